This design comes from an exercise in tuning for small area, a short achievable clock period and few clock cycles per item on the open sky130 flow, not from production work.
Where RTL was checked, it was by simulation tests only, not by an equivalence proof against the original.
Runs are listed by start time; runs that overlapped did not see each other's results, and the first one shown may already differ from the original design.
Some runs may be left out. An edit can pass the tests and still lose a function that they never use.
The RTL of runs 7 to 12 and 14 to 16 was laid out without a check of its function.
Power is estimated from default activity; no workload was simulated.

==> flow/design.v <==
`timescale 1ns/1ns
package fx_pkg;
  typedef logic [16-1:0] fx_word_t;
  typedef logic [32-1:0] fx_prod_t;
endpackage
`timescale 1ns/1ns
module fx_partial_stage (
  input  logic             clk,
  input  logic             rst_n,
  input  logic             in_valid,
  output logic             in_ready,
  input  fx_pkg::fx_word_t num_a,
  input  fx_pkg::fx_word_t num_b,
  input  logic             op_mul,
  output logic             down_valid,
  input  logic             down_ready,
  output logic             down_op_mul,
  output logic [16:0] down_add_sum,
  output fx_pkg::fx_prod_t [4-1:0] down_group_sum
);
  fx_pkg::fx_prod_t                     a_ext;               
  fx_pkg::fx_prod_t                     pp [16];      
  fx_pkg::fx_prod_t [4-1:0] grp;
  logic [16:0]           sum_ab;
  logic                         accept;
  assign a_ext = {{(32 - 16){1'b0}}, num_a};
  always_comb
  begin
    for (int i = 0; i < 16; i++)
    begin
      pp[i] = (a_ext << i) & {32{num_b[i]}};
    end
  end
  always_comb
  begin
    for (int k = 0; k < 4; k++)
    begin
      grp[k] = '0;
      for (int j = k; j < 16; j += 4)
      begin
        grp[k] = grp[k] + pp[j];
      end
    end
  end
  assign sum_ab = {1'b0, num_a} + {1'b0, num_b};  
  assign in_ready = !down_valid || down_ready;
  assign accept   = in_valid && in_ready;
  always_ff @(posedge clk)
  begin
    if (!rst_n)
      down_valid <= 1'b0;
    else if (accept)
      down_valid <= 1'b1;
    else if (down_ready)
      down_valid <= 1'b0;
  end
  always_ff @(posedge clk)
  begin
    if (accept)
    begin
      down_op_mul    <= op_mul;
      down_add_sum   <= sum_ab;
      down_group_sum <= grp;
    end
  end
endmodule
`timescale 1ns/1ns
module fx_reduce_stage (
  input  logic             clk,
  input  logic             rst_n,
  input  logic             up_valid,
  output logic             up_ready,
  input  logic             up_op_mul,
  input  logic [16:0] up_add_sum,
  input  fx_pkg::fx_prod_t [4-1:0] up_group_sum,
  output logic             out_valid,
  input  logic             out_ready,
  output fx_pkg::fx_word_t result,
  output logic             overflow,
  output logic             precision_lost
);
  fx_pkg::fx_prod_t product;
  fx_pkg::fx_word_t res_next;
  logic     ovf_next;
  logic     lost_next;
  logic     accept;
  always_comb
  begin
    product = '0;
    for (int k = 0; k < 4; k++)
    begin
      product = product + up_group_sum[k];
    end
  end
  always_comb
  begin
    if (up_op_mul)
    begin
      res_next  = product[8 +: 16];                      
      ovf_next  = |product[32-1:16+8];       
      lost_next = |product[8-1:0];                              
    end
    else
    begin
      res_next  = up_add_sum[16-1:0];
      ovf_next  = up_add_sum[16];
      lost_next = 1'b0;  
    end
  end
  assign up_ready = !out_valid || out_ready;
  assign accept   = up_valid && up_ready;
  always_ff @(posedge clk)
  begin
    if (!rst_n)
      out_valid <= 1'b0;
    else if (accept)
      out_valid <= 1'b1;
    else if (out_ready)
      out_valid <= 1'b0;
  end
  always_ff @(posedge clk)
  begin
    if (accept)
    begin
      result         <= res_next;
      overflow       <= ovf_next;
      precision_lost <= lost_next;
    end
  end
endmodule
`timescale 1ns/1ns
module fx_arith_top (
  input  logic             clk,
  input  logic             rst_n,
  input  logic             in_valid,
  output logic             in_ready,
  input  fx_pkg::fx_word_t num_a,     
  input  fx_pkg::fx_word_t num_b,     
  input  logic             op_mul,
  output logic             out_valid,
  input  logic             out_ready,
  output fx_pkg::fx_word_t result,
  output logic             overflow,
  output logic             precision_lost
);
  logic                                 stage_valid;
  logic                                 stage_ready;
  logic                                 stage_op_mul;
  logic [16:0]                   stage_add_sum;
  fx_pkg::fx_prod_t [4-1:0] stage_group_sum;
  fx_partial_stage i_partial_stage (
    .clk      (clk),
    .rst_n    (rst_n),
    .in_valid (in_valid),
    .in_ready (in_ready),
    .num_a    (num_a),
    .num_b    (num_b),
    .op_mul   (op_mul),
    .down_valid     (stage_valid),
    .down_ready     (stage_ready),
    .down_op_mul    (stage_op_mul),
    .down_add_sum   (stage_add_sum),
    .down_group_sum (stage_group_sum)
  );
  fx_reduce_stage i_reduce_stage (
    .clk            (clk),
    .rst_n          (rst_n),
    .up_valid       (stage_valid),
    .up_ready       (stage_ready),
    .up_op_mul      (stage_op_mul),
    .up_add_sum     (stage_add_sum),
    .up_group_sum   (stage_group_sum),
    .out_valid      (out_valid),
    .out_ready      (out_ready),
    .result         (result),
    .overflow       (overflow),
    .precision_lost (precision_lost)
  );
endmodule
==> flow/run.sh <==
#!/bin/bash
# synth_recipe.tcl (not shown) runs the flow's synth.tcl, then flattens the netlist and writes it again
# the make line also repeats each setting of config.mk as NAME=value (left out here)
make -C /OpenROAD-flow-scripts/flow DESIGN_CONFIG=/design/flow/config.mk WORK_HOME=/design/flow/orfs CLKGATE_MAP_FILE= SYNTH_SCRIPT=/design/flow/synth_recipe.tcl finish
==> flow/config.mk <==
export PLATFORM = sky130hd
export DESIGN_NAME = fx_arith_top
export DESIGN_NICKNAME = fx_arith_top
export VERILOG_FILES = /design/flow/design.v
export SDC_FILE = /design/flow/constraint.sdc
export NUM_CORES = 4
export LEC_CHECK = 0
export CAP_MARGIN = 20
export CORE_MARGIN = 2
export CORE_UTILIZATION = 40
export SLEW_MARGIN = 20
==> flow/constraint.sdc <==
create_clock -name core_clock -period 5.5 [get_ports {clk}]
set_input_delay 1.1000 -clock core_clock [delete_from_list [all_inputs] [get_ports {clk}]]
set_output_delay 1.1000 -clock core_clock [all_outputs]
set_load 0.01 [all_outputs]
==> results of run 1 <==
==> registers in the layout (all words and copies together) (netlist names) <==
register                        flops
i_partial_stage.down_group_sum    116
i_partial_stage.down_add_sum       17
i_reduce_stage.result              16
i_partial_stage.down_op_mul         1
i_partial_stage.down_valid          1
i_reduce_stage.out_valid            1
i_reduce_stage.overflow             1
i_reduce_stage.precision_lost       1
==> layer usage <==
metal / wire length [µm] / share of wire [%] / global-route usage (%) / vias to the layer above
met5: 0 / 0 / 0 / -
met4: 907 / 2.2 / 6.603 / 0
met3: 1610 / 3.9 / 2.233 / 57
met2: 19270 / 47 / 34.80 / 246
met1: 19150 / 47 / 27.37 / 5827
li1: - / - / - / 5837
==> layout by cell type, fill, tap and decap left out, types with 6 or more instances in the layout <==
cell | netlist | routed
nor2_1 | 62 | 62
nand2_1 | 187 | 187
xnor2_1 | 76 | 76
and3_1 | 14 | 14
ha_1 | 223 | 223
nand2b_1 | 15 | 15
clkdlybuf4s50_1 | 0 | 56
nand3_1 | 20 | 20
and2_1 | 102 | 101
buf_12 | 0 | 15
o21ai_1 | 8 | 8
a21o_1 | 35 | 35
edfxtp_1 | 152 | 152
fa_1 | 125 | 125
xor2_1 | 30 | 30
clkbuf_16 | 0 | 17
a211o_1 | 6 | 6
a21oi_1 | 82 | 82
or3_1 | 9 | 9
buf_4 | 0 | 79
a211oi_1 | 12 | 12
inv_1 | 267 | 267
o21bai_1 | 14 | 14
mux2_2 | 16 | 16
o21ai_0 | 48 | 48
o21a_1 | 15 | 15
nor2b_1 | 13 | 12
nor3_1 | 19 | 19
==> layout make-up <==
type,instances,area (µm²),area share (%)
clock buffers,19,432.9,2.311
repair buffers,150,1454,7.761
multi-input cells,1207,10460,55.83
inverters,267,1002,5.350
flip-flops and latches,154,4604,24.58
clock inverters,12,123.9,0.6612
well taps,525,656.9,3.506
==> Yosys cell counts (all sizes together), types with 16 or more instances <==
cell type,count,area [µm²]
o21ai,57,289.0
nand3,20,100.1
inv,267,1002
nor3,19,95.09
and2,102,638.1
ha,223,2790
nand2,187,701.9
fa,125,2502
a21oi,86,445.4
xnor2,76,665.6
xor2,30,262.8
edfxtp,152,4564
nor2,62,232.7
a21o,35,262.8
mux2,16,180.2
clkbuf,38,142.6
==> worst paths after layout <==
path                                           start                            endpoint  slack [ps]  cells past startpoint
hold / removal            i_partial_stage.down_valid            i_reduce_stage.out_valid         510                      1
setup / recovery                            num_a[4]  i_partial_stage.down_group_sum[26]         420                     17
setup reg to reg  i_partial_stage.down_group_sum[35]             i_reduce_stage.overflow         880                     16
hold reg to reg           i_partial_stage.down_valid            i_reduce_stage.out_valid         510                      1
==> power by group <==
group | internal (mW) | switching, mW
combinational | 1.93 | 2.27
sequential | 1.63 | 0.0807
clock | 0.663 | 0.511
total | 4.21 | 2.87
==> per-stage QoR <==
stage	instance area, µm²	worst slack, ps	utilization, %
after floorplan	16210	590.5	-
after global placement	18180	0.9877	45.65
after detailed placement	18180	-36.83	45.65
after CTS	18730	432.7	47.04
after global routing	18730	125.2	47.04
final	18730	418.6	47.04
==> kinds of logic after synthesis <==
family | count (synthesis) | synth area share, %
XOR/XNOR | 106 | 5.728
buffers and inverters | 306 | 7.087
AO/OA/AOI/OAI | 277 | 11.27
AND/OR/NAND/NOR | 459 | 13.68
multiplexers | 17 | 1.173
flip-flops | 154 | 28.41
adder cells (fa/ha/maj) | 348 | 32.65
==> impl_metrics.tcl, run 1 <==
set metrics [dict create \
    final_layout_size_suffix_gt1_share_pct 8.734 \
    firstDrtPassIters 5 \
    chipHeight_um 205.3 \
    start_kind "input pin" \
    path_buf_inv 3 \
    gr-total-overflow 0 \
    first_iter_violations 641 \
    cts_tree "built" \
    crit_family "compound AO/OA/AOI/OAI gates" \
    numCtsBuffers 17 \
    ys_seq_area_share_pct 28.41 \
    syn_inst 1667 \
    relSlewSlack_pct 34.49 \
    fin_skew_ps 13.40 \
    p_per_area_nw_per_um2 378.0 \
    syn_avg_cell_area_um2 9.723 \
    ant_nets 0 \
    grt_max_degree 75 \
    drc 0 \
    power.leakage_nw 9.082 \
    fmax_mhz 196.8 \
    total_power_mw 7.081 \
    synth.cell_area_um2 16210 \
    max_stage_delay_ps 610 \
    cp.arrival_ps 5260 \
    fin_crit_sh_pct 92.39 \
    ys_ff_latch 154 \
    grt_pass1_vias 12430 \
    area_delta_synth_final_pct 15.59 \
    hold_buffers 0 \
    crit_top_cell "ha_1" \
    async_reset_ff_share_pct 0 \
    die_area_um2 42150 \
    clk_pin_slew_ps 70 \
    max-cap-violations 0 \
    worstPathCellList "clkdlybuf4s50_1 > ha_1 > inv_1 > fa_1 > inv_1 > ha_1 > ha_1 > a21o_1 > a21oi_2 > o21bai_1 > a2111o_1 > a311oi_1 > nor2_1 > a21oi_2 > o21ai_2 > o41ai_2 > xor2_1" \
    clk_latency_ps 440 \
    maxSlewViolCount 0 \
    crit_fanout 5 \
    ys_types 64 \
    drt-total-wl_um 40950 \
    grt_antenna_before_repair 1 \
    setup_viol 0 \
    setup_tns_ps 0 \
    post_cts_resize_count 0 \
    worstHoldPathType "flip-flop to flip-flop" \
    layout.nets 2182 \
    die_w_um 205.3 \
    final_cell_count_no_fill 2334 \
    vias 11970 \
    avgViaCountPerCell 5.127 \
    required_ps 5680 \
    coreArea_um2 39820 \
    track_usage_pct 20.49 \
    hpwlAfterDp_um 32600 \
    floorplan.initialDensity_pct 40.70 \
    holdWs_ps 509.5 \
    routedWlPerCell_um 17.54 \
    synth_ff_type "edfxtp_1" \
    place_inst 2303 \
    path_class "input pin to flip-flop" \
    post-cts-setup-buffer-count 0 \
    min_period_ps 5081 \
    final_hold_viol_count 0 \
    grt_pass1_wl_um 65580 \
    ir_drop_v 0.0002384 \
    end_kind "flip-flop" \
    fp-row-count 73 \
    synth_edf_count 152 \
    rsz0062_at_grt "no" \
    antennaDiodeCount 0 \
    yosys_warnings 3 \
    htreeDepth 4 \
    ioPinCount 57 \
    fillCellCount 3777 \
    clkSinkCount 154 \
    io_buffers 56 \
    tightest_slew_ps 978.2 \
    gp_congestion 0.8799 \
    cts_buffer_depth 2 \
    outcome "no timing/DRC/antenna violations" \
    slowest_stage "clkdlybuf4s50_1" \
    root_buffer "clkbuf_16" \
]
Testbench counts, summed over its fixed seeds: cycles 12,016, items 12,000.
==> inputs of run 2 (changes only) <==
==> flow/design.v (replaced) <==
`timescale 1ns/1ns
package fx_pkg;
  typedef logic [16-1:0] fx_word_t;
  typedef logic [32-1:0] fx_prod_t;
endpackage
`timescale 1ns/1ns
module fx_arith_top (
  input  logic             clk,
  input  logic             rst_n,
  input  logic             in_valid,
  output logic             in_ready,
  input  fx_pkg::fx_word_t num_a,     
  input  fx_pkg::fx_word_t num_b,     
  input  logic             op_mul,
  output logic             out_valid,
  input  logic             out_ready,
  output fx_pkg::fx_word_t result,
  output logic             overflow,
  output logic             precision_lost
);
  logic bo0;
  logic bt0;
  logic bn0;
  logic pp0_0;
  logic pp0_1;
  logic pp0_2;
  logic pp0_3;
  logic pp0_4;
  logic pp0_5;
  logic pp0_6;
  logic pp0_7;
  logic pp0_8;
  logic pp0_9;
  logic pp0_10;
  logic pp0_11;
  logic pp0_12;
  logic pp0_13;
  logic pp0_14;
  logic pp0_15;
  logic pp0_16;
  logic bo1;
  logic bt1;
  logic bn1;
  logic pp1_0;
  logic pp1_1;
  logic pp1_2;
  logic pp1_3;
  logic pp1_4;
  logic pp1_5;
  logic pp1_6;
  logic pp1_7;
  logic pp1_8;
  logic pp1_9;
  logic pp1_10;
  logic pp1_11;
  logic pp1_12;
  logic pp1_13;
  logic pp1_14;
  logic pp1_15;
  logic pp1_16;
  logic bo2;
  logic bt2;
  logic bn2;
  logic pp2_0;
  logic pp2_1;
  logic pp2_2;
  logic pp2_3;
  logic pp2_4;
  logic pp2_5;
  logic pp2_6;
  logic pp2_7;
  logic pp2_8;
  logic pp2_9;
  logic pp2_10;
  logic pp2_11;
  logic pp2_12;
  logic pp2_13;
  logic pp2_14;
  logic pp2_15;
  logic pp2_16;
  logic bo3;
  logic bt3;
  logic bn3;
  logic pp3_0;
  logic pp3_1;
  logic pp3_2;
  logic pp3_3;
  logic pp3_4;
  logic pp3_5;
  logic pp3_6;
  logic pp3_7;
  logic pp3_8;
  logic pp3_9;
  logic pp3_10;
  logic pp3_11;
  logic pp3_12;
  logic pp3_13;
  logic pp3_14;
  logic pp3_15;
  logic pp3_16;
  logic bo4;
  logic bt4;
  logic bn4;
  logic pp4_0;
  logic pp4_1;
  logic pp4_2;
  logic pp4_3;
  logic pp4_4;
  logic pp4_5;
  logic pp4_6;
  logic pp4_7;
  logic pp4_8;
  logic pp4_9;
  logic pp4_10;
  logic pp4_11;
  logic pp4_12;
  logic pp4_13;
  logic pp4_14;
  logic pp4_15;
  logic pp4_16;
  logic bo5;
  logic bt5;
  logic bn5;
  logic pp5_0;
  logic pp5_1;
  logic pp5_2;
  logic pp5_3;
  logic pp5_4;
  logic pp5_5;
  logic pp5_6;
  logic pp5_7;
  logic pp5_8;
  logic pp5_9;
  logic pp5_10;
  logic pp5_11;
  logic pp5_12;
  logic pp5_13;
  logic pp5_14;
  logic pp5_15;
  logic pp5_16;
  logic bo6;
  logic bt6;
  logic bn6;
  logic pp6_0;
  logic pp6_1;
  logic pp6_2;
  logic pp6_3;
  logic pp6_4;
  logic pp6_5;
  logic pp6_6;
  logic pp6_7;
  logic pp6_8;
  logic pp6_9;
  logic pp6_10;
  logic pp6_11;
  logic pp6_12;
  logic pp6_13;
  logic pp6_14;
  logic pp6_15;
  logic pp6_16;
  logic bo7;
  logic bt7;
  logic bn7;
  logic pp7_0;
  logic pp7_1;
  logic pp7_2;
  logic pp7_3;
  logic pp7_4;
  logic pp7_5;
  logic pp7_6;
  logic pp7_7;
  logic pp7_8;
  logic pp7_9;
  logic pp7_10;
  logic pp7_11;
  logic pp7_12;
  logic pp7_13;
  logic pp7_14;
  logic pp7_15;
  logic pp7_16;
  logic bd8;
  logic pp8_0;
  logic pp8_1;
  logic pp8_2;
  logic pp8_3;
  logic pp8_4;
  logic pp8_5;
  logic pp8_6;
  logic pp8_7;
  logic pp8_8;
  logic pp8_9;
  logic pp8_10;
  logic pp8_11;
  logic pp8_12;
  logic pp8_13;
  logic pp8_14;
  logic pp8_15;
  logic pa_0;
  logic pa_1;
  logic pa_2;
  logic pa_3;
  logic pa_4;
  logic pa_5;
  logic pa_6;
  logic pa_7;
  logic pa_8;
  logic pa_9;
  logic pa_10;
  logic pa_11;
  logic pa_12;
  logic pa_13;
  logic pa_14;
  logic pa_15;
  logic hs0;
  logic hc0;
  logic hs1;
  logic hc1;
  logic s0;
  logic c0;
  logic s1;
  logic c1;
  logic hs2;
  logic hc2;
  logic s2;
  logic c2;
  logic hs3;
  logic hc3;
  logic s3;
  logic c3;
  logic hs4;
  logic hc4;
  logic hs5;
  logic hc5;
  logic hs6;
  logic hc6;
  logic s4;
  logic c4;
  logic hs7;
  logic hc7;
  logic s5;
  logic c5;
  logic hs8;
  logic hc8;
  logic s6;
  logic c6;
  logic s7;
  logic c7;
  logic hs9;
  logic hc9;
  logic s8;
  logic c8;
  logic s9;
  logic c9;
  logic hs10;
  logic hc10;
  logic s10;
  logic c10;
  logic s11;
  logic c11;
  logic s12;
  logic c12;
  logic s13;
  logic c13;
  logic s14;
  logic c14;
  logic s15;
  logic c15;
  logic s16;
  logic c16;
  logic s17;
  logic c17;
  logic s18;
  logic c18;
  logic s19;
  logic c19;
  logic s20;
  logic c20;
  logic s21;
  logic c21;
  logic s22;
  logic c22;
  logic s23;
  logic c23;
  logic s24;
  logic c24;
  logic s25;
  logic c25;
  logic s26;
  logic c26;
  logic s27;
  logic c27;
  logic s28;
  logic c28;
  logic s29;
  logic c29;
  logic s30;
  logic c30;
  logic s31;
  logic c31;
  logic s32;
  logic c32;
  logic s33;
  logic c33;
  logic s34;
  logic c34;
  logic s35;
  logic c35;
  logic hs11;
  logic hc11;
  logic s36;
  logic c36;
  logic s37;
  logic c37;
  logic s38;
  logic c38;
  logic hs12;
  logic hc12;
  logic hs13;
  logic hc13;
  logic s39;
  logic c39;
  logic hs14;
  logic hc14;
  logic s40;
  logic c40;
  logic s41;
  logic c41;
  logic s42;
  logic c42;
  logic s43;
  logic c43;
  logic s44;
  logic c44;
  logic s45;
  logic c45;
  logic s46;
  logic c46;
  logic s47;
  logic c47;
  logic s48;
  logic c48;
  logic s49;
  logic c49;
  logic s50;
  logic c50;
  logic s51;
  logic c51;
  logic s52;
  logic c52;
  logic s53;
  logic c53;
  logic s54;
  logic c54;
  logic s55;
  logic c55;
  logic s56;
  logic c56;
  logic s57;
  logic c57;
  logic s58;
  logic c58;
  logic s59;
  logic c59;
  logic s60;
  logic c60;
  logic s61;
  logic c61;
  logic s62;
  logic c62;
  logic s63;
  logic c63;
  logic s64;
  logic c64;
  logic s65;
  logic c65;
  logic s66;
  logic c66;
  logic s67;
  logic c67;
  logic s68;
  logic c68;
  logic s69;
  logic c69;
  logic s70;
  logic c70;
  logic s71;
  logic c71;
  logic s72;
  logic c72;
  logic s73;
  logic c73;
  logic s74;
  logic c74;
  logic hs15;
  logic hc15;
  logic s75;
  logic c75;
  logic hs16;
  logic hc16;
  logic hs17;
  logic hc17;
  logic hs18;
  logic hc18;
  logic s76;
  logic c76;
  logic s77;
  logic c77;
  logic s78;
  logic c78;
  logic s79;
  logic c79;
  logic s80;
  logic c80;
  logic s81;
  logic c81;
  logic s82;
  logic c82;
  logic s83;
  logic c83;
  logic s84;
  logic c84;
  logic s85;
  logic c85;
  logic s86;
  logic c86;
  logic s87;
  logic c87;
  logic s88;
  logic c88;
  logic s89;
  logic c89;
  logic s90;
  logic c90;
  logic s91;
  logic c91;
  logic s92;
  logic c92;
  logic s93;
  logic c93;
  logic s94;
  logic c94;
  logic s95;
  logic c95;
  logic s96;
  logic c96;
  logic s97;
  logic c97;
  logic s98;
  logic c98;
  logic s99;
  logic c99;
  logic hs19;
  logic hc19;
  logic hs20;
  logic hc20;
  logic hs21;
  logic hc21;
  logic s100;
  logic c100;
  logic s101;
  logic c101;
  logic s102;
  logic c102;
  logic s103;
  logic c103;
  logic s104;
  logic c104;
  logic s105;
  logic c105;
  logic s106;
  logic c106;
  logic s107;
  logic c107;
  logic s108;
  logic c108;
  logic s109;
  logic c109;
  logic s110;
  logic c110;
  logic s111;
  logic c111;
  logic s112;
  logic c112;
  logic s113;
  logic c113;
  logic s114;
  logic c114;
  logic s115;
  logic c115;
  logic s116;
  logic c116;
  logic s117;
  logic c117;
  logic s118;
  logic c118;
  logic s119;
  logic c119;
  logic s120;
  logic c120;
  logic s121;
  logic c121;
  logic s122;
  logic c122;
  logic s123;
  logic c123;
  logic s124;
  logic c124;
  logic s125;
  logic c125;
  logic s126;
  logic c126;
  logic s127;
  logic c127;
  logic [31:0] rx, ry, p;
  assign bo0 = op_mul & num_b[0];
  assign bt0 = op_mul & (num_b[1] & ~num_b[0]);
  assign bn0 = op_mul & num_b[1];
  assign pp0_0 = ((bo0 & num_a[0])) ^ bn0;
  assign pp0_1 = ((bo0 & num_a[1]) | (bt0 & num_a[0])) ^ bn0;
  assign pp0_2 = ((bo0 & num_a[2]) | (bt0 & num_a[1])) ^ bn0;
  assign pp0_3 = ((bo0 & num_a[3]) | (bt0 & num_a[2])) ^ bn0;
  assign pp0_4 = ((bo0 & num_a[4]) | (bt0 & num_a[3])) ^ bn0;
  assign pp0_5 = ((bo0 & num_a[5]) | (bt0 & num_a[4])) ^ bn0;
  assign pp0_6 = ((bo0 & num_a[6]) | (bt0 & num_a[5])) ^ bn0;
  assign pp0_7 = ((bo0 & num_a[7]) | (bt0 & num_a[6])) ^ bn0;
  assign pp0_8 = ((bo0 & num_a[8]) | (bt0 & num_a[7])) ^ bn0;
  assign pp0_9 = ((bo0 & num_a[9]) | (bt0 & num_a[8])) ^ bn0;
  assign pp0_10 = ((bo0 & num_a[10]) | (bt0 & num_a[9])) ^ bn0;
  assign pp0_11 = ((bo0 & num_a[11]) | (bt0 & num_a[10])) ^ bn0;
  assign pp0_12 = ((bo0 & num_a[12]) | (bt0 & num_a[11])) ^ bn0;
  assign pp0_13 = ((bo0 & num_a[13]) | (bt0 & num_a[12])) ^ bn0;
  assign pp0_14 = ((bo0 & num_a[14]) | (bt0 & num_a[13])) ^ bn0;
  assign pp0_15 = ((bo0 & num_a[15]) | (bt0 & num_a[14])) ^ bn0;
  assign pp0_16 = ((bt0 & num_a[15])) ^ bn0;
  assign bo1 = op_mul & (num_b[2] ^ num_b[1]);
  assign bt1 = op_mul & ((num_b[3] & ~num_b[2] & ~num_b[1]) | (~num_b[3] & num_b[2] & num_b[1]));
  assign bn1 = op_mul & num_b[3];
  assign pp1_0 = ((bo1 & num_a[0])) ^ bn1;
  assign pp1_1 = ((bo1 & num_a[1]) | (bt1 & num_a[0])) ^ bn1;
  assign pp1_2 = ((bo1 & num_a[2]) | (bt1 & num_a[1])) ^ bn1;
  assign pp1_3 = ((bo1 & num_a[3]) | (bt1 & num_a[2])) ^ bn1;
  assign pp1_4 = ((bo1 & num_a[4]) | (bt1 & num_a[3])) ^ bn1;
  assign pp1_5 = ((bo1 & num_a[5]) | (bt1 & num_a[4])) ^ bn1;
  assign pp1_6 = ((bo1 & num_a[6]) | (bt1 & num_a[5])) ^ bn1;
  assign pp1_7 = ((bo1 & num_a[7]) | (bt1 & num_a[6])) ^ bn1;
  assign pp1_8 = ((bo1 & num_a[8]) | (bt1 & num_a[7])) ^ bn1;
  assign pp1_9 = ((bo1 & num_a[9]) | (bt1 & num_a[8])) ^ bn1;
  assign pp1_10 = ((bo1 & num_a[10]) | (bt1 & num_a[9])) ^ bn1;
  assign pp1_11 = ((bo1 & num_a[11]) | (bt1 & num_a[10])) ^ bn1;
  assign pp1_12 = ((bo1 & num_a[12]) | (bt1 & num_a[11])) ^ bn1;
  assign pp1_13 = ((bo1 & num_a[13]) | (bt1 & num_a[12])) ^ bn1;
  assign pp1_14 = ((bo1 & num_a[14]) | (bt1 & num_a[13])) ^ bn1;
  assign pp1_15 = ((bo1 & num_a[15]) | (bt1 & num_a[14])) ^ bn1;
  assign pp1_16 = ((bt1 & num_a[15])) ^ bn1;
  assign bo2 = op_mul & (num_b[4] ^ num_b[3]);
  assign bt2 = op_mul & ((num_b[5] & ~num_b[4] & ~num_b[3]) | (~num_b[5] & num_b[4] & num_b[3]));
  assign bn2 = op_mul & num_b[5];
  assign pp2_0 = ((bo2 & num_a[0])) ^ bn2;
  assign pp2_1 = ((bo2 & num_a[1]) | (bt2 & num_a[0])) ^ bn2;
  assign pp2_2 = ((bo2 & num_a[2]) | (bt2 & num_a[1])) ^ bn2;
  assign pp2_3 = ((bo2 & num_a[3]) | (bt2 & num_a[2])) ^ bn2;
  assign pp2_4 = ((bo2 & num_a[4]) | (bt2 & num_a[3])) ^ bn2;
  assign pp2_5 = ((bo2 & num_a[5]) | (bt2 & num_a[4])) ^ bn2;
  assign pp2_6 = ((bo2 & num_a[6]) | (bt2 & num_a[5])) ^ bn2;
  assign pp2_7 = ((bo2 & num_a[7]) | (bt2 & num_a[6])) ^ bn2;
  assign pp2_8 = ((bo2 & num_a[8]) | (bt2 & num_a[7])) ^ bn2;
  assign pp2_9 = ((bo2 & num_a[9]) | (bt2 & num_a[8])) ^ bn2;
  assign pp2_10 = ((bo2 & num_a[10]) | (bt2 & num_a[9])) ^ bn2;
  assign pp2_11 = ((bo2 & num_a[11]) | (bt2 & num_a[10])) ^ bn2;
  assign pp2_12 = ((bo2 & num_a[12]) | (bt2 & num_a[11])) ^ bn2;
  assign pp2_13 = ((bo2 & num_a[13]) | (bt2 & num_a[12])) ^ bn2;
  assign pp2_14 = ((bo2 & num_a[14]) | (bt2 & num_a[13])) ^ bn2;
  assign pp2_15 = ((bo2 & num_a[15]) | (bt2 & num_a[14])) ^ bn2;
  assign pp2_16 = ((bt2 & num_a[15])) ^ bn2;
  assign bo3 = op_mul & (num_b[6] ^ num_b[5]);
  assign bt3 = op_mul & ((num_b[7] & ~num_b[6] & ~num_b[5]) | (~num_b[7] & num_b[6] & num_b[5]));
  assign bn3 = op_mul & num_b[7];
  assign pp3_0 = ((bo3 & num_a[0])) ^ bn3;
  assign pp3_1 = ((bo3 & num_a[1]) | (bt3 & num_a[0])) ^ bn3;
  assign pp3_2 = ((bo3 & num_a[2]) | (bt3 & num_a[1])) ^ bn3;
  assign pp3_3 = ((bo3 & num_a[3]) | (bt3 & num_a[2])) ^ bn3;
  assign pp3_4 = ((bo3 & num_a[4]) | (bt3 & num_a[3])) ^ bn3;
  assign pp3_5 = ((bo3 & num_a[5]) | (bt3 & num_a[4])) ^ bn3;
  assign pp3_6 = ((bo3 & num_a[6]) | (bt3 & num_a[5])) ^ bn3;
  assign pp3_7 = ((bo3 & num_a[7]) | (bt3 & num_a[6])) ^ bn3;
  assign pp3_8 = ((bo3 & num_a[8]) | (bt3 & num_a[7])) ^ bn3;
  assign pp3_9 = ((bo3 & num_a[9]) | (bt3 & num_a[8])) ^ bn3;
  assign pp3_10 = ((bo3 & num_a[10]) | (bt3 & num_a[9])) ^ bn3;
  assign pp3_11 = ((bo3 & num_a[11]) | (bt3 & num_a[10])) ^ bn3;
  assign pp3_12 = ((bo3 & num_a[12]) | (bt3 & num_a[11])) ^ bn3;
  assign pp3_13 = ((bo3 & num_a[13]) | (bt3 & num_a[12])) ^ bn3;
  assign pp3_14 = ((bo3 & num_a[14]) | (bt3 & num_a[13])) ^ bn3;
  assign pp3_15 = ((bo3 & num_a[15]) | (bt3 & num_a[14])) ^ bn3;
  assign pp3_16 = ((bt3 & num_a[15])) ^ bn3;
  assign bo4 = ~op_mul | (num_b[8] ^ num_b[7]);
  assign bt4 = op_mul & ((num_b[9] & ~num_b[8] & ~num_b[7]) | (~num_b[9] & num_b[8] & num_b[7]));
  assign bn4 = op_mul & num_b[9];
  assign pp4_0 = ((bo4 & num_a[0])) ^ bn4;
  assign pp4_1 = ((bo4 & num_a[1]) | (bt4 & num_a[0])) ^ bn4;
  assign pp4_2 = ((bo4 & num_a[2]) | (bt4 & num_a[1])) ^ bn4;
  assign pp4_3 = ((bo4 & num_a[3]) | (bt4 & num_a[2])) ^ bn4;
  assign pp4_4 = ((bo4 & num_a[4]) | (bt4 & num_a[3])) ^ bn4;
  assign pp4_5 = ((bo4 & num_a[5]) | (bt4 & num_a[4])) ^ bn4;
  assign pp4_6 = ((bo4 & num_a[6]) | (bt4 & num_a[5])) ^ bn4;
  assign pp4_7 = ((bo4 & num_a[7]) | (bt4 & num_a[6])) ^ bn4;
  assign pp4_8 = ((bo4 & num_a[8]) | (bt4 & num_a[7])) ^ bn4;
  assign pp4_9 = ((bo4 & num_a[9]) | (bt4 & num_a[8])) ^ bn4;
  assign pp4_10 = ((bo4 & num_a[10]) | (bt4 & num_a[9])) ^ bn4;
  assign pp4_11 = ((bo4 & num_a[11]) | (bt4 & num_a[10])) ^ bn4;
  assign pp4_12 = ((bo4 & num_a[12]) | (bt4 & num_a[11])) ^ bn4;
  assign pp4_13 = ((bo4 & num_a[13]) | (bt4 & num_a[12])) ^ bn4;
  assign pp4_14 = ((bo4 & num_a[14]) | (bt4 & num_a[13])) ^ bn4;
  assign pp4_15 = ((bo4 & num_a[15]) | (bt4 & num_a[14])) ^ bn4;
  assign pp4_16 = ((bt4 & num_a[15])) ^ bn4;
  assign bo5 = op_mul & (num_b[10] ^ num_b[9]);
  assign bt5 = op_mul & ((num_b[11] & ~num_b[10] & ~num_b[9]) | (~num_b[11] & num_b[10] & num_b[9]));
  assign bn5 = op_mul & num_b[11];
  assign pp5_0 = ((bo5 & num_a[0])) ^ bn5;
  assign pp5_1 = ((bo5 & num_a[1]) | (bt5 & num_a[0])) ^ bn5;
  assign pp5_2 = ((bo5 & num_a[2]) | (bt5 & num_a[1])) ^ bn5;
  assign pp5_3 = ((bo5 & num_a[3]) | (bt5 & num_a[2])) ^ bn5;
  assign pp5_4 = ((bo5 & num_a[4]) | (bt5 & num_a[3])) ^ bn5;
  assign pp5_5 = ((bo5 & num_a[5]) | (bt5 & num_a[4])) ^ bn5;
  assign pp5_6 = ((bo5 & num_a[6]) | (bt5 & num_a[5])) ^ bn5;
  assign pp5_7 = ((bo5 & num_a[7]) | (bt5 & num_a[6])) ^ bn5;
  assign pp5_8 = ((bo5 & num_a[8]) | (bt5 & num_a[7])) ^ bn5;
  assign pp5_9 = ((bo5 & num_a[9]) | (bt5 & num_a[8])) ^ bn5;
  assign pp5_10 = ((bo5 & num_a[10]) | (bt5 & num_a[9])) ^ bn5;
  assign pp5_11 = ((bo5 & num_a[11]) | (bt5 & num_a[10])) ^ bn5;
  assign pp5_12 = ((bo5 & num_a[12]) | (bt5 & num_a[11])) ^ bn5;
  assign pp5_13 = ((bo5 & num_a[13]) | (bt5 & num_a[12])) ^ bn5;
  assign pp5_14 = ((bo5 & num_a[14]) | (bt5 & num_a[13])) ^ bn5;
  assign pp5_15 = ((bo5 & num_a[15]) | (bt5 & num_a[14])) ^ bn5;
  assign pp5_16 = ((bt5 & num_a[15])) ^ bn5;
  assign bo6 = op_mul & (num_b[12] ^ num_b[11]);
  assign bt6 = op_mul & ((num_b[13] & ~num_b[12] & ~num_b[11]) | (~num_b[13] & num_b[12] & num_b[11]));
  assign bn6 = op_mul & num_b[13];
  assign pp6_0 = ((bo6 & num_a[0])) ^ bn6;
  assign pp6_1 = ((bo6 & num_a[1]) | (bt6 & num_a[0])) ^ bn6;
  assign pp6_2 = ((bo6 & num_a[2]) | (bt6 & num_a[1])) ^ bn6;
  assign pp6_3 = ((bo6 & num_a[3]) | (bt6 & num_a[2])) ^ bn6;
  assign pp6_4 = ((bo6 & num_a[4]) | (bt6 & num_a[3])) ^ bn6;
  assign pp6_5 = ((bo6 & num_a[5]) | (bt6 & num_a[4])) ^ bn6;
  assign pp6_6 = ((bo6 & num_a[6]) | (bt6 & num_a[5])) ^ bn6;
  assign pp6_7 = ((bo6 & num_a[7]) | (bt6 & num_a[6])) ^ bn6;
  assign pp6_8 = ((bo6 & num_a[8]) | (bt6 & num_a[7])) ^ bn6;
  assign pp6_9 = ((bo6 & num_a[9]) | (bt6 & num_a[8])) ^ bn6;
  assign pp6_10 = ((bo6 & num_a[10]) | (bt6 & num_a[9])) ^ bn6;
  assign pp6_11 = ((bo6 & num_a[11]) | (bt6 & num_a[10])) ^ bn6;
  assign pp6_12 = ((bo6 & num_a[12]) | (bt6 & num_a[11])) ^ bn6;
  assign pp6_13 = ((bo6 & num_a[13]) | (bt6 & num_a[12])) ^ bn6;
  assign pp6_14 = ((bo6 & num_a[14]) | (bt6 & num_a[13])) ^ bn6;
  assign pp6_15 = ((bo6 & num_a[15]) | (bt6 & num_a[14])) ^ bn6;
  assign pp6_16 = ((bt6 & num_a[15])) ^ bn6;
  assign bo7 = op_mul & (num_b[14] ^ num_b[13]);
  assign bt7 = op_mul & ((num_b[15] & ~num_b[14] & ~num_b[13]) | (~num_b[15] & num_b[14] & num_b[13]));
  assign bn7 = op_mul & num_b[15];
  assign pp7_0 = ((bo7 & num_a[0])) ^ bn7;
  assign pp7_1 = ((bo7 & num_a[1]) | (bt7 & num_a[0])) ^ bn7;
  assign pp7_2 = ((bo7 & num_a[2]) | (bt7 & num_a[1])) ^ bn7;
  assign pp7_3 = ((bo7 & num_a[3]) | (bt7 & num_a[2])) ^ bn7;
  assign pp7_4 = ((bo7 & num_a[4]) | (bt7 & num_a[3])) ^ bn7;
  assign pp7_5 = ((bo7 & num_a[5]) | (bt7 & num_a[4])) ^ bn7;
  assign pp7_6 = ((bo7 & num_a[6]) | (bt7 & num_a[5])) ^ bn7;
  assign pp7_7 = ((bo7 & num_a[7]) | (bt7 & num_a[6])) ^ bn7;
  assign pp7_8 = ((bo7 & num_a[8]) | (bt7 & num_a[7])) ^ bn7;
  assign pp7_9 = ((bo7 & num_a[9]) | (bt7 & num_a[8])) ^ bn7;
  assign pp7_10 = ((bo7 & num_a[10]) | (bt7 & num_a[9])) ^ bn7;
  assign pp7_11 = ((bo7 & num_a[11]) | (bt7 & num_a[10])) ^ bn7;
  assign pp7_12 = ((bo7 & num_a[12]) | (bt7 & num_a[11])) ^ bn7;
  assign pp7_13 = ((bo7 & num_a[13]) | (bt7 & num_a[12])) ^ bn7;
  assign pp7_14 = ((bo7 & num_a[14]) | (bt7 & num_a[13])) ^ bn7;
  assign pp7_15 = ((bo7 & num_a[15]) | (bt7 & num_a[14])) ^ bn7;
  assign pp7_16 = ((bt7 & num_a[15])) ^ bn7;
  assign bd8 = op_mul & num_b[15];
  assign pp8_0 = bd8 & num_a[0];
  assign pp8_1 = bd8 & num_a[1];
  assign pp8_2 = bd8 & num_a[2];
  assign pp8_3 = bd8 & num_a[3];
  assign pp8_4 = bd8 & num_a[4];
  assign pp8_5 = bd8 & num_a[5];
  assign pp8_6 = bd8 & num_a[6];
  assign pp8_7 = bd8 & num_a[7];
  assign pp8_8 = bd8 & num_a[8];
  assign pp8_9 = bd8 & num_a[9];
  assign pp8_10 = bd8 & num_a[10];
  assign pp8_11 = bd8 & num_a[11];
  assign pp8_12 = bd8 & num_a[12];
  assign pp8_13 = bd8 & num_a[13];
  assign pp8_14 = bd8 & num_a[14];
  assign pp8_15 = bd8 & num_a[15];
  assign pa_0 = ~op_mul & num_b[0];
  assign pa_1 = ~op_mul & num_b[1];
  assign pa_2 = ~op_mul & num_b[2];
  assign pa_3 = ~op_mul & num_b[3];
  assign pa_4 = ~op_mul & num_b[4];
  assign pa_5 = ~op_mul & num_b[5];
  assign pa_6 = ~op_mul & num_b[6];
  assign pa_7 = ~op_mul & num_b[7];
  assign pa_8 = ~op_mul & num_b[8];
  assign pa_9 = ~op_mul & num_b[9];
  assign pa_10 = ~op_mul & num_b[10];
  assign pa_11 = ~op_mul & num_b[11];
  assign pa_12 = ~op_mul & num_b[12];
  assign pa_13 = ~op_mul & num_b[13];
  assign pa_14 = ~op_mul & num_b[14];
  assign pa_15 = ~op_mul & num_b[15];
  assign hs0 = pa_6 ^ bn7;
  assign hc0 = pa_6 & bn7;
  assign hs1 = pa_7 ^ pp0_15;
  assign hc1 = pa_7 & pp0_15;
  assign s0 = pa_8 ^ pp8_0 ^ pp0_16;
  assign c0 = (pa_8 & pp8_0) | (pa_8 & pp0_16) | (pp8_0 & pp0_16);
  assign s1 = ~(pa_9 ^ ~bn0);
  assign c1 = pa_9 | ~bn0;
  assign hs2 = pp8_1 ^ pp1_15;
  assign hc2 = pp8_1 & pp1_15;
  assign s2 = ~(pa_10 ^ pp8_2);
  assign c2 = pa_10 | pp8_2;
  assign hs3 = pp1_16 ^ pp2_14;
  assign hc3 = pp1_16 & pp2_14;
  assign s3 = pa_11 ^ ~bn1 ^ pp8_3;
  assign c3 = (pa_11 & ~bn1) | (pa_11 & pp8_3) | (~bn1 & pp8_3);
  assign hs4 = ~pa_12;
  assign hc4 = pa_12;
  assign hs5 = pa_0 ^ bn4;
  assign hc5 = pa_0 & bn4;
  assign hs6 = pa_1 ^ pp0_9;
  assign hc6 = pa_1 & pp0_9;
  assign s4 = pa_2 ^ bn5 ^ pp0_10;
  assign c4 = (pa_2 & bn5) | (pa_2 & pp0_10) | (bn5 & pp0_10);
  assign hs7 = pp1_8 ^ pp2_6;
  assign hc7 = pp1_8 & pp2_6;
  assign s5 = pa_3 ^ pp0_11 ^ pp1_9;
  assign c5 = (pa_3 & pp0_11) | (pa_3 & pp1_9) | (pp0_11 & pp1_9);
  assign hs8 = pp2_7 ^ pp3_5;
  assign hc8 = pp2_7 & pp3_5;
  assign s6 = pa_4 ^ bn6 ^ pp0_12;
  assign c6 = (pa_4 & bn6) | (pa_4 & pp0_12) | (bn6 & pp0_12);
  assign s7 = pp1_10 ^ pp2_8 ^ pp3_6;
  assign c7 = (pp1_10 & pp2_8) | (pp1_10 & pp3_6) | (pp2_8 & pp3_6);
  assign hs9 = pp4_4 ^ pp5_2;
  assign hc9 = pp4_4 & pp5_2;
  assign s8 = pa_5 ^ pp0_13 ^ pp1_11;
  assign c8 = (pa_5 & pp0_13) | (pa_5 & pp1_11) | (pp0_13 & pp1_11);
  assign s9 = pp2_9 ^ pp3_7 ^ pp4_5;
  assign c9 = (pp2_9 & pp3_7) | (pp2_9 & pp4_5) | (pp3_7 & pp4_5);
  assign hs10 = pp5_3 ^ pp6_1;
  assign hc10 = pp5_3 & pp6_1;
  assign s10 = pp0_14 ^ pp1_12 ^ pp2_10;
  assign c10 = (pp0_14 & pp1_12) | (pp0_14 & pp2_10) | (pp1_12 & pp2_10);
  assign s11 = pp3_8 ^ pp4_6 ^ pp5_4;
  assign c11 = (pp3_8 & pp4_6) | (pp3_8 & pp5_4) | (pp4_6 & pp5_4);
  assign s12 = pp6_2 ^ pp7_0 ^ hs0;
  assign c12 = (pp6_2 & pp7_0) | (pp6_2 & hs0) | (pp7_0 & hs0);
  assign s13 = pp1_13 ^ pp2_11 ^ pp3_9;
  assign c13 = (pp1_13 & pp2_11) | (pp1_13 & pp3_9) | (pp2_11 & pp3_9);
  assign s14 = pp4_7 ^ pp5_5 ^ pp6_3;
  assign c14 = (pp4_7 & pp5_5) | (pp4_7 & pp6_3) | (pp5_5 & pp6_3);
  assign s15 = pp7_1 ^ hc0 ^ hs1;
  assign c15 = (pp7_1 & hc0) | (pp7_1 & hs1) | (hc0 & hs1);
  assign s16 = pp1_14 ^ pp2_12 ^ pp3_10;
  assign c16 = (pp1_14 & pp2_12) | (pp1_14 & pp3_10) | (pp2_12 & pp3_10);
  assign s17 = pp4_8 ^ pp5_6 ^ pp6_4;
  assign c17 = (pp4_8 & pp5_6) | (pp4_8 & pp6_4) | (pp5_6 & pp6_4);
  assign s18 = pp7_2 ^ hc1 ^ s0;
  assign c18 = (pp7_2 & hc1) | (pp7_2 & s0) | (hc1 & s0);
  assign s19 = pp2_13 ^ pp3_11 ^ pp4_9;
  assign c19 = (pp2_13 & pp3_11) | (pp2_13 & pp4_9) | (pp3_11 & pp4_9);
  assign s20 = pp5_7 ^ pp6_5 ^ pp7_3;
  assign c20 = (pp5_7 & pp6_5) | (pp5_7 & pp7_3) | (pp6_5 & pp7_3);
  assign s21 = s1 ^ c0 ^ hs2;
  assign c21 = (s1 & c0) | (s1 & hs2) | (c0 & hs2);
  assign s22 = pp3_12 ^ pp4_10 ^ pp5_8;
  assign c22 = (pp3_12 & pp4_10) | (pp3_12 & pp5_8) | (pp4_10 & pp5_8);
  assign s23 = pp6_6 ^ pp7_4 ^ c1;
  assign c23 = (pp6_6 & pp7_4) | (pp6_6 & c1) | (pp7_4 & c1);
  assign s24 = s2 ^ hc2 ^ hs3;
  assign c24 = (s2 & hc2) | (s2 & hs3) | (hc2 & hs3);
  assign s25 = pp2_15 ^ pp3_13 ^ pp4_11;
  assign c25 = (pp2_15 & pp3_13) | (pp2_15 & pp4_11) | (pp3_13 & pp4_11);
  assign s26 = pp5_9 ^ pp6_7 ^ pp7_5;
  assign c26 = (pp5_9 & pp6_7) | (pp5_9 & pp7_5) | (pp6_7 & pp7_5);
  assign s27 = c2 ^ s3 ^ hc3;
  assign c27 = (c2 & s3) | (c2 & hc3) | (s3 & hc3);
  assign s28 = pp8_4 ^ pp2_16 ^ pp3_14;
  assign c28 = (pp8_4 & pp2_16) | (pp8_4 & pp3_14) | (pp2_16 & pp3_14);
  assign s29 = pp4_12 ^ pp5_10 ^ pp6_8;
  assign c29 = (pp4_12 & pp5_10) | (pp4_12 & pp6_8) | (pp5_10 & pp6_8);
  assign s30 = pp7_6 ^ hs4 ^ c3;
  assign c30 = (pp7_6 & hs4) | (pp7_6 & c3) | (hs4 & c3);
  assign s31 = pa_13 ^ ~bn2 ^ pp8_5;
  assign c31 = (pa_13 & ~bn2) | (pa_13 & pp8_5) | (~bn2 & pp8_5);
  assign s32 = pp3_15 ^ pp4_13 ^ pp5_11;
  assign c32 = (pp3_15 & pp4_13) | (pp3_15 & pp5_11) | (pp4_13 & pp5_11);
  assign s33 = pp6_9 ^ pp7_7 ^ hc4;
  assign c33 = (pp6_9 & pp7_7) | (pp6_9 & hc4) | (pp7_7 & hc4);
  assign s34 = ~(pa_14 ^ pp8_6);
  assign c34 = pa_14 | pp8_6;
  assign s35 = pp3_16 ^ pp4_14 ^ pp5_12;
  assign c35 = (pp3_16 & pp4_14) | (pp3_16 & pp5_12) | (pp4_14 & pp5_12);
  assign hs11 = pp6_10 ^ pp7_8;
  assign hc11 = pp6_10 & pp7_8;
  assign s36 = pa_15 ^ ~bn3 ^ pp8_7;
  assign c36 = (pa_15 & ~bn3) | (pa_15 & pp8_7) | (~bn3 & pp8_7);
  assign s37 = pp4_15 ^ pp5_13 ^ pp6_11;
  assign c37 = (pp4_15 & pp5_13) | (pp4_15 & pp6_11) | (pp5_13 & pp6_11);
  assign s38 = ~(pp8_8 ^ pp4_16);
  assign c38 = pp8_8 | pp4_16;
  assign hs12 = bn3 ^ pp0_6;
  assign hc12 = bn3 & pp0_6;
  assign hs13 = pp0_7 ^ pp1_5;
  assign hc13 = pp0_7 & pp1_5;
  assign s39 = pp0_8 ^ pp1_6 ^ pp2_4;
  assign c39 = (pp0_8 & pp1_6) | (pp0_8 & pp2_4) | (pp1_6 & pp2_4);
  assign hs14 = pp3_2 ^ pp4_0;
  assign hc14 = pp3_2 & pp4_0;
  assign s40 = pp1_7 ^ pp2_5 ^ pp3_3;
  assign c40 = (pp1_7 & pp2_5) | (pp1_7 & pp3_3) | (pp2_5 & pp3_3);
  assign s41 = pp4_1 ^ hc5 ^ hs6;
  assign c41 = (pp4_1 & hc5) | (pp4_1 & hs6) | (hc5 & hs6);
  assign s42 = pp3_4 ^ pp4_2 ^ pp5_0;
  assign c42 = (pp3_4 & pp4_2) | (pp3_4 & pp5_0) | (pp4_2 & pp5_0);
  assign s43 = hc6 ^ s4 ^ hs7;
  assign c43 = (hc6 & s4) | (hc6 & hs7) | (s4 & hs7);
  assign s44 = pp4_3 ^ pp5_1 ^ c4;
  assign c44 = (pp4_3 & pp5_1) | (pp4_3 & c4) | (pp5_1 & c4);
  assign s45 = hc7 ^ s5 ^ hs8;
  assign c45 = (hc7 & s5) | (hc7 & hs8) | (s5 & hs8);
  assign s46 = pp6_0 ^ c5 ^ hc8;
  assign c46 = (pp6_0 & c5) | (pp6_0 & hc8) | (c5 & hc8);
  assign s47 = s6 ^ s7 ^ hs9;
  assign c47 = (s6 & s7) | (s6 & hs9) | (s7 & hs9);
  assign s48 = c6 ^ c7 ^ hc9;
  assign c48 = (c6 & c7) | (c6 & hc9) | (c7 & hc9);
  assign s49 = s8 ^ s9 ^ hs10;
  assign c49 = (s8 & s9) | (s8 & hs10) | (s9 & hs10);
  assign s50 = c8 ^ c9 ^ hc10;
  assign c50 = (c8 & c9) | (c8 & hc10) | (c9 & hc10);
  assign s51 = s10 ^ s11 ^ s12;
  assign c51 = (s10 & s11) | (s10 & s12) | (s11 & s12);
  assign s52 = c10 ^ c11 ^ s13;
  assign c52 = (c10 & c11) | (c10 & s13) | (c11 & s13);
  assign s53 = s14 ^ c12 ^ s15;
  assign c53 = (s14 & c12) | (s14 & s15) | (c12 & s15);
  assign s54 = c13 ^ c14 ^ s16;
  assign c54 = (c13 & c14) | (c13 & s16) | (c14 & s16);
  assign s55 = s17 ^ c15 ^ s18;
  assign c55 = (s17 & c15) | (s17 & s18) | (c15 & s18);
  assign s56 = c16 ^ c17 ^ s19;
  assign c56 = (c16 & c17) | (c16 & s19) | (c17 & s19);
  assign s57 = s20 ^ c18 ^ s21;
  assign c57 = (s20 & c18) | (s20 & s21) | (c18 & s21);
  assign s58 = c19 ^ c20 ^ s22;
  assign c58 = (c19 & c20) | (c19 & s22) | (c20 & s22);
  assign s59 = s23 ^ c21 ^ s24;
  assign c59 = (s23 & c21) | (s23 & s24) | (c21 & s24);
  assign s60 = c22 ^ c23 ^ s25;
  assign c60 = (c22 & c23) | (c22 & s25) | (c23 & s25);
  assign s61 = s26 ^ c24 ^ s27;
  assign c61 = (s26 & c24) | (s26 & s27) | (c24 & s27);
  assign s62 = c25 ^ c26 ^ s28;
  assign c62 = (c25 & c26) | (c25 & s28) | (c26 & s28);
  assign s63 = s29 ^ s30 ^ c27;
  assign c63 = (s29 & s30) | (s29 & c27) | (s30 & c27);
  assign s64 = s31 ^ c28 ^ c29;
  assign c64 = (s31 & c28) | (s31 & c29) | (c28 & c29);
  assign s65 = s32 ^ s33 ^ c30;
  assign c65 = (s32 & s33) | (s32 & c30) | (s33 & c30);
  assign s66 = c31 ^ s34 ^ c32;
  assign c66 = (c31 & s34) | (c31 & c32) | (s34 & c32);
  assign s67 = c33 ^ s35 ^ hs11;
  assign c67 = (c33 & s35) | (c33 & hs11) | (s35 & hs11);
  assign s68 = pp7_9 ^ c34 ^ s36;
  assign c68 = (pp7_9 & c34) | (pp7_9 & s36) | (c34 & s36);
  assign s69 = c35 ^ hc11 ^ s37;
  assign c69 = (c35 & hc11) | (c35 & s37) | (hc11 & s37);
  assign s70 = pp5_14 ^ pp6_12 ^ pp7_10;
  assign c70 = (pp5_14 & pp6_12) | (pp5_14 & pp7_10) | (pp6_12 & pp7_10);
  assign s71 = c36 ^ c37 ^ s38;
  assign c71 = (c36 & c37) | (c36 & s38) | (c37 & s38);
  assign s72 = ~bn4 ^ pp8_9 ^ pp5_15;
  assign c72 = (~bn4 & pp8_9) | (~bn4 & pp5_15) | (pp8_9 & pp5_15);
  assign s73 = pp6_13 ^ pp7_11 ^ c38;
  assign c73 = (pp6_13 & pp7_11) | (pp6_13 & c38) | (pp7_11 & c38);
  assign s74 = ~(pp8_10 ^ pp5_16);
  assign c74 = pp8_10 | pp5_16;
  assign hs15 = pp6_14 ^ pp7_12;
  assign hc15 = pp6_14 & pp7_12;
  assign s75 = ~bn5 ^ pp8_11 ^ pp6_15;
  assign c75 = (~bn5 & pp8_11) | (~bn5 & pp6_15) | (pp8_11 & pp6_15);
  assign hs16 = ~pp8_12;
  assign hc16 = pp8_12;
  assign hs17 = bn2 ^ pp0_4;
  assign hc17 = bn2 & pp0_4;
  assign hs18 = pp0_5 ^ pp1_3;
  assign hc18 = pp0_5 & pp1_3;
  assign s76 = pp1_4 ^ pp2_2 ^ pp3_0;
  assign c76 = (pp1_4 & pp2_2) | (pp1_4 & pp3_0) | (pp2_2 & pp3_0);
  assign s77 = pp2_3 ^ pp3_1 ^ hc12;
  assign c77 = (pp2_3 & pp3_1) | (pp2_3 & hc12) | (pp3_1 & hc12);
  assign s78 = hs5 ^ hc13 ^ s39;
  assign c78 = (hs5 & hc13) | (hs5 & s39) | (hc13 & s39);
  assign s79 = c39 ^ hc14 ^ s40;
  assign c79 = (c39 & hc14) | (c39 & s40) | (hc14 & s40);
  assign s80 = c40 ^ s42 ^ c41;
  assign c80 = (c40 & s42) | (c40 & c41) | (s42 & c41);
  assign s81 = c42 ^ c43 ^ s44;
  assign c81 = (c42 & c43) | (c42 & s44) | (c43 & s44);
  assign s82 = c44 ^ c45 ^ s46;
  assign c82 = (c44 & c45) | (c44 & s46) | (c45 & s46);
  assign s83 = c46 ^ c47 ^ s48;
  assign c83 = (c46 & c47) | (c46 & s48) | (c47 & s48);
  assign s84 = c48 ^ c49 ^ s50;
  assign c84 = (c48 & c49) | (c48 & s50) | (c49 & s50);
  assign s85 = c50 ^ s52 ^ c51;
  assign c85 = (c50 & s52) | (c50 & c51) | (s52 & c51);
  assign s86 = c52 ^ s54 ^ c53;
  assign c86 = (c52 & s54) | (c52 & c53) | (s54 & c53);
  assign s87 = c54 ^ s56 ^ c55;
  assign c87 = (c54 & s56) | (c54 & c55) | (s56 & c55);
  assign s88 = c56 ^ s58 ^ c57;
  assign c88 = (c56 & s58) | (c56 & c57) | (s58 & c57);
  assign s89 = c58 ^ s60 ^ c59;
  assign c89 = (c58 & s60) | (c58 & c59) | (s60 & c59);
  assign s90 = c60 ^ s62 ^ c61;
  assign c90 = (c60 & s62) | (c60 & c61) | (s62 & c61);
  assign s91 = c62 ^ s64 ^ s65;
  assign c91 = (c62 & s64) | (c62 & s65) | (s64 & s65);
  assign s92 = c64 ^ s66 ^ c65;
  assign c92 = (c64 & s66) | (c64 & c65) | (s66 & c65);
  assign s93 = s68 ^ c66 ^ c67;
  assign c93 = (s68 & c66) | (s68 & c67) | (c66 & c67);
  assign s94 = s70 ^ c68 ^ c69;
  assign c94 = (s70 & c68) | (s70 & c69) | (c68 & c69);
  assign s95 = c70 ^ s72 ^ c71;
  assign c95 = (c70 & s72) | (c70 & c71) | (s72 & c71);
  assign s96 = c72 ^ s74 ^ hs15;
  assign c96 = (c72 & s74) | (c72 & hs15) | (s74 & hs15);
  assign s97 = pp7_13 ^ c74 ^ hc15;
  assign c97 = (pp7_13 & c74) | (pp7_13 & hc15) | (c74 & hc15);
  assign s98 = pp6_16 ^ pp7_14 ^ hs16;
  assign c98 = (pp6_16 & pp7_14) | (pp6_16 & hs16) | (pp7_14 & hs16);
  assign s99 = ~bn6 ^ pp8_13 ^ pp7_15;
  assign c99 = (~bn6 & pp8_13) | (~bn6 & pp7_15) | (pp8_13 & pp7_15);
  assign hs19 = ~pp8_14;
  assign hc19 = pp8_14;
  assign hs20 = bn1 ^ pp0_2;
  assign hc20 = bn1 & pp0_2;
  assign hs21 = pp0_3 ^ pp1_1;
  assign hc21 = pp0_3 & pp1_1;
  assign s100 = pp1_2 ^ pp2_0 ^ hs17;
  assign c100 = (pp1_2 & pp2_0) | (pp1_2 & hs17) | (pp2_0 & hs17);
  assign s101 = pp2_1 ^ hc17 ^ hs18;
  assign c101 = (pp2_1 & hc17) | (pp2_1 & hs18) | (hc17 & hs18);
  assign s102 = hc18 ^ s76 ^ hs12;
  assign c102 = (hc18 & s76) | (hc18 & hs12) | (s76 & hs12);
  assign s103 = c76 ^ hs13 ^ s77;
  assign c103 = (c76 & hs13) | (c76 & s77) | (hs13 & s77);
  assign s104 = hs14 ^ c77 ^ s78;
  assign c104 = (hs14 & c77) | (hs14 & s78) | (c77 & s78);
  assign s105 = c78 ^ s79 ^ s41;
  assign c105 = (c78 & s79) | (c78 & s41) | (s79 & s41);
  assign s106 = c79 ^ s43 ^ s80;
  assign c106 = (c79 & s43) | (c79 & s80) | (s43 & s80);
  assign s107 = s45 ^ c80 ^ s81;
  assign c107 = (s45 & c80) | (s45 & s81) | (c80 & s81);
  assign s108 = s47 ^ c81 ^ s82;
  assign c108 = (s47 & c81) | (s47 & s82) | (c81 & s82);
  assign s109 = s49 ^ c82 ^ s83;
  assign c109 = (s49 & c82) | (s49 & s83) | (c82 & s83);
  assign s110 = s51 ^ c83 ^ s84;
  assign c110 = (s51 & c83) | (s51 & s84) | (c83 & s84);
  assign s111 = c84 ^ s53 ^ s85;
  assign c111 = (c84 & s53) | (c84 & s85) | (s53 & s85);
  assign s112 = c85 ^ s55 ^ s86;
  assign c112 = (c85 & s55) | (c85 & s86) | (s55 & s86);
  assign s113 = s57 ^ c86 ^ s87;
  assign c113 = (s57 & c86) | (s57 & s87) | (c86 & s87);
  assign s114 = s59 ^ c87 ^ s88;
  assign c114 = (s59 & c87) | (s59 & s88) | (c87 & s88);
  assign s115 = s61 ^ c88 ^ s89;
  assign c115 = (s61 & c88) | (s61 & s89) | (c88 & s89);
  assign s116 = s63 ^ c89 ^ s90;
  assign c116 = (s63 & c89) | (s63 & s90) | (c89 & s90);
  assign s117 = c63 ^ s91 ^ c90;
  assign c117 = (c63 & s91) | (c63 & c90) | (s91 & c90);
  assign s118 = s67 ^ c91 ^ s92;
  assign c118 = (s67 & c91) | (s67 & s92) | (c91 & s92);
  assign s119 = s69 ^ c92 ^ s93;
  assign c119 = (s69 & c92) | (s69 & s93) | (c92 & s93);
  assign s120 = s71 ^ c93 ^ s94;
  assign c120 = (s71 & c93) | (s71 & s94) | (c93 & s94);
  assign s121 = s73 ^ c94 ^ s95;
  assign c121 = (s73 & c94) | (s73 & s95) | (c94 & s95);
  assign s122 = c73 ^ s96 ^ c95;
  assign c122 = (c73 & s96) | (c73 & c95) | (s96 & c95);
  assign s123 = s75 ^ c96 ^ s97;
  assign c123 = (s75 & c96) | (s75 & s97) | (c96 & s97);
  assign s124 = c75 ^ s98 ^ c97;
  assign c124 = (c75 & s98) | (c75 & c97) | (s98 & c97);
  assign s125 = hc16 ^ s99 ^ c98;
  assign c125 = (hc16 & s99) | (hc16 & c98) | (s99 & c98);
  assign s126 = pp7_16 ^ hs19 ^ c99;
  assign c126 = (pp7_16 & hs19) | (pp7_16 & c99) | (hs19 & c99);
  assign s127 = ~bn7 ^ pp8_15 ^ hc19;
  assign c127 = (~bn7 & pp8_15) | (~bn7 & hc19) | (pp8_15 & hc19);
  assign rx = {c126, c125, c124, c123, c122, c121, c120, c119, c118, c117, c116, c115, c114, c113, c112, c111, c110, c109, c108, c107, c106, c105, c104, c103, c102, c101, c100, hc21, hc20, hs20, pp0_1, bn0};
  assign ry = {s127, s126, s125, s124, s123, s122, s121, s120, s119, s118, s117, s116, s115, s114, s113, s112, s111, s110, s109, s108, s107, s106, s105, s104, s103, s102, s101, s100, hs21, pp1_0, 1'b0, pp0_0};
  assign p = rx + ry;
  assign in_ready = !out_valid || out_ready;
  always_ff @(posedge clk)
  begin
    if (!rst_n)
      out_valid <= 1'b0;
    else if (in_ready)
      out_valid <= in_valid;
  end
  always_ff @(posedge clk)
  begin
    if (in_ready)
    begin
      result         <= p[8 +: 16];
      overflow       <= |p[32-1:16+8];
      precision_lost <= |p[8-1:0];
    end
  end
endmodule
--- a/flow/config.mk
+++ b/flow/config.mk
@@ -5,6 +5,7 @@
 export SDC_FILE = /design/flow/constraint.sdc
 export NUM_CORES = 4
 export LEC_CHECK = 0
+export ABC_AREA = 1
 export CAP_MARGIN = 20
 export CORE_MARGIN = 2
 export CORE_UTILIZATION = 40
==> run 2 against run 1 <==
Compared with the run above: the layout now fails its checks (setup timing); setup slack got worse by 640 ps; fmax fell by 11%; design area is 30% lower; global-route usage increased by 6.6 points; synthesized area is 47% lower; sequential share of layout area decreased by 20 points; synthesized cell count shrank 33%; sequential cell count decreased by 135; clock skew decreased by 11 ps; highest routed layer unchanged; final cell count shrank 28%; routed wire length is 26% lower; via count shrank 25%.
==> impl_metrics.tcl, run 2 <==
set metrics [dict create \
    outcome "failed layout checks" \
    so_faults "setup timing" \
    clk_pin_slew_ps 50 \
    worstHoldPathType "flip-flop to flip-flop" \
    setup_viol 3 \
    maxSlewViolCount 0 \
    die_w_um 150.9 \
    chipHeight_um 150.9 \
    fp-row-count 53 \
    synth_top_area_cell "fa_1" \
    worstPathCellList "buf_2 > buf_4 > a21oi_4 > nand2_4 > buf_12 > buf_16 > o22ai_2 > xor2_2 > fa_1 > fa_1 > fa_1 > fa_1 > inv_2 > ha_4 > nand2_4 > nor2_4 > buf_4 > buf_4 > buf_4 > nand4_1 > nand3_1 > nand2_1 > nor2_1 > nand3_1" \
    ys_types 44 \
    layout_setup_ws_ps -222.4 \
    grt_max_degree 21 \
    htreeDepth 1 \
    crit_fanout 5 \
    drt-total-wl_um 30400 \
    clk_latency_ps 240 \
    largest_register "result" \
    max_stage_delay_ps 560 \
    gp_congestion 0.9520 \
    required_ps 5490 \
    grt_antenna_before_repair 0 \
    synth_ff_type "edfxtp_1" \
    path_buf_inv 8 \
    hp-start "out_valid" \
    ff2ff_path_depth 2 \
    largest_reg_flops 16 \
    first_iter_violations 567 \
    cts_buffer_depth 2 \
    crit_family "adder cells" \
    yosysMostFrequentCell "inv_1" \
    r2r-end "precision_lost" \
    r2r_slack_ps 4580 \
    seqCellArea_um2 560.5 \
    avgViaCountPerCell 5.322 \
    layout.nets 1615 \
    track_usage_pct 27.09 \
    rsz0062_at_grt "yes" \
    final_hold_viol_count 0 \
    fin_skew_ps 2.422 \
    hpwlAfterDp_um 24220 \
    area_delta_synth_final_pct 51.67 \
    firstDrtPassIters 5 \
    vias 8957 \
    antennaDiodeCount 0 \
    gr-total-overflow 0 \
    root_buffer "clkbuf_16" \
    synth_area_leaders "fa_1, xor2_1, inv_1" \
    syn_inst 1112 \
    floorplan.initialDensity_pct 40.96 \
    final_cell_mix "buf_4, inv_1, xor2_1" \
    fillCellCount 1803 \
    ys_seq_area_share_pct 6.490 \
    path_class "input pin to flip-flop" \
    drc 0 \
    multiInputGateArea_um2 8352 \
    cp.arrival_ps 5720 \
    fin_crit_sh_pct 104.0 \
    final_layout_size_suffix_gt1_share_pct 41.19 \
    final_common_cell "buf_4" \
    holdWs_ps 761.9 \
    synth.cell_area_um2 8637 \
    cts_tree "built" \
    die_area_um2 22780 \
    async_reset_ff_share_pct 0 \
    ioPinCount 57 \
    end_kind "flip-flop" \
    yosys_warnings 1 \
    synth_edf_count 18 \
    io_buffers 56 \
    synthTopCellsByCount "inv_1, xor2_1, nand2_1, fa_1, o22ai_1" \
    yosys.area.top_type_share_pct 27.12 \
    min_period_ps 5722 \
    fmax_mhz 174.8 \
    slowest_stage "fa_1" \
    max-cap-violations 0 \
    syn_avg_cell_area_um2 7.767 \
    coreArea_um2 21090 \
    grt_pass1_wl_um 48050 \
    ys_ff_latch 19 \
    routedWlPerCell_um 18.06 \
    grt_pass1_vias 9251 \
    numCtsBuffers 3 \
    hold_end "overflow" \
    start_kind "input pin" \
    dp_slack_ps -1031 \
    min_delay_path_depth 2 \
    clkSinkCount 19 \
    r2r_start "out_valid" \
    ant_nets 0 \
]
-- run 2: worst max-delay path by stage --
stage | slack [ps] | from | end | depth (start not counted)
floorplan | -80 | num_b[3] | overflow | 24
global placement | -1040 | op_mul | overflow | 28
detailed placement | -1030 | op_mul | overflow | 27
CTS | -120 | op_mul | overflow | 26
global route | -470 | op_mul | overflow | 25
finish | -220 | num_b[5] | overflow | 24
-- run 2: worst register-to-register path: stages, from the launching register on --
cell and delay [ps]:
dfxtp_1 300, nand2_1 60, buf_4 240
-- run 2: final cells by class --
type | instances | share of cell area [%]
Sequential cell | 19 | 4.279
Clock buffer | 4 | 0.6017
Tap cell | 275 | 2.627
Timing Repair Buffer | 338 | 22.22
Multi-Input combinational cell | 831 | 63.75
Timing Repair inverter | 1 | 0.02865
Inverter | 215 | 6.495
-- run 2: stage by stage --
| step | std cells | utilization [%] | instance area, µm² | setup TNS [ps] |
|---|---|---|---|---|
| global placement | 1635 | 54.74 | 11540 | -11360 |
| finish | 1683 | 62.12 | 13100 | -232.7 |
| global route | 1683 | 62.12 | 13100 | -1471 |
| CTS | 1674 | 59.87 | 12630 | -123.0 |
| detailed placement | 1635 | 54.74 | 11540 | -11690 |
| floorplan | 1113 | - | 9050 | -75.85 |
-- run 2: what timing repair did --
action / 4_1_cts / 5_1_grt
endpoints found under the setup margin: 16 / 13
gates resized for setup: 245 / 95
hold buffers: 0 / 0
pin swaps: 115 / 74
endpoints found under the hold margin: 0 / 0
cloned: 3 / 0
setup buffers: 33 / 12
-- run 2: logic make-up (layout without fill, tap and decap cells) --
logic type	Yosys count	in the layout	synth area share [%]
simple gates	290	290	14.40
xor+xnor	155	155	15.72
buf+inv	263	558	12.26
compound gates	215	215	16.44
flops	19	19	6.490
fa+ha+maj	169	169	34.65
other cells	1	2	0.04342
-- run 2: metal layers --
layer | up-vias | share of wire, % | global-route usage, %
met3 | 106 | 6.7 | 3.554
met2 | 383 | 48 | 46.34
met5 | - | 0 | 0
li1 | 4164 | - | -
met4 | 0 | 5.2 | 12.10
met1 | 4304 | 40 | 34.21
Testbench counts for the RTL of run 2, summed over its fixed seeds: cycles 12,008, items 12,000.
Power of run 2 is left out: the tool's default activity adds up to more than one toggle a clock period on the data nets, which glitch-free logic cannot reach.
==> inputs of run 3 (changes only) <==
==> flow/design.v (replaced) <==
`timescale 1ns/1ns
package fx_pkg;
  typedef logic [16-1:0] fx_word_t;
  typedef logic [32-1:0] fx_prod_t;
endpackage
`timescale 1ns/1ns
module fx_arith_top (
  input  logic             clk,
  input  logic             rst_n,
  input  logic             in_valid,
  output logic             in_ready,
  input  fx_pkg::fx_word_t num_a,     
  input  fx_pkg::fx_word_t num_b,     
  input  logic             op_mul,
  output logic             out_valid,
  input  logic             out_ready,
  output fx_pkg::fx_word_t result,
  output logic             overflow,
  output logic             precision_lost
);
  logic bo0;
  logic bt0;
  logic bn0;
  logic pp0_0;
  logic pp0_1;
  logic pp0_2;
  logic pp0_3;
  logic pp0_4;
  logic pp0_5;
  logic pp0_6;
  logic pp0_7;
  logic pp0_8;
  logic pp0_9;
  logic pp0_10;
  logic pp0_11;
  logic pp0_12;
  logic pp0_13;
  logic pp0_14;
  logic pp0_15;
  logic pp0_16;
  logic bo1;
  logic bt1;
  logic bn1;
  logic pp1_0;
  logic pp1_1;
  logic pp1_2;
  logic pp1_3;
  logic pp1_4;
  logic pp1_5;
  logic pp1_6;
  logic pp1_7;
  logic pp1_8;
  logic pp1_9;
  logic pp1_10;
  logic pp1_11;
  logic pp1_12;
  logic pp1_13;
  logic pp1_14;
  logic pp1_15;
  logic pp1_16;
  logic bo2;
  logic bt2;
  logic bn2;
  logic pp2_0;
  logic pp2_1;
  logic pp2_2;
  logic pp2_3;
  logic pp2_4;
  logic pp2_5;
  logic pp2_6;
  logic pp2_7;
  logic pp2_8;
  logic pp2_9;
  logic pp2_10;
  logic pp2_11;
  logic pp2_12;
  logic pp2_13;
  logic pp2_14;
  logic pp2_15;
  logic pp2_16;
  logic bo3;
  logic bt3;
  logic bn3;
  logic pp3_0;
  logic pp3_1;
  logic pp3_2;
  logic pp3_3;
  logic pp3_4;
  logic pp3_5;
  logic pp3_6;
  logic pp3_7;
  logic pp3_8;
  logic pp3_9;
  logic pp3_10;
  logic pp3_11;
  logic pp3_12;
  logic pp3_13;
  logic pp3_14;
  logic pp3_15;
  logic pp3_16;
  logic bo4;
  logic bt4;
  logic bn4;
  logic pp4_0;
  logic pp4_1;
  logic pp4_2;
  logic pp4_3;
  logic pp4_4;
  logic pp4_5;
  logic pp4_6;
  logic pp4_7;
  logic pp4_8;
  logic pp4_9;
  logic pp4_10;
  logic pp4_11;
  logic pp4_12;
  logic pp4_13;
  logic pp4_14;
  logic pp4_15;
  logic pp4_16;
  logic bo5;
  logic bt5;
  logic bn5;
  logic pp5_0;
  logic pp5_1;
  logic pp5_2;
  logic pp5_3;
  logic pp5_4;
  logic pp5_5;
  logic pp5_6;
  logic pp5_7;
  logic pp5_8;
  logic pp5_9;
  logic pp5_10;
  logic pp5_11;
  logic pp5_12;
  logic pp5_13;
  logic pp5_14;
  logic pp5_15;
  logic pp5_16;
  logic bo6;
  logic bt6;
  logic bn6;
  logic pp6_0;
  logic pp6_1;
  logic pp6_2;
  logic pp6_3;
  logic pp6_4;
  logic pp6_5;
  logic pp6_6;
  logic pp6_7;
  logic pp6_8;
  logic pp6_9;
  logic pp6_10;
  logic pp6_11;
  logic pp6_12;
  logic pp6_13;
  logic pp6_14;
  logic pp6_15;
  logic pp6_16;
  logic bo7;
  logic bt7;
  logic bn7;
  logic pp7_0;
  logic pp7_1;
  logic pp7_2;
  logic pp7_3;
  logic pp7_4;
  logic pp7_5;
  logic pp7_6;
  logic pp7_7;
  logic pp7_8;
  logic pp7_9;
  logic pp7_10;
  logic pp7_11;
  logic pp7_12;
  logic pp7_13;
  logic pp7_14;
  logic pp7_15;
  logic pp7_16;
  logic bd8;
  logic pp8_0;
  logic pp8_1;
  logic pp8_2;
  logic pp8_3;
  logic pp8_4;
  logic pp8_5;
  logic pp8_6;
  logic pp8_7;
  logic pp8_8;
  logic pp8_9;
  logic pp8_10;
  logic pp8_11;
  logic pp8_12;
  logic pp8_13;
  logic pp8_14;
  logic pp8_15;
  logic pa_0;
  logic pa_1;
  logic pa_2;
  logic pa_3;
  logic pa_4;
  logic pa_5;
  logic pa_6;
  logic pa_7;
  logic pa_8;
  logic pa_9;
  logic pa_10;
  logic pa_11;
  logic pa_12;
  logic pa_13;
  logic pa_14;
  logic pa_15;
  logic hs0;
  logic hc0;
  logic hs1;
  logic hc1;
  logic s0;
  logic c0;
  logic s1;
  logic c1;
  logic hs2;
  logic hc2;
  logic s2;
  logic c2;
  logic hs3;
  logic hc3;
  logic s3;
  logic c3;
  logic hs4;
  logic hc4;
  logic hs5;
  logic hc5;
  logic hs6;
  logic hc6;
  logic s4;
  logic c4;
  logic hs7;
  logic hc7;
  logic s5;
  logic c5;
  logic hs8;
  logic hc8;
  logic s6;
  logic c6;
  logic s7;
  logic c7;
  logic hs9;
  logic hc9;
  logic s8;
  logic c8;
  logic s9;
  logic c9;
  logic hs10;
  logic hc10;
  logic s10;
  logic c10;
  logic s11;
  logic c11;
  logic s12;
  logic c12;
  logic s13;
  logic c13;
  logic s14;
  logic c14;
  logic s15;
  logic c15;
  logic s16;
  logic c16;
  logic s17;
  logic c17;
  logic s18;
  logic c18;
  logic s19;
  logic c19;
  logic s20;
  logic c20;
  logic s21;
  logic c21;
  logic s22;
  logic c22;
  logic s23;
  logic c23;
  logic s24;
  logic c24;
  logic s25;
  logic c25;
  logic s26;
  logic c26;
  logic s27;
  logic c27;
  logic s28;
  logic c28;
  logic s29;
  logic c29;
  logic s30;
  logic c30;
  logic s31;
  logic c31;
  logic s32;
  logic c32;
  logic s33;
  logic c33;
  logic s34;
  logic c34;
  logic s35;
  logic c35;
  logic hs11;
  logic hc11;
  logic s36;
  logic c36;
  logic s37;
  logic c37;
  logic s38;
  logic c38;
  logic hs12;
  logic hc12;
  logic hs13;
  logic hc13;
  logic s39;
  logic c39;
  logic hs14;
  logic hc14;
  logic s40;
  logic c40;
  logic s41;
  logic c41;
  logic s42;
  logic c42;
  logic s43;
  logic c43;
  logic s44;
  logic c44;
  logic s45;
  logic c45;
  logic s46;
  logic c46;
  logic s47;
  logic c47;
  logic s48;
  logic c48;
  logic s49;
  logic c49;
  logic s50;
  logic c50;
  logic s51;
  logic c51;
  logic s52;
  logic c52;
  logic s53;
  logic c53;
  logic s54;
  logic c54;
  logic s55;
  logic c55;
  logic s56;
  logic c56;
  logic s57;
  logic c57;
  logic s58;
  logic c58;
  logic s59;
  logic c59;
  logic s60;
  logic c60;
  logic s61;
  logic c61;
  logic s62;
  logic c62;
  logic s63;
  logic c63;
  logic s64;
  logic c64;
  logic s65;
  logic c65;
  logic s66;
  logic c66;
  logic s67;
  logic c67;
  logic s68;
  logic c68;
  logic s69;
  logic c69;
  logic s70;
  logic c70;
  logic s71;
  logic c71;
  logic s72;
  logic c72;
  logic s73;
  logic c73;
  logic s74;
  logic c74;
  logic hs15;
  logic hc15;
  logic s75;
  logic c75;
  logic hs16;
  logic hc16;
  logic hs17;
  logic hc17;
  logic hs18;
  logic hc18;
  logic s76;
  logic c76;
  logic s77;
  logic c77;
  logic s78;
  logic c78;
  logic s79;
  logic c79;
  logic s80;
  logic c80;
  logic s81;
  logic c81;
  logic s82;
  logic c82;
  logic s83;
  logic c83;
  logic s84;
  logic c84;
  logic s85;
  logic c85;
  logic s86;
  logic c86;
  logic s87;
  logic c87;
  logic s88;
  logic c88;
  logic s89;
  logic c89;
  logic s90;
  logic c90;
  logic s91;
  logic c91;
  logic s92;
  logic c92;
  logic s93;
  logic c93;
  logic s94;
  logic c94;
  logic s95;
  logic c95;
  logic s96;
  logic c96;
  logic s97;
  logic c97;
  logic s98;
  logic c98;
  logic s99;
  logic c99;
  logic hs19;
  logic hc19;
  logic hs20;
  logic hc20;
  logic hs21;
  logic hc21;
  logic s100;
  logic c100;
  logic s101;
  logic c101;
  logic s102;
  logic c102;
  logic s103;
  logic c103;
  logic s104;
  logic c104;
  logic s105;
  logic c105;
  logic s106;
  logic c106;
  logic s107;
  logic c107;
  logic s108;
  logic c108;
  logic s109;
  logic c109;
  logic s110;
  logic c110;
  logic s111;
  logic c111;
  logic s112;
  logic c112;
  logic s113;
  logic c113;
  logic s114;
  logic c114;
  logic s115;
  logic c115;
  logic s116;
  logic c116;
  logic s117;
  logic c117;
  logic s118;
  logic c118;
  logic s119;
  logic c119;
  logic s120;
  logic c120;
  logic s121;
  logic c121;
  logic s122;
  logic c122;
  logic s123;
  logic c123;
  logic s124;
  logic c124;
  logic s125;
  logic c125;
  logic s126;
  logic c126;
  logic s127;
  logic c127;
  logic [31:0] rx, ry, p;
  assign bo0 = op_mul & num_b[0];
  assign bt0 = op_mul & (num_b[1] & ~num_b[0]);
  assign bn0 = op_mul & num_b[1];
  assign pp0_0 = ~(((bo0 & num_a[0])) ^ bn0);
  assign pp0_1 = ~(((bo0 & num_a[1]) | (bt0 & num_a[0])) ^ bn0);
  assign pp0_2 = ~(((bo0 & num_a[2]) | (bt0 & num_a[1])) ^ bn0);
  assign pp0_3 = ~(((bo0 & num_a[3]) | (bt0 & num_a[2])) ^ bn0);
  assign pp0_4 = ~(((bo0 & num_a[4]) | (bt0 & num_a[3])) ^ bn0);
  assign pp0_5 = ~(((bo0 & num_a[5]) | (bt0 & num_a[4])) ^ bn0);
  assign pp0_6 = ~(((bo0 & num_a[6]) | (bt0 & num_a[5])) ^ bn0);
  assign pp0_7 = ~(((bo0 & num_a[7]) | (bt0 & num_a[6])) ^ bn0);
  assign pp0_8 = ~(((bo0 & num_a[8]) | (bt0 & num_a[7])) ^ bn0);
  assign pp0_9 = ~(((bo0 & num_a[9]) | (bt0 & num_a[8])) ^ bn0);
  assign pp0_10 = ~(((bo0 & num_a[10]) | (bt0 & num_a[9])) ^ bn0);
  assign pp0_11 = ~(((bo0 & num_a[11]) | (bt0 & num_a[10])) ^ bn0);
  assign pp0_12 = ~(((bo0 & num_a[12]) | (bt0 & num_a[11])) ^ bn0);
  assign pp0_13 = ~(((bo0 & num_a[13]) | (bt0 & num_a[12])) ^ bn0);
  assign pp0_14 = ~(((bo0 & num_a[14]) | (bt0 & num_a[13])) ^ bn0);
  assign pp0_15 = ~(((bo0 & num_a[15]) | (bt0 & num_a[14])) ^ bn0);
  assign pp0_16 = ~(((bt0 & num_a[15])) ^ bn0);
  assign bo1 = op_mul & (num_b[2] ^ num_b[1]);
  assign bt1 = op_mul & ((num_b[3] & ~num_b[2] & ~num_b[1]) | (~num_b[3] & num_b[2] & num_b[1]));
  assign bn1 = op_mul & num_b[3];
  assign pp1_0 = ~(((bo1 & num_a[0])) ^ bn1);
  assign pp1_1 = ~(((bo1 & num_a[1]) | (bt1 & num_a[0])) ^ bn1);
  assign pp1_2 = ~(((bo1 & num_a[2]) | (bt1 & num_a[1])) ^ bn1);
  assign pp1_3 = ~(((bo1 & num_a[3]) | (bt1 & num_a[2])) ^ bn1);
  assign pp1_4 = ~(((bo1 & num_a[4]) | (bt1 & num_a[3])) ^ bn1);
  assign pp1_5 = ~(((bo1 & num_a[5]) | (bt1 & num_a[4])) ^ bn1);
  assign pp1_6 = ~(((bo1 & num_a[6]) | (bt1 & num_a[5])) ^ bn1);
  assign pp1_7 = ~(((bo1 & num_a[7]) | (bt1 & num_a[6])) ^ bn1);
  assign pp1_8 = ~(((bo1 & num_a[8]) | (bt1 & num_a[7])) ^ bn1);
  assign pp1_9 = ~(((bo1 & num_a[9]) | (bt1 & num_a[8])) ^ bn1);
  assign pp1_10 = ~(((bo1 & num_a[10]) | (bt1 & num_a[9])) ^ bn1);
  assign pp1_11 = ~(((bo1 & num_a[11]) | (bt1 & num_a[10])) ^ bn1);
  assign pp1_12 = ~(((bo1 & num_a[12]) | (bt1 & num_a[11])) ^ bn1);
  assign pp1_13 = ~(((bo1 & num_a[13]) | (bt1 & num_a[12])) ^ bn1);
  assign pp1_14 = ~(((bo1 & num_a[14]) | (bt1 & num_a[13])) ^ bn1);
  assign pp1_15 = ~(((bo1 & num_a[15]) | (bt1 & num_a[14])) ^ bn1);
  assign pp1_16 = ~(((bt1 & num_a[15])) ^ bn1);
  assign bo2 = op_mul & (num_b[4] ^ num_b[3]);
  assign bt2 = op_mul & ((num_b[5] & ~num_b[4] & ~num_b[3]) | (~num_b[5] & num_b[4] & num_b[3]));
  assign bn2 = op_mul & num_b[5];
  assign pp2_0 = ~(((bo2 & num_a[0])) ^ bn2);
  assign pp2_1 = ~(((bo2 & num_a[1]) | (bt2 & num_a[0])) ^ bn2);
  assign pp2_2 = ~(((bo2 & num_a[2]) | (bt2 & num_a[1])) ^ bn2);
  assign pp2_3 = ~(((bo2 & num_a[3]) | (bt2 & num_a[2])) ^ bn2);
  assign pp2_4 = ~(((bo2 & num_a[4]) | (bt2 & num_a[3])) ^ bn2);
  assign pp2_5 = ~(((bo2 & num_a[5]) | (bt2 & num_a[4])) ^ bn2);
  assign pp2_6 = ~(((bo2 & num_a[6]) | (bt2 & num_a[5])) ^ bn2);
  assign pp2_7 = ~(((bo2 & num_a[7]) | (bt2 & num_a[6])) ^ bn2);
  assign pp2_8 = ~(((bo2 & num_a[8]) | (bt2 & num_a[7])) ^ bn2);
  assign pp2_9 = ~(((bo2 & num_a[9]) | (bt2 & num_a[8])) ^ bn2);
  assign pp2_10 = ~(((bo2 & num_a[10]) | (bt2 & num_a[9])) ^ bn2);
  assign pp2_11 = ~(((bo2 & num_a[11]) | (bt2 & num_a[10])) ^ bn2);
  assign pp2_12 = ~(((bo2 & num_a[12]) | (bt2 & num_a[11])) ^ bn2);
  assign pp2_13 = ~(((bo2 & num_a[13]) | (bt2 & num_a[12])) ^ bn2);
  assign pp2_14 = ~(((bo2 & num_a[14]) | (bt2 & num_a[13])) ^ bn2);
  assign pp2_15 = ~(((bo2 & num_a[15]) | (bt2 & num_a[14])) ^ bn2);
  assign pp2_16 = ~(((bt2 & num_a[15])) ^ bn2);
  assign bo3 = op_mul & (num_b[6] ^ num_b[5]);
  assign bt3 = op_mul & ((num_b[7] & ~num_b[6] & ~num_b[5]) | (~num_b[7] & num_b[6] & num_b[5]));
  assign bn3 = op_mul & num_b[7];
  assign pp3_0 = ~(((bo3 & num_a[0])) ^ bn3);
  assign pp3_1 = ~(((bo3 & num_a[1]) | (bt3 & num_a[0])) ^ bn3);
  assign pp3_2 = ~(((bo3 & num_a[2]) | (bt3 & num_a[1])) ^ bn3);
  assign pp3_3 = ~(((bo3 & num_a[3]) | (bt3 & num_a[2])) ^ bn3);
  assign pp3_4 = ~(((bo3 & num_a[4]) | (bt3 & num_a[3])) ^ bn3);
  assign pp3_5 = ~(((bo3 & num_a[5]) | (bt3 & num_a[4])) ^ bn3);
  assign pp3_6 = ~(((bo3 & num_a[6]) | (bt3 & num_a[5])) ^ bn3);
  assign pp3_7 = ~(((bo3 & num_a[7]) | (bt3 & num_a[6])) ^ bn3);
  assign pp3_8 = ~(((bo3 & num_a[8]) | (bt3 & num_a[7])) ^ bn3);
  assign pp3_9 = ~(((bo3 & num_a[9]) | (bt3 & num_a[8])) ^ bn3);
  assign pp3_10 = ~(((bo3 & num_a[10]) | (bt3 & num_a[9])) ^ bn3);
  assign pp3_11 = ~(((bo3 & num_a[11]) | (bt3 & num_a[10])) ^ bn3);
  assign pp3_12 = ~(((bo3 & num_a[12]) | (bt3 & num_a[11])) ^ bn3);
  assign pp3_13 = ~(((bo3 & num_a[13]) | (bt3 & num_a[12])) ^ bn3);
  assign pp3_14 = ~(((bo3 & num_a[14]) | (bt3 & num_a[13])) ^ bn3);
  assign pp3_15 = ~(((bo3 & num_a[15]) | (bt3 & num_a[14])) ^ bn3);
  assign pp3_16 = ~(((bt3 & num_a[15])) ^ bn3);
  assign bo4 = ~op_mul | (num_b[8] ^ num_b[7]);
  assign bt4 = op_mul & ((num_b[9] & ~num_b[8] & ~num_b[7]) | (~num_b[9] & num_b[8] & num_b[7]));
  assign bn4 = op_mul & num_b[9];
  assign pp4_0 = ~(((bo4 & num_a[0])) ^ bn4);
  assign pp4_1 = ~(((bo4 & num_a[1]) | (bt4 & num_a[0])) ^ bn4);
  assign pp4_2 = ~(((bo4 & num_a[2]) | (bt4 & num_a[1])) ^ bn4);
  assign pp4_3 = ~(((bo4 & num_a[3]) | (bt4 & num_a[2])) ^ bn4);
  assign pp4_4 = ~(((bo4 & num_a[4]) | (bt4 & num_a[3])) ^ bn4);
  assign pp4_5 = ~(((bo4 & num_a[5]) | (bt4 & num_a[4])) ^ bn4);
  assign pp4_6 = ~(((bo4 & num_a[6]) | (bt4 & num_a[5])) ^ bn4);
  assign pp4_7 = ~(((bo4 & num_a[7]) | (bt4 & num_a[6])) ^ bn4);
  assign pp4_8 = ~(((bo4 & num_a[8]) | (bt4 & num_a[7])) ^ bn4);
  assign pp4_9 = ~(((bo4 & num_a[9]) | (bt4 & num_a[8])) ^ bn4);
  assign pp4_10 = ~(((bo4 & num_a[10]) | (bt4 & num_a[9])) ^ bn4);
  assign pp4_11 = ~(((bo4 & num_a[11]) | (bt4 & num_a[10])) ^ bn4);
  assign pp4_12 = ~(((bo4 & num_a[12]) | (bt4 & num_a[11])) ^ bn4);
  assign pp4_13 = ~(((bo4 & num_a[13]) | (bt4 & num_a[12])) ^ bn4);
  assign pp4_14 = ~(((bo4 & num_a[14]) | (bt4 & num_a[13])) ^ bn4);
  assign pp4_15 = ~(((bo4 & num_a[15]) | (bt4 & num_a[14])) ^ bn4);
  assign pp4_16 = ~(((bt4 & num_a[15])) ^ bn4);
  assign bo5 = op_mul & (num_b[10] ^ num_b[9]);
  assign bt5 = op_mul & ((num_b[11] & ~num_b[10] & ~num_b[9]) | (~num_b[11] & num_b[10] & num_b[9]));
  assign bn5 = op_mul & num_b[11];
  assign pp5_0 = ~(((bo5 & num_a[0])) ^ bn5);
  assign pp5_1 = ~(((bo5 & num_a[1]) | (bt5 & num_a[0])) ^ bn5);
  assign pp5_2 = ~(((bo5 & num_a[2]) | (bt5 & num_a[1])) ^ bn5);
  assign pp5_3 = ~(((bo5 & num_a[3]) | (bt5 & num_a[2])) ^ bn5);
  assign pp5_4 = ~(((bo5 & num_a[4]) | (bt5 & num_a[3])) ^ bn5);
  assign pp5_5 = ~(((bo5 & num_a[5]) | (bt5 & num_a[4])) ^ bn5);
  assign pp5_6 = ~(((bo5 & num_a[6]) | (bt5 & num_a[5])) ^ bn5);
  assign pp5_7 = ~(((bo5 & num_a[7]) | (bt5 & num_a[6])) ^ bn5);
  assign pp5_8 = ~(((bo5 & num_a[8]) | (bt5 & num_a[7])) ^ bn5);
  assign pp5_9 = ~(((bo5 & num_a[9]) | (bt5 & num_a[8])) ^ bn5);
  assign pp5_10 = ~(((bo5 & num_a[10]) | (bt5 & num_a[9])) ^ bn5);
  assign pp5_11 = ~(((bo5 & num_a[11]) | (bt5 & num_a[10])) ^ bn5);
  assign pp5_12 = ~(((bo5 & num_a[12]) | (bt5 & num_a[11])) ^ bn5);
  assign pp5_13 = ~(((bo5 & num_a[13]) | (bt5 & num_a[12])) ^ bn5);
  assign pp5_14 = ~(((bo5 & num_a[14]) | (bt5 & num_a[13])) ^ bn5);
  assign pp5_15 = ~(((bo5 & num_a[15]) | (bt5 & num_a[14])) ^ bn5);
  assign pp5_16 = ~(((bt5 & num_a[15])) ^ bn5);
  assign bo6 = op_mul & (num_b[12] ^ num_b[11]);
  assign bt6 = op_mul & ((num_b[13] & ~num_b[12] & ~num_b[11]) | (~num_b[13] & num_b[12] & num_b[11]));
  assign bn6 = op_mul & num_b[13];
  assign pp6_0 = ~(((bo6 & num_a[0])) ^ bn6);
  assign pp6_1 = ~(((bo6 & num_a[1]) | (bt6 & num_a[0])) ^ bn6);
  assign pp6_2 = ~(((bo6 & num_a[2]) | (bt6 & num_a[1])) ^ bn6);
  assign pp6_3 = ~(((bo6 & num_a[3]) | (bt6 & num_a[2])) ^ bn6);
  assign pp6_4 = ~(((bo6 & num_a[4]) | (bt6 & num_a[3])) ^ bn6);
  assign pp6_5 = ~(((bo6 & num_a[5]) | (bt6 & num_a[4])) ^ bn6);
  assign pp6_6 = ~(((bo6 & num_a[6]) | (bt6 & num_a[5])) ^ bn6);
  assign pp6_7 = ~(((bo6 & num_a[7]) | (bt6 & num_a[6])) ^ bn6);
  assign pp6_8 = ~(((bo6 & num_a[8]) | (bt6 & num_a[7])) ^ bn6);
  assign pp6_9 = ~(((bo6 & num_a[9]) | (bt6 & num_a[8])) ^ bn6);
  assign pp6_10 = ~(((bo6 & num_a[10]) | (bt6 & num_a[9])) ^ bn6);
  assign pp6_11 = ~(((bo6 & num_a[11]) | (bt6 & num_a[10])) ^ bn6);
  assign pp6_12 = ~(((bo6 & num_a[12]) | (bt6 & num_a[11])) ^ bn6);
  assign pp6_13 = ~(((bo6 & num_a[13]) | (bt6 & num_a[12])) ^ bn6);
  assign pp6_14 = ~(((bo6 & num_a[14]) | (bt6 & num_a[13])) ^ bn6);
  assign pp6_15 = ~(((bo6 & num_a[15]) | (bt6 & num_a[14])) ^ bn6);
  assign pp6_16 = ~(((bt6 & num_a[15])) ^ bn6);
  assign bo7 = op_mul & (num_b[14] ^ num_b[13]);
  assign bt7 = op_mul & ((num_b[15] & ~num_b[14] & ~num_b[13]) | (~num_b[15] & num_b[14] & num_b[13]));
  assign bn7 = op_mul & num_b[15];
  assign pp7_0 = ~(((bo7 & num_a[0])) ^ bn7);
  assign pp7_1 = ~(((bo7 & num_a[1]) | (bt7 & num_a[0])) ^ bn7);
  assign pp7_2 = ~(((bo7 & num_a[2]) | (bt7 & num_a[1])) ^ bn7);
  assign pp7_3 = ~(((bo7 & num_a[3]) | (bt7 & num_a[2])) ^ bn7);
  assign pp7_4 = ~(((bo7 & num_a[4]) | (bt7 & num_a[3])) ^ bn7);
  assign pp7_5 = ~(((bo7 & num_a[5]) | (bt7 & num_a[4])) ^ bn7);
  assign pp7_6 = ~(((bo7 & num_a[6]) | (bt7 & num_a[5])) ^ bn7);
  assign pp7_7 = ~(((bo7 & num_a[7]) | (bt7 & num_a[6])) ^ bn7);
  assign pp7_8 = ~(((bo7 & num_a[8]) | (bt7 & num_a[7])) ^ bn7);
  assign pp7_9 = ~(((bo7 & num_a[9]) | (bt7 & num_a[8])) ^ bn7);
  assign pp7_10 = ~(((bo7 & num_a[10]) | (bt7 & num_a[9])) ^ bn7);
  assign pp7_11 = ~(((bo7 & num_a[11]) | (bt7 & num_a[10])) ^ bn7);
  assign pp7_12 = ~(((bo7 & num_a[12]) | (bt7 & num_a[11])) ^ bn7);
  assign pp7_13 = ~(((bo7 & num_a[13]) | (bt7 & num_a[12])) ^ bn7);
  assign pp7_14 = ~(((bo7 & num_a[14]) | (bt7 & num_a[13])) ^ bn7);
  assign pp7_15 = ~(((bo7 & num_a[15]) | (bt7 & num_a[14])) ^ bn7);
  assign pp7_16 = ~(((bt7 & num_a[15])) ^ bn7);
  assign bd8 = op_mul & num_b[15];
  assign pp8_0 = ~(bd8 & num_a[0]);
  assign pp8_1 = ~(bd8 & num_a[1]);
  assign pp8_2 = ~(bd8 & num_a[2]);
  assign pp8_3 = ~(bd8 & num_a[3]);
  assign pp8_4 = ~(bd8 & num_a[4]);
  assign pp8_5 = ~(bd8 & num_a[5]);
  assign pp8_6 = ~(bd8 & num_a[6]);
  assign pp8_7 = ~(bd8 & num_a[7]);
  assign pp8_8 = ~(bd8 & num_a[8]);
  assign pp8_9 = ~(bd8 & num_a[9]);
  assign pp8_10 = ~(bd8 & num_a[10]);
  assign pp8_11 = ~(bd8 & num_a[11]);
  assign pp8_12 = ~(bd8 & num_a[12]);
  assign pp8_13 = ~(bd8 & num_a[13]);
  assign pp8_14 = ~(bd8 & num_a[14]);
  assign pp8_15 = ~(bd8 & num_a[15]);
  assign pa_0 = ~(~op_mul & num_b[0]);
  assign pa_1 = ~(~op_mul & num_b[1]);
  assign pa_2 = ~(~op_mul & num_b[2]);
  assign pa_3 = ~(~op_mul & num_b[3]);
  assign pa_4 = ~(~op_mul & num_b[4]);
  assign pa_5 = ~(~op_mul & num_b[5]);
  assign pa_6 = ~(~op_mul & num_b[6]);
  assign pa_7 = ~(~op_mul & num_b[7]);
  assign pa_8 = ~(~op_mul & num_b[8]);
  assign pa_9 = ~(~op_mul & num_b[9]);
  assign pa_10 = ~(~op_mul & num_b[10]);
  assign pa_11 = ~(~op_mul & num_b[11]);
  assign pa_12 = ~(~op_mul & num_b[12]);
  assign pa_13 = ~(~op_mul & num_b[13]);
  assign pa_14 = ~(~op_mul & num_b[14]);
  assign pa_15 = ~(~op_mul & num_b[15]);
  assign hs0 = ~(pa_6 ^ ~bn7);
  assign hc0 = pa_6 | ~bn7;
  assign hs1 = ~(pa_7 ^ pp0_15);
  assign hc1 = pa_7 | pp0_15;
  fx_fa u_s0 (.a(pa_8), .b(pp8_0), .c(pp0_16), .s(s0), .co(c0));
  fx_ha u_s1 (.a(pa_9), .b(bn0), .s(s1), .co(c1));
  assign hs2 = ~(pp8_1 ^ pp1_15);
  assign hc2 = pp8_1 | pp1_15;
  fx_ha u_s2 (.a(pa_10), .b(pp8_2), .s(s2), .co(c2));
  assign hs3 = ~(pp1_16 ^ pp2_14);
  assign hc3 = pp1_16 | pp2_14;
  fx_fa u_s3 (.a(pa_11), .b(bn1), .c(pp8_3), .s(s3), .co(c3));
  assign hs4 = ~pa_12;
  assign hc4 = pa_12;
  assign hs5 = ~(pa_0 ^ ~bn4);
  assign hc5 = pa_0 | ~bn4;
  assign hs6 = ~(pa_1 ^ pp0_9);
  assign hc6 = pa_1 | pp0_9;
  fx_fa u_s4 (.a(pa_2), .b(~bn5), .c(pp0_10), .s(s4), .co(c4));
  assign hs7 = ~(pp1_8 ^ pp2_6);
  assign hc7 = pp1_8 | pp2_6;
  fx_fa u_s5 (.a(pa_3), .b(pp0_11), .c(pp1_9), .s(s5), .co(c5));
  assign hs8 = ~(pp2_7 ^ pp3_5);
  assign hc8 = pp2_7 | pp3_5;
  fx_fa u_s6 (.a(pa_4), .b(~bn6), .c(pp0_12), .s(s6), .co(c6));
  fx_fa u_s7 (.a(pp1_10), .b(pp2_8), .c(pp3_6), .s(s7), .co(c7));
  assign hs9 = ~(pp4_4 ^ pp5_2);
  assign hc9 = pp4_4 | pp5_2;
  fx_fa u_s8 (.a(pa_5), .b(pp0_13), .c(pp1_11), .s(s8), .co(c8));
  fx_fa u_s9 (.a(pp2_9), .b(pp3_7), .c(pp4_5), .s(s9), .co(c9));
  assign hs10 = ~(pp5_3 ^ pp6_1);
  assign hc10 = pp5_3 | pp6_1;
  fx_fa u_s10 (.a(pp0_14), .b(pp1_12), .c(pp2_10), .s(s10), .co(c10));
  fx_fa u_s11 (.a(pp3_8), .b(pp4_6), .c(pp5_4), .s(s11), .co(c11));
  fx_fa u_s12 (.a(pp6_2), .b(pp7_0), .c(hs0), .s(s12), .co(c12));
  fx_fa u_s13 (.a(pp1_13), .b(pp2_11), .c(pp3_9), .s(s13), .co(c13));
  fx_fa u_s14 (.a(pp4_7), .b(pp5_5), .c(pp6_3), .s(s14), .co(c14));
  fx_fa u_s15 (.a(pp7_1), .b(hc0), .c(hs1), .s(s15), .co(c15));
  fx_fa u_s16 (.a(pp1_14), .b(pp2_12), .c(pp3_10), .s(s16), .co(c16));
  fx_fa u_s17 (.a(pp4_8), .b(pp5_6), .c(pp6_4), .s(s17), .co(c17));
  fx_fa u_s18 (.a(pp7_2), .b(hc1), .c(s0), .s(s18), .co(c18));
  fx_fa u_s19 (.a(pp2_13), .b(pp3_11), .c(pp4_9), .s(s19), .co(c19));
  fx_fa u_s20 (.a(pp5_7), .b(pp6_5), .c(pp7_3), .s(s20), .co(c20));
  fx_fa u_s21 (.a(s1), .b(c0), .c(hs2), .s(s21), .co(c21));
  fx_fa u_s22 (.a(pp3_12), .b(pp4_10), .c(pp5_8), .s(s22), .co(c22));
  fx_fa u_s23 (.a(pp6_6), .b(pp7_4), .c(c1), .s(s23), .co(c23));
  fx_fa u_s24 (.a(s2), .b(hc2), .c(hs3), .s(s24), .co(c24));
  fx_fa u_s25 (.a(pp2_15), .b(pp3_13), .c(pp4_11), .s(s25), .co(c25));
  fx_fa u_s26 (.a(pp5_9), .b(pp6_7), .c(pp7_5), .s(s26), .co(c26));
  fx_fa u_s27 (.a(c2), .b(s3), .c(hc3), .s(s27), .co(c27));
  fx_fa u_s28 (.a(pp8_4), .b(pp2_16), .c(pp3_14), .s(s28), .co(c28));
  fx_fa u_s29 (.a(pp4_12), .b(pp5_10), .c(pp6_8), .s(s29), .co(c29));
  fx_fa u_s30 (.a(pp7_6), .b(hs4), .c(c3), .s(s30), .co(c30));
  fx_fa u_s31 (.a(pa_13), .b(bn2), .c(pp8_5), .s(s31), .co(c31));
  fx_fa u_s32 (.a(pp3_15), .b(pp4_13), .c(pp5_11), .s(s32), .co(c32));
  fx_fa u_s33 (.a(pp6_9), .b(pp7_7), .c(hc4), .s(s33), .co(c33));
  fx_ha u_s34 (.a(pa_14), .b(pp8_6), .s(s34), .co(c34));
  fx_fa u_s35 (.a(pp3_16), .b(pp4_14), .c(pp5_12), .s(s35), .co(c35));
  assign hs11 = ~(pp6_10 ^ pp7_8);
  assign hc11 = pp6_10 | pp7_8;
  fx_fa u_s36 (.a(pa_15), .b(bn3), .c(pp8_7), .s(s36), .co(c36));
  fx_fa u_s37 (.a(pp4_15), .b(pp5_13), .c(pp6_11), .s(s37), .co(c37));
  fx_ha u_s38 (.a(pp8_8), .b(pp4_16), .s(s38), .co(c38));
  assign hs12 = ~(~bn3 ^ pp0_6);
  assign hc12 = ~bn3 | pp0_6;
  assign hs13 = ~(pp0_7 ^ pp1_5);
  assign hc13 = pp0_7 | pp1_5;
  fx_fa u_s39 (.a(pp0_8), .b(pp1_6), .c(pp2_4), .s(s39), .co(c39));
  assign hs14 = ~(pp3_2 ^ pp4_0);
  assign hc14 = pp3_2 | pp4_0;
  fx_fa u_s40 (.a(pp1_7), .b(pp2_5), .c(pp3_3), .s(s40), .co(c40));
  fx_fa u_s41 (.a(pp4_1), .b(hc5), .c(hs6), .s(s41), .co(c41));
  fx_fa u_s42 (.a(pp3_4), .b(pp4_2), .c(pp5_0), .s(s42), .co(c42));
  fx_fa u_s43 (.a(hc6), .b(s4), .c(hs7), .s(s43), .co(c43));
  fx_fa u_s44 (.a(pp4_3), .b(pp5_1), .c(c4), .s(s44), .co(c44));
  fx_fa u_s45 (.a(hc7), .b(s5), .c(hs8), .s(s45), .co(c45));
  fx_fa u_s46 (.a(pp6_0), .b(c5), .c(hc8), .s(s46), .co(c46));
  fx_fa u_s47 (.a(s6), .b(s7), .c(hs9), .s(s47), .co(c47));
  fx_fa u_s48 (.a(c6), .b(c7), .c(hc9), .s(s48), .co(c48));
  fx_fa u_s49 (.a(s8), .b(s9), .c(hs10), .s(s49), .co(c49));
  fx_fa u_s50 (.a(c8), .b(c9), .c(hc10), .s(s50), .co(c50));
  fx_fa u_s51 (.a(s10), .b(s11), .c(s12), .s(s51), .co(c51));
  fx_fa u_s52 (.a(c10), .b(c11), .c(s13), .s(s52), .co(c52));
  fx_fa u_s53 (.a(s14), .b(c12), .c(s15), .s(s53), .co(c53));
  fx_fa u_s54 (.a(c13), .b(c14), .c(s16), .s(s54), .co(c54));
  fx_fa u_s55 (.a(s17), .b(c15), .c(s18), .s(s55), .co(c55));
  fx_fa u_s56 (.a(c16), .b(c17), .c(s19), .s(s56), .co(c56));
  fx_fa u_s57 (.a(s20), .b(c18), .c(s21), .s(s57), .co(c57));
  fx_fa u_s58 (.a(c19), .b(c20), .c(s22), .s(s58), .co(c58));
  fx_fa u_s59 (.a(s23), .b(c21), .c(s24), .s(s59), .co(c59));
  fx_fa u_s60 (.a(c22), .b(c23), .c(s25), .s(s60), .co(c60));
  fx_fa u_s61 (.a(s26), .b(c24), .c(s27), .s(s61), .co(c61));
  fx_fa u_s62 (.a(c25), .b(c26), .c(s28), .s(s62), .co(c62));
  fx_fa u_s63 (.a(s29), .b(s30), .c(c27), .s(s63), .co(c63));
  fx_fa u_s64 (.a(s31), .b(c28), .c(c29), .s(s64), .co(c64));
  fx_fa u_s65 (.a(s32), .b(s33), .c(c30), .s(s65), .co(c65));
  fx_fa u_s66 (.a(c31), .b(s34), .c(c32), .s(s66), .co(c66));
  fx_fa u_s67 (.a(c33), .b(s35), .c(hs11), .s(s67), .co(c67));
  fx_fa u_s68 (.a(pp7_9), .b(c34), .c(s36), .s(s68), .co(c68));
  fx_fa u_s69 (.a(c35), .b(hc11), .c(s37), .s(s69), .co(c69));
  fx_fa u_s70 (.a(pp5_14), .b(pp6_12), .c(pp7_10), .s(s70), .co(c70));
  fx_fa u_s71 (.a(c36), .b(c37), .c(s38), .s(s71), .co(c71));
  fx_fa u_s72 (.a(bn4), .b(pp8_9), .c(pp5_15), .s(s72), .co(c72));
  fx_fa u_s73 (.a(pp6_13), .b(pp7_11), .c(c38), .s(s73), .co(c73));
  fx_ha u_s74 (.a(pp8_10), .b(pp5_16), .s(s74), .co(c74));
  assign hs15 = ~(pp6_14 ^ pp7_12);
  assign hc15 = pp6_14 | pp7_12;
  fx_fa u_s75 (.a(bn5), .b(pp8_11), .c(pp6_15), .s(s75), .co(c75));
  assign hs16 = ~pp8_12;
  assign hc16 = pp8_12;
  assign hs17 = ~(~bn2 ^ pp0_4);
  assign hc17 = ~bn2 | pp0_4;
  assign hs18 = ~(pp0_5 ^ pp1_3);
  assign hc18 = pp0_5 | pp1_3;
  fx_fa u_s76 (.a(pp1_4), .b(pp2_2), .c(pp3_0), .s(s76), .co(c76));
  fx_fa u_s77 (.a(pp2_3), .b(pp3_1), .c(hc12), .s(s77), .co(c77));
  fx_fa u_s78 (.a(hs5), .b(hc13), .c(s39), .s(s78), .co(c78));
  fx_fa u_s79 (.a(c39), .b(hc14), .c(s40), .s(s79), .co(c79));
  fx_fa u_s80 (.a(c40), .b(s42), .c(c41), .s(s80), .co(c80));
  fx_fa u_s81 (.a(c42), .b(c43), .c(s44), .s(s81), .co(c81));
  fx_fa u_s82 (.a(c44), .b(c45), .c(s46), .s(s82), .co(c82));
  fx_fa u_s83 (.a(c46), .b(c47), .c(s48), .s(s83), .co(c83));
  fx_fa u_s84 (.a(c48), .b(c49), .c(s50), .s(s84), .co(c84));
  fx_fa u_s85 (.a(c50), .b(s52), .c(c51), .s(s85), .co(c85));
  fx_fa u_s86 (.a(c52), .b(s54), .c(c53), .s(s86), .co(c86));
  fx_fa u_s87 (.a(c54), .b(s56), .c(c55), .s(s87), .co(c87));
  fx_fa u_s88 (.a(c56), .b(s58), .c(c57), .s(s88), .co(c88));
  fx_fa u_s89 (.a(c58), .b(s60), .c(c59), .s(s89), .co(c89));
  fx_fa u_s90 (.a(c60), .b(s62), .c(c61), .s(s90), .co(c90));
  fx_fa u_s91 (.a(c62), .b(s64), .c(s65), .s(s91), .co(c91));
  fx_fa u_s92 (.a(c64), .b(s66), .c(c65), .s(s92), .co(c92));
  fx_fa u_s93 (.a(s68), .b(c66), .c(c67), .s(s93), .co(c93));
  fx_fa u_s94 (.a(s70), .b(c68), .c(c69), .s(s94), .co(c94));
  fx_fa u_s95 (.a(c70), .b(s72), .c(c71), .s(s95), .co(c95));
  fx_fa u_s96 (.a(c72), .b(s74), .c(hs15), .s(s96), .co(c96));
  fx_fa u_s97 (.a(pp7_13), .b(c74), .c(hc15), .s(s97), .co(c97));
  fx_fa u_s98 (.a(pp6_16), .b(pp7_14), .c(hs16), .s(s98), .co(c98));
  fx_fa u_s99 (.a(bn6), .b(pp8_13), .c(pp7_15), .s(s99), .co(c99));
  assign hs19 = ~pp8_14;
  assign hc19 = pp8_14;
  assign hs20 = ~(~bn1 ^ pp0_2);
  assign hc20 = ~bn1 | pp0_2;
  assign hs21 = ~(pp0_3 ^ pp1_1);
  assign hc21 = pp0_3 | pp1_1;
  fx_fa u_s100 (.a(pp1_2), .b(pp2_0), .c(hs17), .s(s100), .co(c100));
  fx_fa u_s101 (.a(pp2_1), .b(hc17), .c(hs18), .s(s101), .co(c101));
  fx_fa u_s102 (.a(hc18), .b(s76), .c(hs12), .s(s102), .co(c102));
  fx_fa u_s103 (.a(c76), .b(hs13), .c(s77), .s(s103), .co(c103));
  fx_fa u_s104 (.a(hs14), .b(c77), .c(s78), .s(s104), .co(c104));
  fx_fa u_s105 (.a(c78), .b(s79), .c(s41), .s(s105), .co(c105));
  fx_fa u_s106 (.a(c79), .b(s43), .c(s80), .s(s106), .co(c106));
  fx_fa u_s107 (.a(s45), .b(c80), .c(s81), .s(s107), .co(c107));
  fx_fa u_s108 (.a(s47), .b(c81), .c(s82), .s(s108), .co(c108));
  fx_fa u_s109 (.a(s49), .b(c82), .c(s83), .s(s109), .co(c109));
  fx_fa u_s110 (.a(s51), .b(c83), .c(s84), .s(s110), .co(c110));
  fx_fa u_s111 (.a(c84), .b(s53), .c(s85), .s(s111), .co(c111));
  fx_fa u_s112 (.a(c85), .b(s55), .c(s86), .s(s112), .co(c112));
  fx_fa u_s113 (.a(s57), .b(c86), .c(s87), .s(s113), .co(c113));
  fx_fa u_s114 (.a(s59), .b(c87), .c(s88), .s(s114), .co(c114));
  fx_fa u_s115 (.a(s61), .b(c88), .c(s89), .s(s115), .co(c115));
  fx_fa u_s116 (.a(s63), .b(c89), .c(s90), .s(s116), .co(c116));
  fx_fa u_s117 (.a(c63), .b(s91), .c(c90), .s(s117), .co(c117));
  fx_fa u_s118 (.a(s67), .b(c91), .c(s92), .s(s118), .co(c118));
  fx_fa u_s119 (.a(s69), .b(c92), .c(s93), .s(s119), .co(c119));
  fx_fa u_s120 (.a(s71), .b(c93), .c(s94), .s(s120), .co(c120));
  fx_fa u_s121 (.a(s73), .b(c94), .c(s95), .s(s121), .co(c121));
  fx_fa u_s122 (.a(c73), .b(s96), .c(c95), .s(s122), .co(c122));
  fx_fa u_s123 (.a(s75), .b(c96), .c(s97), .s(s123), .co(c123));
  fx_fa u_s124 (.a(c75), .b(s98), .c(c97), .s(s124), .co(c124));
  fx_fa u_s125 (.a(hc16), .b(s99), .c(c98), .s(s125), .co(c125));
  fx_fa u_s126 (.a(pp7_16), .b(hs19), .c(c99), .s(s126), .co(c126));
  fx_fa u_s127 (.a(bn7), .b(pp8_15), .c(hc19), .s(s127), .co(c127));
  assign rx = {c126, c125, c124, c123, c122, c121, c120, c119, c118, c117, c116, c115, c114, c113, c112, c111, c110, c109, c108, c107, c106, c105, c104, c103, c102, c101, c100, hc21, hc20, hs20, pp0_1, ~bn0};
  assign ry = {s127, s126, s125, s124, s123, s122, s121, s120, s119, s118, s117, s116, s115, s114, s113, s112, s111, s110, s109, s108, s107, s106, s105, s104, s103, s102, s101, s100, hs21, pp1_0, 1'b1, pp0_0};
  assign p = ~(rx + ry + 32'd1);
  assign in_ready = !out_valid || out_ready;
  always_ff @(posedge clk)
  begin
    if (!rst_n)
      out_valid <= 1'b0;
    else if (in_ready)
      out_valid <= in_valid;
  end
  always_ff @(posedge clk)
  begin
    if (in_ready)
    begin
      result         <= p[8 +: 16];
      overflow       <= |p[32-1:16+8];
      precision_lost <= |p[8-1:0];
    end
  end
endmodule
module fx_fa (
  input  logic a,
  input  logic b,
  input  logic c,
  output logic s,
  output logic co
);
  assign s  = a ^ b ^ c;
  assign co = (a & b) | (a & c) | (b & c);
endmodule
module fx_ha (
  input  logic a,
  input  logic b,
  output logic s,
  output logic co
);
  assign s  = a ^ b;
  assign co = a & b;
endmodule
--- a/flow/config.mk
+++ b/flow/config.mk
@@ -10,3 +10,4 @@
 export CORE_MARGIN = 2
 export CORE_UTILIZATION = 40
 export SLEW_MARGIN = 20
+export SYNTH_HIERARCHICAL = 1
==> run 3 against run 2 <==
Compared with the run above: the layout still fails its checks (setup timing); global-route usage down 0.84 points; setup slack got worse by 9.8 ps; die area down 5.6%; critical path depth shrank 1; core utilization rose by 0.87 points; sequential share of layout area is 0.15 points higher; non-clock buffer count shrank 18; critical path type unchanged.
==> impl_metrics.tcl, run 3 <==
set metrics [dict create \
    outcome "failed layout checks" \
    so_faults "setup timing" \
    die_w_um 146.6 \
    crit_fanout 6 \
    largest_register "result" \
    numCtsBuffers 3 \
    first_iter_violations 641 \
    track_usage_pct 26.25 \
    grt_pass1_vias 8536 \
    fp-row-count 52 \
    ys_types 40 \
    hpwlAfterDp_um 22100 \
    async_reset_ff_share_pct 0 \
    setup_viol 3 \
    antennaDiodeCount 0 \
    grt_pass1_wl_um 44390 \
    relSlewSlack_pct 55.35 \
    clk_latency_ps 250 \
    worstHoldPathType "flip-flop to flip-flop" \
    min_delay_path_depth 2 \
    path_buf_inv 7 \
    r2r_slack_ps 4520 \
    synthTopCellsByCount "nand2_1, xor2_1, fa_1, o22ai_1, inv_1" \
    hold_end "result[13]" \
    ioPinCount 57 \
    ys_ff_latch 19 \
    final_common_cell "buf_4" \
    gr-total-overflow 0 \
    rsz0062_at_grt "yes" \
    htreeDepth 1 \
    cp.arrival_ps 5740 \
    root_buffer "clkbuf_16" \
    end_kind "flip-flop" \
    fin_crit_sh_pct 104.2 \
    setup_tns_ps -283.1 \
    synth_edf_count 18 \
    maxSlewViolCount 0 \
    synth_top_area_cell "fa_1" \
    synth.cell_area_um2 8138 \
    hp-start "out_valid" \
    firstDrtPassIters 6 \
    cts_tree "built" \
    path_class "input pin to flip-flop" \
    yosys_warnings 7 \
    required_ps 5500 \
    layout_setup_ws_ps -232.2 \
    avgViaCountPerCell 5.496 \
    final_layout_size_suffix_gt1_share_pct 44.04 \
    syn_avg_cell_area_um2 8.237 \
    fmax_mhz 174.5 \
    clkSinkCount 19 \
    ant_nets 0 \
    start_kind "input pin" \
    worstPathCellList "buf_8 > inv_4 > buf_12 > nor3_4 > inv_4 > buf_6 > buf_6 > o22ai_2 > xor2_1 > fa_1 > fa_1 > fa_1 > fa_1 > ha_4 > nand2_4 > nor2_4 > inv_2 > nor4_4 > nand2_2 > nand3_2 > nand3_1 > nor2_1 > nand2_1" \
    largest_reg_flops 16 \
    slowest_stage "fa_1" \
    ff2ff_path_depth 2 \
    coreArea_um2 20100 \
    final_hold_viol_count 0 \
    final_cell_mix "buf_4, xor2_1, nand2_1" \
    io_buffers 56 \
    r2r-end "result[7]" \
    crit_top_cell "fa_1" \
    worstSetupStartpoint "op_mul" \
    synth_ff_type "edfxtp_1" \
    tightest_slew_ps 663.7 \
    chipHeight_um 146.6 \
    grt_antenna_before_repair 0 \
    yosys.area.top_type_share_pct 30.26 \
    synth_area_leaders "fa_1, xor2_1, o22ai_1" \
    area_delta_synth_final_pct 55.63 \
    ys_seq_area_share_pct 6.888 \
    min_period_ps 5732 \
    fin_skew_ps 3.674 \
    die_area_um2 21500 \
    drt-total-wl_um 29160 \
    floorplan.initialDensity_pct 40.48 \
    layout.nets 1483 \
    cts_buffer_depth 2 \
    yosysMostFrequentCell "nand2_1" \
    gp_congestion 0.9342 \
    syn_inst 988 \
    max-cap-violations 0 \
    vias 8448 \
    clk_pin_slew_ps 50 \
    routedWlPerCell_um 18.97 \
    drc 0 \
    max_stage_delay_ps 570 \
    crit_family "adder cells" \
    r2r_start "out_valid" \
    grt_max_degree 20 \
]
[run 3: how the worst max path moves through the flow]
stage	end	slack, ps	cells after the start
after detailed placement	overflow	-1070	24
after global routing	overflow	-400	24
after floorplan	overflow	-170	27
after CTS	overflow	-190	25
final	overflow	-230	23
after global placement	overflow	-1180	23
[run 3: metal layers]
| layer | global-route usage (%) | vias up | part of all wire, % |
|---|---|---|---|
| met1 | 32.81 | 4073 | 40 |
| met2 | 45.00 | 399 | 47 |
| met3 | 3.875 | 127 | 6.3 |
| met5 | 0 | - | 0 |
| met4 | 11.75 | 0 | 6.3 |
| li1 | - | 3849 | - |
[run 3: final cells by class]
type / instances / area [µm²]
Inverter: 115 / 479.2
Tap cell: 270 / 337.8
Fill cell: 1629 / 7440
Timing Repair Buffer: 320 / 2805
Clock buffer: 4 / 78.83
Sequential cell: 19 / 560.5
Timing Repair inverter: 1 / 7.507
Multi-Input combinational cell: 808 / 8396
[run 3: what timing repair did]
action                                  in CTS  in global routing
setup buffers                               38                 25
gates resized for setup                    216                174
cloned                                       2                  0
hold buffers                                 0                  0
endpoints found under the setup margin      15                 13
hold endpoints to repair                     0                  0
pin swaps                                  100                127
[run 3: modules after synthesis (local to each module, per instance)]
module	copies in the design	area (µm²)	flip-flops and latches	cells
fx_arith_top	1	5613	19	860
fx_fa	123	20.02	0	1
fx_ha	5	12.51	0	1
[run 3: worst reg2reg max path, cell delays in order, from the launching register on]
cell     delay, ps
dfxtp_1        300
nand2_1         80
buf_4          270
[run 3: through the flow]
stage	util (%)	area, µm²	hold slack (ps)	cells	setup WS, ps
finish	62.99	12660	805.8	1537	-232.2
global route	62.99	12660	850.2	1537	-398.3
CTS	58.68	11800	816.0	1516	-192.3
detailed placement	52.94	10640	804.0	1472	-1067
global placement	52.94	10640	798.1	1472	-1177
floorplan	-	8307	1031	988	-172.0
[run 3: logic make-up (layout without fill, tap and decap cells)]
logic type               after synthesis  after routing  synth area share, %
AO/OA/AOI/OAI                        208            208                15.64
XOR/XNOR                             152            152                16.36
adder cells (fa/ha/maj)              178            178                38.71
flip-flops                            19             19                6.888
AND/OR/NAND/NOR                      270            270                14.34
buffers and inverters                161            440                8.056
Testbench counts for the RTL of run 3, summed over its fixed seeds: cycles 12,008, items 12,000.
Power of run 3 is left out for the same reason.
==> inputs of run 4 (changes only) <==
--- a/flow/design.v
+++ b/flow/design.v
@@ -879,7 +879,17 @@
   fx_fa u_s127 (.a(bn7), .b(pp8_15), .c(hc19), .s(s127), .co(c127));
   assign rx = {c126, c125, c124, c123, c122, c121, c120, c119, c118, c117, c116, c115, c114, c113, c112, c111, c110, c109, c108, c107, c106, c105, c104, c103, c102, c101, c100, hc21, hc20, hs20, pp0_1, ~bn0};
   assign ry = {s127, s126, s125, s124, s123, s122, s121, s120, s119, s118, s117, s116, s115, s114, s113, s112, s111, s110, s109, s108, s107, s106, s105, s104, s103, s102, s101, s100, hs21, pp1_0, 1'b1, pp0_0};
-  assign p = ~(rx + ry + 32'd1);
+  logic [31:0] x, y;
+  logic        cy8_d, lost_d, ovf0_d, ovf1_d;
+  logic [15:0] sum_x, sum_y;
+  logic        carry8, ovf_nc, ovf_c;
+  logic        cy24;
+  assign x = ~rx;   
+  assign y = ~ry;
+  assign cy8_d  = (({1'b0, x[7:0]} + {1'b0, y[7:0]}) >> 8) != 9'd0;
+  assign lost_d = |((x[7:0] ^ y[7:0]) ^ {x[6:0] | y[6:0], 1'b0});
+  assign ovf0_d = |((x[31:24] ^ y[31:24]) ^ {x[30:24] | y[30:24], 1'b0});
+  assign ovf1_d = ~&(x[31:24] ^ y[31:24]);
   assign in_ready = !out_valid || out_ready;
   always_ff @(posedge clk)
   begin
@@ -892,11 +902,16 @@
   begin
     if (in_ready)
     begin
-      result         <= p[8 +: 16];
-      overflow       <= |p[32-1:16+8];
-      precision_lost <= |p[8-1:0];
+      sum_x          <= rx[23:8];
+      sum_y          <= ry[23:8];
+      carry8         <= cy8_d;
+      precision_lost <= lost_d;
+      ovf_nc         <= ovf0_d;
+      ovf_c          <= ovf1_d;
     end
   end
+  assign {cy24, result} = {1'b0, ~sum_x} + {1'b0, ~sum_y} + {16'd0, carry8};
+  assign overflow = cy24 ? ovf_c : ovf_nc;
 endmodule
 module fx_fa (
   input  logic a,
==> run 4 against run 3 <==
Compared with the run above: the run now finishes clean; via count increased by 4.6%; critical path type unchanged; critical endpoint is now ovf_nc; register-to-register slack worse by 230 ps; fmax grew 11%; sequential share of layout area up 5.8 points; count of clock-buffer cells in the layout grew 2; hold slack improved by 110 ps; die area up 16%; final cell count up 9.6%.
==> impl_metrics.tcl, run 4 <==
set metrics [dict create \
    clkPwrFrac_pct 6.6 \
    gr-total-overflow 0 \
    cts_buffer_depth 2 \
    syn_avg_cell_area_um2 7.286 \
    hpwlAfterDp_um 23710 \
    internal_power_mw 2.186 \
    area_delta_synth_final_pct 14.20 \
    fin_crit_sh_pct 94.30 \
    coreArea_um2 23330 \
    synth_edf_count 36 \
    vias 8836 \
    floorplan.initialDensity_pct 40.59 \
    utilization_pct 46.36 \
    worstSetupStartpoint "op_mul" \
    final_common_cell "nand2_1" \
    antennaDiodeCount 0 \
    p_per_area_nw_per_um2 380.0 \
    synth_top_area_cell "fa_1" \
    grt_antenna_before_repair 0 \
    rsz0062_at_grt "no" \
    path_buf_inv 2 \
    outcome "no timing/DRC/antenna violations" \
    dp_slack_ps 56.13 \
    synthTopCellsByCount "nand2_1, inv_1, fa_1, o211ai_1, ha_1" \
    synth_ff_type "edfxtp_1" \
    synth.cell_area_um2 9472 \
    ys_seq_area_share_pct 11.62 \
    clkSinkCount 37 \
    setup_tns_ps 0 \
    p_sw_mw 1.925 \
    fmax_mhz 192.8 \
    syn_inst 1300 \
    min_period_ps 5187 \
    yosysMostFrequentCell "nand2_1" \
    crit_top_cell "fa_1" \
    ant_nets 0 \
    required_ps 5520 \
    r2r_start "out_valid" \
    synth_area_leaders "fa_1, nand2_1, edfxtp_1" \
    slowest_stage "clkdlybuf4s50_1" \
    fillCellCount 2361 \
    yosys.area.top_type_share_pct 26.42 \
    io_buffers 56 \
    first_iter_violations 918 \
    worstHoldPathType "flip-flop to flip-flop" \
    end_kind "flip-flop" \
    path_class "input pin to flip-flop" \
    crit_fanout 27 \
    grt_pass1_vias 8486 \
    ioPinCount 57 \
    start_kind "input pin" \
    total_power_mw 4.111 \
    hp-start "out_valid" \
    grt_pass1_wl_um 46860 \
    clk_latency_ps 280 \
    die_w_um 157.9 \
    final_cell_mix "nand2_1, inv_1, fa_1" \
    async_reset_ff_share_pct 0 \
    yosys_warnings 7 \
    worstPathCellList "clkdlybuf4s50_1 > buf_12 > nand2_2 > nand2_1 > nand3_2 > o21ai_0 > xor2_1 > fa_1 > fa_1 > fa_1 > fa_1 > ha_1 > nand2_1 > o21ai_0 > a21oi_1 > nor3b_2 > nand3_1" \
    cts_tree "built" \
    htreeDepth 2 \
    die_area_um2 24930 \
    fp-row-count 56 \
    relSlewSlack_pct 59.63 \
    chipHeight_um 157.9 \
    firstDrtPassIters 6 \
    post-cts-setup-buffer-count 0 \
    ys_ff_latch 37 \
    drt-total-wl_um 28930 \
    layout.nets 1583 \
    drc 0 \
    hold_buffers 0 \
    power.leakage_nw 4.928 \
    layout_setup_ws_ps 313.3 \
    pwr-share-seq_pct 14.2 \
    tightest_slew_ps 604.9 \
    gp_congestion 0.9602 \
    crit_family "adder cells" \
    max-cap-violations 0 \
    track_usage_pct 24.34 \
    cp.arrival_ps 5210 \
    max_stage_delay_ps 500 \
    routedWlPerCell_um 17.18 \
    final_layout_size_suffix_gt1_share_pct 9.011 \
    maxSlewViolCount 0 \
    ys_types 38 \
    final_hold_viol_count 0 \
    root_buffer "clkbuf_16" \
    grt_max_degree 38 \
    avgViaCountPerCell 5.247 \
    power_frac_comb_pct 79.1 \
    swShare_pct 46.83 \
    clk_pin_slew_ps 60 \
    setup_viol 0 \
    numCtsBuffers 5 \
    reg_top3 "sum_x: 16 flops, sum_y: 16 flops" \
    ir_drop_v 0.0002570 \
    fin_skew_ps 4.885 \
]
-- run 4: cell count changes after synthesis, moves of 18 or more --
cell | before | now
nor2_1 | 68 | 24
o21ai_1 | 2 | 33
edfxtp_1 | 18 | 36
xor2_1 | 136 | 54
a21oi_1 | 44 | 14
nand2_1 | 137 | 473
clkbuf_1 | 21 | 43
o21ai_0 | 21 | 53
inv_1 | 104 | 164
o22ai_1 | 119 | 17
o211ai_1 | 1 | 75
-- run 4: power groups by stage --
| stage | logic (mW) | registers [mW] | clock network (mW) |
|---|---|---|---|
| 2_1_floorplan | 2.17 | 0.582 | 0 |
| 3_3_place_gp | 3.20 | 0.590 | 0 |
| 3_5_place_dp | 3.27 | 0.594 | 0 |
| 4_1_cts | 3.28 | 0.588 | 0.283 |
| 5_1_grt | 3.75 | 0.600 | 0.291 |
| 6_report | 3.25 | 0.585 | 0.273 |
-- run 4: path summary, 6_finish.rpt --
path         slack [ps]  cells after the start   endpoint
max reg2reg        4290                      2  sum_x[12]
max                 310                     17     ovf_nc
min                 910                      2   sum_x[1]
min reg2reg         910                      2   sum_x[1]
-- run 4: tightest hold or removal path, stage by stage (launching register included) --
cell     delay, ps
dfxtp_1        320
nand2_1         90
buf_4          280
-- run 4: repair_timing --
item,in CTS,in global routing
endpoints found under the hold margin,0,0
setup endpoints to repair,0,1
resized for setup,0,4
-- run 4: kinds of logic (layout without fill, tap and decap cells) --
group           after synthesis  after routing  synth area share, %
simple gates                567            567                24.23
buf+inv                     248            313                10.87
compound gates              210            210                14.15
fa+ha+maj                   182            182                33.95
xor+xnor                     56             56                5.178
flops                        37             37                11.62
-- run 4: layout make-up --
cell class | count | area [µm²] | area share, %
Sequential cell | 37 | 1101 | 10.18
Tap cell | 319 | 399.1 | 3.690
Multi-Input combinational cell | 1015 | 7358 | 68.03
Inverter | 170 | 640.6 | 5.923
Timing Repair Buffer | 135 | 1179 | 10.90
Clock inverter | 2 | 10.01 | 0.09254
Clock buffer | 6 | 128.9 | 1.191
-- run 4: per-module statistics from Yosys (local to each module, per instance) --
module / cell area [µm²] / copies in the design
fx_fa: 20.02 / 123
fx_ha: 12.51 / 5
fx_arith_top: 6947 / 1
-- run 4: routing by layer --
layer  global-route usage (%)  wire length, µm  vias to the layer above
met4                    7.143              794                        0
met5                        0                0                        -
met2                    38.20            12670                      349
li1                         -                -                     4283
met3                    3.039             2342                       48
met1                    35.16            13120                     4156
-- run 4: stage by stage --
step / cells / hold WS [ps] / instance area [µm²]
final: 1684 / 914.7 / 10820
after floorplan: 1300 / 1241 / 9472
after global placement: 1676 / 913.4 / 10660
after global routing: 1684 / 988.3 / 10820
after detailed placement: 1676 / 923.5 / 10660
after CTS: 1684 / 934.2 / 10800
Testbench counts for the RTL of run 4, summed over its fixed seeds: cycles 12,008, items 12,000.
==> inputs of run 5 (changes only) <==
--- a/flow/design.v
+++ b/flow/design.v
@@ -22,160 +22,280 @@
   logic bt0;
   logic bn0;
   logic pp0_0;
+  logic sel0_1;
   logic pp0_1;
+  logic sel0_2;
   logic pp0_2;
+  logic sel0_3;
   logic pp0_3;
+  logic sel0_4;
   logic pp0_4;
+  logic sel0_5;
   logic pp0_5;
+  logic sel0_6;
   logic pp0_6;
+  logic sel0_7;
   logic pp0_7;
+  logic sel0_8;
   logic pp0_8;
+  logic sel0_9;
   logic pp0_9;
+  logic sel0_10;
   logic pp0_10;
+  logic sel0_11;
   logic pp0_11;
+  logic sel0_12;
   logic pp0_12;
+  logic sel0_13;
   logic pp0_13;
+  logic sel0_14;
   logic pp0_14;
+  logic sel0_15;
   logic pp0_15;
   logic pp0_16;
   logic bo1;
   logic bt1;
   logic bn1;
   logic pp1_0;
+  logic sel1_1;
   logic pp1_1;
+  logic sel1_2;
   logic pp1_2;
+  logic sel1_3;
   logic pp1_3;
+  logic sel1_4;
   logic pp1_4;
+  logic sel1_5;
   logic pp1_5;
+  logic sel1_6;
   logic pp1_6;
+  logic sel1_7;
   logic pp1_7;
+  logic sel1_8;
   logic pp1_8;
+  logic sel1_9;
   logic pp1_9;
+  logic sel1_10;
   logic pp1_10;
+  logic sel1_11;
   logic pp1_11;
+  logic sel1_12;
   logic pp1_12;
+  logic sel1_13;
   logic pp1_13;
+  logic sel1_14;
   logic pp1_14;
+  logic sel1_15;
   logic pp1_15;
   logic pp1_16;
   logic bo2;
   logic bt2;
   logic bn2;
   logic pp2_0;
+  logic sel2_1;
   logic pp2_1;
+  logic sel2_2;
   logic pp2_2;
+  logic sel2_3;
   logic pp2_3;
+  logic sel2_4;
   logic pp2_4;
+  logic sel2_5;
   logic pp2_5;
+  logic sel2_6;
   logic pp2_6;
+  logic sel2_7;
   logic pp2_7;
+  logic sel2_8;
   logic pp2_8;
+  logic sel2_9;
   logic pp2_9;
+  logic sel2_10;
   logic pp2_10;
+  logic sel2_11;
   logic pp2_11;
+  logic sel2_12;
   logic pp2_12;
+  logic sel2_13;
   logic pp2_13;
+  logic sel2_14;
   logic pp2_14;
+  logic sel2_15;
   logic pp2_15;
   logic pp2_16;
   logic bo3;
   logic bt3;
   logic bn3;
   logic pp3_0;
+  logic sel3_1;
   logic pp3_1;
+  logic sel3_2;
   logic pp3_2;
+  logic sel3_3;
   logic pp3_3;
+  logic sel3_4;
   logic pp3_4;
+  logic sel3_5;
   logic pp3_5;
+  logic sel3_6;
   logic pp3_6;
+  logic sel3_7;
   logic pp3_7;
+  logic sel3_8;
   logic pp3_8;
+  logic sel3_9;
   logic pp3_9;
+  logic sel3_10;
   logic pp3_10;
+  logic sel3_11;
   logic pp3_11;
+  logic sel3_12;
   logic pp3_12;
+  logic sel3_13;
   logic pp3_13;
+  logic sel3_14;
   logic pp3_14;
+  logic sel3_15;
   logic pp3_15;
   logic pp3_16;
   logic bo4;
   logic bt4;
   logic bn4;
   logic pp4_0;
+  logic sel4_1;
   logic pp4_1;
+  logic sel4_2;
   logic pp4_2;
+  logic sel4_3;
   logic pp4_3;
+  logic sel4_4;
   logic pp4_4;
+  logic sel4_5;
   logic pp4_5;
+  logic sel4_6;
   logic pp4_6;
+  logic sel4_7;
   logic pp4_7;
+  logic sel4_8;
   logic pp4_8;
+  logic sel4_9;
   logic pp4_9;
+  logic sel4_10;
   logic pp4_10;
+  logic sel4_11;
   logic pp4_11;
+  logic sel4_12;
   logic pp4_12;
+  logic sel4_13;
   logic pp4_13;
+  logic sel4_14;
   logic pp4_14;
+  logic sel4_15;
   logic pp4_15;
   logic pp4_16;
   logic bo5;
   logic bt5;
   logic bn5;
   logic pp5_0;
+  logic sel5_1;
   logic pp5_1;
+  logic sel5_2;
   logic pp5_2;
+  logic sel5_3;
   logic pp5_3;
+  logic sel5_4;
   logic pp5_4;
+  logic sel5_5;
   logic pp5_5;
+  logic sel5_6;
   logic pp5_6;
+  logic sel5_7;
   logic pp5_7;
+  logic sel5_8;
   logic pp5_8;
+  logic sel5_9;
   logic pp5_9;
+  logic sel5_10;
   logic pp5_10;
+  logic sel5_11;
   logic pp5_11;
+  logic sel5_12;
   logic pp5_12;
+  logic sel5_13;
   logic pp5_13;
+  logic sel5_14;
   logic pp5_14;
+  logic sel5_15;
   logic pp5_15;
   logic pp5_16;
   logic bo6;
   logic bt6;
   logic bn6;
   logic pp6_0;
+  logic sel6_1;
   logic pp6_1;
+  logic sel6_2;
   logic pp6_2;
+  logic sel6_3;
   logic pp6_3;
+  logic sel6_4;
   logic pp6_4;
+  logic sel6_5;
   logic pp6_5;
+  logic sel6_6;
   logic pp6_6;
+  logic sel6_7;
   logic pp6_7;
+  logic sel6_8;
   logic pp6_8;
+  logic sel6_9;
   logic pp6_9;
+  logic sel6_10;
   logic pp6_10;
+  logic sel6_11;
   logic pp6_11;
+  logic sel6_12;
   logic pp6_12;
+  logic sel6_13;
   logic pp6_13;
+  logic sel6_14;
   logic pp6_14;
+  logic sel6_15;
   logic pp6_15;
   logic pp6_16;
   logic bo7;
   logic bt7;
   logic bn7;
   logic pp7_0;
+  logic sel7_1;
   logic pp7_1;
+  logic sel7_2;
   logic pp7_2;
+  logic sel7_3;
   logic pp7_3;
+  logic sel7_4;
   logic pp7_4;
+  logic sel7_5;
   logic pp7_5;
+  logic sel7_6;
   logic pp7_6;
+  logic sel7_7;
   logic pp7_7;
+  logic sel7_8;
   logic pp7_8;
+  logic sel7_9;
   logic pp7_9;
+  logic sel7_10;
   logic pp7_10;
+  logic sel7_11;
   logic pp7_11;
+  logic sel7_12;
   logic pp7_12;
+  logic sel7_13;
   logic pp7_13;
+  logic sel7_14;
   logic pp7_14;
+  logic sel7_15;
   logic pp7_15;
   logic pp7_16;
   logic bd8;
@@ -516,161 +636,281 @@
   assign bt0 = op_mul & (num_b[1] & ~num_b[0]);
   assign bn0 = op_mul & num_b[1];
   assign pp0_0 = ~(((bo0 & num_a[0])) ^ bn0);
-  assign pp0_1 = ~(((bo0 & num_a[1]) | (bt0 & num_a[0])) ^ bn0);
-  assign pp0_2 = ~(((bo0 & num_a[2]) | (bt0 & num_a[1])) ^ bn0);
-  assign pp0_3 = ~(((bo0 & num_a[3]) | (bt0 & num_a[2])) ^ bn0);
-  assign pp0_4 = ~(((bo0 & num_a[4]) | (bt0 & num_a[3])) ^ bn0);
-  assign pp0_5 = ~(((bo0 & num_a[5]) | (bt0 & num_a[4])) ^ bn0);
-  assign pp0_6 = ~(((bo0 & num_a[6]) | (bt0 & num_a[5])) ^ bn0);
-  assign pp0_7 = ~(((bo0 & num_a[7]) | (bt0 & num_a[6])) ^ bn0);
-  assign pp0_8 = ~(((bo0 & num_a[8]) | (bt0 & num_a[7])) ^ bn0);
-  assign pp0_9 = ~(((bo0 & num_a[9]) | (bt0 & num_a[8])) ^ bn0);
-  assign pp0_10 = ~(((bo0 & num_a[10]) | (bt0 & num_a[9])) ^ bn0);
-  assign pp0_11 = ~(((bo0 & num_a[11]) | (bt0 & num_a[10])) ^ bn0);
-  assign pp0_12 = ~(((bo0 & num_a[12]) | (bt0 & num_a[11])) ^ bn0);
-  assign pp0_13 = ~(((bo0 & num_a[13]) | (bt0 & num_a[12])) ^ bn0);
-  assign pp0_14 = ~(((bo0 & num_a[14]) | (bt0 & num_a[13])) ^ bn0);
-  assign pp0_15 = ~(((bo0 & num_a[15]) | (bt0 & num_a[14])) ^ bn0);
+  fx_aoi22 u_sel0_1 (.a(bo0), .b(num_a[1]), .c(bt0), .d(num_a[0]), .y(sel0_1));
+  fx_xor2 u_pp0_1 (.a(sel0_1), .b(bn0), .y(pp0_1));
+  fx_aoi22 u_sel0_2 (.a(bo0), .b(num_a[2]), .c(bt0), .d(num_a[1]), .y(sel0_2));
+  fx_xor2 u_pp0_2 (.a(sel0_2), .b(bn0), .y(pp0_2));
+  fx_aoi22 u_sel0_3 (.a(bo0), .b(num_a[3]), .c(bt0), .d(num_a[2]), .y(sel0_3));
+  fx_xor2 u_pp0_3 (.a(sel0_3), .b(bn0), .y(pp0_3));
+  fx_aoi22 u_sel0_4 (.a(bo0), .b(num_a[4]), .c(bt0), .d(num_a[3]), .y(sel0_4));
+  fx_xor2 u_pp0_4 (.a(sel0_4), .b(bn0), .y(pp0_4));
+  fx_aoi22 u_sel0_5 (.a(bo0), .b(num_a[5]), .c(bt0), .d(num_a[4]), .y(sel0_5));
+  fx_xor2 u_pp0_5 (.a(sel0_5), .b(bn0), .y(pp0_5));
+  fx_aoi22 u_sel0_6 (.a(bo0), .b(num_a[6]), .c(bt0), .d(num_a[5]), .y(sel0_6));
+  fx_xor2 u_pp0_6 (.a(sel0_6), .b(bn0), .y(pp0_6));
+  fx_aoi22 u_sel0_7 (.a(bo0), .b(num_a[7]), .c(bt0), .d(num_a[6]), .y(sel0_7));
+  fx_xor2 u_pp0_7 (.a(sel0_7), .b(bn0), .y(pp0_7));
+  fx_aoi22 u_sel0_8 (.a(bo0), .b(num_a[8]), .c(bt0), .d(num_a[7]), .y(sel0_8));
+  fx_xor2 u_pp0_8 (.a(sel0_8), .b(bn0), .y(pp0_8));
+  fx_aoi22 u_sel0_9 (.a(bo0), .b(num_a[9]), .c(bt0), .d(num_a[8]), .y(sel0_9));
+  fx_xor2 u_pp0_9 (.a(sel0_9), .b(bn0), .y(pp0_9));
+  fx_aoi22 u_sel0_10 (.a(bo0), .b(num_a[10]), .c(bt0), .d(num_a[9]), .y(sel0_10));
+  fx_xor2 u_pp0_10 (.a(sel0_10), .b(bn0), .y(pp0_10));
+  fx_aoi22 u_sel0_11 (.a(bo0), .b(num_a[11]), .c(bt0), .d(num_a[10]), .y(sel0_11));
+  fx_xor2 u_pp0_11 (.a(sel0_11), .b(bn0), .y(pp0_11));
+  fx_aoi22 u_sel0_12 (.a(bo0), .b(num_a[12]), .c(bt0), .d(num_a[11]), .y(sel0_12));
+  fx_xor2 u_pp0_12 (.a(sel0_12), .b(bn0), .y(pp0_12));
+  fx_aoi22 u_sel0_13 (.a(bo0), .b(num_a[13]), .c(bt0), .d(num_a[12]), .y(sel0_13));
+  fx_xor2 u_pp0_13 (.a(sel0_13), .b(bn0), .y(pp0_13));
+  fx_aoi22 u_sel0_14 (.a(bo0), .b(num_a[14]), .c(bt0), .d(num_a[13]), .y(sel0_14));
+  fx_xor2 u_pp0_14 (.a(sel0_14), .b(bn0), .y(pp0_14));
+  fx_aoi22 u_sel0_15 (.a(bo0), .b(num_a[15]), .c(bt0), .d(num_a[14]), .y(sel0_15));
+  fx_xor2 u_pp0_15 (.a(sel0_15), .b(bn0), .y(pp0_15));
   assign pp0_16 = ~(((bt0 & num_a[15])) ^ bn0);
   assign bo1 = op_mul & (num_b[2] ^ num_b[1]);
   assign bt1 = op_mul & ((num_b[3] & ~num_b[2] & ~num_b[1]) | (~num_b[3] & num_b[2] & num_b[1]));
   assign bn1 = op_mul & num_b[3];
   assign pp1_0 = ~(((bo1 & num_a[0])) ^ bn1);
-  assign pp1_1 = ~(((bo1 & num_a[1]) | (bt1 & num_a[0])) ^ bn1);
-  assign pp1_2 = ~(((bo1 & num_a[2]) | (bt1 & num_a[1])) ^ bn1);
-  assign pp1_3 = ~(((bo1 & num_a[3]) | (bt1 & num_a[2])) ^ bn1);
-  assign pp1_4 = ~(((bo1 & num_a[4]) | (bt1 & num_a[3])) ^ bn1);
-  assign pp1_5 = ~(((bo1 & num_a[5]) | (bt1 & num_a[4])) ^ bn1);
-  assign pp1_6 = ~(((bo1 & num_a[6]) | (bt1 & num_a[5])) ^ bn1);
-  assign pp1_7 = ~(((bo1 & num_a[7]) | (bt1 & num_a[6])) ^ bn1);
-  assign pp1_8 = ~(((bo1 & num_a[8]) | (bt1 & num_a[7])) ^ bn1);
-  assign pp1_9 = ~(((bo1 & num_a[9]) | (bt1 & num_a[8])) ^ bn1);
-  assign pp1_10 = ~(((bo1 & num_a[10]) | (bt1 & num_a[9])) ^ bn1);
-  assign pp1_11 = ~(((bo1 & num_a[11]) | (bt1 & num_a[10])) ^ bn1);
-  assign pp1_12 = ~(((bo1 & num_a[12]) | (bt1 & num_a[11])) ^ bn1);
-  assign pp1_13 = ~(((bo1 & num_a[13]) | (bt1 & num_a[12])) ^ bn1);
-  assign pp1_14 = ~(((bo1 & num_a[14]) | (bt1 & num_a[13])) ^ bn1);
-  assign pp1_15 = ~(((bo1 & num_a[15]) | (bt1 & num_a[14])) ^ bn1);
+  fx_aoi22 u_sel1_1 (.a(bo1), .b(num_a[1]), .c(bt1), .d(num_a[0]), .y(sel1_1));
+  fx_xor2 u_pp1_1 (.a(sel1_1), .b(bn1), .y(pp1_1));
+  fx_aoi22 u_sel1_2 (.a(bo1), .b(num_a[2]), .c(bt1), .d(num_a[1]), .y(sel1_2));
+  fx_xor2 u_pp1_2 (.a(sel1_2), .b(bn1), .y(pp1_2));
+  fx_aoi22 u_sel1_3 (.a(bo1), .b(num_a[3]), .c(bt1), .d(num_a[2]), .y(sel1_3));
+  fx_xor2 u_pp1_3 (.a(sel1_3), .b(bn1), .y(pp1_3));
+  fx_aoi22 u_sel1_4 (.a(bo1), .b(num_a[4]), .c(bt1), .d(num_a[3]), .y(sel1_4));
+  fx_xor2 u_pp1_4 (.a(sel1_4), .b(bn1), .y(pp1_4));
+  fx_aoi22 u_sel1_5 (.a(bo1), .b(num_a[5]), .c(bt1), .d(num_a[4]), .y(sel1_5));
+  fx_xor2 u_pp1_5 (.a(sel1_5), .b(bn1), .y(pp1_5));
+  fx_aoi22 u_sel1_6 (.a(bo1), .b(num_a[6]), .c(bt1), .d(num_a[5]), .y(sel1_6));
+  fx_xor2 u_pp1_6 (.a(sel1_6), .b(bn1), .y(pp1_6));
+  fx_aoi22 u_sel1_7 (.a(bo1), .b(num_a[7]), .c(bt1), .d(num_a[6]), .y(sel1_7));
+  fx_xor2 u_pp1_7 (.a(sel1_7), .b(bn1), .y(pp1_7));
+  fx_aoi22 u_sel1_8 (.a(bo1), .b(num_a[8]), .c(bt1), .d(num_a[7]), .y(sel1_8));
+  fx_xor2 u_pp1_8 (.a(sel1_8), .b(bn1), .y(pp1_8));
+  fx_aoi22 u_sel1_9 (.a(bo1), .b(num_a[9]), .c(bt1), .d(num_a[8]), .y(sel1_9));
+  fx_xor2 u_pp1_9 (.a(sel1_9), .b(bn1), .y(pp1_9));
+  fx_aoi22 u_sel1_10 (.a(bo1), .b(num_a[10]), .c(bt1), .d(num_a[9]), .y(sel1_10));
+  fx_xor2 u_pp1_10 (.a(sel1_10), .b(bn1), .y(pp1_10));
+  fx_aoi22 u_sel1_11 (.a(bo1), .b(num_a[11]), .c(bt1), .d(num_a[10]), .y(sel1_11));
+  fx_xor2 u_pp1_11 (.a(sel1_11), .b(bn1), .y(pp1_11));
+  fx_aoi22 u_sel1_12 (.a(bo1), .b(num_a[12]), .c(bt1), .d(num_a[11]), .y(sel1_12));
+  fx_xor2 u_pp1_12 (.a(sel1_12), .b(bn1), .y(pp1_12));
+  fx_aoi22 u_sel1_13 (.a(bo1), .b(num_a[13]), .c(bt1), .d(num_a[12]), .y(sel1_13));
+  fx_xor2 u_pp1_13 (.a(sel1_13), .b(bn1), .y(pp1_13));
+  fx_aoi22 u_sel1_14 (.a(bo1), .b(num_a[14]), .c(bt1), .d(num_a[13]), .y(sel1_14));
+  fx_xor2 u_pp1_14 (.a(sel1_14), .b(bn1), .y(pp1_14));
+  fx_aoi22 u_sel1_15 (.a(bo1), .b(num_a[15]), .c(bt1), .d(num_a[14]), .y(sel1_15));
+  fx_xor2 u_pp1_15 (.a(sel1_15), .b(bn1), .y(pp1_15));
   assign pp1_16 = ~(((bt1 & num_a[15])) ^ bn1);
   assign bo2 = op_mul & (num_b[4] ^ num_b[3]);
   assign bt2 = op_mul & ((num_b[5] & ~num_b[4] & ~num_b[3]) | (~num_b[5] & num_b[4] & num_b[3]));
   assign bn2 = op_mul & num_b[5];
   assign pp2_0 = ~(((bo2 & num_a[0])) ^ bn2);
-  assign pp2_1 = ~(((bo2 & num_a[1]) | (bt2 & num_a[0])) ^ bn2);
-  assign pp2_2 = ~(((bo2 & num_a[2]) | (bt2 & num_a[1])) ^ bn2);
-  assign pp2_3 = ~(((bo2 & num_a[3]) | (bt2 & num_a[2])) ^ bn2);
-  assign pp2_4 = ~(((bo2 & num_a[4]) | (bt2 & num_a[3])) ^ bn2);
-  assign pp2_5 = ~(((bo2 & num_a[5]) | (bt2 & num_a[4])) ^ bn2);
-  assign pp2_6 = ~(((bo2 & num_a[6]) | (bt2 & num_a[5])) ^ bn2);
-  assign pp2_7 = ~(((bo2 & num_a[7]) | (bt2 & num_a[6])) ^ bn2);
-  assign pp2_8 = ~(((bo2 & num_a[8]) | (bt2 & num_a[7])) ^ bn2);
-  assign pp2_9 = ~(((bo2 & num_a[9]) | (bt2 & num_a[8])) ^ bn2);
-  assign pp2_10 = ~(((bo2 & num_a[10]) | (bt2 & num_a[9])) ^ bn2);
-  assign pp2_11 = ~(((bo2 & num_a[11]) | (bt2 & num_a[10])) ^ bn2);
-  assign pp2_12 = ~(((bo2 & num_a[12]) | (bt2 & num_a[11])) ^ bn2);
-  assign pp2_13 = ~(((bo2 & num_a[13]) | (bt2 & num_a[12])) ^ bn2);
-  assign pp2_14 = ~(((bo2 & num_a[14]) | (bt2 & num_a[13])) ^ bn2);
-  assign pp2_15 = ~(((bo2 & num_a[15]) | (bt2 & num_a[14])) ^ bn2);
+  fx_aoi22 u_sel2_1 (.a(bo2), .b(num_a[1]), .c(bt2), .d(num_a[0]), .y(sel2_1));
+  fx_xor2 u_pp2_1 (.a(sel2_1), .b(bn2), .y(pp2_1));
+  fx_aoi22 u_sel2_2 (.a(bo2), .b(num_a[2]), .c(bt2), .d(num_a[1]), .y(sel2_2));
+  fx_xor2 u_pp2_2 (.a(sel2_2), .b(bn2), .y(pp2_2));
+  fx_aoi22 u_sel2_3 (.a(bo2), .b(num_a[3]), .c(bt2), .d(num_a[2]), .y(sel2_3));
+  fx_xor2 u_pp2_3 (.a(sel2_3), .b(bn2), .y(pp2_3));
+  fx_aoi22 u_sel2_4 (.a(bo2), .b(num_a[4]), .c(bt2), .d(num_a[3]), .y(sel2_4));
+  fx_xor2 u_pp2_4 (.a(sel2_4), .b(bn2), .y(pp2_4));
+  fx_aoi22 u_sel2_5 (.a(bo2), .b(num_a[5]), .c(bt2), .d(num_a[4]), .y(sel2_5));
+  fx_xor2 u_pp2_5 (.a(sel2_5), .b(bn2), .y(pp2_5));
+  fx_aoi22 u_sel2_6 (.a(bo2), .b(num_a[6]), .c(bt2), .d(num_a[5]), .y(sel2_6));
+  fx_xor2 u_pp2_6 (.a(sel2_6), .b(bn2), .y(pp2_6));
+  fx_aoi22 u_sel2_7 (.a(bo2), .b(num_a[7]), .c(bt2), .d(num_a[6]), .y(sel2_7));
+  fx_xor2 u_pp2_7 (.a(sel2_7), .b(bn2), .y(pp2_7));
+  fx_aoi22 u_sel2_8 (.a(bo2), .b(num_a[8]), .c(bt2), .d(num_a[7]), .y(sel2_8));
+  fx_xor2 u_pp2_8 (.a(sel2_8), .b(bn2), .y(pp2_8));
+  fx_aoi22 u_sel2_9 (.a(bo2), .b(num_a[9]), .c(bt2), .d(num_a[8]), .y(sel2_9));
+  fx_xor2 u_pp2_9 (.a(sel2_9), .b(bn2), .y(pp2_9));
+  fx_aoi22 u_sel2_10 (.a(bo2), .b(num_a[10]), .c(bt2), .d(num_a[9]), .y(sel2_10));
+  fx_xor2 u_pp2_10 (.a(sel2_10), .b(bn2), .y(pp2_10));
+  fx_aoi22 u_sel2_11 (.a(bo2), .b(num_a[11]), .c(bt2), .d(num_a[10]), .y(sel2_11));
+  fx_xor2 u_pp2_11 (.a(sel2_11), .b(bn2), .y(pp2_11));
+  fx_aoi22 u_sel2_12 (.a(bo2), .b(num_a[12]), .c(bt2), .d(num_a[11]), .y(sel2_12));
+  fx_xor2 u_pp2_12 (.a(sel2_12), .b(bn2), .y(pp2_12));
+  fx_aoi22 u_sel2_13 (.a(bo2), .b(num_a[13]), .c(bt2), .d(num_a[12]), .y(sel2_13));
+  fx_xor2 u_pp2_13 (.a(sel2_13), .b(bn2), .y(pp2_13));
+  fx_aoi22 u_sel2_14 (.a(bo2), .b(num_a[14]), .c(bt2), .d(num_a[13]), .y(sel2_14));
+  fx_xor2 u_pp2_14 (.a(sel2_14), .b(bn2), .y(pp2_14));
+  fx_aoi22 u_sel2_15 (.a(bo2), .b(num_a[15]), .c(bt2), .d(num_a[14]), .y(sel2_15));
+  fx_xor2 u_pp2_15 (.a(sel2_15), .b(bn2), .y(pp2_15));
   assign pp2_16 = ~(((bt2 & num_a[15])) ^ bn2);
   assign bo3 = op_mul & (num_b[6] ^ num_b[5]);
   assign bt3 = op_mul & ((num_b[7] & ~num_b[6] & ~num_b[5]) | (~num_b[7] & num_b[6] & num_b[5]));
   assign bn3 = op_mul & num_b[7];
   assign pp3_0 = ~(((bo3 & num_a[0])) ^ bn3);
-  assign pp3_1 = ~(((bo3 & num_a[1]) | (bt3 & num_a[0])) ^ bn3);
-  assign pp3_2 = ~(((bo3 & num_a[2]) | (bt3 & num_a[1])) ^ bn3);
-  assign pp3_3 = ~(((bo3 & num_a[3]) | (bt3 & num_a[2])) ^ bn3);
-  assign pp3_4 = ~(((bo3 & num_a[4]) | (bt3 & num_a[3])) ^ bn3);
-  assign pp3_5 = ~(((bo3 & num_a[5]) | (bt3 & num_a[4])) ^ bn3);
-  assign pp3_6 = ~(((bo3 & num_a[6]) | (bt3 & num_a[5])) ^ bn3);
-  assign pp3_7 = ~(((bo3 & num_a[7]) | (bt3 & num_a[6])) ^ bn3);
-  assign pp3_8 = ~(((bo3 & num_a[8]) | (bt3 & num_a[7])) ^ bn3);
-  assign pp3_9 = ~(((bo3 & num_a[9]) | (bt3 & num_a[8])) ^ bn3);
-  assign pp3_10 = ~(((bo3 & num_a[10]) | (bt3 & num_a[9])) ^ bn3);
-  assign pp3_11 = ~(((bo3 & num_a[11]) | (bt3 & num_a[10])) ^ bn3);
-  assign pp3_12 = ~(((bo3 & num_a[12]) | (bt3 & num_a[11])) ^ bn3);
-  assign pp3_13 = ~(((bo3 & num_a[13]) | (bt3 & num_a[12])) ^ bn3);
-  assign pp3_14 = ~(((bo3 & num_a[14]) | (bt3 & num_a[13])) ^ bn3);
-  assign pp3_15 = ~(((bo3 & num_a[15]) | (bt3 & num_a[14])) ^ bn3);
+  fx_aoi22 u_sel3_1 (.a(bo3), .b(num_a[1]), .c(bt3), .d(num_a[0]), .y(sel3_1));
+  fx_xor2 u_pp3_1 (.a(sel3_1), .b(bn3), .y(pp3_1));
+  fx_aoi22 u_sel3_2 (.a(bo3), .b(num_a[2]), .c(bt3), .d(num_a[1]), .y(sel3_2));
+  fx_xor2 u_pp3_2 (.a(sel3_2), .b(bn3), .y(pp3_2));
+  fx_aoi22 u_sel3_3 (.a(bo3), .b(num_a[3]), .c(bt3), .d(num_a[2]), .y(sel3_3));
+  fx_xor2 u_pp3_3 (.a(sel3_3), .b(bn3), .y(pp3_3));
+  fx_aoi22 u_sel3_4 (.a(bo3), .b(num_a[4]), .c(bt3), .d(num_a[3]), .y(sel3_4));
+  fx_xor2 u_pp3_4 (.a(sel3_4), .b(bn3), .y(pp3_4));
+  fx_aoi22 u_sel3_5 (.a(bo3), .b(num_a[5]), .c(bt3), .d(num_a[4]), .y(sel3_5));
+  fx_xor2 u_pp3_5 (.a(sel3_5), .b(bn3), .y(pp3_5));
+  fx_aoi22 u_sel3_6 (.a(bo3), .b(num_a[6]), .c(bt3), .d(num_a[5]), .y(sel3_6));
+  fx_xor2 u_pp3_6 (.a(sel3_6), .b(bn3), .y(pp3_6));
+  fx_aoi22 u_sel3_7 (.a(bo3), .b(num_a[7]), .c(bt3), .d(num_a[6]), .y(sel3_7));
+  fx_xor2 u_pp3_7 (.a(sel3_7), .b(bn3), .y(pp3_7));
+  fx_aoi22 u_sel3_8 (.a(bo3), .b(num_a[8]), .c(bt3), .d(num_a[7]), .y(sel3_8));
+  fx_xor2 u_pp3_8 (.a(sel3_8), .b(bn3), .y(pp3_8));
+  fx_aoi22 u_sel3_9 (.a(bo3), .b(num_a[9]), .c(bt3), .d(num_a[8]), .y(sel3_9));
+  fx_xor2 u_pp3_9 (.a(sel3_9), .b(bn3), .y(pp3_9));
+  fx_aoi22 u_sel3_10 (.a(bo3), .b(num_a[10]), .c(bt3), .d(num_a[9]), .y(sel3_10));
+  fx_xor2 u_pp3_10 (.a(sel3_10), .b(bn3), .y(pp3_10));
+  fx_aoi22 u_sel3_11 (.a(bo3), .b(num_a[11]), .c(bt3), .d(num_a[10]), .y(sel3_11));
+  fx_xor2 u_pp3_11 (.a(sel3_11), .b(bn3), .y(pp3_11));
+  fx_aoi22 u_sel3_12 (.a(bo3), .b(num_a[12]), .c(bt3), .d(num_a[11]), .y(sel3_12));
+  fx_xor2 u_pp3_12 (.a(sel3_12), .b(bn3), .y(pp3_12));
+  fx_aoi22 u_sel3_13 (.a(bo3), .b(num_a[13]), .c(bt3), .d(num_a[12]), .y(sel3_13));
+  fx_xor2 u_pp3_13 (.a(sel3_13), .b(bn3), .y(pp3_13));
+  fx_aoi22 u_sel3_14 (.a(bo3), .b(num_a[14]), .c(bt3), .d(num_a[13]), .y(sel3_14));
+  fx_xor2 u_pp3_14 (.a(sel3_14), .b(bn3), .y(pp3_14));
+  fx_aoi22 u_sel3_15 (.a(bo3), .b(num_a[15]), .c(bt3), .d(num_a[14]), .y(sel3_15));
+  fx_xor2 u_pp3_15 (.a(sel3_15), .b(bn3), .y(pp3_15));
   assign pp3_16 = ~(((bt3 & num_a[15])) ^ bn3);
   assign bo4 = ~op_mul | (num_b[8] ^ num_b[7]);
   assign bt4 = op_mul & ((num_b[9] & ~num_b[8] & ~num_b[7]) | (~num_b[9] & num_b[8] & num_b[7]));
   assign bn4 = op_mul & num_b[9];
   assign pp4_0 = ~(((bo4 & num_a[0])) ^ bn4);
-  assign pp4_1 = ~(((bo4 & num_a[1]) | (bt4 & num_a[0])) ^ bn4);
-  assign pp4_2 = ~(((bo4 & num_a[2]) | (bt4 & num_a[1])) ^ bn4);
-  assign pp4_3 = ~(((bo4 & num_a[3]) | (bt4 & num_a[2])) ^ bn4);
-  assign pp4_4 = ~(((bo4 & num_a[4]) | (bt4 & num_a[3])) ^ bn4);
-  assign pp4_5 = ~(((bo4 & num_a[5]) | (bt4 & num_a[4])) ^ bn4);
-  assign pp4_6 = ~(((bo4 & num_a[6]) | (bt4 & num_a[5])) ^ bn4);
-  assign pp4_7 = ~(((bo4 & num_a[7]) | (bt4 & num_a[6])) ^ bn4);
-  assign pp4_8 = ~(((bo4 & num_a[8]) | (bt4 & num_a[7])) ^ bn4);
-  assign pp4_9 = ~(((bo4 & num_a[9]) | (bt4 & num_a[8])) ^ bn4);
-  assign pp4_10 = ~(((bo4 & num_a[10]) | (bt4 & num_a[9])) ^ bn4);
-  assign pp4_11 = ~(((bo4 & num_a[11]) | (bt4 & num_a[10])) ^ bn4);
-  assign pp4_12 = ~(((bo4 & num_a[12]) | (bt4 & num_a[11])) ^ bn4);
-  assign pp4_13 = ~(((bo4 & num_a[13]) | (bt4 & num_a[12])) ^ bn4);
-  assign pp4_14 = ~(((bo4 & num_a[14]) | (bt4 & num_a[13])) ^ bn4);
-  assign pp4_15 = ~(((bo4 & num_a[15]) | (bt4 & num_a[14])) ^ bn4);
+  fx_aoi22 u_sel4_1 (.a(bo4), .b(num_a[1]), .c(bt4), .d(num_a[0]), .y(sel4_1));
+  fx_xor2 u_pp4_1 (.a(sel4_1), .b(bn4), .y(pp4_1));
+  fx_aoi22 u_sel4_2 (.a(bo4), .b(num_a[2]), .c(bt4), .d(num_a[1]), .y(sel4_2));
+  fx_xor2 u_pp4_2 (.a(sel4_2), .b(bn4), .y(pp4_2));
+  fx_aoi22 u_sel4_3 (.a(bo4), .b(num_a[3]), .c(bt4), .d(num_a[2]), .y(sel4_3));
+  fx_xor2 u_pp4_3 (.a(sel4_3), .b(bn4), .y(pp4_3));
+  fx_aoi22 u_sel4_4 (.a(bo4), .b(num_a[4]), .c(bt4), .d(num_a[3]), .y(sel4_4));
+  fx_xor2 u_pp4_4 (.a(sel4_4), .b(bn4), .y(pp4_4));
+  fx_aoi22 u_sel4_5 (.a(bo4), .b(num_a[5]), .c(bt4), .d(num_a[4]), .y(sel4_5));
+  fx_xor2 u_pp4_5 (.a(sel4_5), .b(bn4), .y(pp4_5));
+  fx_aoi22 u_sel4_6 (.a(bo4), .b(num_a[6]), .c(bt4), .d(num_a[5]), .y(sel4_6));
+  fx_xor2 u_pp4_6 (.a(sel4_6), .b(bn4), .y(pp4_6));
+  fx_aoi22 u_sel4_7 (.a(bo4), .b(num_a[7]), .c(bt4), .d(num_a[6]), .y(sel4_7));
+  fx_xor2 u_pp4_7 (.a(sel4_7), .b(bn4), .y(pp4_7));
+  fx_aoi22 u_sel4_8 (.a(bo4), .b(num_a[8]), .c(bt4), .d(num_a[7]), .y(sel4_8));
+  fx_xor2 u_pp4_8 (.a(sel4_8), .b(bn4), .y(pp4_8));
+  fx_aoi22 u_sel4_9 (.a(bo4), .b(num_a[9]), .c(bt4), .d(num_a[8]), .y(sel4_9));
+  fx_xor2 u_pp4_9 (.a(sel4_9), .b(bn4), .y(pp4_9));
+  fx_aoi22 u_sel4_10 (.a(bo4), .b(num_a[10]), .c(bt4), .d(num_a[9]), .y(sel4_10));
+  fx_xor2 u_pp4_10 (.a(sel4_10), .b(bn4), .y(pp4_10));
+  fx_aoi22 u_sel4_11 (.a(bo4), .b(num_a[11]), .c(bt4), .d(num_a[10]), .y(sel4_11));
+  fx_xor2 u_pp4_11 (.a(sel4_11), .b(bn4), .y(pp4_11));
+  fx_aoi22 u_sel4_12 (.a(bo4), .b(num_a[12]), .c(bt4), .d(num_a[11]), .y(sel4_12));
+  fx_xor2 u_pp4_12 (.a(sel4_12), .b(bn4), .y(pp4_12));
+  fx_aoi22 u_sel4_13 (.a(bo4), .b(num_a[13]), .c(bt4), .d(num_a[12]), .y(sel4_13));
+  fx_xor2 u_pp4_13 (.a(sel4_13), .b(bn4), .y(pp4_13));
+  fx_aoi22 u_sel4_14 (.a(bo4), .b(num_a[14]), .c(bt4), .d(num_a[13]), .y(sel4_14));
+  fx_xor2 u_pp4_14 (.a(sel4_14), .b(bn4), .y(pp4_14));
+  fx_aoi22 u_sel4_15 (.a(bo4), .b(num_a[15]), .c(bt4), .d(num_a[14]), .y(sel4_15));
+  fx_xor2 u_pp4_15 (.a(sel4_15), .b(bn4), .y(pp4_15));
   assign pp4_16 = ~(((bt4 & num_a[15])) ^ bn4);
   assign bo5 = op_mul & (num_b[10] ^ num_b[9]);
   assign bt5 = op_mul & ((num_b[11] & ~num_b[10] & ~num_b[9]) | (~num_b[11] & num_b[10] & num_b[9]));
   assign bn5 = op_mul & num_b[11];
   assign pp5_0 = ~(((bo5 & num_a[0])) ^ bn5);
-  assign pp5_1 = ~(((bo5 & num_a[1]) | (bt5 & num_a[0])) ^ bn5);
-  assign pp5_2 = ~(((bo5 & num_a[2]) | (bt5 & num_a[1])) ^ bn5);
-  assign pp5_3 = ~(((bo5 & num_a[3]) | (bt5 & num_a[2])) ^ bn5);
-  assign pp5_4 = ~(((bo5 & num_a[4]) | (bt5 & num_a[3])) ^ bn5);
-  assign pp5_5 = ~(((bo5 & num_a[5]) | (bt5 & num_a[4])) ^ bn5);
-  assign pp5_6 = ~(((bo5 & num_a[6]) | (bt5 & num_a[5])) ^ bn5);
-  assign pp5_7 = ~(((bo5 & num_a[7]) | (bt5 & num_a[6])) ^ bn5);
-  assign pp5_8 = ~(((bo5 & num_a[8]) | (bt5 & num_a[7])) ^ bn5);
-  assign pp5_9 = ~(((bo5 & num_a[9]) | (bt5 & num_a[8])) ^ bn5);
-  assign pp5_10 = ~(((bo5 & num_a[10]) | (bt5 & num_a[9])) ^ bn5);
-  assign pp5_11 = ~(((bo5 & num_a[11]) | (bt5 & num_a[10])) ^ bn5);
-  assign pp5_12 = ~(((bo5 & num_a[12]) | (bt5 & num_a[11])) ^ bn5);
-  assign pp5_13 = ~(((bo5 & num_a[13]) | (bt5 & num_a[12])) ^ bn5);
-  assign pp5_14 = ~(((bo5 & num_a[14]) | (bt5 & num_a[13])) ^ bn5);
-  assign pp5_15 = ~(((bo5 & num_a[15]) | (bt5 & num_a[14])) ^ bn5);
+  fx_aoi22 u_sel5_1 (.a(bo5), .b(num_a[1]), .c(bt5), .d(num_a[0]), .y(sel5_1));
+  fx_xor2 u_pp5_1 (.a(sel5_1), .b(bn5), .y(pp5_1));
+  fx_aoi22 u_sel5_2 (.a(bo5), .b(num_a[2]), .c(bt5), .d(num_a[1]), .y(sel5_2));
+  fx_xor2 u_pp5_2 (.a(sel5_2), .b(bn5), .y(pp5_2));
+  fx_aoi22 u_sel5_3 (.a(bo5), .b(num_a[3]), .c(bt5), .d(num_a[2]), .y(sel5_3));
+  fx_xor2 u_pp5_3 (.a(sel5_3), .b(bn5), .y(pp5_3));
+  fx_aoi22 u_sel5_4 (.a(bo5), .b(num_a[4]), .c(bt5), .d(num_a[3]), .y(sel5_4));
+  fx_xor2 u_pp5_4 (.a(sel5_4), .b(bn5), .y(pp5_4));
+  fx_aoi22 u_sel5_5 (.a(bo5), .b(num_a[5]), .c(bt5), .d(num_a[4]), .y(sel5_5));
+  fx_xor2 u_pp5_5 (.a(sel5_5), .b(bn5), .y(pp5_5));
+  fx_aoi22 u_sel5_6 (.a(bo5), .b(num_a[6]), .c(bt5), .d(num_a[5]), .y(sel5_6));
+  fx_xor2 u_pp5_6 (.a(sel5_6), .b(bn5), .y(pp5_6));
+  fx_aoi22 u_sel5_7 (.a(bo5), .b(num_a[7]), .c(bt5), .d(num_a[6]), .y(sel5_7));
+  fx_xor2 u_pp5_7 (.a(sel5_7), .b(bn5), .y(pp5_7));
+  fx_aoi22 u_sel5_8 (.a(bo5), .b(num_a[8]), .c(bt5), .d(num_a[7]), .y(sel5_8));
+  fx_xor2 u_pp5_8 (.a(sel5_8), .b(bn5), .y(pp5_8));
+  fx_aoi22 u_sel5_9 (.a(bo5), .b(num_a[9]), .c(bt5), .d(num_a[8]), .y(sel5_9));
+  fx_xor2 u_pp5_9 (.a(sel5_9), .b(bn5), .y(pp5_9));
+  fx_aoi22 u_sel5_10 (.a(bo5), .b(num_a[10]), .c(bt5), .d(num_a[9]), .y(sel5_10));
+  fx_xor2 u_pp5_10 (.a(sel5_10), .b(bn5), .y(pp5_10));
+  fx_aoi22 u_sel5_11 (.a(bo5), .b(num_a[11]), .c(bt5), .d(num_a[10]), .y(sel5_11));
+  fx_xor2 u_pp5_11 (.a(sel5_11), .b(bn5), .y(pp5_11));
+  fx_aoi22 u_sel5_12 (.a(bo5), .b(num_a[12]), .c(bt5), .d(num_a[11]), .y(sel5_12));
+  fx_xor2 u_pp5_12 (.a(sel5_12), .b(bn5), .y(pp5_12));
+  fx_aoi22 u_sel5_13 (.a(bo5), .b(num_a[13]), .c(bt5), .d(num_a[12]), .y(sel5_13));
+  fx_xor2 u_pp5_13 (.a(sel5_13), .b(bn5), .y(pp5_13));
+  fx_aoi22 u_sel5_14 (.a(bo5), .b(num_a[14]), .c(bt5), .d(num_a[13]), .y(sel5_14));
+  fx_xor2 u_pp5_14 (.a(sel5_14), .b(bn5), .y(pp5_14));
+  fx_aoi22 u_sel5_15 (.a(bo5), .b(num_a[15]), .c(bt5), .d(num_a[14]), .y(sel5_15));
+  fx_xor2 u_pp5_15 (.a(sel5_15), .b(bn5), .y(pp5_15));
   assign pp5_16 = ~(((bt5 & num_a[15])) ^ bn5);
   assign bo6 = op_mul & (num_b[12] ^ num_b[11]);
   assign bt6 = op_mul & ((num_b[13] & ~num_b[12] & ~num_b[11]) | (~num_b[13] & num_b[12] & num_b[11]));
   assign bn6 = op_mul & num_b[13];
   assign pp6_0 = ~(((bo6 & num_a[0])) ^ bn6);
-  assign pp6_1 = ~(((bo6 & num_a[1]) | (bt6 & num_a[0])) ^ bn6);
-  assign pp6_2 = ~(((bo6 & num_a[2]) | (bt6 & num_a[1])) ^ bn6);
-  assign pp6_3 = ~(((bo6 & num_a[3]) | (bt6 & num_a[2])) ^ bn6);
-  assign pp6_4 = ~(((bo6 & num_a[4]) | (bt6 & num_a[3])) ^ bn6);
-  assign pp6_5 = ~(((bo6 & num_a[5]) | (bt6 & num_a[4])) ^ bn6);
-  assign pp6_6 = ~(((bo6 & num_a[6]) | (bt6 & num_a[5])) ^ bn6);
-  assign pp6_7 = ~(((bo6 & num_a[7]) | (bt6 & num_a[6])) ^ bn6);
-  assign pp6_8 = ~(((bo6 & num_a[8]) | (bt6 & num_a[7])) ^ bn6);
-  assign pp6_9 = ~(((bo6 & num_a[9]) | (bt6 & num_a[8])) ^ bn6);
-  assign pp6_10 = ~(((bo6 & num_a[10]) | (bt6 & num_a[9])) ^ bn6);
-  assign pp6_11 = ~(((bo6 & num_a[11]) | (bt6 & num_a[10])) ^ bn6);
-  assign pp6_12 = ~(((bo6 & num_a[12]) | (bt6 & num_a[11])) ^ bn6);
-  assign pp6_13 = ~(((bo6 & num_a[13]) | (bt6 & num_a[12])) ^ bn6);
-  assign pp6_14 = ~(((bo6 & num_a[14]) | (bt6 & num_a[13])) ^ bn6);
-  assign pp6_15 = ~(((bo6 & num_a[15]) | (bt6 & num_a[14])) ^ bn6);
+  fx_aoi22 u_sel6_1 (.a(bo6), .b(num_a[1]), .c(bt6), .d(num_a[0]), .y(sel6_1));
+  fx_xor2 u_pp6_1 (.a(sel6_1), .b(bn6), .y(pp6_1));
+  fx_aoi22 u_sel6_2 (.a(bo6), .b(num_a[2]), .c(bt6), .d(num_a[1]), .y(sel6_2));
+  fx_xor2 u_pp6_2 (.a(sel6_2), .b(bn6), .y(pp6_2));
+  fx_aoi22 u_sel6_3 (.a(bo6), .b(num_a[3]), .c(bt6), .d(num_a[2]), .y(sel6_3));
+  fx_xor2 u_pp6_3 (.a(sel6_3), .b(bn6), .y(pp6_3));
+  fx_aoi22 u_sel6_4 (.a(bo6), .b(num_a[4]), .c(bt6), .d(num_a[3]), .y(sel6_4));
+  fx_xor2 u_pp6_4 (.a(sel6_4), .b(bn6), .y(pp6_4));
+  fx_aoi22 u_sel6_5 (.a(bo6), .b(num_a[5]), .c(bt6), .d(num_a[4]), .y(sel6_5));
+  fx_xor2 u_pp6_5 (.a(sel6_5), .b(bn6), .y(pp6_5));
+  fx_aoi22 u_sel6_6 (.a(bo6), .b(num_a[6]), .c(bt6), .d(num_a[5]), .y(sel6_6));
+  fx_xor2 u_pp6_6 (.a(sel6_6), .b(bn6), .y(pp6_6));
+  fx_aoi22 u_sel6_7 (.a(bo6), .b(num_a[7]), .c(bt6), .d(num_a[6]), .y(sel6_7));
+  fx_xor2 u_pp6_7 (.a(sel6_7), .b(bn6), .y(pp6_7));
+  fx_aoi22 u_sel6_8 (.a(bo6), .b(num_a[8]), .c(bt6), .d(num_a[7]), .y(sel6_8));
+  fx_xor2 u_pp6_8 (.a(sel6_8), .b(bn6), .y(pp6_8));
+  fx_aoi22 u_sel6_9 (.a(bo6), .b(num_a[9]), .c(bt6), .d(num_a[8]), .y(sel6_9));
+  fx_xor2 u_pp6_9 (.a(sel6_9), .b(bn6), .y(pp6_9));
+  fx_aoi22 u_sel6_10 (.a(bo6), .b(num_a[10]), .c(bt6), .d(num_a[9]), .y(sel6_10));
+  fx_xor2 u_pp6_10 (.a(sel6_10), .b(bn6), .y(pp6_10));
+  fx_aoi22 u_sel6_11 (.a(bo6), .b(num_a[11]), .c(bt6), .d(num_a[10]), .y(sel6_11));
+  fx_xor2 u_pp6_11 (.a(sel6_11), .b(bn6), .y(pp6_11));
+  fx_aoi22 u_sel6_12 (.a(bo6), .b(num_a[12]), .c(bt6), .d(num_a[11]), .y(sel6_12));
+  fx_xor2 u_pp6_12 (.a(sel6_12), .b(bn6), .y(pp6_12));
+  fx_aoi22 u_sel6_13 (.a(bo6), .b(num_a[13]), .c(bt6), .d(num_a[12]), .y(sel6_13));
+  fx_xor2 u_pp6_13 (.a(sel6_13), .b(bn6), .y(pp6_13));
+  fx_aoi22 u_sel6_14 (.a(bo6), .b(num_a[14]), .c(bt6), .d(num_a[13]), .y(sel6_14));
+  fx_xor2 u_pp6_14 (.a(sel6_14), .b(bn6), .y(pp6_14));
+  fx_aoi22 u_sel6_15 (.a(bo6), .b(num_a[15]), .c(bt6), .d(num_a[14]), .y(sel6_15));
+  fx_xor2 u_pp6_15 (.a(sel6_15), .b(bn6), .y(pp6_15));
   assign pp6_16 = ~(((bt6 & num_a[15])) ^ bn6);
   assign bo7 = op_mul & (num_b[14] ^ num_b[13]);
   assign bt7 = op_mul & ((num_b[15] & ~num_b[14] & ~num_b[13]) | (~num_b[15] & num_b[14] & num_b[13]));
   assign bn7 = op_mul & num_b[15];
   assign pp7_0 = ~(((bo7 & num_a[0])) ^ bn7);
-  assign pp7_1 = ~(((bo7 & num_a[1]) | (bt7 & num_a[0])) ^ bn7);
-  assign pp7_2 = ~(((bo7 & num_a[2]) | (bt7 & num_a[1])) ^ bn7);
-  assign pp7_3 = ~(((bo7 & num_a[3]) | (bt7 & num_a[2])) ^ bn7);
-  assign pp7_4 = ~(((bo7 & num_a[4]) | (bt7 & num_a[3])) ^ bn7);
-  assign pp7_5 = ~(((bo7 & num_a[5]) | (bt7 & num_a[4])) ^ bn7);
-  assign pp7_6 = ~(((bo7 & num_a[6]) | (bt7 & num_a[5])) ^ bn7);
-  assign pp7_7 = ~(((bo7 & num_a[7]) | (bt7 & num_a[6])) ^ bn7);
-  assign pp7_8 = ~(((bo7 & num_a[8]) | (bt7 & num_a[7])) ^ bn7);
-  assign pp7_9 = ~(((bo7 & num_a[9]) | (bt7 & num_a[8])) ^ bn7);
-  assign pp7_10 = ~(((bo7 & num_a[10]) | (bt7 & num_a[9])) ^ bn7);
-  assign pp7_11 = ~(((bo7 & num_a[11]) | (bt7 & num_a[10])) ^ bn7);
-  assign pp7_12 = ~(((bo7 & num_a[12]) | (bt7 & num_a[11])) ^ bn7);
-  assign pp7_13 = ~(((bo7 & num_a[13]) | (bt7 & num_a[12])) ^ bn7);
-  assign pp7_14 = ~(((bo7 & num_a[14]) | (bt7 & num_a[13])) ^ bn7);
-  assign pp7_15 = ~(((bo7 & num_a[15]) | (bt7 & num_a[14])) ^ bn7);
+  fx_aoi22 u_sel7_1 (.a(bo7), .b(num_a[1]), .c(bt7), .d(num_a[0]), .y(sel7_1));
+  fx_xor2 u_pp7_1 (.a(sel7_1), .b(bn7), .y(pp7_1));
+  fx_aoi22 u_sel7_2 (.a(bo7), .b(num_a[2]), .c(bt7), .d(num_a[1]), .y(sel7_2));
+  fx_xor2 u_pp7_2 (.a(sel7_2), .b(bn7), .y(pp7_2));
+  fx_aoi22 u_sel7_3 (.a(bo7), .b(num_a[3]), .c(bt7), .d(num_a[2]), .y(sel7_3));
+  fx_xor2 u_pp7_3 (.a(sel7_3), .b(bn7), .y(pp7_3));
+  fx_aoi22 u_sel7_4 (.a(bo7), .b(num_a[4]), .c(bt7), .d(num_a[3]), .y(sel7_4));
+  fx_xor2 u_pp7_4 (.a(sel7_4), .b(bn7), .y(pp7_4));
+  fx_aoi22 u_sel7_5 (.a(bo7), .b(num_a[5]), .c(bt7), .d(num_a[4]), .y(sel7_5));
+  fx_xor2 u_pp7_5 (.a(sel7_5), .b(bn7), .y(pp7_5));
+  fx_aoi22 u_sel7_6 (.a(bo7), .b(num_a[6]), .c(bt7), .d(num_a[5]), .y(sel7_6));
+  fx_xor2 u_pp7_6 (.a(sel7_6), .b(bn7), .y(pp7_6));
+  fx_aoi22 u_sel7_7 (.a(bo7), .b(num_a[7]), .c(bt7), .d(num_a[6]), .y(sel7_7));
+  fx_xor2 u_pp7_7 (.a(sel7_7), .b(bn7), .y(pp7_7));
+  fx_aoi22 u_sel7_8 (.a(bo7), .b(num_a[8]), .c(bt7), .d(num_a[7]), .y(sel7_8));
+  fx_xor2 u_pp7_8 (.a(sel7_8), .b(bn7), .y(pp7_8));
+  fx_aoi22 u_sel7_9 (.a(bo7), .b(num_a[9]), .c(bt7), .d(num_a[8]), .y(sel7_9));
+  fx_xor2 u_pp7_9 (.a(sel7_9), .b(bn7), .y(pp7_9));
+  fx_aoi22 u_sel7_10 (.a(bo7), .b(num_a[10]), .c(bt7), .d(num_a[9]), .y(sel7_10));
+  fx_xor2 u_pp7_10 (.a(sel7_10), .b(bn7), .y(pp7_10));
+  fx_aoi22 u_sel7_11 (.a(bo7), .b(num_a[11]), .c(bt7), .d(num_a[10]), .y(sel7_11));
+  fx_xor2 u_pp7_11 (.a(sel7_11), .b(bn7), .y(pp7_11));
+  fx_aoi22 u_sel7_12 (.a(bo7), .b(num_a[12]), .c(bt7), .d(num_a[11]), .y(sel7_12));
+  fx_xor2 u_pp7_12 (.a(sel7_12), .b(bn7), .y(pp7_12));
+  fx_aoi22 u_sel7_13 (.a(bo7), .b(num_a[13]), .c(bt7), .d(num_a[12]), .y(sel7_13));
+  fx_xor2 u_pp7_13 (.a(sel7_13), .b(bn7), .y(pp7_13));
+  fx_aoi22 u_sel7_14 (.a(bo7), .b(num_a[14]), .c(bt7), .d(num_a[13]), .y(sel7_14));
+  fx_xor2 u_pp7_14 (.a(sel7_14), .b(bn7), .y(pp7_14));
+  fx_aoi22 u_sel7_15 (.a(bo7), .b(num_a[15]), .c(bt7), .d(num_a[14]), .y(sel7_15));
+  fx_xor2 u_pp7_15 (.a(sel7_15), .b(bn7), .y(pp7_15));
   assign pp7_16 = ~(((bt7 & num_a[15])) ^ bn7);
   assign bd8 = op_mul & num_b[15];
   assign pp8_0 = ~(bd8 & num_a[0]);
@@ -705,38 +945,28 @@
   assign pa_13 = ~(~op_mul & num_b[13]);
   assign pa_14 = ~(~op_mul & num_b[14]);
   assign pa_15 = ~(~op_mul & num_b[15]);
-  assign hs0 = ~(pa_6 ^ ~bn7);
-  assign hc0 = pa_6 | ~bn7;
-  assign hs1 = ~(pa_7 ^ pp0_15);
-  assign hc1 = pa_7 | pp0_15;
+  fx_hai u_hs0 (.a(pa_6), .b(~bn7), .s(hs0), .co(hc0));
+  fx_hai u_hs1 (.a(pa_7), .b(pp0_15), .s(hs1), .co(hc1));
   fx_fa u_s0 (.a(pa_8), .b(pp8_0), .c(pp0_16), .s(s0), .co(c0));
   fx_ha u_s1 (.a(pa_9), .b(bn0), .s(s1), .co(c1));
-  assign hs2 = ~(pp8_1 ^ pp1_15);
-  assign hc2 = pp8_1 | pp1_15;
+  fx_hai u_hs2 (.a(pp8_1), .b(pp1_15), .s(hs2), .co(hc2));
   fx_ha u_s2 (.a(pa_10), .b(pp8_2), .s(s2), .co(c2));
-  assign hs3 = ~(pp1_16 ^ pp2_14);
-  assign hc3 = pp1_16 | pp2_14;
+  fx_hai u_hs3 (.a(pp1_16), .b(pp2_14), .s(hs3), .co(hc3));
   fx_fa u_s3 (.a(pa_11), .b(bn1), .c(pp8_3), .s(s3), .co(c3));
   assign hs4 = ~pa_12;
   assign hc4 = pa_12;
-  assign hs5 = ~(pa_0 ^ ~bn4);
-  assign hc5 = pa_0 | ~bn4;
-  assign hs6 = ~(pa_1 ^ pp0_9);
-  assign hc6 = pa_1 | pp0_9;
+  fx_hai u_hs5 (.a(pa_0), .b(~bn4), .s(hs5), .co(hc5));
+  fx_hai u_hs6 (.a(pa_1), .b(pp0_9), .s(hs6), .co(hc6));
   fx_fa u_s4 (.a(pa_2), .b(~bn5), .c(pp0_10), .s(s4), .co(c4));
-  assign hs7 = ~(pp1_8 ^ pp2_6);
-  assign hc7 = pp1_8 | pp2_6;
+  fx_hai u_hs7 (.a(pp1_8), .b(pp2_6), .s(hs7), .co(hc7));
   fx_fa u_s5 (.a(pa_3), .b(pp0_11), .c(pp1_9), .s(s5), .co(c5));
-  assign hs8 = ~(pp2_7 ^ pp3_5);
-  assign hc8 = pp2_7 | pp3_5;
+  fx_hai u_hs8 (.a(pp2_7), .b(pp3_5), .s(hs8), .co(hc8));
   fx_fa u_s6 (.a(pa_4), .b(~bn6), .c(pp0_12), .s(s6), .co(c6));
   fx_fa u_s7 (.a(pp1_10), .b(pp2_8), .c(pp3_6), .s(s7), .co(c7));
-  assign hs9 = ~(pp4_4 ^ pp5_2);
-  assign hc9 = pp4_4 | pp5_2;
+  fx_hai u_hs9 (.a(pp4_4), .b(pp5_2), .s(hs9), .co(hc9));
   fx_fa u_s8 (.a(pa_5), .b(pp0_13), .c(pp1_11), .s(s8), .co(c8));
   fx_fa u_s9 (.a(pp2_9), .b(pp3_7), .c(pp4_5), .s(s9), .co(c9));
-  assign hs10 = ~(pp5_3 ^ pp6_1);
-  assign hc10 = pp5_3 | pp6_1;
+  fx_hai u_hs10 (.a(pp5_3), .b(pp6_1), .s(hs10), .co(hc10));
   fx_fa u_s10 (.a(pp0_14), .b(pp1_12), .c(pp2_10), .s(s10), .co(c10));
   fx_fa u_s11 (.a(pp3_8), .b(pp4_6), .c(pp5_4), .s(s11), .co(c11));
   fx_fa u_s12 (.a(pp6_2), .b(pp7_0), .c(hs0), .s(s12), .co(c12));
@@ -763,18 +993,14 @@
   fx_fa u_s33 (.a(pp6_9), .b(pp7_7), .c(hc4), .s(s33), .co(c33));
   fx_ha u_s34 (.a(pa_14), .b(pp8_6), .s(s34), .co(c34));
   fx_fa u_s35 (.a(pp3_16), .b(pp4_14), .c(pp5_12), .s(s35), .co(c35));
-  assign hs11 = ~(pp6_10 ^ pp7_8);
-  assign hc11 = pp6_10 | pp7_8;
+  fx_hai u_hs11 (.a(pp6_10), .b(pp7_8), .s(hs11), .co(hc11));
   fx_fa u_s36 (.a(pa_15), .b(bn3), .c(pp8_7), .s(s36), .co(c36));
   fx_fa u_s37 (.a(pp4_15), .b(pp5_13), .c(pp6_11), .s(s37), .co(c37));
   fx_ha u_s38 (.a(pp8_8), .b(pp4_16), .s(s38), .co(c38));
-  assign hs12 = ~(~bn3 ^ pp0_6);
-  assign hc12 = ~bn3 | pp0_6;
-  assign hs13 = ~(pp0_7 ^ pp1_5);
-  assign hc13 = pp0_7 | pp1_5;
+  fx_hai u_hs12 (.a(~bn3), .b(pp0_6), .s(hs12), .co(hc12));
+  fx_hai u_hs13 (.a(pp0_7), .b(pp1_5), .s(hs13), .co(hc13));
   fx_fa u_s39 (.a(pp0_8), .b(pp1_6), .c(pp2_4), .s(s39), .co(c39));
-  assign hs14 = ~(pp3_2 ^ pp4_0);
-  assign hc14 = pp3_2 | pp4_0;
+  fx_hai u_hs14 (.a(pp3_2), .b(pp4_0), .s(hs14), .co(hc14));
   fx_fa u_s40 (.a(pp1_7), .b(pp2_5), .c(pp3_3), .s(s40), .co(c40));
   fx_fa u_s41 (.a(pp4_1), .b(hc5), .c(hs6), .s(s41), .co(c41));
   fx_fa u_s42 (.a(pp3_4), .b(pp4_2), .c(pp5_0), .s(s42), .co(c42));
@@ -810,15 +1036,12 @@
   fx_fa u_s72 (.a(bn4), .b(pp8_9), .c(pp5_15), .s(s72), .co(c72));
   fx_fa u_s73 (.a(pp6_13), .b(pp7_11), .c(c38), .s(s73), .co(c73));
   fx_ha u_s74 (.a(pp8_10), .b(pp5_16), .s(s74), .co(c74));
-  assign hs15 = ~(pp6_14 ^ pp7_12);
-  assign hc15 = pp6_14 | pp7_12;
+  fx_hai u_hs15 (.a(pp6_14), .b(pp7_12), .s(hs15), .co(hc15));
   fx_fa u_s75 (.a(bn5), .b(pp8_11), .c(pp6_15), .s(s75), .co(c75));
   assign hs16 = ~pp8_12;
   assign hc16 = pp8_12;
-  assign hs17 = ~(~bn2 ^ pp0_4);
-  assign hc17 = ~bn2 | pp0_4;
-  assign hs18 = ~(pp0_5 ^ pp1_3);
-  assign hc18 = pp0_5 | pp1_3;
+  fx_hai u_hs17 (.a(~bn2), .b(pp0_4), .s(hs17), .co(hc17));
+  fx_hai u_hs18 (.a(pp0_5), .b(pp1_3), .s(hs18), .co(hc18));
   fx_fa u_s76 (.a(pp1_4), .b(pp2_2), .c(pp3_0), .s(s76), .co(c76));
   fx_fa u_s77 (.a(pp2_3), .b(pp3_1), .c(hc12), .s(s77), .co(c77));
   fx_fa u_s78 (.a(hs5), .b(hc13), .c(s39), .s(s78), .co(c78));
@@ -845,10 +1068,8 @@
   fx_fa u_s99 (.a(bn6), .b(pp8_13), .c(pp7_15), .s(s99), .co(c99));
   assign hs19 = ~pp8_14;
   assign hc19 = pp8_14;
-  assign hs20 = ~(~bn1 ^ pp0_2);
-  assign hc20 = ~bn1 | pp0_2;
-  assign hs21 = ~(pp0_3 ^ pp1_1);
-  assign hc21 = pp0_3 | pp1_1;
+  fx_hai u_hs20 (.a(~bn1), .b(pp0_2), .s(hs20), .co(hc20));
+  fx_hai u_hs21 (.a(pp0_3), .b(pp1_1), .s(hs21), .co(hc21));
   fx_fa u_s100 (.a(pp1_2), .b(pp2_0), .c(hs17), .s(s100), .co(c100));
   fx_fa u_s101 (.a(pp2_1), .b(hc17), .c(hs18), .s(s101), .co(c101));
   fx_fa u_s102 (.a(hc18), .b(s76), .c(hs12), .s(s102), .co(c102));
@@ -910,7 +1131,9 @@
       ovf_c          <= ovf1_d;
     end
   end
-  assign {cy24, result} = {1'b0, ~sum_x} + {1'b0, ~sum_y} + {16'd0, carry8};
+  logic [16:0] sum_n;
+  assign sum_n = {1'b0, sum_x} + {1'b0, sum_y} + {16'd0, ~carry8};
+  assign {cy24, result} = ~sum_n;
   assign overflow = cy24 ? ovf_c : ovf_nc;
 endmodule
 module fx_fa (
@@ -923,6 +1146,15 @@
   assign s  = a ^ b ^ c;
   assign co = (a & b) | (a & c) | (b & c);
 endmodule
+module fx_hai (
+  input  logic a,
+  input  logic b,
+  output logic s,
+  output logic co
+);
+  assign s  = ~(a ^ b);
+  assign co = a | b;
+endmodule
 module fx_ha (
   input  logic a,
   input  logic b,
@@ -932,3 +1164,26 @@
   assign s  = a ^ b;
   assign co = a & b;
 endmodule
+module fx_aoi22 (
+  input  logic a,
+  input  logic b,
+  input  logic c,
+  input  logic d,
+  output logic y
+);
+  assign y = ~((a & b) | (c & d));
+endmodule
+module fx_xor2 (
+  input  logic a,
+  input  logic b,
+  output logic y
+);
+  assign y = a ^ b;
+endmodule
+module fx_xnor2 (
+  input  logic a,
+  input  logic b,
+  output logic y
+);
+  assign y = ~(a ^ b);
+endmodule
==> flow/flow/run.sh (new file) <==
#!/bin/bash
# Own layout flow: the standard flow, with the design's one-gate modules
# (full and half adders, Booth select gates) given as the cells they stand
# for. Everything else, registers included, goes through the standard
# synthesis unchanged.
set -euo pipefail
work=$(pwd)
python3 flow/subst.py design.v flow/cells.v > design_cells.v 2> subst.log
bash standard.sh VERILOG_FILES="$work/design_cells.v" finish > standard.log 2>&1
==> flow/flow/cells.v (new file) <==
// Cell-level bodies for the design's one-gate modules. flow/run.sh puts
// these in place of the RTL bodies before synthesis, so that each module
// becomes exactly the cell named here; the function is the same.
module fx_fa (input a, input b, input c, output s, output co);
  sky130_fd_sc_hd__fa_1 u (.A(a), .B(b), .CIN(c), .SUM(s), .COUT(co));
endmodule

module fx_ha (input a, input b, output s, output co);
  sky130_fd_sc_hd__ha_1 u (.A(a), .B(b), .SUM(s), .COUT(co));
endmodule

module fx_hai (input a, input b, output s, output co);
  sky130_fd_sc_hd__xnor2_1 us (.A(a), .B(b), .Y(s));
  sky130_fd_sc_hd__or2_1 uc (.A(a), .B(b), .X(co));
endmodule

module fx_aoi22 (input a, input b, input c, input d, output y);
  sky130_fd_sc_hd__a22oi_1 u (.A1(a), .A2(b), .B1(c), .B2(d), .Y(y));
endmodule

module fx_xor2 (input a, input b, output y);
  sky130_fd_sc_hd__xor2_1 u (.A(a), .B(b), .X(y));
endmodule

module fx_xnor2 (input a, input b, output y);
  sky130_fd_sc_hd__xnor2_1 u (.A(a), .B(b), .Y(y));
endmodule
==> flow/flow/subst.py (new file) <==
#!/usr/bin/env python3
"""subst.py DESIGN CELLS: DESIGN with every module that CELLS defines taken
out, and CELLS appended, on stdout."""
import re
import sys

design = open(sys.argv[1]).read()
cells = open(sys.argv[2]).read()
names = re.findall(r'^\s*module\s+(\w+)', cells, re.M)
for n in names:
    pat = re.compile(r'^\s*module\s+' + n + r'\b.*?^\s*endmodule\b[^\n]*\n?', re.M | re.S)
    design, k = pat.subn('', design)
    print(f'{n}: replaced {k}', file=sys.stderr)
sys.stdout.write(design + '\n' + cells)
==> flow/standard.sh (new file) <==
#!/bin/bash
# synth_recipe.tcl (not shown) runs the flow's synth.tcl, then flattens the netlist and writes it again
# the make line also repeats each setting of config.mk as NAME=value (left out here)
make -C /OpenROAD-flow-scripts/flow DESIGN_CONFIG=/design/flow/config.mk WORK_HOME=/design/flow/orfs CLKGATE_MAP_FILE= SYNTH_SCRIPT=/design/flow/synth_recipe.tcl "${@:-finish}"
--- a/flow/config.mk
+++ b/flow/config.mk
@@ -10,4 +10,3 @@
 export CORE_MARGIN = 2
 export CORE_UTILIZATION = 40
 export SLEW_MARGIN = 20
-export SYNTH_HIERARCHICAL = 1
removed: flow/run.sh
==> run 5 against run 4 <==
Compared with the run above: still clean on timing, DRC and antenna; routed wire length down 24%; core utilization increased by 1.2 points; fmax fell by 0.54%; hold slack got worse by 70 ps; via count is 26% lower; critical path depth fell by 2; die area decreased by 14%; power up 2.1%; critical path type unchanged; largest power group unchanged.
==> impl_metrics.tcl, run 5 <==
set metrics [dict create \
    area_delta_synth_final_pct 17.78 \
    drc 0 \
    cts_tree "built" \
    relSlewSlack_pct 52.29 \
    gp_congestion 0.8938 \
    root_buffer "clkbuf_16" \
    coreArea_um2 20040 \
    holdWs_ps 844.5 \
    die_area_um2 21400 \
    yosys.area.top_type_share_pct 30.90 \
    rsz0062_at_grt "no" \
    hpwlAfterDp_um 18030 \
    numCtsBuffers 5 \
    htreeDepth 2 \
    io_buffers 56 \
    yosys_warnings 1 \
    synth_ff_type "edfxtp_1" \
    syn_avg_cell_area_um2 9.374 \
    worstHoldPathType "flip-flop to flip-flop" \
    ys_seq_area_share_pct 13.59 \
    ir_drop_v 0.0001738 \
    synth_area_leaders "fa_1, xor2_1, edfxtp_1" \
    drt-total-wl_um 21990 \
    ys_ff_latch 37 \
    max-cap-violations 0 \
    layout.nets 1179 \
    fmax_mhz 191.8 \
    reg_top3 "sum_x: 16 flops, sum_y: 16 flops" \
    syn_inst 864 \
    r2r-end "sum_y[15]" \
    p_per_area_nw_per_um2 440.1 \
    hp-start "out_valid" \
    crit_fanout 13 \
    maxSlewViolCount 0 \
    tightest_slew_ps 713.0 \
    clk_latency_ps 280 \
    final_common_cell "nand2_1" \
    chipHeight_um 146.3 \
    synthAdderAreaFrac_pct 37.08 \
    fin_skew_ps 7.952 \
    cp.arrival_ps 5240 \
    ff2ff_path_depth 2 \
    ioPinCount 57 \
    synth_comb_area_leader "adder cells" \
    synth_edf_count 36 \
    cts_buffer_depth 2 \
    clkSinkCount 37 \
    final_hold_viol_count 0 \
    post-cts-setup-buffer-count 0 \
    power.leakage_nw 3.822 \
    fp-row-count 52 \
    muxShareOfSynthArea_pct 0 \
    die_w_um 146.3 \
    vias 6542 \
    start_kind "input pin" \
    gr-total-overflow 0 \
    antennaDiodeCount 0 \
    ys_types 31 \
    path_class "input pin to flip-flop" \
    fillCellCount 1995 \
    layout_setup_ws_ps 285.3 \
    avgViaCountPerCell 5.242 \
    synth.cell_area_um2 8099 \
    firstDrtPassIters 5 \
    hold_buffers 0 \
    fin_crit_sh_pct 94.81 \
    synthTopCellsByCount "nand2_1, xor2_1, fa_1, a22oi_1, inv_1" \
    grt_antenna_before_repair 0 \
    clk_pin_slew_ps 60 \
    routedWlPerCell_um 17.62 \
    required_ps 5530 \
    grt_pass1_vias 6636 \
    r2r_start "out_valid" \
    post_cts_resize_count 0 \
    yosysMostFrequentCell "nand2_1" \
    synth_compound_area_share_pct 13.35 \
    hold_end "precision_lost" \
    track_usage_pct 20.97 \
    final_cell_mix "nand2_1, xor2_1, fa_1" \
    grt_max_degree 39 \
    setup_tns_ps 0 \
    outcome "no timing/DRC/antenna violations" \
    r2r_slack_ps 4380 \
    min_period_ps 5215 \
    setup_viol 0 \
    synth_top_area_cell "fa_1" \
    end_kind "flip-flop" \
    final_layout_size_suffix_gt1_share_pct 8.282 \
    floorplan.initialDensity_pct 40.42 \
    async_reset_ff_share_pct 0 \
    min_delay_path_depth 2 \
    ant_nets 0 \
    dp_slack_ps 38.24 \
    grt_pass1_wl_um 35670 \
    synth-xor-area-share_pct 18.28 \
    synth-simple-area-share_pct 13.63 \
    first_iter_violations 504 \
]
run 5: power by group:
group / internal (mW) / switching (mW) / total (mW)
sequential: 0.567 / 0.0433 / 0.611
clock: 0.166 / 0.106 / 0.272
combinational: 1.56 / 1.76 / 3.32
total: 2.29 / 1.90 / 4.20
run 5: area by class of cell:
| cell class | count | area, µm² | area share, % |
|---|---|---|---|
| Timing Repair Buffer | 112 | 993.5 | 10.41 |
| Sequential cell | 37 | 1101 | 11.54 |
| Multi-Input combinational cell | 741 | 6668 | 69.90 |
| Clock inverter | 2 | 10.01 | 0.1049 |
| Clock buffer | 6 | 128.9 | 1.351 |
| Inverter | 80 | 300.3 | 3.148 |
| Tap cell | 270 | 337.8 | 3.541 |
run 5: worst max-delay path by stage:
stage / startpoint / end / slack, ps / cells past startpoint
2_1_floorplan: num_b[7] / ovf_nc / 310 / 13
3_3_place_gp: op_mul / ovf_nc / 40 / 15
3_5_place_dp: op_mul / ovf_nc / 40 / 15
4_1_cts: op_mul / ovf_nc / 320 / 15
5_1_grt: op_mul / ovf_nc / 40 / 15
6_report: op_mul / ovf_nc / 290 / 15
run 5: metrics by stage:
| stage | utilization, % | std cells | instance area (µm²) | total power, mW |
|---|---|---|---|---|
| after floorplan | - | 864 | 8099 | 2.840 |
| after global placement | 46.91 | 1240 | 9400 | 3.929 |
| after detailed placement | 46.91 | 1240 | 9400 | 3.978 |
| after CTS | 47.60 | 1248 | 9539 | 4.264 |
| after global routing | 47.60 | 1248 | 9539 | 4.706 |
| final | 47.60 | 1248 | 9539 | 4.198 |
run 5: logic make-up after synthesis:
logic type | count (synthesis)
AO/OA/AOI/OAI | 149
XOR/XNOR | 169
adder cells (fa/ha/maj) | 165
buffers and inverters | 86
flip-flops | 37
AND/OR/NAND/NOR | 258
run 5: worst max-delay path, cell delays in order:
cell and delay, ps:
clkdlybuf4s50_1 520, buf_4 240, nand2_1 150, a21oi_2 330
a22oi_1 140, xor2_1 210, fa_1 460, fa_1 420
fa_1 520, fa_1 420, ha_1 320, xor2_1 160
nand3_1 90, nor2_1 100, nand2_1 50
run 5: layer usage:
layer | wire length (µm) | GRT usage [%] | vias up
met5 | 0 | 0 | -
met4 | 393 | 5.194 | 0
met3 | 1393 | 1.875 | 26
met2 | 10230 | 34.50 | 229
met1 | 9972 | 30.08 | 3169
li1 | - | - | 3118
Testbench counts for the RTL of run 5, summed over its fixed seeds: cycles 12,008, items 12,000.
==> inputs of run 6 (changes only) <==
==> flow/flow/run.sh (replaced) <==
#!/bin/bash
# Own layout flow: the standard flow, with the design's one-gate modules
# (full and half adders, Booth select gates) given as the cells they stand
# for. Everything else, registers included, goes through the standard
# synthesis unchanged. Ports are buffered with plain buffers rather than
# delay cells, and the resizer may change a cell's footprint.
set -euo pipefail
work=$(pwd)
python3 flow/subst.py design.v flow/cells.v > design_cells.v 2> subst.log
bash standard.sh VERILOG_FILES="$work/design_cells.v" \
  BUFFER_PORTS_ARGS="-buffer_cell sky130_fd_sc_hd__buf_1" \
  MATCH_CELL_FOOTPRINT=0 finish > standard.log 2>&1
==> run 6 against run 5 <==
Compared with the run above: still clean; synthesized cell count did not move; clock power is essentially flat; critical path depth unchanged; routed wire length is 1.0% lower; design area decreased by 4.6%; die area did not move; first-iteration DRC count grew 15%; fmax up 5.7%; synthesized area unchanged; hold slack better by 30 ps; critical endpoint unchanged; largest power group unchanged.
==> impl_metrics.tcl, run 6 <==
set metrics [dict create \
    outcome "no timing/DRC/antenna violations" \
    grt_antenna_before_repair 0 \
    synth-xor-area-share_pct 18.28 \
    p_per_area_nw_per_um2 429.2 \
    ir_drop_v 0.0002132 \
    cts_buffer_depth 2 \
    synth_edf_count 36 \
    die_w_um 146.3 \
    gp_congestion 0.9008 \
    setup_viol 0 \
    final_layout_size_suffix_gt1_share_pct 7.438 \
    post_cts_resize_count 0 \
    yosys_warnings 1 \
    fin_skew_ps 8.223 \
    r2r-end "sum_y[14]" \
    synth_ff_type "edfxtp_1" \
    path_buf_inv 1 \
    vias 6534 \
    fin_crit_sh_pct 89.67 \
    synth.cell_area_um2 8099 \
    syn_avg_cell_area_um2 9.374 \
    synthAdderAreaFrac_pct 37.08 \
    syn_inst 864 \
    maxSlewViolCount 0 \
    min_period_ps 4932 \
    final_hold_viol_count 0 \
    ioPinCount 57 \
    clk_pin_slew_ps 60 \
    hold_end "sum_y[1]" \
    track_usage_pct 20.87 \
    hold_buffers 0 \
    fmax_mhz 202.8 \
    final_common_cell "nand2_1" \
    cts_tree "built" \
    area_delta_synth_final_pct 12.41 \
    clk_latency_ps 280 \
    layout.nets 1169 \
    worstPathCellList "buf_1 > or2_2 > nand2_1 > nor2_2 > a22oi_1 > xor2_1 > fa_1 > fa_1 > fa_1 > fa_1 > ha_1 > nand2_1 > nand2_1 > nor4_1 > nand2_1" \
    min_delay_path_depth 2 \
    grt_pass1_wl_um 35790 \
    crit_family "adder cells" \
    htreeDepth 2 \
    post-cts-setup-buffer-count 0 \
    reg_top3 "sum_x: 16 flops, sum_y: 16 flops" \
    clkSinkCount 37 \
    yosys.area.top_type_share_pct 30.90 \
    synth_top_area_cell "fa_1" \
    ff2ff_path_depth 2 \
    layout_setup_ws_ps 568.2 \
    drt-total-wl_um 21760 \
    synth_compound_area_share_pct 13.35 \
    slowest_stage "nor2_2" \
    cp.arrival_ps 4960 \
    hp-start "out_valid" \
    max_stage_delay_ps 560 \
    yosysMostFrequentCell "nand2_1" \
    worstHoldPathType "flip-flop to flip-flop" \
    hpwlAfterDp_um 17750 \
    place_area_um2 8962 \
    start_kind "input pin" \
    synth-simple-area-share_pct 13.63 \
    root_buffer "clkbuf_16" \
    crit_fanout 16 \
    ys_ff_latch 37 \
    r2r_start "out_valid" \
    avgViaCountPerCell 5.278 \
    antennaDiodeCount 0 \
    grt_pass1_vias 6656 \
    floorplan.initialDensity_pct 40.42 \
    r2r_slack_ps 4350 \
    gr-total-overflow 0 \
    fillCellCount 2005 \
    synth_comb_area_leader "adder cells" \
    path_class "input pin to flip-flop" \
    fp-row-count 52 \
    grt_max_degree 39 \
    max-cap-violations 0 \
    async_reset_ff_share_pct 0 \
    firstDrtPassIters 5 \
    routedWlPerCell_um 17.58 \
    muxShareOfSynthArea_pct 0 \
    end_kind "flip-flop" \
    die_area_um2 21400 \
    setup_tns_ps 0 \
    tightest_slew_ps 744.7 \
    rsz0062_at_grt "no" \
    dp_slack_ps -56.21 \
    final_area_um2 9104 \
    first_iter_violations 578 \
    ys_seq_area_share_pct 13.59 \
    ys_types 31 \
    numCtsBuffers 5 \
    synth_area_leaders "fa_1, xor2_1, edfxtp_1" \
    ant_nets 0 \
    io_buffers 56 \
    power.leakage_nw 3.616 \
    final_cell_mix "nand2_1, xor2_1, fa_1" \
    drc 0 \
    synthTopCellsByCount "nand2_1, xor2_1, fa_1, a22oi_1, inv_1" \
    coreArea_um2 20040 \
    required_ps 5530 \
    chipHeight_um 146.3 \
    relSlewSlack_pct 50.35 \
]
-- run 6: changes by cell type in the layout (fill, tap and decap cells not counted) --
cell             delta
clkdlybuf4s50_1    -56
buf_12              -1
nor2_1              -1
buf_1              +56
nor2_2              +1
buf_4               -9
-- run 6: area by class of cell --
cell class,instances,area [µm²],area share [%]
Clock buffer,6,128.9,1.416
Clock inverter,2,10.01,0.1100
Inverter,80,300.3,3.299
Multi-Input combinational cell,741,6670,73.27
Sequential cell,37,1101,12.09
Tap cell,270,337.8,3.711
Timing Repair Buffer,102,555.5,6.102
-- run 6: how the worst max path moves through the flow --
| stage | start | end | slack [ps] | cells after the start |
|---|---|---|---|---|
| 5_1_grt | num_b[9] | ovf_nc | 250 | 15 |
| 6_report | num_b[10] | ovf_nc | 570 | 15 |
| 2_1_floorplan | num_b[7] | ovf_nc | 310 | 13 |
| 4_1_cts | num_b[10] | ovf_nc | 240 | 15 |
| 3_3_place_gp | num_b[10] | ovf_nc | -5 | 15 |
| 3_5_place_dp | num_b[10] | ovf_nc | -60 | 15 |
-- run 6: worst reg2reg max path: stages, from the launching register on --
cell	delay, ps
dfxtp_1	310
nand2_1	60
buf_4	400
-- run 6: kinds of logic (layout without fill, tap and decap cells) --
logic type | after synthesis | in the layout
simple gates | 258 | 258
xor+xnor | 169 | 169
fa+ha+maj | 165 | 165
compound gates | 149 | 149
buf+inv | 86 | 190
flops | 37 | 37
-- run 6: per-layer routing --
metal  GRT usage [%]  wire length [µm]
met1           30.32             10120
met2           33.14              9755
met3           2.500              1329
met4           5.777               563
met5               0                 0
-- run 6: power breakdown --
part           total (mW)  leakage (nW)  internal [mW]  switching (mW)
sequential          0.612         0.366          0.568          0.0447
clock               0.275        0.0706          0.166           0.108
combinational        3.02          3.18           1.25            1.77
total                3.91          3.62           1.99            1.92
-- run 6: stage by stage --
stage / instances / hold WS, ps / utilization (%) / total power [mW]
after global routing: 1238 / 951.3 / 45.43 / 4.445
after detailed placement: 1230 / 868.9 / 44.72 / 3.668
final: 1238 / 874.2 / 45.43 / 3.907
after floorplan: 864 / 1241 / - / 2.840
after CTS: 1238 / 887.2 / 45.42 / 3.958
after global placement: 1230 / 856.2 / 44.72 / 3.625
## Run 7: large edit since run 6, in outline
flow/design.v: 1189 -> 1190 lines; modules unchanged: 5
  fx_arith_top: edited, 1132 -> 1125 lines, shown in part
  fx_mux2i: new, 8 lines
  fx_nand2: new, 7 lines
  removed: fx_xnor2
==> module fx_arith_top, changes in run 7, first 105 of 1668 lines <==
@@ -14,285 +14,292 @@
 );
   logic bo0;
   logic bt0;
-  logic bn0;
+  logic seln0_0;
   logic pp0_0;
-  logic sel0_1;
+  logic seln0_1;
   logic pp0_1;
-  logic sel0_2;
+  logic seln0_2;
   logic pp0_2;
-  logic sel0_3;
+  logic seln0_3;
   logic pp0_3;
-  logic sel0_4;
+  logic seln0_4;
   logic pp0_4;
-  logic sel0_5;
+  logic seln0_5;
   logic pp0_5;
-  logic sel0_6;
+  logic seln0_6;
   logic pp0_6;
-  logic sel0_7;
+  logic seln0_7;
   logic pp0_7;
-  logic sel0_8;
+  logic seln0_8;
   logic pp0_8;
-  logic sel0_9;
+  logic seln0_9;
   logic pp0_9;
-  logic sel0_10;
+  logic seln0_10;
   logic pp0_10;
-  logic sel0_11;
+  logic seln0_11;
   logic pp0_11;
-  logic sel0_12;
+  logic seln0_12;
   logic pp0_12;
-  logic sel0_13;
+  logic seln0_13;
   logic pp0_13;
-  logic sel0_14;
+  logic seln0_14;
   logic pp0_14;
-  logic sel0_15;
+  logic seln0_15;
   logic pp0_15;
+  logic seln0_16;
   logic pp0_16;
   logic bo1;
   logic bt1;
-  logic bn1;
+  logic seln1_0;
   logic pp1_0;
-  logic sel1_1;
+  logic seln1_1;
   logic pp1_1;
-  logic sel1_2;
+  logic seln1_2;
   logic pp1_2;
-  logic sel1_3;
+  logic seln1_3;
   logic pp1_3;
-  logic sel1_4;
+  logic seln1_4;
   logic pp1_4;
-  logic sel1_5;
+  logic seln1_5;
   logic pp1_5;
-  logic sel1_6;
+  logic seln1_6;
   logic pp1_6;
-  logic sel1_7;
+  logic seln1_7;
   logic pp1_7;
-  logic sel1_8;
+  logic seln1_8;
   logic pp1_8;
-  logic sel1_9;
+  logic seln1_9;
   logic pp1_9;
-  logic sel1_10;
+  logic seln1_10;
   logic pp1_10;
-  logic sel1_11;
+  logic seln1_11;
   logic pp1_11;
-  logic sel1_12;
+  logic seln1_12;
   logic pp1_12;
-  logic sel1_13;
+  logic seln1_13;
   logic pp1_13;
-  logic sel1_14;
+  logic seln1_14;
   logic pp1_14;
-  logic sel1_15;
+  logic seln1_15;
   logic pp1_15;
+  logic seln1_16;
==> module fx_mux2i as of run 7 <==
module fx_mux2i (
  input  logic a0,
  input  logic a1,
  input  logic s,
  output logic y
);
  assign y = ~(s ? a1 : a0);
endmodule
==> module fx_nand2 as of run 7 <==
module fx_nand2 (
  input  logic a,
  input  logic b,
  output logic y
);
  assign y = ~(a & b);
endmodule
--- a/flow/flow/cells.v
+++ b/flow/flow/cells.v
@@ -25,3 +25,11 @@
 module fx_xnor2 (input a, input b, output y);
   sky130_fd_sc_hd__xnor2_1 u (.A(a), .B(b), .Y(y));
 endmodule
+
+module fx_nand2 (input a, input b, output y);
+  sky130_fd_sc_hd__nand2_1 u (.A(a), .B(b), .Y(y));
+endmodule
+
+module fx_mux2i (input a0, input a1, input s, output y);
+  sky130_fd_sc_hd__mux2i_1 u (.A0(a0), .A1(a1), .S(s), .Y(y));
+endmodule
==> run 7 against run 6 <==
Compared with the run above: hold slack worse by 14 ps; count of clock-buffer cells in the layout fell by 1; clock skew is 3.4 ps lower; routed wire length up 3.9%.
==> impl_metrics.tcl, run 7 <==
set metrics [dict create \
    yosys_warnings 1 \
    antennaDiodeCount 0 \
    root_buffer "clkbuf_16" \
    cts_tree "built" \
    synth_area_leaders "fa_1, xor2_1, edfxtp_1" \
    min_period_ps 4928 \
    synth_ff_type "edfxtp_1" \
    r2r_slack_ps 4350 \
    outcome "no timing/DRC/antenna violations" \
    syn_avg_cell_area_um2 9.235 \
    floorplan.initialDensity_pct 40.97 \
    grt_max_degree 39 \
    fin_crit_sh_pct 89.60 \
    gp_congestion 0.9498 \
    synth.cell_area_um2 8025 \
    min_delay_path_depth 2 \
    yosys.area.top_type_share_pct 27.69 \
    area_delta_synth_final_pct 13.63 \
    maxSlewViolCount 0 \
    post-cts-setup-buffer-count 0 \
    clk_latency_ps 280 \
    track_usage_pct 21.88 \
    ys_seq_area_share_pct 13.72 \
    chipHeight_um 145.6 \
    fmax_mhz 202.9 \
    place_inst 1241 \
    final_cell_count_no_fill 1249 \
    worstHoldPathType "flip-flop to flip-flop" \
    fin_skew_ps 4.851 \
    utilization_pct 46.55 \
    ys_types 26 \
    ioPinCount 57 \
    routedWlPerCell_um 18.10 \
    final_layout_size_suffix_gt1_share_pct 7.317 \
    setup_viol 0 \
    drc 0 \
    hp-start "out_valid" \
    ff2ff_path_depth 2 \
    r2r-end "sum_y[14]" \
    grt_antenna_before_repair 0 \
    async_reset_ff_share_pct 0 \
    r2r_start "out_valid" \
    fillCellCount 1920 \
    ant_nets 0 \
    grt_pass1_wl_um 37010 \
    relSlewSlack_pct 47.52 \
    total_power_mw 4.273 \
    synth_top_area_cell "fa_1" \
    io_buffers 56 \
    post_cts_resize_count 0 \
    firstDrtPassIters 5 \
    gr-max-usage-layer "met2" \
    final_area_um2 9119 \
    numCtsBuffers 5 \
    clkSinkCount 37 \
    crit_fanout 7 \
    final_common_cell "xor2_1" \
    hold_end "carry8" \
    clk_pin_slew_ps 60 \
    reg_top3 "sum_x: 16 flops, sum_y: 16 flops" \
    max-cap-violations 0 \
    cts_buffer_depth 2 \
    final_cell_mix "xor2_1, nand2_1, a22oi_1" \
    synth_edf_count 36 \
    drt-total-wl_um 22600 \
    met1_usage_pct 30.24 \
    end_kind "flip-flop" \
    ir_drop_v 0.0001901 \
    power.leakage_nw 4.080 \
    fp-row-count 51 \
    avgViaCountPerCell 5.315 \
    grt_use_met2_pct 34.83 \
    final_hold_viol_count 0 \
    first_iter_violations 572 \
    ys_ff_latch 37 \
    cp.arrival_ps 4980 \
    required_ps 5550 \
    rsz0062_at_grt "no" \
    place_area_um2 8952 \
    yosysMostFrequentCell "xor2_1" \
    hpwlAfterDp_um 18060 \
    synthTopCellsByCount "xor2_1, nand2_1, a22oi_1, fa_1, inv_1" \
    die_area_um2 21210 \
    gr-total-overflow 0 \
    syn_inst 869 \
    htreeDepth 2 \
    hold_buffers 0 \
    layout.nets 1169 \
    coreArea_um2 19590 \
    grt_pass1_vias 6775 \
    path_class "input pin to flip-flop" \
    die_w_um 145.6 \
    tightest_slew_ps 787.1 \
    setup_tns_ps 0 \
    p_per_area_nw_per_um2 468.6 \
    vias 6638 \
    start_kind "input pin" \
    met3_usage_pct 4.514 \
]
[run 7: cell count changes after synthesis, sizes merged, moves of 5 or more]
cell,delta
inv,+30
nand2,-35
mux2i,+32
nand3b,-5
fa,-14
nand3,+7
nor2,+5
o21ai,-5
[run 7: how the worst max path moves through the flow]
stage,startpoint,end,slack (ps),cells after the start
3_3_place_gp,num_b[7],ovf_nc,350,15
4_1_cts,num_b[7],ovf_nc,580,15
2_1_floorplan,num_b[8],ovf_nc,480,15
3_5_place_dp,num_b[7],ovf_nc,290,15
6_report,num_b[7],ovf_nc,570,15
5_1_grt,num_b[7],ovf_nc,220,15
[run 7: logic make-up (layout without fill, tap and decap cells)]
logic type / after synthesis / after routing / synth area share, %
AO/OA/AOI/OAI: 148 / 148 / 13.14
XOR/XNOR: 167 / 167 / 18.23
adder cells (fa/ha/maj): 149 / 149 / 33.61
AND/OR/NAND/NOR: 226 / 226 / 12.16
multiplexers: 32 / 32 / 3.991
buffers and inverters: 110 / 225 / 5.145
flip-flops: 37 / 37 / 13.72
[run 7: final cells by class]
class | instances | area, µm² | area share, %
clock buffers | 5 | 125.1 | 1.372
clock inverters | 3 | 41.29 | 0.4528
inverters | 110 | 412.9 | 4.528
multi-input cells | 722 | 6511 | 71.40
flip-flops and latches | 37 | 1101 | 12.07
well taps | 265 | 331.6 | 3.636
repair buffers | 107 | 595.6 | 6.531
[run 7: metal layers]
metal  up-vias  part of all wire, %  wire (µm)
li1       3141                    -          -
met5         -                    0          0
met3        35                  8.0       1812
met2       245                   45      10090
met4         0                  2.5        566
met1      3217                   45      10130
[run 7: report_power, final]
part / switching (mW) / leakage (nW) / internal (mW)
combinational: 1.97 / 3.62 / 1.43
clock: 0.115 / 0.0775 / 0.212
sequential: 0.0395 / 0.381 / 0.510
total: 2.12 / 4.08 / 2.15
[run 7: metrics by stage]
stage	setup WS (ps)	hold slack, ps
after global placement	346.8	857.0
final	571.9	859.9
after CTS	576.2	877.0
after detailed placement	290.4	863.6
after floorplan	483.1	1241
after global routing	215.5	910.6
[run 7: worst max-delay path: stages]
cell	delay [ps]
buf_1	340
nand2_1	140
a21oi_1	380
a22oi_1	140
xor2_1	220
fa_1	460
fa_1	450
fa_1	400
fa_1	470
ha_1	300
o21bai_1	160
nor3_1	180
nand3_1	100
nand2_1	70
inv_1	40
==> inputs of run 8 (changes only) <==
--- a/flow/config.mk
+++ b/flow/config.mk
@@ -9,4 +9,5 @@
 export CAP_MARGIN = 20
 export CORE_MARGIN = 2
 export CORE_UTILIZATION = 40
+export SETUP_SLACK_MARGIN = 0.6
 export SLEW_MARGIN = 20
==> run 8 against run 7 <==
Compared with the run above: fmax is 5.9% higher; critical path type unchanged; global-route usage is 0.24 points lower; clock power is 2% higher; clock skew rose by 0.74 ps; critical endpoint unchanged.
==> impl_metrics.tcl, run 8 <==
set metrics [dict create \
    gr-total-overflow 0 \
    track_usage_pct 21.64 \
    outcome "no timing/DRC/antenna violations" \
    io_buffers 56 \
    setup_tns_ps 0 \
    synth.cell_area_um2 8025 \
    power.leakage_nw 4.117 \
    min_period_ps 4654 \
    grt_antenna_before_repair 0 \
    grt_use_met2_pct 34.34 \
    rsz0062_at_grt "no" \
    reg_top3 "sum_x: 16 flops, sum_y: 16 flops" \
    yosys.area.top_type_share_pct 27.69 \
    swShare_pct 49.88 \
    met1_usage_pct 30.70 \
    vias 6587 \
    path_class "input pin to flip-flop" \
    grt_pass1_wl_um 36480 \
    grt_pass1_vias 6712 \
    syn_avg_cell_area_um2 9.235 \
    syn_inst 869 \
    ys_ff_latch 37 \
    ys_seq_area_share_pct 13.72 \
    ioPinCount 57 \
    required_ps 5540 \
    yosys_warnings 1 \
    drc 0 \
    pwr-share-seq_pct 12.6 \
    synth_area_leaders "fa_1, xor2_1, edfxtp_1" \
    avgViaCountPerCell 5.257 \
    drt-total-wl_um 22740 \
    routedWlPerCell_um 18.15 \
    firstDrtPassIters 8 \
    hold_buffers 0 \
    cp.arrival_ps 4690 \
    fin_crit_sh_pct 84.61 \
    fp-row-count 51 \
    yosysMostFrequentCell "xor2_1" \
    htreeDepth 2 \
    ant_nets 0 \
    fmax_mhz 214.9 \
    cts_tree "built" \
    hpwlAfterDp_um 18340 \
    final_cell_count_no_fill 1253 \
    fin_skew_ps 5.589 \
    start_kind "input pin" \
    floorplan.initialDensity_pct 40.97 \
    cts_buffer_depth 2 \
    root_buffer "clkbuf_16" \
    die_area_um2 21210 \
    synth_ff_type "edfxtp_1" \
    synthTopCellsByCount "xor2_1, nand2_1, a22oi_1, fa_1, inv_1" \
    max-cap-violations 0 \
    coreArea_um2 19590 \
    crit_fanout 6 \
    layout.nets 1173 \
    final_cell_mix "xor2_1, nand2_1, a22oi_1" \
    synth_edf_count 36 \
    power_frac_comb_pct 79.8 \
    numCtsBuffers 5 \
    antennaDiodeCount 0 \
    worstHoldPathType "flip-flop to flip-flop" \
    clk_pin_slew_ps 60 \
    gr-max-usage-layer "met2" \
    area_delta_synth_final_pct 14.58 \
    synth_top_area_cell "fa_1" \
    ir_drop_v 0.0001566 \
    async_reset_ff_share_pct 0 \
    internal_power_mw 2.189 \
    final_layout_size_suffix_gt1_share_pct 9.413 \
    grt_max_degree 39 \
    p_sw_mw 2.178 \
    final_hold_viol_count 0 \
    first_iter_violations 534 \
    place_inst 1243 \
    maxSlewViolCount 0 \
    end_kind "flip-flop" \
    gp_congestion 0.9245 \
    p_per_area_nw_per_um2 474.9 \
    ys_types 26 \
    final_common_cell "xor2_1" \
    clkPwrFrac_pct 7.6 \
    tightest_slew_ps 870.9 \
    clk_latency_ps 280 \
    met3_usage_pct 4.044 \
    relSlewSlack_pct 41.94 \
    clkSinkCount 37 \
    die_w_um 145.6 \
    setup_viol 0 \
    chipHeight_um 145.6 \
]
[run 8: cell types whose count changed in the layout (fill, tap and decap cells not counted), sizes merged]
cell / delta
clkinv: -1
buf: -2
clkinvlp: +1
inv: -1
clkbuf: +7
[run 8: kinds of logic after synthesis]
logic type / Yosys count / share of synthesized area (%)
muxes: 32 / 3.991
DFF: 37 / 13.72
adders and majority gates: 149 / 33.61
xor gates and xnor gates: 167 / 18.23
AOI/OAI and AO/OA: 148 / 13.14
buffers and inverters: 110 / 5.145
and+or+nand+nor: 226 / 12.16
[run 8: power groups by stage]
| stage | registers (mW) | logic (mW) | clock network, mW |
|---|---|---|---|
| 3_3_place_gp | 0.553 | 3.39 | 0 |
| 6_report | 0.552 | 3.48 | 0.332 |
| 5_1_grt | 0.566 | 3.97 | 0.349 |
| 2_1_floorplan | 0.546 | 2.49 | 0 |
| 3_5_place_dp | 0.559 | 3.45 | 0 |
| 4_1_cts | 0.554 | 3.46 | 0.340 |
[run 8: worst paths after layout]
check	start	end	slack, ps	depth (start not counted)
min	out_valid	sum_y[0]	850	2
max reg2reg	out_valid	sum_x[15]	4380	2
min reg2reg	out_valid	sum_y[0]	850	2
max	num_b[8]	ovf_nc	850	15
[run 8: through the flow]
| step | cell area, µm² | total power [mW] | setup slack (ps) | hold slack (ps) | utilization (%) |
|---|---|---|---|---|---|
| 3_5_place_dp | 8985 | 4.012 | 366.1 | 847.0 | 45.86 |
| 4_1_cts | 9161 | 4.355 | 654.1 | 861.5 | 46.77 |
| 6_report | 9195 | 4.367 | 846.3 | 851.4 | 46.94 |
| 2_1_floorplan | 8043 | 3.031 | 630.3 | 1241 | - |
| 3_3_place_gp | 8985 | 3.940 | 429.1 | 843.6 | 45.86 |
| 5_1_grt | 9195 | 4.884 | 650.2 | 921.1 | 46.94 |
[run 8: layout make-up]
| cell class | instances | area [µm²] |
|---|---|---|
| repair buffers | 111 | 633.1 |
| clock inverters | 2 | 37.54 |
| fillers | 1923 | 10400 |
| flip-flops and latches | 37 | 1101 |
| inverters | 110 | 416.7 |
| multi-input cells | 722 | 6536 |
| clock buffers | 6 | 138.9 |
| well taps | 265 | 331.6 |
[run 8: metal layers]
layer,up-vias,wire length [µm]
met5,-,0
met4,0,280
met3,20,1951
li1,3145,-
met2,245,10260
met1,3177,10240
[run 8: worst max-delay path, stage by stage]
cell      delay [ps]
buf_1            230
nand2_1          150
a21oi_2          280
a22oi_1          120
xor2_1           210
fa_1             470
fa_1             390
fa_1             500
fa_1             410
ha_1             290
o21bai_1         170
nor3_2           170
nand3_1           90
nand2_1           70
inv_1             40
[run 8: what timing repair did]
item | 4_1_cts | 5_1_grt
gates resized for setup | 0 | 11
setup buffers | 0 | 2
setup endpoints to repair | 0 | 1
==> inputs of run 9 (changes only) <==
--- a/flow/config.mk
+++ b/flow/config.mk
@@ -9,5 +9,5 @@
 export CAP_MARGIN = 20
 export CORE_MARGIN = 2
 export CORE_UTILIZATION = 40
-export SETUP_SLACK_MARGIN = 0.6
+export SETUP_SLACK_MARGIN = 1.4
 export SLEW_MARGIN = 20
==> run 9 against run 8 <==
Compared with the run above: still clean on timing, DRC and antenna; critical path depth increased by 1; global-route usage increased by 1.8 points; die area unchanged; synthesized cell count unchanged.
==> impl_metrics.tcl, run 9 <==
set metrics [dict create \
    numCtsBuffers 5 \
    maxSlewViolCount 0 \
    outcome "no timing/DRC/antenna violations" \
    final_area_um2 10340 \
    final_common_cell "nand2_1" \
    routedWlPerCell_um 18.96 \
    yosys_warnings 1 \
    synth_top_area_cell "fa_1" \
    min_period_ps 4397 \
    avgViaCountPerCell 5.326 \
    fmax_mhz 227.4 \
    relSlewSlack_pct 51.01 \
    ys_types 26 \
    floorplan.initialDensity_pct 40.97 \
    ys_seq_area_share_pct 13.72 \
    htreeDepth 2 \
    cts_buffer_depth 2 \
    io_buffers 56 \
    grt_max_degree 39 \
    drt-total-wl_um 24670 \
    required_ps 5550 \
    layout_setup_ws_ps 1103 \
    synth_edf_count 36 \
    ioPinCount 57 \
    yosysMostFrequentCell "xor2_1" \
    dp_slack_ps 276.6 \
    final_cell_count_no_fill 1301 \
    path_class "input pin to flip-flop" \
    async_reset_ff_share_pct 0 \
    ir_drop_v 0.0002379 \
    synth_area_leaders "fa_1, xor2_1, edfxtp_1" \
    fp-row-count 51 \
    place_inst 1242 \
    grt_pass1_wl_um 39250 \
    final_layout_size_suffix_gt1_share_pct 25.97 \
    area_delta_synth_final_pct 28.91 \
    synthTopCellsByCount "xor2_1, nand2_1, a22oi_1, fa_1, inv_1" \
    reg_top3 "sum_x: 16 flops, sum_y: 16 flops" \
    ant_nets 0 \
    start_kind "input pin" \
    final_hold_viol_count 0 \
    coreArea_um2 19590 \
    clk_pin_slew_ps 60 \
    max-cap-violations 0 \
    grt_antenna_before_repair 0 \
    vias 6929 \
    hpwlAfterDp_um 18830 \
    setup_tns_ps 0 \
    cts_tree "built" \
    yosys.area.top_type_share_pct 27.69 \
    chipHeight_um 145.6 \
    antennaDiodeCount 0 \
    ys_ff_latch 37 \
    cp.arrival_ps 4450 \
    crit_fanout 4 \
    grt_pass1_vias 7162 \
    fin_skew_ps 5.332 \
    layout.nets 1221 \
    first_iter_violations 579 \
    track_usage_pct 23.42 \
    clkSinkCount 37 \
    gr-total-overflow 0 \
    syn_avg_cell_area_um2 9.235 \
    synth.cell_area_um2 8025 \
    place_area_um2 9206 \
    end_kind "flip-flop" \
    p_per_area_nw_per_um2 449.7 \
    final_cell_mix "nand2_1, xor2_1, inv_1" \
    rsz0062_at_grt "yes" \
    clk_latency_ps 290 \
    setup_viol 0 \
    drc 0 \
    fin_crit_sh_pct 79.95 \
    syn_inst 869 \
    root_buffer "clkbuf_16" \
    power.leakage_nw 4.452 \
    synth_ff_type "edfxtp_1" \
    die_area_um2 21210 \
    tightest_slew_ps 734.8 \
    die_w_um 145.6 \
    gp_congestion 0.9122 \
    firstDrtPassIters 5 \
    worstHoldPathType "flip-flop to flip-flop" \
]
run 9: changes by cell type in the layout (fill, tap and decap cells not counted), sizes merged:
cell / delta
bufinv: -1
buf: +39
inv: -5
clkinv: +2
clkinvlp: +5
clkbuf: +7
nor2: +1
run 9: final timing paths:
path                                start   endpoint  slack [ps]  cells past startpoint
worst max register to register  out_valid  sum_y[13]        4360                      2
worst min-delay path            out_valid   sum_y[0]         860                      2
worst min register to register  out_valid   sum_y[0]         860                      2
worst max-delay path            num_b[11]     ovf_nc        1100                     16
run 9: cell type report:
class / instances / area, µm²
multi-input combinational: 723 / 7127
clock inverter: 3 / 17.52
inverter: 110 / 435.4
clock buffer: 5 / 125.1
sequential: 37 / 1101
tap: 265 / 331.6
fill: 1816 / 9245
timing repair buffer: 158 / 1207
run 9: power by group:
group | internal, mW | switching [mW] | leakage [nW]
logic | 1.69 | 2.13 | 4.00
registers | 0.510 | 0.0437 | 0.381
clock network | 0.166 | 0.116 | 0.0696
total | 2.36 | 2.29 | 4.45
run 9: layer usage:
layer	global-route usage, %	vias up	part of all wire, %
met5	0	-	0
li1	-	3239	-
met2	38.44	281	47
met1	31.60	3375	42
met3	4.702	34	7.9
met4	6.569	0	2.2
run 9: per-stage QoR:
| step | power, mW | utilization (%) | hold slack (ps) |
|---|---|---|---|
| 6_report | 4.652 | 52.81 | 862.9 |
| 5_1_grt | 5.193 | 52.81 | 909.3 |
| 4_1_cts | 4.451 | 51.12 | 880.2 |
| 3_5_place_dp | 4.012 | 47.00 | 865.8 |
| 3_3_place_gp | 3.965 | 47.00 | 856.2 |
| 2_1_floorplan | 3.053 | - | 1241 |
run 9: repair_timing:
item | 4_1_cts | 5_1_grt
gates cloned | 1 | 0
pin swaps | 42 | 46
endpoints found under the setup margin | 33 | 22
resized for setup | 127 | 52
setup buffers | 39 | 11
hold buffers | 0 | 0
endpoints found under the hold margin | 0 | 0
run 9: cell families (layout without fill, tap and decap cells):
| group | Yosys count | count (layout) | synth area share, % |
|---|---|---|---|
| AOI/OAI and AO/OA | 148 | 148 | 13.14 |
| and+or+nand+nor | 226 | 227 | 12.16 |
| adders and majority gates | 149 | 149 | 33.61 |
| DFF | 37 | 37 | 13.72 |
| muxes | 32 | 32 | 3.991 |
| buffers and inverters | 110 | 276 | 5.145 |
| xor gates and xnor gates | 167 | 167 | 18.23 |
run 9: worst max-delay path, cell delays in order:
cell and delay (ps):
buf_6 100, clkinvlp_4 160, a21oi_4 290, buf_6 150, a22oi_1 70, xor2_1 190, or2_1 280, fa_2 370
fa_1 480, fa_1 550, ha_4 210, o21bai_4 160, nor3_2 140, nand3_1 80, nand2_1 70, inv_1 40
==> inputs of run 10 (changes only) <==
--- a/flow/config.mk
+++ b/flow/config.mk
@@ -9,5 +9,5 @@
 export CAP_MARGIN = 20
 export CORE_MARGIN = 2
 export CORE_UTILIZATION = 40
-export SETUP_SLACK_MARGIN = 1.4
+export SETUP_SLACK_MARGIN = 1.0
 export SLEW_MARGIN = 20
==> run 10 against run 9 <==
Compared with the run above: largest power group unchanged; sequential power barely moved; count of clock-buffer cells in the layout increased by 1; fmax decreased by 2.8%; critical endpoint unchanged; sequential cell count stayed put; highest routed layer unchanged; clock power up 17%; global-route usage down 0.26 points; combinational power is 6.8% lower; design area is 6.0% lower; non-clock buffer count down 21; sequential share of layout area increased by 0.68 points; final cell count shrank 1.7%; synthesized cell count unchanged.
==> impl_metrics.tcl, run 10 <==
set metrics [dict create \
    fp-row-count 51 \
    yosys_warnings 1 \
    antennaDiodeCount 0 \
    ys_types 26 \
    floorplan.initialDensity_pct 40.97 \
    drc 0 \
    required_ps 5540 \
    syn_inst 869 \
    internal_power_mw 2.247 \
    synth_top_area_cell "fa_1" \
    power.leakage_nw 4.271 \
    track_usage_pct 23.16 \
    hold_buffers 0 \
    vias 6800 \
    final_layout_size_suffix_gt1_share_pct 16.77 \
    ys_ff_latch 37 \
    multiInputGateArea_um2 6788 \
    ir_drop_v 0.0001783 \
    clk_pin_slew_ps 60 \
    numCtsBuffers 5 \
    final_hold_viol_count 0 \
    fin_skew_ps 4.707 \
    max-cap-violations 0 \
    fillCellCount 1893 \
    cts_buffer_depth 2 \
    gr-total-overflow 0 \
    io_buffers 56 \
    chipHeight_um 145.6 \
    grt_antenna_before_repair 0 \
    end_kind "flip-flop" \
    async_reset_ff_share_pct 0 \
    setup_tns_ps 0 \
    firstDrtPassIters 6 \
    utilization_pct 49.62 \
    p_per_area_nw_per_um2 457.0 \
    hp-start "out_valid" \
    clk_latency_ps 280 \
    ff2ff_path_depth 2 \
    hpwlAfterDp_um 18290 \
    fin_crit_sh_pct 82.29 \
    first_iter_violations 650 \
    cts_tree "built" \
    final_cell_mix "xor2_1, nand2_1, a22oi_1" \
    ys_seq_area_share_pct 13.72 \
    r2r_start "out_valid" \
    seqCellArea_um2 1101 \
    synthTopCellsByCount "xor2_1, nand2_1, a22oi_1, fa_1, inv_1" \
    synth_ff_type "edfxtp_1" \
    min_period_ps 4526 \
    path_class "input pin to flip-flop" \
    ioPinCount 57 \
    reg_top3 "sum_x: 16 flops, sum_y: 16 flops" \
    fmax_mhz 221.0 \
    setup_viol 0 \
    start_kind "input pin" \
    grt_pass1_wl_um 38630 \
    relSlewSlack_pct 52.00 \
    clkPwrFrac_pct 7.4 \
    yosysMostFrequentCell "xor2_1" \
    avgViaCountPerCell 5.317 \
    synth_edf_count 36 \
    gp_congestion 0.9010 \
    p_sw_mw 2.195 \
    final_common_cell "xor2_1" \
    coreArea_um2 19590 \
    routedWlPerCell_um 18.84 \
    drt-total-wl_um 24100 \
    root_buffer "clkbuf_16" \
    grt_pass1_vias 6899 \
    cp.arrival_ps 4570 \
    grt_max_degree 39 \
    power_frac_comb_pct 80.1 \
    rsz0062_at_grt "yes" \
    htreeDepth 2 \
    crit_fanout 5 \
    layout.nets 1199 \
    clkSinkCount 37 \
    swShare_pct 49.42 \
    area_delta_synth_final_pct 21.13 \
    min_delay_path_depth 2 \
    worstHoldPathType "flip-flop to flip-flop" \
    die_w_um 145.6 \
    holdWs_ps 873.3 \
    maxSlewViolCount 0 \
    synth.cell_area_um2 8025 \
    ant_nets 0 \
    outcome "no timing/DRC/antenna violations" \
    worstSetupStartpoint "num_b[7]" \
    tightest_slew_ps 720.0 \
    pwr-share-seq_pct 12.4 \
    die_area_um2 21210 \
    synth_area_leaders "fa_1, xor2_1, edfxtp_1" \
    yosys.area.top_type_share_pct 27.69 \
    syn_avg_cell_area_um2 9.235 \
]
## run 10: final timing paths
| check | slack (ps) | end |
|---|---|---|
| setup reg to reg | 4360 | sum_x[14] |
| hold reg to reg | 870 | precision_lost |
| setup / recovery | 970 | ovf_nc |
| hold / removal | 870 | precision_lost |
## run 10: power groups by stage
stage	registers (mW)	logic [mW]	clock network (mW)
after CTS	0.556	3.52	0.339
final	0.553	3.56	0.330
after floorplan	0.546	2.50	0
after global routing	0.565	4.07	0.348
after global placement	0.555	3.42	0
after detailed placement	0.560	3.47	0
## run 10: final cells by class
class | instances | share of cell area (%)
Tap cell | 265 | 3.411
Multi-Input combinational cell | 722 | 69.83
Timing Repair Buffer | 137 | 9.178
Inverter | 110 | 4.441
Clock buffer | 6 | 1.429
Sequential cell | 37 | 11.33
Clock inverter | 2 | 0.3862
## run 10: what timing repair did
action                                  CTS  global route
resized for setup                        26            33
endpoints found under the setup margin   14            10
pin swaps                                 9            19
setup buffers                            24             8
gates cloned                              1             0
## run 10: per-stage QoR
| stage | setup slack [ps] | cell area [µm²] | cells | power (mW) |
|---|---|---|---|---|
| after floorplan | 980.1 | 8192 | 869 | 3.047 |
| after global placement | 242.1 | 9096 | 1238 | 3.975 |
| after detailed placement | 241.3 | 9096 | 1238 | 4.035 |
| after CTS | 993.4 | 9537 | 1271 | 4.418 |
| after global routing | 827.3 | 9721 | 1279 | 4.985 |
| final | 974.2 | 9721 | 1279 | 4.442 |
## run 10: routing by layer
metal	wire (µm)	global-route usage (%)	vias to the layer above
met5	0	0	-
met4	410	5.490	0
met3	2625	5.705	27
met2	10690	36.07	315
met1	10380	32.65	3254
li1	-	-	3204
## run 10: cell families after synthesis
kind of cell	after synthesis	synth area share, %
compound gates	148	13.14
mux	32	3.991
fa+ha+maj	149	33.61
flops	37	13.72
buf+inv	110	5.145
simple gates	226	12.16
xor+xnor	167	18.23
## run 10: critical path: stages
cell      delay (ps)
clkbuf_2         120
buf_6            140
nor2_4           130
buf_4            130
nor2_4            50
a22oi_2          200
xor2_2           170
fa_1             440
fa_2             350
fa_1             500
fa_1             420
ha_1             300
o21bai_1         150
nor3_1           140
nand3_1           90
nand2_1           70
inv_1             40
==> inputs of run 11 (changes only) <==
--- a/flow/config.mk
+++ b/flow/config.mk
@@ -9,5 +9,6 @@
 export CAP_MARGIN = 20
 export CORE_MARGIN = 2
 export CORE_UTILIZATION = 40
-export SETUP_SLACK_MARGIN = 1.0
+export GPL_TIMING_DRIVEN = 0
+export SETUP_SLACK_MARGIN = 0.6
 export SLEW_MARGIN = 20
==> run 11 against run 10 <==
Compared with the run above: clock skew is essentially flat; routed wire length shrank 3.9%; fmax shrank 6.2%; setup slack lost 300 ps; non-clock buffer count shrank 31; sequential share of layout area grew 0.26 points; count of clock-buffer cells in the layout shrank 1; hold slack gained 170 ps; critical path depth grew 1; global-route usage shrank 1.1 points; power shrank 4.0%; combinational power shrank 3%; largest cell class unchanged.
==> impl_metrics.tcl, run 11 <==
set metrics [dict create \
    crit_fanout 21 \
    drt-total-wl_um 23150 \
    first_iter_violations 588 \
    ant_nets 0 \
    hp-start "in_valid" \
    top_layer "met4" \
    drc 0 \
    max-cap-violations 0 \
    gr-total-overflow 0 \
    utilization_pct 48.52 \
    synth_area_leaders "fa_1, xor2_1, edfxtp_1" \
    clkSinkCount 37 \
    grt_pass1_vias 6726 \
    required_ps 5530 \
    yosys.area.top_type_share_pct 27.69 \
    io_buffers 56 \
    layout.nets 1168 \
    vias 6633 \
    track_usage_pct 22.06 \
    fp-row-count 51 \
    ys_seq_area_share_pct 13.72 \
    setup_viol 0 \
    final_hold_viol_count 0 \
    grt_antenna_before_repair 0 \
    power.leakage_nw 4.185 \
    ir_drop_v 0.0001824 \
    min_delay_path_depth 3 \
    wl_met3_um 1546 \
    yosys_warnings 1 \
    final_layout_size_suffix_gt1_share_pct 12.72 \
    synth_top_area_cell "fa_1" \
    yosysMostFrequentCell "xor2_1" \
    total_power_mw 4.266 \
    floorplan.initialDensity_pct 40.97 \
    worstHoldPathType "input pin to flip-flop" \
    avgViaCountPerCell 5.315 \
    routedWlPerCell_um 18.55 \
    synth.cell_area_um2 8025 \
    tightest_slew_ps 1147 \
    routed-wl-met2_um 10970 \
    fin_crit_sh_pct 87.76 \
    reg_top3 "sum_x: 16 flops, sum_y: 16 flops" \
    seqCellArea_um2 1101 \
    cp.arrival_ps 4860 \
    die_area_um2 21210 \
    async_reset_ff_share_pct 0 \
    p_sw_mw 2.134 \
    syn_inst 869 \
    die_w_um 145.6 \
    clkPwrFrac_pct 6.3 \
    fin_skew_ps 4.848 \
    synth_edf_count 36 \
    antennaDiodeCount 0 \
    drt-met1-wl_um 10120 \
    power_frac_comb_pct 80.8 \
    coreArea_um2 19590 \
    cts_buffer_depth 2 \
    relSlewSlack_pct 23.51 \
    holdWs_ps 1039 \
    grt_pass1_wl_um 37200 \
    pwr-share-seq_pct 12.9 \
    r2r_start "out_valid" \
    fmax_mhz 207.2 \
    chipHeight_um 145.6 \
    final_common_cell "xor2_1" \
    min_period_ps 4827 \
    hold_end "out_valid" \
    r2r-end "sum_x[11]" \
    gp_congestion 0.8478 \
    ys_ff_latch 37 \
    hold_buffers 0 \
    path_class "input pin to flip-flop" \
    root_buffer "clkbuf_16" \
    final_area_um2 9504 \
    swShare_pct 50.02 \
    fillCellCount 1856 \
    setup_tns_ps 0 \
    r2r_slack_ps 4190 \
    htreeDepth 2 \
    clk_pin_slew_ps 60 \
    firstDrtPassIters 5 \
    maxSlewViolCount 0 \
    final_cell_mix "xor2_1, nand2_1, a22oi_1" \
    hpwlAfterDp_um 15680 \
    end_kind "flip-flop" \
    cts_tree "built" \
    multiInputGateArea_um2 6684 \
    area_delta_synth_final_pct 18.43 \
    numCtsBuffers 5 \
    syn_avg_cell_area_um2 9.235 \
    ff2ff_path_depth 1 \
    synth_ff_type "edfxtp_1" \
    ys_types 26 \
    place_area_um2 8746 \
    p_per_area_nw_per_um2 448.8 \
    clk_latency_ps 280 \
    synthTopCellsByCount "xor2_1, nand2_1, a22oi_1, fa_1, inv_1" \
    grt_max_degree 39 \
    ioPinCount 57 \
    outcome "no timing/DRC/antenna violations" \
    internal_power_mw 2.132 \
    start_kind "input pin" \
    rsz0062_at_grt "yes" \
]
[run 11: changes by cell type in the layout (fill, tap and decap cells not counted), moves of 5 or more]
cell,change
a22oi_2,-7
a22oi_1,+7
nor2_2,+5
buf_4,-32
nor2_4,-5
fa_1,+11
fa_2,-11
buf_1,-8
buf_12,+5
[run 11: logic make-up (layout without fill, tap and decap cells)]
logic type,Yosys count,in the layout,share of synthesized area (%)
flip-flops,37,37,13.72
AND/OR/NAND/NOR,226,226,12.16
buffers and inverters,110,224,5.145
adder cells (fa/ha/maj),149,149,33.61
multiplexers,32,32,3.991
AO/OA/AOI/OAI,148,148,13.14
XOR/XNOR,167,167,18.23
[run 11: stage by stage]
step,worst slack [ps],cells
finish,673.4,1248
global route,527.6,1248
CTS,606.9,1236
detailed placement,-727.6,1196
global placement,-2342,1190
floorplan,630.3,869
[run 11: per-layer routing]
layer	GRT usage, %	vias to the layer above
met3	2.727	32
met4	6.373	0
met5	0	-
met2	36.78	264
li1	-	3138
met1	30.30	3199
[run 11: how the worst max path moves through the flow]
stage              start     end  cells past startpoint
3_5_place_dp    num_b[7]  ovf_nc                     15
6_report        num_b[7]  ovf_nc                     18
3_3_place_gp   num_b[15]  ovf_nc                     15
2_1_floorplan   num_b[9]  ovf_nc                     15
4_1_cts        num_b[15]  ovf_nc                     17
5_1_grt         num_b[7]  ovf_nc                     18
[run 11: cell type report]
cell class	count	area share [%]
clock buffers	5	1.316
clock inverters	3	0.1843
inverters	110	4.542
multi-input cells	722	70.33
flip-flops and latches	37	11.59
well taps	265	3.489
repair buffers	106	8.557
[run 11: worst max-delay path, cell delays in order]
cell,delay (ps)
buf_16,170
clkinvlp_4,170
buf_4,170
a21oi_4,180
buf_4,170
buf_4,130
nand2_1,60
xor2_1,180
ha_1,310
fa_1,440
fa_2,370
fa_1,480
ha_1,300
o21bai_1,160
nor3_1,170
nand3_1,110
nand2_2,110
inv_1,60
[run 11: repair_timing]
action | in CTS | in global routing
setup endpoints to repair | 25 | 15
pin swaps | 7 | 2
cloned | 1 | 0
setup buffers | 31 | 11
resized for setup | 53 | 28
hold endpoints to repair | 0 | 0
[run 11: power by group through the flow]
stage,logic (mW),registers [mW],clock network (mW)
finish,3.45,0.550,0.268
detailed placement,3.39,0.557,0
floorplan,2.49,0.546,0
global placement,3.33,0.556,0
global route,3.98,0.564,0.286
CTS,3.45,0.553,0.272
==> inputs of run 12 (changes only) <==
--- a/flow/config.mk
+++ b/flow/config.mk
@@ -10,5 +10,5 @@
 export CORE_MARGIN = 2
 export CORE_UTILIZATION = 40
 export GPL_TIMING_DRIVEN = 0
-export SETUP_SLACK_MARGIN = 0.6
+export SETUP_SLACK_MARGIN = 0.8
 export SLEW_MARGIN = 20
==> run 12 against run 11 <==
Compared with the run above: largest power group unchanged; via count grew 1.9%; combinational power grew 2%; die area is the same; sequential share of layout area shrank 0.16 points; clock skew grew 1.4 ps; hold slack is essentially flat; still clean.
==> impl_metrics.tcl, run 12 <==
set metrics [dict create \
    outcome "no timing/DRC/antenna violations" \
    synth_ff_type "edfxtp_1" \
    root_buffer "clkbuf_16" \
    grt_pass1_wl_um 38230 \
    seqCellArea_um2 1101 \
    fillCellCount 1864 \
    layout.nets 1170 \
    slowest_stage "fa_1" \
    hold_buffers 0 \
    tightest_slew_ps 1125 \
    final_layout_size_suffix_gt1_share_pct 14.11 \
    crit_fanout 6 \
    utilization_pct 49.19 \
    drt-total-wl_um 23450 \
    multiInputGateArea_um2 6741 \
    cts_buffer_depth 2 \
    fp-row-count 51 \
    fin_skew_ps 6.274 \
    firstDrtPassIters 6 \
    required_ps 5530 \
    ys_types 26 \
    maxSlewViolCount 0 \
    gp_congestion 0.8487 \
    cts_tree "built" \
    gr-max-usage-layer "met2" \
    setup_viol 0 \
    holdWs_ps 1038 \
    yosys_warnings 1 \
    grt_antenna_before_repair 0 \
    die_w_um 145.6 \
    syn_avg_cell_area_um2 9.235 \
    drc 0 \
    final_common_cell "xor2_1" \
    synth_edf_count 36 \
    async_reset_ff_share_pct 0 \
    htreeDepth 2 \
    met1_usage_pct 31.54 \
    total_power_mw 4.385 \
    met3_usage_pct 1.787 \
    min_period_ps 4649 \
    synth_area_leaders "fa_1, xor2_1, edfxtp_1" \
    yosysMostFrequentCell "xor2_1" \
    grt_use_met2_pct 37.68 \
    max-cap-violations 0 \
    clk_latency_ps 280 \
    rsz0062_at_grt "yes" \
    max_stage_delay_ps 560 \
    syn_inst 869 \
    synthTopCellsByCount "xor2_1, nand2_1, a22oi_1, fa_1, inv_1" \
    clk_pin_slew_ps 50 \
    hpwlAfterDp_um 15550 \
    power.leakage_nw 4.226 \
    final_cell_mix "xor2_1, nand2_1, a22oi_1" \
    start_kind "input pin" \
    path_class "input pin to flip-flop" \
    ys_ff_latch 37 \
    ys_seq_area_share_pct 13.72 \
    coreArea_um2 19590 \
    floorplan.initialDensity_pct 40.97 \
    worstHoldPathType "input pin to flip-flop" \
    grt_pass1_vias 6954 \
    chipHeight_um 145.6 \
    crit_top_cell "fa_1" \
    yosys.area.top_type_share_pct 27.69 \
    avgViaCountPerCell 5.406 \
    ir_drop_v 0.0002053 \
    io_buffers 56 \
    fin_crit_sh_pct 84.52 \
    die_area_um2 21210 \
    track_usage_pct 22.58 \
    ant_nets 0 \
    p_per_area_nw_per_um2 455.1 \
    numCtsBuffers 5 \
    routedWlPerCell_um 18.76 \
    end_kind "flip-flop" \
    cp.arrival_ps 4680 \
    gr-total-overflow 0 \
    grt_max_degree 39 \
    crit_family "adder cells" \
    vias 6757 \
    worstPathCellList "clkbuf_4 > buf_12 > nor2_4 > nor2_2 > a21oi_4 > buf_6 > nand2_1 > xor2_1 > ha_1 > fa_1 > fa_2 > fa_1 > ha_4 > o21bai_1 > nor3_1 > nand3_1 > nand2_2 > inv_1" \
    synth.cell_area_um2 8025 \
    relSlewSlack_pct 25.02 \
    fmax_mhz 215.1 \
    ioPinCount 57 \
    clkSinkCount 37 \
    synth_top_area_cell "fa_1" \
    final_hold_viol_count 0 \
    path_buf_inv 4 \
    first_iter_violations 550 \
    area_delta_synth_final_pct 20.08 \
    antennaDiodeCount 0 \
    reg_top3 "sum_x: 16 flops, sum_y: 16 flops" \
]
[run 12: final cells by class]
class | count | share of cell area (%)
multi-input cells | 722 | 69.96
repair buffers | 108 | 8.829
inverters | 110 | 4.518
well taps | 265 | 3.441
flip-flops and latches | 37 | 11.43
clock buffers | 6 | 1.441
clock inverters | 2 | 0.3895
[run 12: final timing paths]
path | from | to | slack, ps | cells past startpoint
max reg2reg | out_valid | sum_y[11] | 4210 | 1
min reg2reg | out_valid | out_valid | 1120 | 2
min | in_valid | out_valid | 1040 | 3
max | num_b[5] | ovf_nc | 850 | 18
[run 12: stage by stage]
step / cells / setup slack (ps) / cell area [µm²] / TNS [ps]
after global placement: 1190 / -1799 / 8633 / -44040
after global routing: 1250 / 735.4 / 9637 / 0
after detailed placement: 1196 / -515.2 / 8776 / -786.6
after CTS: 1241 / 789.8 / 9518 / 0
final: 1250 / 851.2 / 9637 / 0
after floorplan: 869 / 808.1 / 8092 / 0
[run 12: logic make-up after synthesis]
logic type	after synthesis	share of synthesized area, %
compound gates	148	13.14
xor+xnor	167	18.23
fa+ha+maj	149	33.61
buf+inv	110	5.145
flops	37	13.72
mux	32	3.991
simple gates	226	12.16
[run 12: timing repair]
item,4_1_cts,5_1_grt
setup buffers,34,8
cloned,3,0
pin swaps,11,15
setup endpoints to repair,28,11
gates resized for setup,84,18
[run 12: power by group]
| group | total (mW) | switching (mW) | internal (mW) |
|---|---|---|---|
| clock | 0.324 | 0.0982 | 0.226 |
| combinational | 3.51 | 2.03 | 1.49 |
| sequential | 0.550 | 0.0403 | 0.510 |
| total | 4.39 | 2.16 | 2.22 |
[run 12: layer usage]
metal | vias up | routed length (µm)
li1 | 3147 | -
met1 | 3285 | 10100
met2 | 285 | 11120
met3 | 40 | 1681
met4 | 0 | 552
met5 | - | 0
==> inputs of run 13 (changes only) <==
--- a/flow/design.v
+++ b/flow/design.v
@@ -1096,16 +1096,18 @@
   assign y_d = {dy15, dy14, dy13, dy12, dy11, dy10, dy9, dy8, dy7, dy6, dy5, dy4, dy3, dy2, dy1, dy0};
   logic [31:0] x, y;
   logic [15:0] x_d, y_d;
-  logic        cy8, lost, ovf0, ovf1;
+  logic        cy8;
+  logic [7:0]  tl, th, ph;
   logic [15:0] sum_x, sum_y;
-  logic        carry8, ovf_nc, ovf_c;
+  logic        carry8;
+  logic [1:0]  lost_h, ovf_nc, ovf_c_n;
   logic        cy24;
   assign x = ~rx;
   assign y = ~ry;
   assign cy8  = (({1'b0, x[7:0]} + {1'b0, y[7:0]}) >> 8) != 9'd0;
-  assign lost = |((x[7:0] ^ y[7:0]) ^ {x[6:0] | y[6:0], 1'b0});
-  assign ovf0 = |((x[31:24] ^ y[31:24]) ^ {x[30:24] | y[30:24], 1'b0});
-  assign ovf1 = ~&(x[31:24] ^ y[31:24]);
+  assign tl   = (x[7:0] ^ y[7:0]) ^ {x[6:0] | y[6:0], 1'b0};
+  assign th   = (x[31:24] ^ y[31:24]) ^ {x[30:24] | y[30:24], 1'b0};
+  assign ph   = x[31:24] ^ y[31:24];
   assign in_ready = !out_valid || out_ready;
   always_ff @(posedge clk)
   begin
@@ -1118,16 +1120,17 @@
   begin
     if (in_ready)
     begin
-      sum_x          <= x_d;
-      sum_y          <= y_d;
-      carry8         <= op_mul & cy8;
-      precision_lost <= op_mul & lost;
-      ovf_nc         <= op_mul & ovf0;
-      ovf_c          <= !op_mul | ovf1;
+      sum_x   <= x_d;
+      sum_y   <= y_d;
+      carry8  <= op_mul & cy8;
+      lost_h  <= {op_mul & |tl[7:4], op_mul & |tl[3:0]};
+      ovf_nc  <= {op_mul & |th[7:4], op_mul & |th[3:0]};    
+      ovf_c_n <= {op_mul & &ph[7:4], op_mul & &ph[3:0]};    
     end
   end
   assign {cy24, result} = {1'b0, sum_x} + {1'b0, sum_y} + {16'd0, carry8};
-  assign overflow       = cy24 ? ovf_c : ovf_nc;
+  assign overflow       = cy24 ? ~&ovf_c_n : |ovf_nc;
+  assign precision_lost = |lost_h;
 endmodule
 module fx_aoi22 (
   input  logic a,
--- a/flow/config.mk
+++ b/flow/config.mk
@@ -9,6 +9,5 @@
 export CAP_MARGIN = 20
 export CORE_MARGIN = 2
 export CORE_UTILIZATION = 40
-export GPL_TIMING_DRIVEN = 0
-export SETUP_SLACK_MARGIN = 0.8
+export SETUP_SLACK_MARGIN = 0.6
 export SLEW_MARGIN = 20
==> run 13 against run 12 <==
Compared with the run above: synthesized area up 1.0%; final cell count is 0.24% lower; critical endpoint is now sum_y[7]; largest cell class unchanged; core utilization fell by 3.3 points; first-iteration DRC count fell by 10%; critical path type unchanged.
==> impl_metrics.tcl, run 13 <==
set metrics [dict create \
    outcome "no timing/DRC/antenna violations" \
    max-cap-violations 0 \
    synthTopCellsByCount "xor2_1, nand2_1, a22oi_1, fa_1, inv_1" \
    ys_ff_latch 40 \
    firstDrtPassIters 5 \
    fillCellCount 2000 \
    layout.nets 1162 \
    ir_drop_v 0.0001443 \
    area_delta_synth_final_pct 13.45 \
    pwr-share-seq_pct 13.8 \
    yosys.area.top_type_share_pct 27.40 \
    multiInputGateArea_um2 6518 \
    first_iter_violations 494 \
    fin_skew_ps 7.390 \
    synth-simple-area-share_pct 11.48 \
    fmax_mhz 219.0 \
    floorplan.initialDensity_pct 40.47 \
    reg_top3 "sum_x: 16 flops, sum_y: 16 flops" \
    max_stage_delay_ps 530 \
    r2r-end "sum_y[15]" \
    ys_types 26 \
    place_inst 1239 \
    die_area_um2 21430 \
    synth_compound_area_share_pct 12.68 \
    cp.arrival_ps 4640 \
    async_reset_ff_share_pct 0 \
    required_ps 5570 \
    ant_nets 0 \
    hpwlAfterDp_um 17940 \
    cts_buffer_depth 2 \
    root_buffer "clkbuf_16" \
    power_frac_comb_pct 78.6 \
    post-cts-setup-buffer-count 0 \
    end_kind "flip-flop" \
    swShare_pct 49.63 \
    syn_avg_cell_area_um2 9.385 \
    vias 6568 \
    fin_crit_sh_pct 83.01 \
    rsz0062_at_grt "no" \
    cts_tree "built" \
    place_area_um2 9030 \
    tightest_slew_ps 786.6 \
    chipHeight_um 146.4 \
    fp-row-count 52 \
    maxSlewViolCount 0 \
    synth_top_area_cell "fa_1" \
    r2r_slack_ps 4230 \
    hold_buffers 0 \
    ioPinCount 57 \
    internal_power_mw 2.178 \
    path_class "input pin to flip-flop" \
    r2r_start "out_valid" \
    io_buffers 56 \
    ff2ff_path_depth 2 \
    slowest_stage "fa_1" \
    track_usage_pct 22.53 \
    synth-xor-area-share_pct 18.79 \
    hold_end "sum_y[1]" \
    synth_area_leaders "fa_1, xor2_1, edfxtp_1" \
    final_layout_size_suffix_gt1_share_pct 7.472 \
    routedWlPerCell_um 18.69 \
    drc 0 \
    muxShareOfSynthArea_pct 4.089 \
    grt_pass1_vias 6858 \
    total_power_mw 4.324 \
    final_common_cell "xor2_1" \
    synth_edf_count 39 \
    crit_top_cell "fa_1" \
    seqCellArea_um2 1191 \
    grt_antenna_before_repair 0 \
    clk_latency_ps 290 \
    numCtsBuffers 5 \
    gp_congestion 0.9185 \
    clkSinkCount 40 \
    power.leakage_nw 4.112 \
    final_area_um2 9200 \
    synth_ff_type "edfxtp_1" \
    synth.cell_area_um2 8109 \
    yosysMostFrequentCell "xor2_1" \
    clk_pin_slew_ps 60 \
    worstHoldPathType "flip-flop to flip-flop" \
    yosys_warnings 1 \
    final_hold_viol_count 0 \
    die_w_um 146.4 \
    final_cell_count_no_fill 1247 \
    post_cts_resize_count 0 \
    crit_fanout 9 \
    coreArea_um2 20040 \
    setup_tns_ps 0 \
    syn_inst 864 \
    avgViaCountPerCell 5.267 \
    ys_seq_area_share_pct 14.69 \
    clkPwrFrac_pct 7.6 \
    hp-start "out_valid" \
    worstPathCellList "buf_1 > nor2_1 > nor2_1 > buf_4 > a22oi_1 > xor2_1 > fa_1 > fa_1 > fa_1 > fa_1 > mux2i_1" \
    utilization_pct 45.91 \
    start_kind "input pin" \
    synth_comb_area_leader "adder cells" \
    min_period_ps 4565 \
    grt_max_degree 41 \
    setup_viol 0 \
    p_per_area_nw_per_um2 470.0 \
    final_cell_mix "xor2_1, nand2_1, a22oi_1" \
    relSlewSlack_pct 47.56 \
    antennaDiodeCount 0 \
    gr-total-overflow 0 \
    p_sw_mw 2.146 \
    htreeDepth 2 \
    synthAdderAreaFrac_pct 33.27 \
    min_delay_path_depth 2 \
    grt_pass1_wl_um 37740 \
    drt-total-wl_um 23300 \
]
[run 13: changes by cell type after synthesis, sizes merged, moves of 2 or more]
cell and change:
nor2 +3, nand3 -2, nand2 -9, inv -2, edfxtp +3, o21ai -2, o21a -2, xor2 +8
[run 13: layer usage]
| metal | vias up | GRT usage (%) | share of wire (%) |
|---|---|---|---|
| met2 | 227 | 38.02 | 49 |
| li1 | 3116 | - | - |
| met3 | 21 | 2.969 | 6.9 |
| met4 | 0 | 6.165 | 1.9 |
| met1 | 3204 | 30.63 | 43 |
| met5 | - | 0 | 0 |
[run 13: final cells by class]
| cell class | count | share of cell area [%] |
|---|---|---|
| well taps | 270 | 3.672 |
| clock inverters | 3 | 0.4624 |
| flip-flops and latches | 40 | 12.95 |
| clock buffers | 5 | 1.360 |
| inverters | 108 | 4.406 |
| multi-input cells | 716 | 70.84 |
| repair buffers | 105 | 6.310 |
[run 13: power by group through the flow]
stage          clock, mW  sequential [mW]  combinational, mW
5_1_grt            0.350            0.615               3.90
3_5_place_dp           0            0.605               3.41
6_report           0.329            0.596               3.40
3_3_place_gp           0            0.600               3.36
2_1_floorplan          0            0.591               2.48
4_1_cts            0.338            0.599               3.42
[run 13: per-stage QoR]
step	hold WS [ps]	worst slack [ps]
3_5_place_dp	998.2	507.8
5_1_grt	1022	744.1
6_report	969.9	934.5
3_3_place_gp	990.2	505.7
4_1_cts	1012	795.1
2_1_floorplan	1241	716.0
[run 13: kinds of logic (layout without fill, tap and decap cells)]
| logic type | after synthesis | count (layout) |
|---|---|---|
| AO/OA/AOI/OAI | 144 | 144 |
| multiplexers | 33 | 33 |
| buffers and inverters | 108 | 221 |
| XOR/XNOR | 174 | 174 |
| adder cells (fa/ha/maj) | 149 | 149 |
| AND/OR/NAND/NOR | 216 | 216 |
| flip-flops | 40 | 40 |
[run 13: worst max-delay path, delay by kind of cell]
family	cells	cell delay, ps
buf+inv	2	470
compound gates	1	120
fa+ha+maj	4	1870
mux	1	310
xor+xnor	1	250
simple gates	2	520
[run 13: worst max path at each step]
stage	depth (start not counted)	end	startpoint	slack (ps)
detailed placement	11	sum_y[7]	num_b[3]	510
global placement	11	sum_y[7]	num_b[3]	510
finish	11	sum_y[7]	num_b[5]	930
CTS	11	sum_y[7]	num_b[3]	800
global route	12	ovf_nc[0]	num_b[5]	740
floorplan	12	ovf_nc[0]	num_b[8]	720
Testbench counts for the RTL of run 13, summed over its fixed seeds: cycles 12,008, items 12,000.
==> inputs of run 14 (changes only) <==
--- a/flow/design.v
+++ b/flow/design.v
@@ -1096,18 +1096,16 @@
   assign y_d = {dy15, dy14, dy13, dy12, dy11, dy10, dy9, dy8, dy7, dy6, dy5, dy4, dy3, dy2, dy1, dy0};
   logic [31:0] x, y;
   logic [15:0] x_d, y_d;
-  logic        cy8;
-  logic [7:0]  tl, th, ph;
+  logic        cy8, lost, ovf0, ovf1;
   logic [15:0] sum_x, sum_y;
-  logic        carry8;
-  logic [1:0]  lost_h, ovf_nc, ovf_c_n;
+  logic        carry8, ovf_nc, ovf_c;
   logic        cy24;
   assign x = ~rx;
   assign y = ~ry;
   assign cy8  = (({1'b0, x[7:0]} + {1'b0, y[7:0]}) >> 8) != 9'd0;
-  assign tl   = (x[7:0] ^ y[7:0]) ^ {x[6:0] | y[6:0], 1'b0};
-  assign th   = (x[31:24] ^ y[31:24]) ^ {x[30:24] | y[30:24], 1'b0};
-  assign ph   = x[31:24] ^ y[31:24];
+  assign lost = |((x[7:0] ^ y[7:0]) ^ {x[6:0] | y[6:0], 1'b0});
+  assign ovf0 = |((x[31:24] ^ y[31:24]) ^ {x[30:24] | y[30:24], 1'b0});
+  assign ovf1 = ~&(x[31:24] ^ y[31:24]);
   assign in_ready = !out_valid || out_ready;
   always_ff @(posedge clk)
   begin
@@ -1120,17 +1118,16 @@
   begin
     if (in_ready)
     begin
-      sum_x   <= x_d;
-      sum_y   <= y_d;
-      carry8  <= op_mul & cy8;
-      lost_h  <= {op_mul & |tl[7:4], op_mul & |tl[3:0]};
-      ovf_nc  <= {op_mul & |th[7:4], op_mul & |th[3:0]};    
-      ovf_c_n <= {op_mul & &ph[7:4], op_mul & &ph[3:0]};    
+      sum_x          <= x_d;
+      sum_y          <= y_d;
+      carry8         <= op_mul & cy8;
+      precision_lost <= op_mul & lost;
+      ovf_nc         <= op_mul & ovf0;
+      ovf_c          <= !op_mul | ovf1;
     end
   end
   assign {cy24, result} = {1'b0, sum_x} + {1'b0, sum_y} + {16'd0, carry8};
-  assign overflow       = cy24 ? ~&ovf_c_n : |ovf_nc;
-  assign precision_lost = |lost_h;
+  assign overflow       = cy24 ? ovf_c : ovf_nc;
 endmodule
 module fx_aoi22 (
   input  logic a,
--- a/flow/config.mk
+++ b/flow/config.mk
@@ -9,5 +9,6 @@
 export CAP_MARGIN = 20
 export CORE_MARGIN = 2
 export CORE_UTILIZATION = 40
+export CTS_BUF_LIST = sky130_fd_sc_hd__clkbuf_4 sky130_fd_sc_hd__clkbuf_8
 export SETUP_SLACK_MARGIN = 0.6
 export SLEW_MARGIN = 20
==> run 14 against run 13 <==
Compared with the run above: still clean; clock skew rose by 2.4 ps; design area fell by 0.67%; critical path type unchanged; global-route usage fell by 0.93 points; die area fell by 1.0%; hold slack got worse by 120 ps; count of clock-buffer cells in the layout rose by 1; largest power group unchanged.
==> impl_metrics.tcl, run 14 <==
set metrics [dict create \
    antennaDiodeCount 0 \
    die_w_um 145.6 \
    area_delta_synth_final_pct 13.88 \
    syn_avg_cell_area_um2 9.235 \
    syn_inst 869 \
    reg_top3 "sum_x: 16 flops, sum_y: 16 flops" \
    r2r_slack_ps 4380 \
    multiInputGateArea_um2 6536 \
    hpwlAfterDp_um 18340 \
    crit_fanout 6 \
    final_area_um2 9139 \
    fillCellCount 1923 \
    floorplan.initialDensity_pct 40.97 \
    fin_crit_sh_pct 84.64 \
    fmax_mhz 214.8 \
    final_cell_count_no_fill 1253 \
    setup_viol 0 \
    clk_pin_slew_ps 80 \
    worstHoldPathType "flip-flop to flip-flop" \
    cts_buffer_depth 2 \
    ioPinCount 57 \
    track_usage_pct 21.60 \
    synthTopCellsByCount "xor2_1, nand2_1, a22oi_1, fa_1, inv_1" \
    p_per_area_nw_per_um2 467.7 \
    async_reset_ff_share_pct 0 \
    ys_types 26 \
    end_kind "flip-flop" \
    setup_tns_ps 0 \
    drc 0 \
    drt-total-wl_um 22580 \
    clk_latency_ps 290 \
    first_iter_violations 553 \
    start_kind "input pin" \
    synth.cell_area_um2 8025 \
    htreeDepth 2 \
    avgViaCountPerCell 5.239 \
    total_power_mw 4.274 \
    utilization_pct 46.65 \
    synth_ff_type "edfxtp_1" \
    clkSinkCount 37 \
    cts_tree "built" \
    ff2ff_path_depth 2 \
    grt_pass1_vias 6702 \
    final_common_cell "xor2_1" \
    firstDrtPassIters 6 \
    coreArea_um2 19590 \
    layout.nets 1173 \
    ys_ff_latch 37 \
    gr-total-overflow 0 \
    ys_seq_area_share_pct 13.72 \
    seqCellArea_um2 1101 \
    path_class "input pin to flip-flop" \
    synth_area_leaders "fa_1, xor2_1, edfxtp_1" \
    required_ps 5550 \
    place_area_um2 8985 \
    hold_buffers 0 \
    grt_max_degree 39 \
    ant_nets 0 \
    min_period_ps 4655 \
    yosysMostFrequentCell "xor2_1" \
    final_layout_size_suffix_gt1_share_pct 9.413 \
    chipHeight_um 145.6 \
    io_buffers 56 \
    ir_drop_v 0.0001407 \
    max-cap-violations 0 \
    fin_skew_ps 9.769 \
    yosys_warnings 1 \
    final_hold_viol_count 0 \
    die_area_um2 21210 \
    power.leakage_nw 4.091 \
    fp-row-count 51 \
    rsz0062_at_grt "no" \
    routedWlPerCell_um 18.02 \
    numCtsBuffers 5 \
    tightest_slew_ps 848.7 \
    maxSlewViolCount 0 \
    synth_edf_count 36 \
    relSlewSlack_pct 43.42 \
    min_delay_path_depth 2 \
    synth_top_area_cell "fa_1" \
    vias 6564 \
    final_cell_mix "xor2_1, nand2_1, a22oi_1" \
    root_buffer "clkbuf_8" \
    yosys.area.top_type_share_pct 27.69 \
    grt_antenna_before_repair 0 \
    outcome "no timing/DRC/antenna violations" \
    place_inst 1243 \
    cp.arrival_ps 4710 \
    grt_pass1_wl_um 36410 \
    gp_congestion 0.9245 \
]
run 14: cell types whose count changed in the layout (fill, tap and decap cells not counted), sizes merged, moves of 2 or more:
cell / delta
edfxtp: -3
o21a: +2
clkbuf: +7
xor2: -8
nor2: -3
o21ai: +2
nand3: +2
nand2: +9
run 14: critical path, stage by stage:
cell      delay (ps)
buf_1            230
nand2_1          150
a21oi_2          290
a22oi_1          130
xor2_1           210
fa_1             470
fa_1             390
fa_1             500
fa_1             410
ha_1             290
o21bai_1         170
nor3_2           170
nand3_1           90
nand2_1           70
inv_1             40
run 14: path summary, 6_finish.rpt:
path | from | endpoint
setup / recovery | num_b[8] | ovf_nc
hold / removal | out_valid | carry8
setup reg to reg | out_valid | sum_x[15]
hold reg to reg | out_valid | carry8
run 14: report_power, final:
part           total (mW)  internal, mW  leakage (nW)  switching [mW]
Sequential          0.551         0.509         0.381          0.0422
Clock               0.242         0.147        0.0574          0.0948
Combinational        3.48          1.45          3.65            2.03
run 14: metrics by stage:
step / worst slack (ps) / hold slack (ps)
finish: 844.9 / 854.3
global route: 674.5 / 926.0
CTS: 674.0 / 866.4
detailed placement: 366.1 / 847.0
global placement: 429.1 / 843.6
floorplan: 630.3 / 1241
run 14: cell families (layout without fill, tap and decap cells):
family	count (synthesis)	after routing	synth area share, %
multiplexers	32	32	3.991
AND/OR/NAND/NOR	226	226	12.16
buffers and inverters	110	229	5.145
AO/OA/AOI/OAI	148	148	13.14
adder cells (fa/ha/maj)	149	149	33.61
XOR/XNOR	167	167	18.23
flip-flops	37	37	13.72
run 14: repair_timing:
| action | 4_1_cts | 5_1_grt |
|---|---|---|
| setup buffers | 0 | 2 |
| gates resized for setup | 0 | 11 |
| endpoints found under the setup margin | 0 | 1 |
run 14: layout make-up:
type / count / area share (%)
multi-input cells: 722 / 71.52
flip-flops and latches: 37 / 12.05
repair buffers: 111 / 6.928
inverters: 110 / 4.559
well taps: 265 / 3.628
clock buffers: 6 / 0.9036
clock inverters: 2 / 0.4107
run 14: per-layer routing:
metal | wire length [µm] | global-route usage (%)
met1 | 10180 | 30.62
met2 | 10270 | 34.31
met3 | 1859 | 4.138
met4 | 269 | 5.098
met5 | 0 | 0
--- run 15: outline of the changes from run 14 ---
flow/design.v: 1190 -> 1212 lines; modules unchanged: 7
  fx_arith_top: edited, 1125 -> 1147 lines, shown in part
==> module fx_arith_top as of run 15, first 96 of 1147 lines <==
module fx_arith_top (
  input  logic             clk,
  input  logic             rst_n,
  input  logic             in_valid,
  output logic             in_ready,
  input  fx_pkg::fx_word_t num_a,     
  input  fx_pkg::fx_word_t num_b,     
  input  logic             op_mul,
  output logic             out_valid,
  input  logic             out_ready,
  output fx_pkg::fx_word_t result,
  output logic             overflow,
  output logic             precision_lost
);
  logic bo0;
  logic bt0;
  logic seln0_0;
  logic pp0_0;
  logic seln0_1;
  logic pp0_1;
  logic seln0_2;
  logic pp0_2;
  logic seln0_3;
  logic pp0_3;
  logic seln0_4;
  logic pp0_4;
  logic seln0_5;
  logic pp0_5;
  logic seln0_6;
  logic pp0_6;
  logic seln0_7;
  logic pp0_7;
  logic seln0_8;
  logic pp0_8;
  logic seln0_9;
  logic pp0_9;
  logic seln0_10;
  logic pp0_10;
  logic seln0_11;
  logic pp0_11;
  logic seln0_12;
  logic pp0_12;
  logic seln0_13;
  logic pp0_13;
  logic seln0_14;
  logic pp0_14;
  logic seln0_15;
  logic pp0_15;
  logic seln0_16;
  logic pp0_16;
  logic bo1;
  logic bt1;
  logic seln1_0;
  logic pp1_0;
  logic seln1_1;
  logic pp1_1;
  logic seln1_2;
  logic pp1_2;
  logic seln1_3;
  logic pp1_3;
  logic seln1_4;
  logic pp1_4;
  logic seln1_5;
  logic pp1_5;
  logic seln1_6;
  logic pp1_6;
  logic seln1_7;
  logic pp1_7;
  logic seln1_8;
  logic pp1_8;
  logic seln1_9;
  logic pp1_9;
  logic seln1_10;
  logic pp1_10;
  logic seln1_11;
  logic pp1_11;
  logic seln1_12;
  logic pp1_12;
  logic seln1_13;
  logic pp1_13;
  logic seln1_14;
  logic pp1_14;
  logic seln1_15;
  logic pp1_15;
  logic seln1_16;
  logic pp1_16;
  logic bo2;
  logic bt2;
  logic seln2_0;
  logic pp2_0;
  logic seln2_1;
  logic pp2_1;
  logic seln2_2;
  logic pp2_2;
  logic seln2_3;
  logic pp2_3;
--- a/flow/config.mk
+++ b/flow/config.mk
@@ -10,5 +10,5 @@
 export CORE_MARGIN = 2
 export CORE_UTILIZATION = 40
 export CTS_BUF_LIST = sky130_fd_sc_hd__clkbuf_4 sky130_fd_sc_hd__clkbuf_8
-export SETUP_SLACK_MARGIN = 0.6
+export SETUP_SLACK_MARGIN = 1.5
 export SLEW_MARGIN = 20
==> run 15 against run 14 <==
Compared with the run above: critical endpoint is now sum_y[8]; die area up 13%; global-route usage increased by 0.25 points; sequential share of layout area grew 7.8 points; routed wire length up 14%; sequential power grew 74%; synthesized area increased by 14%; final cell count grew 7.8%; critical path depth is 3 lower; count of clock-buffer cells in the layout increased by 3; core utilization grew 2.6 points; combinational power increased by 12%.
==> impl_metrics.tcl, run 15 <==
set metrics [dict create \
    die_w_um 155.1 \
    seqCellArea_um2 2202 \
    hpwlAfterDp_um 17970 \
    min_period_ps 3934 \
    syn_inst 902 \
    async_reset_ff_share_pct 0 \
    final_layout_size_suffix_gt1_share_pct 18.01 \
    cts_buffer_depth 2 \
    grt_pass1_vias 7169 \
    final_cell_count_no_fill 1351 \
    required_ps 5610 \
    path_class "flip-flop to flip-flop" \
    die_area_um2 24050 \
    fin_crit_sh_pct 71.54 \
    hp-start "v1" \
    io_buffers 56 \
    clk_latency_ps 400 \
    swShare_pct 47.63 \
    place_inst 1265 \
    rsz0062_at_grt "yes" \
    vias 7204 \
    relSlewSlack_pct 39.10 \
    root_buffer "clkbuf_8" \
    layout.nets 1247 \
    pwr-share-seq_pct 18.0 \
    fp-row-count 55 \
    ys_seq_area_share_pct 24.12 \
    ir_drop_v 0.0001894 \
    clkSinkCount 74 \
    worstPathCellList "buf_4 > nand2_2 > inv_1 > nor2_4 > buf_4 > a22oi_1 > xor2_1 > fa_1 > fa_1 > fa_1 > fa_1 > mux2i_1" \
    clk_pin_slew_ps 80 \
    grt_max_degree 40 \
    synth_edf_count 72 \
    power_frac_comb_pct 72.9 \
    ys_types 25 \
    track_usage_pct 21.85 \
    synthTopCellsByCount "xor2_1, nand2_1, a22oi_1, fa_1, inv_1" \
    max_stage_delay_ps 590 \
    fillCellCount 2088 \
    final_cell_mix "xor2_1, nand2_1, a22oi_1" \
    slowest_stage "fa_1" \
    worstHoldPathType "flip-flop to flip-flop" \
    start_kind "flip-flop" \
    internal_power_mw 2.795 \
    multiInputGateArea_um2 6907 \
    synth_top_area_cell "fa_1" \
    fin_skew_ps 17.25 \
    gp_congestion 0.9109 \
    first_iter_violations 598 \
    crit_top_cell "fa_1" \
    htreeDepth 3 \
    firstDrtPassIters 5 \
    coreArea_um2 22500 \
    synth.cell_area_um2 9129 \
    end_kind "flip-flop" \
    worstSetupStartpoint "b_q[5]" \
    syn_avg_cell_area_um2 10.12 \
    yosysMostFrequentCell "xor2_1" \
    maxSlewViolCount 0 \
    drc 0 \
    ioPinCount 57 \
    setup_tns_ps 0 \
    setup_viol 0 \
    antennaDiodeCount 0 \
    tightest_slew_ps 913.5 \
    avgViaCountPerCell 5.332 \
    final_common_cell "xor2_1" \
    chipHeight_um 155.1 \
    synth_area_leaders "fa_1, edfxtp_1, xor2_1" \
    floorplan.initialDensity_pct 40.57 \
    grt_pass1_wl_um 40130 \
    p_sw_mw 2.542 \
    synth_ff_type "edfxtp_1" \
    ant_nets 0 \
    final_hold_viol_count 0 \
    power.leakage_nw 4.740 \
    cp.arrival_ps 4050 \
    clkPwrFrac_pct 9.1 \
    r2r_start "b_q[5]" \
    drt-total-wl_um 25760 \
    outcome "no timing/DRC/antenna violations" \
    routedWlPerCell_um 19.06 \
    crit_fanout 7 \
    yosys.area.top_type_share_pct 24.34 \
    gr-total-overflow 0 \
    numCtsBuffers 9 \
    fmax_mhz 254.2 \
    area_delta_synth_final_pct 21.34 \
    ys_ff_latch 74 \
    cts_tree "built" \
    p_per_area_nw_per_um2 481.8 \
    grt_antenna_before_repair 0 \
    max-cap-violations 0 \
    yosys_warnings 1 \
]
run 15: timing repair:
action / 4_1_cts / 5_1_grt
setup buffers: 17 / 50
gates cloned: 0 / 3
gates resized for setup: 6 / 31
hold buffers: 0 / 0
setup endpoints to repair: 15 / 15
pin swaps: 2 / 27
endpoints found under the hold margin: 0 / 0
run 15: logic make-up (layout without fill, tap and decap cells):
logic type,count (synthesis),after routing,synth area share (%)
AOI/OAI and AO/OA,146,146,11.40
xor gates and xnor gates,173,173,16.60
adders and majority gates,149,149,29.55
buffers and inverters,108,269,4.441
DFF,74,74,24.12
muxes,32,32,3.509
and+or+nand+nor,220,223,10.38
run 15: worst max-delay path, delay by kind of cell, from the launching register on:
| family | cells | cell delay, ps |
|---|---|---|
| fa+ha+maj | 4 | 2030 |
| mux | 1 | 100 |
| flops | 1 | 500 |
| compound gates | 1 | 90 |
| xor+xnor | 1 | 200 |
| buf+inv | 3 | 430 |
| simple gates | 2 | 310 |
run 15: area by class of cell:
class | count | share of cell area (%)
well taps | 285 | 3.219
clock buffers | 9 | 1.118
repair buffers | 145 | 8.867
inverters | 108 | 3.739
multi-input cells | 723 | 62.35
clock inverters | 7 | 0.8246
flip-flops and latches | 74 | 19.88
run 15: worst paths after layout:
check	slack (ps)	end	depth (start not counted)
min	470	out_valid	2
max	1570	sum_y[8]	12
min reg2reg	470	out_valid	2
max reg2reg	1570	sum_y[8]	12
run 15: stage by stage:
step	cell area (µm²)	utilization (%)	power (mW)	setup slack (ps)	hold WS (ps)
4_1_cts	10470	46.53	5.223	1455	473.6
5_1_grt	11080	49.22	5.922	1457	523.2
3_3_place_gp	10090	44.84	4.647	1237	448.0
3_5_place_dp	10090	44.84	4.691	1168	457.7
2_1_floorplan	9354	-	3.672	1298	426.7
6_report	11080	49.22	5.337	1566	472.3
run 15: power groups by stage:
stage	clock (mW)	combinational [mW]	sequential [mW]
after global routing	0.517	4.43	0.979
after CTS	0.499	3.76	0.964
final	0.487	3.89	0.959
after global placement	0	3.67	0.976
after floorplan	0	2.70	0.969
after detailed placement	0	3.71	0.979
run 15: routing by layer:
layer / vias up / routed length [µm] / GRT usage (%)
li1: 3366 / - / -
met1: 3493 / 11420 / 30.33
met2: 313 / 11530 / 34.07
met3: 32 / 2247 / 4.958
met4: 0 / 559 / 7.011
met5: - / 0 / 0
==> inputs of run 16 (changes only) <==
--- a/flow/config.mk
+++ b/flow/config.mk
@@ -10,5 +10,5 @@
 export CORE_MARGIN = 2
 export CORE_UTILIZATION = 40
 export CTS_BUF_LIST = sky130_fd_sc_hd__clkbuf_4 sky130_fd_sc_hd__clkbuf_8
-export SETUP_SLACK_MARGIN = 1.5
+export SETUP_SLACK_MARGIN = 2.0
 export SLEW_MARGIN = 20
==> run 16 against run 15 <==
Compared with the run above: fmax increased by 0.79%; sequential power decreased by 0.8%; largest power group unchanged; sequential share of layout area decreased by 2.0 points; synthesized area unchanged; core utilization increased by 5.6 points; power increased by 7.1%; final cell count increased by 4.6%.
==> impl_metrics.tcl, run 16 <==
set metrics [dict create \
    outcome "no timing/DRC/antenna violations" \
    track_usage_pct 24.97 \
    clk_pin_slew_ps 90 \
    synth-simple-area-share_pct 10.38 \
    yosys.area.top_type_share_pct 24.34 \
    hold_buffers 0 \
    gr-total-overflow 0 \
    coreArea_um2 22500 \
    power.leakage_nw 5.167 \
    worstPathCellList "buf_4 > buf_4 > buf_4 > buf_4 > xor2_1 > fa_1 > fa_2 > fa_2 > fa_2 > ha_4 > xor2_2 > a41oi_2" \
    drc 0 \
    yosys_warnings 1 \
    clk_latency_ps 400 \
    ys_types 25 \
    final_layout_size_suffix_gt1_share_pct 32.18 \
    final_common_cell "xor2_1" \
    firstDrtPassIters 6 \
    synth_compound_area_share_pct 11.40 \
    final_cell_mix "xor2_1, nand2_1, buf_4" \
    grt_pass1_vias 8129 \
    tightest_slew_ps 1080 \
    end_kind "flip-flop" \
    die_area_um2 24050 \
    crit_top_cell "buf_4" \
    ir_drop_v 0.0002048 \
    path_class "flip-flop to flip-flop" \
    grt_antenna_before_repair 0 \
    first_iter_violations 758 \
    avgViaCountPerCell 5.519 \
    synth_edf_count 72 \
    synth_comb_area_leader "adder cells" \
    die_w_um 155.1 \
    yosysMostFrequentCell "xor2_1" \
    synthTopCellsByCount "xor2_1, nand2_1, a22oi_1, fa_1, inv_1" \
    hpwlAfterDp_um 18540 \
    min_period_ps 3904 \
    ys_seq_area_share_pct 24.12 \
    ant_nets 0 \
    total_power_mw 5.714 \
    max_stage_delay_ps 530 \
    cts_buffer_depth 2 \
    vias 7798 \
    slowest_stage "fa_2" \
    synth_top_area_cell "fa_1" \
    ioPinCount 57 \
    root_buffer "clkbuf_8" \
    required_ps 5640 \
    relSlewSlack_pct 28.00 \
    area_delta_synth_final_pct 35.21 \
    synth.cell_area_um2 9129 \
    crit_fanout 16 \
    fin_crit_sh_pct 70.98 \
    max-cap-violations 0 \
    rsz0062_at_grt "yes" \
    worstHoldPathType "flip-flop to flip-flop" \
    p_per_area_nw_per_um2 462.9 \
    syn_avg_cell_area_um2 10.12 \
    final_hold_viol_count 0 \
    fmax_mhz 256.2 \
    floorplan.initialDensity_pct 40.57 \
    start_kind "flip-flop" \
    syn_inst 902 \
    fin_skew_ps 18.93 \
    async_reset_ff_share_pct 0 \
    synth_area_leaders "fa_1, edfxtp_1, xor2_1" \
    setup_tns_ps 0 \
    maxSlewViolCount 0 \
    cts_tree "built" \
    htreeDepth 3 \
    antennaDiodeCount 0 \
    muxShareOfSynthArea_pct 3.509 \
    grt_max_degree 37 \
    layout.nets 1309 \
    ys_ff_latch 74 \
    fillCellCount 1952 \
    chipHeight_um 155.1 \
    numCtsBuffers 9 \
    setup_viol 0 \
    fp-row-count 55 \
    routedWlPerCell_um 20.78 \
    synth_ff_type "edfxtp_1" \
    gp_congestion 0.8788 \
    synth-xor-area-share_pct 16.60 \
    grt_pass1_wl_um 45530 \
    synthAdderAreaFrac_pct 29.55 \
    cp.arrival_ps 4040 \
    clkSinkCount 74 \
    drt-total-wl_um 29370 \
    io_buffers 56 \
]
[run 16: cell counts after synthesis]
Identical to the previous run, type by type.
[run 16: layout make-up]
cell class / count / area, µm² / area share [%]
clock buffer: 12 / 158.9 / 1.287
clock inverter: 4 / 51.30 / 0.4156
inverter: 108 / 419.2 / 3.396
tap: 285 / 356.6 / 2.889
multi-input combinational: 721 / 7372 / 59.73
timing repair buffer: 209 / 1783 / 14.44
sequential: 74 / 2202 / 17.84
[run 16: report_power, final]
part / internal (mW) / switching, mW
Combinational: 1.93 / 2.36
Clock: 0.240 / 0.233
Sequential: 0.863 / 0.0883
Total: 3.03 / 2.69
[run 16: kinds of logic after synthesis]
| kind of cell | after synthesis |
|---|---|
| AND/OR/NAND/NOR | 220 |
| adder cells (fa/ha/maj) | 149 |
| flip-flops | 74 |
| AO/OA/AOI/OAI | 146 |
| buffers and inverters | 108 |
| multiplexers | 32 |
| XOR/XNOR | 173 |
[run 16: stage by stage]
| step | utilization (%) | hold WS, ps | worst slack [ps] | instances | cell area (µm²) |
|---|---|---|---|---|---|
| global route | 54.85 | 501.5 | 1539 | 1413 | 12340 |
| finish | 54.85 | 468.2 | 1596 | 1413 | 12340 |
| global placement | 45.28 | 447.2 | 1332 | 1263 | 10190 |
| CTS | 53.12 | 472.8 | 1670 | 1395 | 11950 |
| detailed placement | 45.28 | 457.5 | 1285 | 1263 | 10190 |
| floorplan | - | 426.7 | 1298 | 902 | 9467 |
[run 16: routing by layer]
layer  GRT usage (%)  up-vias  share of wire [%]
li1                -     3497                  -
met1           33.85     3789                 42
met2           38.71      439                 45
met3           5.877       73                 10
met4           10.10        0                3.1
met5               0        -                  0
[run 16: final timing paths]
kind	slack, ps	depth (start not counted)	start	endpoint
setup / recovery	1600	12	b_q[9]	ovf_nc[0]
hold / removal	470	2	v1	out_valid
setup reg to reg	1600	12	b_q[9]	ovf_nc[0]
hold reg to reg	470	2	v1	out_valid
[run 16: repair_timing]
item | CTS | global route
pin swaps | 76 | 63
gates cloned | 4 | 0
setup endpoints to repair | 37 | 38
gates resized for setup | 83 | 60
setup buffers | 112 | 18
[run 16: critical path: cells and delay by family (launching register included)]
kind | cells | cell delay (ps)
buffers and inverters | 4 | 670
xor gates and xnor gates | 2 | 370
AOI/OAI and AO/OA | 1 | 120
adders and majority gates | 5 | 2010
DFF | 1 | 460
==> inputs of run 17 (changes only) <==
==> flow/design.v: back to that of run 13 <==
--- a/flow/config.mk
+++ b/flow/config.mk
@@ -10,5 +10,5 @@
 export CORE_MARGIN = 2
 export CORE_UTILIZATION = 40
 export CTS_BUF_LIST = sky130_fd_sc_hd__clkbuf_4 sky130_fd_sc_hd__clkbuf_8
-export SETUP_SLACK_MARGIN = 2.0
+export SETUP_SLACK_MARGIN = 0.6
 export SLEW_MARGIN = 20
==> run 17 against run 16 <==
Compared with the run above: power fell by 26%; routed wire length fell by 21%; die area decreased by 11%; sequential share of layout area is 4.8 points lower; first-iteration DRC count down 23%; largest cell class unchanged; still clean on timing, DRC and antenna; setup slack worse by 820 ps; clock skew decreased by 7.5 ps; sequential cell count fell by 34; core utilization is 9.2 points lower; final cell count is 12% lower; design area fell by 26%.
==> impl_metrics.tcl, run 17 <==
set metrics [dict create \
    clkPwrFrac_pct 5.7 \
    io_buffers 56 \
    drc 0 \
    final_layout_size_suffix_gt1_share_pct 7.369 \
    area_delta_synth_final_pct 12.73 \
    synth_top_area_cell "fa_1" \
    total_power_mw 4.238 \
    power.leakage_nw 4.086 \
    setup_viol 0 \
    cts_buffer_depth 2 \
    fp-row-count 52 \
    outcome "no timing/DRC/antenna violations" \
    final_common_cell "xor2_1" \
    reg_top3 "sum_x: 16 flops, sum_y: 16 flops" \
    layout_setup_ws_ps 774.9 \
    async_reset_ff_share_pct 0 \
    syn_inst 864 \
    final_hold_viol_count 0 \
    syn_avg_cell_area_um2 9.385 \
    post-cts-setup-buffer-count 0 \
    path_class "input pin to flip-flop" \
    synth_edf_count 39 \
    rsz0062_at_grt "no" \
    crit_fanout 20 \
    hold_buffers 0 \
    ys_types 26 \
    required_ps 5600 \
    root_buffer "clkbuf_8" \
    yosys_warnings 1 \
    hpwlAfterDp_um 17940 \
    min_period_ps 4725 \
    synth_ff_type "edfxtp_1" \
    synth_area_leaders "fa_1, xor2_1, edfxtp_1" \
    swShare_pct 50.47 \
    vias 6607 \
    utilization_pct 45.62 \
    pwr-share-seq_pct 14.1 \
    ys_seq_area_share_pct 14.69 \
    firstDrtPassIters 6 \
    ant_nets 0 \
    clkSinkCount 40 \
    end_kind "flip-flop" \
    grt_pass1_vias 6845 \
    floorplan.initialDensity_pct 40.47 \
    track_usage_pct 22.55 \
    relSlewSlack_pct 47.11 \
    worstHoldPathType "flip-flop to flip-flop" \
    antennaDiodeCount 0 \
    p_per_area_nw_per_um2 463.6 \
    tightest_slew_ps 793.3 \
    fmax_mhz 211.6 \
    final_area_um2 9141 \
    max-cap-violations 0 \
    place_area_um2 9030 \
    setup_tns_ps 0 \
    htreeDepth 2 \
    first_iter_violations 587 \
    ioPinCount 57 \
    numCtsBuffers 5 \
    ys_ff_latch 40 \
    fin_crit_sh_pct 85.91 \
    power_frac_comb_pct 80.2 \
    drt-total-wl_um 23310 \
    yosys.area.top_type_share_pct 27.40 \
    gp_congestion 0.9185 \
    final_cell_mix "xor2_1, nand2_1, a22oi_1" \
    p_sw_mw 2.139 \
    synth.cell_area_um2 8109 \
    clk_latency_ps 300 \
    post_cts_resize_count 0 \
    clk_pin_slew_ps 90 \
    synthTopCellsByCount "xor2_1, nand2_1, a22oi_1, fa_1, inv_1" \
    maxSlewViolCount 0 \
    cp.arrival_ps 4820 \
    die_w_um 146.4 \
    coreArea_um2 20040 \
    grt_pass1_wl_um 37700 \
    gr-total-overflow 0 \
    avgViaCountPerCell 5.298 \
    start_kind "input pin" \
    routedWlPerCell_um 18.69 \
    cts_tree "built" \
    grt_max_degree 41 \
    internal_power_mw 2.099 \
    grt_antenna_before_repair 0 \
    layout.nets 1162 \
    yosysMostFrequentCell "xor2_1" \
    dp_slack_ps 507.8 \
    ir_drop_v 0.0001320 \
    fin_skew_ps 11.48 \
    chipHeight_um 146.4 \
    die_area_um2 21430 \
]
-- run 17: cell families after synthesis --
kind of cell | count (synthesis) | synth area share [%]
buf+inv | 108 | 4.999
fa+ha+maj | 149 | 33.27
simple gates | 216 | 11.48
compound gates | 144 | 12.68
xor+xnor | 174 | 18.79
flops | 40 | 14.69
mux | 33 | 4.089
-- run 17: routing by layer --
layer	track usage, %	share of wire, %
met1	30.80	43
met2	37.90	49
met3	3.063	6.6
met4	6.019	2.0
met5	0	0
-- run 17: area by class of cell --
| class | count | area [µm²] |
|---|---|---|
| clock buffers | 5 | 68.82 |
| clock inverters | 3 | 42.54 |
| fillers | 2008 | 10900 |
| inverters | 108 | 405.4 |
| multi-input cells | 716 | 6515 |
| flip-flops and latches | 40 | 1191 |
| well taps | 270 | 337.8 |
| repair buffers | 105 | 580.6 |
-- run 17: path summary, 6_finish.rpt --
path | cells past startpoint | endpoint | start | slack, ps
setup / recovery | 11 | sum_y[7] | num_b[3] | 770
hold / removal | 2 | sum_y[1] | out_valid | 970
setup reg to reg | 2 | sum_y[15] | out_valid | 4230
hold reg to reg | 2 | sum_y[1] | out_valid | 970
-- run 17: through the flow --
step / hold slack (ps) / cells
after floorplan: 1241 / 864
after global placement: 990.2 / 1239
after detailed placement: 998.2 / 1239
after CTS: 1006 / 1247
after global routing: 1018 / 1247
final: 973.4 / 1247
-- run 17: power by group through the flow --
stage | Clock (mW) | Combinational (mW) | Sequential, mW
after floorplan | 0 | 2.48 | 0.591
after global placement | 0 | 3.36 | 0.600
after detailed placement | 0 | 3.41 | 0.605
after CTS | 0.250 | 3.42 | 0.598
after global routing | 0.262 | 3.90 | 0.614
final | 0.242 | 3.40 | 0.596
-- run 17: critical path: stages --
cell     delay (ps)
buf_1            90
buf_4           370
nand3_1         120
nand2_1         530
a22oi_1         170
xor2_1          230
fa_1            520
fa_1            430
fa_1            540
fa_1            440
mux2i_1         280
Testbench counts for the RTL of run 17, summed over its fixed seeds: cycles 12,008, items 12,000.
## Run 18: large edit since run 17, in outline
flow/design.v: 1193 -> 1237 lines; modules unchanged: 7
  fx_arith_top: edited, 1128 -> 1172 lines, shown in part
==> module fx_arith_top as of run 18, first 96 of 1172 lines <==
module fx_arith_top (
  input  logic             clk,
  input  logic             rst_n,
  input  logic             in_valid,
  output logic             in_ready,
  input  fx_pkg::fx_word_t num_a,     
  input  fx_pkg::fx_word_t num_b,     
  input  logic             op_mul,
  output logic             out_valid,
  input  logic             out_ready,
  output fx_pkg::fx_word_t result,
  output logic             overflow,
  output logic             precision_lost
);
  logic bo0;
  logic bt0;
  logic seln0_0;
  logic pp0_0;
  logic seln0_1;
  logic pp0_1;
  logic seln0_2;
  logic pp0_2;
  logic seln0_3;
  logic pp0_3;
  logic seln0_4;
  logic pp0_4;
  logic seln0_5;
  logic pp0_5;
  logic seln0_6;
  logic pp0_6;
  logic seln0_7;
  logic pp0_7;
  logic seln0_8;
  logic pp0_8;
  logic seln0_9;
  logic pp0_9;
  logic seln0_10;
  logic pp0_10;
  logic seln0_11;
  logic pp0_11;
  logic seln0_12;
  logic pp0_12;
  logic seln0_13;
  logic pp0_13;
  logic seln0_14;
  logic pp0_14;
  logic seln0_15;
  logic pp0_15;
  logic seln0_16;
  logic pp0_16;
  logic bo1;
  logic bt1;
  logic seln1_0;
  logic pp1_0;
  logic seln1_1;
  logic pp1_1;
  logic seln1_2;
  logic pp1_2;
  logic seln1_3;
  logic pp1_3;
  logic seln1_4;
  logic pp1_4;
  logic seln1_5;
  logic pp1_5;
  logic seln1_6;
  logic pp1_6;
  logic seln1_7;
  logic pp1_7;
  logic seln1_8;
  logic pp1_8;
  logic seln1_9;
  logic pp1_9;
  logic seln1_10;
  logic pp1_10;
  logic seln1_11;
  logic pp1_11;
  logic seln1_12;
  logic pp1_12;
  logic seln1_13;
  logic pp1_13;
  logic seln1_14;
  logic pp1_14;
  logic seln1_15;
  logic pp1_15;
  logic seln1_16;
  logic pp1_16;
  logic bo2;
  logic bt2;
  logic seln2_0;
  logic pp2_0;
  logic seln2_1;
  logic pp2_1;
  logic seln2_2;
  logic pp2_2;
  logic seln2_3;
  logic pp2_3;
--- a/flow/config.mk
+++ b/flow/config.mk
@@ -10,5 +10,5 @@
 export CORE_MARGIN = 2
 export CORE_UTILIZATION = 40
 export CTS_BUF_LIST = sky130_fd_sc_hd__clkbuf_4 sky130_fd_sc_hd__clkbuf_8
-export SETUP_SLACK_MARGIN = 0.6
+export SETUP_SLACK_MARGIN = 1.6
 export SLEW_MARGIN = 20
==> run 18 against run 17 <==
Compared with the run above: still clean; global-route usage is 2.5 points lower; count of clock-buffer cells in the layout is 4 higher; synthesized area is 17% higher; hold slack worse by 510 ps; critical path type is now flip-flop to flip-flop; highest routed layer unchanged.
==> impl_metrics.tcl, run 18 <==
set metrics [dict create \
    outcome "no timing/DRC/antenna violations" \
    ant_nets 0 \
    fin_crit_sh_pct 68.09 \
    async_reset_ff_share_pct 0 \
    ys_ff_latch 82 \
    dp_slack_ps 1688 \
    place_area_um2 10150 \
    fillCellCount 2212 \
    synth_area_leaders "edfxtp_1, fa_1, xor2_1" \
    reg_top3 "a_q: 16 flops, sum_x: 16 flops, sum_y: 16 flops" \
    cts_tree "built" \
    ioPinCount 57 \
    min_delay_path_depth 2 \
    cp.arrival_ps 3870 \
    root_buffer "clkbuf_8" \
    fp-row-count 56 \
    r2r_start "a_q[7]" \
    coreArea_um2 23330 \
    seqCellArea_um2 2442 \
    r2r_slack_ps 1760 \
    final_common_cell "xor2_1" \
    fin_skew_ps 12.46 \
    crit_fanout 18 \
    chipHeight_um 157.7 \
    synth_edf_count 80 \
    path_class "flip-flop to flip-flop" \
    gp_congestion 0.8808 \
    synth_top_area_cell "edfxtp_1" \
    multiInputGateArea_um2 6631 \
    r2r-end "ovf_nc[0]" \
    cts_buffer_depth 2 \
    syn_inst 911 \
    setup_viol 0 \
    final_cell_mix "xor2_1, nand2_1, a22oi_1" \
    hold_end "out_valid" \
    drt-total-wl_um 24080 \
    io_buffers 56 \
    post-cts-setup-buffer-count 0 \
    clkSinkCount 82 \
    area_delta_synth_final_pct 15.48 \
    hpwlAfterDp_um 17530 \
    final_area_um2 10920 \
    required_ps 5620 \
    final_cell_count_no_fill 1376 \
    drc 0 \
    ys_seq_area_share_pct 25.83 \
    numCtsBuffers 9 \
    htreeDepth 3 \
    gr-total-overflow 0 \
    antennaDiodeCount 0 \
    min_period_ps 3745 \
    synth_ff_type "edfxtp_1" \
    end_kind "flip-flop" \
    yosysMostFrequentCell "xor2_1" \
    first_iter_violations 521 \
    worstHoldPathType "flip-flop to flip-flop" \
    total_power_mw 5.112 \
    clk_pin_slew_ps 90 \
    synthTopCellsByCount "xor2_1, nand2_1, a22oi_1, fa_1, inv_1" \
    post_cts_resize_count 0 \
    grt_pass1_wl_um 38430 \
    setup_tns_ps 0 \
    maxSlewViolCount 0 \
    grt_pass1_vias 7022 \
    routedWlPerCell_um 17.50 \
    layout_setup_ws_ps 1755 \
    final_hold_viol_count 0 \
    holdWs_ps 465.1 \
    fmax_mhz 267.0 \
    synth.cell_area_um2 9455 \
    ff2ff_path_depth 8 \
    yosys_warnings 1 \
    rsz0062_at_grt "no" \
    utilization_pct 46.80 \
    start_kind "flip-flop" \
    place_inst 1297 \
    ys_types 27 \
    relSlewSlack_pct 39.58 \
    grt_max_degree 43 \
    syn_avg_cell_area_um2 10.38 \
    avgViaCountPerCell 5.177 \
    final_layout_size_suffix_gt1_share_pct 11.16 \
    grt_antenna_before_repair 0 \
    tightest_slew_ps 906.3 \
    layout.nets 1238 \
    vias 7123 \
    ir_drop_v 0.0001734 \
    die_w_um 157.7 \
    hold_buffers 0 \
    firstDrtPassIters 5 \
    floorplan.initialDensity_pct 40.52 \
    die_area_um2 24880 \
    yosys.area.top_type_share_pct 25.41 \
    track_usage_pct 20.03 \
    power.leakage_nw 4.689 \
    hp-start "v1" \
    p_per_area_nw_per_um2 468.2 \
    clk_latency_ps 390 \
    max-cap-violations 0 \
]
==> run 18: worst max-delay path, cell delays in order, from the launching register on <==
cell	delay, ps
edfxtp_1	900
nand2_1	180
fa_1	510
fa_1	400
fa_1	510
fa_1	420
ha_1	310
a21oi_1	120
a41oi_1	120
==> run 18: area by class of cell <==
cell class / count / share of cell area [%]
multi-input cells: 726 / 60.73
flip-flops and latches: 82 / 22.37
repair buffers: 130 / 8.044
well taps: 319 / 3.655
inverters: 103 / 3.541
clock buffers: 9 / 1.134
clock inverters: 7 / 0.5271
==> run 18: per-layer routing <==
metal	wire length [µm]	vias up	track usage [%]
met1	11250	3426	29.62
met4	515	0	6.147
met5	0	-	0
li1	-	3373	-
met2	10460	293	30.41
met3	1852	31	2.820
==> run 18: report_power, final <==
| part | switching (mW) | total, mW | internal, mW |
|---|---|---|---|
| clock | 0.248 | 0.419 | 0.171 |
| combinational | 2.07 | 3.64 | 1.56 |
| sequential | 0.121 | 1.06 | 0.938 |
==> run 18: cells by family after synthesis <==
| family | after synthesis | synth area share, % |
|---|---|---|
| and+or+nand+nor | 216 | 9.991 |
| xor gates and xnor gates | 177 | 16.40 |
| adders and majority gates | 149 | 28.53 |
| AOI/OAI and AO/OA | 147 | 11.18 |
| buffers and inverters | 103 | 4.089 |
| DFF | 82 | 25.83 |
| muxes | 37 | 3.983 |
==> run 18: how the worst max path moves through the flow <==
stage | startpoint | endpoint | slack [ps] | depth (start not counted)
finish | a_q[7] | ovf_nc[0] | 1760 | 8
global route | bo_q[4] | ovf_nc[0] | 1590 | 9
CTS | a_q[13] | ovf_nc[0] | 1680 | 9
detailed placement | a_q[13] | ovf_nc[0] | 1690 | 9
global placement | a_q[13] | ovf_nc[0] | 1730 | 9
floorplan | bn_q[7] | ovf_nc[0] | 1700 | 8
Testbench counts for the RTL of run 18, summed over its fixed seeds: cycles 12,016, items 12,000.
==> inputs of run 19 (changes only) <==
--- a/flow/config.mk
+++ b/flow/config.mk
@@ -10,5 +10,5 @@
 export CORE_MARGIN = 2
 export CORE_UTILIZATION = 40
 export CTS_BUF_LIST = sky130_fd_sc_hd__clkbuf_4 sky130_fd_sc_hd__clkbuf_8
-export SETUP_SLACK_MARGIN = 1.6
+export SETUP_SLACK_MARGIN = 1.2
 export SLEW_MARGIN = 20
==> run 19 against run 18 <==
Compared with the run above: highest routed layer unchanged; first-iteration DRC count is 8.8% higher; critical endpoint unchanged; core utilization is 2.5 points lower; setup slack worse by 100 ps; sequential cell count stayed put; die area stayed put; largest cell class unchanged; largest power group unchanged; design area is 5.4% lower.
==> impl_metrics.tcl, run 19 <==
set metrics [dict create \
    grt_antenna_before_repair 0 \
    ys_ff_latch 82 \
    required_ps 5620 \
    r2r-end "ovf_nc[0]" \
    final_hold_viol_count 0 \
    min_period_ps 3845 \
    r2r_start "a_q[14]" \
    tightest_slew_ps 868.1 \
    track_usage_pct 20.03 \
    synth_top_area_cell "edfxtp_1" \
    async_reset_ff_share_pct 0 \
    reg_top3 "a_q: 16 flops, sum_x: 16 flops, sum_y: 16 flops" \
    grt_pass1_vias 7022 \
    worstHoldPathType "flip-flop to flip-flop" \
    clk_latency_ps 390 \
    yosys.area.top_type_share_pct 25.41 \
    fp-row-count 56 \
    path_class "flip-flop to flip-flop" \
    p_per_area_nw_per_um2 487.7 \
    firstDrtPassIters 5 \
    synth_area_leaders "edfxtp_1, fa_1, xor2_1" \
    die_area_um2 24880 \
    htreeDepth 3 \
    r2r_slack_ps 1660 \
    yosysMostFrequentCell "xor2_1" \
    outcome "no timing/DRC/antenna violations" \
    ys_seq_area_share_pct 25.83 \
    chipHeight_um 157.7 \
    antennaDiodeCount 0 \
    hp-start "v1" \
    layout.nets 1175 \
    relSlewSlack_pct 42.13 \
    ioPinCount 57 \
    die_w_um 157.7 \
    max-cap-violations 0 \
    layout_setup_ws_ps 1655 \
    drc 0 \
    area_delta_synth_final_pct 9.290 \
    cp.arrival_ps 3970 \
    power.leakage_nw 4.343 \
    gp_congestion 0.8808 \
    vias 6839 \
    root_buffer "clkbuf_8" \
    hpwlAfterDp_um 17530 \
    post_cts_resize_count 0 \
    ff2ff_path_depth 9 \
    setup_viol 0 \
    min_delay_path_depth 2 \
    fmax_mhz 260.1 \
    first_iter_violations 567 \
    start_kind "flip-flop" \
    clkSinkCount 82 \
    ant_nets 0 \
    synth_ff_type "edfxtp_1" \
    dp_slack_ps 1688 \
    fin_skew_ps 14.83 \
    final_cell_mix "xor2_1, nand2_1, a22oi_1" \
    avgViaCountPerCell 5.209 \
    drt-total-wl_um 23390 \
    synthTopCellsByCount "xor2_1, nand2_1, a22oi_1, fa_1, inv_1" \
    fin_crit_sh_pct 69.91 \
    yosys_warnings 1 \
    coreArea_um2 23330 \
    routedWlPerCell_um 17.81 \
    grt_pass1_wl_um 38430 \
    floorplan.initialDensity_pct 40.52 \
    clk_pin_slew_ps 90 \
    synth.cell_area_um2 9455 \
    gr-total-overflow 0 \
    syn_inst 911 \
    synth_edf_count 80 \
    numCtsBuffers 9 \
    setup_tns_ps 0 \
    hold_end "out_valid" \
    cts_tree "built" \
    hold_buffers 0 \
    final_common_cell "xor2_1" \
    syn_avg_cell_area_um2 10.38 \
    maxSlewViolCount 0 \
    io_buffers 56 \
    ys_types 27 \
    cts_buffer_depth 2 \
    grt_max_degree 43 \
    end_kind "flip-flop" \
    crit_fanout 18 \
    ir_drop_v 0.0001734 \
    rsz0062_at_grt "no" \
    post-cts-setup-buffer-count 0 \
    final_layout_size_suffix_gt1_share_pct 5.533 \
]
run 19: critical path, cell delays in order, from the launching register on:
cell      delay [ps]
edfxtp_1         800
a22oi_1          200
xor2_1           220
fa_1             490
fa_1             400
fa_1             510
fa_1             420
ha_1             310
a21oi_1          120
a41oi_1          120
run 19: final cells by class:
class                      instances  area (µm²)
timing repair buffer              67       292.8
sequential                        82        2442
fill                            2252       13000
clock inverter                     7       57.56
tap                              319       399.1
clock buffer                       9       123.9
multi-input combinational        726        6631
inverter                         103       386.6
run 19: how the worst max path moves through the flow:
stage	end	cells after the start	startpoint	slack, ps
final	ovf_nc[0]	9	a_q[14]	1660
after global routing	ovf_nc[0]	9	bo_q[3]	1420
after CTS	ovf_nc[0]	9	a_q[13]	1680
after detailed placement	ovf_nc[0]	9	a_q[13]	1690
after global placement	ovf_nc[0]	9	a_q[13]	1730
after floorplan	ovf_nc[0]	8	bn_q[7]	1700
run 19: kinds of logic (layout without fill, tap and decap cells):
logic type                 Yosys count  in the layout  synth area share, %
and+or+nand+nor                    216            216                9.991
xor gates and xnor gates           177            177                16.40
adders and majority gates          149            149                28.53
AOI/OAI and AO/OA                  147            147                11.18
buffers and inverters              103            186                4.089
DFF                                 82             82                25.83
muxes                               37             37                3.983
run 19: metal layers:
layer,share of wire [%],track usage (%),vias up
met3,6.9,2.820,25
li1,-,-,3247
met1,48,29.62,3287
met2,44,30.41,280
met4,1.9,6.147,0
met5,0,0,-
run 19: power breakdown:
group	leakage (nW)	switching, mW	internal (mW)
sequential	0.868	0.161	0.938
combinational	3.39	2.01	1.51
clock	0.0886	0.247	0.171
run 19: metrics by stage:
| stage | instances | total power, mW | area (µm²) | utilization, % | hold slack (ps) |
|---|---|---|---|---|---|
| detailed placement | 1297 | 4.678 | 10150 | 43.51 | 451.8 |
| CTS | 1313 | 5.106 | 10330 | 44.29 | 467.9 |
| finish | 1313 | 5.040 | 10330 | 44.29 | 465.2 |
| floorplan | 911 | 3.728 | 9455 | - | 426.7 |
| global placement | 1297 | 4.591 | 10150 | 43.51 | 450.1 |
| global route | 1313 | 5.663 | 10330 | 44.29 | 493.4 |
==> inputs of run 20 (changes only) <==
--- a/flow/config.mk
+++ b/flow/config.mk
@@ -10,5 +10,5 @@
 export CORE_MARGIN = 2
 export CORE_UTILIZATION = 40
 export CTS_BUF_LIST = sky130_fd_sc_hd__clkbuf_4 sky130_fd_sc_hd__clkbuf_8
-export SETUP_SLACK_MARGIN = 1.2
+export SETUP_SLACK_MARGIN = 0.8
 export SLEW_MARGIN = 20
==> run 20 against run 19 <==
Compared with the run above: still clean; setup slack is the same; first-iteration DRC count is the same; combinational power is essentially flat; clock power is essentially flat; sequential cell count is the same; critical path depth is the same; global-route usage is the same; register-to-register slack is essentially flat; critical path type unchanged; critical endpoint unchanged.
==> impl_metrics.tcl, run 20 <==
set metrics [dict create \
    grt_antenna_before_repair 0 \
    avgViaCountPerCell 5.209 \
    fillCellCount 2252 \
    met1_usage_pct 29.62 \
    ys_types 27 \
    max-cap-violations 0 \
    fin_crit_sh_pct 69.91 \
    vias 6839 \
    die_area_um2 24880 \
    p_per_area_nw_per_um2 487.7 \
    setup_viol 0 \
    min_delay_path_depth 2 \
    async_reset_ff_share_pct 0 \
    fmax_mhz 260.1 \
    fp-row-count 56 \
    tightest_slew_ps 868.1 \
    io_buffers 56 \
    synth.cell_area_um2 9455 \
    end_kind "flip-flop" \
    met3_usage_pct 2.820 \
    start_kind "flip-flop" \
    final_layout_size_suffix_gt1_share_pct 5.533 \
    synth_ff_type "edfxtp_1" \
    floorplan.initialDensity_pct 40.52 \
    clk_pin_slew_ps 90 \
    drc 0 \
    yosysMostFrequentCell "xor2_1" \
    total_power_mw 5.040 \
    numCtsBuffers 9 \
    ioPinCount 57 \
    ff2ff_path_depth 9 \
    reg_top3 "a_q: 16 flops, sum_x: 16 flops, sum_y: 16 flops" \
    setup_tns_ps 0 \
    firstDrtPassIters 5 \
    synthTopCellsByCount "xor2_1, nand2_1, a22oi_1, fa_1, inv_1" \
    cp.arrival_ps 3970 \
    yosys_warnings 1 \
    crit_fanout 18 \
    relSlewSlack_pct 42.13 \
    hpwlAfterDp_um 17530 \
    syn_inst 911 \
    layout.nets 1175 \
    grt_use_met2_pct 30.41 \
    post-cts-setup-buffer-count 0 \
    final_hold_viol_count 0 \
    final_common_cell "xor2_1" \
    gp_congestion 0.8808 \
    synth_edf_count 80 \
    cts_tree "built" \
    ant_nets 0 \
    antennaDiodeCount 0 \
    worstHoldPathType "flip-flop to flip-flop" \
    synth_top_area_cell "edfxtp_1" \
    yosys.area.top_type_share_pct 25.41 \
    outcome "no timing/DRC/antenna violations" \
    synth_area_leaders "edfxtp_1, fa_1, xor2_1" \
    routedWlPerCell_um 17.81 \
    post_cts_resize_count 0 \
    gr-total-overflow 0 \
    min_period_ps 3845 \
    grt_pass1_vias 7022 \
    r2r_slack_ps 1660 \
    maxSlewViolCount 0 \
    area_delta_synth_final_pct 9.290 \
    gr-max-usage-layer "met2" \
    rsz0062_at_grt "no" \
    ys_seq_area_share_pct 25.83 \
    track_usage_pct 20.03 \
    fin_skew_ps 14.83 \
    required_ps 5620 \
    power.leakage_nw 4.343 \
    cts_buffer_depth 2 \
    syn_avg_cell_area_um2 10.38 \
    clk_latency_ps 390 \
    final_cell_mix "xor2_1, nand2_1, a22oi_1" \
    drt-total-wl_um 23390 \
    hold_buffers 0 \
    grt_pass1_wl_um 38430 \
    grt_max_degree 43 \
    ir_drop_v 0.0001734 \
    chipHeight_um 157.7 \
    coreArea_um2 23330 \
    path_class "flip-flop to flip-flop" \
    htreeDepth 3 \
    die_w_um 157.7 \
    ys_ff_latch 82 \
    root_buffer "clkbuf_8" \
    first_iter_violations 567 \
    clkSinkCount 82 \
]
-- run 20: cell counts in the layout (fill, tap and decap cells not counted) --
No cell type changed its count.
-- run 20: final cells by class --
| type | count | area [µm²] | share of cell area (%) |
|---|---|---|---|
| clock buffer | 9 | 123.9 | 1.199 |
| clock inverter | 7 | 57.56 | 0.5570 |
| inverter | 103 | 386.6 | 3.741 |
| multi-input combinational | 726 | 6631 | 64.17 |
| sequential | 82 | 2442 | 23.63 |
| tap | 319 | 399.1 | 3.862 |
| timing repair buffer | 67 | 292.8 | 2.833 |
-- run 20: path summary, 6_finish.rpt --
kind | end | start
worst max-delay path | ovf_nc[0] | a_q[14]
worst min-delay path | out_valid | v1
worst max register to register | ovf_nc[0] | a_q[14]
worst min register to register | out_valid | v1
-- run 20: where the power goes --
group	switching, mW	internal [mW]
Clock	0.247	0.171
Combinational	2.01	1.51
Sequential	0.161	0.938
-- run 20: worst max-delay path, cell delays in order (launching register included) --
cell,delay [ps]
edfxtp_1,800
a22oi_1,200
xor2_1,220
fa_1,490
fa_1,400
fa_1,510
fa_1,420
ha_1,310
a21oi_1,120
a41oi_1,120
-- run 20: layer usage --
metal	wire length (µm)	vias to the layer above	share of wire (%)
li1	-	3247	-
met1	11140	3287	48
met2	10190	280	44
met3	1617	25	6.9
met4	435	0	1.9
met5	0	-	0
-- run 20: logic make-up after synthesis --
kind of cell | after synthesis | synth area share [%]
AO/OA/AOI/OAI | 147 | 11.18
flip-flops | 82 | 25.83
multiplexers | 37 | 3.983
buffers and inverters | 103 | 4.089
XOR/XNOR | 177 | 16.40
adder cells (fa/ha/maj) | 149 | 28.53
AND/OR/NAND/NOR | 216 | 9.991
-- run 20: through the flow --
step | utilization (%) | instance area, µm² | std cells | setup slack [ps] | hold slack [ps]
after floorplan | - | 9455 | 911 | 1702 | 426.7
after global placement | 43.51 | 10150 | 1297 | 1733 | 450.1
after detailed placement | 43.51 | 10150 | 1297 | 1688 | 451.8
after CTS | 44.29 | 10330 | 1313 | 1678 | 467.9
after global routing | 44.29 | 10330 | 1313 | 1423 | 493.4
final | 44.29 | 10330 | 1313 | 1655 | 465.2
==> run 21: too many edits to list; what changed since run 20 <==
flow/design.v: 1237 -> 1212 lines; modules unchanged: 4
  fx_arith_top: edited, 1172 -> 1140 lines, shown in part
  fx_nand2b: new, 7 lines
  fx_nor2: new, 7 lines
  fx_o22ai: new, 9 lines
  fx_xnor2: new, 7 lines
  removed: fx_aoi22, fx_nand2, fx_xor2
==> module fx_arith_top, changes in run 21, first 102 of 1141 lines <==
@@ -12,293 +12,277 @@
   output logic             overflow,
   output logic             precision_lost
 );
-  logic bo0;
-  logic bt0;
-  logic seln0_0;
+  logic sel0_0;
   logic pp0_0;
-  logic seln0_1;
+  logic sel0_1;
   logic pp0_1;
-  logic seln0_2;
+  logic sel0_2;
   logic pp0_2;
-  logic seln0_3;
+  logic sel0_3;
   logic pp0_3;
-  logic seln0_4;
+  logic sel0_4;
   logic pp0_4;
-  logic seln0_5;
+  logic sel0_5;
   logic pp0_5;
-  logic seln0_6;
+  logic sel0_6;
   logic pp0_6;
-  logic seln0_7;
+  logic sel0_7;
   logic pp0_7;
-  logic seln0_8;
+  logic sel0_8;
   logic pp0_8;
-  logic seln0_9;
+  logic sel0_9;
   logic pp0_9;
-  logic seln0_10;
+  logic sel0_10;
   logic pp0_10;
-  logic seln0_11;
+  logic sel0_11;
   logic pp0_11;
-  logic seln0_12;
+  logic sel0_12;
   logic pp0_12;
-  logic seln0_13;
+  logic sel0_13;
   logic pp0_13;
-  logic seln0_14;
+  logic sel0_14;
   logic pp0_14;
-  logic seln0_15;
+  logic sel0_15;
   logic pp0_15;
-  logic seln0_16;
+  logic sel0_16;
   logic pp0_16;
-  logic bo1;
-  logic bt1;
-  logic seln1_0;
+  logic sel1_0;
   logic pp1_0;
-  logic seln1_1;
+  logic sel1_1;
   logic pp1_1;
-  logic seln1_2;
+  logic sel1_2;
   logic pp1_2;
-  logic seln1_3;
+  logic sel1_3;
   logic pp1_3;
-  logic seln1_4;
+  logic sel1_4;
   logic pp1_4;
-  logic seln1_5;
+  logic sel1_5;
   logic pp1_5;
-  logic seln1_6;
+  logic sel1_6;
   logic pp1_6;
-  logic seln1_7;
+  logic sel1_7;
   logic pp1_7;
-  logic seln1_8;
+  logic sel1_8;
   logic pp1_8;
-  logic seln1_9;
+  logic sel1_9;
   logic pp1_9;
-  logic seln1_10;
+  logic sel1_10;
   logic pp1_10;
-  logic seln1_11;
+  logic sel1_11;
   logic pp1_11;
-  logic seln1_12;
+  logic sel1_12;
   logic pp1_12;
-  logic seln1_13;
+  logic sel1_13;
   logic pp1_13;
-  logic seln1_14;
==> module fx_nand2b as of run 21 <==
module fx_nand2b (
  input  logic a_n,
  input  logic b,
  output logic y
);
  assign y = ~(~a_n & b);
endmodule
==> module fx_nor2 as of run 21 <==
module fx_nor2 (
  input  logic a,
  input  logic b,
  output logic y
);
  assign y = ~(a | b);
endmodule
==> module fx_o22ai as of run 21 <==
module fx_o22ai (
  input  logic a1,
  input  logic a2,
  input  logic b1,
  input  logic b2,
  output logic y
);
  assign y = ~((a1 | a2) & (b1 | b2));
endmodule
==> module fx_xnor2 as of run 21 <==
module fx_xnor2 (
  input  logic a,
  input  logic b,
  output logic y
);
  assign y = ~(a ^ b);
endmodule
--- a/flow/flow/cells.v
+++ b/flow/flow/cells.v
@@ -33,3 +33,15 @@
 module fx_mux2i (input a0, input a1, input s, output y);
   sky130_fd_sc_hd__mux2i_1 u (.A0(a0), .A1(a1), .S(s), .Y(y));
 endmodule
+
+module fx_o22ai (input a1, input a2, input b1, input b2, output y);
+  sky130_fd_sc_hd__o22ai_1 u (.A1(a1), .A2(a2), .B1(b1), .B2(b2), .Y(y));
+endmodule
+
+module fx_nor2 (input a, input b, output y);
+  sky130_fd_sc_hd__nor2_1 u (.A(a), .B(b), .Y(y));
+endmodule
+
+module fx_nand2b (input a_n, input b, output y);
+  sky130_fd_sc_hd__nand2b_1 u (.A_N(a_n), .B(b), .Y(y));
+endmodule
--- a/flow/config.mk
+++ b/flow/config.mk
@@ -10,5 +10,5 @@
 export CORE_MARGIN = 2
 export CORE_UTILIZATION = 40
 export CTS_BUF_LIST = sky130_fd_sc_hd__clkbuf_4 sky130_fd_sc_hd__clkbuf_8
-export SETUP_SLACK_MARGIN = 0.8
+export SETUP_SLACK_MARGIN = 1.8
 export SLEW_MARGIN = 20
==> run 21 against run 20 <==
Compared with the run above: still clean on timing, DRC and antenna; clock skew down 2.5 ps; synthesized cell count is 0.66% lower; fmax increased by 6.4%.
==> impl_metrics.tcl, run 21 <==
set metrics [dict create \
    hold_end "out_valid" \
    clkSinkCount 82 \
    synth_ff_type "edfxtp_1" \
    gp_congestion 0.8960 \
    r2r-end "sum_x[10]" \
    gr-total-overflow 0 \
    start_kind "flip-flop" \
    synth_top_area_cell "edfxtp_1" \
    hp-start "v1" \
    fin_skew_ps 12.34 \
    die_w_um 156.5 \
    synthAdderAreaFrac_pct 28.99 \
    die_area_um2 24500 \
    outcome "no timing/DRC/antenna violations" \
    final_layout_size_suffix_gt1_share_pct 14.27 \
    vias 7469 \
    cts_tree "built" \
    hpwlAfterDp_um 17180 \
    final_cell_count_no_fill 1385 \
    max-cap-violations 0 \
    required_ps 5680 \
    synth_edf_count 80 \
    syn_avg_cell_area_um2 10.28 \
    final_area_um2 11230 \
    power.leakage_nw 4.583 \
    grt_max_degree 43 \
    fin_crit_sh_pct 65.70 \
    ys_seq_area_share_pct 26.25 \
    tightest_slew_ps 815.9 \
    clk_pin_slew_ps 90 \
    yosysMostFrequentCell "xnor2_1" \
    maxSlewViolCount 0 \
    numCtsBuffers 9 \
    synth_compound_area_share_pct 9.588 \
    drc 0 \
    fmax_mhz 276.7 \
    reg_top3 "an_q: 16 flops, sum_x: 16 flops, sum_y: 16 flops" \
    synth.cell_area_um2 9304 \
    final_cell_mix "xnor2_1, o22ai_1, fa_1" \
    cp.arrival_ps 3790 \
    r2r_start "tn_q[0]" \
    ys_ff_latch 82 \
    grt_antenna_before_repair 0 \
    synthTopCellsByCount "xnor2_1, o22ai_1, fa_1, nand2_1, inv_1" \
    layout.nets 1281 \
    fillCellCount 2110 \
    htreeDepth 3 \
    place_inst 1259 \
    place_area_um2 9978 \
    muxShareOfSynthArea_pct 3.685 \
    yosys_warnings 1 \
    ioPinCount 57 \
    grt_pass1_vias 7274 \
    firstDrtPassIters 6 \
    track_usage_pct 20.93 \
    ff2ff_path_depth 7 \
    area_delta_synth_final_pct 20.66 \
    yosys.area.top_type_share_pct 25.82 \
    root_buffer "clkbuf_8" \
    min_period_ps 3614 \
    worstHoldPathType "flip-flop to flip-flop" \
    synth-xor-area-share_pct 17.23 \
    total_power_mw 5.274 \
    ir_drop_v 0.0002068 \
    holdWs_ps 472.8 \
    coreArea_um2 22710 \
    drt-total-wl_um 24860 \
    rsz0062_at_grt "yes" \
    ys_types 25 \
    clk_latency_ps 380 \
    ant_nets 0 \
    chipHeight_um 156.5 \
    avgViaCountPerCell 5.393 \
    async_reset_ff_share_pct 0 \
    final_common_cell "xnor2_1" \
    final_hold_viol_count 0 \
    min_delay_path_depth 2 \
    fp-row-count 55 \
    setup_viol 0 \
    worstSetupStartpoint "tn_q[0]" \
    path_class "flip-flop to flip-flop" \
    setup_tns_ps 0 \
    crit_fanout 16 \
    grt_pass1_wl_um 39450 \
    routedWlPerCell_um 17.95 \
    io_buffers 56 \
    cts_buffer_depth 2 \
    relSlewSlack_pct 45.61 \
    r2r_slack_ps 1890 \
    synth-simple-area-share_pct 10.42 \
    syn_inst 905 \
    synth_area_leaders "edfxtp_1, fa_1, xnor2_1" \
    synth_comb_area_leader "adder cells" \
    floorplan.initialDensity_pct 40.97 \
    end_kind "flip-flop" \
    hold_buffers 0 \
    first_iter_violations 621 \
    antennaDiodeCount 0 \
    p_per_area_nw_per_um2 469.8 \
]
[run 21: cell type report]
type	count	area [µm²]	area share [%]
clock buffer	9	123.9	1.103
inverter	95	356.6	3.177
tap	285	356.6	3.177
timing repair buffer	179	1350	12.03
multi-input combinational	728	6515	58.04
clock inverter	7	81.33	0.7245
sequential	82	2442	21.76
[run 21: through the flow]
step                utilization [%]  setup slack [ps]
floorplan                         -              1809
global placement              43.94              1757
detailed placement            43.94              1694
CTS                           46.03              1813
global route                  49.43              1775
finish                        49.43              1886
[run 21: kinds of logic (layout without fill, tap and decap cells)]
kind of cell    Yosys count  in the layout
compound gates          147            147
xor+xnor                183            183
fa+ha+maj               149            149
buf+inv                  95            290
flops                    82             82
mux                      34             34
simple gates            215            215
[run 21: worst max-delay path by stage]
stage | to
after detailed placement | ovf_nc[0]
final | sum_x[10]
after global placement | ovf_nc[0]
after CTS | ovf_nc[0]
after global routing | sum_x[10]
after floorplan | ovf_nc[0]
[run 21: where the power goes]
group	internal, mW	leakage [nW]	switching, mW	total [mW]
clock	0.218	0.107	0.247	0.465
combinational	1.65	3.62	2.14	3.79
sequential	0.937	0.853	0.0838	1.02
total	2.81	4.58	2.47	5.27
[run 21: worst max-delay path: stages, from the launching register on]
cell and delay (ps):
edfxtp_1 780, o22ai_1 240, xnor2_1 200, fa_1 530
fa_1 470, fa_1 440, fa_1 450, mux2i_1 280
[run 21: what timing repair did]
| item | in CTS | in global routing |
|---|---|---|
| pin swaps | 0 | 0 |
| setup buffers | 31 | 79 |
| gates resized for setup | 0 | 1 |
| endpoints found under the setup margin | 2 | 16 |
[run 21: per-layer routing]
metal / part of all wire (%) / vias to the layer above / routed length (µm) / GRT usage, %
li1: - / 3468 / - / -
met1: 45 / 3621 / 11150 / 29.53
met2: 45 / 335 / 11260 / 32.54
met3: 7.7 / 45 / 1919 / 4.126
met4: 2.2 / 0 / 535 / 6.597
met5: 0 / - / 0 / 0
Testbench counts for the RTL of run 21, summed over its fixed seeds: cycles 12,016, items 12,000.
==> inputs of run 22 (changes only) <==
==> flow/flow/run.sh (replaced) <==
#!/bin/bash
# Own layout flow: the standard flow, with the design's one-gate modules
# (full and half adders, Booth select gates, multiplexers) given as the
# cells they stand for. Everything else, registers included, goes through
# the standard synthesis unchanged. Ports are buffered with plain buffers
# rather than delay cells, the resizer may change a cell's footprint, and
# after global placement each register output with a large fanout gets a
# buffer (flow/bufregs.tcl).
set -euo pipefail
work=$(pwd)
python3 flow/subst.py design.v flow/cells.v > design_cells.v 2> subst.log
bash standard.sh VERILOG_FILES="$work/design_cells.v" \
  BUFFER_PORTS_ARGS="-buffer_cell sky130_fd_sc_hd__buf_1" \
  MATCH_CELL_FOOTPRINT=0 \
  POST_GLOBAL_PLACE_TCL="$work/flow/bufregs.tcl" finish > standard.log 2>&1
==> flow/flow/bufregs.tcl (new file) <==
# After global placement: give every register output that drives many pins a
# buffer of its own, so that the register (a weak edfxtp_1) drives one pin
# and the buffer drives the rest.
set nbuf 0
foreach inst [get_cells *] {
  if { [get_property $inst ref_name] ne "sky130_fd_sc_hd__edfxtp_1" } { continue }
  set q [get_pins -of_objects $inst -filter "direction == output"]
  set net [get_nets -of_objects $q]
  set loads [get_pins -of_objects $net -filter "direction == input"]
  if { [llength $loads] > 6 } {
    insert_buffer -buffer_cell sky130_fd_sc_hd__buf_4 -net [get_full_name $net]
    incr nbuf
  }
}
puts "bufregs: buffered $nbuf register outputs"
--- a/flow/config.mk
+++ b/flow/config.mk
@@ -10,5 +10,5 @@
 export CORE_MARGIN = 2
 export CORE_UTILIZATION = 40
 export CTS_BUF_LIST = sky130_fd_sc_hd__clkbuf_4 sky130_fd_sc_hd__clkbuf_8
-export SETUP_SLACK_MARGIN = 1.8
+export SETUP_SLACK_MARGIN = 1.2
 export SLEW_MARGIN = 20
==> run 22 against run 21 <==
Compared with the run above: still clean on timing, DRC and antenna; sequential cell count stayed put; first-iteration DRC count decreased by 6.0%; power decreased by 2.2%; setup slack improved by 71 ps; routed wire length fell by 6.4%; clock power grew 0.9%; sequential power is essentially flat; hold slack worse by 2.4 ps; fmax grew 2.0%; register-to-register slack better by 70 ps; count of clock-buffer cells in the layout increased by 1; largest cell class unchanged; largest power group unchanged.
==> impl_metrics.tcl, run 22 <==
set metrics [dict create \
    outcome "no timing/DRC/antenna violations" \
    power.leakage_nw 4.166 \
    floorplan.initialDensity_pct 40.97 \
    coreArea_um2 22710 \
    tightest_slew_ps 622.6 \
    final_common_cell "xnor2_1" \
    place_area_um2 10270 \
    cp.arrival_ps 3710 \
    r2r_start "an_q[8]" \
    reg_top3 "an_q: 16 flops, sum_x: 16 flops, sum_y: 16 flops" \
    min_delay_path_depth 2 \
    routedWlPerCell_um 17.70 \
    hpwlAfterDp_um 17220 \
    post-cts-setup-buffer-count 0 \
    worstHoldPathType "flip-flop to flip-flop" \
    post_cts_resize_count 0 \
    synthTopCellsByCount "xnor2_1, o22ai_1, fa_1, nand2_1, inv_1" \
    chipHeight_um 156.5 \
    path_buf_inv 2 \
    layout.nets 1211 \
    synth_edf_count 80 \
    ys_types 25 \
    start_kind "flip-flop" \
    die_w_um 156.5 \
    r2r-end "sum_x[10]" \
    fin_skew_ps 14.53 \
    path_class "flip-flop to flip-flop" \
    drc 0 \
    ys_seq_area_share_pct 26.25 \
    numCtsBuffers 9 \
    crit_family "adder cells" \
    root_buffer "clkbuf_8" \
    track_usage_pct 20.07 \
    grt_pass1_wl_um 37910 \
    rsz0062_at_grt "no" \
    final_hold_viol_count 0 \
    avgViaCountPerCell 5.333 \
    clkSinkCount 82 \
    clk_pin_slew_ps 100 \
    fillCellCount 2180 \
    area_delta_synth_final_pct 12.63 \
    final_layout_size_suffix_gt1_share_pct 8.252 \
    die_area_um2 24500 \
    max_stage_delay_ps 530 \
    hold_buffers 0 \
    final_cell_mix "xnor2_1, o22ai_1, fa_1" \
    gr-total-overflow 0 \
    maxSlewViolCount 0 \
    slowest_stage "fa_1" \
    fp-row-count 55 \
    cts_tree "built" \
    ys_ff_latch 82 \
    p_per_area_nw_per_um2 492.1 \
    synth.cell_area_um2 9304 \
    r2r_slack_ps 1960 \
    relSlewSlack_pct 58.49 \
    grt_max_degree 43 \
    antennaDiodeCount 0 \
    place_inst 1299 \
    crit_top_cell "fa_1" \
    yosysMostFrequentCell "xnor2_1" \
    syn_avg_cell_area_um2 10.28 \
    cts_buffer_depth 2 \
    required_ps 5660 \
    end_kind "flip-flop" \
    worstSetupStartpoint "an_q[8]" \
    yosys.area.top_type_share_pct 25.82 \
    io_buffers 56 \
    synth_top_area_cell "edfxtp_1" \
    hp-start "v1" \
    synth_ff_type "edfxtp_1" \
    ant_nets 0 \
    ioPinCount 57 \
    fin_crit_sh_pct 64.41 \
    syn_inst 905 \
    htreeDepth 3 \
    final_area_um2 10480 \
    worstPathCellList "buf_4 > buf_4 > o22ai_1 > xnor2_1 > fa_1 > fa_1 > fa_1 > fa_1 > mux2i_1" \
    first_iter_violations 584 \
    grt_antenna_before_repair 0 \
    async_reset_ff_share_pct 0 \
    setup_tns_ps 0 \
    max-cap-violations 0 \
    drt-total-wl_um 23270 \
    crit_fanout 12 \
    fmax_mhz 282.3 \
    grt_pass1_vias 7001 \
    hold_end "out_valid" \
    clk_latency_ps 380 \
    final_cell_count_no_fill 1315 \
    synth_area_leaders "edfxtp_1, fa_1, xnor2_1" \
    setup_viol 0 \
    firstDrtPassIters 5 \
    min_period_ps 3543 \
    ir_drop_v 0.0001932 \
    yosys_warnings 1 \
    ff2ff_path_depth 9 \
    vias 7013 \
]
[run 22: cell count changes in the layout (fill, tap and decap cells not counted), moves of 2 or more]
cell,delta
buf_12,-17
fa_1,+2
fa_2,-2
buf_4,-52
clkinv_4,+2
[run 22: final cells by class]
cell class	instances	area [µm²]	share of cell area [%]
Sequential cell	82	2442	23.31
Tap cell	285	356.6	3.403
Timing Repair Buffer	109	608.1	5.803
Inverter	95	356.6	3.403
Multi-Input combinational cell	728	6510	62.13
Clock buffer	10	131.4	1.254
Clock inverter	6	73.82	0.7045
[run 22: power by group]
part	total [mW]	leakage [nW]	switching, mW	internal, mW
registers	0.988	0.853	0.0521	0.936
clock network	0.469	0.105	0.248	0.222
logic	3.70	3.21	2.12	1.58
total	5.16	4.17	2.42	2.73
[run 22: layer usage]
layer / wire, µm / share of wire [%] / GRT usage (%)
met5: 0 / 0 / 0
met2: 10420 / 45 / 30.56
met1: 10620 / 46 / 28.94
met4: 385 / 1.7 / 5.985
met3: 1842 / 7.9 / 4.071
[run 22: kinds of logic after synthesis]
kind of cell,Yosys count,synth area share [%]
buf+inv,95,3.833
fa+ha+maj,149,28.99
xor+xnor,183,17.23
simple gates,215,10.42
flops,82,26.25
mux,34,3.685
compound gates,147,9.589
[run 22: worst reg2reg max path, stage by stage (launching register included)]
cell	delay, ps
edfxtp_1	380
buf_4	220
buf_4	190
o22ai_1	180
xnor2_1	150
fa_1	530
fa_1	460
fa_1	490
fa_1	430
mux2i_1	300
[run 22: worst max path at each step]
stage	to	slack [ps]	depth (start not counted)
final	sum_x[10]	1960	9
after global routing	ovf_nc[0]	1830	10
after CTS	result[14]	2000	12
after detailed placement	ovf_nc[0]	2030	10
after global placement	ovf_nc[0]	1780	9
after floorplan	ovf_nc[0]	1720	8
[run 22: per-stage QoR]
step / hold slack, ps / utilization (%) / setup WS (ps) / total power [mW]
after floorplan: 426.7 / - / 1717 / 3.744
after global placement: 449.9 / 43.92 / 1776 / 4.640
after detailed placement: 454.2 / 45.24 / 2034 / 4.719
after CTS: 470.5 / 46.14 / 1997 / 5.208
after global routing: 500.4 / 46.14 / 1829 / 5.798
final: 470.4 / 46.14 / 1957 / 5.157
==> inputs of run 23 (changes only) <==
==> flow/flow/run.sh (replaced) <==
#!/bin/bash
# Own layout flow: the standard flow, with the design's one-gate modules
# (full and half adders, Booth select gates) given as the cells they stand
# for. Everything else, registers included, goes through the standard
# synthesis unchanged. Ports are buffered with plain buffers rather than
# delay cells, and the resizer may change a cell's footprint.
set -euo pipefail
work=$(pwd)
python3 flow/subst.py design.v flow/cells.v > design_cells.v 2> subst.log
bash standard.sh VERILOG_FILES="$work/design_cells.v" \
  BUFFER_PORTS_ARGS="-buffer_cell sky130_fd_sc_hd__buf_1" \
  MATCH_CELL_FOOTPRINT=0 finish > standard.log 2>&1
removed: flow/flow/bufregs.tcl
==> run 23 against run 22 <==
Compared with the run above: still clean on timing, DRC and antenna; synthesized cell count did not move; design area fell by 3.1%; first-iteration DRC count fell by 4.6%; critical endpoint unchanged; largest cell class unchanged.
==> impl_metrics.tcl, run 23 <==
set metrics [dict create \
    fillCellCount 2204 \
    grt_antenna_before_repair 0 \
    crit_fanout 12 \
    avgViaCountPerCell 5.387 \
    final_common_cell "xnor2_1" \
    grt_max_degree 43 \
    r2r-end "sum_x[10]" \
    ant_nets 0 \
    utilization_pct 44.72 \
    drc 0 \
    met3_usage_pct 3.739 \
    setup_viol 0 \
    final_hold_viol_count 0 \
    htreeDepth 3 \
    area_delta_synth_final_pct 9.144 \
    setup_tns_ps 0 \
    vias 6869 \
    outcome "no timing/DRC/antenna violations" \
    synth_ff_type "edfxtp_1" \
    relSlewSlack_pct 41.63 \
    synth_comb_area_leader "adder cells" \
    gr-total-overflow 0 \
    cts_tree "built" \
    reg_top3 "an_q: 16 flops, sum_x: 16 flops, sum_y: 16 flops" \
    clk_pin_slew_ps 90 \
    hpwlAfterDp_um 17140 \
    muxShareOfSynthArea_pct 3.685 \
    min_period_ps 3790 \
    cts_buffer_depth 2 \
    synth_area_leaders "edfxtp_1, fa_1, xnor2_1" \
    layout.nets 1171 \
    tightest_slew_ps 875.6 \
    clkSinkCount 82 \
    seqCellArea_um2 2442 \
    synth.cell_area_um2 9304 \
    gp_congestion 0.8875 \
    numCtsBuffers 9 \
    post-cts-setup-buffer-count 0 \
    end_kind "flip-flop" \
    cp.arrival_ps 3980 \
    maxSlewViolCount 0 \
    worstSetupStartpoint "an_q[8]" \
    firstDrtPassIters 5 \
    ff2ff_path_depth 8 \
    fp-row-count 55 \
    p_per_area_nw_per_um2 500.4 \
    power.leakage_nw 3.962 \
    min_delay_path_depth 2 \
    met1_usage_pct 29.45 \
    grt_use_met2_pct 31.03 \
    track_usage_pct 20.26 \
    yosysMostFrequentCell "xnor2_1" \
    post_cts_resize_count 0 \
    io_buffers 56 \
    synth-simple-area-share_pct 10.42 \
    routedWlPerCell_um 18.17 \
    die_area_um2 24500 \
    synth_top_area_cell "edfxtp_1" \
    multiInputGateArea_um2 6510 \
    hold_end "out_valid" \
    synth-xor-area-share_pct 17.23 \
    drt-total-wl_um 23160 \
    syn_inst 905 \
    max-cap-violations 0 \
    antennaDiodeCount 0 \
    fin_crit_sh_pct 68.90 \
    gr-max-usage-layer "met2" \
    ioPinCount 57 \
    final_layout_size_suffix_gt1_share_pct 4.444 \
    path_class "flip-flop to flip-flop" \
    synthAdderAreaFrac_pct 28.99 \
    fmax_mhz 263.9 \
    worstHoldPathType "flip-flop to flip-flop" \
    grt_pass1_vias 7027 \
    grt_pass1_wl_um 38140 \
    die_w_um 156.5 \
    required_ps 5690 \
    start_kind "flip-flop" \
    r2r_slack_ps 1710 \
    synthTopCellsByCount "xnor2_1, o22ai_1, fa_1, nand2_1, inv_1" \
    hp-start "v1" \
    first_iter_violations 557 \
    floorplan.initialDensity_pct 40.97 \
    yosys.area.top_type_share_pct 25.82 \
    ys_types 25 \
    ys_seq_area_share_pct 26.25 \
    hold_buffers 0 \
    syn_avg_cell_area_um2 10.28 \
    holdWs_ps 468.3 \
    rsz0062_at_grt "no" \
    synth_edf_count 80 \
    r2r_start "an_q[8]" \
    yosys_warnings 1 \
    ir_drop_v 0.0001958 \
    synth_compound_area_share_pct 9.588 \
    chipHeight_um 156.5 \
    clk_latency_ps 390 \
    async_reset_ff_share_pct 0 \
    total_power_mw 5.081 \
    coreArea_um2 22710 \
    ys_ff_latch 82 \
    final_cell_mix "xnor2_1, o22ai_1, fa_1" \
    fin_skew_ps 15.66 \
    root_buffer "clkbuf_8" \
]
run 23: final cells by class:
| class | count | area share, % |
|---|---|---|
| Multi-Input combinational cell | 728 | 64.11 |
| Clock buffer | 9 | 1.220 |
| Tap cell | 285 | 3.512 |
| Clock inverter | 7 | 0.5668 |
| Inverter | 95 | 3.512 |
| Timing Repair Buffer | 69 | 3.031 |
| Sequential cell | 82 | 24.05 |
run 23: cells by family after synthesis:
logic type | count (synthesis)
AOI/OAI and AO/OA | 147
xor gates and xnor gates | 183
adders and majority gates | 149
buffers and inverters | 95
DFF | 82
muxes | 34
and+or+nand+nor | 215
run 23: worst max path at each step:
| stage | endpoint | slack (ps) | cells after the start |
|---|---|---|---|
| 2_1_floorplan | ovf_nc[0] | 1720 | 8 |
| 3_3_place_gp | ovf_nc[0] | 1780 | 9 |
| 3_5_place_dp | ovf_nc[0] | 1750 | 9 |
| 4_1_cts | ovf_nc[0] | 1750 | 9 |
| 5_1_grt | ovf_nc[0] | 1500 | 9 |
| 6_report | sum_x[10] | 1710 | 8 |
run 23: through the flow:
| stage | instances | setup WS, ps | area (µm²) |
|---|---|---|---|
| 5_1_grt | 1275 | 1505 | 10150 |
| 3_3_place_gp | 1259 | 1776 | 9973 |
| 6_report | 1275 | 1710 | 10150 |
| 4_1_cts | 1275 | 1749 | 10150 |
| 2_1_floorplan | 905 | 1717 | 9304 |
| 3_5_place_dp | 1259 | 1750 | 9973 |
run 23: power breakdown:
part | switching (mW) | internal, mW | total, mW | leakage [nW]
clock network | 0.250 | 0.172 | 0.422 | 0.0906
registers | 0.169 | 0.938 | 1.11 | 0.853
logic | 2.00 | 1.55 | 3.55 | 3.02
run 23: layer usage:
metal / up-vias / wire (µm)
met2: 271 / 10140
li1: 3244 / -
met3: 29 / 1843
met1: 3325 / 10740
met4: 0 / 435
met5: - / 0
run 23: worst max-delay path, stage by stage, from the launching register on:
cell	delay, ps
edfxtp_1	800
buf_4	280
o22ai_1	90
xnor2_1	200
fa_1	490
fa_1	570
fa_1	450
fa_1	450
mux2i_1	250
==> inputs of run 24 (changes only) <==
==> flow/flow/run.sh (replaced) <==
#!/bin/bash
# Own layout flow: the standard flow, with the design's one-gate modules
# (full and half adders, Booth select gates, multiplexers) given as the
# cells they stand for. Everything else, registers included, goes through
# the standard synthesis unchanged. Ports are buffered with plain buffers
# rather than delay cells, the resizer may change a cell's footprint, and
# after global placement each register output with a large fanout gets a
# buffer (flow/bufregs.tcl).
set -euo pipefail
work=$(pwd)
python3 flow/subst.py design.v flow/cells.v > design_cells.v 2> subst.log
bash standard.sh VERILOG_FILES="$work/design_cells.v" \
  BUFFER_PORTS_ARGS="-buffer_cell sky130_fd_sc_hd__buf_1" \
  MATCH_CELL_FOOTPRINT=0 \
  POST_GLOBAL_PLACE_TCL="$work/flow/bufregs.tcl" finish > standard.log 2>&1
==> flow/flow/bufregs.tcl (new file) <==
# After global placement: give every register output that drives many pins a
# buffer of its own, so that the register (a weak edfxtp_1) drives one pin
# and the buffer drives the rest.
set nbuf 0
foreach inst [get_cells *] {
  if { [get_property $inst ref_name] ne "sky130_fd_sc_hd__edfxtp_1" } { continue }
  set q [get_pins -of_objects $inst -filter "direction == output"]
  set net [get_nets -of_objects $q]
  set loads [get_pins -of_objects $net -filter "direction == input"]
  if { [llength $loads] > 6 } {
    insert_buffer -buffer_cell sky130_fd_sc_hd__buf_4 -net [get_full_name $net]
    incr nbuf
  }
}
puts "bufregs: buffered $nbuf register outputs"
--- a/flow/config.mk
+++ b/flow/config.mk
@@ -10,5 +10,6 @@
 export CORE_MARGIN = 2
 export CORE_UTILIZATION = 40
 export CTS_BUF_LIST = sky130_fd_sc_hd__clkbuf_4 sky130_fd_sc_hd__clkbuf_8
+export GPL_TIMING_DRIVEN = 0
 export SETUP_SLACK_MARGIN = 1.2
 export SLEW_MARGIN = 20
==> run 24 against run 23 <==
Compared with the run above: synthesized cell count unchanged; final cell count increased by 2.4%; via count increased by 3.5%; combinational power grew 3%; sequential power down 11%; clock skew rose by 8.1 ps; setup slack improved by 170 ps; sequential cell count stayed put; critical endpoint is now ovf_nc[0]; largest power group unchanged.
==> impl_metrics.tcl, run 24 <==
set metrics [dict create \
    outcome "no timing/DRC/antenna violations" \
    ys_ff_latch 82 \
    required_ps 5620 \
    drt-total-wl_um 23140 \
    setup_viol 0 \
    vias 7109 \
    final_common_cell "xnor2_1" \
    max_stage_delay_ps 510 \
    ant_nets 0 \
    synthTopCellsByCount "xnor2_1, o22ai_1, fa_1, nand2_1, inv_1" \
    relSlewSlack_pct 57.60 \
    synth_area_leaders "edfxtp_1, fa_1, xnor2_1" \
    ys_types 25 \
    grt_antenna_before_repair 0 \
    async_reset_ff_share_pct 0 \
    ff2ff_path_depth 10 \
    gr-max-usage-layer "met2" \
    start_kind "flip-flop" \
    muxShareOfSynthArea_pct 3.685 \
    rsz0062_at_grt "no" \
    synth_compound_area_share_pct 9.588 \
    path_buf_inv 1 \
    min_delay_path_depth 2 \
    die_area_um2 24500 \
    syn_avg_cell_area_um2 10.28 \
    grt_max_degree 36 \
    synth.cell_area_um2 9304 \
    worstPathCellList "buf_4 > o22ai_1 > xnor2_1 > fa_1 > fa_1 > fa_1 > fa_1 > ha_1 > a21oi_1 > a31oi_1" \
    ir_drop_v 0.0001682 \
    clkSinkCount 82 \
    fin_crit_sh_pct 65.76 \
    drc 0 \
    root_buffer "clkbuf_8" \
    antennaDiodeCount 0 \
    layout.nets 1201 \
    met1_usage_pct 28.15 \
    grt_use_met2_pct 31.93 \
    hold_buffers 0 \
    worstHoldPathType "flip-flop to flip-flop" \
    synth-xor-area-share_pct 17.23 \
    avgViaCountPerCell 5.448 \
    slowest_stage "fa_1" \
    total_power_mw 5.094 \
    synth_ff_type "edfxtp_1" \
    path_class "flip-flop to flip-flop" \
    fp-row-count 55 \
    grt_pass1_wl_um 37780 \
    utilization_pct 45.91 \
    fmax_mhz 276.5 \
    cts_tree "built" \
    firstDrtPassIters 5 \
    io_buffers 56 \
    yosys.area.top_type_share_pct 25.82 \
    met3_usage_pct 3.572 \
    crit_fanout 17 \
    area_delta_synth_final_pct 12.06 \
    grt_pass1_vias 7040 \
    cp.arrival_ps 3740 \
    final_layout_size_suffix_gt1_share_pct 7.451 \
    synth-simple-area-share_pct 10.42 \
    die_w_um 156.5 \
    power.leakage_nw 4.129 \
    dp_slack_ps 1945 \
    clk_pin_slew_ps 100 \
    maxSlewViolCount 0 \
    min_period_ps 3617 \
    post-cts-setup-buffer-count 0 \
    end_kind "flip-flop" \
    hpwlAfterDp_um 15860 \
    crit_family "adder cells" \
    synth_comb_area_leader "adder cells" \
    reg_top3 "an_q: 16 flops, sum_x: 16 flops, sum_y: 16 flops" \
    path_depth 10 \
    track_usage_pct 20.06 \
    syn_inst 905 \
    place_inst 1289 \
    yosysMostFrequentCell "xnor2_1" \
    p_per_area_nw_per_um2 488.5 \
    yosys_warnings 1 \
    tightest_slew_ps 636.0 \
    numCtsBuffers 9 \
    htreeDepth 3 \
    ys_seq_area_share_pct 26.25 \
    synth_top_area_cell "edfxtp_1" \
    fin_skew_ps 23.76 \
    final_cell_mix "xnor2_1, o22ai_1, fa_1" \
    floorplan.initialDensity_pct 40.97 \
    gr-total-overflow 0 \
    synthAdderAreaFrac_pct 28.99 \
    clk_latency_ps 400 \
    max-cap-violations 0 \
    ioPinCount 57 \
    coreArea_um2 22710 \
    post_cts_resize_count 0 \
    crit_top_cell "fa_1" \
    fillCellCount 2192 \
    chipHeight_um 156.5 \
    final_hold_viol_count 0 \
    routedWlPerCell_um 17.73 \
    cts_buffer_depth 2 \
    final_cell_count_no_fill 1305 \
    first_iter_violations 629 \
    synth_edf_count 80 \
    setup_tns_ps 0 \
    layout_setup_ws_ps 1883 \
]
run 24: path summary, 6_finish.rpt:
kind | start | endpoint | slack [ps]
min reg2reg | v1 | out_valid | 480
min | v1 | out_valid | 480
max | on_q[4] | ovf_nc[0] | 1880
max reg2reg | on_q[4] | ovf_nc[0] | 1880
run 24: cell type report:
class / instances / area [µm²] / share of cell area, %
inverters: 95 / 356.6 / 3.420
well taps: 285 / 356.6 / 3.420
clock inverters: 6 / 55.05 / 0.5280
repair buffers: 99 / 565.5 / 5.424
multi-input cells: 728 / 6513 / 62.46
flip-flops and latches: 82 / 2442 / 23.43
clock buffers: 10 / 137.6 / 1.320
run 24: logic make-up after synthesis:
kind of cell	Yosys count
simple gates	215
xor+xnor	183
fa+ha+maj	149
compound gates	147
buf+inv	95
flops	82
mux	34
run 24: metal layers:
layer  wire (µm)  up-vias
met2       10630      326
li1            -     3319
met1       10250     3435
met3        1930       29
met5           0        -
met4         338        0
run 24: through the flow:
step                      area, µm²  hold slack (ps)
after floorplan                9304            426.7
after global placement         9871            432.0
after detailed placement      10230            468.9
after CTS                     10430            482.6
after global routing          10430            499.6
final                         10430            476.7
run 24: worst reg2reg max path: stages, from the launching register on:
cell      delay (ps)
edfxtp_1         390
buf_4            240
o22ai_1          220
xnor2_1          160
fa_1             460
fa_1             410
fa_1             510
fa_1             410
ha_1             300
a21oi_1          130
a31oi_1          120
run 24: where the power goes:
part / switching, mW / internal [mW] / leakage, nW
logic: 2.11 / 1.55 / 3.18
registers: 0.0482 / 0.935 / 0.853
clock network: 0.267 / 0.186 / 0.0998
==> inputs of run 25 (changes only) <==
--- a/flow/config.mk
+++ b/flow/config.mk
@@ -10,6 +10,5 @@
 export CORE_MARGIN = 2
 export CORE_UTILIZATION = 40
 export CTS_BUF_LIST = sky130_fd_sc_hd__clkbuf_4 sky130_fd_sc_hd__clkbuf_8
-export GPL_TIMING_DRIVEN = 0
-export SETUP_SLACK_MARGIN = 1.2
+export SETUP_SLACK_MARGIN = 2.1
 export SLEW_MARGIN = 20
==> run 25 against run 24 <==
Compared with the run above: still clean on timing, DRC and antenna; routed wire length is 2.0% higher; final cell count is 1.7% higher; clock skew shrank 3.4 ps; clock power down about 10%; first-iteration DRC count is 14% lower; critical path depth unchanged; fmax grew 6.7%; core utilization rose by 2.1 points; count of clock-buffer cells in the layout is the same; highest routed layer unchanged.
==> impl_metrics.tcl, run 25 <==
set metrics [dict create \
    synth.cell_area_um2 9304 \
    fin_crit_sh_pct 61.64 \
    htreeDepth 3 \
    antennaDiodeCount 0 \
    gr-total-overflow 0 \
    final_hold_viol_count 0 \
    end_kind "flip-flop" \
    avgViaCountPerCell 5.310 \
    synthAdderAreaFrac_pct 28.99 \
    yosys.area.top_type_share_pct 25.82 \
    clkSinkCount 82 \
    synth_comb_area_leader "adder cells" \
    layout.nets 1223 \
    ant_nets 0 \
    final_common_cell "xnor2_1" \
    synth_compound_area_share_pct 9.588 \
    grt_pass1_vias 7273 \
    relSlewSlack_pct 56.06 \
    setup_viol 0 \
    root_buffer "clkbuf_8" \
    ys_types 25 \
    clk_pin_slew_ps 100 \
    drc 0 \
    cts_buffer_depth 2 \
    outcome "no timing/DRC/antenna violations" \
    firstDrtPassIters 5 \
    synth-simple-area-share_pct 10.42 \
    p_per_area_nw_per_um2 485.7 \
    fin_skew_ps 20.34 \
    grt_pass1_wl_um 38700 \
    synth_ff_type "edfxtp_1" \
    final_cell_count_no_fill 1327 \
    cts_tree "built" \
    r2r_start "an_q[15]" \
    floorplan.initialDensity_pct 40.97 \
    crit_fanout 7 \
    place_inst 1300 \
    first_iter_violations 544 \
    hpwlAfterDp_um 17770 \
    worstSetupStartpoint "an_q[15]" \
    drt-total-wl_um 23600 \
    routedWlPerCell_um 17.79 \
    hp-start "v1" \
    track_usage_pct 20.45 \
    coreArea_um2 22710 \
    yosysMostFrequentCell "xnor2_1" \
    required_ps 5620 \
    clk_latency_ps 380 \
    ys_ff_latch 82 \
    muxShareOfSynthArea_pct 3.685 \
    maxSlewViolCount 0 \
    async_reset_ff_share_pct 0 \
    fmax_mhz 295.0 \
    ioPinCount 57 \
    synth_edf_count 80 \
    yosys_warnings 1 \
    worstHoldPathType "flip-flop to flip-flop" \
    synthTopCellsByCount "xnor2_1, o22ai_1, fa_1, nand2_1, inv_1" \
    power.leakage_nw 4.295 \
    syn_inst 905 \
    start_kind "flip-flop" \
    syn_avg_cell_area_um2 10.28 \
    hold_buffers 0 \
    grt_max_degree 43 \
    synth-xor-area-share_pct 17.23 \
    vias 7046 \
    io_buffers 56 \
    max-cap-violations 0 \
    min_period_ps 3390 \
    chipHeight_um 156.5 \
    cp.arrival_ps 3510 \
    final_layout_size_suffix_gt1_share_pct 15.26 \
    rsz0062_at_grt "yes" \
    area_delta_synth_final_pct 17.09 \
    synth_area_leaders "edfxtp_1, fa_1, xnor2_1" \
    die_w_um 156.5 \
    numCtsBuffers 9 \
    path_class "flip-flop to flip-flop" \
    reg_top3 "an_q: 16 flops, sum_x: 16 flops, sum_y: 16 flops" \
    synth_top_area_cell "edfxtp_1" \
    ys_seq_area_share_pct 26.25 \
    final_cell_mix "xnor2_1, o22ai_1, nand2_1" \
    setup_tns_ps 0 \
    tightest_slew_ps 659.2 \
    grt_antenna_before_repair 0 \
    ir_drop_v 0.0001787 \
    die_area_um2 24500 \
    fp-row-count 55 \
]
run 25: cell count changes in the layout (fill, tap and decap cells not counted), sizes merged:
cell | previous run | this run
buf | 99 | 117
inv | 99 | 98
clkbuf | 10 | 14
clkinv | 2 | 0
clkinvlp | 0 | 3
run 25: worst max-delay path, cell delays in order (launching register included):
cell	delay (ps)
edfxtp_1	430
buf_12	160
o22ai_4	150
xnor2_2	140
fa_1	460
fa_2	360
fa_1	460
fa_1	380
ha_1	340
a21oi_1	160
a31oi_1	100
run 25: metal layers:
layer / part of all wire [%] / wire length, µm / global-route usage [%]
met5: 0 / 0 / 0
met4: 1.8 / 434 / 6.291
met3: 6.4 / 1519 / 2.631
met2: 46 / 10940 / 32.77
met1: 45 / 10710 / 29.03
run 25: final timing paths:
kind | to | slack [ps] | cells past startpoint
setup / recovery | ovf_nc[0] | 2110 | 10
hold / removal | out_valid | 470 | 2
setup reg to reg | ovf_nc[0] | 2110 | 10
hold reg to reg | out_valid | 470 | 2
run 25: timing repair:
item / 4_1_cts / 5_1_grt
setup buffers: 5 / 6
endpoints found under the setup margin: 8 / 20
pin swaps: 4 / 10
resized for setup: 19 / 50
cloned: 0 / 0
run 25: layout make-up:
| class | instances | area (µm²) |
|---|---|---|
| Fill cell | 2136 | 11820 |
| Multi-Input combinational cell | 728 | 6785 |
| Sequential cell | 82 | 2442 |
| Timing Repair Buffer | 121 | 773.2 |
| Inverter | 95 | 356.6 |
| Tap cell | 285 | 356.6 |
| Clock buffer | 10 | 131.4 |
| Clock inverter | 6 | 48.80 |
run 25: where the power goes:
group          total [mW]  switching (mW)  internal (mW)
Combinational        3.89            2.20           1.70
Clock               0.407           0.234          0.173
Sequential          0.989          0.0533          0.936
run 25: kinds of logic after synthesis:
logic type,Yosys count
compound gates,147
flops,82
xor+xnor,183
buf+inv,95
fa+ha+maj,149
simple gates,215
mux,34
run 25: per-stage QoR:
step | utilization, % | cell area, µm² | hold slack, ps | total power, mW | worst slack, ps
final | 47.97 | 10890 | 468.0 | 5.292 | 2110
after detailed placement | 45.42 | 10310 | 453.5 | 4.764 | 1955
after global placement | 44.09 | 10010 | 448.2 | 4.684 | 1775
after global routing | 47.97 | 10890 | 496.7 | 5.925 | 2016
after floorplan | - | 9336 | 426.7 | 3.764 | 1809
after CTS | 46.76 | 10620 | 469.0 | 5.224 | 2070
==> inputs of run 26 (changes only) <==
--- a/flow/flow/bufregs.tcl
+++ b/flow/flow/bufregs.tcl
@@ -8,7 +8,7 @@
   set net [get_nets -of_objects $q]
   set loads [get_pins -of_objects $net -filter "direction == input"]
   if { [llength $loads] > 6 } {
-    insert_buffer -buffer_cell sky130_fd_sc_hd__buf_4 -net [get_full_name $net]
+    insert_buffer -buffer_cell sky130_fd_sc_hd__buf_2 -net [get_full_name $net]
     incr nbuf
   }
 }
==> run 26 against run 25 <==
Compared with the run above: final cell count fell by 0.38%; first-iteration DRC count rose by 2.2%; clock skew grew 0.81 ps; via count hardly changed; power increased by 0.81%; die area is the same; routed wire length fell by 0.53%; design area decreased by 0.41%; critical endpoint unchanged.
==> impl_metrics.tcl, run 26 <==
set metrics [dict create \
    syn_avg_cell_area_um2 10.28 \
    numCtsBuffers 9 \
    synth_area_leaders "edfxtp_1, fa_1, xnor2_1" \
    place_area_um2 10210 \
    crit_fanout 8 \
    area_delta_synth_final_pct 16.61 \
    clk_latency_ps 390 \
    outcome "no timing/DRC/antenna violations" \
    synthAdderAreaFrac_pct 28.99 \
    ys_ff_latch 82 \
    clkSinkCount 82 \
    grt_pass1_vias 7317 \
    final_common_cell "xnor2_1" \
    reg_top3 "an_q: 16 flops, sum_x: 16 flops, sum_y: 16 flops" \
    antennaDiodeCount 0 \
    path_class "flip-flop to flip-flop" \
    synth_compound_area_share_pct 9.588 \
    fin_crit_sh_pct 62.01 \
    maxSlewViolCount 0 \
    p_per_area_nw_per_um2 491.7 \
    synth_ff_type "edfxtp_1" \
    end_kind "flip-flop" \
    final_cell_mix "xnor2_1, o22ai_1, nand2_1" \
    final_area_um2 10850 \
    avgViaCountPerCell 5.331 \
    crit_top_cell "fa_1" \
    ir_drop_v 0.0002161 \
    clk_pin_slew_ps 100 \
    firstDrtPassIters 5 \
    worstHoldPathType "flip-flop to flip-flop" \
    ioPinCount 57 \
    max-cap-violations 0 \
    synth_edf_count 80 \
    required_ps 5630 \
    root_buffer "clkbuf_8" \
    fp-row-count 55 \
    io_buffers 56 \
    ys_seq_area_share_pct 26.25 \
    hpwlAfterDp_um 17670 \
    muxShareOfSynthArea_pct 3.685 \
    r2r_slack_ps 2090 \
    final_layout_size_suffix_gt1_share_pct 15.33 \
    die_w_um 156.5 \
    cp.arrival_ps 3540 \
    track_usage_pct 20.31 \
    final_hold_viol_count 0 \
    ant_nets 0 \
    routedWlPerCell_um 17.76 \
    ys_types 25 \
    yosys_warnings 1 \
    floorplan.initialDensity_pct 40.97 \
    setup_tns_ps 0 \
    dp_slack_ps 1872 \
    synth_top_area_cell "edfxtp_1" \
    synth_comb_area_leader "adder cells" \
    setup_viol 0 \
    grt_antenna_before_repair 0 \
    vias 7047 \
    synth.cell_area_um2 9304 \
    cts_buffer_depth 2 \
    power.leakage_nw 4.270 \
    drc 0 \
    coreArea_um2 22710 \
    max_stage_delay_ps 540 \
    worstPathCellList "buf_12 > o22ai_4 > xnor2_2 > fa_1 > fa_2 > fa_1 > fa_1 > ha_4 > a21oi_1 > a31oi_1" \
    synthTopCellsByCount "xnor2_1, o22ai_1, fa_1, nand2_1, inv_1" \
    fmax_mhz 293.2 \
    syn_inst 905 \
    synth-xor-area-share_pct 17.23 \
    chipHeight_um 156.5 \
    rsz0062_at_grt "yes" \
    layout_setup_ws_ps 2089 \
    drt-total-wl_um 23480 \
    relSlewSlack_pct 57.66 \
    layout.nets 1218 \
    start_kind "flip-flop" \
    die_area_um2 24500 \
    yosys.area.top_type_share_pct 25.82 \
    slowest_stage "fa_1" \
    first_iter_violations 556 \
    grt_max_degree 43 \
    htreeDepth 3 \
    cts_tree "built" \
    fin_skew_ps 21.15 \
    synth-simple-area-share_pct 10.42 \
    fillCellCount 2121 \
    min_period_ps 3411 \
    async_reset_ff_share_pct 0 \
    gr-total-overflow 0 \
    tightest_slew_ps 635.2 \
    grt_pass1_wl_um 38500 \
    yosysMostFrequentCell "xnor2_1" \
]
-- run 26: changes by cell type in the layout (fill, tap and decap cells not counted), sizes merged --
cell      before  now
buf          117   98
clkbuf        14   27
clkinv         0    2
clkinvlp       3    1
inv           98   99
-- run 26: layer usage --
| layer | vias up | GRT usage, % | wire length [µm] |
|---|---|---|---|
| met4 | 0 | 6.903 | 564 |
| met3 | 42 | 3.046 | 1570 |
| li1 | 3345 | - | - |
| met1 | 3399 | 28.58 | 10520 |
| met2 | 261 | 32.18 | 10820 |
| met5 | - | 0 | 0 |
-- run 26: through the flow --
| stage | total power, mW | cells | hold WS [ps] | util [%] |
|---|---|---|---|---|
| 2_1_floorplan | 3.764 | 905 | 426.7 | - |
| 3_3_place_gp | 4.684 | 1260 | 448.2 | 44.09 |
| 3_5_place_dp | 4.744 | 1300 | 453.9 | 44.98 |
| 4_1_cts | 5.221 | 1319 | 469.9 | 46.49 |
| 5_1_grt | 5.962 | 1322 | 496.6 | 47.77 |
| 6_report | 5.334 | 1322 | 469.2 | 47.77 |
-- run 26: power by group --
group | internal [mW] | switching [mW] | leakage, nW
Combinational | 1.72 | 2.21 | 3.32
Sequential | 0.936 | 0.0522 | 0.853
Clock | 0.172 | 0.247 | 0.0925
Total | 2.82 | 2.51 | 4.27
-- run 26: cell type report --
cell class | count | area, µm² | share of cell area (%)
tap | 285 | 356.6 | 3.287
timing repair buffer | 116 | 694.4 | 6.401
multi-input combinational | 728 | 6817 | 62.83
sequential | 82 | 2442 | 22.51
clock buffer | 9 | 123.9 | 1.142
inverter | 95 | 356.6 | 3.287
clock inverter | 7 | 58.81 | 0.5420
-- run 26: path summary, 6_finish.rpt --
kind,start,to,cells after the start
worst min-delay path,v1,out_valid,2
worst min register to register,v1,out_valid,2
worst max-delay path,an_q[15],ovf_nc[0],10
worst max register to register,an_q[15],ovf_nc[0],10
-- run 26: logic make-up (layout without fill, tap and decap cells) --
family	after synthesis	in the layout
adder cells (fa/ha/maj)	149	149
buffers and inverters	95	227
XOR/XNOR	183	183
AO/OA/AOI/OAI	147	147
AND/OR/NAND/NOR	215	215
flip-flops	82	82
multiplexers	34	34
-- run 26: what timing repair did --
item,CTS,global route
pin swaps,4,14
hold buffers,0,0
setup endpoints to repair,13,27
setup buffers,3,3
resized for setup,47,76
cloned,0,0
-- run 26: worst max-delay path, delay by kind of cell (launching register included) --
kind,cells,cell delay (ps)
adder cells (fa/ha/maj),5,2040
XOR/XNOR,1,150
buffers and inverters,1,160
flip-flops,1,430
AO/OA/AOI/OAI,3,380
==> inputs of run 27 (changes only) <==
--- a/flow/flow/bufregs.tcl
+++ b/flow/flow/bufregs.tcl
@@ -8,7 +8,7 @@
   set net [get_nets -of_objects $q]
   set loads [get_pins -of_objects $net -filter "direction == input"]
   if { [llength $loads] > 6 } {
-    insert_buffer -buffer_cell sky130_fd_sc_hd__buf_2 -net [get_full_name $net]
+    insert_buffer -buffer_cell sky130_fd_sc_hd__buf_4 -net [get_full_name $net]
     incr nbuf
   }
 }
--- a/flow/config.mk
+++ b/flow/config.mk
@@ -5,7 +5,7 @@
 export SDC_FILE = /design/flow/constraint.sdc
 export NUM_CORES = 4
 export LEC_CHECK = 0
-export ABC_AREA = 1
+export ABC_AREA = 0
 export CAP_MARGIN = 20
 export CORE_MARGIN = 2
 export CORE_UTILIZATION = 40
==> run 27 against run 26 <==
Compared with the run above: still clean on timing, DRC and antenna; sequential cell count did not move; critical path depth is 1 lower; global-route usage shrank 0.099 points; critical path type is now flip-flop to primary output; largest power group unchanged.
==> impl_metrics.tcl, run 27 <==
set metrics [dict create \
    grt_pass1_wl_um 38090 \
    worstPathCellList "fa_2 > inv_2 > fa_2 > nand2b_4 > a21oi_4 > o41a_1 > a2111o_1 > nand4_1 > buf_2" \
    syn_inst 803 \
    synth_edf_count 80 \
    avgViaCountPerCell 5.573 \
    final_layout_size_suffix_gt1_share_pct 18.07 \
    ff2ff_path_depth 10 \
    final_common_cell "xnor2_1" \
    p_sw_mw 2.402 \
    synth_ff_type "edfxtp_1" \
    track_usage_pct 20.21 \
    ir_drop_v 0.0002169 \
    final_hold_viol_count 0 \
    fmax_mhz 265.0 \
    cp.arrival_ps 2670 \
    reg_top3 "an_q: 16 flops, sum_x: 16 flops, sum_y: 16 flops" \
    async_reset_ff_share_pct 0 \
    chipHeight_um 155.1 \
    fp-row-count 55 \
    root_buffer "clkbuf_8" \
    p_per_area_nw_per_um2 500.3 \
    required_ps 4400 \
    coreArea_um2 22500 \
    vias 6799 \
    clkPwrFrac_pct 8.5 \
    fin_skew_ps 11.41 \
    internal_power_mw 3.019 \
    ys_seq_area_share_pct 26.76 \
    yosys_warnings 1 \
    layout.nets 1117 \
    final_cell_mix "xnor2_1, o22ai_1, edfxtp_1" \
    area_delta_synth_final_pct 18.73 \
    clkSinkCount 82 \
    grt_max_degree 42 \
    routedWlPerCell_um 18.99 \
    ant_nets 0 \
    antennaDiodeCount 0 \
    synth_area_leaders "edfxtp_1, fa_1, xnor2_1" \
    min_delay_path_depth 1 \
    ys_types 47 \
    slowest_stage "fa_2" \
    drt-total-wl_um 23160 \
    syn_avg_cell_area_um2 11.37 \
    fin_crit_sh_pct 68.61 \
    setup_viol 0 \
    maxSlewViolCount 0 \
    relSlewSlack_pct 52.68 \
    tightest_slew_ps 709.8 \
    power.leakage_nw 3.942 \
    pwr-share-seq_pct 18.2 \
    crit_fanout 3 \
    utilization_pct 48.15 \
    io_buffers 56 \
    synthTopCellsByCount "xnor2_1, o22ai_1, fa_1, edfxtp_1, inv_1" \
    outcome "no timing/DRC/antenna violations" \
    worstHoldPathType "flip-flop to flip-flop" \
    clk_pin_slew_ps 90 \
    setup_tns_ps 0 \
    floorplan.initialDensity_pct 40.56 \
    synth.cell_area_um2 9126 \
    grt_pass1_vias 6885 \
    swShare_pct 44.31 \
    path_class "flip-flop to primary output" \
    die_w_um 155.1 \
    rsz0062_at_grt "yes" \
    max-cap-violations 0 \
    cts_buffer_depth 2 \
    yosys.area.top_type_share_pct 26.32 \
    start_kind "flip-flop" \
    synth_top_area_cell "edfxtp_1" \
    clk_latency_ps 390 \
    gr-total-overflow 0 \
    numCtsBuffers 9 \
    first_iter_violations 627 \
    ioPinCount 57 \
    firstDrtPassIters 5 \
    drc 0 \
    yosysMostFrequentCell "xnor2_1" \
    cts_tree "built" \
    power_frac_comb_pct 73.4 \
    grt_antenna_before_repair 0 \
    htreeDepth 3 \
    max_stage_delay_ps 430 \
    die_area_um2 24040 \
    end_kind "primary output" \
    ys_ff_latch 82 \
    hold_buffers 0 \
    min_period_ps 3774 \
    crit_top_cell "fa_2" \
    hpwlAfterDp_um 16940 \
]
run 27: cell count changes in the layout (fill, tap and decap cells not counted), sizes merged, moves of 5 or more:
cell / before / now
nor2: 44 / 37
xor2: 19 / 11
a21o: 0 / 6
inv: 99 / 50
o21ai: 2 / 7
clkbuf: 27 / 10
or2: 23 / 18
nand3: 13 / 4
buf: 98 / 117
nand2: 110 / 20
xnor2: 164 / 180
run 27: worst max-delay path, delay by kind of cell (launching register included):
family,cells,cell delay [ps]
simple gates,2,200
flops,1,410
fa+ha+maj,2,630
compound gates,3,850
buf+inv,2,210
run 27: path summary, 6_finish.rpt:
kind	slack, ps	start	to
min reg2reg	540	v1	out_valid
min	540	v1	out_valid
max	1730	carry8	result[10]
max reg2reg	1890	an_q[15]	ovf_nc[0]
run 27: through the flow:
step	total power, mW	instance area [µm²]	hold slack [ps]	cells	worst slack, ps
final	5.421	10840	535.8	1220	1726
after global routing	6.008	10840	573.5	1220	1592
after CTS	5.359	10540	538.2	1220	1696
after detailed placement	4.672	10130	512.8	1196	1765
after global placement	4.617	9844	504.5	1158	1590
after floorplan	3.708	9166	462.7	803	1562
run 27: layout make-up:
| class | instances | area (µm²) |
|---|---|---|
| clock buffer | 9 | 123.9 |
| sequential | 82 | 2442 |
| clock inverter | 6 | 75.07 |
| fill | 2037 | 11670 |
| inverter | 47 | 176.4 |
| timing repair buffer | 118 | 760.7 |
| multi-input combinational | 673 | 6900 |
| tap | 285 | 356.6 |
run 27: power groups by stage:
stage	sequential (mW)	clock (mW)	combinational, mW
finish	0.987	0.458	3.98
global route	1.00	0.496	4.51
CTS	0.989	0.470	3.90
detailed placement	1.00	0	3.67
global placement	1.10	0	3.52
floorplan	1.07	0	2.64
run 27: cells by family after synthesis:
| family | synth area share [%] |
|---|---|
| XOR/XNOR | 18.33 |
| AO/OA/AOI/OAI | 13.74 |
| adder cells (fa/ha/maj) | 29.56 |
| AND/OR/NAND/NOR | 6.019 |
| flip-flops | 26.76 |
| buffers and inverters | 1.974 |
| multiplexers | 3.619 |
run 27: metal layers:
| metal | GRT usage (%) | share of wire (%) |
|---|---|---|
| met5 | 0 | 0 |
| met2 | 30.71 | 44 |
| met1 | 29.65 | 46 |
| met4 | 6.834 | 2.8 |
| met3 | 3.008 | 6.5 |
run 27: timing repair:
item,CTS,global route
gates resized for setup,44,62
pin swaps,18,23
endpoints found under the setup margin,15,30
setup buffers,9,0
==> inputs of run 28 (changes only) <==
--- a/flow/config.mk
+++ b/flow/config.mk
@@ -5,10 +5,11 @@
 export SDC_FILE = /design/flow/constraint.sdc
 export NUM_CORES = 4
 export LEC_CHECK = 0
-export ABC_AREA = 0
+export ABC_AREA = 1
 export CAP_MARGIN = 20
 export CORE_MARGIN = 2
-export CORE_UTILIZATION = 40
+export CORE_UTILIZATION = 60
 export CTS_BUF_LIST = sky130_fd_sc_hd__clkbuf_4 sky130_fd_sc_hd__clkbuf_8
+export PLACE_DENSITY = 0.75
 export SETUP_SLACK_MARGIN = 2.1
 export SLEW_MARGIN = 20
==> run 28 against run 27 <==
Compared with the run above: still clean; clock skew is 11 ps higher; core utilization increased by 22 points; synthesized area rose by 1.9%; count of clock-buffer cells in the layout is the same; hold slack lost 85 ps; non-clock buffer count shrank 8; clock power increased by 3%; fmax up 11%; setup slack improved by 370 ps; combinational power down 4%.
==> impl_metrics.tcl, run 28 <==
set metrics [dict create \
    path_buf_inv 1 \
    setup_viol 0 \
    fin_skew_ps 22.27 \
    r2r_slack_ps 2100 \
    cp.arrival_ps 3550 \
    syn_inst 905 \
    ys_types 25 \
    internal_power_mw 2.806 \
    drt-total-wl_um 22980 \
    fillCellCount 1134 \
    synth_area_leaders "edfxtp_1, fa_1, xnor2_1" \
    first_iter_violations 788 \
    utilization_pct 69.68 \
    fin_crit_sh_pct 61.91 \
    maxSlewViolCount 0 \
    crit_family "adder cells" \
    final_layout_size_suffix_gt1_share_pct 12.80 \
    fmax_mhz 293.7 \
    worstPathCellList "buf_6 > o22ai_4 > xnor2_2 > fa_1 > fa_2 > fa_1 > fa_1 > ha_1 > a21oi_1 > a31oi_1" \
    grt_antenna_before_repair 0 \
    total_power_mw 5.286 \
    ir_drop_v 0.0002627 \
    ioPinCount 57 \
    min_period_ps 3405 \
    layout.nets 1212 \
    holdWs_ps 451.2 \
    ys_seq_area_share_pct 26.25 \
    final_area_um2 10590 \
    numCtsBuffers 9 \
    antennaDiodeCount 0 \
    power_frac_comb_pct 72.4 \
    synth_ff_type "edfxtp_1" \
    firstDrtPassIters 5 \
    power.leakage_nw 4.222 \
    die_w_um 128.5 \
    root_buffer "clkbuf_8" \
    crit_fanout 5 \
    chipHeight_um 128.5 \
    final_common_cell "xnor2_1" \
    yosys_warnings 1 \
    relSlewSlack_pct 58.71 \
    hpwlAfterDp_um 16660 \
    ant_nets 0 \
    drc 0 \
    cts_tree "built" \
    multiInputGateArea_um2 6683 \
    max_stage_delay_ps 500 \
    synth.cell_area_um2 9304 \
    track_usage_pct 29.40 \
    reg_top3 "an_q: 16 flops, sum_x: 16 flops, sum_y: 16 flops" \
    path_class "flip-flop to flip-flop" \
    cts_buffer_depth 2 \
    rsz0062_at_grt "yes" \
    synth_top_area_cell "edfxtp_1" \
    avgViaCountPerCell 5.985 \
    required_ps 5640 \
    grt_pass1_vias 7392 \
    yosysMostFrequentCell "xnor2_1" \
    gr-total-overflow 0 \
    hold_buffers 0 \
    seqCellArea_um2 2442 \
    p_per_area_nw_per_um2 499.0 \
    yosys.area.top_type_share_pct 25.82 \
    syn_avg_cell_area_um2 10.28 \
    vias 7296 \
    end_kind "flip-flop" \
    die_area_um2 16520 \
    synth_edf_count 80 \
    setup_tns_ps 0 \
    ys_ff_latch 82 \
    area_delta_synth_final_pct 13.85 \
    slowest_stage "fa_1" \
    max-cap-violations 0 \
    final_hold_viol_count 0 \
    clkSinkCount 82 \
    htreeDepth 3 \
    io_buffers 56 \
    swShare_pct 46.91 \
    outcome "no timing/DRC/antenna violations" \
    async_reset_ff_share_pct 0 \
    clk_pin_slew_ps 110 \
    coreArea_um2 15200 \
    worstHoldPathType "flip-flop to flip-flop" \
    start_kind "flip-flop" \
    routedWlPerCell_um 18.85 \
    clkPwrFrac_pct 8.9 \
    place_area_um2 10180 \
    grt_pass1_wl_um 37140 \
    pwr-share-seq_pct 18.7 \
    final_cell_mix "xnor2_1, o22ai_1, nand2_1" \
    fp-row-count 45 \
    synthTopCellsByCount "xnor2_1, o22ai_1, fa_1, nand2_1, inv_1" \
    p_sw_mw 2.479 \
    crit_top_cell "fa_1" \
    tightest_slew_ps 619.4 \
    floorplan.initialDensity_pct 61.20 \
    clk_latency_ps 390 \
    grt_max_degree 43 \
]
[run 28: path summary, 6_finish.rpt]
| path | start | endpoint | cells past startpoint |
|---|---|---|---|
| worst max-delay path | on_q[4] | ovf_nc[0] | 10 |
| worst min register to register | v1 | out_valid | 2 |
| worst min-delay path | v1 | out_valid | 2 |
| worst max register to register | on_q[4] | ovf_nc[0] | 10 |
[run 28: area by class of cell]
type                            count  area share, %
Multi-Input combinational cell    728          63.09
Sequential cell                    82          23.06
Timing Repair Buffer              110          6.331
Inverter                           95          3.366
Tap cell                          188          2.221
Clock buffer                        9          1.169
Clock inverter                      7         0.7678
[run 28: logic make-up (layout without fill, tap and decap cells)]
kind of cell	Yosys count	after routing	synth area share, %
AOI/OAI and AO/OA	147	147	9.589
xor gates and xnor gates	183	183	17.23
adders and majority gates	149	149	28.99
buffers and inverters	95	221	3.833
DFF	82	82	26.25
muxes	34	34	3.685
and+or+nand+nor	215	215	10.42
[run 28: repair_timing]
action	in CTS	in global routing
resized for setup	16	35
pin swaps	3	15
endpoints found under the setup margin	6	19
setup buffers	1	1
[run 28: worst reg2reg max path, cell delays in order, from the launching register on]
cell      delay, ps
edfxtp_1        430
buf_6           160
o22ai_4         180
xnor2_2         130
fa_1            460
fa_2            370
fa_1            500
fa_1            420
ha_1            320
a21oi_1         120
a31oi_1          90
[run 28: power groups by stage]
| stage | Combinational, mW | Sequential, mW | Clock (mW) |
|---|---|---|---|
| global placement | 3.45 | 1.10 | 0 |
| floorplan | 2.69 | 1.07 | 0 |
| detailed placement | 3.71 | 1.00 | 0 |
| global route | 4.36 | 1.00 | 0.497 |
| finish | 3.83 | 0.987 | 0.471 |
| CTS | 3.75 | 0.989 | 0.475 |
[run 28: through the flow]
step	instances	worst slack [ps]
2_1_floorplan	905	1809
3_3_place_gp	1164	1843
3_5_place_dp	1201	1881
4_1_cts	1218	2092
5_1_grt	1219	1979
6_report	1219	2095
[run 28: per-layer routing]
| metal | global-route usage, % | wire length (µm) |
|---|---|---|
| met1 | 39.00 | 9243 |
| met2 | 48.56 | 10890 |
| met3 | 5.489 | 2077 |
| met4 | 11.32 | 774 |
| met5 | 0 | 0 |
==> inputs of run 29 (changes only) <==
--- a/flow/config.mk
+++ b/flow/config.mk
@@ -8,8 +8,8 @@
 export ABC_AREA = 1
 export CAP_MARGIN = 20
 export CORE_MARGIN = 2
-export CORE_UTILIZATION = 60
+export CORE_UTILIZATION = 70
 export CTS_BUF_LIST = sky130_fd_sc_hd__clkbuf_4 sky130_fd_sc_hd__clkbuf_8
-export PLACE_DENSITY = 0.75
+export PLACE_DENSITY = 0.85
 export SETUP_SLACK_MARGIN = 2.1
 export SLEW_MARGIN = 20
==> run 29 against run 28 <==
Compared with the run above: routed wire length up 14%; sequential cell count is the same; still clean on timing, DRC and antenna; sequential share of layout area down 0.41 points; fmax down 7.5%; final cell count fell by 0.66%; critical endpoint unchanged; sequential power increased by 0.5%.
==> impl_metrics.tcl, run 29 <==
set metrics [dict create \
    antennaDiodeCount 0 \
    drt-total-wl_um 26100 \
    syn_inst 905 \
    layout_setup_ws_ps 1821 \
    holdWs_ps 500.0 \
    clk_pin_slew_ps 100 \
    pwr-share-seq_pct 17.7 \
    synthTopCellsByCount "xnor2_1, o22ai_1, fa_1, nand2_1, inv_1" \
    die_w_um 119.3 \
    clkSinkCount 82 \
    ir_drop_v 0.0002800 \
    power_frac_comb_pct 73.5 \
    grt_max_degree 44 \
    firstDrtPassIters 8 \
    max-cap-violations 0 \
    area_delta_synth_final_pct 15.94 \
    vias 7834 \
    rsz0062_at_grt "yes" \
    place_inst 1187 \
    end_kind "flip-flop" \
    fin_skew_ps 14.73 \
    synth_top_area_cell "edfxtp_1" \
    ys_types 25 \
    gr-max-usage-layer "met2" \
    min_period_ps 3679 \
    fin_crit_sh_pct 66.90 \
    met1_usage_pct 44.49 \
    worstHoldPathType "flip-flop to flip-flop" \
    clkPwrFrac_pct 8.8 \
    drc 0 \
    multiInputGateArea_um2 6860 \
    synth.cell_area_um2 9304 \
    layout.nets 1216 \
    chipHeight_um 119.3 \
    fmax_mhz 271.8 \
    synth_edf_count 80 \
    track_usage_pct 35.87 \
    met3_usage_pct 8.477 \
    seqCellArea_um2 2442 \
    floorplan.initialDensity_pct 71.10 \
    yosys_warnings 1 \
    yosysMostFrequentCell "xnor2_1" \
    ioPinCount 57 \
    start_kind "flip-flop" \
    dp_slack_ps 1988 \
    outcome "no timing/DRC/antenna violations" \
    crit_fanout 5 \
    root_buffer "clkbuf_8" \
    utilization_pct 82.43 \
    yosys.area.top_type_share_pct 25.82 \
    htreeDepth 3 \
    ant_nets 0 \
    final_layout_size_suffix_gt1_share_pct 15.94 \
    cts_tree "built" \
    p_sw_mw 2.658 \
    final_cell_mix "xnor2_1, o22ai_1, nand2_1" \
    power.leakage_nw 4.285 \
    die_area_um2 14230 \
    internal_power_mw 2.937 \
    avgViaCountPerCell 6.469 \
    ys_seq_area_share_pct 26.25 \
    cts_buffer_depth 2 \
    swShare_pct 47.51 \
    grt_use_met2_pct 59.12 \
    relSlewSlack_pct 58.77 \
    clk_latency_ps 400 \
    path_class "flip-flop to flip-flop" \
    fillCellCount 705 \
    fp-row-count 42 \
    required_ps 5650 \
    tightest_slew_ps 618.4 \
    async_reset_ff_share_pct 0 \
    final_common_cell "xnor2_1" \
    first_iter_violations 1075 \
    grt_pass1_wl_um 38770 \
    grt_antenna_before_repair 0 \
    synth_ff_type "edfxtp_1" \
    grt_pass1_vias 7589 \
    setup_viol 0 \
    io_buffers 56 \
    numCtsBuffers 9 \
    final_cell_count_no_fill 1211 \
    ys_ff_latch 82 \
    final_hold_viol_count 0 \
    coreArea_um2 13090 \
    hpwlAfterDp_um 17080 \
    maxSlewViolCount 0 \
    p_per_area_nw_per_um2 518.7 \
    gr-total-overflow 0 \
    reg_top3 "an_q: 16 flops, sum_x: 16 flops, sum_y: 16 flops" \
    cp.arrival_ps 3830 \
    synth_area_leaders "edfxtp_1, fa_1, xnor2_1" \
    routedWlPerCell_um 21.55 \
    setup_tns_ps 0 \
    syn_avg_cell_area_um2 10.28 \
]
## run 29: cell types whose count changed in the layout (fill, tap and decap cells not counted), moves of 3 or more
| cell | delta |
|---|---|
| xnor2_2 | +6 |
| o22ai_1 | -7 |
| ha_1 | -3 |
| o22ai_2 | +4 |
| fa_1 | -8 |
| buf_4 | +5 |
| o22ai_4 | +3 |
| fa_2 | +8 |
| xnor2_1 | -6 |
## run 29: logic make-up after synthesis
kind of cell             after synthesis  synth area share [%]
multiplexers                          34                 3.685
flip-flops                            82                 26.25
XOR/XNOR                             183                 17.23
AND/OR/NAND/NOR                      215                 10.42
AO/OA/AOI/OAI                        147                 9.589
adder cells (fa/ha/maj)              149                 28.99
buffers and inverters                 95                 3.833
## run 29: final cells by class
cell class | count | share of cell area [%]
Clock buffer | 9 | 1.148
Timing Repair Buffer | 114 | 6.380
Sequential cell | 82 | 22.64
Clock inverter | 7 | 0.8816
Inverter | 95 | 3.306
Tap cell | 176 | 2.042
Multi-Input combinational cell | 728 | 63.60
## run 29: per-stage QoR
step | total power, mW | area, µm²
floorplan | 3.764 | 9336
global route | 6.085 | 10790
CTS | 5.243 | 10480
detailed placement | 4.714 | 10150
global placement | 4.524 | 9884
finish | 5.596 | 10790
## run 29: critical path, stage by stage, from the launching register on
cell and delay (ps):
edfxtp_1 460, buf_6 180, buf_4 150, o22ai_1 210
xnor2_1 160, or2_1 370, fa_2 470, fa_1 480
fa_1 550, ha_4 220, a21oi_2 90, a31oi_1 90
## run 29: worst paths after layout
| check | startpoint | to | slack, ps | cells after the start |
|---|---|---|---|---|
| worst max-delay path | on_q[4] | ovf_nc[0] | 1820 | 11 |
| worst min-delay path | v1 | out_valid | 500 | 2 |
| worst max register to register | on_q[4] | ovf_nc[0] | 1820 | 11 |
| worst min register to register | v1 | out_valid | 500 | 2 |
## run 29: power groups by stage
stage | logic, mW | registers [mW] | clock network [mW]
2_1_floorplan | 2.69 | 1.07 | 0
3_3_place_gp | 3.44 | 1.09 | 0
3_5_place_dp | 3.71 | 1.01 | 0
4_1_cts | 3.76 | 0.994 | 0.491
5_1_grt | 4.56 | 1.01 | 0.514
6_report | 4.11 | 0.992 | 0.492
## run 29: layer usage
metal  wire [µm]  up-vias
met5           0        -
met3        3170      171
met1        9075     3641
li1            -     3347
met4        1608        0
met2       12250      675
## run 29: repair_timing
item,CTS,global route
resized for setup,19,62
hold buffers,0,0
setup endpoints to repair,10,22
pin swaps,3,19
setup buffers,6,2
==> inputs of run 30 (changes only) <==
--- a/flow/config.mk
+++ b/flow/config.mk
@@ -8,8 +8,8 @@
 export ABC_AREA = 1
 export CAP_MARGIN = 20
 export CORE_MARGIN = 2
-export CORE_UTILIZATION = 70
+export CORE_UTILIZATION = 50
 export CTS_BUF_LIST = sky130_fd_sc_hd__clkbuf_4 sky130_fd_sc_hd__clkbuf_8
-export PLACE_DENSITY = 0.85
+export PLACE_DENSITY = 0.7
 export SETUP_SLACK_MARGIN = 2.1
 export SLEW_MARGIN = 20
==> run 30 against run 29 <==
Compared with the run above: still clean on timing, DRC and antenna; first-iteration DRC count decreased by 23%; register-to-register slack gained 190 ps; routed wire length decreased by 12%; clock power fell by 3%; synthesized area did not move; critical path type unchanged; critical endpoint unchanged; largest power group unchanged; highest routed layer unchanged.
==> impl_metrics.tcl, run 30 <==
set metrics [dict create \
    fin_crit_sh_pct 63.36 \
    rsz0062_at_grt "yes" \
    die_area_um2 19720 \
    yosys_warnings 1 \
    avgViaCountPerCell 5.683 \
    ys_ff_latch 82 \
    start_kind "flip-flop" \
    gr-total-overflow 0 \
    ys_types 25 \
    ant_nets 0 \
    end_kind "flip-flop" \
    fmax_mhz 287.0 \
    grt_antenna_before_repair 0 \
    fin_skew_ps 16.78 \
    max-cap-violations 0 \
    final_cell_mix "xnor2_1, o22ai_1, nand2_1" \
    cts_buffer_depth 2 \
    crit_family "adder cells" \
    power.leakage_nw 4.236 \
    path_depth 10 \
    routedWlPerCell_um 18.16 \
    root_buffer "clkbuf_8" \
    die_w_um 140.4 \
    tightest_slew_ps 628.7 \
    yosysMostFrequentCell "xnor2_1" \
    numCtsBuffers 9 \
    place_inst 1242 \
    synth_top_area_cell "edfxtp_1" \
    drc 0 \
    clk_latency_ps 400 \
    hpwlAfterDp_um 16270 \
    maxSlewViolCount 0 \
    area_delta_synth_final_pct 15.25 \
    path_buf_inv 1 \
    ir_drop_v 0.0002148 \
    grt_pass1_vias 7266 \
    htreeDepth 3 \
    worstPathCellList "buf_12 > o22ai_4 > xnor2_2 > fa_1 > fa_2 > fa_1 > fa_1 > ha_1 > a21oi_1 > a31oi_1" \
    final_common_cell "xnor2_1" \
    utilization_pct 59.29 \
    yosys.area.top_type_share_pct 25.82 \
    final_cell_count_no_fill 1262 \
    chipHeight_um 140.4 \
    p_per_area_nw_per_um2 499.7 \
    slowest_stage "fa_1" \
    layout.nets 1214 \
    setup_tns_ps 0 \
    layout_setup_ws_ps 2015 \
    antennaDiodeCount 0 \
    track_usage_pct 24.11 \
    floorplan.initialDensity_pct 51.44 \
    grt_max_degree 44 \
    crit_fanout 8 \
    ff2ff_path_depth 10 \
    final_hold_viol_count 0 \
    p_sw_mw 2.522 \
    clkSinkCount 82 \
    io_buffers 56 \
    syn_avg_cell_area_um2 10.28 \
    internal_power_mw 2.836 \
    max_stage_delay_ps 520 \
    final_layout_size_suffix_gt1_share_pct 14.13 \
    ioPinCount 57 \
    setup_viol 0 \
    min_period_ps 3485 \
    swShare_pct 47.07 \
    ys_seq_area_share_pct 26.25 \
    firstDrtPassIters 5 \
    fp-row-count 49 \
    dp_slack_ps 2012 \
    relSlewSlack_pct 58.09 \
    grt_pass1_wl_um 37190 \
    outcome "no timing/DRC/antenna violations" \
    syn_inst 905 \
    synth_area_leaders "edfxtp_1, fa_1, xnor2_1" \
    synth_edf_count 80 \
    reg_top3 "an_q: 16 flops, sum_x: 16 flops, sum_y: 16 flops" \
    pwr-share-seq_pct 18.4 \
    min_delay_path_depth 2 \
    drt-total-wl_um 22920 \
    synth.cell_area_um2 9304 \
    clk_pin_slew_ps 90 \
    cp.arrival_ps 3620 \
    clkPwrFrac_pct 8.9 \
    async_reset_ff_share_pct 0 \
    synth_ff_type "edfxtp_1" \
    synthTopCellsByCount "xnor2_1, o22ai_1, fa_1, nand2_1, inv_1" \
    coreArea_um2 18090 \
    cts_tree "built" \
    required_ps 5640 \
    worstHoldPathType "flip-flop to flip-flop" \
    crit_top_cell "fa_1" \
    first_iter_violations 825 \
    power_frac_comb_pct 72.7 \
    path_class "flip-flop to flip-flop" \
    vias 7172 \
]
-- run 30: power groups by stage --
stage	Combinational, mW	Clock [mW]	Sequential (mW)
5_1_grt	4.41	0.505	1.01
4_1_cts	3.77	0.481	0.990
3_5_place_dp	3.72	0	1.00
6_report	3.89	0.476	0.988
2_1_floorplan	2.69	0	1.07
3_3_place_gp	3.50	0	1.11
-- run 30: area by class of cell --
| type | instances | area [µm²] |
|---|---|---|
| Inverter | 95 | 356.6 |
| Timing Repair Buffer | 112 | 670.6 |
| Sequential cell | 82 | 2442 |
| Fill cell | 1544 | 7363 |
| Clock inverter | 6 | 73.82 |
| Multi-Input combinational cell | 728 | 6761 |
| Tap cell | 229 | 286.5 |
| Clock buffer | 10 | 131.4 |
-- run 30: per-stage QoR --
| stage | cell area, µm² | hold WS [ps] | power, mW |
|---|---|---|---|
| 6_report | 10720 | 471.9 | 5.358 |
| 5_1_grt | 10720 | 500.1 | 5.923 |
| 4_1_cts | 10520 | 471.1 | 5.238 |
| 3_5_place_dp | 10230 | 454.7 | 4.725 |
| 3_3_place_gp | 9943 | 448.3 | 4.611 |
| 2_1_floorplan | 9336 | 426.7 | 3.764 |
-- run 30: cell families (layout without fill, tap and decap cells) --
logic type / count (synthesis) / in the layout / synth area share (%)
compound gates: 147 / 147 / 9.589
xor+xnor: 183 / 183 / 17.23
fa+ha+maj: 149 / 149 / 28.99
buf+inv: 95 / 223 / 3.833
flops: 82 / 82 / 26.25
mux: 34 / 34 / 3.685
simple gates: 215 / 215 / 10.42
-- run 30: path summary, 6_finish.rpt --
check,start,to,slack [ps]
worst max-delay path,on_q[4],ovf_nc[0],2020
worst min-delay path,v1,out_valid,470
worst max register to register,on_q[4],ovf_nc[0],2020
worst min register to register,v1,out_valid,470
-- run 30: layer usage --
metal  global-route usage (%)  part of all wire, %  wire length [µm]
met1                    32.98                   42              9634
met2                    39.19                   47             10760
met3                    4.923                  9.0              2072
met4                    6.911                  2.0               451
met5                        0                    0                 0
-- run 30: repair_timing --
| action | CTS | global route |
|---|---|---|
| hold buffers | 0 | 0 |
| endpoints found under the setup margin | 6 | 20 |
| gates resized for setup | 14 | 51 |
| pin swaps | 2 | 22 |
| setup buffers | 3 | 1 |
-- run 30: worst reg2reg max path, stage by stage (launching register included) --
cell	delay, ps
edfxtp_1	440
buf_12	180
o22ai_4	200
xnor2_2	140
fa_1	450
fa_2	360
fa_1	520
fa_1	430
ha_1	300
a21oi_1	120
a31oi_1	90
==> inputs of run 31 (changes only) <==
==> flow/flow/cells.v (replaced) <==
// Cell-level bodies for the design's one-gate modules. flow/run.sh puts
// these in place of the RTL bodies before synthesis, so that each module
// becomes exactly the cell named here; the function is the same.

module fx_fa (input a, input b, input c, output s, output co);
  sky130_fd_sc_hd__fa_1 u (.A(a), .B(b), .CIN(c), .SUM(s), .COUT(co));
endmodule

module fx_ha (input a, input b, output s, output co);
  sky130_fd_sc_hd__ha_1 u (.A(a), .B(b), .SUM(s), .COUT(co));
endmodule

module fx_hai (input a, input b, output s, output co);
  sky130_fd_sc_hd__xnor2_1 us (.A(a), .B(b), .Y(s));
  sky130_fd_sc_hd__or2_1 uc (.A(a), .B(b), .X(co));
endmodule

module fx_o22ai (input a1, input a2, input b1, input b2, output y);
  sky130_fd_sc_hd__o22ai_1 u (.A1(a1), .A2(a2), .B1(b1), .B2(b2), .Y(y));
endmodule

module fx_nor2 (input a, input b, output y);
  sky130_fd_sc_hd__nor2_1 u (.A(a), .B(b), .Y(y));
endmodule

module fx_xnor2 (input a, input b, output y);
  sky130_fd_sc_hd__xnor2_1 u (.A(a), .B(b), .Y(y));
endmodule

module fx_nand2b (input a_n, input b, output y);
  sky130_fd_sc_hd__nand2b_1 u (.A_N(a_n), .B(b), .Y(y));
endmodule

module fx_mux2i (input a0, input a1, input s, output y);
  sky130_fd_sc_hd__mux2i_1 u (.A0(a0), .A1(a1), .S(s), .Y(y));
endmodule
--- a/flow/config.mk
+++ b/flow/config.mk
@@ -8,8 +8,8 @@
 export ABC_AREA = 1
 export CAP_MARGIN = 20
 export CORE_MARGIN = 2
-export CORE_UTILIZATION = 50
+export CORE_UTILIZATION = 60
 export CTS_BUF_LIST = sky130_fd_sc_hd__clkbuf_4 sky130_fd_sc_hd__clkbuf_8
-export PLACE_DENSITY = 0.7
+export PLACE_DENSITY = 0.75
 export SETUP_SLACK_MARGIN = 2.1
 export SLEW_MARGIN = 20
==> run 31 against run 30 <==
Compared with the run above: still clean; first-iteration DRC count down 4.5%; combinational power fell by 2%; sequential share of layout area increased by 0.28 points; final cell count down 3.4%; clock skew grew 5.5 ps; global-route usage grew 5.3 points; design area fell by 1.2%; via count rose by 1.7%; largest power group unchanged.
==> impl_metrics.tcl, run 31 <==
set metrics [dict create \
    slowest_stage "fa_1" \
    utilization_pct 69.68 \
    required_ps 5640 \
    firstDrtPassIters 5 \
    avgViaCountPerCell 5.985 \
    hpwlAfterDp_um 16660 \
    clkSinkCount 82 \
    final_common_cell "xnor2_1" \
    path_buf_inv 1 \
    grt_pass1_vias 7392 \
    cp.arrival_ps 3550 \
    routedWlPerCell_um 18.85 \
    cts_buffer_depth 2 \
    worstPathCellList "buf_6 > o22ai_4 > xnor2_2 > fa_1 > fa_2 > fa_1 > fa_1 > ha_1 > a21oi_1 > a31oi_1" \
    final_hold_viol_count 0 \
    pwr-share-seq_pct 18.7 \
    start_kind "flip-flop" \
    holdWs_ps 451.2 \
    root_buffer "clkbuf_8" \
    drc 0 \
    clkPwrFrac_pct 8.9 \
    grt_max_degree 43 \
    htreeDepth 3 \
    floorplan.initialDensity_pct 61.20 \
    crit_family "adder cells" \
    numCtsBuffers 9 \
    power.leakage_nw 4.222 \
    ys_seq_area_share_pct 26.25 \
    synth.cell_area_um2 9304 \
    synth_ff_type "edfxtp_1" \
    r2r_slack_ps 2100 \
    layout_setup_ws_ps 2095 \
    ioPinCount 57 \
    io_buffers 56 \
    maxSlewViolCount 0 \
    relSlewSlack_pct 58.71 \
    yosysMostFrequentCell "xnor2_1" \
    chipHeight_um 128.5 \
    max_stage_delay_ps 500 \
    power_frac_comb_pct 72.4 \
    max-cap-violations 0 \
    coreArea_um2 15200 \
    yosys.area.top_type_share_pct 25.82 \
    hold_end "out_valid" \
    crit_top_cell "fa_1" \
    swShare_pct 46.91 \
    layout.nets 1212 \
    fp-row-count 45 \
    ff2ff_path_depth 10 \
    setup_viol 0 \
    r2r_start "on_q[4]" \
    crit_fanout 5 \
    grt_antenna_before_repair 0 \
    antennaDiodeCount 0 \
    internal_power_mw 2.806 \
    area_delta_synth_final_pct 13.85 \
    min_period_ps 3405 \
    syn_inst 905 \
    ant_nets 0 \
    end_kind "flip-flop" \
    p_per_area_nw_per_um2 499.0 \
    syn_avg_cell_area_um2 10.28 \
    clk_latency_ps 390 \
    outcome "no timing/DRC/antenna violations" \
    track_usage_pct 29.40 \
    die_area_um2 16520 \
    min_delay_path_depth 2 \
    synth_area_leaders "edfxtp_1, fa_1, xnor2_1" \
    yosys_warnings 1 \
    async_reset_ff_share_pct 0 \
    fin_crit_sh_pct 61.91 \
    r2r-end "ovf_nc[0]" \
    fmax_mhz 293.7 \
    synth_edf_count 80 \
    die_w_um 128.5 \
    drt-total-wl_um 22980 \
    dp_slack_ps 1881 \
    hp-start "v1" \
    synthTopCellsByCount "xnor2_1, o22ai_1, fa_1, nand2_1, inv_1" \
    synth_top_area_cell "edfxtp_1" \
    first_iter_violations 788 \
    path_class "flip-flop to flip-flop" \
    worstHoldPathType "flip-flop to flip-flop" \
    setup_tns_ps 0 \
    fin_skew_ps 22.27 \
    grt_pass1_wl_um 37140 \
    final_layout_size_suffix_gt1_share_pct 12.80 \
    p_sw_mw 2.479 \
    ys_types 25 \
    gr-total-overflow 0 \
    tightest_slew_ps 619.4 \
    ys_ff_latch 82 \
    clk_pin_slew_ps 110 \
    ir_drop_v 0.0002627 \
    final_cell_mix "xnor2_1, o22ai_1, nand2_1" \
    cts_tree "built" \
    reg_top3 "an_q: 16 flops, sum_x: 16 flops, sum_y: 16 flops" \
    rsz0062_at_grt "yes" \
    vias 7296 \
]
==> run 31: cell counts after synthesis <==
Identical to the previous run, type by type.
==> run 31: worst max path at each step <==
stage | start | to | slack, ps | cells past startpoint
after floorplan | bn_q[7] | ovf_nc[0] | 1810 | 8
after global placement | tn_q[4] | ovf_nc[0] | 1840 | 9
after detailed placement | on_q[4] | ovf_nc[0] | 1880 | 10
after CTS | on_q[4] | ovf_nc[0] | 2090 | 10
after global routing | an_q[9] | ovf_nc[0] | 1980 | 10
final | on_q[4] | ovf_nc[0] | 2100 | 10
==> run 31: tightest hold or removal path: cells and delay by family, from the launching register on <==
family                 cells  cell delay, ps
buffers and inverters      1              50
DFF                        1             330
AOI/OAI and AO/OA          1              50
==> run 31: kinds of logic (layout without fill, tap and decap cells) <==
group	Yosys count	in the layout	share of synthesized area, %
flops	82	82	26.25
xor+xnor	183	183	17.23
buf+inv	95	221	3.833
fa+ha+maj	149	149	28.99
simple gates	215	215	10.42
mux	34	34	3.685
compound gates	147	147	9.589
==> run 31: layout make-up <==
| type | instances | area, µm² |
|---|---|---|
| clock inverter | 7 | 81.33 |
| multi-input combinational | 728 | 6683 |
| timing repair buffer | 110 | 670.6 |
| tap | 188 | 235.2 |
| inverter | 95 | 356.6 |
| clock buffer | 9 | 123.9 |
| sequential | 82 | 2442 |
| fill | 1134 | 4609 |
==> run 31: per-stage QoR <==
step	total power [mW]	cells	area [µm²]
finish	5.286	1219	10590
global route	5.861	1219	10590
CTS	5.212	1218	10450
floorplan	3.764	905	9336
detailed placement	4.714	1201	10180
global placement	4.546	1164	9899
==> run 31: timing repair <==
action,in CTS,in global routing
endpoints found under the setup margin,6,19
endpoints found under the hold margin,0,0
setup buffers,1,1
hold buffers,0,0
pin swaps,3,15
resized for setup,16,35
==> run 31: routing by layer <==
layer	vias to the layer above	routed length (µm)	GRT usage, %
met1	3455	9243	39.00
met3	86	2077	5.489
met5	-	0	0
met4	0	774	11.32
li1	3344	-	-
met2	411	10890	48.56
==> run 31: power by group through the flow <==
| stage | clock network [mW] | logic [mW] | registers, mW |
|---|---|---|---|
| finish | 0.471 | 3.83 | 0.987 |
| detailed placement | 0 | 3.71 | 1.00 |
| floorplan | 0 | 2.69 | 1.07 |
| CTS | 0.475 | 3.75 | 0.989 |
| global route | 0.497 | 4.36 | 1.00 |
| global placement | 0 | 3.45 | 1.10 |
==> inputs of run 32 (changes only) <==
--- a/flow/config.mk
+++ b/flow/config.mk
@@ -11,5 +11,5 @@
 export CORE_UTILIZATION = 60
 export CTS_BUF_LIST = sky130_fd_sc_hd__clkbuf_4 sky130_fd_sc_hd__clkbuf_8
 export PLACE_DENSITY = 0.75
-export SETUP_SLACK_MARGIN = 2.1
+export SETUP_SLACK_MARGIN = 2.5
 export SLEW_MARGIN = 20
==> run 32 against run 31 <==
Compared with the run above: global-route usage rose by 1.2 points; first-iteration DRC count increased by 31%; clock power fell by 11%; core utilization is 9.8 points higher; still clean; non-clock buffer count is 43 higher; sequential power up 0.9%; power up 15%; routed wire length is 27% higher; sequential cell count did not move; sequential share of layout area decreased by 2.8 points.
==> impl_metrics.tcl, run 32 <==
set metrics [dict create \
    gr-total-overflow 0 \
    fmax_mhz 285.1 \
    synth_area_leaders "edfxtp_1, fa_1, xnor2_1" \
    final_cell_mix "xnor2_1, nand2_1, inv_1" \
    grt_antenna_before_repair 0 \
    place_area_um2 10290 \
    yosys_warnings 1 \
    routedWlPerCell_um 23.13 \
    final_cell_count_no_fill 1262 \
    vias 8074 \
    syn_avg_cell_area_um2 10.28 \
    grt_pass1_wl_um 38540 \
    yosys.area.top_type_share_pct 25.82 \
    crit_fanout 16 \
    max-cap-violations 0 \
    htreeDepth 3 \
    maxSlewViolCount 0 \
    die_w_um 128.5 \
    start_kind "flip-flop" \
    synth_ff_type "edfxtp_1" \
    grt_pass1_vias 7279 \
    fin_skew_ps 15.72 \
    grt_max_degree 43 \
    setup_viol 0 \
    synth_top_area_cell "edfxtp_1" \
    clk_latency_ps 390 \
    async_reset_ff_share_pct 0 \
    avgViaCountPerCell 6.398 \
    fin_crit_sh_pct 63.77 \
    final_common_cell "xnor2_1" \
    required_ps 5690 \
    slowest_stage "fa_2" \
    synth_edf_count 80 \
    cts_buffer_depth 2 \
    final_layout_size_suffix_gt1_share_pct 30.73 \
    reg_top3 "an_q: 16 flops, sum_x: 16 flops, sum_y: 16 flops" \
    rsz0062_at_grt "yes" \
    clk_pin_slew_ps 100 \
    final_area_um2 12080 \
    layout.nets 1255 \
    p_per_area_nw_per_um2 502.9 \
    ys_types 25 \
    root_buffer "clkbuf_8" \
    synth.cell_area_um2 9304 \
    first_iter_violations 1030 \
    drc 0 \
    numCtsBuffers 9 \
    ys_seq_area_share_pct 26.25 \
    final_hold_viol_count 0 \
    drt-total-wl_um 29190 \
    clkSinkCount 82 \
    antennaDiodeCount 0 \
    floorplan.initialDensity_pct 61.20 \
    setup_tns_ps 0 \
    coreArea_um2 15200 \
    cp.arrival_ps 3690 \
    area_delta_synth_final_pct 29.88 \
    r2r_slack_ps 1990 \
    path_class "flip-flop to flip-flop" \
    holdWs_ps 548.0 \
    die_area_um2 16520 \
    ir_drop_v 0.0003703 \
    end_kind "flip-flop" \
    outcome "no timing/DRC/antenna violations" \
    cts_tree "built" \
    crit_top_cell "fa_2" \
    ioPinCount 57 \
    tightest_slew_ps 632.0 \
    synthTopCellsByCount "xnor2_1, o22ai_1, fa_1, nand2_1, inv_1" \
    worstHoldPathType "flip-flop to flip-flop" \
    io_buffers 56 \
    place_inst 1200 \
    relSlewSlack_pct 57.87 \
    track_usage_pct 30.60 \
    ys_ff_latch 82 \
    fp-row-count 45 \
    worstPathCellList "buf_6 > o22ai_1 > xnor2_1 > fa_2 > fa_2 > fa_2 > fa_1 > mux2i_1" \
    firstDrtPassIters 9 \
    syn_inst 905 \
    power.leakage_nw 4.783 \
    path_buf_inv 1 \
    ant_nets 0 \
    chipHeight_um 128.5 \
    hpwlAfterDp_um 16530 \
    max_stage_delay_ps 540 \
    min_period_ps 3508 \
    yosysMostFrequentCell "xnor2_1" \
    crit_family "adder cells" \
]
[run 32: cell counts after synthesis]
Identical to the previous run, type by type.
[run 32: final timing paths]
kind / start / end / cells past startpoint
min: v1 / out_valid / 2
max: tn_q[1] / sum_x[9] / 8
max reg2reg: tn_q[1] / sum_x[9] / 8
min reg2reg: v1 / out_valid / 2
[run 32: layer usage]
metal	track usage (%)	routed length, µm	vias up
met1	42.66	10430	3806
met5	0	0	-
met3	6.611	3219	224
li1	-	-	3431
met2	48.84	13480	613
met4	9.335	2061	0
[run 32: where the power goes]
part	internal, mW	switching, mW
sequential	0.937	0.0595
combinational	2.14	2.52
clock	0.172	0.250
[run 32: cell families (layout without fill, tap and decap cells)]
| kind of cell | after synthesis | in the layout | synth area share (%) |
|---|---|---|---|
| adder cells (fa/ha/maj) | 149 | 149 | 28.99 |
| AO/OA/AOI/OAI | 147 | 147 | 9.589 |
| XOR/XNOR | 183 | 183 | 17.23 |
| AND/OR/NAND/NOR | 215 | 215 | 10.42 |
| flip-flops | 82 | 82 | 26.25 |
| multiplexers | 34 | 34 | 3.685 |
| buffers and inverters | 95 | 264 | 3.833 |
[run 32: metrics by stage]
step           power (mW)  util, %  setup slack, ps
6_report            6.077    79.49             1992
5_1_grt             6.590    79.49             1955
4_1_cts             5.474    73.00             2140
3_5_place_dp        4.790    67.70             1959
3_3_place_gp        4.667    65.83             1758
2_1_floorplan       3.842        -             1809
[run 32: final cells by class]
cell class,instances,area (µm²)
multi-input combinational,728,7611
fill,852,3118
sequential,82,2442
timing repair buffer,153,1256
inverter,95,356.6
tap,188,235.2
clock buffer,9,123.9
clock inverter,7,58.81
[run 32: repair_timing]
item,in CTS,in global routing
hold buffers,0,0
pin swaps,38,66
resized for setup,131,138
cloned,0,2
setup buffers,15,29
endpoints found under the setup margin,41,50
[run 32: worst min-delay path, delay by kind of cell (launching register included)]
kind / cells / cell delay, ps
buffers and inverters: 1 / 80
AO/OA/AOI/OAI: 1 / 80
flip-flops: 1 / 350
==> inputs of run 33 (changes only) <==
--- a/flow/config.mk
+++ b/flow/config.mk
@@ -11,5 +11,5 @@
 export CORE_UTILIZATION = 60
 export CTS_BUF_LIST = sky130_fd_sc_hd__clkbuf_4 sky130_fd_sc_hd__clkbuf_8
 export PLACE_DENSITY = 0.75
-export SETUP_SLACK_MARGIN = 2.5
+export SETUP_SLACK_MARGIN = 1.6
 export SLEW_MARGIN = 20
==> run 33 against run 32 <==
Compared with the run above: still clean on timing, DRC and antenna; non-clock buffer count is 45 lower; combinational power fell by 21%; synthesized area unchanged; synthesized cell count is the same.
==> impl_metrics.tcl, run 33 <==
set metrics [dict create \
    synth.cell_area_um2 9304 \
    drt-total-wl_um 21880 \
    holdWs_ps 455.7 \
    cp.arrival_ps 3700 \
    ys_seq_area_share_pct 26.25 \
    io_buffers 56 \
    cts_buffer_depth 2 \
    synth_ff_type "edfxtp_1" \
    numCtsBuffers 9 \
    tightest_slew_ps 622.4 \
    final_common_cell "xnor2_1" \
    max-cap-violations 0 \
    yosys_warnings 1 \
    post-cts-setup-buffer-count 0 \
    worstHoldPathType "flip-flop to flip-flop" \
    first_iter_violations 857 \
    layout.nets 1210 \
    setup_viol 0 \
    coreArea_um2 15200 \
    required_ps 5630 \
    firstDrtPassIters 6 \
    final_cell_mix "xnor2_1, o22ai_1, fa_1" \
    routedWlPerCell_um 17.98 \
    rsz0062_at_grt "no" \
    grt_antenna_before_repair 0 \
    final_cell_count_no_fill 1217 \
    utilization_pct 67.97 \
    end_kind "flip-flop" \
    start_kind "flip-flop" \
    syn_avg_cell_area_um2 10.28 \
    final_hold_viol_count 0 \
    total_power_mw 5.086 \
    yosysMostFrequentCell "xnor2_1" \
    reg_top3 "an_q: 16 flops, sum_x: 16 flops, sum_y: 16 flops" \
    ir_drop_v 0.0002665 \
    grt_pass1_wl_um 36180 \
    fp-row-count 45 \
    antennaDiodeCount 0 \
    place_inst 1201 \
    synth_top_area_cell "edfxtp_1" \
    vias 7128 \
    synth_edf_count 80 \
    grt_pass1_vias 7012 \
    gr-total-overflow 0 \
    area_delta_synth_final_pct 11.05 \
    ioPinCount 57 \
    track_usage_pct 28.47 \
    ys_ff_latch 82 \
    avgViaCountPerCell 5.857 \
    floorplan.initialDensity_pct 61.20 \
    root_buffer "clkbuf_8" \
    hold_buffers 0 \
    async_reset_ff_share_pct 0 \
    drc 0 \
    chipHeight_um 128.5 \
    syn_inst 905 \
    grt_max_degree 44 \
    fin_crit_sh_pct 64.93 \
    ys_types 25 \
    fmax_mhz 280.0 \
    htreeDepth 3 \
    synthTopCellsByCount "xnor2_1, o22ai_1, fa_1, nand2_1, inv_1" \
    maxSlewViolCount 0 \
    power.leakage_nw 4.151 \
    outcome "no timing/DRC/antenna violations" \
    die_w_um 128.5 \
    post_cts_resize_count 0 \
    yosys.area.top_type_share_pct 25.82 \
    clk_pin_slew_ps 100 \
    setup_tns_ps 0 \
    synth_area_leaders "edfxtp_1, fa_1, xnor2_1" \
    cts_tree "built" \
    ant_nets 0 \
    relSlewSlack_pct 58.51 \
    hpwlAfterDp_um 16060 \
    die_area_um2 16520 \
    min_period_ps 3571 \
    path_class "flip-flop to flip-flop" \
    fin_skew_ps 17.28 \
    final_layout_size_suffix_gt1_share_pct 8.066 \
    clk_latency_ps 380 \
    p_per_area_nw_per_um2 492.3 \
    crit_fanout 17 \
    clkSinkCount 82 \
]
## run 33: cell counts after synthesis
Identical to the previous run, type by type.
## run 33: worst max-delay path, cell delays in order, from the launching register on
cell and delay (ps):
edfxtp_1 380, buf_4 220, o22ai_1 230, xnor2_1 160, fa_1 450, fa_1 390
fa_1 520, fa_1 440, ha_1 320, a21oi_1 120, a31oi_1 90
## run 33: per-layer routing
metal | up-vias | share of wire [%] | GRT usage (%)
met2 | 362 | 46 | 45.96
met5 | - | 0 | 0
met1 | 3389 | 41 | 39.92
li1 | 3327 | - | -
met3 | 50 | 9.7 | 5.364
met4 | 0 | 2.8 | 8.184
## run 33: cell families after synthesis
group	after synthesis	share of synthesized area [%]
DFF	82	26.25
and+or+nand+nor	215	10.42
adders and majority gates	149	28.99
AOI/OAI and AO/OA	147	9.589
buffers and inverters	95	3.833
muxes	34	3.685
xor gates and xnor gates	183	17.23
## run 33: final cells by class
type                       instances  area [µm²]
multi-input combinational        728        6510
clock buffer                       9       123.9
fill                            1196        4870
inverter                          95       356.6
clock inverter                     7       63.81
timing repair buffer             108       600.6
tap                              188       235.2
sequential                        82        2442
## run 33: stage by stage
stage,cell area (µm²),setup slack (ps)
2_1_floorplan,9304,1717
3_3_place_gp,9852,1799
3_5_place_dp,10140,1950
4_1_cts,10330,1935
5_1_grt,10330,1756
6_report,10330,1929
## run 33: power by group
| part | switching [mW] | leakage (nW) | internal (mW) |
|---|---|---|---|
| sequential | 0.0513 | 0.853 | 0.935 |
| clock | 0.245 | 0.0950 | 0.172 |
| combinational | 2.10 | 3.20 | 1.58 |
## run 33: path summary, 6_finish.rpt
check	from	endpoint	slack, ps	cells after the start
max	on_q[4]	ovf_nc[0]	1930	10
min	v1	out_valid	460	2
max reg2reg	on_q[4]	ovf_nc[0]	1930	10
min reg2reg	v1	out_valid	460	2

## static timing again, ports no longer ideal
The flow's constraints put no driver on any port. The routed layouts listed below were extracted and timed again, unchanged, in two steps. Step 1 (the two cells are an assumption about what drives the block):
set clk [get_ports {clk}]
set_driving_cell -lib_cell sky130_fd_sc_hd__clkbuf_16 $clk
set_driving_cell -lib_cell sky130_fd_sc_hd__buf_2 [delete_from_list [all_inputs] $clk]
Step 2, shift: input delay + t, output delay - t, t = (earliest + latest rising clock arrival at the registers) / 2. This alone moves slack from input paths to output paths. Slacks: ideal / step 1 / step 2; pairs: ideal / step 1.
| run | t (ns) | setup WS [ns] | hold slack, ns | worst setup path at the end | slew at the worst register clock pin (ns) |
|---|---|---|---|---|---|
| run 1 | 0.491 | 0.419 / 0.443 / -0.049 | 0.509 / 0.509 / 0.509 | input to register | 0.07 / 0.07 |
| run 2 | 0.274 | -0.222 / -0.251 / -0.525 | 0.762 / 0.762 / 0.762 | input to register | 0.05 / 0.05 |
| run 3 | 0.275 | -0.232 / -0.250 / -0.525 | 0.806 / 0.806 / 0.806 | input to register | 0.05 / 0.05 |
| run 4 | 0.316 | 0.313 / 0.328 / 0.013 | 0.915 / 0.915 / 0.915 | input to register | 0.06 / 0.06 |
| run 5 | 0.315 | 0.285 / 0.297 / -0.018 | 0.845 / 0.845 / 0.845 | input to register | 0.06 / 0.06 |
| run 6 | 0.316 | 0.568 / 0.582 / 0.266 | 0.874 / 0.874 / 0.874 | input to register | 0.06 / 0.06 |
| run 7 | 0.322 | 0.572 / 0.584 / 0.262 | 0.860 / 0.860 / 0.860 | input to register | 0.06 / 0.06 |
| run 8 | 0.315 | 0.846 / 0.850 / 0.535 | 0.851 / 0.851 / 0.851 | input to register | 0.06 / 0.06 |
| run 9 | 0.324 | 1.103 / 1.083 / 0.759 | 0.863 / 0.863 / 0.863 | input to register | 0.06 / 0.06 |
| run 10 | 0.309 | 0.974 / 0.983 / 0.674 | 0.873 / 0.873 / 0.873 | input to register | 0.06 / 0.06 |
| run 11 | 0.307 | 0.673 / 0.620 / 0.312 | 1.039 / 1.030 / 1.137 | input to register | 0.06 / 0.06 |
| run 12 | 0.315 | 0.851 / 0.757 / 0.443 | 1.038 / 1.020 / 1.121 | input to register | 0.05 / 0.05 |
| run 13 | 0.321 | 0.935 / 0.927 / 0.606 | 0.970 / 0.970 / 0.970 | input to register | 0.06 / 0.06 |
| run 14 | 0.320 | 0.845 / 0.843 / 0.523 | 0.854 / 0.854 / 0.854 | input to register | 0.08 / 0.08 |
| run 15 | 0.430 | 1.566 / 1.566 / 1.566 | 0.472 / 0.472 / 0.472 | register to register | 0.09 / 0.09 |
| run 16 | 0.429 | 1.596 / 1.596 / 1.596 | 0.468 / 0.468 / 0.468 | register to register | 0.10 / 0.10 |
| run 17 | 0.329 | 0.775 / 0.785 / 0.456 | 0.973 / 0.973 / 0.973 | input to register | 0.09 / 0.09 |
| run 18 | 0.421 | 1.755 / 1.755 / 1.755 | 0.465 / 0.465 / 0.465 | register to register | 0.09 / 0.09 |
| run 19 | 0.422 | 1.655 / 1.655 / 1.655 | 0.465 / 0.465 / 0.465 | register to register | 0.10 / 0.10 |
| run 20 | 0.422 | 1.655 / 1.655 / 1.655 | 0.465 / 0.465 / 0.465 | register to register | 0.10 / 0.10 |
| run 21 | 0.417 | 1.886 / 1.886 / 1.886 | 0.473 / 0.473 / 0.473 | register to register | 0.10 / 0.10 |
| run 22 | 0.410 | 1.957 / 1.957 / 1.957 | 0.470 / 0.470 / 0.470 | register to register | 0.10 / 0.10 |
| run 23 | 0.420 | 1.710 / 1.710 / 1.710 | 0.468 / 0.468 / 0.468 | register to register | 0.10 / 0.10 |
| run 24 | 0.425 | 1.883 / 1.883 / 1.883 | 0.477 / 0.477 / 0.477 | register to register | 0.11 / 0.11 |
| run 25 | 0.403 | 2.110 / 2.110 / 2.110 | 0.468 / 0.468 / 0.468 | register to register | 0.10 / 0.10 |
| run 26 | 0.417 | 2.089 / 2.089 / 2.089 | 0.469 / 0.469 / 0.469 | register to register | 0.10 / 0.10 |
| run 27 | 0.421 | 1.726 / 1.685 / 1.894 | 0.536 / 0.536 / 0.536 | register to register | 0.09 / 0.09 |
| run 28 | 0.416 | 2.095 / 2.095 / 2.095 | 0.451 / 0.451 / 0.451 | register to register | 0.11 / 0.11 |
| run 29 | 0.431 | 1.821 / 1.821 / 1.821 | 0.500 / 0.500 / 0.500 | register to register | 0.10 / 0.10 |
| run 30 | 0.428 | 2.015 / 2.015 / 2.015 | 0.472 / 0.472 / 0.472 | register to register | 0.10 / 0.10 |
| run 31 | 0.416 | 2.095 / 2.095 / 2.095 | 0.451 / 0.451 / 0.451 | register to register | 0.11 / 0.11 |
| run 32 | 0.417 | 1.992 / 1.992 / 1.992 | 0.548 / 0.548 / 0.548 | register to register | 0.10 / 0.10 |
| run 33 | 0.407 | 1.929 / 1.929 / 1.929 | 0.456 / 0.456 / 0.456 | register to register | 0.10 / 0.10 |
With both steps, setup timing fails in run 1 and run 5, where it was met with ideal ports. The setup slack of run 1, which loses most, moves by +0.024 ns with the drivers and by -0.468 ns with both steps.
